From an optimization exercise on the open Yosys and OpenROAD flow, aimed at a short achievable clock period and few clock cycles per item; shortcuts taken in it are not production practice. RTL that was checked went through simulation tests only; none was proved equivalent to the original. Order is by start time. A run may have started before the one above it ended, and the first run may already hold edits. Not every run is shown, and edits may drop behaviour that the tests do not exercise. Function not checked in runs 21, 23 and 32 to 34: the RTL went through the layout flow alone. The clock cells of runs 19 to 39 come from the design's own scripts or RTL, not from TritonCTS. The clock input has no modelled driver; a real chip could not lean on it and would need a root buffer or a full tree.

==> design.v <==
package bmem_pkg;
    localparam int BEAT_W      = 64;
    localparam int BEATS       = 4;
    localparam int LINE_W      = BEAT_W * BEATS;
    localparam int OFFSET_BITS = 5;
endpackage
module rr_arbiter2 (
    input  logic req_i,
    input  logic req_d,
    input  logic last_d,
    output logic gnt_d,
    output logic any_req
);
    assign gnt_d   = req_d & (~req_i | ~last_d);
    assign any_req = req_i | req_d;
endmodule
module bmem_line_adapter #(
    parameter int ADDR_W = 32,
    parameter int BEAT_W = 64,
    parameter int BEATS  = 4
) (
    input  logic                      clk,
    input  logic                      rst,
    input  logic [ADDR_W-1:0]         i_addr,
    input  logic                      i_read,
    output logic [BEAT_W*BEATS-1:0]   i_rdata,
    output logic                      i_resp,
    input  logic [ADDR_W-1:0]         d_addr,
    input  logic                      d_read,
    input  logic                      d_write,
    input  logic [BEAT_W*BEATS-1:0]   d_wdata,
    output logic [BEAT_W*BEATS-1:0]   d_rdata,
    output logic                      d_resp,
    output logic [ADDR_W-1:0]         bmem_addr,
    output logic                      bmem_read,
    output logic                      bmem_write,
    output logic [BEAT_W-1:0]         bmem_wdata,
    input  logic                      bmem_ready,
    input  logic [ADDR_W-1:0]         bmem_raddr,
    input  logic [BEAT_W-1:0]         bmem_rdata,
    input  logic                      bmem_rvalid
);
    localparam int LINE_W = BEAT_W * BEATS;
    localparam int CNT_W  = $clog2(BEATS);
    localparam int OFS    = bmem_pkg::OFFSET_BITS;
    localparam int LA_W   = ADDR_W - OFS;
    localparam logic [CNT_W-1:0] LAST_BEAT = CNT_W'(BEATS - 1);
    logic               i_rq, d_rq, d_wr_q;
    logic [LA_W-1:0]    i_la_q, d_la_q;
    logic [LINE_W-1:0]  d_wdata_q;
    logic               rreq_q, rwait_q, wr_q;
    logic               idle;
    logic [CNT_W-1:0]   rcnt_q, wcnt_q;
    logic               cur_d_q, last_d_q, i_taken_q, d_taken_q;
    logic [LA_W-1:0]    la_q;         
    logic [LA_W-1:0]    rd_la_q;      
    logic [BEAT_W-1:0]  wdata_q;
    logic               i_resp_q, d_resp_q;
    logic [BEAT_W-1:0]  rdata_q;
    logic               hit_q;
    logic [CNT_W-1:0]   hidx_q;
    logic [LINE_W-BEAT_W-1:0] asm_q;
    logic               pend_i, pend_d, nxt_d, nxt_valid, nxt_wr;
    logic [LA_W-1:0]    nxt_la;
    logic               hit, rd_done, wr_last, wr_done, start;
    assign pend_i = i_rq & ~i_taken_q;
    assign pend_d = d_rq & ~d_taken_q;
    rr_arbiter2 u_arb (
        .req_i   (pend_i),
        .req_d   (pend_d),
        .last_d  (last_d_q),
        .gnt_d   (nxt_d),
        .any_req (nxt_valid)
    );
    assign nxt_wr = nxt_d & d_wr_q;
    assign nxt_la = nxt_d ? d_la_q : i_la_q;
    assign idle   = ~(rreq_q | rwait_q | wr_q);
    assign hit     = rwait_q & bmem_rvalid & (bmem_raddr == {rd_la_q, {OFS{1'b0}}});
    assign rd_done = hit & (rcnt_q == LAST_BEAT);
    assign wr_last = wr_q & (wcnt_q == LAST_BEAT);
    assign wr_done = wr_last & bmem_ready;
    assign start   = nxt_valid & (idle | rd_done | wr_done);
    always_ff @(posedge clk or posedge rst) begin
        if (rst) begin
            i_rq      <= 1'b0;
            d_rq      <= 1'b0;
            d_wr_q    <= 1'b0;
            i_la_q    <= '0;
            d_la_q    <= '0;
            d_wdata_q <= '0;
            rreq_q    <= 1'b0;
            rwait_q   <= 1'b0;
            wr_q      <= 1'b0;
            rcnt_q    <= '0;
            wcnt_q    <= '0;
            cur_d_q   <= 1'b0;
            last_d_q  <= 1'b0;
            i_taken_q <= 1'b0;
            d_taken_q <= 1'b0;
            la_q      <= '0;
            rd_la_q   <= '0;
            wdata_q   <= '0;
            i_resp_q  <= 1'b0;
            d_resp_q  <= 1'b0;
            rdata_q   <= '0;
            hit_q     <= 1'b0;
            hidx_q    <= '0;
            asm_q     <= '0;
        end else begin
            i_rq      <= i_read & ~i_resp_q;
            d_rq      <= (d_read | d_write) & ~d_resp_q;
            d_wr_q    <= d_write;
            i_la_q    <= i_addr[ADDR_W-1:OFS];
            d_la_q    <= d_addr[ADDR_W-1:OFS];
            d_wdata_q <= d_wdata;
            rreq_q  <= (rreq_q & ~bmem_ready) | (start & ~nxt_wr);
            wr_q    <= (wr_q & ~wr_done) | (start & nxt_wr);
            rwait_q <= (rreq_q & bmem_ready) | (rwait_q & ~rd_done);
            rcnt_q  <= rwait_q ? rcnt_q + CNT_W'(hit) : '0;
            wcnt_q  <= wr_q ? wcnt_q + CNT_W'(bmem_ready) : '0;
            if (start) begin
                cur_d_q  <= nxt_d;
                last_d_q <= nxt_d;
            end
            i_taken_q <= (start & ~nxt_d) | (i_taken_q & ~i_resp_q);
            d_taken_q <= (start & nxt_d) | (d_taken_q & ~d_resp_q);
            i_resp_q <= rd_done & ~cur_d_q;
            d_resp_q <= (rd_done & cur_d_q) | wr_done;
            if (bmem_ready) begin
                if (!(wr_q && !wr_last))
                    la_q <= nxt_la;
            end else begin
                if (!(wr_q || rreq_q))
                    la_q <= nxt_la;
            end
            if (rreq_q)
                rd_la_q <= la_q;
            if (wr_q) begin
                if (bmem_ready)
                    wdata_q <= d_wdata_q[CNT_W'(wcnt_q + 1'b1)*BEAT_W +: BEAT_W];
            end else begin
                wdata_q <= d_wdata_q[BEAT_W-1:0];
            end
            rdata_q <= bmem_rdata;
            hit_q   <= hit;
            hidx_q  <= rcnt_q;
            if (hit_q && hidx_q != LAST_BEAT)
                asm_q[hidx_q*BEAT_W +: BEAT_W] <= rdata_q;
        end
    end
    assign bmem_addr  = {la_q, {OFS{1'b0}}};
    assign bmem_read  = rreq_q;
    assign bmem_write = wr_q;
    assign bmem_wdata = wdata_q;
    assign i_resp     = i_resp_q;
    assign d_resp     = d_resp_q;
    assign i_rdata    = {rdata_q, asm_q};
    assign d_rdata    = {rdata_q, asm_q};
endmodule
==> run.sh <==
#!/bin/bash
# synth_recipe.tcl (not shown) runs the flow's synth.tcl, then flattens the netlist and writes it again
# the make line also repeats each setting of config.mk as NAME=value (left out here)
make -C /OpenROAD-flow-scripts/flow DESIGN_CONFIG=/design/flow/config.mk WORK_HOME=/design/flow/orfs CLKGATE_MAP_FILE= SYNTH_SCRIPT=/design/flow/synth_recipe.tcl finish
==> config.mk <==
export PLATFORM = sky130hd
export DESIGN_NAME = bmem_line_adapter
export DESIGN_NICKNAME = bmem_line_adapter
export VERILOG_FILES = /design/flow/design.v
export SDC_FILE = /design/flow/constraint.sdc
export NUM_CORES = 4
export LEC_CHECK = 0
export ABC_CLOCK_PERIOD_IN_PS = 1500
export CAP_MARGIN = 20
export CORE_AREA = 5 5 245 245
export DIE_AREA = 0 0 250 250
export SETUP_SLACK_MARGIN = 3.5
export SLEW_MARGIN = 20
==> constraint.sdc <==
create_clock -name core_clock -period 5.0 [get_ports {clk}]
set_input_delay 1.0000 -clock core_clock [delete_from_list [all_inputs] [get_ports {clk}]]
set_output_delay 1.0000 -clock core_clock [all_outputs]
set_load 0.01 [all_outputs]
==> impl_metrics.yaml, run 1 <==
yosys:
  yosys.area.top_type: "dfrtp_1"
  synth_seq_cells: 702
  netlist_instances: 1871
  ys_types: 39
  synthesis.area_um2: 25960
  async_flop_share_pct: 100.0
  synthTopCellsByArea: "dfrtp_1 68%, buf_4 7.5%, mux4_2 5.6%, a22o_1 4.4%, nand2_1 2.8%"
  synthFlopType: "dfrtp_1"
  syn_area_per_cell_um2: 13.87
  synth_top_area_share_pct: 67.67
  synth_edf_count: 0
  ys_seq_area_share_pct: 67.67
  synth_warnings: 1
floorplan:
  row_count: 88
  die_h_um: 250
  initial_core_util_pct: 45.25
  die_x_um: 250
run_status:
  stop_error: "[ERROR PPL-0024] Number of IO pins (1035) exceeds maximum number of available positions (900). Increase the die perimeter from 1000.00um to 1407.60um."
  haltStage: "I/O pin placement"
  status: "did not finish"
-- Yosys cell counts, types with 3 or more instances --
master      n
dfrtp_1   702
buf_4     261
nand2_1   192
a22o_1    129
nor2_1     97
clkbuf_1   79
o21ai_0    66
a21oi_1    65
mux2i_1    64
mux4_2     64
a31oi_1    27
mux2_2     27
xor2_1     18
xnor2_1    11
buf_2      10
inv_1       8
buf_1       7
ha_1        7
and2_1      4
nand3_1     4
nor4_1      4
nand4_1     3
nor2b_1     3
-- kinds of logic after synthesis --
group	count (synthesis)	synth area share, %
AOI/OAI and AO/OA	295	7.775
xor gates and xnor gates	29	0.9784
adders and majority gates	7	0.3374
buffers and inverters	365	9.100
DFF	702	67.67
muxes	155	9.192
other	1	0.01445
and+or+nand+nor	317	4.931
Testbench counts, summed over its fixed seeds: cycles 31,485, items 4,800.
==> run 2: changes to the inputs <==
--- a/config.mk
+++ b/config.mk
@@ -7,7 +7,7 @@
 export LEC_CHECK = 0
 export ABC_CLOCK_PERIOD_IN_PS = 1500
 export CAP_MARGIN = 20
-export CORE_AREA = 5 5 245 245
-export DIE_AREA = 0 0 250 250
+export CORE_AREA = 5 5 355 355
+export DIE_AREA = 0 0 360 360
 export SETUP_SLACK_MARGIN = 3.5
 export SLEW_MARGIN = 20
==> impl_metrics.yaml, run 2 <==
critical_path:
  critPathCaptureType: "primary output"
  worstPathArrival_ns: 1.45
  slowest_stage: "dfrtp_4"
  path_buf_inv: 1
  crit_type: "flop to primary output"
  critPathTopFamily: "flip-flops"
  cp_slowest_stage_delay_ns: 0.58
  startpoint_type: "flop"
  worstPathMaxFanout: 3
  required_ns: 4.00
  worstPathCellList: "buf_6"
final_layout:
  n_fill_cell: 11070
  final_cells: 4981
  area_delta_synth_final_pct: 86.62
  nets: 3712
  final_cell_mix: "625 x buf_6, 612 x dfrtp_1, 377 x clkdlybuf4s50_1"
  largest_reg_flops: 256
  largestRegisters: "d_wdata_q x256, asm_q x192"
  mostFrequentLayoutCell: "buf_6"
  top_register: "d_wdata_q"
  drive_above_1_share_pct: 53.75
sta:
  slew_headroom_pct: 59.50
  worst_slack_ns: 2.552
  fin_crit_ns: 2.448
  skew_ns: 0.04569
  grt_setup_unrepaired: "yes"
  period_share_pct: 48.96
  max_freq_mhz: 408.5
  setup_violations: 0
  worst_pin_slew_ns: 0.6042
  slew_violations: 0
  hold_violations: 0
cts:
  htreeDepth: 3
  cts_tree: "done"
  cts_root_buf: "clkbuf_16"
  clk_latency_ns: 0.69
  numCtsBuffers: 83
  clk_path_buf_depth: 3
  cts-hold-fix-buffers: 0
  clock_sinks: 702
  clkTransAtPathRegs_ns: 0.08
yosys:
  synth_compound_area_share_pct: 7.775
  synth.most_common_cell: "dfrtp_1"
  async_flop_share_pct: 100.0
  yosys.area.top_type: "dfrtp_1"
  syn_area_per_cell_um2: 13.87
  synth_seq_cells: 702
  synthesis.area_um2: 25960
  synthAdderAreaFrac_pct: 0.3374
  synthTopCellsByArea: "dfrtp_1 68%, buf_4 7.5%, mux4_2 5.6%, a22o_1 4.4%, nand2_1 2.8%"
  synth_warnings: 1
  synth_edf_count: 0
  synth_xor_xnor_area_share_pct: 0.9785
  synth_comb_area_leader: "multiplexers"
  ys_top_cells_by_count: "702 x dfrtp_1, 261 x buf_4, 192 x nand2_1"
  ys_types: 39
  synthSimpleGateAreaFrac_pct: 4.931
  synth.area.mux_share_pct: 9.192
  synth_top_area_share_pct: 67.67
  synthFlopType: "dfrtp_1"
  ys_seq_area_share_pct: 67.67
  netlist_instances: 1871
grt:
  grt_pass1_vias: 21950
  grt_max_degree: 68
  antenna_found_initial: 27
  track_usage_pct: 20.73
  grt_pass1_wl_um: 187400
  grt_overflow: 0
floorplan:
  die_h_um: 360
  die-area_um2: 129600
  row_count: 128
  ios: 1035
  initial_core_util_pct: 21.33
  die_x_um: 360
  core_um2: 121700
detailed_routing:
  vias_per_cell: 4.355
  drc: 0
  wl_per_cell_um: 28.86
  dr_total_vias: 21690
  postRouteAntennaNets: 0
  drt_wl_total_um: 143800
  dr.pass1.iters: 7
  dr.first_iter.drc_count: 1515
run_status:
  status: "timing/DRC/antenna clean"
min_path:
  hold_path_class: "flop to flop"
flow_run:
  cap_viol_max_count: 0
placement:
  port_buffers: 1019
  post-place-cells: 4200
  gp_congestion: 0.8563
  dp_hpwl_um: 86150
  pre_cts_slack_ns: 1.587
run 2: stage by stage:
stage / area [µm²] / TNS [ns] / hold slack (ns) / util, %
finish: 48450 / 0 / 0.4688 / 39.80
detailed placement: 36340 / 0 / 0.4461 / 29.85
floorplan: 26320 / -3938.19 / 0.3936 / -
CTS: 45140 / 0 / 0.4603 / 37.08
global placement: 36340 / 0 / 0.4421 / 29.85
global route: 48440 / 0 / 0.4884 / 39.79
run 2: kinds of logic (layout without fill, tap and decap cells):
group           count (synthesis)  count (layout)
xor+xnor                       29              29
compound gates                295             296
simple gates                  317             339
buf+inv                       365            1816
fa+ha+maj                       7               7
flops                         702             702
other cells                     1              12
mux                           155             155
run 2: final timing paths:
| check | startpoint | to | slack, ns | cells after the start |
|---|---|---|---|---|
| worst max register to register | rwait_q | d_taken_q | 2.73 | 6 |
| worst min register to register | rcnt_q[0] | hidx_q[0] | 0.47 | 0 |
| max in group asynchronous | rst | rdata_q[43] | 3.66 | 6 |
| min in group asynchronous | rst | la_q[16] | 0.57 | 3 |
| worst min-delay path | rcnt_q[0] | hidx_q[0] | 0.47 | 0 |
| worst max-delay path | rdata_q[30] | i_rdata[222] | 2.55 | 1 |
run 2: final cells by class:
| class | count | area [µm²] | share of cell area (%) |
|---|---|---|---|
| Tap cell | 1625 | 2033 | 4.197 |
| Timing Repair Buffer | 1655 | 18130 | 37.43 |
| Multi-Input combinational cell | 831 | 7619 | 15.73 |
| Timing Repair inverter | 1 | 5.005 | 0.01033 |
| Sequential cell | 702 | 17690 | 36.51 |
| Antenna cell | 7 | 17.52 | 0.03616 |
| Inverter | 8 | 41.29 | 0.08523 |
| Clock buffer | 108 | 2291 | 4.729 |
| Clock inverter | 44 | 618.1 | 1.276 |
run 2: what timing repair did:
item	4_1_cts	5_1_grt
cloned	82	12
resized for setup	3595	464
setup buffers	381	147
hold endpoints to repair	0	0
pin swaps	138	191
endpoints found under the setup margin	1563	903
run 2: layer usage:
metal | global-route usage (%) | vias up | part of all wire, %
met5 | 0 | - | 0.036
met4 | 8.245 | 8 | 5.4
met3 | 7.428 | 290 | 9.6
met2 | 35.91 | 1135 | 50
met1 | 23.31 | 11170 | 35
li1 | - | 9093 | -
Power of run 2 is not shown: the default activity estimate is doubtful for this run.
==> run 3: changes to the inputs <==
--- a/design.v
+++ b/design.v
@@ -46,8 +46,6 @@
     localparam int LA_W   = ADDR_W - OFS;
     localparam logic [CNT_W-1:0] LAST_BEAT = CNT_W'(BEATS - 1);
     logic               i_rq, d_rq, d_wr_q;
-    logic [LA_W-1:0]    i_la_q, d_la_q;
-    logic [LINE_W-1:0]  d_wdata_q;
     logic               rreq_q, rwait_q, wr_q;
     logic               idle;
     logic [CNT_W-1:0]   rcnt_q, wcnt_q;
@@ -73,7 +71,7 @@
         .any_req (nxt_valid)
     );
     assign nxt_wr = nxt_d & d_wr_q;
-    assign nxt_la = nxt_d ? d_la_q : i_la_q;
+    assign nxt_la = nxt_d ? d_addr[ADDR_W-1:OFS] : i_addr[ADDR_W-1:OFS];
     assign idle   = ~(rreq_q | rwait_q | wr_q);
     assign hit     = rwait_q & bmem_rvalid & (bmem_raddr == {rd_la_q, {OFS{1'b0}}});
     assign rd_done = hit & (rcnt_q == LAST_BEAT);
@@ -85,9 +83,6 @@
             i_rq      <= 1'b0;
             d_rq      <= 1'b0;
             d_wr_q    <= 1'b0;
-            i_la_q    <= '0;
-            d_la_q    <= '0;
-            d_wdata_q <= '0;
             rreq_q    <= 1'b0;
             rwait_q   <= 1'b0;
             wr_q      <= 1'b0;
@@ -97,22 +92,14 @@
             last_d_q  <= 1'b0;
             i_taken_q <= 1'b0;
             d_taken_q <= 1'b0;
-            la_q      <= '0;
-            rd_la_q   <= '0;
-            wdata_q   <= '0;
             i_resp_q  <= 1'b0;
             d_resp_q  <= 1'b0;
-            rdata_q   <= '0;
             hit_q     <= 1'b0;
             hidx_q    <= '0;
-            asm_q     <= '0;
         end else begin
             i_rq      <= i_read & ~i_resp_q;
             d_rq      <= (d_read | d_write) & ~d_resp_q;
             d_wr_q    <= d_write;
-            i_la_q    <= i_addr[ADDR_W-1:OFS];
-            d_la_q    <= d_addr[ADDR_W-1:OFS];
-            d_wdata_q <= d_wdata;
             rreq_q  <= (rreq_q & ~bmem_ready) | (start & ~nxt_wr);
             wr_q    <= (wr_q & ~wr_done) | (start & nxt_wr);
             rwait_q <= (rreq_q & bmem_ready) | (rwait_q & ~rd_done);
@@ -126,27 +113,29 @@
             d_taken_q <= (start & nxt_d) | (d_taken_q & ~d_resp_q);
             i_resp_q <= rd_done & ~cur_d_q;
             d_resp_q <= (rd_done & cur_d_q) | wr_done;
-            if (bmem_ready) begin
-                if (!(wr_q && !wr_last))
-                    la_q <= nxt_la;
-            end else begin
-                if (!(wr_q || rreq_q))
-                    la_q <= nxt_la;
-            end
-            if (rreq_q)
-                rd_la_q <= la_q;
-            if (wr_q) begin
-                if (bmem_ready)
-                    wdata_q <= d_wdata_q[CNT_W'(wcnt_q + 1'b1)*BEAT_W +: BEAT_W];
-            end else begin
-                wdata_q <= d_wdata_q[BEAT_W-1:0];
-            end
-            rdata_q <= bmem_rdata;
-            hit_q   <= hit;
-            hidx_q  <= rcnt_q;
-            if (hit_q && hidx_q != LAST_BEAT)
-                asm_q[hidx_q*BEAT_W +: BEAT_W] <= rdata_q;
+            hit_q  <= hit;
+            hidx_q <= rcnt_q;
         end
+    end
+    always_ff @(posedge clk) begin
+        if (bmem_ready) begin
+            if (!(wr_q && !wr_last))
+                la_q <= nxt_la;
+        end else begin
+            if (!(wr_q || rreq_q))
+                la_q <= nxt_la;
+        end
+        if (rreq_q)
+            rd_la_q <= la_q;
+        if (wr_q) begin
+            if (bmem_ready)
+                wdata_q <= d_wdata[CNT_W'(wcnt_q + 1'b1)*BEAT_W +: BEAT_W];
+        end else begin
+            wdata_q <= d_wdata[BEAT_W-1:0];
+        end
+        rdata_q <= bmem_rdata;
+        if (hit_q && hidx_q != LAST_BEAT)
+            asm_q[hidx_q*BEAT_W +: BEAT_W] <= rdata_q;
     end
     assign bmem_addr  = {la_q, {OFS{1'b0}}};
     assign bmem_read  = rreq_q;
==> impl_metrics.yaml, run 3 <==
critical_path:
  startpoint_type: "flop"
  r2r_slack_ns: 2.77
  required_ns: 4.00
  critPathCaptureType: "primary output"
  worstPathMaxFanout: 2
  r2r_end: "rwait_q"
  r2r_cells: 6
  regToRegStartpoint: "rd_la_q[9]"
  crit_type: "flop to primary output"
  worstPathArrival_ns: 1.36
yosys:
  synthesis.area_um2: 18520
  ys_types: 39
  synth_seq_cells: 392
  synthTopCellsByArea: "edfxtp_1 50%, buf_4 11%, nand2_1 7.0%, o21ai_0 6.9%, dfxtp_1 6.9%"
  synth.most_common_cell: "nand2_1"
  ys_seq_area_share_pct: 59.61
  netlist_instances: 1755
  synth_edf_count: 310
  syn_area_per_cell_um2: 10.55
  async_flop_share_pct: 4.592
  synth_top_area_share_pct: 50.26
  yosys.area.top_type: "edfxtp_1"
  synth_warnings: 1
  synthFlopType: "edfxtp_1"
  ys_top_cells_by_count: "343 x nand2_1, 310 x edfxtp_1, 261 x buf_4"
detailed_routing:
  dr.first_iter.drc_count: 1578
  dr_total_vias: 18890
  postRouteAntennaNets: 0
  drt_wl_total_um: 152100
  wl_per_cell_um: 32.67
  dr.pass1.iters: 6
  drc: 0
  vias_per_cell: 4.056
cts:
  clkTransAtPathRegs_ns: 0.06
  clock_sinks: 392
  cts_tree: "done"
  cts-hold-fix-buffers: 0
  htreeDepth: 2
  cts_root_buf: "clkbuf_16"
  numCtsBuffers: 55
  clk_latency_ns: 0.66
  clk_path_buf_depth: 3
sta:
  hold-worst-slack_ns: 0.4336
  worst_pin_slew_ns: 0.5926
  grt_setup_unrepaired: "yes"
  fin_setup_tns_ns: 0
  max_freq_mhz: 423.9
  fin_crit_ns: 2.359
  skew_ns: 0.03442
  slew_violations: 0
  setup_violations: 0
  period_share_pct: 47.18
  hold_violations: 0
  slew_headroom_pct: 60.49
floorplan:
  die_x_um: 360
  core_um2: 121700
  initial_core_util_pct: 15.22
  ios: 1035
  die_h_um: 360
  die-area_um2: 129600
  row_count: 128
final_layout:
  largestRegisters: "asm_q x192, rdata_q x64, wdata_q x64"
  area_delta_synth_final_pct: 108.2
  area.sequential_um2: 11290
  top_register: "asm_q"
  drive_above_1_share_pct: 54.56
  final_cell_mix: "543 x buf_6, 381 x clkdlybuf4s50_1, 310 x edfxtp_1"
  largest_reg_flops: 192
  multiInputGateArea_um2: 6863
  final_area_um2: 38570
  mostFrequentLayoutCell: "buf_6"
  nets: 3397
  n_fill_cell: 12210
placement:
  placed_cell_area_um2: 28870
  gp_congestion: 0.8850
  port_buffers: 1019
  dp_hpwl_um: 97040
flow_run:
  cap_viol_max_count: 0
min_path:
  min_path_cells: 0
  holdCritStartpoint: "rcnt_q[1]"
  hold_path_class: "flop to flop"
  whs_endpoint: "hidx_q[1]"
run_status:
  status: "timing/DRC/antenna clean"
grt:
  antenna_found_initial: 39
  track_usage_pct: 21.77
  grt_pass1_wl_um: 188400
  grt_overflow: 0
  grt_max_degree: 61
  grt_pass1_vias: 18500
## run 3: area by class of cell
class,count,area share (%)
diodes,19,0.1233
clock buffers,75,4.192
clock inverters,28,0.5580
inverters,201,1.992
multi-input cells,837,17.80
flip-flops and latches,392,29.26
well taps,1625,5.272
repair buffers,1480,40.80
## run 3: worst max-delay path, cell delays in order (launching register included)
cell      delay [ns]
edfxtp_1        0.42
buf_6           0.15
buf_6           0.13
## run 3: metal layers
metal | track usage [%] | share of wire, %
met5 | 0 | 0.046
met2 | 38.25 | 50
met1 | 24.26 | 36
met4 | 7.453 | 4.4
met3 | 8.128 | 9.8
## run 3: worst max-delay path by stage
stage / from / to / slack, ns / cells past startpoint
after CTS: asm_q[19] / i_rdata[19] / 2.58 / 2
after global routing: asm_q[33] / i_rdata[33] / 2.58 / 2
after floorplan: hidx_q[0] / asm_q[0] / 1.14 / 2
final: asm_q[19] / i_rdata[19] / 2.64 / 2
after detailed placement: bmem_raddr[14] / rwait_q / 1.46 / 6
after global placement: bmem_raddr[14] / rwait_q / 1.45 / 6
## run 3: what timing repair did
action / 4_1_cts / 5_1_grt
pin swaps: 184 / 97
cloned: 59 / 13
setup buffers: 293 / 98
endpoints found under the setup margin: 1187 / 1094
resized for setup: 3966 / 519
## run 3: logic make-up (layout without fill, tap and decap cells)
family                   Yosys count  after routing  share of synthesized area [%]
adder cells (fa/ha/maj)            7              7                         0.4729
buffers and inverters            546           1784                          16.36
AND/OR/NAND/NOR                  383            395                          8.262
multiplexers                      64             64                          3.459
flip-flops                       392            392                          59.61
XOR/XNOR                          29             29                          1.371
AO/OA/AOI/OAI                    333            337                          10.44
other                              1             24                        0.02025
## run 3: metrics by stage
step | std cells | setup slack (ns) | utilization [%]
global placement | 4072 | 1.452 | 23.72
global route | 4645 | 2.580 | 31.66
CTS | 4527 | 2.582 | 29.37
floorplan | 1759 | 1.141 | -
detailed placement | 4072 | 1.456 | 23.72
finish | 4657 | 2.641 | 31.68
Testbench counts for the RTL of run 3, summed over its fixed seeds: cycles 31,485, items 4,800.
Power of run 3 is not shown: the default activity estimate is doubtful for this run.
==> run 4: changes to the inputs <==
--- a/config.mk
+++ b/config.mk
@@ -7,7 +7,7 @@
 export LEC_CHECK = 0
 export ABC_CLOCK_PERIOD_IN_PS = 1500
 export CAP_MARGIN = 20
-export CORE_AREA = 5 5 355 355
+export CORE_AREA = 105 105 255 255
 export DIE_AREA = 0 0 360 360
 export SETUP_SLACK_MARGIN = 3.5
 export SLEW_MARGIN = 20
==> impl_metrics.yaml, run 4 <==
yosys:
  netlist_instances: 1755
  synthFlopType: "edfxtp_1"
  ys_types: 39
  syn_area_per_cell_um2: 10.55
  synth_top_area_share_pct: 50.26
  synth_edf_count: 310
  synthTopCellsByArea: "edfxtp_1 50%, buf_4 11%, nand2_1 7.0%, o21ai_0 6.9%, dfxtp_1 6.9%"
  synthesis.area_um2: 18520
  async_flop_share_pct: 4.592
  yosys.area.top_type: "edfxtp_1"
  ys_top_cells_by_count: "343 x nand2_1, 310 x edfxtp_1, 261 x buf_4"
  synth.most_common_cell: "nand2_1"
  synth_seq_cells: 392
  ys_seq_area_share_pct: 59.61
  synth_warnings: 1
floorplan:
  initial_core_util_pct: 84.34
  ios: 1035
  die_x_um: 360
  die_h_um: 360
  row_count: 54
run_status:
  haltStage: "global placement"
  stop_error: "[ERROR GPL-0301] Utilization 126.809 % exceeds 100%."
  status: "did not finish"
placement:
  port_buffers: 1019
==> run 4: cell counts after synthesis <==
Identical to the previous run, type by type.
==> run 4: logic make-up after synthesis <==
family	Yosys count	share of synthesized area [%]
flops	392	59.61
fa+ha+maj	7	0.4729
xor+xnor	29	1.371
mux	64	3.459
simple gates	383	8.262
buf+inv	546	16.36
other cells	1	0.02025
compound gates	333	10.44
==> run 5: changes to the inputs <==
--- a/config.mk
+++ b/config.mk
@@ -7,7 +7,7 @@
 export LEC_CHECK = 0
 export ABC_CLOCK_PERIOD_IN_PS = 1500
 export CAP_MARGIN = 20
-export CORE_AREA = 105 105 255 255
+export CORE_AREA = 70 70 290 290
 export DIE_AREA = 0 0 360 360
 export SETUP_SLACK_MARGIN = 3.5
 export SLEW_MARGIN = 20
==> impl_metrics.yaml, run 5 <==
flow_run:
  cap_viol_max_count: 0
yosys:
  synthesis.area_um2: 18520
  synth_seq_cells: 392
  async_flop_share_pct: 4.592
  netlist_instances: 1755
  synthTopCellsByArea: "edfxtp_1 50%, buf_4 11%, nand2_1 7.0%, o21ai_0 6.9%, dfxtp_1 6.9%"
  ys_seq_area_share_pct: 59.61
  synth.most_common_cell: "nand2_1"
  yosys.area.top_type: "edfxtp_1"
  synthFlopType: "edfxtp_1"
  ys_top_cells_by_count: "343 x nand2_1, 310 x edfxtp_1, 261 x buf_4"
  synth_edf_count: 310
  syn_area_per_cell_um2: 10.55
  ys_types: 39
  synth_top_area_share_pct: 50.26
  synth_warnings: 1
critical_path:
  crit_type: "flop to primary output"
  required_ns: 4.00
  path_buf_inv: 1
  critPathTopFamily: "flip-flops"
  worstPathMaxFanout: 3
  slowest_stage: "edfxtp_1"
  setup.worst_path.start: "asm_q[0]"
  worstPathArrival_ns: 1.41
  worstPathCellList: "buf_6"
  critPathCaptureType: "primary output"
  regToRegStartpoint: "rd_la_q[17]"
  cp_slowest_stage_delay_ns: 0.57
  startpoint_type: "flop"
detailed_routing:
  drt_wl_total_um: 201300
  dr.first_iter.drc_count: 2102
  drc: 0
  postRouteAntennaNets: 2
  wl_per_cell_um: 54.80
  dr_total_vias: 20550
  vias_per_cell: 5.595
  dr.pass1.iters: 6
final_layout:
  nets: 3409
  mostFrequentLayoutCell: "buf_6"
  multiInputGateArea_um2: 6761
  area_delta_synth_final_pct: 108.1
  largest_reg_flops: 192
  largestRegisters: "asm_q x192, rdata_q x64, wdata_q x64"
  drive_above_1_share_pct: 54.43
  area.sequential_um2: 11290
  top_register: "asm_q"
  n_fill_cell: 2621
  final_cell_mix: "677 x buf_6, 378 x clkdlybuf4s50_1, 310 x edfxtp_1"
placement:
  dp_hpwl_um: 154000
  port_buffers: 1019
  pre_cts_slack_ns: 1.834
  gp_congestion: 0.9600
sta:
  max_freq_mhz: 415.6
  fin_setup_tns_ns: 0
  fin_crit_ns: 2.406
  slew_violations: 0
  setup_violations: 0
  grt_setup_unrepaired: "yes"
  hold_violations: 0
  skew_ns: 0.04323
  worst_slack_ns: 2.594
  period_share_pct: 48.12
min_path:
  hold_path_class: "flop to flop"
  holdCritStartpoint: "rcnt_q[1]"
cts:
  cts_root_buf: "clkbuf_16"
  clkTransAtPathRegs_ns: 0.08
  clock_sinks: 392
  numCtsBuffers: 44
  clk_latency_ns: 0.62
  clk_path_buf_depth: 3
  cts_tree: "done"
  htreeDepth: 2
  cts-hold-fix-buffers: 0
grt:
  grt_pass1_vias: 18850
  grt_overflow: 0
  track_usage_pct: 25.72
  grt_pass1_wl_um: 234400
  grt_max_degree: 46
  antenna_found_initial: 206
floorplan:
  die_h_um: 360
  core_um2: 47750
  die-area_um2: 129600
  die_x_um: 360
  initial_core_util_pct: 38.79
  row_count: 80
  ios: 1035
run_status:
  status: "failed layout checks"
  violations: "antenna rules"
run 5: cell counts after synthesis:
No cell type changed its count.
run 5: path summary, 6_finish.rpt:
kind                       slack, ns  depth (start not counted)    endpoint
hold reg to reg                 0.44                          0   hidx_q[1]
min in group asynchronous       0.77                          2   i_taken_q
hold / removal                  0.44                          0   hidx_q[1]
setup reg to reg                2.84                          5     rwait_q
max in group asynchronous       3.94                          2      rreq_q
setup / recovery                2.59                          1  d_rdata[0]
run 5: what timing repair did:
item | 4_1_cts | 5_1_grt
gates cloned | 97 | 3
gates resized for setup | 4596 | 582
setup endpoints to repair | 1186 | 1104
pin swaps | 204 | 140
setup buffers | 268 | 116
run 5: final cells by class:
type	instances	share of cell area, %
Tap cell	615	1.997
Timing Repair Buffer	1501	45.22
Clock inverter	20	0.4513
Multi-Input combinational cell	839	17.54
Antenna cell	43	0.2792
Inverter	201	1.993
Sequential cell	392	29.30
Clock buffer	62	3.217
run 5: cells by family after synthesis:
group | share of synthesized area [%]
buffers and inverters | 16.36
xor gates and xnor gates | 1.371
adders and majority gates | 0.4729
and+or+nand+nor | 8.262
AOI/OAI and AO/OA | 10.44
muxes | 3.459
other | 0.02025
DFF | 59.61
run 5: stage by stage:
step,cells,instance area [µm²],util (%),hold WS (ns)
4_1_cts,3511,35490,74.33,0.4306
2_1_floorplan,1759,18900,-,0.3816
5_1_grt,3651,38480,80.60,0.4612
3_5_place_dp,3064,27580,57.75,0.4187
6_report,3673,38540,80.72,0.4443
3_3_place_gp,3064,27580,57.75,0.3994
run 5: per-layer routing:
metal	vias to the layer above	part of all wire, %	GRT usage, %
li1	8210	-	-
met4	152	6.1	10.52
met3	670	15	17.17
met2	1678	52	47.83
met5	-	0.50	0
met1	9842	27	20.43
Power of run 5 is not shown: the default activity estimate is doubtful for this run.
==> run 6: changes to the inputs <==
--- a/config.mk
+++ b/config.mk
@@ -5,9 +5,9 @@
 export SDC_FILE = /design/flow/constraint.sdc
 export NUM_CORES = 4
 export LEC_CHECK = 0
-export ABC_CLOCK_PERIOD_IN_PS = 1500
+export ABC_CLOCK_PERIOD_IN_PS = 10
 export CAP_MARGIN = 20
-export CORE_AREA = 70 70 290 290
+export CORE_AREA = 5 5 355 355
 export DIE_AREA = 0 0 360 360
 export SETUP_SLACK_MARGIN = 3.5
 export SLEW_MARGIN = 20
==> impl_metrics.yaml, run 6 <==
run_status:
  status: "timing/DRC/antenna clean"
cts:
  cts-hold-fix-buffers: 0
  cts_root_buf: "clkbuf_16"
  numCtsBuffers: 55
  clock_sinks: 392
  htreeDepth: 2
  cts_tree: "done"
  clk_path_buf_depth: 3
  clk_latency_ns: 0.66
  clkTransAtPathRegs_ns: 0.06
placement:
  dp_hpwl_um: 97040
  gp_congestion: 0.8850
  port_buffers: 1019
  post-place-cells: 4072
flow_run:
  cap_viol_max_count: 0
floorplan:
  die-area_um2: 129600
  row_count: 128
  ios: 1035
  die_x_um: 360
  die_h_um: 360
  core_um2: 121700
  initial_core_util_pct: 15.22
yosys:
  synth_comb_area_leader: "buffers and inverters"
  synth_top_area_share_pct: 50.26
  synth_xor_xnor_area_share_pct: 1.371
  synth_edf_count: 310
  ys_seq_area_share_pct: 59.61
  synth_seq_cells: 392
  synthesis.area_um2: 18520
  synth.most_common_cell: "nand2_1"
  syn_area_per_cell_um2: 10.55
  async_flop_share_pct: 4.592
  synthFlopType: "edfxtp_1"
  synth_compound_area_share_pct: 10.44
  synthSimpleGateAreaFrac_pct: 8.262
  synthAdderAreaFrac_pct: 0.4729
  ys_types: 39
  yosys.area.top_type: "edfxtp_1"
  synth_warnings: 1
  netlist_instances: 1755
  synth.area.mux_share_pct: 3.459
  synthTopCellsByArea: "edfxtp_1 50%, buf_4 11%, nand2_1 7.0%, o21ai_0 6.9%, dfxtp_1 6.9%"
  ys_top_cells_by_count: "343 x nand2_1, 310 x edfxtp_1, 261 x buf_4"
critical_path:
  worstPathMaxFanout: 2
  critPathTopFamily: "flip-flops"
  cp_slowest_stage_delay_ns: 0.42
  required_ns: 4.00
  worstPathCellList: "buf_6, buf_6"
  startpoint_type: "flop"
  slowest_stage: "edfxtp_1"
  crit_type: "flop to primary output"
  path_buf_inv: 2
  cp_common_cell: "buf_6"
  critPathCaptureType: "primary output"
  worstPathArrival_ns: 1.36
final_layout:
  drive_above_1_share_pct: 54.56
  area.sequential_um2: 11290
  multiInputGateArea_um2: 6863
  area_delta_synth_final_pct: 108.2
  final_cells: 4657
  n_fill_cell: 12210
  final_cell_mix: "543 x buf_6, 381 x clkdlybuf4s50_1, 310 x edfxtp_1"
  largestRegisters: "asm_q x192, rdata_q x64, wdata_q x64"
  mostFrequentLayoutCell: "buf_6"
  nets: 3397
  top_register: "asm_q"
  largest_reg_flops: 192
sta:
  max_freq_mhz: 423.9
  fin_setup_tns_ns: 0
  hold_violations: 0
  slew_headroom_pct: 60.49
  setup_violations: 0
  skew_ns: 0.03442
  worst_pin_slew_ns: 0.5926
  fin_crit_ns: 2.359
  period_share_pct: 47.18
  slew_violations: 0
  grt_setup_unrepaired: "yes"
detailed_routing:
  wl_per_cell_um: 32.67
  dr.first_iter.drc_count: 1578
  met3_wirelength_um: 14870
  dr.pass1.iters: 6
  vias_per_cell: 4.056
  dr_total_vias: 18890
  route.met2.wl_um: 75430
  drt_wl_total_um: 152100
  drc: 0
  highest_layer: "met5"
  drt-met1-wl_um: 55000
  postRouteAntennaNets: 0
min_path:
  hold_path_class: "flop to flop"
grt:
  grt_pass1_vias: 18500
  antenna_found_initial: 39
  track_usage_pct: 21.77
  grt_overflow: 0
  grt_max_degree: 61
  grt_pass1_wl_um: 188400
run 6: cell type report:
class,count,share of cell area [%]
timing repair buffer,1480,40.80
sequential,392,29.26
multi-input combinational,837,17.80
tap,1625,5.272
clock buffer,75,4.192
inverter,201,1.992
clock inverter,28,0.5580
antenna,19,0.1233
run 6: routing by layer:
metal	vias to the layer above	global-route usage, %
met2	1062	38.25
met5	-	0
met4	14	7.453
met3	233	8.128
li1	8190	-
met1	9391	24.26
run 6: final timing paths:
kind	from	end	slack (ns)	depth (start not counted)
max in group asynchronous	rst	wr_q	3.85	2
min reg2reg	rcnt_q[1]	hidx_q[1]	0.43	0
min in group asynchronous	rst	wcnt_q[1]	0.82	2
max reg2reg	rd_la_q[9]	rwait_q	2.77	6
min	rcnt_q[1]	hidx_q[1]	0.43	0
max	asm_q[19]	i_rdata[19]	2.64	2
run 6: through the flow:
step	hold slack, ns	setup WS (ns)	cell area [µm²]	util, %
after floorplan	0.3816	1.141	18900	-
after global placement	0.4076	1.452	28870	23.72
after detailed placement	0.4130	1.456	28870	23.72
after CTS	0.4396	2.582	35750	29.37
after global routing	0.4516	2.580	38540	31.66
final	0.4336	2.641	38570	31.68
run 6: logic make-up (layout without fill, tap and decap cells):
family                     Yosys count  after routing
other                                1             24
muxes                               64             64
AOI/OAI and AO/OA                  333            337
and+or+nand+nor                    383            395
adders and majority gates            7              7
DFF                                392            392
xor gates and xnor gates            29             29
buffers and inverters              546           1784
run 6: what timing repair did:
item | in CTS | in global routing
resized for setup | 3966 | 519
setup endpoints to repair | 1187 | 1094
hold endpoints to repair | 0 | 0
setup buffers | 293 | 98
cloned | 59 | 13
pin swaps | 184 | 97
Power of run 6 is not shown: the default activity estimate is doubtful for this run.
==> run 7: changes to the inputs <==
--- a/design.v
+++ b/design.v
@@ -54,10 +54,10 @@
     logic [LA_W-1:0]    rd_la_q;      
     logic [BEAT_W-1:0]  wdata_q;
     logic               i_resp_q, d_resp_q;
-    logic [BEAT_W-1:0]  rdata_q;
+    logic [BEAT_W-1:0]  rdata_q, top_i_q, top_d_q;
     logic               hit_q;
     logic [CNT_W-1:0]   hidx_q;
-    logic [LINE_W-BEAT_W-1:0] asm_q;
+    logic [LINE_W-BEAT_W-1:0] asm_i_q, asm_d_q;
     logic               pend_i, pend_d, nxt_d, nxt_valid, nxt_wr;
     logic [LA_W-1:0]    nxt_la;
     logic               hit, rd_done, wr_last, wr_done, start;
@@ -134,8 +134,16 @@
             wdata_q <= d_wdata[BEAT_W-1:0];
         end
         rdata_q <= bmem_rdata;
-        if (hit_q && hidx_q != LAST_BEAT)
-            asm_q[hidx_q*BEAT_W +: BEAT_W] <= rdata_q;
+        if (rwait_q && !cur_d_q)
+            top_i_q <= bmem_rdata;
+        if (rwait_q && cur_d_q)
+            top_d_q <= bmem_rdata;
+        if (hit_q && hidx_q != LAST_BEAT) begin
+            if (!cur_d_q)
+                asm_i_q[hidx_q*BEAT_W +: BEAT_W] <= rdata_q;
+            else
+                asm_d_q[hidx_q*BEAT_W +: BEAT_W] <= rdata_q;
+        end
     end
     assign bmem_addr  = {la_q, {OFS{1'b0}}};
     assign bmem_read  = rreq_q;
@@ -143,6 +151,6 @@
     assign bmem_wdata = wdata_q;
     assign i_resp     = i_resp_q;
     assign d_resp     = d_resp_q;
-    assign i_rdata    = {rdata_q, asm_q};
-    assign d_rdata    = {rdata_q, asm_q};
+    assign i_rdata    = {top_i_q, asm_i_q};
+    assign d_rdata    = {top_d_q, asm_d_q};
 endmodule
--- a/config.mk
+++ b/config.mk
@@ -5,7 +5,7 @@
 export SDC_FILE = /design/flow/constraint.sdc
 export NUM_CORES = 4
 export LEC_CHECK = 0
-export ABC_CLOCK_PERIOD_IN_PS = 10
+export ABC_CLOCK_PERIOD_IN_PS = 1500
 export CAP_MARGIN = 20
 export CORE_AREA = 5 5 355 355
 export DIE_AREA = 0 0 360 360
==> impl_metrics.yaml, run 7 <==
cts:
  clk_path_buf_depth: 3
  clkTransAtPathRegs_ns: 0.06
  clock_sinks: 712
  clk_latency_ns: 0.69
  cts_root_buf: "clkbuf_16"
  numCtsBuffers: 83
  cts_tree: "done"
  htreeDepth: 3
critical_path:
  worstPathMaxFanout: 1
  cp_slowest_stage_delay_ns: 0.49
  worstPathCellList: "buf_2"
  worstPathArrival_ns: 1.37
  critPathTopFamily: "flip-flops"
  startpoint_type: "flop"
  critPathCaptureType: "primary output"
  path_buf_inv: 1
  slowest_stage: "edfxtp_1"
  setup.worst_path.start: "top_i_q[63]"
  crit_type: "flop to primary output"
  required_ns: 4.00
  regToRegStartpoint: "wcnt_q[0]"
yosys:
  ys_top_cells_by_count: "630 x edfxtp_1, 447 x o21ai_0, 392 x inv_1"
  synth.most_common_cell: "edfxtp_1"
  synthesis.area_um2: 28090
  async_flop_share_pct: 2.528
  ys_types: 41
  synth_top_area_share_pct: 67.34
  netlist_instances: 2227
  synth_edf_count: 630
  yosys.area.top_type: "edfxtp_1"
  ys_seq_area_share_pct: 73.50
  synth_seq_cells: 712
  synthFlopType: "edfxtp_1"
  synth_warnings: 1
  syn_area_per_cell_um2: 12.61
  synthTopCellsByArea: "edfxtp_1 67%, o21ai_0 8.0%, inv_1 5.2%, nand2_1 4.6%, dfxtp_1 4.6%"
placement:
  gp_congestion: 0.9491
  port_buffers: 1019
  dp_hpwl_um: 98070
detailed_routing:
  dr.first_iter.drc_count: 2207
  wl_per_cell_um: 30.39
  drc: 0
  drt_wl_total_um: 169900
  postRouteAntennaNets: 0
  dr.pass1.iters: 5
  vias_per_cell: 4.554
  dr_total_vias: 25460
sta:
  hold_violations: 0
  slew_headroom_pct: 50.37
  slew_violations: 0
  grt_setup_unrepaired: "yes"
  hold-worst-slack_ns: 0.4424
  worst_pin_slew_ns: 0.7436
  setup_violations: 0
  max_freq_mhz: 422.6
  fin_crit_ns: 2.366
  period_share_pct: 47.33
  skew_ns: 0.03597
final_layout:
  nets: 4309
  mostFrequentLayoutCell: "edfxtp_1"
  largestRegisters: "asm_d_q x192, asm_i_q x192"
  area_delta_synth_final_pct: 92.43
  final_cell_mix: "630 x edfxtp_1, 389 x inv_1, 378 x clkdlybuf4s50_1"
  drive_above_1_share_pct: 52.89
grt:
  grt_pass1_wl_um: 215300
  track_usage_pct: 24.13
  grt_overflow: 0
  grt_max_degree: 72
  antenna_found_initial: 38
  grt_pass1_vias: 24890
min_path:
  holdCritStartpoint: "la_q[2]"
  hold_path_class: "flop to flop"
floorplan:
  die-area_um2: 129600
  die_x_um: 360
  row_count: 128
  initial_core_util_pct: 23.08
  die_h_um: 360
  core_um2: 121700
  ios: 1035
flow_run:
  cap_viol_max_count: 0
run_status:
  status: "timing/DRC/antenna clean"
run 7: metrics by stage:
step	instances	utilization, %	setup TNS (ns)	area, µm²	worst slack (ns)
2_1_floorplan	2231	-	-171.99	28440	-0.8958
3_3_place_gp	4789	33.20	0	40410	1.891
3_5_place_dp	4789	33.20	0	40410	1.848
4_1_cts	5404	41.30	0	50270	2.560
5_1_grt	5587	44.41	0	54050	2.569
6_report	5590	44.41	0	54060	2.634
run 7: final timing paths:
kind                       cells after the start           end  slack, ns
setup / recovery                               1  i_rdata[255]       2.63
hold / removal                                 0    rd_la_q[2]       0.44
setup reg to reg                               7   wdata_q[10]       2.82
hold reg to reg                                0    rd_la_q[2]       0.44
max in group asynchronous                      2          wr_q       3.69
min in group asynchronous                      2     hidx_q[0]       0.74
run 7: what timing repair did:
action / in CTS / in global routing
cloned: 105 / 21
hold buffers: 0 / 0
setup endpoints to repair: 1697 / 1578
gates resized for setup: 4087 / 597
setup buffers: 354 / 150
pin swaps: 210 / 108
run 7: per-layer routing:
layer / share of wire [%] / GRT usage [%] / vias to the layer above / wire, µm
li1: - / - / 11140 / -
met1: 35 / 26.47 / 12640 / 59990
met2: 50 / 42.27 / 1325 / 84550
met3: 9.1 / 8.564 / 348 / 15400
met4: 5.8 / 10.41 / 8 / 9874
met5: 0.028 / 0 / - / 47
run 7: cells by family after synthesis:
| kind of cell | after synthesis | synth area share, % |
|---|---|---|
| mux | 64 | 2.280 |
| buf+inv | 503 | 6.957 |
| compound gates | 524 | 10.37 |
| xor+xnor | 29 | 0.9041 |
| flops | 712 | 73.50 |
| other cells | 1 | 0.01335 |
| fa+ha+maj | 7 | 0.3117 |
| simple gates | 387 | 5.661 |
run 7: final cells by class:
| class | instances | area [µm²] |
|---|---|---|
| timing repair buffer | 1656 | 17210 |
| clock buffer | 101 | 2226 |
| sequential | 712 | 20670 |
| fill | 10900 | 67660 |
| multi-input combinational | 1034 | 9761 |
| clock inverter | 55 | 646.9 |
| tap | 1625 | 2033 |
| antenna | 15 | 37.54 |
| inverter | 392 | 1480 |
Testbench counts for the RTL of run 7, summed over its fixed seeds: cycles 31,485, items 4,800.
Power of run 7 is not shown: the default activity estimate is doubtful for this run.
==> run 8: changes to the inputs <==
--- a/config.mk
+++ b/config.mk
@@ -5,9 +5,7 @@
 export SDC_FILE = /design/flow/constraint.sdc
 export NUM_CORES = 4
 export LEC_CHECK = 0
-export ABC_CLOCK_PERIOD_IN_PS = 1500
 export CAP_MARGIN = 20
 export CORE_AREA = 5 5 355 355
 export DIE_AREA = 0 0 360 360
-export SETUP_SLACK_MARGIN = 3.5
 export SLEW_MARGIN = 20
==> impl_metrics.yaml, run 8 <==
yosys:
  ys_top_cells_by_count: "630 x edfxtp_1, 447 x o21ai_0, 392 x inv_1"
  synthAdderAreaFrac_pct: 0.3118
  netlist_instances: 2227
  async_flop_share_pct: 2.528
  synthFlopType: "edfxtp_1"
  synth.most_common_cell: "edfxtp_1"
  yosys.area.top_type: "edfxtp_1"
  synthTopCellsByArea: "edfxtp_1 67%, o21ai_0 8.0%, inv_1 5.2%, nand2_1 4.6%, dfxtp_1 4.6%"
  synth_comb_area_leader: "compound AO/OA/AOI/OAI gates"
  synth_warnings: 1
  synth_compound_area_share_pct: 10.37
  ys_types: 41
  syn_area_per_cell_um2: 12.61
  synth_xor_xnor_area_share_pct: 0.9041
  synthesis.area_um2: 28090
  synth.area.mux_share_pct: 2.280
  synthSimpleGateAreaFrac_pct: 5.661
  synth_top_area_share_pct: 67.34
  ys_seq_area_share_pct: 73.50
  synth_edf_count: 630
  synth_seq_cells: 712
final_layout:
  largestRegisters: "asm_d_q x192, asm_i_q x192"
  n_fill_cell: 12030
  mostFrequentLayoutCell: "clkdlybuf4s50_1"
  nets: 3684
  drive_above_1_share_pct: 5.507
  final_cell_mix: "1,019 x clkdlybuf4s50_1, 630 x edfxtp_1, 447 x o21ai_0"
  area_delta_synth_final_pct: 53.19
critical_path:
  crit_cells: 4
  r2r_cells: 4
  crit_type: "flop to flop"
  path_buf_inv: 0
  worstPathArrival_ns: 3.44
  critPathTopFamily: "multiplexers"
  worstPathMaxFanout: 38
  slowest_stage: "mux2i_1"
  critPathCaptureType: "flop"
  startpoint_type: "flop"
  worstPathCellList: "ha_4, mux2i_1, o21ai_0, a22o_1"
  cp_slowest_stage_delay_ns: 1.03
  required_ns: 5.41
sta:
  slew_violations: 0
  max_freq_mhz: 330.6
  fin_crit_ns: 3.025
  worst_slack_ns: 1.975
  slew_headroom_pct: 19.30
  skew_ns: 0.03398
  hold_violations: 0
  setup_violations: 0
  period_share_pct: 60.50
  grt_setup_unrepaired: "no"
  worst_pin_slew_ns: 1.177
floorplan:
  initial_core_util_pct: 23.08
  die_h_um: 360
  row_count: 128
  die-area_um2: 129600
  die_x_um: 360
  core_um2: 121700
  ios: 1035
run_status:
  status: "timing/DRC/antenna clean"
cts:
  cts-hold-fix-buffers: 0
  clk_latency_ns: 0.68
  cts_tree: "done"
  cts_resized: 0
  numCtsBuffers: 81
  cts_root_buf: "clkbuf_16"
  clkTransAtPathRegs_ns: 0.06
  htreeDepth: 3
  clock_sinks: 712
  clk_path_buf_depth: 3
  post_cts_buffers: 0
placement:
  pre_cts_slack_ns: 1.848
  dp_hpwl_um: 97500
  port_buffers: 1019
  gp_congestion: 0.9234
grt:
  grt_pass1_wl_um: 171300
  grt_max_degree: 106
  track_usage_pct: 18.74
  antenna_found_initial: 59
  grt_overflow: 0
  grt_pass1_vias: 21630
detailed_routing:
  drc: 0
  dr.pass1.iters: 5
  dr.first_iter.drc_count: 1799
  postRouteAntennaNets: 0
  vias_per_cell: 4.298
  dr_total_vias: 21360
  drt_wl_total_um: 127300
  wl_per_cell_um: 25.61
min_path:
  min_path_cells: 0
  hold_path_class: "flop to flop"
flow_run:
  cap_viol_max_count: 0
==> run 8: layout make-up <==
type	instances	area, µm²	share of cell area [%]
Clock buffer	114	2313	5.376
Antenna cell	22	55.05	0.1279
Multi-Input combinational cell	1016	5617	13.05
Timing Repair Buffer	1051	10530	24.46
Sequential cell	712	20660	48.00
Clock inverter	38	360.3	0.8373
Tap cell	1625	2033	4.725
Inverter	392	1471	3.419
==> run 8: metrics by stage <==
step	util (%)	hold slack, ns	instance area [µm²]	setup TNS (ns)	cells
after floorplan	-	0.4669	28120	-171.99	2231
after CTS	35.31	0.4507	42980	0	4948
after global routing	35.34	0.4702	43020	0	4963
final	35.36	0.4439	43040	0	4970
after global placement	33.10	0.4304	40290	0	4795
after detailed placement	33.11	0.4379	40310	0	4796
==> run 8: path summary, 6_finish.rpt <==
path	start	to	slack [ns]
setup / recovery	wcnt_q[0]	wdata_q[10]	1.97
hold / removal	la_q[7]	rd_la_q[7]	0.44
setup reg to reg	wcnt_q[0]	wdata_q[10]	1.97
hold reg to reg	la_q[7]	rd_la_q[7]	0.44
max in group asynchronous	rst	wr_q	3.74
min in group asynchronous	rst	hidx_q[1]	0.73
==> run 8: cells by family after synthesis <==
group	after synthesis
compound gates	524
xor+xnor	29
simple gates	387
mux	64
buf+inv	503
fa+ha+maj	7
other cells	1
flops	712
==> run 8: routing by layer <==
metal / up-vias / routed length, µm / track usage, % / share of wire, %
met5: - / 221 / 0.6536 / 0.17
met4: 16 / 6992 / 10.21 / 5.5
met3: 234 / 13190 / 7.409 / 10
met2: 1039 / 61260 / 31.03 / 48
met1: 10340 / 45640 / 20.66 / 36
li1: 9733 / - / - / -
Power of run 8 is not shown: the default activity estimate is doubtful for this run.
==> run 9: changes to the inputs <==
--- a/config.mk
+++ b/config.mk
@@ -7,5 +7,8 @@
 export LEC_CHECK = 0
 export CAP_MARGIN = 20
 export CORE_AREA = 5 5 355 355
+export CTS_CLUSTER_DIAMETER = 60
+export CTS_CLUSTER_SIZE = 30
 export DIE_AREA = 0 0 360 360
+export SETUP_SLACK_MARGIN = 3.5
 export SLEW_MARGIN = 20
==> impl_metrics.yaml, run 9 <==
sta:
  fin_crit_ns: 2.375
  period_share_pct: 47.51
  setup_violations: 0
  max_freq_mhz: 421.0
  slew_violations: 0
  hold_violations: 0
  slew_headroom_pct: 48.73
  hold-worst-slack_ns: 0.4411
  worst_pin_slew_ns: 0.7682
  skew_ns: 0.04646
  grt_setup_unrepaired: "yes"
detailed_routing:
  drt_wl_total_um: 171000
  dr.pass1.iters: 5
  vias_per_cell: 4.577
  wl_per_cell_um: 30.51
  postRouteAntennaNets: 0
  drc: 0
  dr_total_vias: 25640
  dr.first_iter.drc_count: 2349
floorplan:
  die_h_um: 360
  core_um2: 121700
  ios: 1035
  row_count: 128
  initial_core_util_pct: 23.08
  die_x_um: 360
  die-area_um2: 129600
cts:
  htreeDepth: 3
  clkTransAtPathRegs_ns: 0.08
  clk_path_buf_depth: 3
  clock_sinks: 712
  cts_root_buf: "clkbuf_16"
  cts_tree: "done"
  numCtsBuffers: 79
  clk_latency_ns: 0.68
  cts-hold-fix-buffers: 0
critical_path:
  path_buf_inv: 1
  slowest_stage: "edfxtp_1"
  worstPathArrival_ns: 1.38
  startpoint_type: "flop"
  critPathCaptureType: "primary output"
  worstPathCellList: "buf_2"
  required_ns: 4.00
  critPathTopFamily: "flip-flops"
  worstPathMaxFanout: 1
  crit_type: "flop to primary output"
  cp_slowest_stage_delay_ns: 0.50
placement:
  post-place-cells: 4789
  gp_congestion: 0.9491
  port_buffers: 1019
  dp_hpwl_um: 98070
yosys:
  synthFlopType: "edfxtp_1"
  ys_seq_area_share_pct: 73.50
  synth.most_common_cell: "edfxtp_1"
  syn_area_per_cell_um2: 12.61
  async_flop_share_pct: 2.528
  synth_seq_cells: 712
  synth_edf_count: 630
  yosys.area.top_type: "edfxtp_1"
  synthesis.area_um2: 28090
  synthTopCellsByArea: "edfxtp_1 67%, o21ai_0 8.0%, inv_1 5.2%, nand2_1 4.6%, dfxtp_1 4.6%"
  synth_top_area_share_pct: 67.34
  ys_types: 41
  synth_warnings: 1
  netlist_instances: 2227
  ys_top_cells_by_count: "630 x edfxtp_1, 447 x o21ai_0, 392 x inv_1"
final_layout:
  final_cells: 5603
  post-route-util_pct: 44.71
  drive_above_1_share_pct: 53.57
  final_cell_mix: "630 x edfxtp_1, 388 x inv_1, 378 x clkdlybuf4s50_1"
  mostFrequentLayoutCell: "edfxtp_1"
  nets: 4325
  n_fill_cell: 10870
  largestRegisters: "asm_d_q x192, asm_i_q x192"
  area_delta_synth_final_pct: 93.71
grt:
  grt_overflow: 0
  grt_pass1_vias: 25080
  track_usage_pct: 24.13
  grt_pass1_wl_um: 216200
  antenna_found_initial: 39
  grt_max_degree: 72
flow_run:
  cap_viol_max_count: 0
min_path:
  hold_path_class: "flop to flop"
run_status:
  status: "timing/DRC/antenna clean"
==> run 9: cell counts after synthesis <==
Identical to the previous run, type by type.
==> run 9: path summary, 6_finish.rpt <==
kind,slack [ns],depth (start not counted),end,from
max,2.62,1,i_rdata[255],top_i_q[63]
min,0.44,0,rd_la_q[2],la_q[2]
max reg2reg,2.83,9,wdata_q[48],wcnt_q[0]
min reg2reg,0.44,0,rd_la_q[2],la_q[2]
max in group asynchronous,3.62,2,wcnt_q[0],rst
min in group asynchronous,0.78,2,rcnt_q[1],rst
==> run 9: logic make-up (layout without fill, tap and decap cells) <==
family / after synthesis / in the layout / share of synthesized area (%)
AOI/OAI and AO/OA: 524 / 529 / 10.37
xor gates and xnor gates: 29 / 29 / 0.9041
adders and majority gates: 7 / 7 / 0.3117
buffers and inverters: 503 / 2214 / 6.957
DFF: 712 / 712 / 73.50
muxes: 64 / 64 / 2.280
other: 1 / 22 / 0.01335
and+or+nand+nor: 387 / 401 / 5.661
==> run 9: layout make-up <==
type | instances | area (µm²) | share of cell area [%]
sequential | 712 | 20670 | 37.98
timing repair buffer | 1675 | 17600 | 32.33
multi-input combinational | 1035 | 9724 | 17.87
tap | 1625 | 2033 | 3.736
clock buffer | 86 | 2003 | 3.681
inverter | 392 | 1491 | 2.741
clock inverter | 61 | 860.8 | 1.582
antenna | 17 | 42.54 | 0.07817
==> run 9: routing by layer <==
| layer | global-route usage (%) | wire length (µm) | vias up |
|---|---|---|---|
| met3 | 8.524 | 15710 | 328 |
| li1 | - | - | 11200 |
| met4 | 9.162 | 8683 | 6 |
| met2 | 42.53 | 85720 | 1371 |
| met5 | 0 | 37 | - |
| met1 | 26.79 | 60810 | 12740 |
==> run 9: repair_timing <==
action	CTS	global route
setup buffers	370	155
resized for setup	4065	644
setup endpoints to repair	1697	1607
gates cloned	103	22
pin swaps	235	102
==> run 9: through the flow <==
stage | TNS [ns] | worst slack (ns) | instance area (µm²)
2_1_floorplan | -171.99 | -0.8958 | 28440
3_3_place_gp | 0 | 1.891 | 40410
3_5_place_dp | 0 | 1.848 | 40410
4_1_cts | 0 | 2.562 | 50370
5_1_grt | 0 | 2.557 | 54400
6_report | 0 | 2.625 | 54420
Power of run 9 is not shown: the default activity estimate is doubtful for this run.
==> run 10: changes to the inputs <==
==> flow/run.sh (new file) <==
#!/bin/bash
# Standard ORFS layout, with the I/O pins allowed one routing track apart so
# that a smaller die still has room for every port.
set -euo pipefail
bash standard.sh finish "PLACE_PINS_ARGS=-min_distance 1 -min_distance_in_tracks" > standard.log 2>&1
==> standard.sh (new file) <==
#!/bin/bash
# synth_recipe.tcl (not shown) runs the flow's synth.tcl, then flattens the netlist and writes it again
# the make line also repeats each setting of config.mk as NAME=value (left out here)
make -C /OpenROAD-flow-scripts/flow DESIGN_CONFIG=/design/flow/config.mk WORK_HOME=/design/flow/orfs CLKGATE_MAP_FILE= SYNTH_SCRIPT=/design/flow/synth_recipe.tcl "${@:-finish}"
--- a/config.mk
+++ b/config.mk
@@ -6,9 +6,7 @@
 export NUM_CORES = 4
 export LEC_CHECK = 0
 export CAP_MARGIN = 20
-export CORE_AREA = 5 5 355 355
-export CTS_CLUSTER_DIAMETER = 60
-export CTS_CLUSTER_SIZE = 30
-export DIE_AREA = 0 0 360 360
+export CORE_AREA = 5 5 255 255
+export DIE_AREA = 0 0 260 260
 export SETUP_SLACK_MARGIN = 3.5
 export SLEW_MARGIN = 20
removed: run.sh
==> impl_metrics.yaml, run 10 <==
run_status:
  status: "timing/DRC/antenna clean"
yosys:
  synthTopCellsByArea: "edfxtp_1 67%, o21ai_0 8.0%, inv_1 5.2%, nand2_1 4.6%, dfxtp_1 4.6%"
  synthFlopType: "edfxtp_1"
  ys_top_cells_by_count: "630 x edfxtp_1, 447 x o21ai_0, 392 x inv_1"
  synth_edf_count: 630
  synth.most_common_cell: "edfxtp_1"
  async_flop_share_pct: 2.528
  synth_xor_xnor_area_share_pct: 0.9041
  synth_comb_area_leader: "compound AO/OA/AOI/OAI gates"
  synth.area.mux_share_pct: 2.280
  synth_seq_cells: 712
  synthSimpleGateAreaFrac_pct: 5.661
  ys_types: 41
  ys_seq_area_share_pct: 73.50
  synthAdderAreaFrac_pct: 0.3118
  syn_area_per_cell_um2: 12.61
  netlist_instances: 2227
  synthesis.area_um2: 28090
  synth_top_area_share_pct: 67.34
  yosys.area.top_type: "edfxtp_1"
  synth_compound_area_share_pct: 10.37
  synth_warnings: 1
final_layout:
  largestRegisters: "asm_d_q x192, asm_i_q x192"
  area_delta_synth_final_pct: 91.94
  mostFrequentLayoutCell: "edfxtp_1"
  drive_above_1_share_pct: 52.84
  final_cell_mix: "630 x edfxtp_1, 409 x buf_4, 386 x inv_1"
  area.sequential_um2: 20670
  nets: 4398
  final_area_um2: 53920
  multiInputGateArea_um2: 9433
  n_fill_cell: 2482
  final_cells: 4920
sta:
  skew_ns: 0.03872
  hold_violations: 0
  setup_violations: 0
  fin_crit_ns: 2.472
  slew_violations: 0
  worst_pin_slew_ns: 0.6009
  worst_slack_ns: 2.528
  slew_headroom_pct: 59.94
  grt_setup_unrepaired: "yes"
  period_share_pct: 49.45
  max_freq_mhz: 404.5
grt:
  grt_overflow: 0
  grt_pass1_wl_um: 204700
  track_usage_pct: 42.86
  antenna_found_initial: 54
  grt_max_degree: 78
  grt_pass1_vias: 27290
detailed_routing:
  vias_per_cell: 6.304
  dr_total_vias: 31020
  drt_wl_total_um: 188700
  wl_per_cell_um: 38.35
  dr.first_iter.drc_count: 5036
  drc: 0
  dr.pass1.iters: 6
  postRouteAntennaNets: 0
min_path:
  holdCritStartpoint: "la_q[4]"
  hold_path_class: "flop to flop"
  min_path_cells: 0
  whs_endpoint: "rd_la_q[4]"
floorplan:
  die-area_um2: 67600
  initial_core_util_pct: 45.44
  row_count: 91
  die_x_um: 260
  ios: 1035
  die_h_um: 260
  core_um2: 61830
critical_path:
  startpoint_type: "flop"
  r2r_end: "asm_i_q[40]"
  worstPathMaxFanout: 6
  critPathCaptureType: "flop"
  worstPathArrival_ns: 2.91
  required_ns: 5.44
  crit_type: "flop to flop"
  regToRegStartpoint: "hidx_q[0]"
  r2r_cells: 12
  r2r_slack_ns: 2.53
cts:
  clock_sinks: 712
  cts_tree: "done"
  cts-hold-fix-buffers: 0
  clk_latency_ns: 0.67
  htreeDepth: 3
  clkTransAtPathRegs_ns: 0.08
  clk_path_buf_depth: 3
  numCtsBuffers: 76
  cts_root_buf: "clkbuf_16"
flow_run:
  cap_viol_max_count: 0
placement:
  port_buffers: 1019
  gp_congestion: 0.9935
  pre_cts_slack_ns: 1.948
  dp_hpwl_um: 79410
  placed_cell_area_um2: 39330
  post-place-cells: 3995
run 10: critical path: stages, from the launching register on:
cell and delay (ns):
dfrtp_2 0.43, buf_6 0.14, inv_6 0.08, ha_4 0.22
buf_6 0.13, buf_6 0.12, nor3b_4 0.26, buf_12 0.16
buf_8 0.13, buf_12 0.13, buf_16 0.19, nand2_4 0.08
o21ai_2 0.18
run 10: how the worst max path moves through the flow:
stage / from / endpoint / slack (ns) / depth (start not counted)
3_3_place_gp: bmem_raddr[17] / rcnt_q[1] / 1.97 / 8
6_report: hidx_q[0] / asm_i_q[40] / 2.53 / 12
4_1_cts: rreq_q / bmem_read / 2.69 / 1
2_1_floorplan: hidx_q[0] / asm_i_q[0] / -0.90 / 2
3_5_place_dp: bmem_raddr[5] / rcnt_q[1] / 1.95 / 8
5_1_grt: hidx_q[0] / asm_i_q[40] / 2.56 / 12
run 10: timing repair:
item	in CTS	in global routing
pin swaps	203	48
endpoints found under the setup margin	1698	1591
setup buffers	370	220
hold endpoints to repair	0	0
resized for setup	4021	702
gates cloned	124	18
run 10: final cells by class:
cell class	instances	share of cell area [%]
timing repair buffer	1745	34.65
multi-input combinational	1041	17.49
clock buffer	103	3.963
inverter	392	2.764
antenna	52	0.2413
clock inverter	38	0.6219
sequential	712	38.33
tap	837	1.942
run 10: cells by family (layout without fill, tap and decap cells):
group,after synthesis,count (layout)
buf+inv,503,2278
fa+ha+maj,7,7
compound gates,524,527
xor+xnor,29,29
mux,64,64
simple gates,387,409
flops,712,712
other cells,1,57
run 10: through the flow:
stage | util [%] | hold slack, ns | TNS, ns
6_report | 87.22 | 0.4433 | 0
5_1_grt | 87.16 | 0.4640 | 0
4_1_cts | 79.40 | 0.4412 | 0
3_5_place_dp | 63.62 | 0.4327 | 0
3_3_place_gp | 63.62 | 0.4297 | 0
2_1_floorplan | - | 0.4761 | -171.99
run 10: layer usage:
layer | track usage (%) | part of all wire, % | vias up
met4 | 29.24 | 12 | 22
met1 | 49.82 | 29 | 14630
met5 | 0.2924 | 0.21 | -
met2 | 63.98 | 41 | 3640
met3 | 19.06 | 17 | 1337
li1 | - | - | 11390
Power of run 10 is not shown: the default activity estimate is doubtful for this run.
==> run 11: changes to the inputs <==
--- a/design.v
+++ b/design.v
@@ -117,32 +117,27 @@
             hidx_q <= rcnt_q;
         end
     end
+    logic [LA_W-1:0]    cur_la;
+    logic               la_hold;
+    logic [CNT_W-1:0]   wbeat;
+    assign cur_la  = cur_d_q ? d_addr[ADDR_W-1:OFS] : i_addr[ADDR_W-1:OFS];
+    assign la_hold = (rreq_q & ~bmem_ready) | (wr_q & ~wr_done);
+    assign wbeat   = wr_q ? wcnt_q + CNT_W'(bmem_ready) : '0;
     always_ff @(posedge clk) begin
-        if (bmem_ready) begin
-            if (!(wr_q && !wr_last))
-                la_q <= nxt_la;
-        end else begin
-            if (!(wr_q || rreq_q))
-                la_q <= nxt_la;
-        end
-        if (rreq_q)
-            rd_la_q <= la_q;
-        if (wr_q) begin
-            if (bmem_ready)
-                wdata_q <= d_wdata[CNT_W'(wcnt_q + 1'b1)*BEAT_W +: BEAT_W];
-        end else begin
-            wdata_q <= d_wdata[BEAT_W-1:0];
-        end
+        la_q    <= la_hold ? cur_la : nxt_la;
+        rd_la_q <= cur_la;
+        wdata_q <= d_wdata[wbeat*BEAT_W +: BEAT_W];
         rdata_q <= bmem_rdata;
-        if (rwait_q && !cur_d_q)
-            top_i_q <= bmem_rdata;
-        if (rwait_q && cur_d_q)
-            top_d_q <= bmem_rdata;
-        if (hit_q && hidx_q != LAST_BEAT) begin
-            if (!cur_d_q)
-                asm_i_q[hidx_q*BEAT_W +: BEAT_W] <= rdata_q;
-            else
-                asm_d_q[hidx_q*BEAT_W +: BEAT_W] <= rdata_q;
+        top_i_q <= rwait_q ? bmem_rdata : rdata_q;
+        top_d_q <= rwait_q ? bmem_rdata : top_i_q;
+        for (int k = 0; k < BEATS-1; k++) begin
+            if (hit_q && hidx_q == CNT_W'(k)) begin
+                asm_i_q[k*BEAT_W +: BEAT_W] <= rdata_q;
+                asm_d_q[k*BEAT_W +: BEAT_W] <= rdata_q;
+            end else begin
+                asm_i_q[k*BEAT_W +: BEAT_W] <= asm_d_q[k*BEAT_W +: BEAT_W];
+                asm_d_q[k*BEAT_W +: BEAT_W] <= asm_i_q[k*BEAT_W +: BEAT_W];
+            end
         end
     end
     assign bmem_addr  = {la_q, {OFS{1'b0}}};
==> run.sh (new file) <==
#!/bin/bash
# synth_recipe.tcl (not shown) runs the flow's synth.tcl, then flattens the netlist and writes it again
# the make line also repeats each setting of config.mk as NAME=value (left out here)
make -C /OpenROAD-flow-scripts/flow DESIGN_CONFIG=/design/flow/config.mk WORK_HOME=/design/flow/orfs CLKGATE_MAP_FILE= SYNTH_SCRIPT=/design/flow/synth_recipe.tcl finish
--- a/config.mk
+++ b/config.mk
@@ -5,8 +5,9 @@
 export SDC_FILE = /design/flow/constraint.sdc
 export NUM_CORES = 4
 export LEC_CHECK = 0
+export ABC_CLOCK_PERIOD_IN_PS = 1500
 export CAP_MARGIN = 20
-export CORE_AREA = 5 5 255 255
-export DIE_AREA = 0 0 260 260
+export CORE_AREA = 5 5 355 355
+export DIE_AREA = 0 0 360 360
 export SETUP_SLACK_MARGIN = 3.5
 export SLEW_MARGIN = 20
removed: flow/run.sh
removed: standard.sh
==> impl_metrics.yaml, run 11 <==
sta:
  worst_pin_slew_ns: 0.7358
  slew_headroom_pct: 50.88
  skew_ns: 0.04649
  fin_crit_ns: 2.368
  period_share_pct: 47.37
  hold_violations: 0
  hold-worst-slack_ns: 0.4118
  setup_violations: 0
  slew_violations: 0
  grt_setup_unrepaired: "yes"
  max_freq_mhz: 422.2
  fin_setup_tns_ns: 0
final_layout:
  final_area_um2: 48100
  area_delta_synth_final_pct: 110.4
  mostFrequentLayoutCell: "nand2_1"
  largestRegisters: "asm_d_q x192, asm_i_q x192"
  drive_above_1_share_pct: 59.69
  final_cell_mix: "694 x nand2_1, 596 x buf_6, 511 x dfxtp_2"
  nets: 4466
cts:
  clkTransAtPathRegs_ns: 0.06
  cts-hold-fix-buffers: 0
  clk_path_buf_depth: 3
  clk_latency_ns: 0.68
  cts_root_buf: "clkbuf_16"
  numCtsBuffers: 81
  htreeDepth: 3
  cts_tree: "done"
  clock_sinks: 712
min_path:
  hold_path_class: "flop to flop"
critical_path:
  startpoint_type: "input port"
  slowest_stage: "or4_4"
  required_ns: 5.54
  cp_common_cell: "or4_4"
  worstPathMaxFanout: 4
  crit_type: "input port to flop"
  critPathCaptureType: "flop"
  worstPathArrival_ns: 2.90
  worstPathCellList: "buf_8, xnor2_4, nand4_1, or4_4, or4_4, buf_4, a22o_2"
  cp_slowest_stage_delay_ns: 0.55
yosys:
  async_flop_share_pct: 2.528
  synth_edf_count: 0
  ys_types: 40
  ys_top_cells_by_count: "1,287 x nand2_1, 694 x dfxtp_1, 135 x inv_1"
  synth_seq_cells: 712
  synthTopCellsByArea: "dfxtp_1 61%, nand2_1 21%, o21ai_0 2.8%, mux2_2 2.7%, inv_1 2.2%"
  syn_area_per_cell_um2: 8.600
  synth_warnings: 1
  synth_top_area_share_pct: 60.78
  synthFlopType: "dfxtp_1"
  yosys.area.top_type: "dfxtp_1"
  synth.most_common_cell: "nand2_1"
  synthesis.area_um2: 22860
  netlist_instances: 2658
  ys_seq_area_share_pct: 62.75
placement:
  dp_hpwl_um: 90790
  port_buffers: 1019
  placed_cell_area_um2: 34980
  gp_congestion: 0.8750
detailed_routing:
  dr.pass1.iters: 5
  dr.first_iter.drc_count: 1498
  wl_per_cell_um: 26.13
  dr_total_vias: 24190
  drt_wl_total_um: 150100
  drc: 0
  postRouteAntennaNets: 0
  vias_per_cell: 4.209
run_status:
  status: "timing/DRC/antenna clean"
grt:
  grt_max_degree: 95
  track_usage_pct: 21.21
  antenna_found_initial: 20
  grt_pass1_vias: 23930
  grt_pass1_wl_um: 193300
  grt_overflow: 0
floorplan:
  die_x_um: 360
  core_um2: 121700
  die_h_um: 360
  initial_core_util_pct: 18.78
  row_count: 128
  die-area_um2: 129600
  ios: 1035
flow_run:
  cap_viol_max_count: 0
==> run 11: final cells by class <==
cell class / instances / area, µm²
sequential: 712 / 15190
multi-input combinational: 1686 / 10710
antenna: 13 / 32.53
fill: 11670 / 73620
inverter: 135 / 539.3
timing repair buffer: 1417 / 16740
clock buffer: 119 / 2332
tap: 1625 / 2033
timing repair inverter: 8 / 122.6
clock inverter: 31 / 399.1
==> run 11: per-layer routing <==
metal | vias up | global-route usage, % | wire (µm)
met4 | 4 | 8.160 | 5540
met5 | - | 0 | 33
met1 | 11770 | 23.21 | 55310
li1 | 11150 | - | -
met3 | 233 | 6.377 | 11000
met2 | 1030 | 38.50 | 78240
==> run 11: kinds of logic (layout without fill, tap and decap cells) <==
logic type                 Yosys count  in the layout  share of synthesized area, %
AOI/OAI and AO/OA                  206            206                         4.970
xor gates and xnor gates            29             29                         1.144
adders and majority gates            2              2                        0.1095
buffers and inverters              272           1710                         4.576
DFF                                712            712                         62.75
muxes                               54             54                         2.660
other                                1             18                       0.01640
and+or+nand+nor                   1382           1390                         23.78
==> run 11: timing repair <==
action	in CTS	in global routing
endpoints found under the setup margin	1221	1099
cloned	92	11
gates resized for setup	4576	578
setup buffers	137	151
pin swaps	458	230
==> run 11: worst max-delay path, delay by kind of cell <==
kind,cells,cell delay (ns)
xor gates and xnor gates,1,0.17
and+or+nand+nor,3,1.24
buffers and inverters,2,0.27
AOI/OAI and AO/OA,1,0.21
==> run 11: final timing paths <==
check                      slack [ns]  cells past startpoint            from        end
setup / recovery                 2.63                      7  bmem_raddr[28]    rwait_q
hold / removal                   0.41                      0       rcnt_q[0]  hidx_q[0]
setup reg to reg                 2.71                      6     rd_la_q[23]    rwait_q
hold reg to reg                  0.41                      0       rcnt_q[0]  hidx_q[0]
max in group asynchronous        3.95                      2             rst    rwait_q
min in group asynchronous        0.72                      2             rst  hidx_q[1]
==> run 11: metrics by stage <==
stage	setup WS [ns]	util, %	instances
after global routing	2.681	39.51	5741
after detailed placement	1.547	28.74	5192
after CTS	2.606	36.62	5571
final	2.632	39.52	5746
after floorplan	2.417	-	2662
after global placement	1.535	28.74	5192
Testbench counts for the RTL of run 11, summed over its fixed seeds: cycles 31,485, items 4,800.
Power of run 11 is not shown: the default activity estimate is doubtful for this run.
==> run 12: changes to the inputs <==
--- a/design.v
+++ b/design.v
@@ -60,7 +60,7 @@
     logic [LINE_W-BEAT_W-1:0] asm_i_q, asm_d_q;
     logic               pend_i, pend_d, nxt_d, nxt_valid, nxt_wr;
     logic [LA_W-1:0]    nxt_la;
-    logic               hit, rd_done, wr_last, wr_done, start;
+    logic               wr_last, wr_done;
     assign pend_i = i_rq & ~i_taken_q;
     assign pend_d = d_rq & ~d_taken_q;
     rr_arbiter2 u_arb (
@@ -73,11 +73,52 @@
     assign nxt_wr = nxt_d & d_wr_q;
     assign nxt_la = nxt_d ? d_addr[ADDR_W-1:OFS] : i_addr[ADDR_W-1:OFS];
     assign idle   = ~(rreq_q | rwait_q | wr_q);
-    assign hit     = rwait_q & bmem_rvalid & (bmem_raddr == {rd_la_q, {OFS{1'b0}}});
-    assign rd_done = hit & (rcnt_q == LAST_BEAT);
+    localparam int NS_W = 14;
+    function automatic logic [NS_W-1:0] ctl_next(
+        input logic             rdy,
+        input logic             ev,
+        input logic             rreq, rwait, wr,
+        input logic [CNT_W-1:0] rcnt, wcnt,
+        input logic             cur_d, last_d, i_taken, d_taken, i_resp, d_resp,
+        input logic             nvalid, nd, nwr
+    );
+        logic             hit, rd_done, wr_done, start;
+        logic             n_rreq, n_wr, n_rwait, n_cur_d, n_last_d, n_i_taken, n_d_taken;
+        logic             n_i_resp, n_d_resp;
+        logic [CNT_W-1:0] n_rcnt, n_wcnt;
+        hit       = rwait & ev;
+        rd_done   = hit & (rcnt == LAST_BEAT);
+        wr_done   = wr & (wcnt == LAST_BEAT) & rdy;
+        start     = nvalid & (~(rreq | rwait | wr) | rd_done | wr_done);
+        n_rreq    = (rreq & ~rdy) | (start & ~nwr);
+        n_wr      = (wr & ~wr_done) | (start & nwr);
+        n_rwait   = (rreq & rdy) | (rwait & ~rd_done);
+        n_rcnt    = rwait ? rcnt + CNT_W'(hit) : '0;
+        n_wcnt    = wr ? wcnt + CNT_W'(rdy) : '0;
+        n_cur_d   = start ? nd : cur_d;
+        n_last_d  = start ? nd : last_d;
+        n_i_taken = (start & ~nd) | (i_taken & ~i_resp);
+        n_d_taken = (start & nd) | (d_taken & ~d_resp);
+        n_i_resp  = rd_done & ~cur_d;
+        n_d_resp  = (rd_done & cur_d) | wr_done;
+        ctl_next = {n_rreq, n_wr, n_rwait, n_rcnt, n_wcnt, n_cur_d, n_last_d,
+                    n_i_taken, n_d_taken, n_i_resp, n_d_resp, hit};
+    endfunction
+    logic             ev;
+    logic [NS_W-1:0]  ns_00, ns_01, ns_10, ns_11, ns;
+    logic             hit_d;
+    assign ev = bmem_rvalid & (bmem_raddr == {rd_la_q, {OFS{1'b0}}});
+    assign ns_00 = ctl_next(1'b0, 1'b0, rreq_q, rwait_q, wr_q, rcnt_q, wcnt_q, cur_d_q, last_d_q,
+                            i_taken_q, d_taken_q, i_resp_q, d_resp_q, nxt_valid, nxt_d, nxt_wr);
+    assign ns_01 = ctl_next(1'b0, 1'b1, rreq_q, rwait_q, wr_q, rcnt_q, wcnt_q, cur_d_q, last_d_q,
+                            i_taken_q, d_taken_q, i_resp_q, d_resp_q, nxt_valid, nxt_d, nxt_wr);
+    assign ns_10 = ctl_next(1'b1, 1'b0, rreq_q, rwait_q, wr_q, rcnt_q, wcnt_q, cur_d_q, last_d_q,
+                            i_taken_q, d_taken_q, i_resp_q, d_resp_q, nxt_valid, nxt_d, nxt_wr);
+    assign ns_11 = ctl_next(1'b1, 1'b1, rreq_q, rwait_q, wr_q, rcnt_q, wcnt_q, cur_d_q, last_d_q,
+                            i_taken_q, d_taken_q, i_resp_q, d_resp_q, nxt_valid, nxt_d, nxt_wr);
+    assign ns = ev ? (bmem_ready ? ns_11 : ns_01) : (bmem_ready ? ns_10 : ns_00);
     assign wr_last = wr_q & (wcnt_q == LAST_BEAT);
     assign wr_done = wr_last & bmem_ready;
-    assign start   = nxt_valid & (idle | rd_done | wr_done);
     always_ff @(posedge clk or posedge rst) begin
         if (rst) begin
             i_rq      <= 1'b0;
@@ -100,21 +141,9 @@
             i_rq      <= i_read & ~i_resp_q;
             d_rq      <= (d_read | d_write) & ~d_resp_q;
             d_wr_q    <= d_write;
-            rreq_q  <= (rreq_q & ~bmem_ready) | (start & ~nxt_wr);
-            wr_q    <= (wr_q & ~wr_done) | (start & nxt_wr);
-            rwait_q <= (rreq_q & bmem_ready) | (rwait_q & ~rd_done);
-            rcnt_q  <= rwait_q ? rcnt_q + CNT_W'(hit) : '0;
-            wcnt_q  <= wr_q ? wcnt_q + CNT_W'(bmem_ready) : '0;
-            if (start) begin
-                cur_d_q  <= nxt_d;
-                last_d_q <= nxt_d;
-            end
-            i_taken_q <= (start & ~nxt_d) | (i_taken_q & ~i_resp_q);
-            d_taken_q <= (start & nxt_d) | (d_taken_q & ~d_resp_q);
-            i_resp_q <= rd_done & ~cur_d_q;
-            d_resp_q <= (rd_done & cur_d_q) | wr_done;
-            hit_q  <= hit;
-            hidx_q <= rcnt_q;
+            {rreq_q, wr_q, rwait_q, rcnt_q, wcnt_q, cur_d_q, last_d_q,
+             i_taken_q, d_taken_q, i_resp_q, d_resp_q, hit_q} <= ns;
+            hidx_q    <= rcnt_q;
         end
     end
     logic [LA_W-1:0]    cur_la;
==> impl_metrics.yaml, run 12 <==
detailed_routing:
  postRouteAntennaNets: 0
  wl_per_cell_um: 32.28
  drc: 0
  dr.first_iter.drc_count: 1675
  dr_total_vias: 23050
  dr.pass1.iters: 7
  vias_per_cell: 4.262
  drt_wl_total_um: 174500
yosys:
  synthAdderAreaFrac_pct: 0.1113
  synth_compound_area_share_pct: 3.172
  ys_top_cells_by_count: "1,030 x nand2_1, 694 x dfxtp_1, 137 x inv_1"
  synth_warnings: 1
  synthTopCellsByArea: "dfxtp_1 62%, nand2_1 17%, mux4_2 6.4%, o21ai_0 2.9%, mux2_2 2.7%"
  synthesis.area_um2: 22480
  ys_seq_area_share_pct: 63.81
  ys_types: 35
  syn_area_per_cell_um2: 9.698
  synth_xor_xnor_area_share_pct: 1.208
  synth.most_common_cell: "nand2_1"
  async_flop_share_pct: 2.528
  synth_seq_cells: 712
  synth_comb_area_leader: "simple AND/OR/NAND/NOR gates"
  yosys.area.top_type: "dfxtp_1"
  synth_edf_count: 0
  synthSimpleGateAreaFrac_pct: 18.18
  synth_top_area_share_pct: 61.80
  synth.area.mux_share_pct: 9.267
  netlist_instances: 2318
  synthFlopType: "dfxtp_1"
cts:
  htreeDepth: 3
  cts_root_buf: "clkbuf_16"
  clk_path_buf_depth: 3
  clock_sinks: 712
  clk_latency_ns: 0.67
  numCtsBuffers: 81
  cts-hold-fix-buffers: 0
  clkTransAtPathRegs_ns: 0.06
  cts_tree: "done"
final_layout:
  final_cell_mix: "601 x buf_6, 561 x dfxtp_2, 442 x nand2_1"
  final_cells: 5407
  area_delta_synth_final_pct: 111.2
  mostFrequentLayoutCell: "buf_6"
  n_fill_cell: 11580
  largestRegisters: "asm_d_q x192, asm_i_q x192"
  drive_above_1_share_pct: 65.76
  nets: 4127
  final_area_um2: 47490
sta:
  grt_setup_unrepaired: "yes"
  hold_violations: 0
  slew_violations: 0
  fin_setup_tns_ns: 0
  worst_pin_slew_ns: 0.5631
  period_share_pct: 45.22
  fin_crit_ns: 2.261
  skew_ns: 0.02965
  slew_headroom_pct: 62.41
  max_freq_mhz: 442.3
  setup_violations: 0
grt:
  grt_max_degree: 100
  track_usage_pct: 24.84
  antenna_found_initial: 71
  grt_pass1_wl_um: 214500
  grt_pass1_vias: 21200
  grt_overflow: 0
critical_path:
  slowest_stage: "dfrtp_2"
  path_buf_inv: 1
  cp_slowest_stage_delay_ns: 0.46
  critPathCaptureType: "primary output"
  crit_type: "flop to primary output"
  r2r_cells: 7
  startpoint_type: "flop"
  worstPathMaxFanout: 2
  worstPathCellList: "buf_6"
  worstPathArrival_ns: 1.26
  critPathTopFamily: "flip-flops"
  required_ns: 4.00
  crit_cells: 1
placement:
  dp_hpwl_um: 120700
  placed_cell_area_um2: 34640
  gp_congestion: 0.9792
  post-place-cells: 4873
  port_buffers: 1019
min_path:
  hold_path_class: "flop to flop"
  min_path_cells: 2
floorplan:
  row_count: 128
  die_h_um: 360
  initial_core_util_pct: 18.47
  core_um2: 121700
  die-area_um2: 129600
  ios: 1035
  die_x_um: 360
run_status:
  status: "timing/DRC/antenna clean"
flow_run:
  cap_viol_max_count: 0
-- run 12: cell count changes in the layout (fill, tap and decap cells not counted), sizes merged, moves of 4 or more --
cell and change:
nand2 -249, a31oi -64, and3 -64, mux4 +64, buf -27, clkbuf -15
dlygate4sd2 +14, dlymetal6s2s -9, clkinv +6, bufinv +5, diode +4, inv -4
or3b -4
-- run 12: per-stage QoR --
| stage | utilization, % | hold slack, ns | setup slack, ns |
|---|---|---|---|
| detailed placement | 28.46 | 0.4280 | 1.450 |
| finish | 39.02 | 0.4331 | 2.739 |
| floorplan | - | 0.3933 | 2.487 |
| CTS | 35.68 | 0.4085 | 2.639 |
| global placement | 28.46 | 0.4218 | 1.459 |
| global route | 38.98 | 0.4475 | 2.674 |
-- run 12: path summary, 6_finish.rpt --
| check | startpoint | endpoint | slack (ns) |
|---|---|---|---|
| max | i_resp_q | i_resp | 2.74 |
| min | asm_i_q[80] | asm_d_q[80] | 0.43 |
| max reg2reg | rd_la_q[23] | wr_q | 2.83 |
| min reg2reg | asm_i_q[80] | asm_d_q[80] | 0.43 |
| max in group asynchronous | rst | rwait_q | 3.85 |
| min in group asynchronous | rst | hidx_q[1] | 0.85 |
-- run 12: layout make-up --
cell class              count  area [µm²]  share of cell area, %
repair buffers           1394       16310                  34.35
flip-flops and latches    712       15150                  31.90
multi-input cells        1376       10580                  22.28
clock buffers             104        2223                  4.682
well taps                1625        2033                  4.282
clock inverters            42       616.8                  1.299
inverters                 137       530.5                  1.117
diodes                     17       42.54                0.08958
-- run 12: cells by family after synthesis --
family,count (synthesis)
AND/OR/NAND/NOR,1065
AO/OA/AOI/OAI,140
buffers and inverters,246
XOR/XNOR,31
multiplexers,121
adder cells (fa/ha/maj),2
flip-flops,712
other,1
-- run 12: what timing repair did --
item,4_1_cts,5_1_grt
setup buffers,109,176
setup endpoints to repair,1165,1102
cloned,74,12
gates resized for setup,4617,670
pin swaps,429,310
-- run 12: worst reg2reg max path, stage by stage, from the launching register on --
cell and delay [ns]:
dfxtp_1 0.41, xnor2_4 0.16, nand4_1 0.16, or4_4 0.59
or3_4 0.37, buf_6 0.13, and2_4 0.13, o21ai_2 0.13
-- run 12: layer usage --
layer  GRT usage [%]  vias to the layer above  routed length (µm)  share of wire (%)
met5               0                        -                  79              0.045
met4           4.873                       12                4069                2.3
met3           7.964                      227               16690                9.6
met2           40.97                     1154               81800                 47
met1           32.09                    11520               71900                 41
li1                -                    10130                   -                  -
Testbench counts for the RTL of run 12, summed over its fixed seeds: cycles 31,485, items 4,800.
Power of run 12 is not shown: the default activity estimate is doubtful for this run.
==> run 13: changes to the inputs <==
--- a/design.v
+++ b/design.v
@@ -107,7 +107,18 @@
     logic             ev;
     logic [NS_W-1:0]  ns_00, ns_01, ns_10, ns_11, ns;
     logic             hit_d;
-    assign ev = bmem_rvalid & (bmem_raddr == {rd_la_q, {OFS{1'b0}}});
+    localparam int EQ_N = ADDR_W / 8;
+    logic [ADDR_W-1:0] rd_addr;
+    logic [EQ_N-1:0]   eq_part;
+    assign rd_addr = {rd_la_q, {OFS{1'b0}}};
+    for (genvar g = 0; g < EQ_N; g++) begin : g_eq
+        bmem_eq8 u_eq (
+            .a  (bmem_raddr[8*g +: 8]),
+            .b  (rd_addr[8*g +: 8]),
+            .eq (eq_part[g])
+        );
+    end
+    assign ev = bmem_rvalid & (&eq_part);
     assign ns_00 = ctl_next(1'b0, 1'b0, rreq_q, rwait_q, wr_q, rcnt_q, wcnt_q, cur_d_q, last_d_q,
                             i_taken_q, d_taken_q, i_resp_q, d_resp_q, nxt_valid, nxt_d, nxt_wr);
     assign ns_01 = ctl_next(1'b0, 1'b1, rreq_q, rwait_q, wr_q, rcnt_q, wcnt_q, cur_d_q, last_d_q,
@@ -178,3 +189,10 @@
     assign i_rdata    = {top_i_q, asm_i_q};
     assign d_rdata    = {top_d_q, asm_d_q};
 endmodule
+module bmem_eq8 (
+    input  logic [7:0] a,
+    input  logic [7:0] b,
+    output logic       eq
+);
+    assign eq = (a == b);
+endmodule
--- a/config.mk
+++ b/config.mk
@@ -5,9 +5,10 @@
 export SDC_FILE = /design/flow/constraint.sdc
 export NUM_CORES = 4
 export LEC_CHECK = 0
-export ABC_CLOCK_PERIOD_IN_PS = 1500
 export CAP_MARGIN = 20
 export CORE_AREA = 5 5 355 355
 export DIE_AREA = 0 0 360 360
 export SETUP_SLACK_MARGIN = 3.5
 export SLEW_MARGIN = 20
+export SYNTH_HIERARCHICAL = 1
+export SYNTH_MINIMUM_KEEP_SIZE = 0
==> impl_metrics.yaml, run 13 <==
yosys:
  netlist_instances: 2323
  synthesis.area_um2: 22550
  ys_seq_area_share_pct: 63.60
  yosys.area.top_type: "dfxtp_1"
  synth_edf_count: 0
  ys_types: 41
  synth_top_area_share_pct: 61.61
  synth.most_common_cell: "nand2_1"
  synthTopCellsByArea: "dfxtp_1 62%, nand2_1 17%, mux4_2 6.4%, o21ai_0 2.9%, mux2_2 2.6%"
  async_flop_share_pct: 2.528
  syn_area_per_cell_um2: 9.708
  synthFlopType: "dfxtp_1"
  synth_seq_cells: 712
  synth_warnings: 7
  ys_top_cells_by_count: "1,027 x nand2_1, 694 x dfxtp_1, 134 x inv_1"
sta:
  slew_violations: 0
  worst_pin_slew_ns: 0.7267
  period_share_pct: 45.73
  grt_setup_unrepaired: "yes"
  skew_ns: 0.02528
  fin_setup_tns_ns: 0
  hold_violations: 0
  fin_crit_ns: 2.286
  max_freq_mhz: 437.4
  setup_violations: 0
  slew_headroom_pct: 51.50
placement:
  port_buffers: 1019
  dp_hpwl_um: 112200
  gp_congestion: 0.8993
critical_path:
  slowest_stage: "dfrtp_4"
  worstPathMaxFanout: 2
  worstPathArrival_ns: 1.29
  regToRegStartpoint: "wr_q"
  startpoint_type: "flop"
  path_buf_inv: 1
  critPathCaptureType: "primary output"
  critPathTopFamily: "flip-flops"
  cp_slowest_stage_delay_ns: 0.49
  worstPathCellList: "buf_6"
  r2r_cells: 6
  required_ns: 4.00
  crit_type: "flop to primary output"
  r2r_end: "la_q[5]"
  r2r_slack_ns: 2.93
min_path:
  min_path_cells: 2
  holdCritStartpoint: "asm_d_q[106]"
  hold_path_class: "flop to flop"
  whs_endpoint: "asm_i_q[106]"
detailed_routing:
  dr_total_vias: 22810
  drc: 0
  dr.pass1.iters: 5
  vias_per_cell: 4.193
  dr.first_iter.drc_count: 1385
  drt_wl_total_um: 164500
  postRouteAntennaNets: 0
  wl_per_cell_um: 30.23
floorplan:
  row_count: 128
  die_h_um: 360
  ios: 1035
  initial_core_util_pct: 18.53
  die_x_um: 360
  die-area_um2: 129600
  core_um2: 121700
cts:
  numCtsBuffers: 84
  clock_sinks: 712
  clk_path_buf_depth: 3
  htreeDepth: 3
  cts_root_buf: "clkbuf_16"
  clk_latency_ns: 0.67
  clkTransAtPathRegs_ns: 0.07
  cts_tree: "done"
grt:
  grt_pass1_wl_um: 206200
  track_usage_pct: 23.60
  grt_max_degree: 76
  grt_pass1_vias: 21940
  grt_overflow: 0
  antenna_found_initial: 87
final_layout:
  final_cell_mix: "603 x buf_6, 565 x dfxtp_2, 447 x nand2_1"
  mostFrequentLayoutCell: "buf_6"
  largestRegisters: "asm_d_q x192, asm_i_q x192"
  area_delta_synth_final_pct: 109.2
  n_fill_cell: 11590
  post-route-util_pct: 38.76
  area.sequential_um2: 15140
  nets: 4145
  drive_above_1_share_pct: 66.22
  multiInputGateArea_um2: 10710
run_status:
  status: "timing/DRC/antenna clean"
flow_run:
  cap_viol_max_count: 0
==> run 13: area by class of cell <==
type | instances | area share [%]
diodes | 30 | 0.1591
clock buffers | 114 | 5.033
clock inverters | 38 | 1.061
inverters | 134 | 1.066
multi-input cells | 1391 | 22.70
flip-flops and latches | 712 | 32.09
well taps | 1625 | 4.309
repair buffers | 1397 | 33.59
==> run 13: worst max path at each step <==
stage	cells past startpoint	endpoint	from	slack, ns
floorplan	5	la_q[10]	bmem_ready	2.81
global placement	6	la_q[3]	bmem_ready	1.37
detailed placement	6	la_q[3]	bmem_ready	1.33
CTS	1	bmem_write	wr_q	2.65
global route	1	bmem_write	wr_q	2.67
finish	1	bmem_write	wr_q	2.71
==> run 13: metal layers <==
layer  track usage [%]  part of all wire [%]
met4             8.331                   4.2
met5                 0                 0.055
met3             8.926                   9.6
met2             40.58                    48
met1             26.83                    38
==> run 13: metrics by stage <==
| step | instances | hold slack, ns | area (µm²) | setup WS, ns |
|---|---|---|---|---|
| 2_1_floorplan | 2332 | 0.3944 | 22920 | 2.811 |
| 3_3_place_gp | 4885 | 0.4199 | 34780 | 1.372 |
| 3_5_place_dp | 4885 | 0.4258 | 34780 | 1.333 |
| 4_1_cts | 5223 | 0.4396 | 43320 | 2.651 |
| 5_1_grt | 5425 | 0.4603 | 47140 | 2.672 |
| 6_report | 5441 | 0.4466 | 47180 | 2.714 |
==> run 13: modules after synthesis, one instance, submodules excluded <==
| module | flip-flops and latches | cells inside | area [µm²] | copies in the design |
|---|---|---|---|---|
| rr_arbiter2 | 0 | 2 | 13.76 | 1 |
| bmem_line_adapter | 712 | 2277 | 22190 | 1 |
| bmem_eq8 | 0 | 11 | 86.33 | 4 |
==> run 13: worst min-delay path, cell delays in order, from the launching register on <==
cell	delay, ns
dfxtp_2	0.33
nand2_2	0.05
nand2_1	0.04
==> run 13: repair_timing <==
item                                    in CTS  in global routing
hold buffers                                 0                  0
gates resized for setup                   4667                627
endpoints found under the setup margin    1165               1094
hold endpoints to repair                     0                  0
gates cloned                                68                  7
setup buffers                              118                181
pin swaps                                  522                279
==> run 13: logic make-up after synthesis <==
family / share of synthesized area (%)
other cells: 0.01663
fa+ha+maj: 0.1109
simple gates: 18.21
compound gates: 3.174
flops: 63.60
xor+xnor: 1.398
mux: 9.254
buf+inv: 4.233
Testbench counts for the RTL of run 13, summed over its fixed seeds: cycles 31,485, items 4,800.
Power of run 13 is not shown: the default activity estimate is doubtful for this run.
==> run 14: changes to the inputs <==
--- a/config.mk
+++ b/config.mk
@@ -7,6 +7,7 @@
 export LEC_CHECK = 0
 export CAP_MARGIN = 20
 export CORE_AREA = 5 5 355 355
+export CTS_BUF_LIST = sky130_fd_sc_hd__clkbuf_8
 export DIE_AREA = 0 0 360 360
 export SETUP_SLACK_MARGIN = 3.5
 export SLEW_MARGIN = 20
==> impl_metrics.yaml, run 14 <==
grt:
  antenna_found_initial: 91
  grt_pass1_vias: 22450
  grt_pass1_wl_um: 208600
  grt_max_degree: 76
  track_usage_pct: 24.02
  grt_overflow: 0
yosys:
  synth_top_area_share_pct: 61.61
  ys_seq_area_share_pct: 63.60
  synthesis.area_um2: 22550
  ys_types: 41
  syn_area_per_cell_um2: 9.708
  synth_warnings: 7
  synth.most_common_cell: "nand2_1"
  async_flop_share_pct: 2.528
  ys_top_cells_by_count: "1,027 x nand2_1, 694 x dfxtp_1, 134 x inv_1"
  yosys.area.top_type: "dfxtp_1"
  synth_seq_cells: 712
  synthTopCellsByArea: "dfxtp_1 62%, nand2_1 17%, mux4_2 6.4%, o21ai_0 2.9%, mux2_2 2.6%"
  synth_edf_count: 0
  synthFlopType: "dfxtp_1"
  netlist_instances: 2323
critical_path:
  path_buf_inv: 1
  startpoint_type: "flop"
  worstPathArrival_ns: 1.41
  critPathCaptureType: "primary output"
  slowest_stage: "dfrtp_1"
  regToRegStartpoint: "hidx_q[1]"
  cp_slowest_stage_delay_ns: 0.40
  setup.worst_path.start: "d_resp_q"
  r2r_end: "asm_d_q[31]"
  critPathTopFamily: "flip-flops"
  worstPathCellList: "buf_6"
  r2r_slack_ns: 2.97
  crit_type: "flop to primary output"
  r2r_cells: 10
  worstPathMaxFanout: 2
  required_ns: 4.00
run_status:
  status: "timing/DRC/antenna clean"
floorplan:
  ios: 1035
  die_x_um: 360
  die-area_um2: 129600
  initial_core_util_pct: 18.53
  core_um2: 121700
  die_h_um: 360
  row_count: 128
detailed_routing:
  postRouteAntennaNets: 0
  dr.first_iter.drc_count: 1373
  dr_total_vias: 23220
  drc: 0
  wl_per_cell_um: 30.03
  dr.pass1.iters: 5
  vias_per_cell: 4.187
  drt_wl_total_um: 166500
final_layout:
  nets: 4213
  drive_above_1_share_pct: 64.85
  mostFrequentLayoutCell: "buf_6"
  largestRegisters: "asm_d_q x192, asm_i_q x192"
  final_cell_mix: "597 x buf_6, 565 x dfxtp_2, 484 x nand2_1"
  n_fill_cell: 11670
  area_delta_synth_final_pct: 109.2
sta:
  worst_pin_slew_ns: 0.7291
  fin_crit_ns: 2.409
  max_freq_mhz: 415.2
  grt_setup_unrepaired: "yes"
  fin_setup_tns_ns: 0
  slew_violations: 0
  setup_violations: 0
  period_share_pct: 48.17
  slew_headroom_pct: 51.34
  hold_violations: 0
  skew_ns: 0.03302
cts:
  cts_tree: "done"
  clk_path_buf_depth: 3
  clock_sinks: 712
  numCtsBuffers: 131
  clk_latency_ns: 0.87
  cts_root_buf: "clkbuf_8"
  clkTransAtPathRegs_ns: 0.06
  htreeDepth: 4
min_path:
  hold_path_class: "flop to flop"
  min_path_cells: 2
  holdCritStartpoint: "asm_d_q[53]"
  whs_endpoint: "asm_i_q[53]"
placement:
  gp_congestion: 0.8993
  port_buffers: 1019
  dp_hpwl_um: 112200
flow_run:
  cap_viol_max_count: 0
-- run 14: cell types whose count changed in the layout (fill, tap and decap cells not counted), moves of 8 or more --
cell	previous run	this run
nand2_1	447	484
buf_8	34	45
dlygate4sd2_1	0	29
nand2_2	319	303
clkbuf_1	14	0
clkbuf_16	89	5
buf_12	50	38
inv_1	134	164
nand2_4	256	237
clkbuf_8	16	165
buf_2	38	22
xnor2_1	7	15
-- run 14: final cells by class --
type                    instances  area (µm²)  area share, %
diodes                         32       80.08         0.1697
clock buffers                 165        2271          4.814
clock inverters                69       585.6          1.241
inverters                     134       503.0          1.066
multi-input cells            1397       10570          22.39
flip-flops and latches        712       15150          32.11
well taps                    1625        2033          4.310
repair buffers               1412       15990          33.90
-- run 14: per-stage QoR --
stage / area, µm² / setup WS [ns] / hold slack, ns / std cells / util (%)
3_5_place_dp: 34780 / 1.333 / 0.4258 / 4885 / 28.58
6_report: 47180 / 2.591 / 0.4351 / 5546 / 38.76
5_1_grt: 47160 / 2.485 / 0.4585 / 5539 / 38.74
4_1_cts: 43310 / 2.445 / 0.4327 / 5307 / 35.58
2_1_floorplan: 22920 / 2.811 / 0.3944 / 2332 / -
3_3_place_gp: 34780 / 1.372 / 0.4199 / 4885 / 28.58
-- run 14: cells by family (layout without fill, tap and decap cells) --
group	Yosys count	in the layout	share of synthesized area, %
xor gates and xnor gates	36	36	1.398
and+or+nand+nor	1070	1089	18.21
AOI/OAI and AO/OA	139	139	3.174
muxes	121	121	9.254
other	1	42	0.01663
buffers and inverters	242	1780	4.233
adders and majority gates	2	2	0.1109
DFF	712	712	63.60
-- run 14: worst max-delay path by stage --
stage / to / slack, ns / depth (start not counted)
after global placement: la_q[3] / 1.37 / 6
after CTS: d_resp / 2.44 / 1
after floorplan: la_q[10] / 2.81 / 5
final: d_resp / 2.59 / 1
after global routing: d_resp / 2.48 / 1
after detailed placement: la_q[3] / 1.33 / 6
-- run 14: timing repair --
| action | CTS | global route |
|---|---|---|
| cloned | 72 | 9 |
| resized for setup | 4601 | 561 |
| hold buffers | 0 | 0 |
| pin swaps | 478 | 202 |
| setup buffers | 116 | 198 |
| endpoints found under the setup margin | 1169 | 1094 |
-- run 14: modules after synthesis, one instance, submodules excluded --
module,flip-flops and latches,cells
bmem_line_adapter,712,2277
bmem_eq8,0,11
rr_arbiter2,0,2
-- run 14: routing by layer --
metal	vias up	wire, µm	track usage (%)	share of wire [%]
met4	16	7372	10.36	4.4
met2	1112	80690	40.18	48
met5	-	97	0	0.058
li1	10370	-	-	-
met3	290	14650	9.506	8.8
met1	11440	63730	27.23	38
Power of run 14 is not shown: the default activity estimate is doubtful for this run.
==> run 15: changes to the inputs <==
--- a/config.mk
+++ b/config.mk
@@ -7,8 +7,8 @@
 export LEC_CHECK = 0
 export CAP_MARGIN = 20
 export CORE_AREA = 5 5 355 355
-export CTS_BUF_LIST = sky130_fd_sc_hd__clkbuf_8
 export DIE_AREA = 0 0 360 360
+export PLACE_DENSITY = 0.85
 export SETUP_SLACK_MARGIN = 3.5
 export SLEW_MARGIN = 20
 export SYNTH_HIERARCHICAL = 1
==> impl_metrics.yaml, run 15 <==
detailed_routing:
  postRouteAntennaNets: 0
  drc: 0
  vias_per_cell: 4.701
  dr.first_iter.drc_count: 2716
  dr.pass1.iters: 8
  dr_total_vias: 25800
  drt_wl_total_um: 209900
  wl_per_cell_um: 38.25
final_layout:
  mostFrequentLayoutCell: "buf_6"
  final_cell_mix: "599 x buf_6, 523 x dfxtp_2, 387 x nand2_1"
  final_area_um2: 48450
  largestRegisters: "asm_d_q x192, asm_i_q x192"
  drive_above_1_share_pct: 67.92
  area_delta_synth_final_pct: 114.8
  nets: 4196
  n_fill_cell: 10970
grt:
  antenna_found_initial: 99
  grt_pass1_vias: 23430
  met2_usage_pct: 45.64
  grt_overflow: 0
  track_usage_pct: 28.19
  grt_most_used_layer: "met2"
  gr-usage-met3_pct: 11.45
  use_met1_pct: 32.69
  grt_pass1_wl_um: 241500
  grt_max_degree: 97
yosys:
  synth_comb_area_leader: "simple AND/OR/NAND/NOR gates"
  synth.most_common_cell: "nand2_1"
  async_flop_share_pct: 2.528
  synth_edf_count: 0
  synth_xor_xnor_area_share_pct: 1.398
  netlist_instances: 2323
  ys_top_cells_by_count: "1,027 x nand2_1, 694 x dfxtp_1, 134 x inv_1"
  synth_seq_cells: 712
  synthFlopType: "dfxtp_1"
  ys_types: 41
  synth.area.mux_share_pct: 9.254
  synth_compound_area_share_pct: 3.174
  synthSimpleGateAreaFrac_pct: 18.21
  ys_seq_area_share_pct: 63.60
  yosys.area.top_type: "dfxtp_1"
  synth_warnings: 7
  synthTopCellsByArea: "dfxtp_1 62%, nand2_1 17%, mux4_2 6.4%, o21ai_0 2.9%, mux2_2 2.6%"
  syn_area_per_cell_um2: 9.708
  synth_top_area_share_pct: 61.61
  synthAdderAreaFrac_pct: 0.1110
  synthesis.area_um2: 22550
min_path:
  min_path_cells: 2
  hold_path_class: "flop to flop"
cts:
  htreeDepth: 3
  cts_tree: "done"
  cts-hold-fix-buffers: 0
  cts_root_buf: "clkbuf_16"
  clock_sinks: 712
  numCtsBuffers: 82
  clkTransAtPathRegs_ns: 0.07
  clk_latency_ns: 0.71
  clk_path_buf_depth: 3
floorplan:
  die_h_um: 360
  ios: 1035
  row_count: 128
  core_um2: 121700
  initial_core_util_pct: 18.53
  die-area_um2: 129600
  die_x_um: 360
sta:
  setup_violations: 0
  fin_setup_tns_ns: 0
  hold_violations: 0
  fin_crit_ns: 2.305
  skew_ns: 0.03915
  worst_pin_slew_ns: 0.6893
  max_freq_mhz: 433.8
  slew_headroom_pct: 53.99
  grt_setup_unrepaired: "yes"
  period_share_pct: 46.10
  slew_violations: 0
critical_path:
  slowest_stage: "dfxtp_2"
  startpoint_type: "flop"
  crit_type: "flop to primary output"
  worstPathCellList: "buf_6"
  crit_cells: 1
  critPathTopFamily: "flip-flops"
  worstPathMaxFanout: 2
  cp_slowest_stage_delay_ns: 0.44
  critPathCaptureType: "primary output"
  worstPathArrival_ns: 1.31
  path_buf_inv: 1
  r2r_cells: 8
  required_ns: 4.00
flow_run:
  cap_viol_max_count: 0
placement:
  placed_cell_area_um2: 34790
  dp_hpwl_um: 128800
  gp_congestion: 1.032
  port_buffers: 1019
run_status:
  status: "timing/DRC/antenna clean"
==> run 15: modules after synthesis (local to each module, per instance) <==
module             flip-flops and latches  area, µm²
bmem_eq8                                0      86.33
bmem_line_adapter                     712      22190
rr_arbiter2                             0      13.76
==> run 15: stage by stage <==
stage	worst slack [ns]	util [%]	instances	hold WS, ns
6_report	2.695	39.81	5488	0.4359
5_1_grt	2.657	39.77	5471	0.4567
4_1_cts	2.653	36.00	5232	0.4333
3_5_place_dp	1.488	28.58	4881	0.4300
3_3_place_gp	1.514	28.58	4881	0.4204
2_1_floorplan	2.811	-	2332	0.3944
==> run 15: cell type report <==
type,count,area [µm²],area share [%]
Sequential cell,712,15260,31.49
Clock buffer,106,2263,4.672
Antenna cell,26,65.06,0.1343
Tap cell,1625,2033,4.196
Multi-Input combinational cell,1388,11150,23.01
Timing Repair Buffer,1453,16630,34.33
Clock inverter,44,543.0,1.121
Inverter,134,506.7,1.046
==> run 15: worst register-to-register path, cell delays in order (launching register included) <==
cell and delay [ns]:
dfrtp_2 0.43, buf_8 0.14, buf_6 0.11, nor3b_4 0.25, buf_6 0.16, buf_12 0.12, clkbuf_16 0.15, nand2_1 0.42
nand2_1 0.28
==> run 15: repair_timing <==
item,in CTS,in global routing
endpoints found under the setup margin,1128,1124
cloned,71,11
pin swaps,533,253
endpoints found under the hold margin,0,0
setup buffers,130,219
gates resized for setup,4785,724
==> run 15: kinds of logic (layout without fill, tap and decap cells) <==
family,Yosys count,after routing
muxes,121,121
other,1,36
AOI/OAI and AO/OA,139,139
buffers and inverters,242,1737
DFF,712,712
xor gates and xnor gates,36,36
adders and majority gates,2,2
and+or+nand+nor,1070,1080
==> run 15: worst paths after layout <==
| kind | start | slack (ns) | end |
|---|---|---|---|
| hold reg to reg | asm_d_q[2] | 0.44 | asm_i_q[2] |
| max in group asynchronous | rst | 3.93 | rwait_q |
| min in group asynchronous | rst | 0.73 | d_taken_q |
| setup / recovery | asm_i_q[20] | 2.69 | i_rdata[20] |
| hold / removal | asm_d_q[2] | 0.44 | asm_i_q[2] |
| setup reg to reg | hidx_q[0] | 2.88 | asm_d_q[24] |
==> run 15: metal layers <==
| layer | up-vias | wire length [µm] |
|---|---|---|
| li1 | 10300 | - |
| met1 | 12690 | 75650 |
| met2 | 2039 | 94890 |
| met3 | 732 | 25720 |
| met4 | 38 | 13420 |
| met5 | - | 220 |
Power of run 15 is not shown: the default activity estimate is doubtful for this run.
==> run 16: changes to the inputs <==
--- a/config.mk
+++ b/config.mk
@@ -7,8 +7,9 @@
 export LEC_CHECK = 0
 export CAP_MARGIN = 20
 export CORE_AREA = 5 5 355 355
+export CTS_CLUSTER_DIAMETER = 40
+export CTS_CLUSTER_SIZE = 8
 export DIE_AREA = 0 0 360 360
-export PLACE_DENSITY = 0.85
 export SETUP_SLACK_MARGIN = 3.5
 export SLEW_MARGIN = 20
 export SYNTH_HIERARCHICAL = 1
==> impl_metrics.yaml, run 16 <==
detailed_routing:
  drt_wl_total_um: 165900
  dr_total_vias: 23140
  dr.pass1.iters: 5
  drc: 0
  postRouteAntennaNets: 0
  vias_per_cell: 4.197
  wl_per_cell_um: 30.09
  dr.first_iter.drc_count: 1460
yosys:
  synth_top_area_share_pct: 61.61
  synthTopCellsByArea: "dfxtp_1 62%, nand2_1 17%, mux4_2 6.4%, o21ai_0 2.9%, mux2_2 2.6%"
  yosys.area.top_type: "dfxtp_1"
  synth_edf_count: 0
  synthesis.area_um2: 22550
  ys_types: 41
  ys_top_cells_by_count: "1,027 x nand2_1, 694 x dfxtp_1, 134 x inv_1"
  async_flop_share_pct: 2.528
  syn_area_per_cell_um2: 9.708
  netlist_instances: 2323
  synth_seq_cells: 712
  synth_warnings: 7
  synth.most_common_cell: "nand2_1"
  ys_seq_area_share_pct: 63.60
  synthFlopType: "dfxtp_1"
final_layout:
  final_cells: 5514
  n_fill_cell: 11490
  drive_above_1_share_pct: 66.28
  largestRegisters: "asm_d_q x192, asm_i_q x192"
  area_delta_synth_final_pct: 115.5
  final_cell_mix: "602 x buf_6, 568 x dfxtp_2, 456 x nand2_1"
  nets: 4196
  mostFrequentLayoutCell: "buf_6"
cts:
  cts_tree: "done"
  clk_latency_ns: 0.75
  clk_path_buf_depth: 3
  clock_sinks: 712
  cts-hold-fix-buffers: 0
  htreeDepth: 4
  numCtsBuffers: 139
  cts_root_buf: "clkbuf_16"
  clkTransAtPathRegs_ns: 0.05
sta:
  hold_violations: 0
  slew_violations: 0
  worst_pin_slew_ns: 0.7244
  setup_violations: 0
  fin_crit_ns: 2.290
  grt_setup_unrepaired: "yes"
  fin_setup_tns_ns: 0
  max_freq_mhz: 436.6
  skew_ns: 0.02423
  period_share_pct: 45.80
  slew_headroom_pct: 51.19
min_path:
  min_path_cells: 2
  whs_endpoint: "asm_i_q[172]"
  hold_path_class: "flop to flop"
  holdCritStartpoint: "asm_d_q[172]"
critical_path:
  r2r_slack_ns: 2.96
  required_ns: 4.00
  r2r_cells: 6
  startpoint_type: "flop"
  critPathCaptureType: "primary output"
  r2r_end: "la_q[19]"
  regToRegStartpoint: "wr_q"
  critPathTopFamily: "flip-flops"
  path_buf_inv: 1
  slowest_stage: "dfrtp_2"
  cp_slowest_stage_delay_ns: 0.42
  worstPathCellList: "buf_6"
  worstPathArrival_ns: 1.29
  worstPathMaxFanout: 2
  crit_type: "flop to primary output"
grt:
  track_usage_pct: 23.80
  antenna_found_initial: 88
  grt_overflow: 0
  grt_max_degree: 76
  grt_pass1_vias: 22380
  grt_pass1_wl_um: 206900
placement:
  post-place-cells: 4885
  dp_hpwl_um: 112200
  gp_congestion: 0.8993
  port_buffers: 1019
floorplan:
  core_um2: 121700
  die_h_um: 360
  die_x_um: 360
  row_count: 128
  initial_core_util_pct: 18.53
  ios: 1035
  die-area_um2: 129600
run_status:
  status: "timing/DRC/antenna clean"
flow_run:
  cap_viol_max_count: 0
[run 16: area by class of cell]
cell class,instances,area [µm²],area share (%)
sequential,712,15140,31.15
timing repair buffer,1392,15810,32.53
clock buffer,166,3702,7.619
multi-input combinational,1392,10620,21.85
tap,1625,2033,4.184
inverter,134,503.0,1.035
clock inverter,56,701.9,1.444
antenna,37,92.59,0.1905
[run 16: cell families (layout without fill, tap and decap cells)]
| logic type | after synthesis | in the layout | share of synthesized area, % |
|---|---|---|---|
| AND/OR/NAND/NOR | 1070 | 1084 | 18.21 |
| flip-flops | 712 | 712 | 63.60 |
| buffers and inverters | 242 | 1748 | 4.233 |
| AO/OA/AOI/OAI | 139 | 139 | 3.174 |
| multiplexers | 121 | 121 | 9.254 |
| XOR/XNOR | 36 | 36 | 1.398 |
| adder cells (fa/ha/maj) | 2 | 2 | 0.1109 |
| other | 1 | 47 | 0.01663 |
[run 16: modules after synthesis (local to each module, per instance)]
module / flops+latches / times used / cell area (µm²) / cells inside
rr_arbiter2: 0 / 1 / 13.76 / 2
bmem_eq8: 0 / 4 / 86.33 / 11
bmem_line_adapter: 712 / 1 / 22190 / 2277
[run 16: tightest hold or removal path: cells and delay by family (launching register included)]
| kind | cells | cell delay, ns |
|---|---|---|
| and+or+nand+nor | 2 | 0.09 |
| DFF | 1 | 0.32 |
[run 16: worst max path at each step]
stage               startpoint          to  slack, ns  cells past startpoint
floorplan           bmem_ready    la_q[10]       2.81                      5
global placement    bmem_ready     la_q[3]       1.37                      6
detailed placement  bmem_ready     la_q[3]       1.33                      6
CTS                       wr_q  bmem_write       2.64                      1
global route            rreq_q   bmem_read       2.64                      1
finish                    wr_q  bmem_write       2.71                      1
[run 16: repair_timing]
item | CTS | global route
setup buffers | 117 | 177
gates cloned | 64 | 12
resized for setup | 4585 | 669
pin swaps | 424 | 291
endpoints found under the setup margin | 1168 | 1095
[run 16: per-stage QoR]
step | setup slack (ns) | util (%) | area (µm²) | hold WS, ns
finish | 2.710 | 39.93 | 48600 | 0.4304
global route | 2.639 | 39.89 | 48550 | 0.4550
CTS | 2.639 | 36.63 | 44590 | 0.4383
detailed placement | 1.333 | 28.58 | 34780 | 0.4258
global placement | 1.372 | 28.58 | 34780 | 0.4199
floorplan | 2.811 | - | 22920 | 0.3944
[run 16: routing by layer]
layer	GRT usage (%)	wire (µm)	part of all wire (%)
met1	27.06	62220	38
met5	0	104	0.063
met4	9.341	7411	4.5
met3	9.595	15850	9.6
met2	40.02	80310	48
Power of run 16 is not shown: the default activity estimate is doubtful for this run.
==> run 17: changes to the inputs <==
--- a/config.mk
+++ b/config.mk
@@ -7,10 +7,8 @@
 export LEC_CHECK = 0
 export CAP_MARGIN = 20
 export CORE_AREA = 5 5 355 355
-export CTS_CLUSTER_DIAMETER = 40
-export CTS_CLUSTER_SIZE = 8
 export DIE_AREA = 0 0 360 360
-export SETUP_SLACK_MARGIN = 3.5
+export SETUP_SLACK_MARGIN = 4.5
 export SLEW_MARGIN = 20
 export SYNTH_HIERARCHICAL = 1
 export SYNTH_MINIMUM_KEEP_SIZE = 0
==> impl_metrics.yaml, run 17 <==
final_layout:
  nets: 4153
  area_delta_synth_final_pct: 119.5
  final_cells: 5446
  final_area_um2: 49500
  n_fill_cell: 11220
  final_cell_mix: "643 x buf_6, 548 x dfxtp_2, 382 x nand2_1"
  drive_above_1_share_pct: 72.03
  largestRegisters: "asm_d_q x192, asm_i_q x192"
  mostFrequentLayoutCell: "buf_6"
yosys:
  synthFlopType: "dfxtp_1"
  ys_top_cells_by_count: "1,027 x nand2_1, 694 x dfxtp_1, 134 x inv_1"
  ys_types: 41
  synth_top_area_share_pct: 61.61
  async_flop_share_pct: 2.528
  synth_seq_cells: 712
  synthTopCellsByArea: "dfxtp_1 62%, nand2_1 17%, mux4_2 6.4%, o21ai_0 2.9%, mux2_2 2.6%"
  synth_warnings: 7
  ys_seq_area_share_pct: 63.60
  netlist_instances: 2323
  yosys.area.top_type: "dfxtp_1"
  synth.most_common_cell: "nand2_1"
  synth_edf_count: 0
  synthesis.area_um2: 22550
  syn_area_per_cell_um2: 9.708
critical_path:
  regToRegStartpoint: "wr_q"
  slowest_stage: "dfrtp_4"
  startpoint_type: "flop"
  critPathTopFamily: "flip-flops"
  worstPathArrival_ns: 1.34
  crit_type: "flop to primary output"
  required_ns: 4.00
  cp_slowest_stage_delay_ns: 0.49
  path_buf_inv: 1
  setup.worst_path.start: "wr_q"
  r2r_slack_ns: 2.94
  critPathCaptureType: "primary output"
  worstPathMaxFanout: 2
  worstPathCellList: "buf_6"
sta:
  hold_violations: 0
  fin_crit_ns: 2.338
  fin_setup_tns_ns: 0
  period_share_pct: 46.77
  max_freq_mhz: 427.6
  slew_violations: 0
  setup_violations: 0
  worst_pin_slew_ns: 0.6656
  worst_slack_ns: 2.662
  grt_setup_unrepaired: "yes"
  slew_headroom_pct: 55.56
  skew_ns: 0.02771
cts:
  htreeDepth: 3
  clk_path_buf_depth: 3
  cts-hold-fix-buffers: 0
  clk_latency_ns: 0.70
  clock_sinks: 712
  cts_root_buf: "clkbuf_16"
  clkTransAtPathRegs_ns: 0.06
  numCtsBuffers: 84
  cts_tree: "done"
run_status:
  status: "timing/DRC/antenna clean"
detailed_routing:
  vias_per_cell: 4.386
  wl_per_cell_um: 31.45
  postRouteAntennaNets: 0
  drc: 0
  dr.first_iter.drc_count: 1764
  dr.pass1.iters: 5
  dr_total_vias: 23890
  drt_wl_total_um: 171300
floorplan:
  die_x_um: 360
  row_count: 128
  initial_core_util_pct: 18.53
  die-area_um2: 129600
  ios: 1035
  die_h_um: 360
  core_um2: 121700
grt:
  grt_overflow: 0
  track_usage_pct: 23.75
  grt_pass1_vias: 22310
  grt_max_degree: 59
  antenna_found_initial: 99
  grt_pass1_wl_um: 207600
placement:
  pre_cts_slack_ns: 1.481
  post-place-cells: 4884
  gp_congestion: 0.9136
  port_buffers: 1019
  dp_hpwl_um: 108000
  placed_cell_area_um2: 36620
flow_run:
  cap_viol_max_count: 0
min_path:
  hold_path_class: "input port to asynchronous set/reset pin"
==> run 17: cell types whose count changed in the layout (fill, tap and decap cells not counted), moves of 41 or more <==
| cell | change |
|---|---|
| clkdlybuf4s50_1 | -84 |
| buf_16 | +46 |
| o21ai_2 | +82 |
| clkbuf_16 | -49 |
| buf_6 | +41 |
| nand2_1 | -74 |
| o21ai_0 | -126 |
| nand2_4 | +49 |
| buf_4 | -55 |
==> run 17: Yosys stat by module (local to each module, per instance) <==
module,flip-flops and latches,times used
rr_arbiter2,0,1
bmem_line_adapter,712,1
bmem_eq8,0,4
==> run 17: worst paths after layout <==
path | endpoint | cells after the start
worst min register to register | hidx_q[1] | 0
min in group core_clock | hidx_q[1] | 0
worst min-delay path | hidx_q[1] | 4
max in group asynchronous | hit_q | 5
worst max-delay path | bmem_write | 1
worst max register to register | la_q[18] | 7
==> run 17: kinds of logic after synthesis <==
kind of cell             share of synthesized area, %
other                                         0.01663
adder cells (fa/ha/maj)                        0.1109
buffers and inverters                           4.233
multiplexers                                    9.254
AND/OR/NAND/NOR                                 18.21
XOR/XNOR                                        1.398
flip-flops                                      63.60
AO/OA/AOI/OAI                                   3.174
==> run 17: layout make-up <==
cell class / count / area (µm²) / share of cell area, %
Clock buffer: 118 / 2381 / 4.810
Clock inverter: 33 / 369.1 / 0.7457
Inverter: 134 / 506.7 / 1.024
Multi-Input combinational cell: 1394 / 11750 / 23.74
Tap cell: 1625 / 2033 / 4.108
Sequential cell: 712 / 15260 / 30.83
Timing Repair Buffer: 1402 / 17120 / 34.60
Antenna cell: 28 / 70.07 / 0.1416
==> run 17: what timing repair did <==
| action | 4_1_cts | 5_1_grt |
|---|---|---|
| pin swaps | 241 | 271 |
| resized for setup | 4321 | 697 |
| endpoints found under the hold margin | 0 | 0 |
| setup endpoints to repair | 1337 | 1273 |
| setup buffers | 135 | 120 |
| gates cloned | 99 | 29 |
==> run 17: layer usage <==
layer	vias to the layer above	global-route usage [%]	part of all wire [%]
met5	-	0	0.079
met4	22	8.447	4.8
li1	10260	-	-
met1	11810	26.67	36
met2	1328	42.25	50
met3	460	7.651	8.6
==> run 17: per-stage QoR <==
stage          hold slack, ns  util [%]
3_3_place_gp           0.4122     30.08
3_5_place_dp           0.4184     30.08
4_1_cts                0.3011     37.35
2_1_floorplan          0.3944         -
6_report               0.3693     40.67
5_1_grt                0.3335     40.63
Power of run 17 is not shown: the default activity estimate is doubtful for this run.
==> run 18: changes to the inputs <==
--- a/design.v
+++ b/design.v
@@ -130,7 +130,8 @@
     assign ns = ev ? (bmem_ready ? ns_11 : ns_01) : (bmem_ready ? ns_10 : ns_00);
     assign wr_last = wr_q & (wcnt_q == LAST_BEAT);
     assign wr_done = wr_last & bmem_ready;
-    always_ff @(posedge clk or posedge rst) begin
+    logic bmem_read_o, bmem_write_o, i_resp_o, d_resp_o;
+    always_ff @(posedge clk) begin
         if (rst) begin
             i_rq      <= 1'b0;
             d_rq      <= 1'b0;
@@ -157,6 +158,19 @@
             hidx_q    <= rcnt_q;
         end
     end
+    always_ff @(posedge clk or posedge rst) begin
+        if (rst) begin
+            bmem_read_o  <= 1'b0;
+            bmem_write_o <= 1'b0;
+            i_resp_o     <= 1'b0;
+            d_resp_o     <= 1'b0;
+        end else begin
+            bmem_read_o  <= ns[NS_W-1];
+            bmem_write_o <= ns[NS_W-2];
+            i_resp_o     <= ns[2];
+            d_resp_o     <= ns[1];
+        end
+    end
     logic [LA_W-1:0]    cur_la;
     logic               la_hold;
     logic [CNT_W-1:0]   wbeat;
@@ -181,11 +195,11 @@
         end
     end
     assign bmem_addr  = {la_q, {OFS{1'b0}}};
-    assign bmem_read  = rreq_q;
-    assign bmem_write = wr_q;
+    assign bmem_read  = bmem_read_o;
+    assign bmem_write = bmem_write_o;
     assign bmem_wdata = wdata_q;
-    assign i_resp     = i_resp_q;
-    assign d_resp     = d_resp_q;
+    assign i_resp     = i_resp_o;
+    assign d_resp     = d_resp_o;
     assign i_rdata    = {top_i_q, asm_i_q};
     assign d_rdata    = {top_d_q, asm_d_q};
 endmodule
--- a/config.mk
+++ b/config.mk
@@ -8,7 +8,7 @@
 export CAP_MARGIN = 20
 export CORE_AREA = 5 5 355 355
 export DIE_AREA = 0 0 360 360
-export SETUP_SLACK_MARGIN = 4.5
+export SETUP_SLACK_MARGIN = 3.5
 export SLEW_MARGIN = 20
 export SYNTH_HIERARCHICAL = 1
 export SYNTH_MINIMUM_KEEP_SIZE = 0
==> impl_metrics.yaml, run 18 <==
grt:
  antenna_found_initial: 68
  grt_pass1_wl_um: 179600
  grt_max_degree: 75
  track_usage_pct: 20.13
  grt_pass1_vias: 20450
  grt_overflow: 0
sta:
  worst_pin_slew_ns: 0.5605
  period_share_pct: 44.08
  slew_violations: 0
  grt_setup_unrepaired: "yes"
  setup_violations: 0
  fin_setup_tns_ns: 0
  slew_headroom_pct: 62.58
  max_freq_mhz: 453.7
  hold_violations: 0
  skew_ns: 0.03323
  fin_crit_ns: 2.204
  hold-worst-slack_ns: 0.4163
final_layout:
  nets: 3914
  final_cell_mix: "1,001 x nand2_1, 586 x buf_6, 565 x dfxtp_2"
  final_cells: 5199
  mostFrequentLayoutCell: "nand2_1"
  area_delta_synth_final_pct: 81.19
  n_fill_cell: 12210
  largestRegisters: "asm_d_q x192, asm_i_q x192"
  drive_above_1_share_pct: 48.07
cts:
  clock_sinks: 716
  numCtsBuffers: 82
  cts-hold-fix-buffers: 0
  clk_path_buf_depth: 3
  clk_latency_ns: 0.68
  cts_root_buf: "clkbuf_16"
  clkTransAtPathRegs_ns: 0.06
  cts_tree: "done"
  htreeDepth: 3
critical_path:
  worstPathMaxFanout: 1
  crit_type: "flop to primary output"
  path_buf_inv: 1
  critPathCaptureType: "primary output"
  slowest_stage: "dfrtp_1"
  worstPathCellList: "buf_6"
  critPathTopFamily: "flip-flops"
  worstPathArrival_ns: 1.20
  startpoint_type: "flop"
  required_ns: 4.00
  cp_slowest_stage_delay_ns: 0.40
placement:
  gp_congestion: 0.9329
  post-place-cells: 4895
  port_buffers: 1019
  dp_hpwl_um: 102500
yosys:
  netlist_instances: 2338
  synth_edf_count: 0
  synthFlopType: "dfxtp_1"
  synth_seq_cells: 716
  synth_top_area_share_pct: 62.66
  synth_warnings: 7
  async_flop_share_pct: 0.5587
  syn_area_per_cell_um2: 9.730
  ys_top_cells_by_count: "1,029 x nand2_1, 712 x dfxtp_1, 131 x o21ai_0"
  synthTopCellsByArea: "dfxtp_1 63%, nand2_1 17%, mux4_2 6.3%, o21ai_0 2.9%, inv_1 2.1%"
  ys_seq_area_share_pct: 63.10
  synthesis.area_um2: 22750
  synth.most_common_cell: "nand2_1"
  yosys.area.top_type: "dfxtp_1"
  ys_types: 48
floorplan:
  core_um2: 121700
  die-area_um2: 129600
  die_x_um: 360
  die_h_um: 360
  row_count: 128
  ios: 1035
  initial_core_util_pct: 18.69
detailed_routing:
  drt_wl_total_um: 138800
  wl_per_cell_um: 26.69
  drc: 0
  postRouteAntennaNets: 0
  dr_total_vias: 21170
  vias_per_cell: 4.071
  dr.pass1.iters: 5
  dr.first_iter.drc_count: 1522
run_status:
  status: "timing/DRC/antenna clean"
min_path:
  hold_path_class: "flop to flop"
flow_run:
  cap_viol_max_count: 0
run 18: changes by cell type in the layout (fill, tap and decap cells not counted), sizes merged, moves of 3 or more:
cell | previous run | this run
clkinv | 21 | 27
dfrtp | 18 | 4
buf | 1049 | 763
dlygate4sd2 | 19 | 0
diode | 28 | 17
inv | 140 | 133
clkdlybuf4s50 | 295 | 378
dlymetal6s2s | 22 | 0
nand4 | 8 | 11
nand3 | 4 | 1
dfxtp | 694 | 712
clkbuf | 133 | 124
nor2 | 10 | 13
run 18: worst register-to-register path: stages, from the launching register on:
cell and delay (ns):
dfxtp_4 0.37, ha_4 0.15, a21boi_4 0.06, a21oi_4 0.14
mux2i_4 0.29, buf_6 0.15, buf_6 0.11, buf_16 0.13
mux2_4 0.30
run 18: kinds of logic after synthesis:
family / after synthesis / synth area share (%)
simple gates: 1083 / 18.37
flops: 716 / 63.10
buf+inv: 239 / 4.246
compound gates: 141 / 3.289
mux: 120 / 9.482
xor+xnor: 36 / 1.386
fa+ha+maj: 2 / 0.1100
other cells: 1 / 0.01648
run 18: final cells by class:
cell class	count	area [µm²]	area share, %
Sequential cell	716	15150	36.75
Clock inverter	39	415.4	1.008
Timing Repair Buffer	1154	12540	30.42
Antenna cell	17	42.54	0.1032
Clock buffer	113	2350	5.701
Tap cell	1625	2033	4.933
Inverter	130	491.7	1.193
Multi-Input combinational cell	1405	8199	19.89
run 18: per-module statistics from Yosys, one instance, submodules excluded:
| module | times used | flip-flops and latches | cells inside |
|---|---|---|---|
| rr_arbiter2 | 1 | 0 | 2 |
| bmem_eq8 | 4 | 0 | 11 |
| bmem_line_adapter | 1 | 716 | 2292 |
run 18: repair_timing:
item / 4_1_cts / 5_1_grt
cloned: 25 / 4
gates resized for setup: 4105 / 135
pin swaps: 66 / 61
setup buffers: 71 / 35
setup endpoints to repair: 1170 / 803
endpoints found under the hold margin: 0 / 0
run 18: metal layers:
metal  vias up  global-route usage (%)  wire [µm]
met3       175                   6.362      11970
met4        12                   3.940       2322
met2      1014                   33.99      66260
li1       9728                       -          -
met1     10240                   25.43      58140
met5         -                       0         71
run 18: worst paths after layout:
kind,startpoint,cells past startpoint,endpoint,slack [ns]
min in group asynchronous,rst,2,i_resp_o,0.49
max in group asynchronous,rst,2,d_resp_o,4.34
hold reg to reg,d_resp_q,1,d_rq,0.42
setup reg to reg,wcnt_q[0],8,la_q[10],3.20
hold / removal,d_resp_q,1,d_rq,0.42
setup / recovery,i_resp_o,1,i_resp,2.80
run 18: through the flow:
| step | util (%) | area (µm²) | setup slack, ns |
|---|---|---|---|
| after floorplan | - | 23020 | 2.797 |
| after global placement | 28.60 | 34810 | 1.520 |
| after detailed placement | 28.60 | 34810 | 1.508 |
| after CTS | 33.17 | 40370 | 2.690 |
| after global routing | 33.83 | 41180 | 2.713 |
| final | 33.86 | 41220 | 2.796 |
Testbench counts for the RTL of run 18, summed over its fixed seeds: cycles 31,485, items 4,800.
Power of run 18 is not shown: the default activity estimate is doubtful for this run.
==> run 19: changes to the inputs <==
==> flow/run.sh (new file) <==
#!/bin/bash
# Standard ORFS layout, except that the clock tree is built by
# flow/clock_tree.tcl (two buffer levels) in place of TritonCTS.
set -euo pipefail
here=$(pwd)
bash standard.sh finish "PRE_CTS_TCL=$here/flow/clock_tree.tcl" > standard.log 2>&1
==> flow/clock_tree.tcl (new file) <==
# Sourced by ORFS's cts.tcl before its clock tree step (PRE_CTS_TCL). It
# replaces clock_tree_synthesis with a two-level tree of clkbuf_16 cells
# built here: the clock port drives 4 root buffers, each root drives the
# leaf buffers of one quarter of the flip-flops, and each leaf buffer drives
# a compact cluster of at most LEAF_MAX flip-flops. Every flip-flop is behind
# exactly two buffers, so the tree is balanced by construction; the rest of
# cts.tcl (legalisation, timing repair) runs unchanged.

proc my_tree_split {pts max} {
  # pts: list of {x y iterm}; split along the longer side at the median
  # until each part holds at most max points. Returns a list of parts.
  if {[llength $pts] <= $max} { return [list $pts] }
  set xs [lsort -integer [lmap p $pts {lindex $p 0}]]
  set ys [lsort -integer [lmap p $pts {lindex $p 1}]]
  set w [expr {[lindex $xs end] - [lindex $xs 0]}]
  set h [expr {[lindex $ys end] - [lindex $ys 0]}]
  set k [expr {$w >= $h ? 0 : 1}]
  set s [lsort -integer -index $k $pts]
  set n [expr {[llength $s] / 2}]
  return [concat [my_tree_split [lrange $s 0 [expr {$n - 1}]] $max] \
                 [my_tree_split [lrange $s $n end] $max]]
}

proc my_tree_centroid {pts} {
  set sx 0; set sy 0
  foreach p $pts { set sx [expr {$sx + [lindex $p 0]}]; set sy [expr {$sy + [lindex $p 1]}] }
  set n [llength $pts]
  return [list [expr {$sx / $n}] [expr {$sy / $n}]]
}

proc my_tree_buffer {block master name xy} {
  set inst [odb::dbInst_create $block $master $name]
  set w [[$inst getMaster] getWidth]
  set h [[$inst getMaster] getHeight]
  $inst setLocation [expr {[lindex $xy 0] - $w / 2}] [expr {[lindex $xy 1] - $h / 2}]
  $inst setPlacementStatus PLACED
  return $inst
}

proc my_tree_net {block name} {
  set net [odb::dbNet_create $block $name]
  $net setSigType CLOCK
  return $net
}

rename clock_tree_synthesis my_orig_clock_tree_synthesis
proc clock_tree_synthesis {args} {
  set leaf_max 12
  if {[info exists ::env(FLOW_LEAF_MAX)]} { set leaf_max $::env(FLOW_LEAF_MAX) }
  set block [ord::get_db_block]
  set master [[ord::get_db] findMaster sky130_fd_sc_hd__clkbuf_16]
  set clk [$block findNet clk]
  set sinks {}
  foreach it [$clk getITerms] {
    set xy [$it getAvgXY]
    if {[lindex $xy 0] == 0} {
      set loc [[$it getInst] getLocation]
      set xy [list 1 [lindex $loc 0] [lindex $loc 1]]
    }
    lappend sinks [list [lindex $xy 1] [lindex $xy 2] $it]
  }
  puts "bench clock tree: [llength $sinks] sinks on clk"
  # four quarters of equal size, then clusters inside each
  set quarters [my_tree_split $sinks [expr {([llength $sinks] + 3) / 4}]]
  if {[llength $quarters] != 4} { error "expected 4 quarters, got [llength $quarters]" }
  set q 0
  set nleaf 0
  foreach quarter $quarters {
    set clusters [my_tree_split $quarter $leaf_max]
    set leaf_xy {}
    set rnet [my_tree_net $block "clknet_root_$q"]
    foreach cl $clusters {
      set xy [my_tree_centroid $cl]
      lappend leaf_xy $xy
      set leaf [my_tree_buffer $block $master "clkbuf_leaf_${q}_$nleaf" $xy]
      set lnet [my_tree_net $block "clknet_leaf_${q}_$nleaf"]
      foreach p $cl {
        set it [lindex $p 2]
        $it disconnect
        $it connect $lnet
      }
      [$leaf findITerm X] connect $lnet
      [$leaf findITerm A] connect $rnet
      incr nleaf
    }
    set root [my_tree_buffer $block $master "clkbuf_root_$q" [my_tree_centroid $leaf_xy]]
    [$root findITerm X] connect $rnet
    [$root findITerm A] connect $clk
    puts "bench clock tree: root $q drives [llength $clusters] leaf buffers"
    incr q
  }
  puts "bench clock tree: $nleaf leaf buffers"
  set_propagated_clock [all_clocks]
}
==> standard.sh (new file) <==
#!/bin/bash
# synth_recipe.tcl (not shown) runs the flow's synth.tcl, then flattens the netlist and writes it again
# the make line also repeats each setting of config.mk as NAME=value (left out here)
make -C /OpenROAD-flow-scripts/flow DESIGN_CONFIG=/design/flow/config.mk WORK_HOME=/design/flow/orfs CLKGATE_MAP_FILE= SYNTH_SCRIPT=/design/flow/synth_recipe.tcl "${@:-finish}"
removed: run.sh
==> impl_metrics.yaml, run 19 <==
sta:
  period_share_pct: 40.64
  setup_violations: 0
  slew_violations: 0
  hold_violations: 0
  max_freq_mhz: 492.1
  fin_crit_ns: 2.032
  slew_headroom_pct: 57.41
  grt_setup_unrepaired: "yes"
  skew_ns: 0.04311
  worst_pin_slew_ns: 0.6380
  fin_setup_tns_ns: 0
yosys:
  syn_area_per_cell_um2: 9.730
  ys_types: 48
  synth.most_common_cell: "nand2_1"
  synth_edf_count: 0
  yosys.area.top_type: "dfxtp_1"
  synthesis.area_um2: 22750
  synth_warnings: 7
  synth_top_area_share_pct: 62.66
  ys_seq_area_share_pct: 63.10
  async_flop_share_pct: 0.5587
  synthTopCellsByArea: "dfxtp_1 63%, nand2_1 17%, mux4_2 6.3%, o21ai_0 2.9%, inv_1 2.1%"
  netlist_instances: 2338
  ys_top_cells_by_count: "1,029 x nand2_1, 712 x dfxtp_1, 131 x o21ai_0"
  synth_seq_cells: 716
  synthFlopType: "dfxtp_1"
detailed_routing:
  drt-met1-wl_um: 63410
  dr_total_vias: 21600
  dr.first_iter.drc_count: 1710
  drc: 0
  route.met2.wl_um: 71800
  vias_per_cell: 4.145
  drt_wl_total_um: 150300
  met3_wirelength_um: 11860
  highest_layer: "met5"
  dr.pass1.iters: 5
  wl_per_cell_um: 28.83
  postRouteAntennaNets: 0
critical_path:
  crit_cells: 1
  r2r_slack_ns: 3.15
  cp_slowest_stage_delay_ns: 0.40
  setup.worst_path.start: "bmem_write_o"
  critPathCaptureType: "primary output"
  worstPathCellList: "buf_6"
  slowest_stage: "dfrtp_1"
  endpoint: "bmem_write"
  worstPathMaxFanout: 1
  path_buf_inv: 1
  r2r_cells: 8
  crit_type: "flop to primary output"
  r2r_end: "la_q[11]"
  startpoint_type: "flop"
  required_ns: 4.00
  regToRegStartpoint: "wcnt_q[1]"
  critPathTopFamily: "flip-flops"
  worstPathArrival_ns: 1.03
grt:
  grt_pass1_wl_um: 177100
  track_usage_pct: 19.55
  grt_max_degree: 76
  grt_overflow: 0
  antenna_found_initial: 69
  grt_pass1_vias: 20000
floorplan:
  die_x_um: 360
  die_h_um: 360
  initial_core_util_pct: 18.69
  row_count: 128
  ios: 1035
  die-area_um2: 129600
  core_um2: 121700
min_path:
  min_path_cells: 1
  hold_path_class: "flop to flop"
placement:
  post-place-cells: 4895
  dp_hpwl_um: 102500
  port_buffers: 1019
  gp_congestion: 0.9329
run_status:
  status: "timing/DRC/antenna clean"
cts:
  cts-hold-fix-buffers: 0
  clk_latency_ns: 0.49
  clkTransAtPathRegs_ns: 0.07
final_layout:
  final_cell_mix: "771 x nand2_1, 589 x buf_6, 564 x dfxtp_2"
  largestRegisters: "asm_d_q x192, asm_i_q x192"
  area_delta_synth_final_pct: 88.90
  drive_above_1_share_pct: 55.06
  nets: 3996
  final_cells: 5211
  mostFrequentLayoutCell: "nand2_1"
flow_run:
  cap_viol_max_count: 0
-- run 19: cell count changes in the layout (fill, tap and decap cells not counted), sizes merged --
cell and delta:
buf +72, bufbuf -2, bufinv -4, clkbuf -18
clkinv -27, clkinvlp -4, inv -4, nand2 -1
-- run 19: worst min path at each step --
| stage | slack [ns] | from | to |
|---|---|---|---|
| floorplan | 0.39 | i_resp_q | i_rq |
| global placement | 0.41 | i_resp_q | i_rq |
| detailed placement | 0.41 | i_resp_q | i_rq |
| CTS | 0.40 | asm_i_q[159] | asm_d_q[159] |
| global route | 0.44 | asm_i_q[159] | asm_d_q[159] |
| finish | 0.41 | i_resp_q | i_rq |
-- run 19: what timing repair did --
item	CTS	global route
setup buffers	79	76
gates resized for setup	4156	472
endpoints found under the setup margin	1197	1010
pin swaps	158	229
cloned	22	54
-- run 19: layout make-up --
class / instances / area [µm²]
repair buffers: 1251 / 14270
fillers: 11990 / 78750
diodes: 17 / 42.54
flip-flops and latches: 716 / 15150
plain buffers: 68 / 1702
multi-input cells: 1404 / 9281
inverters: 130 / 491.7
well taps: 1625 / 2033
-- run 19: kinds of logic (layout without fill, tap and decap cells) --
family,after synthesis,after routing,synth area share [%]
compound gates,141,141,3.289
fa+ha+maj,2,2,0.1100
flops,716,716,63.10
buf+inv,239,1449,4.246
simple gates,1083,1095,18.37
other cells,1,27,0.01648
xor+xnor,36,36,1.386
mux,120,120,9.482
-- run 19: metal layers --
metal / track usage [%] / vias up
li1: - / 9835
met1: 25.23 / 10550
met2: 33.60 / 1001
met3: 5.400 / 202
met4: 2.510 / 14
met5: 0 / -
-- run 19: stage by stage --
stage / util, % / area (µm²) / hold WS, ns / worst slack [ns]
after floorplan: - / 23020 / 0.3883 / 2.797
after global placement: 28.60 / 34810 / 0.4077 / 1.520
after detailed placement: 28.60 / 34810 / 0.4075 / 1.508
after CTS: 32.46 / 39510 / 0.4004 / 2.901
after global routing: 35.27 / 42930 / 0.4394 / 2.909
final: 35.30 / 42970 / 0.4129 / 2.968
-- run 19: Yosys stat by module (local to each module, per instance) --
module / flip-flops and latches / cell area (µm²)
rr_arbiter2: 0 / 13.76
bmem_line_adapter: 716 / 22390
bmem_eq8: 0 / 86.33
Power of run 19 is not shown: the default activity estimate is doubtful for this run.
==> run 20: changes to the inputs <==
==> flow/run.sh (replaced) <==
#!/bin/bash
# Standard ORFS layout, except that the clock tree is built by
# flow/clock_tree.tcl (two buffer levels) in place of TritonCTS.
set -euo pipefail
here=$(pwd)
FLOW_LEAF_MAX=23 bash standard.sh finish "PRE_CTS_TCL=$here/flow/clock_tree.tcl" > standard.log 2>&1
==> impl_metrics.yaml, run 20 <==
grt:
  met2_usage_pct: 33.39
  track_usage_pct: 19.42
  grt_pass1_vias: 19610
  use_met1_pct: 25.07
  grt_max_degree: 76
  antenna_found_initial: 65
  grt_overflow: 0
  grt_most_used_layer: "met2"
  gr-usage-met3_pct: 5.246
  grt_pass1_wl_um: 175300
detailed_routing:
  dr.first_iter.drc_count: 1784
  dr.pass1.iters: 5
  postRouteAntennaNets: 0
  drc: 0
  dr_total_vias: 20990
  vias_per_cell: 4.091
  wl_per_cell_um: 28.26
  drt_wl_total_um: 145000
final_layout:
  final_area_um2: 41020
  mostFrequentLayoutCell: "nand2_1"
  drive_above_1_share_pct: 52.28
  largestRegisters: "asm_d_q x192, asm_i_q x192"
  nets: 3910
  area_delta_synth_final_pct: 80.34
  n_fill_cell: 12260
  final_cell_mix: "829 x nand2_1, 594 x buf_6, 565 x dfxtp_2"
yosys:
  ys_top_cells_by_count: "1,029 x nand2_1, 712 x dfxtp_1, 131 x o21ai_0"
  synth_warnings: 7
  ys_seq_area_share_pct: 63.10
  synth_compound_area_share_pct: 3.289
  async_flop_share_pct: 0.5587
  ys_types: 48
  synth_top_area_share_pct: 62.66
  synthFlopType: "dfxtp_1"
  synth_seq_cells: 716
  synthesis.area_um2: 22750
  netlist_instances: 2338
  synth_comb_area_leader: "simple AND/OR/NAND/NOR gates"
  synth_edf_count: 0
  synth_xor_xnor_area_share_pct: 1.386
  synthAdderAreaFrac_pct: 0.1100
  syn_area_per_cell_um2: 9.730
  synthTopCellsByArea: "dfxtp_1 63%, nand2_1 17%, mux4_2 6.3%, o21ai_0 2.9%, inv_1 2.1%"
  synth.most_common_cell: "nand2_1"
  synth.area.mux_share_pct: 9.482
  yosys.area.top_type: "dfxtp_1"
  synthSimpleGateAreaFrac_pct: 18.37
sta:
  hold_violations: 0
  slew_headroom_pct: 56.36
  fin_crit_ns: 1.991
  hold-worst-slack_ns: 0.4176
  skew_ns: 0.03078
  worst_slack_ns: 3.009
  worst_pin_slew_ns: 0.6537
  period_share_pct: 39.82
  fin_setup_tns_ns: 0
  max_freq_mhz: 502.2
  grt_setup_unrepaired: "yes"
  setup_violations: 0
  slew_violations: 0
placement:
  dp_hpwl_um: 102500
  gp_congestion: 0.9329
  port_buffers: 1019
  placed_cell_area_um2: 34810
  pre_cts_slack_ns: 1.508
cts:
  clkTransAtPathRegs_ns: 0.09
  clk_latency_ns: 0.41
  cts-hold-fix-buffers: 0
critical_path:
  required_ns: 5.31
  crit_type: "input port to flop"
  critPathCaptureType: "flop"
  worstPathMaxFanout: 4
  startpoint_type: "input port"
  worstPathArrival_ns: 2.30
floorplan:
  initial_core_util_pct: 18.69
  ios: 1035
  die-area_um2: 129600
  core_um2: 121700
  row_count: 128
  die_x_um: 360
  die_h_um: 360
flow_run:
  cap_viol_max_count: 0
run_status:
  status: "timing/DRC/antenna clean"
min_path:
  hold_path_class: "flop to flop"
## run 20: Yosys stat by module, one instance, submodules excluded
| module | cells | cell area, µm² | copies in the design |
|---|---|---|---|
| rr_arbiter2 | 2 | 13.76 | 1 |
| bmem_eq8 | 11 | 86.33 | 4 |
| bmem_line_adapter | 2292 | 22390 | 1 |
## run 20: metrics by stage
step / utilization, % / cells
5_1_grt: 33.66 / 5111
3_3_place_gp: 28.60 / 4895
6_report: 33.70 / 5130
4_1_cts: 31.61 / 5025
3_5_place_dp: 28.60 / 4895
2_1_floorplan: - / 2347
## run 20: what timing repair did
action	in CTS	in global routing
resized for setup	4118	406
gates cloned	22	41
hold endpoints to repair	0	0
pin swaps	73	200
endpoints found under the setup margin	1202	1025
setup buffers	72	42
## run 20: cells by family after synthesis
group	after synthesis
and+or+nand+nor	1083
DFF	716
buffers and inverters	239
AOI/OAI and AO/OA	141
muxes	120
xor gates and xnor gates	36
adders and majority gates	2
other	1
## run 20: worst paths after layout
check                      cells after the start  slack, ns           from     endpoint
max reg2reg                                    8       3.10      wcnt_q[0]      la_q[6]
min reg2reg                                    1       0.42       i_resp_q         i_rq
max in group asynchronous                      4       4.11            rst  bmem_read_o
min in group asynchronous                      3       0.72            rst     i_resp_o
max                                            8       3.01  bmem_raddr[5]     last_d_q
min                                            1       0.42       i_resp_q         i_rq
## run 20: metal layers
layer	wire length, µm	part of all wire [%]	vias up
met3	11610	8.0	131
met4	2278	1.6	10
met1	61070	42	10290
met2	69970	48	901
li1	-	-	9658
met5	69	0.048	-
## run 20: layout make-up
cell class,instances,area (µm²),area share (%)
diodes,22,55.05,0.1342
plain buffers,36,900.9,2.196
inverters,130,491.7,1.199
multi-input cells,1404,8974,21.87
flip-flops and latches,716,15140,36.90
well taps,1625,2033,4.956
repair buffers,1197,13430,32.74
## run 20: critical path, cell delays in order
cell	delay, ns
buf_6	0.10
xnor2_2	0.11
nand4_1	0.19
nor2_2	0.17
nand4_1	0.22
nor2_4	0.21
o21ai_2	0.10
a21bo_2	0.19
Power of run 20 is not shown: the default activity estimate is doubtful for this run.
==> run 21: changes to the inputs <==
--- a/design.v
+++ b/design.v
@@ -47,20 +47,17 @@
     localparam logic [CNT_W-1:0] LAST_BEAT = CNT_W'(BEATS - 1);
     logic               i_rq, d_rq, d_wr_q;
     logic               rreq_q, rwait_q, wr_q;
-    logic               idle;
     logic [CNT_W-1:0]   rcnt_q, wcnt_q;
     logic               cur_d_q, last_d_q, i_taken_q, d_taken_q;
+    logic               i_resp_q, d_resp_q;
     logic [LA_W-1:0]    la_q;         
     logic [LA_W-1:0]    rd_la_q;      
     logic [BEAT_W-1:0]  wdata_q;
-    logic               i_resp_q, d_resp_q;
     logic [BEAT_W-1:0]  rdata_q, top_i_q, top_d_q;
     logic               hit_q;
     logic [CNT_W-1:0]   hidx_q;
     logic [LINE_W-BEAT_W-1:0] asm_i_q, asm_d_q;
     logic               pend_i, pend_d, nxt_d, nxt_valid, nxt_wr;
-    logic [LA_W-1:0]    nxt_la;
-    logic               wr_last, wr_done;
     assign pend_i = i_rq & ~i_taken_q;
     assign pend_d = d_rq & ~d_taken_q;
     rr_arbiter2 u_arb (
@@ -71,10 +68,22 @@
         .any_req (nxt_valid)
     );
     assign nxt_wr = nxt_d & d_wr_q;
-    assign nxt_la = nxt_d ? d_addr[ADDR_W-1:OFS] : i_addr[ADDR_W-1:OFS];
-    assign idle   = ~(rreq_q | rwait_q | wr_q);
+    localparam int EQ_N = ADDR_W / 8;
+    logic [ADDR_W-1:0] rd_addr;
+    logic [EQ_N-1:0]   eq_part;
+    logic              ev;
+    assign rd_addr = {rd_la_q, {OFS{1'b0}}};
+    for (genvar g = 0; g < EQ_N; g++) begin : g_eq
+        bmem_eq8 u_eq (
+            .a  (bmem_raddr[8*g +: 8]),
+            .b  (rd_addr[8*g +: 8]),
+            .eq (eq_part[g])
+        );
+    end
+    assign ev = bmem_rvalid & (&eq_part);
     localparam int NS_W = 14;
     function automatic logic [NS_W-1:0] ctl_next(
+        input logic             reset,
         input logic             rdy,
         input logic             ev,
         input logic             rreq, rwait, wr,
@@ -101,62 +110,41 @@
         n_d_taken = (start & nd) | (d_taken & ~d_resp);
         n_i_resp  = rd_done & ~cur_d;
         n_d_resp  = (rd_done & cur_d) | wr_done;
-        ctl_next = {n_rreq, n_wr, n_rwait, n_rcnt, n_wcnt, n_cur_d, n_last_d,
+        ctl_next = reset ? '0 :
+                   {n_rreq, n_wr, n_rwait, n_rcnt, n_wcnt, n_cur_d, n_last_d,
                     n_i_taken, n_d_taken, n_i_resp, n_d_resp, hit};
     endfunction
-    logic             ev;
-    logic [NS_W-1:0]  ns_00, ns_01, ns_10, ns_11, ns;
-    logic             hit_d;
-    localparam int EQ_N = ADDR_W / 8;
-    logic [ADDR_W-1:0] rd_addr;
-    logic [EQ_N-1:0]   eq_part;
-    assign rd_addr = {rd_la_q, {OFS{1'b0}}};
-    for (genvar g = 0; g < EQ_N; g++) begin : g_eq
-        bmem_eq8 u_eq (
-            .a  (bmem_raddr[8*g +: 8]),
-            .b  (rd_addr[8*g +: 8]),
-            .eq (eq_part[g])
-        );
-    end
-    assign ev = bmem_rvalid & (&eq_part);
-    assign ns_00 = ctl_next(1'b0, 1'b0, rreq_q, rwait_q, wr_q, rcnt_q, wcnt_q, cur_d_q, last_d_q,
-                            i_taken_q, d_taken_q, i_resp_q, d_resp_q, nxt_valid, nxt_d, nxt_wr);
-    assign ns_01 = ctl_next(1'b0, 1'b1, rreq_q, rwait_q, wr_q, rcnt_q, wcnt_q, cur_d_q, last_d_q,
-                            i_taken_q, d_taken_q, i_resp_q, d_resp_q, nxt_valid, nxt_d, nxt_wr);
-    assign ns_10 = ctl_next(1'b1, 1'b0, rreq_q, rwait_q, wr_q, rcnt_q, wcnt_q, cur_d_q, last_d_q,
-                            i_taken_q, d_taken_q, i_resp_q, d_resp_q, nxt_valid, nxt_d, nxt_wr);
-    assign ns_11 = ctl_next(1'b1, 1'b1, rreq_q, rwait_q, wr_q, rcnt_q, wcnt_q, cur_d_q, last_d_q,
-                            i_taken_q, d_taken_q, i_resp_q, d_resp_q, nxt_valid, nxt_d, nxt_wr);
-    assign ns = ev ? (bmem_ready ? ns_11 : ns_01) : (bmem_ready ? ns_10 : ns_00);
-    assign wr_last = wr_q & (wcnt_q == LAST_BEAT);
-    assign wr_done = wr_last & bmem_ready;
+    logic [NS_W-1:0]  ns_00, ns_01, ns_10, ns_11, ns_0, ns_1, ns;
+    assign ns_00 = ctl_next(rst, 1'b0, 1'b0, rreq_q, rwait_q, wr_q, rcnt_q, wcnt_q, cur_d_q,
+                            last_d_q, i_taken_q, d_taken_q, i_resp_q, d_resp_q,
+                            nxt_valid, nxt_d, nxt_wr);
+    assign ns_01 = ctl_next(rst, 1'b0, 1'b1, rreq_q, rwait_q, wr_q, rcnt_q, wcnt_q, cur_d_q,
+                            last_d_q, i_taken_q, d_taken_q, i_resp_q, d_resp_q,
+                            nxt_valid, nxt_d, nxt_wr);
+    assign ns_10 = ctl_next(rst, 1'b1, 1'b0, rreq_q, rwait_q, wr_q, rcnt_q, wcnt_q, cur_d_q,
+                            last_d_q, i_taken_q, d_taken_q, i_resp_q, d_resp_q,
+                            nxt_valid, nxt_d, nxt_wr);
+    assign ns_11 = ctl_next(rst, 1'b1, 1'b1, rreq_q, rwait_q, wr_q, rcnt_q, wcnt_q, cur_d_q,
+                            last_d_q, i_taken_q, d_taken_q, i_resp_q, d_resp_q,
+                            nxt_valid, nxt_d, nxt_wr);
+    bmem_mux2 #(.W(NS_W)) u_ns_0 (.s(bmem_ready), .a(ns_00), .b(ns_10), .y(ns_0));
+    bmem_mux2 #(.W(NS_W)) u_ns_1 (.s(bmem_ready), .a(ns_01), .b(ns_11), .y(ns_1));
+    bmem_mux2 #(.W(NS_W)) u_ns   (.s(ev),         .a(ns_0),  .b(ns_1),  .y(ns));
     logic bmem_read_o, bmem_write_o, i_resp_o, d_resp_o;
     always_ff @(posedge clk) begin
         if (rst) begin
-            i_rq      <= 1'b0;
-            d_rq      <= 1'b0;
-            d_wr_q    <= 1'b0;
-            rreq_q    <= 1'b0;
-            rwait_q   <= 1'b0;
-            wr_q      <= 1'b0;
-            rcnt_q    <= '0;
-            wcnt_q    <= '0;
-            cur_d_q   <= 1'b0;
-            last_d_q  <= 1'b0;
-            i_taken_q <= 1'b0;
-            d_taken_q <= 1'b0;
-            i_resp_q  <= 1'b0;
-            d_resp_q  <= 1'b0;
-            hit_q     <= 1'b0;
-            hidx_q    <= '0;
+            i_rq   <= 1'b0;
+            d_rq   <= 1'b0;
+            d_wr_q <= 1'b0;
+            hidx_q <= '0;
         end else begin
-            i_rq      <= i_read & ~i_resp_q;
-            d_rq      <= (d_read | d_write) & ~d_resp_q;
-            d_wr_q    <= d_write;
-            {rreq_q, wr_q, rwait_q, rcnt_q, wcnt_q, cur_d_q, last_d_q,
-             i_taken_q, d_taken_q, i_resp_q, d_resp_q, hit_q} <= ns;
-            hidx_q    <= rcnt_q;
-        end
+            i_rq   <= i_read & ~i_resp_q;
+            d_rq   <= (d_read | d_write) & ~d_resp_q;
+            d_wr_q <= d_write;
+            hidx_q <= rcnt_q;
+        end
+        {rreq_q, wr_q, rwait_q, rcnt_q, wcnt_q, cur_d_q, last_d_q,
+         i_taken_q, d_taken_q, i_resp_q, d_resp_q, hit_q} <= ns;
     end
     always_ff @(posedge clk or posedge rst) begin
         if (rst) begin
@@ -171,16 +159,35 @@
             d_resp_o     <= ns[1];
         end
     end
-    logic [LA_W-1:0]    cur_la;
-    logic               la_hold;
-    logic [CNT_W-1:0]   wbeat;
-    assign cur_la  = cur_d_q ? d_addr[ADDR_W-1:OFS] : i_addr[ADDR_W-1:OFS];
-    assign la_hold = (rreq_q & ~bmem_ready) | (wr_q & ~wr_done);
-    assign wbeat   = wr_q ? wcnt_q + CNT_W'(bmem_ready) : '0;
+    logic [LA_W-1:0]    ia, da, cur_la, nxt_la, la_rdy, la_nrdy, la_d;
+    logic [CNT_W-1:0]   wsel_rdy, wsel_nrdy;
+    logic [BEAT_W-1:0]  wd_rdy, wd_nrdy, wd_d;
+    assign ia     = i_addr[ADDR_W-1:OFS];
+    assign da     = d_addr[ADDR_W-1:OFS];
+    assign cur_la = cur_d_q ? da : ia;
+    assign nxt_la = nxt_d ? da : ia;
+    always_comb begin
+        if (rreq_q) begin
+            la_rdy  = cur_la;
+            la_nrdy = cur_la;
+        end else if (wr_q) begin
+            la_rdy  = (wcnt_q == LAST_BEAT) ? nxt_la : cur_la;
+            la_nrdy = cur_la;
+        end else begin
+            la_rdy  = nxt_la;
+            la_nrdy = nxt_la;
+        end
+    end
+    bmem_mux2 #(.W(LA_W)) u_la (.s(bmem_ready), .a(la_nrdy), .b(la_rdy), .y(la_d));
+    assign wsel_nrdy = wr_q ? wcnt_q : '0;
+    assign wsel_rdy  = wr_q ? CNT_W'(wcnt_q + 1'b1) : '0;
+    assign wd_nrdy   = d_wdata[wsel_nrdy*BEAT_W +: BEAT_W];
+    assign wd_rdy    = d_wdata[wsel_rdy*BEAT_W +: BEAT_W];
+    bmem_mux2 #(.W(BEAT_W)) u_wd (.s(bmem_ready), .a(wd_nrdy), .b(wd_rdy), .y(wd_d));
     always_ff @(posedge clk) begin
-        la_q    <= la_hold ? cur_la : nxt_la;
+        la_q    <= la_d;
         rd_la_q <= cur_la;
-        wdata_q <= d_wdata[wbeat*BEAT_W +: BEAT_W];
+        wdata_q <= wd_d;
         rdata_q <= bmem_rdata;
         top_i_q <= rwait_q ? bmem_rdata : rdata_q;
         top_d_q <= rwait_q ? bmem_rdata : top_i_q;
@@ -210,3 +217,13 @@
 );
     assign eq = (a == b);
 endmodule
+module bmem_mux2 #(
+    parameter int W = 1
+) (
+    input  logic         s,
+    input  logic [W-1:0] a,
+    input  logic [W-1:0] b,
+    output logic [W-1:0] y
+);
+    assign y = s ? b : a;
+endmodule
==> flow/run.sh (replaced) <==
#!/bin/bash
# Standard ORFS layout, except that the clock tree is built by
# flow/clock_tree.tcl (two buffer levels) in place of TritonCTS.
set -euo pipefail
here=$(pwd)
FLOW_LEAF_MAX=16 bash standard.sh finish "PRE_CTS_TCL=$here/flow/clock_tree.tcl" > standard.log 2>&1
--- a/flow/clock_tree.tcl
+++ b/flow/clock_tree.tcl
@@ -7,18 +7,24 @@
 # cts.tcl (legalisation, timing repair) runs unchanged.
 
 proc my_tree_split {pts max} {
-  # pts: list of {x y iterm}; split along the longer side at the median
-  # until each part holds at most max points. Returns a list of parts.
-  if {[llength $pts] <= $max} { return [list $pts] }
+  # pts: list of {x y iterm}. Cut along the longer side into
+  # ceil(n / max) parts of near-equal size, by recursive cuts in proportion
+  # to the number of parts on each side. Returns a list of parts.
+  set n [llength $pts]
+  set parts [expr {($n + $max - 1) / $max}]
+  if {$parts <= 1} { return [list $pts] }
   set xs [lsort -integer [lmap p $pts {lindex $p 0}]]
   set ys [lsort -integer [lmap p $pts {lindex $p 1}]]
   set w [expr {[lindex $xs end] - [lindex $xs 0]}]
   set h [expr {[lindex $ys end] - [lindex $ys 0]}]
   set k [expr {$w >= $h ? 0 : 1}]
   set s [lsort -integer -index $k $pts]
-  set n [expr {[llength $s] / 2}]
-  return [concat [my_tree_split [lrange $s 0 [expr {$n - 1}]] $max] \
-                 [my_tree_split [lrange $s $n end] $max]]
+  set p1 [expr {$parts / 2}]
+  set cut [expr {($n * $p1 + $parts / 2) / $parts}]
+  set m1 [expr {($cut + $p1 - 1) / $p1}]
+  set m2 [expr {($n - $cut + ($parts - $p1) - 1) / ($parts - $p1)}]
+  return [concat [my_tree_split [lrange $s 0 [expr {$cut - 1}]] $m1] \
+                 [my_tree_split [lrange $s $cut end] $m2]]
 }
 
 proc my_tree_centroid {pts} {
@@ -43,7 +49,7 @@
   return $net
 }
 
-rename clock_tree_synthesis my_orig_clock_tree_synthesis
+catch {rename clock_tree_synthesis my_orig_clock_tree_synthesis}
 proc clock_tree_synthesis {args} {
   set leaf_max 12
   if {[info exists ::env(FLOW_LEAF_MAX)]} { set leaf_max $::env(FLOW_LEAF_MAX) }
==> impl_metrics.yaml, run 21 <==
critical_path:
  startpoint_type: "input port"
  slowest_stage: "mux2_4"
  r2r_end: "bmem_write_o"
  worstPathArrival_ns: 2.44
  r2r_slack_ns: 2.93
  critPathTopFamily: "simple AND/OR/NAND/NOR gates"
  r2r_cells: 7
  crit_type: "input port to flop"
  path_buf_inv: 3
  required_ns: 5.35
  regToRegStartpoint: "i_rq"
  critPathCaptureType: "flop"
  worstPathMaxFanout: 7
  cp_slowest_stage_delay_ns: 0.28
  worstPathCellList: "buf_8, xnor2_4, nand4_1, nor2_4, nand3_2, nor2_4, buf_12, buf_12, mux2_4"
yosys:
  synthesis.area_um2: 27920
  async_flop_share_pct: 0.5579
  netlist_instances: 3308
  ys_top_cells_by_count: "1,291 x nand2_1, 713 x dfxtp_1, 137 x nor2b_1"
  synth_seq_cells: 717
  synth_edf_count: 0
  ys_seq_area_share_pct: 51.48
  ys_types: 49
  synthFlopType: "dfxtp_1"
  synth.most_common_cell: "nand2_1"
  synth_warnings: 7
  yosys.area.top_type: "dfxtp_1"
  synth_top_area_share_pct: 51.12
  syn_area_per_cell_um2: 8.441
  synthTopCellsByArea: "dfxtp_1 51%, nand2_1 17%, mux2_4 4.3%, a211oi_1 3.5%, nor2b_1 3.1%"
detailed_routing:
  wl_per_cell_um: 26.78
  postRouteAntennaNets: 0
  dr_total_vias: 28810
  drc: 0
  drt_wl_total_um: 165100
  vias_per_cell: 4.672
  dr.pass1.iters: 5
  dr.first_iter.drc_count: 2147
grt:
  grt_pass1_vias: 27630
  grt_overflow: 0
  track_usage_pct: 22.04
  antenna_found_initial: 66
  grt_pass1_wl_um: 210800
  grt_max_degree: 100
placement:
  dp_hpwl_um: 97230
  gp_congestion: 0.8639
  port_buffers: 1019
final_layout:
  nets: 4933
  largestRegisters: "asm_d_q x192, asm_i_q x192"
  final_cell_mix: "934 x nand2_1, 613 x buf_6, 568 x dfxtp_2"
  drive_above_1_share_pct: 53.05
  area_delta_synth_final_pct: 83.51
  mostFrequentLayoutCell: "nand2_1"
min_path:
  holdCritStartpoint: "d_resp_q"
  whs_endpoint: "d_rq"
  hold_path_class: "flop to flop"
  min_path_cells: 1
sta:
  slew_headroom_pct: 57.51
  fin_setup_tns_ns: 0
  hold_violations: 0
  worst_pin_slew_ns: 0.6374
  grt_setup_unrepaired: "yes"
  slew_violations: 0
  period_share_pct: 41.89
  max_freq_mhz: 477.4
  setup_violations: 0
  fin_crit_ns: 2.095
  skew_ns: 0.05929
run_status:
  status: "timing/DRC/antenna clean"
floorplan:
  die_h_um: 360
  die-area_um2: 129600
  ios: 1035
  row_count: 128
  die_x_um: 360
  initial_core_util_pct: 22.94
  core_um2: 121700
flow_run:
  cap_viol_max_count: 0
cts:
  clk_latency_ns: 0.46
  clkTransAtPathRegs_ns: 0.09
-- run 21: logic make-up (layout without fill, tap and decap cells) --
logic type,count (synthesis),after routing,synth area share [%]
simple gates,1521,1534,22.21
flops,717,717,51.48
compound gates,496,497,10.76
buf+inv,352,1523,5.964
mux,187,187,8.496
xor+xnor,33,33,1.035
fa+ha+maj,1,1,0.04480
other cells,1,49,0.01343
-- run 21: repair_timing --
item                       in CTS  in global routing
setup buffers                 117                 81
hold buffers                    0                  0
pin swaps                     293                286
setup endpoints to repair    1146               1074
cloned                         79                 34
hold endpoints to repair        0                  0
gates resized for setup      4459                707
-- run 21: metal layers --
layer	wire length, µm	track usage (%)
met3	13860	7.086
met4	7724	8.533
met1	59450	24.22
met5	182	0
met2	83880	39.49
-- run 21: through the flow --
| step | setup slack, ns | util, % | hold slack (ns) | cells | cell area, µm² |
|---|---|---|---|---|---|
| floorplan | 2.822 | - | 0.3884 | 3322 | 28320 |
| global placement | 1.632 | 32.63 | 0.4224 | 5769 | 39710 |
| detailed placement | 1.606 | 32.63 | 0.4016 | 5769 | 39710 |
| global route | 2.881 | 42.06 | 0.4279 | 6149 | 51200 |
| finish | 2.905 | 42.10 | 0.4150 | 6166 | 51240 |
| CTS | 2.879 | 38.54 | 0.4264 | 6017 | 46910 |
-- run 21: layout make-up --
type / count / area [µm²]
fill: 11460 / 70480
tap: 1625 / 2033
multi-input combinational: 2267 / 15910
buffer: 52 / 1301
timing repair buffer: 1337 / 16220
inverter: 134 / 505.5
antenna: 34 / 85.08
sequential: 717 / 15190
-- run 21: worst max-delay path by stage --
stage	endpoint	slack, ns	from	depth (start not counted)
after floorplan	wcnt_q[0]	2.82	bmem_raddr[25]	7
after global placement	d_resp_o	1.63	rst	6
after detailed placement	d_resp_o	1.61	rst	6
after CTS	bmem_write	2.88	bmem_write_o	1
after global routing	bmem_write_o	2.88	i_rq	7
final	cur_d_q	2.91	bmem_raddr[15]	9
-- run 21: worst reg2reg max path, cell delays in order, from the launching register on --
cell and delay [ns]:
dfxtp_1 0.30, nor2b_4 0.13, or2_4 0.29, and4_1 0.28, nor3_4 0.27, o22ai_1 0.14
mux2_2 0.29, mux2_4 0.26
-- run 21: per-module statistics from Yosys, one instance, submodules excluded, a selection --
| module | times used | flip-flops and latches | cells inside | cell area (µm²) |
|---|---|---|---|---|
| bmem_line_adapter | 1 | 717 | 3116 | 25550 |
| bmem_eq8 | 4 | 0 | 11 | 86.33 |
| rr_arbiter2 | 1 | 0 | 2 | 13.76 |
Power of run 21 is not shown: the default activity estimate is doubtful for this run.
==> run 22: changes to the inputs <==
==> design.v: back to that of run 18 <==
==> impl_metrics.yaml, run 22 <==
run_status:
  status: "timing/DRC/antenna clean"
min_path:
  min_path_cells: 1
  whs_endpoint: "i_rq"
  holdCritStartpoint: "i_resp_q"
  hold_path_class: "flop to flop"
placement:
  dp_hpwl_um: 102500
  gp_congestion: 0.9329
  port_buffers: 1019
critical_path:
  crit_type: "flop to primary output"
  r2r_slack_ns: 3.11
  worstPathMaxFanout: 1
  r2r_cells: 8
  worstPathArrival_ns: 1.02
  startpoint_type: "flop"
  worstPathCellList: "buf_6"
  cp_slowest_stage_delay_ns: 0.42
  path_buf_inv: 1
  regToRegStartpoint: "wcnt_q[1]"
  r2r_end: "la_q[26]"
  critPathTopFamily: "flip-flops"
  slowest_stage: "dfrtp_1"
  crit_cells: 1
  required_ns: 4.00
  critPathCaptureType: "primary output"
yosys:
  synth_comb_area_leader: "simple AND/OR/NAND/NOR gates"
  ys_top_cells_by_count: "1,029 x nand2_1, 712 x dfxtp_1, 131 x o21ai_0"
  async_flop_share_pct: 0.5587
  synth_seq_cells: 716
  synth_xor_xnor_area_share_pct: 1.386
  ys_types: 48
  synth_compound_area_share_pct: 3.289
  synth_edf_count: 0
  synthesis.area_um2: 22750
  yosys.area.top_type: "dfxtp_1"
  netlist_instances: 2338
  syn_area_per_cell_um2: 9.730
  synth_top_area_share_pct: 62.66
  synthTopCellsByArea: "dfxtp_1 63%, nand2_1 17%, mux4_2 6.3%, o21ai_0 2.9%, inv_1 2.1%"
  synthFlopType: "dfxtp_1"
  ys_seq_area_share_pct: 63.10
  synth.most_common_cell: "nand2_1"
  synthSimpleGateAreaFrac_pct: 18.37
  synth_warnings: 7
  synth.area.mux_share_pct: 9.482
  synthAdderAreaFrac_pct: 0.1100
sta:
  fin_setup_tns_ns: 0
  worst_pin_slew_ns: 0.7069
  grt_setup_unrepaired: "yes"
  slew_violations: 0
  hold_violations: 0
  fin_crit_ns: 2.019
  skew_ns: 0.04813
  max_freq_mhz: 495.3
  period_share_pct: 40.38
  slew_headroom_pct: 52.87
  setup_violations: 0
grt:
  track_usage_pct: 19.72
  grt_pass1_vias: 19890
  grt_overflow: 0
  grt_max_degree: 76
  antenna_found_initial: 67
  grt_pass1_wl_um: 178100
detailed_routing:
  wl_per_cell_um: 28.02
  dr_total_vias: 21220
  drt_wl_total_um: 144900
  vias_per_cell: 4.103
  drc: 0
  postRouteAntennaNets: 0
  dr.first_iter.drc_count: 1695
  dr.pass1.iters: 5
cts:
  clk_latency_ns: 0.44
  clkTransAtPathRegs_ns: 0.08
floorplan:
  row_count: 128
  die_x_um: 360
  core_um2: 121700
  initial_core_util_pct: 18.69
  ios: 1035
  die-area_um2: 129600
  die_h_um: 360
final_layout:
  n_fill_cell: 12110
  nets: 3954
  drive_above_1_share_pct: 55.20
  mostFrequentLayoutCell: "nand2_1"
  post-route-util_pct: 34.53
  area_delta_synth_final_pct: 84.76
  final_cell_mix: "748 x nand2_1, 591 x buf_6, 564 x dfxtp_2"
  largestRegisters: "asm_d_q x192, asm_i_q x192"
flow_run:
  cap_viol_max_count: 0
[run 22: cell types whose count changed in the layout (fill, tap and decap cells not counted), moves of 37 or more]
cell / previous run / this run
nand2_2: 207 / 158
nand2_1: 934 / 748
nor2b_1: 132 / 6
mux4_2: 0 / 64
a31oi_1: 90 / 0
mux2_4: 126 / 27
clkdlybuf4s50_1: 294 / 377
a21oi_2: 37 / 0
a21oi_1: 54 / 0
a211oi_2: 80 / 0
buf_16: 78 / 28
dlygate4sd2_1: 60 / 1
[run 22: logic make-up (layout without fill, tap and decap cells)]
| kind of cell | count (synthesis) | in the layout |
|---|---|---|
| compound gates | 141 | 141 |
| xor+xnor | 36 | 36 |
| fa+ha+maj | 2 | 2 |
| buf+inv | 239 | 1407 |
| flops | 716 | 716 |
| mux | 120 | 120 |
| other cells | 1 | 30 |
| simple gates | 1083 | 1095 |
[run 22: cell type report]
type | count | area [µm²] | share of cell area (%)
multi-input cells | 1404 | 9387 | 22.33
inverters | 130 | 491.7 | 1.170
plain buffers | 52 | 1301 | 3.096
diodes | 20 | 50.05 | 0.1191
flip-flops and latches | 716 | 15140 | 36.03
repair buffers | 1225 | 13630 | 32.42
well taps | 1625 | 2033 | 4.837
[run 22: modules after synthesis (local to each module, per instance)]
module | cells inside | area, µm² | times used | flip-flops and latches
bmem_line_adapter | 2292 | 22390 | 1 | 716
bmem_eq8 | 11 | 86.33 | 4 | 0
rr_arbiter2 | 2 | 13.76 | 1 | 0
[run 22: worst max path at each step]
stage,start,to,slack (ns)
final,i_resp_o,i_resp,2.98
after global routing,i_resp_o,i_resp,2.94
after detailed placement,bmem_ready,wdata_q[5],1.51
after floorplan,bmem_ready,la_q[10],2.80
after global placement,bmem_ready,wdata_q[6],1.52
after CTS,i_resp_o,i_resp,2.94
[run 22: layer usage]
layer | wire, µm | part of all wire (%) | track usage [%] | vias up
met4 | 2756 | 1.9 | 2.689 | 12
met2 | 69690 | 48 | 33.90 | 921
met1 | 61290 | 42 | 25.52 | 10370
met5 | 75 | 0.052 | 0 | -
met3 | 11090 | 7.7 | 5.217 | 168
li1 | - | - | - | 9749
[run 22: what timing repair did]
item | in CTS | in global routing
setup buffers | 78 | 69
cloned | 28 | 30
endpoints found under the setup margin | 1203 | 1065
hold buffers | 0 | 0
pin swaps | 157 | 254
resized for setup | 4190 | 464
[run 22: through the flow]
| step | worst slack [ns] | area [µm²] | cells | hold WS, ns |
|---|---|---|---|---|
| floorplan | 2.797 | 23020 | 2347 | 0.3883 |
| detailed placement | 1.508 | 34810 | 4895 | 0.4075 |
| global placement | 1.520 | 34810 | 4895 | 0.4077 |
| finish | 2.981 | 42030 | 5172 | 0.4049 |
| CTS | 2.937 | 39270 | 5053 | 0.4008 |
| global route | 2.943 | 41990 | 5154 | 0.4280 |
Testbench counts for the RTL of run 22, summed over its fixed seeds: cycles 31,485, items 4,800.
Power of run 22 is not shown: the default activity estimate is doubtful for this run.
==> run 23: changes to the inputs <==
--- a/design.v
+++ b/design.v
@@ -47,20 +47,17 @@
     localparam logic [CNT_W-1:0] LAST_BEAT = CNT_W'(BEATS - 1);
     logic               i_rq, d_rq, d_wr_q;
     logic               rreq_q, rwait_q, wr_q;
-    logic               idle;
     logic [CNT_W-1:0]   rcnt_q, wcnt_q;
     logic               cur_d_q, last_d_q, i_taken_q, d_taken_q;
+    logic               i_resp_q, d_resp_q;
     logic [LA_W-1:0]    la_q;         
     logic [LA_W-1:0]    rd_la_q;      
     logic [BEAT_W-1:0]  wdata_q;
-    logic               i_resp_q, d_resp_q;
     logic [BEAT_W-1:0]  rdata_q, top_i_q, top_d_q;
     logic               hit_q;
     logic [CNT_W-1:0]   hidx_q;
     logic [LINE_W-BEAT_W-1:0] asm_i_q, asm_d_q;
     logic               pend_i, pend_d, nxt_d, nxt_valid, nxt_wr;
-    logic [LA_W-1:0]    nxt_la;
-    logic               wr_last, wr_done;
     assign pend_i = i_rq & ~i_taken_q;
     assign pend_d = d_rq & ~d_taken_q;
     rr_arbiter2 u_arb (
@@ -71,8 +68,19 @@
         .any_req (nxt_valid)
     );
     assign nxt_wr = nxt_d & d_wr_q;
-    assign nxt_la = nxt_d ? d_addr[ADDR_W-1:OFS] : i_addr[ADDR_W-1:OFS];
-    assign idle   = ~(rreq_q | rwait_q | wr_q);
+    localparam int EQ_N = ADDR_W / 8;
+    logic [ADDR_W-1:0] rd_addr;
+    logic [EQ_N-1:0]   eq_part;
+    logic              ev;
+    assign rd_addr = {rd_la_q, {OFS{1'b0}}};
+    for (genvar g = 0; g < EQ_N; g++) begin : g_eq
+        bmem_eq8 u_eq (
+            .a  (bmem_raddr[8*g +: 8]),
+            .b  (rd_addr[8*g +: 8]),
+            .eq (eq_part[g])
+        );
+    end
+    assign ev = bmem_rvalid & (&eq_part);
     localparam int NS_W = 14;
     function automatic logic [NS_W-1:0] ctl_next(
         input logic             rdy,
@@ -104,83 +112,75 @@
         ctl_next = {n_rreq, n_wr, n_rwait, n_rcnt, n_wcnt, n_cur_d, n_last_d,
                     n_i_taken, n_d_taken, n_i_resp, n_d_resp, hit};
     endfunction
-    logic             ev;
-    logic [NS_W-1:0]  ns_00, ns_01, ns_10, ns_11, ns;
-    logic             hit_d;
-    localparam int EQ_N = ADDR_W / 8;
-    logic [ADDR_W-1:0] rd_addr;
-    logic [EQ_N-1:0]   eq_part;
-    assign rd_addr = {rd_la_q, {OFS{1'b0}}};
-    for (genvar g = 0; g < EQ_N; g++) begin : g_eq
-        bmem_eq8 u_eq (
-            .a  (bmem_raddr[8*g +: 8]),
-            .b  (rd_addr[8*g +: 8]),
-            .eq (eq_part[g])
-        );
-    end
-    assign ev = bmem_rvalid & (&eq_part);
-    assign ns_00 = ctl_next(1'b0, 1'b0, rreq_q, rwait_q, wr_q, rcnt_q, wcnt_q, cur_d_q, last_d_q,
-                            i_taken_q, d_taken_q, i_resp_q, d_resp_q, nxt_valid, nxt_d, nxt_wr);
-    assign ns_01 = ctl_next(1'b0, 1'b1, rreq_q, rwait_q, wr_q, rcnt_q, wcnt_q, cur_d_q, last_d_q,
-                            i_taken_q, d_taken_q, i_resp_q, d_resp_q, nxt_valid, nxt_d, nxt_wr);
-    assign ns_10 = ctl_next(1'b1, 1'b0, rreq_q, rwait_q, wr_q, rcnt_q, wcnt_q, cur_d_q, last_d_q,
-                            i_taken_q, d_taken_q, i_resp_q, d_resp_q, nxt_valid, nxt_d, nxt_wr);
-    assign ns_11 = ctl_next(1'b1, 1'b1, rreq_q, rwait_q, wr_q, rcnt_q, wcnt_q, cur_d_q, last_d_q,
-                            i_taken_q, d_taken_q, i_resp_q, d_resp_q, nxt_valid, nxt_d, nxt_wr);
+    logic [NS_W-1:0]  ns_00, ns_01, ns_10, ns_11, ns, st_n;
+    assign ns_00 = ctl_next(1'b0, 1'b0, rreq_q, rwait_q, wr_q, rcnt_q, wcnt_q, cur_d_q,
+                            last_d_q, i_taken_q, d_taken_q, i_resp_q, d_resp_q,
+                            nxt_valid, nxt_d, nxt_wr);
+    assign ns_01 = ctl_next(1'b0, 1'b1, rreq_q, rwait_q, wr_q, rcnt_q, wcnt_q, cur_d_q,
+                            last_d_q, i_taken_q, d_taken_q, i_resp_q, d_resp_q,
+                            nxt_valid, nxt_d, nxt_wr);
+    assign ns_10 = ctl_next(1'b1, 1'b0, rreq_q, rwait_q, wr_q, rcnt_q, wcnt_q, cur_d_q,
+                            last_d_q, i_taken_q, d_taken_q, i_resp_q, d_resp_q,
+                            nxt_valid, nxt_d, nxt_wr);
+    assign ns_11 = ctl_next(1'b1, 1'b1, rreq_q, rwait_q, wr_q, rcnt_q, wcnt_q, cur_d_q,
+                            last_d_q, i_taken_q, d_taken_q, i_resp_q, d_resp_q,
+                            nxt_valid, nxt_d, nxt_wr);
     assign ns = ev ? (bmem_ready ? ns_11 : ns_01) : (bmem_ready ? ns_10 : ns_00);
-    assign wr_last = wr_q & (wcnt_q == LAST_BEAT);
-    assign wr_done = wr_last & bmem_ready;
     logic bmem_read_o, bmem_write_o, i_resp_o, d_resp_o;
-    always_ff @(posedge clk) begin
-        if (rst) begin
-            i_rq      <= 1'b0;
-            d_rq      <= 1'b0;
-            d_wr_q    <= 1'b0;
-            rreq_q    <= 1'b0;
-            rwait_q   <= 1'b0;
-            wr_q      <= 1'b0;
-            rcnt_q    <= '0;
-            wcnt_q    <= '0;
-            cur_d_q   <= 1'b0;
-            last_d_q  <= 1'b0;
-            i_taken_q <= 1'b0;
-            d_taken_q <= 1'b0;
-            i_resp_q  <= 1'b0;
-            d_resp_q  <= 1'b0;
-            hit_q     <= 1'b0;
-            hidx_q    <= '0;
-        end else begin
-            i_rq      <= i_read & ~i_resp_q;
-            d_rq      <= (d_read | d_write) & ~d_resp_q;
-            d_wr_q    <= d_write;
-            {rreq_q, wr_q, rwait_q, rcnt_q, wcnt_q, cur_d_q, last_d_q,
-             i_taken_q, d_taken_q, i_resp_q, d_resp_q, hit_q} <= ns;
-            hidx_q    <= rcnt_q;
-        end
-    end
     always_ff @(posedge clk or posedge rst) begin
         if (rst) begin
+            i_rq         <= 1'b0;
+            d_rq         <= 1'b0;
+            d_wr_q       <= 1'b0;
+            hidx_q       <= '0;
+            st_n         <= '1;
             bmem_read_o  <= 1'b0;
             bmem_write_o <= 1'b0;
             i_resp_o     <= 1'b0;
             d_resp_o     <= 1'b0;
         end else begin
+            i_rq         <= i_read & ~i_resp_q;
+            d_rq         <= (d_read | d_write) & ~d_resp_q;
+            d_wr_q       <= d_write;
+            hidx_q       <= rcnt_q;
+            st_n         <= ~ns;
             bmem_read_o  <= ns[NS_W-1];
             bmem_write_o <= ns[NS_W-2];
             i_resp_o     <= ns[2];
             d_resp_o     <= ns[1];
         end
     end
-    logic [LA_W-1:0]    cur_la;
-    logic               la_hold;
-    logic [CNT_W-1:0]   wbeat;
-    assign cur_la  = cur_d_q ? d_addr[ADDR_W-1:OFS] : i_addr[ADDR_W-1:OFS];
-    assign la_hold = (rreq_q & ~bmem_ready) | (wr_q & ~wr_done);
-    assign wbeat   = wr_q ? wcnt_q + CNT_W'(bmem_ready) : '0;
+    assign {rreq_q, wr_q, rwait_q, rcnt_q, wcnt_q, cur_d_q, last_d_q,
+            i_taken_q, d_taken_q, i_resp_q, d_resp_q, hit_q} = ~st_n;
+    logic [LA_W-1:0]    ia, da, cur_la, nxt_la, la_rdy, la_nrdy, la_d;
+    logic [CNT_W-1:0]   wsel_rdy, wsel_nrdy;
+    logic [BEAT_W-1:0]  wd_rdy, wd_nrdy, wd_d;
+    assign ia     = i_addr[ADDR_W-1:OFS];
+    assign da     = d_addr[ADDR_W-1:OFS];
+    assign cur_la = cur_d_q ? da : ia;
+    assign nxt_la = nxt_d ? da : ia;
+    always_comb begin
+        if (rreq_q) begin
+            la_rdy  = cur_la;
+            la_nrdy = cur_la;
+        end else if (wr_q) begin
+            la_rdy  = (wcnt_q == LAST_BEAT) ? nxt_la : cur_la;
+            la_nrdy = cur_la;
+        end else begin
+            la_rdy  = nxt_la;
+            la_nrdy = nxt_la;
+        end
+    end
+    bmem_mux2 #(.W(LA_W)) u_la (.s(bmem_ready), .a(la_nrdy), .b(la_rdy), .y(la_d));
+    assign wsel_nrdy = wr_q ? wcnt_q : '0;
+    assign wsel_rdy  = wr_q ? CNT_W'(wcnt_q + 1'b1) : '0;
+    assign wd_nrdy   = d_wdata[wsel_nrdy*BEAT_W +: BEAT_W];
+    assign wd_rdy    = d_wdata[wsel_rdy*BEAT_W +: BEAT_W];
+    bmem_mux2 #(.W(BEAT_W)) u_wd (.s(bmem_ready), .a(wd_nrdy), .b(wd_rdy), .y(wd_d));
     always_ff @(posedge clk) begin
-        la_q    <= la_hold ? cur_la : nxt_la;
+        la_q    <= la_d;
         rd_la_q <= cur_la;
-        wdata_q <= d_wdata[wbeat*BEAT_W +: BEAT_W];
+        wdata_q <= wd_d;
         rdata_q <= bmem_rdata;
         top_i_q <= rwait_q ? bmem_rdata : rdata_q;
         top_d_q <= rwait_q ? bmem_rdata : top_i_q;
@@ -210,3 +210,13 @@
 );
     assign eq = (a == b);
 endmodule
+module bmem_mux2 #(
+    parameter int W = 1
+) (
+    input  logic         s,
+    input  logic [W-1:0] a,
+    input  logic [W-1:0] b,
+    output logic [W-1:0] y
+);
+    assign y = s ? b : a;
+endmodule
==> impl_metrics.yaml, run 23 <==
grt:
  use_met1_pct: 25.03
  track_usage_pct: 22.50
  grt_pass1_vias: 26850
  antenna_found_initial: 46
  grt_overflow: 0
  gr-usage-met3_pct: 7.478
  grt_pass1_wl_um: 212300
  grt_max_degree: 109
  grt_most_used_layer: "met2"
  met2_usage_pct: 40.31
yosys:
  ys_types: 43
  synthesis.area_um2: 27300
  synthFlopType: "dfxtp_1"
  syn_area_per_cell_um2: 8.519
  async_flop_share_pct: 3.073
  ys_top_cells_by_count: "1,478 x nand2_1, 694 x dfxtp_1, 129 x a31oi_1"
  synth_edf_count: 0
  yosys.area.top_type: "dfxtp_1"
  netlist_instances: 3205
  synth_seq_cells: 716
  synth.most_common_cell: "nand2_1"
  synthTopCellsByArea: "dfxtp_1 51%, nand2_1 20%, mux2_4 4.4%, a211oi_1 3.5%, a31oi_1 3.0%"
  synth_top_area_share_pct: 50.89
  synth_warnings: 7
  ys_seq_area_share_pct: 52.96
detailed_routing:
  dr_total_vias: 28640
  dr.pass1.iters: 9
  wl_per_cell_um: 28.17
  vias_per_cell: 4.701
  postRouteAntennaNets: 0
  drc: 0
  drt_wl_total_um: 171600
  dr.first_iter.drc_count: 2209
sta:
  hold_violations: 0
  slew_violations: 0
  grt_setup_unrepaired: "yes"
  period_share_pct: 42.87
  worst_pin_slew_ns: 0.7355
  setup_violations: 0
  skew_ns: 0.04747
  slew_headroom_pct: 50.90
  max_freq_mhz: 466.5
  fin_setup_tns_ns: 0
  fin_crit_ns: 2.143
critical_path:
  critPathCaptureType: "flop"
  slowest_stage: "dfstp_4"
  worstPathCellList: "buf_12, buf_12, or2_4, clkbuf_16, nand2_1, a31oi_1, mux2_4"
  worstPathArrival_ns: 2.53
  critPathTopFamily: "flip-flops"
  startpoint_type: "flop"
  cp_slowest_stage_delay_ns: 0.71
  worstPathMaxFanout: 13
  path_buf_inv: 3
  crit_type: "flop to flop"
  cp_common_cell: "buf_12"
  required_ns: 5.39
flow_run:
  cap_viol_max_count: 0
placement:
  dp_hpwl_um: 102600
  gp_congestion: 0.8759
  port_buffers: 1019
final_layout:
  largestRegisters: "asm_d_q x192, asm_i_q x192"
  multiInputGateArea_um2: 16370
  n_fill_cell: 11430
  final_cell_mix: "846 x nand2_1, 632 x buf_6, 551 x dfxtp_2"
  mostFrequentLayoutCell: "nand2_1"
  area.sequential_um2: 15280
  nets: 4872
  drive_above_1_share_pct: 58.50
  area_delta_synth_final_pct: 87.86
floorplan:
  ios: 1035
  core_um2: 121700
  die-area_um2: 129600
  die_h_um: 360
  die_x_um: 360
  initial_core_util_pct: 22.43
  row_count: 128
run_status:
  status: "timing/DRC/antenna clean"
cts:
  clk_latency_ns: 0.44
  cts-hold-fix-buffers: 0
  clkTransAtPathRegs_ns: 0.08
min_path:
  hold_path_class: "flop to flop"
## run 23: worst paths after layout
path,endpoint,slack [ns],from,depth (start not counted)
worst max-delay path,wdata_q[51],2.86,st_n[7],7
worst min-delay path,asm_i_q[80],0.44,asm_d_q[80],2
worst max register to register,wdata_q[51],2.86,st_n[7],7
worst min register to register,asm_i_q[80],0.44,asm_d_q[80],2
max in group asynchronous,st_n[4],3.71,rst,2
min in group asynchronous,bmem_write_o,0.94,rst,2
## run 23: Yosys stat by module, one instance, submodules excluded, a selection
| module | times used | area [µm²] | cells inside | flip-flops and latches |
|---|---|---|---|---|
| bmem_eq8 | 4 | 86.33 | 11 | 0 |
| bmem_line_adapter | 1 | 25440 | 3058 | 716 |
| rr_arbiter2 | 1 | 13.76 | 2 | 0 |
## run 23: cells by family (layout without fill, tap and decap cells)
family          Yosys count  count (layout)  share of synthesized area (%)
compound gates          324             324                          7.864
xor+xnor                 34              34                          1.091
fa+ha+maj                 1               1                        0.04582
buf+inv                 214            1417                          4.464
flops                   716             716                          52.96
mux                     147             147                          7.035
other cells               1              31                        0.01374
simple gates           1768            1797                          26.52
## run 23: per-stage QoR
stage	cell area (µm²)	instances	hold WS, ns	util (%)	setup slack (ns)
floorplan	27970	3214	0.4351	-	2.866
global placement	39170	5680	0.4294	32.18	1.639
detailed placement	39170	5680	0.4327	32.18	1.640
CTS	46780	5941	0.4141	38.44	2.886
global route	51280	6086	0.4405	42.13	2.862
finish	51290	6092	0.4432	42.14	2.857
## run 23: what timing repair did
action | in CTS | in global routing
setup endpoints to repair | 1272 | 1138
gates resized for setup | 4679 | 800
pin swaps | 314 | 353
setup buffers | 146 | 83
cloned | 63 | 47
endpoints found under the hold margin | 0 | 0
## run 23: tightest hold or removal path, cell delays in order (launching register included)
cell	delay, ns
dfxtp_2	0.32
nand2_1	0.05
nand2_1	0.04
## run 23: layout make-up
type	instances	area share, %
Timing Repair inverter	1	0.01708
Multi-Input combinational cell	2313	31.92
Sequential cell	716	29.80
Inverter	12	0.1317
Tap cell	1625	3.964
Timing Repair Buffer	1352	31.53
Buffer	52	2.537
Antenna cell	21	0.1025
## run 23: layer usage
metal | vias to the layer above | wire length [µm] | part of all wire, %
met5 | - | 208 | 0.12
met4 | 28 | 8157 | 4.8
met3 | 358 | 16070 | 9.4
met2 | 1461 | 86370 | 50
met1 | 13950 | 60820 | 35
li1 | 12840 | - | -
Power of run 23 is not shown: the default activity estimate is doubtful for this run.
==> run 24: changes to the inputs <==
==> design.v: back to that of run 18 <==
==> flow/run.sh (replaced) <==
#!/bin/bash
# Standard ORFS layout, except that the clock tree is built by
# flow/clock_tree.tcl (two buffer levels) in place of TritonCTS.
set -euo pipefail
here=$(pwd)
FLOW_LEAF_MAX=19 bash standard.sh finish "PRE_CTS_TCL=$here/flow/clock_tree.tcl" > standard.log 2>&1
==> impl_metrics.yaml, run 24 <==
sta:
  worst_pin_slew_ns: 0.6339
  fin_setup_tns_ns: 0
  period_share_pct: 40.41
  worst_slack_ns: 2.979
  setup_violations: 0
  slew_violations: 0
  fin_crit_ns: 2.021
  skew_ns: 0.04958
  hold_violations: 0
  hold-worst-slack_ns: 0.4083
  grt_setup_unrepaired: "yes"
  slew_headroom_pct: 57.68
  max_freq_mhz: 494.9
detailed_routing:
  dr.pass1.iters: 5
  dr_total_vias: 21400
  postRouteAntennaNets: 0
  drt_wl_total_um: 146300
  vias_per_cell: 4.099
  dr.first_iter.drc_count: 1926
  drc: 0
  wl_per_cell_um: 28.02
floorplan:
  die_h_um: 360
  initial_core_util_pct: 18.69
  row_count: 128
  ios: 1035
  die-area_um2: 129600
  core_um2: 121700
  die_x_um: 360
yosys:
  yosys.area.top_type: "dfxtp_1"
  synth_compound_area_share_pct: 3.289
  netlist_instances: 2338
  syn_area_per_cell_um2: 9.730
  synthFlopType: "dfxtp_1"
  synthAdderAreaFrac_pct: 0.1100
  synthTopCellsByArea: "dfxtp_1 63%, nand2_1 17%, mux4_2 6.3%, o21ai_0 2.9%, inv_1 2.1%"
  synth_xor_xnor_area_share_pct: 1.386
  synth.area.mux_share_pct: 9.482
  synth.most_common_cell: "nand2_1"
  ys_top_cells_by_count: "1,029 x nand2_1, 712 x dfxtp_1, 131 x o21ai_0"
  synth_edf_count: 0
  synthesis.area_um2: 22750
  synth_warnings: 7
  ys_types: 48
  ys_seq_area_share_pct: 63.10
  synth_seq_cells: 716
  synthSimpleGateAreaFrac_pct: 18.37
  synth_comb_area_leader: "simple AND/OR/NAND/NOR gates"
  async_flop_share_pct: 0.5587
  synth_top_area_share_pct: 62.66
grt:
  antenna_found_initial: 66
  grt_max_degree: 75
  grt_pass1_vias: 19900
  track_usage_pct: 19.87
  grt_pass1_wl_um: 179200
  grt_overflow: 0
placement:
  gp_congestion: 0.9329
  port_buffers: 1019
  pre_cts_slack_ns: 1.508
  dp_hpwl_um: 102500
final_layout:
  mostFrequentLayoutCell: "nand2_1"
  final_cell_mix: "785 x nand2_1, 595 x buf_6, 563 x dfxtp_2"
  multiInputGateArea_um2: 9235
  largestRegisters: "asm_d_q x192, asm_i_q x192"
  drive_above_1_share_pct: 54.73
  n_fill_cell: 12100
  nets: 4001
  area.sequential_um2: 15140
  area_delta_synth_final_pct: 86.38
cts:
  clk_latency_ns: 0.44
  clkTransAtPathRegs_ns: 0.09
critical_path:
  critPathCaptureType: "primary output"
  startpoint_type: "flop"
  path_buf_inv: 1
  worstPathCellList: "buf_6"
  worstPathMaxFanout: 1
  required_ns: 4.00
  critPathTopFamily: "flip-flops"
  slowest_stage: "dfrtp_1"
  crit_type: "flop to primary output"
  cp_slowest_stage_delay_ns: 0.42
  worstPathArrival_ns: 1.02
min_path:
  hold_path_class: "flop to flop"
flow_run:
  cap_viol_max_count: 0
run_status:
  status: "timing/DRC/antenna clean"
## run 24: cell types whose count changed after synthesis, moves of 64 or more
cell      delta
nand2_1    -449
a211oi_1   -128
mux4_2      +64
inv_1      +117
buf_2      -114
nand2b_1    -68
and2_1      -68
o21ai_0    +131
a31oi_1    -129
## run 24: stage by stage
stage | cells | instance area [µm²] | utilization [%]
after global placement | 4895 | 34810 | 28.60
after detailed placement | 4895 | 34810 | 28.60
after CTS | 5049 | 39320 | 32.30
after global routing | 5202 | 42350 | 34.79
final | 5222 | 42400 | 34.83
after floorplan | 2347 | 23020 | -
## run 24: cell type report
type                            count  area share, %
Sequential cell                   716          35.72
Timing Repair Buffer             1280          33.81
Multi-Input combinational cell   1404          21.78
Tap cell                         1625          4.796
Buffer                             44          2.597
Inverter                          130          1.160
Antenna cell                       23         0.1358
## run 24: cells by family (layout without fill, tap and decap cells)
logic type | after synthesis | count (layout)
AO/OA/AOI/OAI | 141 | 141
XOR/XNOR | 36 | 36
adder cells (fa/ha/maj) | 2 | 2
buffers and inverters | 239 | 1454
flip-flops | 716 | 716
multiplexers | 120 | 120
other | 1 | 33
AND/OR/NAND/NOR | 1083 | 1095
## run 24: timing repair
item | CTS | global route
resized for setup | 4240 | 369
setup buffers | 79 | 114
hold buffers | 0 | 0
setup endpoints to repair | 1203 | 1049
pin swaps | 270 | 93
endpoints found under the hold margin | 0 | 0
gates cloned | 31 | 36
## run 24: worst paths after layout
kind	start	to	slack [ns]	cells past startpoint
min reg2reg	d_resp_q	d_rq	0.41	1
min in group asynchronous	rst	d_resp_o	0.72	3
min	d_resp_q	d_rq	0.41	1
max	i_resp_o	i_resp	2.98	1
max in group asynchronous	rst	bmem_read_o	4.10	4
max reg2reg	wcnt_q[0]	la_q[26]	3.08	8
## run 24: per-module statistics from Yosys, one instance, submodules excluded
module             copies in the design  cells  flip-flops and latches  cell area, µm²
bmem_line_adapter                     1   2292                     716           22390
bmem_eq8                              4     11                       0           86.33
rr_arbiter2                           1      2                       0           13.76
## run 24: per-layer routing
metal / part of all wire (%) / up-vias / track usage [%]
met4: 1.8 / 14 / 2.502
met5: 0.079 / - / 0
met1: 42 / 10450 / 25.75
li1: - / 9858 / -
met3: 7.6 / 161 / 5.246
met2: 48 / 926 / 34.21
Testbench counts for the RTL of run 24, summed over its fixed seeds: cycles 31,485, items 4,800.
Power of run 24 is not shown: the default activity estimate is doubtful for this run.
==> run 25: changes to the inputs <==
==> flow/run.sh (replaced) <==
#!/bin/bash
# Standard ORFS layout, except that the clock tree is built by
# flow/clock_tree.tcl (two buffer levels) in place of TritonCTS.
set -euo pipefail
here=$(pwd)
FLOW_LEAF_MAX=13 bash standard.sh finish "PRE_CTS_TCL=$here/flow/clock_tree.tcl" > standard.log 2>&1
==> impl_metrics.yaml, run 25 <==
detailed_routing:
  vias_per_cell: 4.115
  wl_per_cell_um: 28.41
  postRouteAntennaNets: 0
  drt_wl_total_um: 147600
  dr.first_iter.drc_count: 1788
  dr.pass1.iters: 7
  drc: 0
  dr_total_vias: 21380
critical_path:
  worstPathMaxFanout: 1
  worstPathCellList: "buf_6"
  path_buf_inv: 1
  required_ns: 4.00
  setup.worst_path.start: "i_resp_o"
  crit_type: "flop to primary output"
  critPathCaptureType: "primary output"
  slowest_stage: "dfrtp_1"
  worstPathArrival_ns: 1.04
  regToRegStartpoint: "wcnt_q[0]"
  cp_slowest_stage_delay_ns: 0.41
  critPathTopFamily: "flip-flops"
  startpoint_type: "flop"
yosys:
  synth.most_common_cell: "nand2_1"
  ys_seq_area_share_pct: 63.10
  syn_area_per_cell_um2: 9.730
  netlist_instances: 2338
  async_flop_share_pct: 0.5587
  synthTopCellsByArea: "dfxtp_1 63%, nand2_1 17%, mux4_2 6.3%, o21ai_0 2.9%, inv_1 2.1%"
  synthesis.area_um2: 22750
  synthFlopType: "dfxtp_1"
  yosys.area.top_type: "dfxtp_1"
  ys_top_cells_by_count: "1,029 x nand2_1, 712 x dfxtp_1, 131 x o21ai_0"
  synth_edf_count: 0
  synth_top_area_share_pct: 62.66
  ys_types: 48
  synth_warnings: 7
  synth_seq_cells: 716
cts:
  clk_latency_ns: 0.47
  clkTransAtPathRegs_ns: 0.06
flow_run:
  cap_viol_max_count: 0
sta:
  slew_violations: 0
  hold-worst-slack_ns: 0.4129
  fin_setup_tns_ns: 0
  max_freq_mhz: 490.2
  hold_violations: 0
  skew_ns: 0.05736
  fin_crit_ns: 2.040
  worst_pin_slew_ns: 0.5947
  grt_setup_unrepaired: "yes"
  setup_violations: 0
  period_share_pct: 40.80
  slew_headroom_pct: 60.30
min_path:
  holdCritStartpoint: "asm_i_q[159]"
  hold_path_class: "flop to flop"
floorplan:
  initial_core_util_pct: 18.69
  die_x_um: 360
  die-area_um2: 129600
  core_um2: 121700
  row_count: 128
  ios: 1035
  die_h_um: 360
final_layout:
  nets: 3978
  largestRegisters: "asm_d_q x192, asm_i_q x192"
  final_cell_mix: "775 x nand2_1, 599 x buf_6, 564 x dfxtp_2"
  drive_above_1_share_pct: 54.72
  area_delta_synth_final_pct: 86.44
  mostFrequentLayoutCell: "nand2_1"
placement:
  port_buffers: 1019
  gp_congestion: 0.9329
  dp_hpwl_um: 102500
run_status:
  status: "timing/DRC/antenna clean"
grt:
  grt_overflow: 0
  grt_pass1_wl_um: 177800
  grt_pass1_vias: 20090
  antenna_found_initial: 68
  track_usage_pct: 19.64
  grt_max_degree: 76
[run 25: final timing paths]
check,depth (start not counted),slack [ns],endpoint
max,1,2.96,i_resp
min,2,0.41,asm_d_q[159]
max reg2reg,8,3.12,la_q[11]
min reg2reg,2,0.41,asm_d_q[159]
max in group asynchronous,4,4.11,i_resp_o
min in group asynchronous,3,0.70,d_resp_o
[run 25: final cells by class]
class / count / area (µm²)
diodes: 19 / 47.55
multi-input cells: 1404 / 9244
well taps: 1625 / 2033
inverters: 130 / 491.7
repair buffers: 1241 / 13950
flip-flops and latches: 716 / 15140
plain buffers: 60 / 1501
fillers: 12090 / 79300
[run 25: per-stage QoR]
stage	setup WS [ns]	area, µm²	utilization [%]	std cells
floorplan	2.797	23020	-	2347
global placement	1.520	34810	28.60	4895
detailed placement	1.508	34810	28.60	4895
CTS	2.918	39350	32.33	5060
global route	2.923	42370	34.81	5179
finish	2.960	42410	34.84	5195
[run 25: kinds of logic after synthesis]
logic type	count (synthesis)	synth area share (%)
AOI/OAI and AO/OA	141	3.289
xor gates and xnor gates	36	1.386
other	1	0.01648
and+or+nand+nor	1083	18.37
buffers and inverters	239	4.246
adders and majority gates	2	0.1100
DFF	716	63.10
muxes	120	9.482
[run 25: per-module statistics from Yosys (local to each module, per instance)]
module             flip-flops and latches  times used  cells inside  cell area [µm²]
bmem_line_adapter                     716           1          2292            22390
bmem_eq8                                0           4            11            86.33
rr_arbiter2                             0           1             2            13.76
[run 25: per-layer routing]
layer | vias up | GRT usage (%) | routed length (µm)
met1 | 10420 | 25.15 | 62240
met5 | - | 0 | 98
li1 | 9805 | - | -
met4 | 14 | 2.914 | 2667
met2 | 966 | 33.75 | 70710
met3 | 169 | 5.475 | 11890
[run 25: repair_timing]
item                       4_1_cts  5_1_grt
resized for setup             4155      457
setup endpoints to repair     1200     1057
hold endpoints to repair         0        0
hold buffers                     0        0
pin swaps                      144      227
setup buffers                   80       73
cloned                          25       43
Power of run 25 is not shown: the default activity estimate is doubtful for this run.
==> run 26: changes to the inputs <==
==> flow/run.sh (replaced) <==
#!/bin/bash
# Standard ORFS layout, except that the clock tree is built by
# flow/clock_tree.tcl (two buffer levels) in place of TritonCTS.
set -euo pipefail
here=$(pwd)
FLOW_LEAF_MAX=16 bash standard.sh finish "PRE_CTS_TCL=$here/flow/clock_tree.tcl" > standard.log 2>&1
--- a/config.mk
+++ b/config.mk
@@ -8,7 +8,7 @@
 export CAP_MARGIN = 20
 export CORE_AREA = 5 5 355 355
 export DIE_AREA = 0 0 360 360
-export SETUP_SLACK_MARGIN = 3.5
+export SETUP_SLACK_MARGIN = 3.1
 export SLEW_MARGIN = 20
 export SYNTH_HIERARCHICAL = 1
 export SYNTH_MINIMUM_KEEP_SIZE = 0
==> impl_metrics.yaml, run 26 <==
yosys:
  synth_seq_cells: 716
  synth_top_area_share_pct: 62.66
  ys_types: 48
  async_flop_share_pct: 0.5587
  synthTopCellsByArea: "dfxtp_1 63%, nand2_1 17%, mux4_2 6.3%, o21ai_0 2.9%, inv_1 2.1%"
  syn_area_per_cell_um2: 9.730
  netlist_instances: 2338
  ys_top_cells_by_count: "1,029 x nand2_1, 712 x dfxtp_1, 131 x o21ai_0"
  synthFlopType: "dfxtp_1"
  synth_warnings: 7
  yosys.area.top_type: "dfxtp_1"
  synth_edf_count: 0
  ys_seq_area_share_pct: 63.10
  synth.most_common_cell: "nand2_1"
  synthesis.area_um2: 22750
critical_path:
  worstPathMaxFanout: 4
  worstPathArrival_ns: 2.45
  r2r_slack_ns: 3.15
  slowest_stage: "nand4_1"
  r2r_cells: 4
  regToRegStartpoint: "hidx_q[1]"
  startpoint_type: "input port"
  cp_slowest_stage_delay_ns: 0.23
  crit_type: "input port to flop"
  worstPathCellList: "buf_8, xnor2_4, nand4_1, nor2_2, nand4_1, nor2_4, o2111ai_2, a21bo_2"
  critPathCaptureType: "flop"
  cp_common_cell: "nand4_1"
  r2r_end: "asm_i_q[93]"
  required_ns: 5.40
sta:
  setup_violations: 0
  slew_headroom_pct: 35.70
  worst_pin_slew_ns: 0.9646
  slew_violations: 0
  hold_violations: 0
  skew_ns: 0.04724
  grt_setup_unrepaired: "yes"
  max_freq_mhz: 487.5
  fin_crit_ns: 2.051
  fin_setup_tns_ns: 0
  period_share_pct: 41.02
final_layout:
  nets: 3816
  n_fill_cell: 12650
  largestRegisters: "asm_d_q x192, asm_i_q x192"
  final_cell_mix: "1,028 x nand2_1, 494 x dfxtp_2, 446 x buf_6"
  mostFrequentLayoutCell: "nand2_1"
  multiInputGateArea_um2: 7996
  drive_above_1_share_pct: 43.17
  area.sequential_um2: 15100
  area_delta_synth_final_pct: 65.87
detailed_routing:
  drt_wl_total_um: 132500
  wl_per_cell_um: 26.33
  postRouteAntennaNets: 0
  dr.pass1.iters: 6
  dr_total_vias: 20450
  drc: 0
  vias_per_cell: 4.065
  dr.first_iter.drc_count: 1527
grt:
  antenna_found_initial: 84
  grt_pass1_wl_um: 171100
  track_usage_pct: 18.83
  grt_max_degree: 129
  grt_pass1_vias: 19700
  grt_overflow: 0
floorplan:
  die_h_um: 360
  die-area_um2: 129600
  ios: 1035
  row_count: 128
  core_um2: 121700
  initial_core_util_pct: 18.69
  die_x_um: 360
min_path:
  whs_endpoint: "d_rq"
  holdCritStartpoint: "d_resp_q"
  hold_path_class: "flop to flop"
  min_path_cells: 1
flow_run:
  cap_viol_max_count: 0
placement:
  gp_congestion: 0.9605
  port_buffers: 1019
  dp_hpwl_um: 104600
cts:
  clk_latency_ns: 0.44
  cts-hold-fix-buffers: 0
  clkTransAtPathRegs_ns: 0.07
run_status:
  status: "timing/DRC/antenna clean"
## run 26: worst max-delay path, delay by kind of cell
family | cells | cell delay, ns
buf+inv | 1 | 0.11
xor+xnor | 1 | 0.14
simple gates | 4 | 0.85
compound gates | 2 | 0.34
## run 26: cells by family after synthesis
group	count (synthesis)	synth area share, %
DFF	716	63.10
muxes	120	9.482
buffers and inverters	239	4.246
adders and majority gates	2	0.1100
other	1	0.01648
xor gates and xnor gates	36	1.386
AOI/OAI and AO/OA	141	3.289
and+or+nand+nor	1083	18.37
## run 26: routing by layer
metal | wire length, µm | part of all wire [%] | GRT usage [%] | vias to the layer above
met4 | 3189 | 2.4 | 3.536 | 16
met1 | 55300 | 42 | 24.41 | 9843
met3 | 12950 | 9.8 | 6.114 | 172
met5 | 97 | 0.073 | 0 | -
met2 | 60960 | 46 | 30.99 | 973
li1 | - | - | - | 9450
## run 26: layout make-up
type | instances | share of cell area, %
flip-flops and latches | 716 | 40.02
repair buffers | 1088 | 28.53
well taps | 1625 | 5.388
diodes | 18 | 0.1194
multi-input cells | 1403 | 21.19
inverters | 130 | 1.303
plain buffers | 52 | 3.449
## run 26: timing repair
| action | in CTS | in global routing |
|---|---|---|
| setup endpoints to repair | 905 | 742 |
| setup buffers | 35 | 18 |
| gates resized for setup | 3652 | 319 |
| gates cloned | 9 | 5 |
| endpoints found under the hold margin | 0 | 0 |
| pin swaps | 43 | 45 |
## run 26: worst max-delay path by stage
stage	to	cells after the start	slack, ns	from
after global routing	wr_q	8	2.92	bmem_raddr[13]
after CTS	asm_i_q[155]	4	2.81	hidx_q[0]
after global placement	wdata_q[14]	5	1.51	bmem_ready
final	last_d_q	8	2.95	bmem_raddr[13]
after detailed placement	wdata_q[22]	5	1.51	bmem_ready
after floorplan	la_q[10]	5	2.80	bmem_ready
## run 26: modules after synthesis, one instance, submodules excluded
| module | cell area, µm² | copies in the design | flip-flops and latches |
|---|---|---|---|
| rr_arbiter2 | 13.76 | 1 | 0 |
| bmem_line_adapter | 22390 | 1 | 716 |
| bmem_eq8 | 86.33 | 4 | 0 |
## run 26: through the flow
step | area, µm² | instances | util (%) | hold WS, ns | setup WS, ns
detailed placement | 34820 | 4895 | 28.61 | 0.4063 | 1.512
global route | 37700 | 5018 | 30.97 | 0.4484 | 2.921
finish | 37730 | 5032 | 31.00 | 0.4182 | 2.949
CTS | 36520 | 4991 | 30.01 | 0.4158 | 2.811
floorplan | 23020 | 2347 | - | 0.3883 | 2.797
global placement | 34820 | 4895 | 28.61 | 0.4107 | 1.515
Power of run 26 is not shown: the default activity estimate is doubtful for this run.
==> run 27: changes to the inputs <==
--- a/config.mk
+++ b/config.mk
@@ -8,7 +8,7 @@
 export CAP_MARGIN = 20
 export CORE_AREA = 5 5 355 355
 export DIE_AREA = 0 0 360 360
-export SETUP_SLACK_MARGIN = 3.1
+export SETUP_SLACK_MARGIN = 2.9
 export SLEW_MARGIN = 20
 export SYNTH_HIERARCHICAL = 1
 export SYNTH_MINIMUM_KEEP_SIZE = 0
==> impl_metrics.yaml, run 27 <==
yosys:
  ys_types: 48
  synth_comb_area_leader: "simple AND/OR/NAND/NOR gates"
  synth.most_common_cell: "nand2_1"
  yosys.area.top_type: "dfxtp_1"
  synthTopCellsByArea: "dfxtp_1 63%, nand2_1 17%, mux4_2 6.3%, o21ai_0 2.9%, inv_1 2.1%"
  synth_top_area_share_pct: 62.66
  synthFlopType: "dfxtp_1"
  synth_xor_xnor_area_share_pct: 1.386
  async_flop_share_pct: 0.5587
  netlist_instances: 2338
  synth_warnings: 7
  synthSimpleGateAreaFrac_pct: 18.37
  syn_area_per_cell_um2: 9.730
  synth.area.mux_share_pct: 9.482
  ys_seq_area_share_pct: 63.10
  synth_edf_count: 0
  synth_compound_area_share_pct: 3.289
  ys_top_cells_by_count: "1,029 x nand2_1, 712 x dfxtp_1, 131 x o21ai_0"
  synth_seq_cells: 716
  synthesis.area_um2: 22750
  synthAdderAreaFrac_pct: 0.1100
final_layout:
  largestRegisters: "asm_d_q x192, asm_i_q x192"
  nets: 3763
  drive_above_1_share_pct: 12.74
  final_cell_mix: "1,028 x nand2_1, 696 x dfxtp_1, 380 x clkdlybuf4s50_1"
  mostFrequentLayoutCell: "nand2_1"
  area_delta_synth_final_pct: 57.18
critical_path:
  r2r_end: "asm_d_q[107]"
  worstPathCellList: "buf_6, xnor2_2, nand4_1, nor2_4, nand4_1, nor2_4, o2111ai_2, a21bo_2"
  required_ns: 5.38
  startpoint_type: "input port"
  worstPathMaxFanout: 4
  critPathTopFamily: "simple AND/OR/NAND/NOR gates"
  cp_slowest_stage_delay_ns: 0.33
  slowest_stage: "nand4_1"
  path_buf_inv: 1
  critPathCaptureType: "flop"
  worstPathArrival_ns: 2.59
  regToRegStartpoint: "hidx_q[1]"
  r2r_slack_ns: 2.84
  crit_type: "input port to flop"
  r2r_cells: 4
sta:
  period_share_pct: 44.21
  slew_violations: 0
  worst_pin_slew_ns: 1.022
  hold_violations: 0
  setup_violations: 0
  grt_setup_unrepaired: "yes"
  max_freq_mhz: 452.4
  skew_ns: 0.02977
  fin_setup_tns_ns: 0
  slew_headroom_pct: 31.89
  fin_crit_ns: 2.210
floorplan:
  die-area_um2: 129600
  initial_core_util_pct: 18.69
  die_h_um: 360
  core_um2: 121700
  row_count: 128
  die_x_um: 360
  ios: 1035
placement:
  gp_congestion: 0.9132
  port_buffers: 1019
  dp_hpwl_um: 107600
grt:
  grt_pass1_wl_um: 173100
  grt_max_degree: 129
  antenna_found_initial: 81
  grt_overflow: 0
  grt_pass1_vias: 19280
  track_usage_pct: 19.17
detailed_routing:
  vias_per_cell: 3.952
  drc: 0
  dr.pass1.iters: 6
  postRouteAntennaNets: 0
  dr.first_iter.drc_count: 1356
  dr_total_vias: 19700
  drt_wl_total_um: 131400
  wl_per_cell_um: 26.37
run_status:
  status: "timing/DRC/antenna clean"
cts:
  cts-hold-fix-buffers: 0
  clkTransAtPathRegs_ns: 0.07
  clk_latency_ns: 0.43
min_path:
  holdCritStartpoint: "i_resp_q"
  whs_endpoint: "i_rq"
  min_path_cells: 1
  hold_path_class: "flop to flop"
flow_run:
  cap_viol_max_count: 0
[run 27: worst max path at each step]
stage	depth (start not counted)	to	slack [ns]	from
after floorplan	5	la_q[10]	2.80	bmem_ready
after global placement	6	la_q[22]	1.35	bmem_ready
after detailed placement	6	la_q[23]	1.34	bmem_ready
after CTS	8	last_d_q	2.72	bmem_raddr[2]
after global routing	4	asm_d_q[107]	2.70	hidx_q[1]
final	8	last_d_q	2.79	bmem_raddr[3]
[run 27: final cells by class]
| cell class | instances | area (µm²) |
|---|---|---|
| Timing Repair Buffer | 1042 | 9701 |
| Multi-Input combinational cell | 1396 | 7790 |
| Sequential cell | 716 | 14380 |
| Antenna cell | 23 | 57.56 |
| Inverter | 130 | 488.0 |
| Buffer | 52 | 1301 |
| Tap cell | 1625 | 2033 |
| Fill cell | 12770 | 85960 |
[run 27: logic make-up (layout without fill, tap and decap cells)]
family                   after synthesis  in the layout
AO/OA/AOI/OAI                        141            141
XOR/XNOR                              36             36
adder cells (fa/ha/maj)                2              2
buffers and inverters                239           1224
flip-flops                           716            716
multiplexers                         120            120
other                                  1             33
AND/OR/NAND/NOR                     1083           1087
[run 27: timing repair]
action                     4_1_cts  5_1_grt
cloned                           4        0
resized for setup             1197       99
pin swaps                       35       23
setup endpoints to repair      789      228
setup buffers                    9        2
[run 27: per-layer routing]
metal  wire length [µm]  global-route usage (%)  vias up
met2              61190                   31.88      818
met5                106                       0        -
met3              11680                   6.010      144
met1              56240                   24.89     9372
li1                   -                       -     9344
met4               2215                   3.124       20
[run 27: stage by stage]
stage | area [µm²] | util [%] | hold slack (ns) | worst slack (ns) | cells
after floorplan | 22950 | - | 0.3883 | 2.797 | 2347
after global placement | 34750 | 28.55 | 0.4104 | 1.355 | 4894
after detailed placement | 34750 | 28.55 | 0.4192 | 1.342 | 4894
after CTS | 35670 | 29.31 | 0.4144 | 2.716 | 4959
after global routing | 35710 | 29.34 | 0.4457 | 2.699 | 4966
final | 35750 | 29.38 | 0.4203 | 2.790 | 4984
[run 27: modules after synthesis (local to each module, per instance)]
module             cells  copies in the design  flip-flops and latches  area, µm²
bmem_eq8              11                     4                       0      86.33
bmem_line_adapter   2292                     1                     716      22390
rr_arbiter2            2                     1                       0      13.76
Power of run 27 is not shown: the default activity estimate is doubtful for this run.
==> run 28: changes to the inputs <==
--- a/design.v
+++ b/design.v
@@ -130,8 +130,7 @@
     assign ns = ev ? (bmem_ready ? ns_11 : ns_01) : (bmem_ready ? ns_10 : ns_00);
     assign wr_last = wr_q & (wcnt_q == LAST_BEAT);
     assign wr_done = wr_last & bmem_ready;
-    logic bmem_read_o, bmem_write_o, i_resp_o, d_resp_o;
-    always_ff @(posedge clk) begin
+    always_ff @(posedge clk or posedge rst) begin
         if (rst) begin
             i_rq      <= 1'b0;
             d_rq      <= 1'b0;
@@ -158,19 +157,6 @@
             hidx_q    <= rcnt_q;
         end
     end
-    always_ff @(posedge clk or posedge rst) begin
-        if (rst) begin
-            bmem_read_o  <= 1'b0;
-            bmem_write_o <= 1'b0;
-            i_resp_o     <= 1'b0;
-            d_resp_o     <= 1'b0;
-        end else begin
-            bmem_read_o  <= ns[NS_W-1];
-            bmem_write_o <= ns[NS_W-2];
-            i_resp_o     <= ns[2];
-            d_resp_o     <= ns[1];
-        end
-    end
     logic [LA_W-1:0]    cur_la;
     logic               la_hold;
     logic [CNT_W-1:0]   wbeat;
@@ -195,11 +181,11 @@
         end
     end
     assign bmem_addr  = {la_q, {OFS{1'b0}}};
-    assign bmem_read  = bmem_read_o;
-    assign bmem_write = bmem_write_o;
+    assign bmem_read  = rreq_q;
+    assign bmem_write = wr_q;
     assign bmem_wdata = wdata_q;
-    assign i_resp     = i_resp_o;
-    assign d_resp     = d_resp_o;
+    assign i_resp     = i_resp_q;
+    assign d_resp     = d_resp_q;
     assign i_rdata    = {top_i_q, asm_i_q};
     assign d_rdata    = {top_d_q, asm_d_q};
 endmodule
--- a/config.mk
+++ b/config.mk
@@ -8,7 +8,7 @@
 export CAP_MARGIN = 20
 export CORE_AREA = 5 5 355 355
 export DIE_AREA = 0 0 360 360
-export SETUP_SLACK_MARGIN = 2.9
+export SETUP_SLACK_MARGIN = 3.5
 export SLEW_MARGIN = 20
 export SYNTH_HIERARCHICAL = 1
 export SYNTH_MINIMUM_KEEP_SIZE = 0
==> impl_metrics.yaml, run 28 <==
critical_path:
  regToRegStartpoint: "wr_q"
  required_ns: 4.00
  r2r_end: "la_q[5]"
  cp_slowest_stage_delay_ns: 0.50
  r2r_slack_ns: 2.98
  r2r_cells: 6
  worstPathMaxFanout: 2
  slowest_stage: "dfrtp_4"
  setup.worst_path.start: "wr_q"
  path_buf_inv: 1
  crit_type: "flop to primary output"
  critPathTopFamily: "flip-flops"
  worstPathArrival_ns: 1.09
  critPathCaptureType: "primary output"
  crit_cells: 1
  startpoint_type: "flop"
  worstPathCellList: "buf_6"
  endpoint: "bmem_write"
detailed_routing:
  drt_wl_total_um: 159500
  drc: 0
  dr_total_vias: 21950
  vias_per_cell: 4.193
  postRouteAntennaNets: 0
  dr.first_iter.drc_count: 1443
  dr.pass1.iters: 5
  wl_per_cell_um: 30.46
run_status:
  status: "timing/DRC/antenna clean"
sta:
  slew_violations: 0
  grt_setup_unrepaired: "yes"
  max_freq_mhz: 477.8
  fin_setup_tns_ns: 0
  hold_violations: 0
  worst_pin_slew_ns: 0.7021
  skew_ns: 0.05050
  setup_violations: 0
  fin_crit_ns: 2.093
  slew_headroom_pct: 53.13
  hold-worst-slack_ns: 0.4333
  period_share_pct: 41.86
final_layout:
  final_area_um2: 44420
  area.sequential_um2: 15130
  drive_above_1_share_pct: 64.04
  area_delta_synth_final_pct: 96.98
  multiInputGateArea_um2: 10690
  mostFrequentLayoutCell: "buf_6"
  largestRegisters: "asm_d_q x192, asm_i_q x192"
  nets: 4009
  final_cell_mix: "599 x buf_6, 566 x dfxtp_2, 468 x nand2_1"
  n_fill_cell: 11960
cts:
  clk_latency_ns: 0.46
  clkTransAtPathRegs_ns: 0.09
  cts-hold-fix-buffers: 0
yosys:
  netlist_instances: 2323
  synth_seq_cells: 712
  async_flop_share_pct: 2.528
  synth_top_area_share_pct: 61.61
  synthTopCellsByArea: "dfxtp_1 62%, nand2_1 17%, mux4_2 6.4%, o21ai_0 2.9%, mux2_2 2.6%"
  ys_top_cells_by_count: "1,027 x nand2_1, 694 x dfxtp_1, 134 x inv_1"
  yosys.area.top_type: "dfxtp_1"
  synthesis.area_um2: 22550
  synth.most_common_cell: "nand2_1"
  ys_seq_area_share_pct: 63.60
  synth_warnings: 7
  synth_edf_count: 0
  syn_area_per_cell_um2: 9.708
  synthFlopType: "dfxtp_1"
  ys_types: 41
grt:
  use_met1_pct: 26.97
  grt_max_degree: 76
  met2_usage_pct: 39.36
  track_usage_pct: 22.86
  grt_pass1_vias: 21220
  antenna_found_initial: 83
  grt_most_used_layer: "met2"
  grt_pass1_wl_um: 201400
  grt_overflow: 0
  gr-usage-met3_pct: 7.086
flow_run:
  cap_viol_max_count: 0
floorplan:
  die-area_um2: 129600
  core_um2: 121700
  row_count: 128
  die_h_um: 360
  ios: 1035
  initial_core_util_pct: 18.53
  die_x_um: 360
placement:
  placed_cell_area_um2: 34780
  dp_hpwl_um: 112200
  port_buffers: 1019
  gp_congestion: 0.8993
min_path:
  hold_path_class: "flop to flop"
run 28: worst min path at each step:
stage                             from  slack (ns)  cells past startpoint           end
after floorplan              rcnt_q[0]        0.39                      0     hidx_q[0]
after global placement       rcnt_q[0]        0.42                      0     hidx_q[0]
after detailed placement     rcnt_q[0]        0.43                      0     hidx_q[0]
after CTS                 asm_d_q[175]        0.42                      2  asm_i_q[175]
after global routing       asm_d_q[40]        0.43                      2   asm_i_q[40]
final                      asm_d_q[40]        0.43                      2   asm_i_q[40]
run 28: cell type report:
| class | count | share of cell area [%] |
|---|---|---|
| inverters | 134 | 1.141 |
| diodes | 28 | 0.1577 |
| repair buffers | 1288 | 33.08 |
| plain buffers | 52 | 2.929 |
| flip-flops and latches | 712 | 34.06 |
| well taps | 1625 | 4.577 |
| multi-input cells | 1396 | 24.06 |
run 28: layer usage:
metal	share of wire, %	up-vias
li1	-	9869
met1	39	10840
met2	48	996
met3	8.3	237
met4	4.4	10
met5	0.043	-
run 28: logic make-up (layout without fill, tap and decap cells):
logic type,count (synthesis),after routing,synth area share (%)
xor gates and xnor gates,36,36,1.398
AOI/OAI and AO/OA,139,139,3.174
other,1,38,0.01663
buffers and inverters,242,1474,4.233
muxes,121,121,9.254
adders and majority gates,2,2,0.1109
and+or+nand+nor,1070,1088,18.21
DFF,712,712,63.60
run 28: what timing repair did:
| action | CTS | global route |
|---|---|---|
| endpoints found under the setup margin | 1166 | 1097 |
| resized for setup | 4552 | 679 |
| pin swaps | 277 | 303 |
| setup buffers | 130 | 68 |
| gates cloned | 64 | 8 |
run 28: per-stage QoR:
| stage | utilization (%) | worst slack, ns | std cells |
|---|---|---|---|
| detailed placement | 28.58 | 1.333 | 4885 |
| floorplan | - | 2.811 | 2332 |
| global placement | 28.58 | 1.372 | 4885 |
| CTS | 33.97 | 2.878 | 5131 |
| finish | 36.50 | 2.907 | 5235 |
| global route | 36.48 | 2.871 | 5226 |
run 28: modules after synthesis, one instance, submodules excluded:
module	cells	copies in the design	cell area, µm²	flops+latches
bmem_eq8	11	4	86.33	0
bmem_line_adapter	2277	1	22190	712
rr_arbiter2	2	1	13.76	0
Testbench counts for the RTL of run 28, summed over its fixed seeds: cycles 31,485, items 4,800.
Power of run 28 is not shown: the default activity estimate is doubtful for this run.
==> run 29: changes to the inputs <==
--- a/design.v
+++ b/design.v
@@ -130,7 +130,8 @@
     assign ns = ev ? (bmem_ready ? ns_11 : ns_01) : (bmem_ready ? ns_10 : ns_00);
     assign wr_last = wr_q & (wcnt_q == LAST_BEAT);
     assign wr_done = wr_last & bmem_ready;
-    always_ff @(posedge clk or posedge rst) begin
+    logic bmem_read_o, bmem_write_o, i_resp_o, d_resp_o;
+    always_ff @(posedge clk) begin
         if (rst) begin
             i_rq      <= 1'b0;
             d_rq      <= 1'b0;
@@ -157,6 +158,19 @@
             hidx_q    <= rcnt_q;
         end
     end
+    always_ff @(posedge clk or posedge rst) begin
+        if (rst) begin
+            bmem_read_o  <= 1'b0;
+            bmem_write_o <= 1'b0;
+            i_resp_o     <= 1'b0;
+            d_resp_o     <= 1'b0;
+        end else begin
+            bmem_read_o  <= ns[NS_W-1];
+            bmem_write_o <= ns[NS_W-2];
+            i_resp_o     <= ns[2];
+            d_resp_o     <= ns[1];
+        end
+    end
     logic [LA_W-1:0]    cur_la;
     logic               la_hold;
     logic [CNT_W-1:0]   wbeat;
@@ -181,11 +195,11 @@
         end
     end
     assign bmem_addr  = {la_q, {OFS{1'b0}}};
-    assign bmem_read  = rreq_q;
-    assign bmem_write = wr_q;
+    assign bmem_read  = bmem_read_o;
+    assign bmem_write = bmem_write_o;
     assign bmem_wdata = wdata_q;
-    assign i_resp     = i_resp_q;
-    assign d_resp     = d_resp_q;
+    assign i_resp     = i_resp_o;
+    assign d_resp     = d_resp_o;
     assign i_rdata    = {top_i_q, asm_i_q};
     assign d_rdata    = {top_d_q, asm_d_q};
 endmodule
--- a/config.mk
+++ b/config.mk
@@ -8,7 +8,7 @@
 export CAP_MARGIN = 20
 export CORE_AREA = 5 5 355 355
 export DIE_AREA = 0 0 360 360
-export SETUP_SLACK_MARGIN = 3.5
+export SETUP_SLACK_MARGIN = 3.8
 export SLEW_MARGIN = 20
 export SYNTH_HIERARCHICAL = 1
 export SYNTH_MINIMUM_KEEP_SIZE = 0
==> impl_metrics.yaml, run 29 <==
run_status:
  status: "timing/DRC/antenna clean"
final_layout:
  drive_above_1_share_pct: 49.57
  nets: 3891
  area_delta_synth_final_pct: 80.53
  final_cell_mix: "963 x nand2_1, 604 x buf_6, 549 x dfxtp_2"
  mostFrequentLayoutCell: "nand2_1"
  largestRegisters: "asm_d_q x192, asm_i_q x192"
  final_cells: 5122
grt:
  grt_overflow: 0
  grt_max_degree: 129
  grt_pass1_wl_um: 182200
  antenna_found_initial: 110
  grt_pass1_vias: 20200
  track_usage_pct: 20.34
yosys:
  synthFlopType: "dfxtp_1"
  synthesis.area_um2: 22750
  synth_top_area_share_pct: 62.66
  async_flop_share_pct: 0.5587
  synth_warnings: 7
  syn_area_per_cell_um2: 9.730
  ys_top_cells_by_count: "1,029 x nand2_1, 712 x dfxtp_1, 131 x o21ai_0"
  ys_types: 48
  synth.most_common_cell: "nand2_1"
  synthTopCellsByArea: "dfxtp_1 63%, nand2_1 17%, mux4_2 6.3%, o21ai_0 2.9%, inv_1 2.1%"
  synth_seq_cells: 716
  ys_seq_area_share_pct: 63.10
  netlist_instances: 2338
  synth_edf_count: 0
  yosys.area.top_type: "dfxtp_1"
cts:
  clk_latency_ns: 0.45
  clkTransAtPathRegs_ns: 0.08
  cts-hold-fix-buffers: 0
sta:
  max_freq_mhz: 444.4
  worst_pin_slew_ns: 0.8059
  period_share_pct: 45.01
  fin_crit_ns: 2.250
  setup_violations: 0
  skew_ns: 0.03875
  grt_setup_unrepaired: "yes"
  fin_setup_tns_ns: 0
  slew_headroom_pct: 46.27
  slew_violations: 0
  hold_violations: 0
floorplan:
  die_x_um: 360
  row_count: 128
  initial_core_util_pct: 18.69
  die-area_um2: 129600
  ios: 1035
  die_h_um: 360
  core_um2: 121700
placement:
  post-place-cells: 4896
  dp_hpwl_um: 106400
  port_buffers: 1019
  gp_congestion: 0.9515
detailed_routing:
  postRouteAntennaNets: 0
  dr.pass1.iters: 5
  drc: 0
  wl_per_cell_um: 27.91
  drt_wl_total_um: 142900
  dr.first_iter.drc_count: 1650
  vias_per_cell: 4.144
  dr_total_vias: 21230
critical_path:
  crit_type: "input port to flop"
  required_ns: 5.39
  startpoint_type: "input port"
  r2r_cells: 7
  critPathCaptureType: "flop"
  worstPathMaxFanout: 4
  worstPathArrival_ns: 2.64
min_path:
  hold_path_class: "flop to flop"
  min_path_cells: 2
flow_run:
  cap_viol_max_count: 0
## run 29: cell types whose count changed in the layout (fill, tap and decap cells not counted), moves of 70 or more
| cell | before | now |
|---|---|---|
| clkdlybuf4s50_1 | 379 | 258 |
| nand2_2 | 314 | 1 |
| o21ai_1 | 2 | 79 |
| nand2_1 | 468 | 963 |
| o21ai_0 | 125 | 1 |
| nand2_4 | 237 | 62 |
| dlygate4sd2_1 | 0 | 132 |
| buf_4 | 133 | 63 |
## run 29: kinds of logic after synthesis
| family | synth area share [%] |
|---|---|
| AOI/OAI and AO/OA | 3.289 |
| xor gates and xnor gates | 1.386 |
| adders and majority gates | 0.1100 |
| buffers and inverters | 4.246 |
| DFF | 63.10 |
| muxes | 9.482 |
| other | 0.01648 |
| and+or+nand+nor | 18.37 |
## run 29: layout make-up
cell class,count,area [µm²]
Inverter,130,491.7
Buffer,52,1301
Timing Repair Buffer,1161,13070
Antenna cell,33,82.58
Multi-Input combinational cell,1405,8836
Tap cell,1625,2033
Fill cell,12270,80650
Sequential cell,716,15250
## run 29: critical path, cell delays in order
cell	delay [ns]
buf_6	0.10
xnor2_2	0.14
nand4_1	0.35
nor2_2	0.25
nand4_1	0.21
nor2_4	0.22
o2111ai_2	0.13
a21bo_2	0.21
## run 29: per-layer routing
layer | share of wire, % | routed length (µm) | global-route usage, % | vias up
met5 | 0.12 | 171 | 0 | -
met4 | 4.2 | 5935 | 5.479 | 28
met3 | 9.8 | 13960 | 7.552 | 278
met2 | 50 | 70760 | 36.56 | 1011
met1 | 36 | 52110 | 22.61 | 10250
li1 | - | - | - | 9662
## run 29: Yosys stat by module, one instance, submodules excluded
module | copies in the design | flip-flops and latches | cells inside | cell area (µm²)
bmem_eq8 | 4 | 0 | 11 | 86.33
bmem_line_adapter | 1 | 716 | 2292 | 22390
rr_arbiter2 | 1 | 0 | 2 | 13.76
## run 29: final timing paths
kind,start,end,slack [ns]
worst max-delay path,bmem_raddr[26],last_d_q,2.75
worst min-delay path,asm_i_q[26],asm_d_q[26],0.43
worst max register to register,rd_la_q[22],last_d_q,3.02
worst min register to register,asm_i_q[26],asm_d_q[26],0.43
max in group asynchronous,rst,bmem_read_o,4.22
min in group asynchronous,rst,bmem_write_o,0.58
## run 29: repair_timing
action                     4_1_cts  5_1_grt
gates cloned                    31       16
setup buffers                   68       26
gates resized for setup       3822       92
pin swaps                       38       44
setup endpoints to repair     1276     1227
## run 29: metrics by stage
| step | hold slack [ns] | utilization (%) | cell area [µm²] | worst slack [ns] |
|---|---|---|---|---|
| 2_1_floorplan | 0.3994 | - | 24530 | 2.797 |
| 3_3_place_gp | 0.4142 | 29.62 | 36060 | 1.556 |
| 4_1_cts | 0.4271 | 32.93 | 40090 | 2.719 |
| 6_report | 0.4347 | 33.74 | 41070 | 2.750 |
| 5_1_grt | 0.4238 | 33.72 | 41040 | 2.729 |
| 3_5_place_dp | 0.4168 | 29.62 | 36060 | 1.529 |
Testbench counts for the RTL of run 29, summed over its fixed seeds: cycles 31,485, items 4,800.
Power of run 29 is not shown: the default activity estimate is doubtful for this run.
==> run 30: changes to the inputs <==
--- a/config.mk
+++ b/config.mk
@@ -8,7 +8,7 @@
 export CAP_MARGIN = 20
 export CORE_AREA = 5 5 355 355
 export DIE_AREA = 0 0 360 360
-export SETUP_SLACK_MARGIN = 3.8
+export SETUP_SLACK_MARGIN = 4.2
 export SLEW_MARGIN = 20
 export SYNTH_HIERARCHICAL = 1
 export SYNTH_MINIMUM_KEEP_SIZE = 0
==> impl_metrics.yaml, run 30 <==
grt:
  met2_usage_pct: 37.06
  grt_max_degree: 30
  use_met1_pct: 22.85
  antenna_found_initial: 25
  track_usage_pct: 20.64
  grt_most_used_layer: "met2"
  grt_pass1_wl_um: 187400
  grt_overflow: 0
  gr-usage-met3_pct: 7.503
  grt_pass1_vias: 21690
critical_path:
  startpoint_type: "input port"
  r2r_slack_ns: 3.16
  required_ns: 5.38
  worstPathArrival_ns: 2.39
  worstPathMaxFanout: 4
  critPathCaptureType: "flop"
  r2r_cells: 7
  crit_type: "input port to flop"
  regToRegStartpoint: "wcnt_q[0]"
  r2r_end: "la_q[6]"
detailed_routing:
  dr.pass1.iters: 5
  wl_per_cell_um: 27.73
  drt_wl_total_um: 148700
  vias_per_cell: 4.228
  dr.first_iter.drc_count: 1447
  drc: 0
  postRouteAntennaNets: 0
  dr_total_vias: 22670
sta:
  setup_violations: 0
  fin_setup_tns_ns: 0
  slew_violations: 0
  hold_violations: 0
  skew_ns: 0.02619
  grt_setup_unrepaired: "yes"
  slew_headroom_pct: 60.49
  worst_pin_slew_ns: 0.5918
  period_share_pct: 40.28
  max_freq_mhz: 496.5
  hold-worst-slack_ns: 0.4348
  fin_crit_ns: 2.014
min_path:
  holdCritStartpoint: "d_resp_q"
  min_path_cells: 1
  whs_endpoint: "d_rq"
  hold_path_class: "flop to flop"
floorplan:
  die_x_um: 360
  die_h_um: 360
  core_um2: 121700
  row_count: 128
  initial_core_util_pct: 18.69
  die-area_um2: 129600
  ios: 1035
yosys:
  ys_seq_area_share_pct: 63.10
  synth_seq_cells: 716
  ys_types: 48
  synth_warnings: 7
  synth_top_area_share_pct: 62.66
  netlist_instances: 2338
  syn_area_per_cell_um2: 9.730
  ys_top_cells_by_count: "1,029 x nand2_1, 712 x dfxtp_1, 131 x o21ai_0"
  synth_edf_count: 0
  synthesis.area_um2: 22750
  async_flop_share_pct: 0.5587
  synth.most_common_cell: "nand2_1"
  synthFlopType: "dfxtp_1"
  yosys.area.top_type: "dfxtp_1"
  synthTopCellsByArea: "dfxtp_1 63%, nand2_1 17%, mux4_2 6.3%, o21ai_0 2.9%, inv_1 2.1%"
cts:
  cts-hold-fix-buffers: 0
  clk_latency_ns: 0.44
  clkTransAtPathRegs_ns: 0.07
placement:
  port_buffers: 1019
  placed_cell_area_um2: 36850
  dp_hpwl_um: 94050
  gp_congestion: 0.9468
final_layout:
  drive_above_1_share_pct: 75.15
  final_cell_mix: "666 x buf_6, 531 x dfxtp_2, 368 x nand2_4"
  area_delta_synth_final_pct: 112.8
  final_area_um2: 48420
  nets: 4153
  largestRegisters: "asm_d_q x192, asm_i_q x192"
  mostFrequentLayoutCell: "buf_6"
  n_fill_cell: 11380
run_status:
  status: "timing/DRC/antenna clean"
flow_run:
  cap_viol_max_count: 0
-- run 30: cell types whose count changed in the layout (fill, tap and decap cells not counted), moves of 62 or more --
cell           delta
nand2_1         -665
nand2_2         +349
nand2_4         +306
buf_4           +110
dlygate4sd2_1   -108
buf_2            +67
buf_16           +64
buf_6            +62
-- run 30: layout make-up --
class / count / area, µm² / share of cell area (%)
antenna: 12 / 30.03 / 0.06202
tap: 1625 / 2033 / 4.199
multi-input combinational: 1411 / 12510 / 25.84
sequential: 716 / 15310 / 31.61
timing repair buffer: 1417 / 16750 / 34.59
buffer: 52 / 1301 / 2.687
inverter: 130 / 491.7 / 1.016
-- run 30: repair_timing --
action,CTS,global route
endpoints found under the setup margin,1327,1270
setup buffers,137,153
gates cloned,97,11
pin swaps,403,407
resized for setup,4670,689
-- run 30: kinds of logic (layout without fill, tap and decap cells) --
group           count (synthesis)  after routing  share of synthesized area, %
compound gates                141            141                         3.289
xor+xnor                       36             36                         1.386
fa+ha+maj                       2              2                        0.1100
buf+inv                       239           1599                         4.246
flops                         716            716                         63.10
mux                           120            120                         9.482
other cells                     1             22                       0.01648
simple gates                 1083           1102                         18.37
-- run 30: through the flow --
| stage | cells | util, % | worst slack, ns |
|---|---|---|---|
| 2_1_floorplan | 2347 | - | 2.797 |
| 3_3_place_gp | 4901 | 30.28 | 1.335 |
| 3_5_place_dp | 4901 | 30.28 | 1.307 |
| 4_1_cts | 5187 | 36.52 | 2.968 |
| 5_1_grt | 5356 | 39.77 | 2.939 |
| 6_report | 5363 | 39.78 | 2.986 |
-- run 30: Yosys stat by module, one instance, submodules excluded --
module,area [µm²],times used,cells inside
bmem_eq8,86.33,4,11
bmem_line_adapter,22390,1,2292
rr_arbiter2,13.76,1,2
-- run 30: how the worst max path moves through the flow --
stage             startpoint  endpoint  slack (ns)
4_1_cts             i_resp_o    i_resp        2.97
6_report       bmem_raddr[1]  last_d_q        2.99
3_5_place_dp      bmem_ready   la_q[2]        1.31
5_1_grt        bmem_raddr[1]  last_d_q        2.94
3_3_place_gp      bmem_ready   la_q[2]        1.34
2_1_floorplan     bmem_ready  la_q[10]        2.80
-- run 30: worst max-delay path, stage by stage --
cell,delay [ns]
buf_8,0.10
xnor2_4,0.15
nand4_1,0.14
nor2_2,0.17
nand4_1,0.23
nor2_4,0.24
o2111ai_2,0.14
a21bo_2,0.21
-- run 30: per-layer routing --
metal / part of all wire, % / up-vias
met2: 51 / 969
met1: 36 / 11210
met5: 0.083 / -
met3: 9.4 / 271
li1: - / 10210
met4: 4.3 / 18
Power of run 30 is not shown: the default activity estimate is doubtful for this run.
==> run 31: changes to the inputs <==
==> flow/run.sh (replaced) <==
#!/bin/bash
# Standard ORFS layout, except that the clock tree is built by
# flow/clock_tree.tcl (two buffer levels) in place of TritonCTS.
set -euo pipefail
here=$(pwd)
FLOW_ROOT_CELL=sky130_fd_sc_hd__clkinv_16 FLOW_LEAF_CELL=sky130_fd_sc_hd__clkinv_8 FLOW_LEAF_MAX=16 bash standard.sh finish "PRE_CTS_TCL=$here/flow/clock_tree.tcl" > standard.log 2>&1
--- a/flow/clock_tree.tcl
+++ b/flow/clock_tree.tcl
@@ -34,6 +34,13 @@
   return [list [expr {$sx / $n}] [expr {$sy / $n}]]
 }
 
+proc my_tree_out {inst} {
+  foreach it [$inst getITerms] {
+    if {[$it isOutputSignal]} { return $it }
+  }
+  error "no output pin on [$inst getName]"
+}
+
 proc my_tree_buffer {block master name xy} {
   set inst [odb::dbInst_create $block $master $name]
   set w [[$inst getMaster] getWidth]
@@ -54,7 +61,12 @@
   set leaf_max 12
   if {[info exists ::env(FLOW_LEAF_MAX)]} { set leaf_max $::env(FLOW_LEAF_MAX) }
   set block [ord::get_db_block]
-  set master [[ord::get_db] findMaster sky130_fd_sc_hd__clkbuf_16]
+  set root_cell sky130_fd_sc_hd__clkbuf_16
+  set leaf_cell sky130_fd_sc_hd__clkbuf_16
+  if {[info exists ::env(FLOW_ROOT_CELL)]} { set root_cell $::env(FLOW_ROOT_CELL) }
+  if {[info exists ::env(FLOW_LEAF_CELL)]} { set leaf_cell $::env(FLOW_LEAF_CELL) }
+  set root_master [[ord::get_db] findMaster $root_cell]
+  set leaf_master [[ord::get_db] findMaster $leaf_cell]
   set clk [$block findNet clk]
   set sinks {}
   foreach it [$clk getITerms] {
@@ -78,19 +90,19 @@
     foreach cl $clusters {
       set xy [my_tree_centroid $cl]
       lappend leaf_xy $xy
-      set leaf [my_tree_buffer $block $master "clkbuf_leaf_${q}_$nleaf" $xy]
+      set leaf [my_tree_buffer $block $leaf_master "clkbuf_leaf_${q}_$nleaf" $xy]
       set lnet [my_tree_net $block "clknet_leaf_${q}_$nleaf"]
       foreach p $cl {
         set it [lindex $p 2]
         $it disconnect
         $it connect $lnet
       }
-      [$leaf findITerm X] connect $lnet
+      [my_tree_out $leaf] connect $lnet
       [$leaf findITerm A] connect $rnet
       incr nleaf
     }
-    set root [my_tree_buffer $block $master "clkbuf_root_$q" [my_tree_centroid $leaf_xy]]
-    [$root findITerm X] connect $rnet
+    set root [my_tree_buffer $block $root_master "clkbuf_root_$q" [my_tree_centroid $leaf_xy]]
+    [my_tree_out $root] connect $rnet
     [$root findITerm A] connect $clk
     puts "bench clock tree: root $q drives [llength $clusters] leaf buffers"
     incr q
--- a/config.mk
+++ b/config.mk
@@ -8,7 +8,7 @@
 export CAP_MARGIN = 20
 export CORE_AREA = 5 5 355 355
 export DIE_AREA = 0 0 360 360
-export SETUP_SLACK_MARGIN = 4.2
+export SETUP_SLACK_MARGIN = 3.5
 export SLEW_MARGIN = 20
 export SYNTH_HIERARCHICAL = 1
 export SYNTH_MINIMUM_KEEP_SIZE = 0
==> impl_metrics.yaml, run 31 <==
run_status:
  status: "timing/DRC/antenna clean"
final_layout:
  drive_above_1_share_pct: 60.10
  mostFrequentLayoutCell: "nand2_1"
  n_fill_cell: 11970
  area_delta_synth_final_pct: 91.99
  largestRegisters: "asm_d_q x192, asm_i_q x192"
  nets: 4031
  post-route-util_pct: 35.88
  final_cell_mix: "599 x nand2_1, 591 x buf_6, 562 x dfxtp_2"
critical_path:
  worstPathMaxFanout: 8
  r2r_cells: 8
  crit_type: "input port to flop"
  worstPathArrival_ns: 2.30
  required_ns: 5.21
  critPathCaptureType: "flop"
  startpoint_type: "input port"
floorplan:
  die_h_um: 360
  ios: 1035
  die-area_um2: 129600
  core_um2: 121700
  initial_core_util_pct: 18.69
  die_x_um: 360
  row_count: 128
grt:
  antenna_found_initial: 73
  grt_max_degree: 75
  gr-usage-met3_pct: 5.817
  grt_most_used_layer: "met2"
  grt_pass1_wl_um: 187000
  grt_pass1_vias: 20400
  track_usage_pct: 20.88
  use_met1_pct: 26.99
  grt_overflow: 0
  met2_usage_pct: 35.42
placement:
  port_buffers: 1019
  gp_congestion: 0.9329
  dp_hpwl_um: 102500
detailed_routing:
  vias_per_cell: 4.140
  dr.pass1.iters: 5
  dr_total_vias: 21750
  wl_per_cell_um: 28.21
  drt_wl_total_um: 148200
  drc: 0
  dr.first_iter.drc_count: 1540
  postRouteAntennaNets: 0
sta:
  slew_headroom_pct: 57.29
  grt_setup_unrepaired: "yes"
  worst_pin_slew_ns: 0.6397
  fin_setup_tns_ns: 0
  period_share_pct: 41.80
  max_freq_mhz: 478.5
  fin_crit_ns: 2.090
  slew_violations: 0
  hold_violations: 0
  skew_ns: 0.03558
  setup_violations: 0
yosys:
  synth_edf_count: 0
  netlist_instances: 2338
  synthFlopType: "dfxtp_1"
  synth_top_area_share_pct: 62.66
  yosys.area.top_type: "dfxtp_1"
  synthesis.area_um2: 22750
  ys_types: 48
  ys_top_cells_by_count: "1,029 x nand2_1, 712 x dfxtp_1, 131 x o21ai_0"
  synth.most_common_cell: "nand2_1"
  async_flop_share_pct: 0.5587
  syn_area_per_cell_um2: 9.730
  synth_seq_cells: 716
  ys_seq_area_share_pct: 63.10
  synthTopCellsByArea: "dfxtp_1 63%, nand2_1 17%, mux4_2 6.3%, o21ai_0 2.9%, inv_1 2.1%"
  synth_warnings: 7
min_path:
  min_path_cells: 1
  hold_path_class: "flop to flop"
cts:
  cts-hold-fix-buffers: 0
  clk_latency_ns: 0.33
  clkTransAtPathRegs_ns: 0.09
flow_run:
  cap_viol_max_count: 0
run 31: cell counts after synthesis:
Identical to the previous run, type by type.
run 31: routing by layer:
| metal | vias to the layer above | part of all wire (%) | routed length (µm) |
|---|---|---|---|
| li1 | 9925 | - | - |
| met1 | 10650 | 42 | 61850 |
| met2 | 983 | 48 | 71370 |
| met3 | 179 | 8.0 | 11900 |
| met4 | 14 | 2.0 | 2989 |
| met5 | - | 0.056 | 83 |
run 31: cell families after synthesis:
logic type,Yosys count,share of synthesized area [%]
AOI/OAI and AO/OA,141,3.289
xor gates and xnor gates,36,1.386
adders and majority gates,2,0.1100
buffers and inverters,239,4.246
DFF,716,63.10
muxes,120,9.482
other,1,0.01648
and+or+nand+nor,1083,18.37
run 31: worst max-delay path, cell delays in order:
cell	delay, ns
buf_12	0.12
ha_4	0.23
buf_12	0.15
buf_12	0.15
nand2_8	0.11
mux4_2	0.51
run 31: cell type report:
| cell class | instances | area, µm² | share of cell area [%] |
|---|---|---|---|
| antenna | 24 | 60.06 | 0.1375 |
| inverter | 182 | 1393 | 3.189 |
| multi-input combinational | 1405 | 10160 | 23.27 |
| sequential | 716 | 15140 | 34.67 |
| tap | 1625 | 2033 | 4.655 |
| timing repair buffer | 1301 | 14880 | 34.07 |
run 31: path summary, 6_finish.rpt:
check | to | slack, ns | from
worst max-delay path | wdata_q[62] | 2.91 | bmem_ready
worst min-delay path | i_rq | 0.41 | i_resp_q
worst max register to register | la_q[15] | 3.01 | wcnt_q[0]
worst min register to register | i_rq | 0.41 | i_resp_q
max in group asynchronous | bmem_read_o | 3.95 | rst
min in group asynchronous | d_resp_o | 0.79 | rst
run 31: timing repair:
item,CTS,global route
setup endpoints to repair,1225,1080
setup buffers,95,114
gates resized for setup,4322,610
gates cloned,58,15
pin swaps,243,315
run 31: per-stage QoR:
stage	instances	hold WS (ns)	worst slack (ns)	area, µm²
finish	5253	0.4082	2.910	43670
global placement	4895	0.4077	1.520	34810
floorplan	2347	0.3883	2.797	23020
CTS	5100	0.4039	2.904	40300
detailed placement	4895	0.4075	1.508	34810
global route	5233	0.4237	2.904	43620
run 31: Yosys stat by module, one instance, submodules excluded:
module	area, µm²	cells inside	copies in the design	flops+latches
rr_arbiter2	13.76	2	1	0
bmem_line_adapter	22390	2292	1	716
bmem_eq8	86.33	11	4	0
Power of run 31 is not shown: the default activity estimate is doubtful for this run.
==> run 32: changes to the inputs <==
--- a/design.v
+++ b/design.v
@@ -107,18 +107,12 @@
     logic             ev;
     logic [NS_W-1:0]  ns_00, ns_01, ns_10, ns_11, ns;
     logic             hit_d;
-    localparam int EQ_N = ADDR_W / 8;
-    logic [ADDR_W-1:0] rd_addr;
-    logic [EQ_N-1:0]   eq_part;
-    assign rd_addr = {rd_la_q, {OFS{1'b0}}};
-    for (genvar g = 0; g < EQ_N; g++) begin : g_eq
-        bmem_eq8 u_eq (
-            .a  (bmem_raddr[8*g +: 8]),
-            .b  (rd_addr[8*g +: 8]),
-            .eq (eq_part[g])
-        );
-    end
-    assign ev = bmem_rvalid & (&eq_part);
+    bmem_line_match #(.ADDR_W(ADDR_W), .OFS(OFS)) u_match (
+        .raddr  (bmem_raddr),
+        .rvalid (bmem_rvalid),
+        .line   (rd_la_q),
+        .hit    (ev)
+    );
     assign ns_00 = ctl_next(1'b0, 1'b0, rreq_q, rwait_q, wr_q, rcnt_q, wcnt_q, cur_d_q, last_d_q,
                             i_taken_q, d_taken_q, i_resp_q, d_resp_q, nxt_valid, nxt_d, nxt_wr);
     assign ns_01 = ctl_next(1'b0, 1'b1, rreq_q, rwait_q, wr_q, rcnt_q, wcnt_q, cur_d_q, last_d_q,
@@ -203,10 +197,49 @@
     assign i_rdata    = {top_i_q, asm_i_q};
     assign d_rdata    = {top_d_q, asm_d_q};
 endmodule
-module bmem_eq8 (
-    input  logic [7:0] a,
-    input  logic [7:0] b,
-    output logic       eq
+module bmem_line_match #(
+    parameter int ADDR_W = 32,
+    parameter int OFS    = 5
+) (
+    input  logic [ADDR_W-1:0]     raddr,
+    input  logic                  rvalid,
+    input  logic [ADDR_W-OFS-1:0] line,
+    output logic                  hit
 );
-    assign eq = (a == b);
-endmodule
+    logic [29:0] t0;
+    logic [14:0] t1;     
+    logic [6:0]  t2;     
+    logic [2:0]  t3;     
+    for (genvar i = 0; i < ADDR_W - OFS; i++) begin : g_x
+        bmem_xnor2 u (.a(raddr[OFS+i]), .b(line[i]), .y(t0[i]));
+    end
+    assign t0[27] = rvalid;
+    bmem_nor3 u_z0 (.a(raddr[0]), .b(raddr[1]), .c(raddr[2]), .y(t0[28]));
+    bmem_nor2 u_z1 (.a(raddr[3]), .b(raddr[4]), .y(t0[29]));
+    for (genvar i = 0; i < 15; i++) begin : g_l1
+        bmem_nand2 u (.a(t0[2*i]), .b(t0[2*i+1]), .y(t1[i]));
+    end
+    for (genvar i = 0; i < 6; i++) begin : g_l2
+        bmem_nor2 u (.a(t1[2*i]), .b(t1[2*i+1]), .y(t2[i]));
+    end
+    bmem_nor3 u_l2 (.a(t1[12]), .b(t1[13]), .c(t1[14]), .y(t2[6]));
+    bmem_nand3 u_l3a (.a(t2[0]), .b(t2[1]), .c(t2[2]), .y(t3[0]));
+    bmem_nand2 u_l3b (.a(t2[3]), .b(t2[4]), .y(t3[1]));
+    bmem_nand2 u_l3c (.a(t2[5]), .b(t2[6]), .y(t3[2]));
+    bmem_nor3 u_l4 (.a(t3[0]), .b(t3[1]), .c(t3[2]), .y(hit));
+endmodule
+module bmem_xnor2 (input logic a, input logic b, output logic y);
+    assign y = ~(a ^ b);
+endmodule
+module bmem_nand2 (input logic a, input logic b, output logic y);
+    assign y = ~(a & b);
+endmodule
+module bmem_nand3 (input logic a, input logic b, input logic c, output logic y);
+    assign y = ~(a & b & c);
+endmodule
+module bmem_nor2 (input logic a, input logic b, output logic y);
+    assign y = ~(a | b);
+endmodule
+module bmem_nor3 (input logic a, input logic b, input logic c, output logic y);
+    assign y = ~(a | b | c);
+endmodule
==> flow/run.sh (replaced) <==
#!/bin/bash
# Standard ORFS layout, except that the clock tree is built by
# flow/clock_tree.tcl (two buffer levels) in place of TritonCTS.
set -euo pipefail
here=$(pwd)
FLOW_LEAF_MAX=16 bash standard.sh finish "PRE_CTS_TCL=$here/flow/clock_tree.tcl" > standard.log 2>&1
--- a/flow/clock_tree.tcl
+++ b/flow/clock_tree.tcl
@@ -34,13 +34,6 @@
   return [list [expr {$sx / $n}] [expr {$sy / $n}]]
 }
 
-proc my_tree_out {inst} {
-  foreach it [$inst getITerms] {
-    if {[$it isOutputSignal]} { return $it }
-  }
-  error "no output pin on [$inst getName]"
-}
-
 proc my_tree_buffer {block master name xy} {
   set inst [odb::dbInst_create $block $master $name]
   set w [[$inst getMaster] getWidth]
@@ -61,12 +54,7 @@
   set leaf_max 12
   if {[info exists ::env(FLOW_LEAF_MAX)]} { set leaf_max $::env(FLOW_LEAF_MAX) }
   set block [ord::get_db_block]
-  set root_cell sky130_fd_sc_hd__clkbuf_16
-  set leaf_cell sky130_fd_sc_hd__clkbuf_16
-  if {[info exists ::env(FLOW_ROOT_CELL)]} { set root_cell $::env(FLOW_ROOT_CELL) }
-  if {[info exists ::env(FLOW_LEAF_CELL)]} { set leaf_cell $::env(FLOW_LEAF_CELL) }
-  set root_master [[ord::get_db] findMaster $root_cell]
-  set leaf_master [[ord::get_db] findMaster $leaf_cell]
+  set master [[ord::get_db] findMaster sky130_fd_sc_hd__clkbuf_16]
   set clk [$block findNet clk]
   set sinks {}
   foreach it [$clk getITerms] {
@@ -90,19 +78,19 @@
     foreach cl $clusters {
       set xy [my_tree_centroid $cl]
       lappend leaf_xy $xy
-      set leaf [my_tree_buffer $block $leaf_master "clkbuf_leaf_${q}_$nleaf" $xy]
+      set leaf [my_tree_buffer $block $master "clkbuf_leaf_${q}_$nleaf" $xy]
       set lnet [my_tree_net $block "clknet_leaf_${q}_$nleaf"]
       foreach p $cl {
         set it [lindex $p 2]
         $it disconnect
         $it connect $lnet
       }
-      [my_tree_out $leaf] connect $lnet
+      [$leaf findITerm X] connect $lnet
       [$leaf findITerm A] connect $rnet
       incr nleaf
     }
-    set root [my_tree_buffer $block $root_master "clkbuf_root_$q" [my_tree_centroid $leaf_xy]]
-    [my_tree_out $root] connect $rnet
+    set root [my_tree_buffer $block $master "clkbuf_root_$q" [my_tree_centroid $leaf_xy]]
+    [$root findITerm X] connect $rnet
     [$root findITerm A] connect $clk
     puts "bench clock tree: root $q drives [llength $clusters] leaf buffers"
     incr q
==> impl_metrics.yaml, run 32 <==
run_status:
  status: "timing/DRC/antenna clean"
grt:
  antenna_found_initial: 18
  grt_most_used_layer: "met2"
  gr-usage-met3_pct: 5.033
  grt_overflow: 0
  met2_usage_pct: 29.46
  track_usage_pct: 17.11
  grt_pass1_wl_um: 160000
  grt_pass1_vias: 20010
  grt_max_degree: 120
  use_met1_pct: 21.78
sta:
  fin_crit_ns: 2.242
  max_freq_mhz: 445.9
  slew_violations: 0
  grt_setup_unrepaired: "yes"
  period_share_pct: 44.85
  slew_headroom_pct: 54.61
  worst_pin_slew_ns: 0.6809
  hold_violations: 0
  fin_setup_tns_ns: 0
  setup_violations: 0
  hold-worst-slack_ns: 0.4109
  skew_ns: 0.01780
detailed_routing:
  postRouteAntennaNets: 0
  dr.first_iter.drc_count: 1299
  drt_wl_total_um: 132200
  dr.pass1.iters: 7
  dr_total_vias: 20810
  vias_per_cell: 4.041
  wl_per_cell_um: 25.67
  drc: 0
floorplan:
  die_h_um: 360
  initial_core_util_pct: 18.64
  core_um2: 121700
  die_x_um: 360
  row_count: 128
  ios: 1035
  die-area_um2: 129600
min_path:
  hold_path_class: "flop to flop"
yosys:
  synth_edf_count: 0
  synth_top_area_share_pct: 62.84
  ys_top_cells_by_count: "1,050 x nand2_1, 712 x dfxtp_1, 130 x inv_1, 130 x o21ai_0, 86 x clkbuf_1"
  ys_seq_area_share_pct: 63.28
  synth.area.mux_share_pct: 9.509
  async_flop_share_pct: 0.5587
  ys_types: 42
  synth_warnings: 7
  synthesis.area_um2: 22680
  synth.most_common_cell: "nand2_1"
  synthTopCellsByArea: "dfxtp_1 63%, nand2_1 17%, mux4_2 6.4%, o21ai_0 2.9%, inv_1 2.2%"
  synth_comb_area_leader: "simple AND/OR/NAND/NOR gates"
  synthSimpleGateAreaFrac_pct: 18.57
  yosys.area.top_type: "dfxtp_1"
  syn_area_per_cell_um2: 9.678
  synth_xor_xnor_area_share_pct: 1.197
  netlist_instances: 2344
  synth_compound_area_share_pct: 3.166
  synthAdderAreaFrac_pct: 0.1103
  synthFlopType: "dfxtp_1"
  synth_seq_cells: 716
final_layout:
  mostFrequentLayoutCell: "nand2_1"
  final_cell_mix: "714 x nand2_1, 597 x buf_6, 557 x dfxtp_2"
  nets: 3948
  largestRegisters: "asm_d_q x192, asm_i_q x192"
  area_delta_synth_final_pct: 86.35
  drive_above_1_share_pct: 55.92
  final_cells: 5150
  final_area_um2: 42270
placement:
  port_buffers: 1019
  placed_cell_area_um2: 34830
  gp_congestion: 0.9201
  post-place-cells: 4898
  dp_hpwl_um: 83960
cts:
  cts-hold-fix-buffers: 0
  clk_latency_ns: 0.43
  clkTransAtPathRegs_ns: 0.07
critical_path:
  critPathCaptureType: "flop"
  crit_type: "input port to flop"
  startpoint_type: "input port"
  worstPathMaxFanout: 5
  worstPathArrival_ns: 2.61
  required_ns: 5.37
flow_run:
  cap_viol_max_count: 0
-- run 32: cell count changes after synthesis, moves of 3 or more --
cell     change
nor3_2       +3
nand4_1     -11
xnor2_1      -4
nand2_1     +21
-- run 32: per-stage QoR --
step / util (%) / setup WS (ns)
5_1_grt: 34.72 / 2.690
3_5_place_dp: 28.61 / 1.489
3_3_place_gp: 28.61 / 1.517
6_report: 34.73 / 2.758
4_1_cts: 31.97 / 2.776
2_1_floorplan: - / 2.701
-- run 32: cell type report --
type,instances,area (µm²)
diodes,4,10.01
plain buffers,52,1301
fillers,12050,79440
inverters,130,490.5
multi-input cells,1405,9487
flip-flops and latches,716,15120
well taps,1625,2033
repair buffers,1218,13830
-- run 32: repair_timing --
| action | in CTS | in global routing |
|---|---|---|
| setup buffers | 57 | 69 |
| pin swaps | 126 | 271 |
| endpoints found under the setup margin | 1091 | 1099 |
| cloned | 26 | 44 |
| resized for setup | 4086 | 555 |
-- run 32: final timing paths --
path | start | end | slack, ns | cells past startpoint
setup / recovery | bmem_raddr[5] | rreq_q | 2.76 | 10
hold / removal | d_resp_q | d_rq | 0.41 | 1
setup reg to reg | wr_q | la_q[7] | 3.05 | 6
hold reg to reg | d_resp_q | d_rq | 0.41 | 1
max in group asynchronous | rst | i_resp_o | 4.24 | 2
min in group asynchronous | rst | bmem_read_o | 0.62 | 2
-- run 32: cell families (layout without fill, tap and decap cells) --
group,Yosys count,count (layout)
AO/OA/AOI/OAI,138,138
XOR/XNOR,31,31
adder cells (fa/ha/maj),2,2
buffers and inverters,239,1400
flip-flops,716,716
multiplexers,120,120
other,1,9
AND/OR/NAND/NOR,1097,1109
-- run 32: Yosys stat by module (local to each module, per instance), a selection --
module	cells inside	times used
bmem_line_adapter	2287	1
bmem_nand3	1	1
bmem_nor2	1	7
bmem_nor3	1	3
bmem_xnor2	1	27
rr_arbiter2	2	1
-- run 32: worst max-delay path: stages --
cell and delay (ns):
buf_2 0.11, xnor2_2 0.19, nand2_1 0.10, nor2_2 0.13, nand3_2 0.12, nor3_4 0.25
and4_4 0.27, o31ai_4 0.12, o21ai_2 0.19, and2_1 0.14
-- run 32: per-layer routing --
| metal | up-vias | routed length [µm] |
|---|---|---|
| met3 | 126 | 9891 |
| met4 | 12 | 2334 |
| met5 | - | 74 |
| met1 | 10240 | 56940 |
| li1 | 9719 | - |
| met2 | 715 | 62940 |
Power of run 32 is not shown: the default activity estimate is doubtful for this run.
==> run 33: changes to the inputs <==
--- a/design.v
+++ b/design.v
@@ -47,7 +47,6 @@
     localparam logic [CNT_W-1:0] LAST_BEAT = CNT_W'(BEATS - 1);
     logic               i_rq, d_rq, d_wr_q;
     logic               rreq_q, rwait_q, wr_q;
-    logic               idle;
     logic [CNT_W-1:0]   rcnt_q, wcnt_q;
     logic               cur_d_q, last_d_q, i_taken_q, d_taken_q;
     logic [LA_W-1:0]    la_q;         
@@ -59,8 +58,6 @@
     logic [CNT_W-1:0]   hidx_q;
     logic [LINE_W-BEAT_W-1:0] asm_i_q, asm_d_q;
     logic               pend_i, pend_d, nxt_d, nxt_valid, nxt_wr;
-    logic [LA_W-1:0]    nxt_la;
-    logic               wr_last, wr_done;
     assign pend_i = i_rq & ~i_taken_q;
     assign pend_d = d_rq & ~d_taken_q;
     rr_arbiter2 u_arb (
@@ -71,8 +68,6 @@
         .any_req (nxt_valid)
     );
     assign nxt_wr = nxt_d & d_wr_q;
-    assign nxt_la = nxt_d ? d_addr[ADDR_W-1:OFS] : i_addr[ADDR_W-1:OFS];
-    assign idle   = ~(rreq_q | rwait_q | wr_q);
     localparam int NS_W = 14;
     function automatic logic [NS_W-1:0] ctl_next(
         input logic             rdy,
@@ -122,8 +117,6 @@
     assign ns_11 = ctl_next(1'b1, 1'b1, rreq_q, rwait_q, wr_q, rcnt_q, wcnt_q, cur_d_q, last_d_q,
                             i_taken_q, d_taken_q, i_resp_q, d_resp_q, nxt_valid, nxt_d, nxt_wr);
     assign ns = ev ? (bmem_ready ? ns_11 : ns_01) : (bmem_ready ? ns_10 : ns_00);
-    assign wr_last = wr_q & (wcnt_q == LAST_BEAT);
-    assign wr_done = wr_last & bmem_ready;
     logic bmem_read_o, bmem_write_o, i_resp_o, d_resp_o;
     always_ff @(posedge clk) begin
         if (rst) begin
@@ -165,16 +158,35 @@
             d_resp_o     <= ns[1];
         end
     end
-    logic [LA_W-1:0]    cur_la;
-    logic               la_hold;
-    logic [CNT_W-1:0]   wbeat;
-    assign cur_la  = cur_d_q ? d_addr[ADDR_W-1:OFS] : i_addr[ADDR_W-1:OFS];
-    assign la_hold = (rreq_q & ~bmem_ready) | (wr_q & ~wr_done);
-    assign wbeat   = wr_q ? wcnt_q + CNT_W'(bmem_ready) : '0;
+    logic [LA_W-1:0]    ia, da, cur_la, nxt_la, la_rdy, la_nrdy, la_d;
+    logic [CNT_W-1:0]   wsel_rdy, wsel_nrdy;
+    logic [BEAT_W-1:0]  wd_rdy, wd_nrdy, wd_d;
+    assign ia     = i_addr[ADDR_W-1:OFS];
+    assign da     = d_addr[ADDR_W-1:OFS];
+    assign cur_la = cur_d_q ? da : ia;
+    assign nxt_la = nxt_d ? da : ia;
+    always_comb begin
+        if (rreq_q) begin
+            la_rdy  = cur_la;
+            la_nrdy = cur_la;
+        end else if (wr_q) begin
+            la_rdy  = (wcnt_q == LAST_BEAT) ? nxt_la : cur_la;
+            la_nrdy = cur_la;
+        end else begin
+            la_rdy  = nxt_la;
+            la_nrdy = nxt_la;
+        end
+    end
+    bmem_mux2 #(.W(LA_W)) u_la (.s(bmem_ready), .a(la_nrdy), .b(la_rdy), .y(la_d));
+    assign wsel_nrdy = wr_q ? wcnt_q : '0;
+    assign wsel_rdy  = wr_q ? CNT_W'(wcnt_q + 1'b1) : '0;
+    assign wd_nrdy   = d_wdata[wsel_nrdy*BEAT_W +: BEAT_W];
+    assign wd_rdy    = d_wdata[wsel_rdy*BEAT_W +: BEAT_W];
+    bmem_mux2 #(.W(BEAT_W)) u_wd (.s(bmem_ready), .a(wd_nrdy), .b(wd_rdy), .y(wd_d));
     always_ff @(posedge clk) begin
-        la_q    <= la_hold ? cur_la : nxt_la;
+        la_q    <= la_d;
         rd_la_q <= cur_la;
-        wdata_q <= d_wdata[wbeat*BEAT_W +: BEAT_W];
+        wdata_q <= wd_d;
         rdata_q <= bmem_rdata;
         top_i_q <= rwait_q ? bmem_rdata : rdata_q;
         top_d_q <= rwait_q ? bmem_rdata : top_i_q;
@@ -243,3 +255,13 @@
 module bmem_nor3 (input logic a, input logic b, input logic c, output logic y);
     assign y = ~(a | b | c);
 endmodule
+module bmem_mux2 #(
+    parameter int W = 1
+) (
+    input  logic         s,
+    input  logic [W-1:0] a,
+    input  logic [W-1:0] b,
+    output logic [W-1:0] y
+);
+    assign y = s ? b : a;
+endmodule
==> flow/run.sh (replaced) <==
#!/bin/bash
# Standard ORFS layout, except that the clock tree is built by
# flow/clock_tree.tcl (two buffer levels) in place of TritonCTS.
set -euo pipefail
here=$(pwd)
FLOW_ROOT_CELL=sky130_fd_sc_hd__clkinv_16 FLOW_LEAF_CELL=sky130_fd_sc_hd__clkinv_8 FLOW_LEAF_MAX=16 bash standard.sh finish "PRE_CTS_TCL=$here/flow/clock_tree.tcl" > standard.log 2>&1
--- a/flow/clock_tree.tcl
+++ b/flow/clock_tree.tcl
@@ -34,6 +34,13 @@
   return [list [expr {$sx / $n}] [expr {$sy / $n}]]
 }
 
+proc my_tree_out {inst} {
+  foreach it [$inst getITerms] {
+    if {[$it isOutputSignal]} { return $it }
+  }
+  error "no output pin on [$inst getName]"
+}
+
 proc my_tree_buffer {block master name xy} {
   set inst [odb::dbInst_create $block $master $name]
   set w [[$inst getMaster] getWidth]
@@ -54,7 +61,12 @@
   set leaf_max 12
   if {[info exists ::env(FLOW_LEAF_MAX)]} { set leaf_max $::env(FLOW_LEAF_MAX) }
   set block [ord::get_db_block]
-  set master [[ord::get_db] findMaster sky130_fd_sc_hd__clkbuf_16]
+  set root_cell sky130_fd_sc_hd__clkbuf_16
+  set leaf_cell sky130_fd_sc_hd__clkbuf_16
+  if {[info exists ::env(FLOW_ROOT_CELL)]} { set root_cell $::env(FLOW_ROOT_CELL) }
+  if {[info exists ::env(FLOW_LEAF_CELL)]} { set leaf_cell $::env(FLOW_LEAF_CELL) }
+  set root_master [[ord::get_db] findMaster $root_cell]
+  set leaf_master [[ord::get_db] findMaster $leaf_cell]
   set clk [$block findNet clk]
   set sinks {}
   foreach it [$clk getITerms] {
@@ -78,19 +90,19 @@
     foreach cl $clusters {
       set xy [my_tree_centroid $cl]
       lappend leaf_xy $xy
-      set leaf [my_tree_buffer $block $master "clkbuf_leaf_${q}_$nleaf" $xy]
+      set leaf [my_tree_buffer $block $leaf_master "clkbuf_leaf_${q}_$nleaf" $xy]
       set lnet [my_tree_net $block "clknet_leaf_${q}_$nleaf"]
       foreach p $cl {
         set it [lindex $p 2]
         $it disconnect
         $it connect $lnet
       }
-      [$leaf findITerm X] connect $lnet
+      [my_tree_out $leaf] connect $lnet
       [$leaf findITerm A] connect $rnet
       incr nleaf
     }
-    set root [my_tree_buffer $block $master "clkbuf_root_$q" [my_tree_centroid $leaf_xy]]
-    [$root findITerm X] connect $rnet
+    set root [my_tree_buffer $block $root_master "clkbuf_root_$q" [my_tree_centroid $leaf_xy]]
+    [my_tree_out $root] connect $rnet
     [$root findITerm A] connect $clk
     puts "bench clock tree: root $q drives [llength $clusters] leaf buffers"
     incr q
==> impl_metrics.yaml, run 33 <==
floorplan:
  core_um2: 121700
  die_x_um: 360
  initial_core_util_pct: 22.57
  die-area_um2: 129600
  row_count: 128
  die_h_um: 360
  ios: 1035
detailed_routing:
  dr_total_vias: 29220
  drc: 0
  dr.pass1.iters: 5
  postRouteAntennaNets: 0
  drt_wl_total_um: 161000
  wl_per_cell_um: 25.76
  dr.first_iter.drc_count: 2497
  vias_per_cell: 4.676
yosys:
  yosys.area.top_type: "dfxtp_1"
  synth_seq_cells: 716
  ys_types: 48
  synth_compound_area_share_pct: 9.560
  synth_xor_xnor_area_share_pct: 0.9564
  netlist_instances: 3214
  syn_area_per_cell_um2: 8.548
  synth.most_common_cell: "nand2_1"
  synth_warnings: 7
  synthSimpleGateAreaFrac_pct: 22.27
  async_flop_share_pct: 0.5587
  synthesis.area_um2: 27470
  synth.area.mux_share_pct: 7.975
  synthFlopType: "dfxtp_1"
  ys_top_cells_by_count: "1,302 x nand2_1, 712 x dfxtp_1, 158 x inv_1"
  ys_seq_area_share_pct: 52.25
  synth_edf_count: 0
  synth_comb_area_leader: "simple AND/OR/NAND/NOR gates"
  synthAdderAreaFrac_pct: 0.04554
  synth_top_area_share_pct: 51.88
  synthTopCellsByArea: "dfxtp_1 52%, nand2_1 18%, mux2_4 4.4%, a211oi_1 3.5%, nor2b_1 3.1%"
final_layout:
  area_delta_synth_final_pct: 88.51
  drive_above_1_share_pct: 58.42
  mostFrequentLayoutCell: "nand2_1"
  final_cells: 6248
  largestRegisters: "asm_d_q x192, asm_i_q x192"
  final_cell_mix: "702 x nand2_1, 636 x buf_6, 525 x dfxtp_2"
  nets: 5008
  post-route-util_pct: 42.55
cts:
  clk_latency_ns: 0.37
  cts-hold-fix-buffers: 0
  clkTransAtPathRegs_ns: 0.11
placement:
  dp_hpwl_um: 93410
  port_buffers: 1019
  post-place-cells: 5686
  gp_congestion: 0.8649
critical_path:
  critPathCaptureType: "flop"
  worstPathArrival_ns: 2.52
  regToRegStartpoint: "hidx_q[1]"
  setup.worst_path.start: "bmem_raddr[16]"
  startpoint_type: "input port"
  worstPathMaxFanout: 7
  required_ns: 5.26
  crit_type: "input port to flop"
sta:
  fin_setup_tns_ns: 0
  max_freq_mhz: 442.4
  worst_pin_slew_ns: 0.9234
  slew_headroom_pct: 38.35
  fin_crit_ns: 2.260
  grt_setup_unrepaired: "yes"
  skew_ns: 0.07408
  slew_violations: 0
  hold_violations: 0
  setup_violations: 0
  period_share_pct: 45.20
min_path:
  holdCritStartpoint: "asm_i_q[25]"
  hold_path_class: "flop to flop"
grt:
  track_usage_pct: 21.39
  grt_max_degree: 106
  grt_pass1_vias: 27020
  grt_pass1_wl_um: 204600
  antenna_found_initial: 64
  grt_overflow: 0
flow_run:
  cap_viol_max_count: 0
run_status:
  status: "timing/DRC/antenna clean"
## run 33: cell count changes in the layout (fill, tap and decap cells not counted), sizes merged, moves of 65 or more
cell           delta
clkdlybuf4s50   -203
dlygate4sd2     +151
mux2             +65
nor2b           +128
nand2           +265
a31oi           +128
buf             +267
a211oi          +128
## run 33: final timing paths
path	cells after the start	slack [ns]	end
worst max-delay path	10	2.74	d_taken_q
worst min-delay path	2	0.40	asm_d_q[25]
worst max register to register	9	3.04	asm_i_q[40]
worst min register to register	2	0.40	asm_d_q[25]
max in group asynchronous	2	4.22	bmem_write_o
min in group asynchronous	2	0.63	i_resp_o
## run 33: critical path: stages
cell	delay, ns
clkdlybuf4s15_1	0.20
xnor2_2	0.12
nand2_1	0.07
nor2_2	0.15
nand3_2	0.10
nor3_4	0.24
and4_4	0.28
o31ai_4	0.11
buf_4	0.16
o32ai_1	0.09
## run 33: timing repair
action,4_1_cts,5_1_grt
pin swaps,473,394
setup buffers,151,198
setup endpoints to repair,1175,1111
gates resized for setup,4800,849
gates cloned,75,45
## run 33: cell type report
cell class / instances / area [µm²]
fill: 11410 / 69930
timing repair buffer: 1488 / 17330
multi-input combinational: 2167 / 15550
sequential: 716 / 15270
tap: 1625 / 2033
inverter: 211 / 1503
antenna: 41 / 102.6
## run 33: kinds of logic (layout without fill, tap and decap cells)
kind of cell,Yosys count,count (layout)
DFF,716,716
and+or+nand+nor,1510,1535
buffers and inverters,360,1699
other,1,46
muxes,174,174
AOI/OAI and AO/OA,422,422
xor gates and xnor gates,30,30
adders and majority gates,1,1
## run 33: through the flow
| stage | setup WS, ns | hold slack (ns) | area, µm² |
|---|---|---|---|
| floorplan | 2.765 | 0.3883 | 27670 |
| global placement | 1.681 | 0.4154 | 38880 |
| detailed placement | 1.629 | 0.4288 | 38880 |
| CTS | 2.751 | 0.3474 | 46340 |
| global route | 2.670 | 0.4069 | 51770 |
| finish | 2.740 | 0.4045 | 51790 |
## run 33: metal layers
metal	vias to the layer above	GRT usage (%)	share of wire (%)
li1	13150	-	-
met4	22	6.606	4.8
met1	14080	27.14	40
met5	-	0	0.089
met3	391	5.455	9.0
met2	1570	35.76	46
## run 33: per-module statistics from Yosys (local to each module, per instance), a selection
| module | times used | cells inside |
|---|---|---|
| bmem_nor2 | 7 | 1 |
| rr_arbiter2 | 1 | 2 |
| bmem_line_adapter | 1 | 3056 |
| bmem_nand2 | 17 | 1 |
| bmem_nand3 | 1 | 1 |
| bmem_nor3 | 3 | 1 |
Power of run 33 is not shown: the default activity estimate is doubtful for this run.
==> run 34: changes to the inputs <==
--- a/design.v
+++ b/design.v
@@ -99,10 +99,10 @@
         ctl_next = {n_rreq, n_wr, n_rwait, n_rcnt, n_wcnt, n_cur_d, n_last_d,
                     n_i_taken, n_d_taken, n_i_resp, n_d_resp, hit};
     endfunction
-    logic             ev;
     logic [NS_W-1:0]  ns_00, ns_01, ns_10, ns_11, ns;
-    logic             hit_d;
-    bmem_line_match #(.ADDR_W(ADDR_W), .OFS(OFS)) u_match (
+    localparam int HIT_N = 4;
+    logic [HIT_N-1:0] ev;
+    bmem_line_match #(.ADDR_W(ADDR_W), .OFS(OFS), .N(HIT_N)) u_match (
         .raddr  (bmem_raddr),
         .rvalid (bmem_rvalid),
         .line   (rd_la_q),
@@ -116,34 +116,36 @@
                             i_taken_q, d_taken_q, i_resp_q, d_resp_q, nxt_valid, nxt_d, nxt_wr);
     assign ns_11 = ctl_next(1'b1, 1'b1, rreq_q, rwait_q, wr_q, rcnt_q, wcnt_q, cur_d_q, last_d_q,
                             i_taken_q, d_taken_q, i_resp_q, d_resp_q, nxt_valid, nxt_d, nxt_wr);
-    assign ns = ev ? (bmem_ready ? ns_11 : ns_01) : (bmem_ready ? ns_10 : ns_00);
+    logic [NS_W-1:0] ns_0, ns_1;
+    assign ns_0 = rst ? '0 : (bmem_ready ? ns_10 : ns_00);
+    assign ns_1 = rst ? '0 : (bmem_ready ? ns_11 : ns_01);
+    for (genvar i = 0; i < NS_W; i++) begin : g_ns
+        if (i == 7 || i == 8) begin : g_w
+            assign ns[i] = ns_0[i];
+        end else begin : g_e
+            bmem_seln u_sel (
+                .s  (ev[i % HIT_N]),
+                .an (~ns_0[i]),
+                .bn (~ns_1[i]),
+                .y  (ns[i])
+            );
+        end
+    end
     logic bmem_read_o, bmem_write_o, i_resp_o, d_resp_o;
     always_ff @(posedge clk) begin
         if (rst) begin
             i_rq      <= 1'b0;
             d_rq      <= 1'b0;
             d_wr_q    <= 1'b0;
-            rreq_q    <= 1'b0;
-            rwait_q   <= 1'b0;
-            wr_q      <= 1'b0;
-            rcnt_q    <= '0;
-            wcnt_q    <= '0;
-            cur_d_q   <= 1'b0;
-            last_d_q  <= 1'b0;
-            i_taken_q <= 1'b0;
-            d_taken_q <= 1'b0;
-            i_resp_q  <= 1'b0;
-            d_resp_q  <= 1'b0;
-            hit_q     <= 1'b0;
             hidx_q    <= '0;
         end else begin
             i_rq      <= i_read & ~i_resp_q;
             d_rq      <= (d_read | d_write) & ~d_resp_q;
             d_wr_q    <= d_write;
-            {rreq_q, wr_q, rwait_q, rcnt_q, wcnt_q, cur_d_q, last_d_q,
-             i_taken_q, d_taken_q, i_resp_q, d_resp_q, hit_q} <= ns;
             hidx_q    <= rcnt_q;
         end
+        {rreq_q, wr_q, rwait_q, rcnt_q, wcnt_q, cur_d_q, last_d_q,
+         i_taken_q, d_taken_q, i_resp_q, d_resp_q, hit_q} <= ns;
     end
     always_ff @(posedge clk or posedge rst) begin
         if (rst) begin
@@ -211,17 +213,18 @@
 endmodule
 module bmem_line_match #(
     parameter int ADDR_W = 32,
-    parameter int OFS    = 5
+    parameter int OFS    = 5,
+    parameter int N      = 1
 ) (
     input  logic [ADDR_W-1:0]     raddr,
     input  logic                  rvalid,
     input  logic [ADDR_W-OFS-1:0] line,
-    output logic                  hit
+    output logic [N-1:0]          hit
 );
     logic [29:0] t0;
     logic [14:0] t1;     
     logic [6:0]  t2;     
-    logic [2:0]  t3;     
+    logic [1:0]  t3;     
     for (genvar i = 0; i < ADDR_W - OFS; i++) begin : g_x
         bmem_xnor2 u (.a(raddr[OFS+i]), .b(line[i]), .y(t0[i]));
     end
@@ -235,10 +238,11 @@
         bmem_nor2 u (.a(t1[2*i]), .b(t1[2*i+1]), .y(t2[i]));
     end
     bmem_nor3 u_l2 (.a(t1[12]), .b(t1[13]), .c(t1[14]), .y(t2[6]));
-    bmem_nand3 u_l3a (.a(t2[0]), .b(t2[1]), .c(t2[2]), .y(t3[0]));
-    bmem_nand2 u_l3b (.a(t2[3]), .b(t2[4]), .y(t3[1]));
-    bmem_nand2 u_l3c (.a(t2[5]), .b(t2[6]), .y(t3[2]));
-    bmem_nor3 u_l4 (.a(t3[0]), .b(t3[1]), .c(t3[2]), .y(hit));
+    bmem_nand4 u_l3a (.a(t2[0]), .b(t2[1]), .c(t2[2]), .d(t2[3]), .y(t3[0]));
+    bmem_nand3 u_l3b (.a(t2[4]), .b(t2[5]), .c(t2[6]), .y(t3[1]));
+    for (genvar i = 0; i < N; i++) begin : g_l4
+        bmem_nor2 u (.a(t3[0]), .b(t3[1]), .y(hit[i]));
+    end
 endmodule
 module bmem_xnor2 (input logic a, input logic b, output logic y);
     assign y = ~(a ^ b);
@@ -248,6 +252,10 @@
 endmodule
 module bmem_nand3 (input logic a, input logic b, input logic c, output logic y);
     assign y = ~(a & b & c);
+endmodule
+module bmem_nand4 (input logic a, input logic b, input logic c, input logic d,
+                   output logic y);
+    assign y = ~(a & b & c & d);
 endmodule
 module bmem_nor2 (input logic a, input logic b, output logic y);
     assign y = ~(a | b);
@@ -265,3 +273,11 @@
 );
     assign y = s ? b : a;
 endmodule
+module bmem_seln (
+    input  logic s,
+    input  logic an,
+    input  logic bn,
+    output logic y
+);
+    assign y = ~(s ? bn : an);
+endmodule
==> impl_metrics.yaml, run 34 <==
run_status:
  status: "timing/DRC/antenna clean"
floorplan:
  initial_core_util_pct: 22.64
  die_x_um: 360
  core_um2: 121700
  ios: 1035
  die-area_um2: 129600
  die_h_um: 360
  row_count: 128
sta:
  slew_headroom_pct: 44.72
  setup_violations: 0
  grt_setup_unrepaired: "yes"
  slew_violations: 0
  fin_crit_ns: 2.048
  period_share_pct: 40.95
  skew_ns: 0.06745
  max_freq_mhz: 488.4
  worst_pin_slew_ns: 0.8280
  fin_setup_tns_ns: 0
  hold_violations: 0
yosys:
  synthesis.area_um2: 27550
  synthAdderAreaFrac_pct: 0.04541
  synthSimpleGateAreaFrac_pct: 22.32
  synth.most_common_cell: "nand2_1"
  synth_edf_count: 0
  netlist_instances: 3254
  synth_top_area_share_pct: 51.81
  synthFlopType: "dfxtp_1"
  synth.area.mux_share_pct: 8.351
  ys_types: 49
  synth_comb_area_leader: "simple AND/OR/NAND/NOR gates"
  synth_xor_xnor_area_share_pct: 0.9219
  ys_top_cells_by_count: "1,306 x nand2_1, 713 x dfxtp_1, 159 x inv_1"
  syn_area_per_cell_um2: 8.467
  synth_compound_area_share_pct: 9.868
  ys_seq_area_share_pct: 52.17
  async_flop_share_pct: 0.5579
  synthTopCellsByArea: "dfxtp_1 52%, nand2_1 18%, mux2_4 4.4%, a211oi_1 3.5%, a31oi_1 3.0%"
  synth_seq_cells: 717
  yosys.area.top_type: "dfxtp_1"
  synth_warnings: 7
min_path:
  holdCritStartpoint: "asm_i_q[26]"
  min_path_cells: 2
  hold_path_class: "flop to flop"
  whs_endpoint: "asm_d_q[26]"
critical_path:
  r2r_end: "wdata_q[9]"
  path_buf_inv: 2
  worstPathCellList: "clkdlybuf4s15_1, xnor2_1, nand2_1, nor2_1, nand4_1, buf_6, nor2_4, mux2i_2"
  r2r_cells: 10
  worstPathArrival_ns: 2.30
  r2r_slack_ns: 3.19
  critPathCaptureType: "flop"
  required_ns: 5.25
  worstPathMaxFanout: 4
  critPathTopFamily: "simple AND/OR/NAND/NOR gates"
  crit_type: "input port to flop"
  slowest_stage: "mux2i_2"
  regToRegStartpoint: "wcnt_q[0]"
  cp_slowest_stage_delay_ns: 0.27
  startpoint_type: "input port"
detailed_routing:
  dr.first_iter.drc_count: 2150
  wl_per_cell_um: 25.37
  drt_wl_total_um: 156500
  drc: 0
  dr_total_vias: 28850
  vias_per_cell: 4.676
  dr.pass1.iters: 5
  postRouteAntennaNets: 0
cts:
  clk_latency_ns: 0.35
  clkTransAtPathRegs_ns: 0.09
final_layout:
  drive_above_1_share_pct: 52.80
  area_delta_synth_final_pct: 79.90
  n_fill_cell: 11700
  final_cells: 6170
  multiInputGateArea_um2: 15030
  final_area_um2: 49560
  nets: 4928
  largestRegisters: "asm_d_q x192, asm_i_q x192"
  final_cell_mix: "899 x nand2_1, 620 x buf_6, 561 x dfxtp_2"
  mostFrequentLayoutCell: "nand2_1"
  area.sequential_um2: 15150
grt:
  track_usage_pct: 21.40
  grt_max_degree: 131
  antenna_found_initial: 66
  grt_pass1_wl_um: 205300
  grt_pass1_vias: 27580
  grt_overflow: 0
placement:
  placed_cell_area_um2: 39220
  dp_hpwl_um: 93600
  port_buffers: 1019
  gp_congestion: 0.8585
  post-place-cells: 5721
flow_run:
  cap_viol_max_count: 0
## run 34: cell types whose count changed after synthesis, sizes merged, moves of 4 or more
| cell | change |
|---|---|
| clkbuf | +13 |
| mux2i | +11 |
| buf | -8 |
| a21o | +7 |
| and2b | +5 |
| a31oi | +4 |
## run 34: routing by layer
metal / wire length, µm / vias to the layer above / GRT usage (%)
li1: - / 13090 / -
met1: 60910 / 13910 / 25.61
met2: 73680 / 1454 / 35.85
met3: 14580 / 364 / 6.967
met4: 7144 / 32 / 8.012
met5: 228 / - / 0
## run 34: timing repair
item,4_1_cts,5_1_grt
pin swaps,454,320
cloned,77,21
setup buffers,166,90
endpoints found under the setup margin,1140,1043
hold buffers,0,0
hold endpoints to repair,0,0
gates resized for setup,4732,624
## run 34: per-stage QoR
stage / setup slack (ns) / utilization, % / hold slack, ns
finish: 2.952 / 40.72 / 0.4205
global route: 2.939 / 40.71 / 0.4183
CTS: 3.005 / 37.76 / 0.3564
detailed placement: 1.963 / 32.22 / 0.4298
global placement: 1.981 / 32.22 / 0.4263
floorplan: 2.963 / - / 0.4024
## run 34: worst register-to-register path: cells and delay by family (launching register included)
kind	cells	cell delay [ns]
AO/OA/AOI/OAI	1	0.18
flip-flops	1	0.37
multiplexers	1	0.16
AND/OR/NAND/NOR	2	0.18
buffers and inverters	6	0.86
## run 34: layout make-up
class | instances | area share [%]
antenna | 43 | 0.2171
inverter | 211 | 3.029
multi-input combinational | 2200 | 30.32
sequential | 717 | 30.58
tap | 1625 | 4.102
timing repair buffer | 1374 | 31.75
## run 34: worst max-delay path by stage
| stage | start | to | slack, ns | cells after the start |
|---|---|---|---|---|
| final | bmem_raddr[20] | bmem_read_o | 2.95 | 8 |
| after global routing | bmem_raddr[2] | bmem_read_o | 2.94 | 7 |
| after CTS | bmem_raddr[2] | bmem_read_o | 3.01 | 7 |
| after detailed placement | bmem_raddr[9] | bmem_write_o | 1.96 | 7 |
| after global placement | bmem_raddr[9] | bmem_write_o | 1.98 | 7 |
| after floorplan | bmem_ready | bmem_read_o | 2.96 | 6 |
## run 34: logic make-up after synthesis
kind of cell	after synthesis
AO/OA/AOI/OAI	437
AND/OR/NAND/NOR	1518
other	2
adder cells (fa/ha/maj)	1
buffers and inverters	365
multiplexers	185
XOR/XNOR	29
flip-flops	717
## run 34: per-module statistics from Yosys (local to each module, per instance), excerpt
module,cells inside,copies in the design,flip-flops and latches,area [µm²]
bmem_line_adapter,3082,1,717,25540
bmem_nand2,1,15,0,3.754
bmem_nand3,1,1,0,5.005
bmem_nand4,1,1,0,6.256
bmem_nor2,1,11,0,3.754
bmem_nor3,1,2,0,10.01
bmem_seln,1,12,0,10.01
bmem_xnor2,1,27,0,8.758
rr_arbiter2,2,1,0,13.76
Power of run 34 is not shown: the default activity estimate is doubtful for this run.
==> run 35: changes to the inputs <==
--- a/design.v
+++ b/design.v
@@ -100,7 +100,7 @@
                     n_i_taken, n_d_taken, n_i_resp, n_d_resp, hit};
     endfunction
     logic [NS_W-1:0]  ns_00, ns_01, ns_10, ns_11, ns;
-    localparam int HIT_N = 4;
+    localparam int HIT_N = 8;
     logic [HIT_N-1:0] ev;
     bmem_line_match #(.ADDR_W(ADDR_W), .OFS(OFS), .N(HIT_N)) u_match (
         .raddr  (bmem_raddr),
@@ -119,6 +119,7 @@
     logic [NS_W-1:0] ns_0, ns_1;
     assign ns_0 = rst ? '0 : (bmem_ready ? ns_10 : ns_00);
     assign ns_1 = rst ? '0 : (bmem_ready ? ns_11 : ns_01);
+    logic [3:0] ns_o;
     for (genvar i = 0; i < NS_W; i++) begin : g_ns
         if (i == 7 || i == 8) begin : g_w
             assign ns[i] = ns_0[i];
@@ -131,6 +132,10 @@
             );
         end
     end
+    bmem_seln u_sel_o0 (.s(ev[4]), .an(~ns_0[NS_W-1]), .bn(~ns_1[NS_W-1]), .y(ns_o[0]));
+    bmem_seln u_sel_o1 (.s(ev[5]), .an(~ns_0[NS_W-2]), .bn(~ns_1[NS_W-2]), .y(ns_o[1]));
+    bmem_seln u_sel_o2 (.s(ev[6]), .an(~ns_0[2]),      .bn(~ns_1[2]),      .y(ns_o[2]));
+    bmem_seln u_sel_o3 (.s(ev[7]), .an(~ns_0[1]),      .bn(~ns_1[1]),      .y(ns_o[3]));
     logic bmem_read_o, bmem_write_o, i_resp_o, d_resp_o;
     always_ff @(posedge clk) begin
         if (rst) begin
@@ -154,10 +159,10 @@
             i_resp_o     <= 1'b0;
             d_resp_o     <= 1'b0;
         end else begin
-            bmem_read_o  <= ns[NS_W-1];
-            bmem_write_o <= ns[NS_W-2];
-            i_resp_o     <= ns[2];
-            d_resp_o     <= ns[1];
+            bmem_read_o  <= ns_o[0];
+            bmem_write_o <= ns_o[1];
+            i_resp_o     <= ns_o[2];
+            d_resp_o     <= ns_o[3];
         end
     end
     logic [LA_W-1:0]    ia, da, cur_la, nxt_la, la_rdy, la_nrdy, la_d;
==> impl_metrics.yaml, run 35 <==
run_status:
  status: "timing/DRC/antenna clean"
cts:
  clkTransAtPathRegs_ns: 0.12
  clk_latency_ns: 0.37
  cts-hold-fix-buffers: 0
grt:
  track_usage_pct: 23.51
  grt_pass1_wl_um: 222900
  grt_overflow: 0
  grt_pass1_vias: 28620
  grt_max_degree: 82
  antenna_found_initial: 52
detailed_routing:
  dr.pass1.iters: 5
  vias_per_cell: 4.724
  dr.first_iter.drc_count: 2208
  dr_total_vias: 30110
  drt_wl_total_um: 169000
  postRouteAntennaNets: 0
  wl_per_cell_um: 26.51
  drc: 0
yosys:
  ys_seq_area_share_pct: 52.07
  netlist_instances: 3262
  synthTopCellsByArea: "dfxtp_1 52%, nand2_1 18%, mux2_4 4.4%, a211oi_1 3.5%, a31oi_1 3.0%"
  ys_top_cells_by_count: "1,306 x nand2_1, 713 x dfxtp_1, 159 x inv_1"
  synth_top_area_share_pct: 51.70
  yosys.area.top_type: "dfxtp_1"
  synthesis.area_um2: 27610
  synth_edf_count: 0
  ys_types: 49
  synth_warnings: 7
  async_flop_share_pct: 0.5579
  synth.most_common_cell: "nand2_1"
  synth_seq_cells: 717
  syn_area_per_cell_um2: 8.463
  synthFlopType: "dfxtp_1"
critical_path:
  slowest_stage: "dfrtp_1"
  startpoint_type: "flop"
  worstPathArrival_ns: 0.97
  cp_slowest_stage_delay_ns: 0.44
  crit_type: "flop to primary output"
  worstPathCellList: "buf_6"
  critPathCaptureType: "primary output"
  worstPathMaxFanout: 1
  required_ns: 4.00
  critPathTopFamily: "flip-flops"
  path_buf_inv: 1
final_layout:
  area.sequential_um2: 15230
  final_cell_mix: "699 x nand2_1, 630 x buf_6, 535 x dfxtp_2"
  mostFrequentLayoutCell: "nand2_1"
  largestRegisters: "asm_d_q x192, asm_i_q x192"
  area_delta_synth_final_pct: 96.38
  n_fill_cell: 11130
  drive_above_1_share_pct: 59.69
  multiInputGateArea_um2: 16580
  nets: 5139
floorplan:
  ios: 1035
  die_h_um: 360
  initial_core_util_pct: 22.68
  row_count: 128
  die-area_um2: 129600
  core_um2: 121700
  die_x_um: 360
flow_run:
  cap_viol_max_count: 0
sta:
  skew_ns: 0.08076
  worst_pin_slew_ns: 0.5891
  fin_crit_ns: 1.974
  slew_headroom_pct: 60.67
  fin_setup_tns_ns: 0
  max_freq_mhz: 506.5
  slew_violations: 0
  period_share_pct: 39.49
  hold_violations: 0
  setup_violations: 0
  grt_setup_unrepaired: "yes"
placement:
  gp_congestion: 0.8488
  port_buffers: 1019
  dp_hpwl_um: 91310
min_path:
  hold_path_class: "flop to flop"
-- run 35: cell count changes in the layout (fill, tap and decap cells not counted), sizes merged, moves of 2 or more --
| cell | change |
|---|---|
| bufbuf | -5 |
| mux2i | +4 |
| buf | +205 |
| clkbuf | -2 |
| clkdlybuf4s15 | -7 |
| nor2 | +4 |
| and2 | +2 |
| clkdlybuf4s50 | +12 |
| dlymetal6s2s | -3 |
| nand2 | +3 |
| and3b | -2 |
| diode | -7 |
| dlygate4sd2 | -2 |
-- run 35: cells by family after synthesis --
group	after synthesis	share of synthesized area, %
other cells	2	0.02720
mux	189	8.480
simple gates	1522	22.33
flops	717	52.07
xor+xnor	29	0.9201
compound gates	437	9.849
buf+inv	365	6.282
fa+ha+maj	1	0.04532
-- run 35: timing repair --
item                                    in CTS  in global routing
endpoints found under the hold margin        0                  0
endpoints found under the setup margin    1231               1130
pin swaps                                  687                413
setup buffers                              247                177
cloned                                     127                  7
resized for setup                         5021                794
-- run 35: layout make-up --
class / count / area share [%]
sequential: 717 / 28.10
antenna: 36 / 0.1662
timing repair buffer: 1572 / 34.63
tap: 1625 / 3.750
multi-input combinational: 2213 / 30.58
inverter: 211 / 2.770
-- run 35: metal layers --
layer | up-vias | share of wire, % | global-route usage, %
met2 | 1618 | 46 | 39.08
met5 | - | 0.058 | 0
met4 | 16 | 5.4 | 9.325
li1 | 13500 | - | -
met1 | 14570 | 39 | 28.67
met3 | 407 | 9.3 | 6.868
-- run 35: worst paths after layout --
kind	startpoint	end	slack, ns	depth (start not counted)
min in group asynchronous	rst	i_resp_o	0.72	3
max reg2reg	wcnt_q[0]	wdata_q[32]	3.15	8
max	i_resp_o	i_resp	3.03	1
min	asm_d_q[144]	asm_i_q[144]	0.41	2
max in group asynchronous	rst	bmem_write_o	4.18	3
min reg2reg	asm_d_q[144]	asm_i_q[144]	0.41	2
-- run 35: per-stage QoR --
stage	area [µm²]	instances	setup WS (ns)	util [%]	hold slack, ns
after floorplan	27890	3268	2.928	-	0.4024
final	54210	6374	3.026	44.54	0.4122
after CTS	49490	6154	2.953	40.66	0.3621
after detailed placement	39230	5728	1.644	32.23	0.4263
after global routing	54200	6368	2.965	44.53	0.4202
after global placement	39230	5728	1.734	32.23	0.4268
-- run 35: Yosys stat by module, one instance, submodules excluded, excerpt --
module | times used | cells inside | cell area (µm²) | flip-flops and latches
rr_arbiter2 | 1 | 2 | 13.76 | 0
bmem_line_adapter | 1 | 3082 | 25540 | 717
bmem_nor2 | 15 | 1 | 3.754 | 0
bmem_nand3 | 1 | 1 | 5.005 | 0
bmem_nand2 | 15 | 1 | 3.754 | 0
bmem_seln | 16 | 1 | 10.01 | 0
bmem_nor3 | 2 | 1 | 10.01 | 0
bmem_xnor2 | 27 | 1 | 8.758 | 0
bmem_nand4 | 1 | 1 | 6.256 | 0
Testbench counts for the RTL of run 35, summed over its fixed seeds: cycles 31,485, items 4,800.
Power of run 35 is not shown: the default activity estimate is doubtful for this run.
==> run 36: changes to the inputs <==
==> flow/run.sh (replaced) <==
#!/bin/bash
# Standard ORFS layout, except that the clock tree is built by
# flow/clock_tree.tcl (two buffer levels) in place of TritonCTS.
set -euo pipefail
here=$(pwd)
FLOW_LEAF_MAX=16 bash standard.sh finish "PRE_CTS_TCL=$here/flow/clock_tree.tcl" > standard.log 2>&1
--- a/flow/clock_tree.tcl
+++ b/flow/clock_tree.tcl
@@ -34,13 +34,6 @@
   return [list [expr {$sx / $n}] [expr {$sy / $n}]]
 }
 
-proc my_tree_out {inst} {
-  foreach it [$inst getITerms] {
-    if {[$it isOutputSignal]} { return $it }
-  }
-  error "no output pin on [$inst getName]"
-}
-
 proc my_tree_buffer {block master name xy} {
   set inst [odb::dbInst_create $block $master $name]
   set w [[$inst getMaster] getWidth]
@@ -61,12 +54,7 @@
   set leaf_max 12
   if {[info exists ::env(FLOW_LEAF_MAX)]} { set leaf_max $::env(FLOW_LEAF_MAX) }
   set block [ord::get_db_block]
-  set root_cell sky130_fd_sc_hd__clkbuf_16
-  set leaf_cell sky130_fd_sc_hd__clkbuf_16
-  if {[info exists ::env(FLOW_ROOT_CELL)]} { set root_cell $::env(FLOW_ROOT_CELL) }
-  if {[info exists ::env(FLOW_LEAF_CELL)]} { set leaf_cell $::env(FLOW_LEAF_CELL) }
-  set root_master [[ord::get_db] findMaster $root_cell]
-  set leaf_master [[ord::get_db] findMaster $leaf_cell]
+  set master [[ord::get_db] findMaster sky130_fd_sc_hd__clkbuf_16]
   set clk [$block findNet clk]
   set sinks {}
   foreach it [$clk getITerms] {
@@ -90,19 +78,19 @@
     foreach cl $clusters {
       set xy [my_tree_centroid $cl]
       lappend leaf_xy $xy
-      set leaf [my_tree_buffer $block $leaf_master "clkbuf_leaf_${q}_$nleaf" $xy]
+      set leaf [my_tree_buffer $block $master "clkbuf_leaf_${q}_$nleaf" $xy]
       set lnet [my_tree_net $block "clknet_leaf_${q}_$nleaf"]
       foreach p $cl {
         set it [lindex $p 2]
         $it disconnect
         $it connect $lnet
       }
-      [my_tree_out $leaf] connect $lnet
+      [$leaf findITerm X] connect $lnet
       [$leaf findITerm A] connect $rnet
       incr nleaf
     }
-    set root [my_tree_buffer $block $root_master "clkbuf_root_$q" [my_tree_centroid $leaf_xy]]
-    [my_tree_out $root] connect $rnet
+    set root [my_tree_buffer $block $master "clkbuf_root_$q" [my_tree_centroid $leaf_xy]]
+    [$root findITerm X] connect $rnet
     [$root findITerm A] connect $clk
     puts "bench clock tree: root $q drives [llength $clusters] leaf buffers"
     incr q
==> impl_metrics.yaml, run 36 <==
critical_path:
  worstPathArrival_ns: 1.10
  r2r_cells: 6
  worstPathCellList: "buf_6"
  critPathTopFamily: "flip-flops"
  regToRegStartpoint: "wcnt_q[0]"
  cp_slowest_stage_delay_ns: 0.44
  path_buf_inv: 1
  r2r_end: "wdata_q[25]"
  critPathCaptureType: "primary output"
  worstPathMaxFanout: 1
  r2r_slack_ns: 3.11
  crit_type: "flop to primary output"
  startpoint_type: "flop"
  slowest_stage: "dfrtp_1"
  required_ns: 4.00
final_layout:
  nets: 5079
  final_cell_mix: "704 x nand2_1, 632 x buf_6, 554 x dfxtp_2"
  drive_above_1_share_pct: 58.11
  n_fill_cell: 11200
  largestRegisters: "asm_d_q x192, asm_i_q x192"
  area_delta_synth_final_pct: 94.00
  area.sequential_um2: 15180
  mostFrequentLayoutCell: "nand2_1"
  multiInputGateArea_um2: 16180
grt:
  grt_most_used_layer: "met2"
  grt_pass1_vias: 29000
  grt_overflow: 0
  grt_pass1_wl_um: 223200
  antenna_found_initial: 60
  use_met1_pct: 28.52
  met2_usage_pct: 39.45
  track_usage_pct: 23.46
  grt_max_degree: 82
  gr-usage-met3_pct: 6.704
yosys:
  ys_seq_area_share_pct: 52.07
  ys_top_cells_by_count: "1,306 x nand2_1, 713 x dfxtp_1, 159 x inv_1"
  async_flop_share_pct: 0.5579
  ys_types: 49
  syn_area_per_cell_um2: 8.463
  synth_warnings: 7
  synthesis.area_um2: 27610
  synth_seq_cells: 717
  synthTopCellsByArea: "dfxtp_1 52%, nand2_1 18%, mux2_4 4.4%, a211oi_1 3.5%, a31oi_1 3.0%"
  synth_edf_count: 0
  netlist_instances: 3262
  synth.most_common_cell: "nand2_1"
  synthFlopType: "dfxtp_1"
  synth_top_area_share_pct: 51.70
  yosys.area.top_type: "dfxtp_1"
floorplan:
  die_x_um: 360
  initial_core_util_pct: 22.68
  ios: 1035
  row_count: 128
  die-area_um2: 129600
  core_um2: 121700
  die_h_um: 360
placement:
  pre_cts_slack_ns: 1.644
  port_buffers: 1019
  dp_hpwl_um: 91310
  gp_congestion: 0.8488
min_path:
  whs_endpoint: "asm_d_q[37]"
  hold_path_class: "flop to flop"
  min_path_cells: 2
  holdCritStartpoint: "asm_i_q[37]"
sta:
  skew_ns: 0.1032
  period_share_pct: 42.06
  worst_pin_slew_ns: 0.5448
  max_freq_mhz: 475.5
  grt_setup_unrepaired: "yes"
  setup_violations: 0
  worst_slack_ns: 2.897
  fin_crit_ns: 2.103
  slew_headroom_pct: 63.68
  fin_setup_tns_ns: 0
  slew_violations: 0
  hold_violations: 0
detailed_routing:
  wl_per_cell_um: 26.50
  drt_wl_total_um: 167500
  dr.first_iter.drc_count: 2301
  drc: 0
  vias_per_cell: 4.736
  dr_total_vias: 29920
  postRouteAntennaNets: 0
  dr.pass1.iters: 7
cts:
  clk_latency_ns: 0.50
  clkTransAtPathRegs_ns: 0.10
run_status:
  status: "timing/DRC/antenna clean"
flow_run:
  cap_viol_max_count: 0
==> run 36: area by class of cell <==
cell class / instances / area share (%)
Inverter: 159 / 1.121
Multi-Input combinational cell: 2215 / 30.22
Timing Repair Buffer: 1510 / 33.90
Buffer: 52 / 2.430
Sequential cell: 717 / 28.34
Antenna cell: 40 / 0.1869
Tap cell: 1625 / 3.796
==> run 36: how the worst max path moves through the flow <==
stage                           from     endpoint  slack [ns]  cells after the start
after global placement     wcnt_q[0]  wdata_q[43]        1.73                      6
final                       i_resp_o       i_resp        2.90                      1
after detailed placement   wcnt_q[0]  wdata_q[43]        1.64                      6
after CTS                   i_resp_o       i_resp        2.83                      1
after global routing        i_resp_o       i_resp        2.85                      1
after floorplan           bmem_ready  bmem_read_o        2.93                      6
==> run 36: cell families after synthesis <==
logic type                 count (synthesis)  synth area share [%]
DFF                                      717                 52.07
xor gates and xnor gates                  29                0.9201
AOI/OAI and AO/OA                        437                 9.849
muxes                                    189                 8.480
and+or+nand+nor                         1522                 22.33
buffers and inverters                    365                 6.282
other                                      2               0.02720
adders and majority gates                  1               0.04532
==> run 36: worst reg2reg max path, cell delays in order, from the launching register on <==
cell and delay [ns]:
dfxtp_4 0.38, ha_4 0.36, buf_12 0.20, nand2_8 0.14
a211oi_1 0.35, a31oi_1 0.09, mux2_4 0.28
==> run 36: repair_timing <==
action,in CTS,in global routing
resized for setup,4732,788
setup endpoints to repair,1230,1103
setup buffers,248,117
pin swaps,558,429
hold buffers,0,0
gates cloned,128,5
==> run 36: routing by layer <==
metal / part of all wire, % / routed length, µm
met5: 0.094 / 158
met4: 5.5 / 9139
met3: 9.1 / 15190
met2: 47 / 78040
met1: 39 / 64930
==> run 36: per-module statistics from Yosys (local to each module, per instance), a selection <==
module | copies in the design | flops+latches | cell area, µm²
bmem_line_adapter | 1 | 717 | 25540
bmem_seln | 16 | 0 | 10.01
bmem_nor3 | 2 | 0 | 10.01
rr_arbiter2 | 1 | 0 | 13.76
bmem_xnor2 | 27 | 0 | 8.758
bmem_nand2 | 15 | 0 | 3.754
bmem_nand3 | 1 | 0 | 5.005
bmem_nand4 | 1 | 0 | 6.256
bmem_nor2 | 15 | 0 | 3.754
==> run 36: through the flow <==
| step | instances | hold WS (ns) | instance area [µm²] | utilization, % |
|---|---|---|---|---|
| 6_report | 6318 | 0.3929 | 53560 | 44.00 |
| 5_1_grt | 6312 | 0.3930 | 53540 | 43.99 |
| 4_1_cts | 6156 | 0.3366 | 49410 | 40.60 |
| 3_5_place_dp | 5728 | 0.4263 | 39230 | 32.23 |
| 3_3_place_gp | 5728 | 0.4268 | 39230 | 32.23 |
| 2_1_floorplan | 3268 | 0.4024 | 27890 | - |
Power of run 36 is not shown: the default activity estimate is doubtful for this run.
==> run 37: changes to the inputs <==
==> flow/run.sh (replaced) <==
#!/bin/bash
# Standard ORFS layout, except that the clock tree is built by
# flow/clock_tree.tcl (two buffer levels) in place of TritonCTS.
set -euo pipefail
here=$(pwd)
FLOW_ROOT_CELL=sky130_fd_sc_hd__clkinv_16 FLOW_LEAF_CELL=sky130_fd_sc_hd__clkinv_8 FLOW_LEAF_MAX=16 bash standard.sh finish "PRE_CTS_TCL=$here/flow/clock_tree.tcl" "BUFFER_PORTS_ARGS=-inputs -outputs -buffer_cell sky130_fd_sc_hd__buf_4" > standard.log 2>&1
--- a/flow/clock_tree.tcl
+++ b/flow/clock_tree.tcl
@@ -34,6 +34,13 @@
   return [list [expr {$sx / $n}] [expr {$sy / $n}]]
 }
 
+proc my_tree_out {inst} {
+  foreach it [$inst getITerms] {
+    if {[$it isOutputSignal]} { return $it }
+  }
+  error "no output pin on [$inst getName]"
+}
+
 proc my_tree_buffer {block master name xy} {
   set inst [odb::dbInst_create $block $master $name]
   set w [[$inst getMaster] getWidth]
@@ -54,7 +61,12 @@
   set leaf_max 12
   if {[info exists ::env(FLOW_LEAF_MAX)]} { set leaf_max $::env(FLOW_LEAF_MAX) }
   set block [ord::get_db_block]
-  set master [[ord::get_db] findMaster sky130_fd_sc_hd__clkbuf_16]
+  set root_cell sky130_fd_sc_hd__clkbuf_16
+  set leaf_cell sky130_fd_sc_hd__clkbuf_16
+  if {[info exists ::env(FLOW_ROOT_CELL)]} { set root_cell $::env(FLOW_ROOT_CELL) }
+  if {[info exists ::env(FLOW_LEAF_CELL)]} { set leaf_cell $::env(FLOW_LEAF_CELL) }
+  set root_master [[ord::get_db] findMaster $root_cell]
+  set leaf_master [[ord::get_db] findMaster $leaf_cell]
   set clk [$block findNet clk]
   set sinks {}
   foreach it [$clk getITerms] {
@@ -78,19 +90,19 @@
     foreach cl $clusters {
       set xy [my_tree_centroid $cl]
       lappend leaf_xy $xy
-      set leaf [my_tree_buffer $block $master "clkbuf_leaf_${q}_$nleaf" $xy]
+      set leaf [my_tree_buffer $block $leaf_master "clkbuf_leaf_${q}_$nleaf" $xy]
       set lnet [my_tree_net $block "clknet_leaf_${q}_$nleaf"]
       foreach p $cl {
         set it [lindex $p 2]
         $it disconnect
         $it connect $lnet
       }
-      [$leaf findITerm X] connect $lnet
+      [my_tree_out $leaf] connect $lnet
       [$leaf findITerm A] connect $rnet
       incr nleaf
     }
-    set root [my_tree_buffer $block $master "clkbuf_root_$q" [my_tree_centroid $leaf_xy]]
-    [$root findITerm X] connect $rnet
+    set root [my_tree_buffer $block $root_master "clkbuf_root_$q" [my_tree_centroid $leaf_xy]]
+    [my_tree_out $root] connect $rnet
     [$root findITerm A] connect $clk
     puts "bench clock tree: root $q drives [llength $clusters] leaf buffers"
     incr q
==> impl_metrics.yaml, run 37 <==
detailed_routing:
  dr_total_vias: 29220
  vias_per_cell: 4.737
  dr.pass1.iters: 9
  postRouteAntennaNets: 0
  drc: 0
  wl_per_cell_um: 25.71
  dr.first_iter.drc_count: 2690
  drt_wl_total_um: 158500
grt:
  grt_pass1_vias: 27240
  antenna_found_initial: 30
  grt_overflow: 0
  grt_most_used_layer: "met2"
  track_usage_pct: 20.63
  grt_pass1_wl_um: 199100
  met2_usage_pct: 35.21
  gr-usage-met3_pct: 6.159
  use_met1_pct: 24.80
  grt_max_degree: 83
critical_path:
  required_ns: 5.30
  worstPathCellList: "buf_12, buf_4, nand2b_4, buf_12, nand2_1, a31oi_1, mux2_4"
  crit_type: "flop to flop"
  cp_common_cell: "buf_12"
  setup.worst_path.start: "wcnt_q[0]"
  critPathCaptureType: "flop"
  regToRegStartpoint: "wcnt_q[0]"
  slowest_stage: "dfxtp_4"
  startpoint_type: "flop"
  cp_slowest_stage_delay_ns: 0.42
  worstPathArrival_ns: 2.32
  worstPathMaxFanout: 32
yosys:
  synth_comb_area_leader: "simple AND/OR/NAND/NOR gates"
  synth.area.mux_share_pct: 8.480
  synthTopCellsByArea: "dfxtp_1 52%, nand2_1 18%, mux2_4 4.4%, a211oi_1 3.5%, a31oi_1 3.0%"
  ys_top_cells_by_count: "1,306 x nand2_1, 713 x dfxtp_1, 159 x inv_1"
  synth_xor_xnor_area_share_pct: 0.9201
  synth_warnings: 7
  yosys.area.top_type: "dfxtp_1"
  synth_seq_cells: 717
  async_flop_share_pct: 0.5579
  netlist_instances: 3262
  synthesis.area_um2: 27610
  synthAdderAreaFrac_pct: 0.04532
  ys_types: 49
  synthSimpleGateAreaFrac_pct: 22.33
  synth.most_common_cell: "nand2_1"
  ys_seq_area_share_pct: 52.07
  synth_compound_area_share_pct: 9.849
  syn_area_per_cell_um2: 8.463
  synthFlopType: "dfxtp_1"
  synth_top_area_share_pct: 51.70
  synth_edf_count: 0
floorplan:
  initial_core_util_pct: 22.68
  die-area_um2: 129600
  core_um2: 121700
  die_x_um: 360
  row_count: 128
  die_h_um: 360
  ios: 1035
sta:
  setup_violations: 0
  fin_crit_ns: 2.017
  hold_violations: 0
  slew_headroom_pct: 65.50
  period_share_pct: 40.33
  worst_pin_slew_ns: 0.5168
  max_freq_mhz: 495.8
  grt_setup_unrepaired: "yes"
  skew_ns: 0.09184
  fin_setup_tns_ns: 0
  slew_violations: 0
final_layout:
  area_delta_synth_final_pct: 79.50
  n_fill_cell: 11590
  nets: 4950
  final_cell_mix: "922 x nand2_1, 641 x buf_6, 591 x dfxtp_2"
  drive_above_1_share_pct: 61.12
  mostFrequentLayoutCell: "nand2_1"
  largestRegisters: "asm_d_q x192, asm_i_q x192"
flow_run:
  cap_viol_max_count: 0
min_path:
  hold_path_class: "flop to flop"
  holdCritStartpoint: "asm_i_q[76]"
placement:
  gp_congestion: 0.8826
  port_buffers: 1019
  dp_hpwl_um: 90600
cts:
  clk_latency_ns: 0.37
  clkTransAtPathRegs_ns: 0.11
run_status:
  status: "timing/DRC/antenna clean"
[run 37: changes by cell type in the layout (fill, tap and decap cells not counted), sizes merged]
cell and change:
bufbuf +5, nand2 +6, buf +224, and3b +2, dlygate4sd2 -84, diode -22
dlymetal6s2s -7, clkdlybuf4s15 -12, clkinv +52, clkbuf -21, and2 +3, clkdlybuf4s50 -291
or3b -6
[run 37: worst paths after layout]
| kind | end | slack (ns) | cells past startpoint |
|---|---|---|---|
| max in group asynchronous | bmem_write_o | 4.05 | 4 |
| min in group asynchronous | i_resp_o | 0.75 | 3 |
| max reg2reg | wdata_q[2] | 2.98 | 7 |
| min | asm_d_q[76] | 0.40 | 2 |
| max | wdata_q[2] | 2.98 | 7 |
| min reg2reg | asm_d_q[76] | 0.40 | 2 |
[run 37: timing repair]
item	4_1_cts	5_1_grt
setup endpoints to repair	1210	1061
setup buffers	152	90
pin swaps	217	326
resized for setup	1519	707
cloned	69	58
hold buffers	0	0
[run 37: through the flow]
step | hold WS [ns] | area [µm²] | instances | util [%] | setup slack, ns
5_1_grt | 0.4075 | 49550 | 6163 | 40.71 | 2.928
3_5_place_dp | 0.4216 | 36710 | 5728 | 30.16 | 2.142
6_report | 0.4011 | 49560 | 6167 | 40.71 | 2.983
4_1_cts | 0.3845 | 44690 | 6001 | 36.72 | 2.994
2_1_floorplan | 0.4024 | 27890 | 3268 | - | 2.928
3_3_place_gp | 0.4277 | 36710 | 5728 | 30.16 | 2.179
[run 37: Yosys stat by module, one instance, submodules excluded, excerpt]
module / cells inside / cell area (µm²) / flops+latches / times used
bmem_line_adapter: 3082 / 25540 / 717 / 1
bmem_nand2: 1 / 3.754 / 0 / 15
bmem_nand3: 1 / 5.005 / 0 / 1
bmem_nand4: 1 / 6.256 / 0 / 1
bmem_nor2: 1 / 3.754 / 0 / 15
bmem_nor3: 1 / 10.01 / 0 / 2
bmem_seln: 1 / 10.01 / 0 / 16
bmem_xnor2: 1 / 8.758 / 0 / 27
rr_arbiter2: 2 / 13.76 / 0 / 1
[run 37: cell type report]
cell class                 instances  area (µm²)  area share [%]
antenna                           18       45.04         0.09090
timing repair buffer            1376       15470           31.21
sequential                       717       15190           30.65
tap                             1625        2033           4.103
multi-input combinational       2220       15320           30.92
inverter                         211        1501           3.030
[run 37: cells by family after synthesis]
group,after synthesis
xor+xnor,29
other cells,2
buf+inv,365
flops,717
compound gates,437
mux,189
simple gates,1522
fa+ha+maj,1
[run 37: layer usage]
metal | part of all wire (%) | vias to the layer above | wire, µm
met2 | 46 | 1754 | 72990
li1 | - | 13100 | -
met3 | 10 | 464 | 16100
met5 | 0.033 | - | 53
met4 | 5.8 | 10 | 9270
met1 | 38 | 13890 | 60130
[run 37: critical path, delay by kind of cell (launching register included)]
kind	cells	cell delay, ns
mux	1	0.25
flops	1	0.42
buf+inv	3	0.52
compound gates	1	0.39
simple gates	2	0.36
Power of run 37 is not shown: the default activity estimate is doubtful for this run.
==> run 38: changes to the inputs <==
==> flow/run.sh (replaced) <==
#!/bin/bash
# Standard ORFS layout, except that the clock tree is built by
# flow/clock_tree.tcl (two buffer levels) in place of TritonCTS.
set -euo pipefail
here=$(pwd)
FLOW_ROOT_CELL=sky130_fd_sc_hd__clkinv_16 FLOW_LEAF_CELL=sky130_fd_sc_hd__clkinv_8 FLOW_LEAF_MAX=12 bash standard.sh finish "PRE_CTS_TCL=$here/flow/clock_tree.tcl" "BUFFER_PORTS_ARGS=-inputs -outputs -buffer_cell sky130_fd_sc_hd__buf_4" > standard.log 2>&1
==> impl_metrics.yaml, run 38 <==
critical_path:
  required_ns: 5.32
  startpoint_type: "input port"
  cp_common_cell: "buf_12"
  critPathCaptureType: "flop"
  critPathTopFamily: "simple AND/OR/NAND/NOR gates"
  slowest_stage: "nor3_4"
  worstPathCellList: "buf_6, xnor2_2, nand2_2, nor3_4, nand3_4, buf_12, buf_12, nor2_4, mux2i_1"
  worstPathMaxFanout: 7
  worstPathArrival_ns: 2.33
  crit_type: "input port to flop"
  cp_slowest_stage_delay_ns: 0.26
  path_buf_inv: 3
sta:
  fin_setup_tns_ns: 0
  slew_violations: 0
  period_share_pct: 40.12
  worst_pin_slew_ns: 0.5031
  setup_violations: 0
  fin_crit_ns: 2.006
  skew_ns: 0.09364
  max_freq_mhz: 498.5
  hold_violations: 0
  grt_setup_unrepaired: "yes"
  worst_slack_ns: 2.994
  slew_headroom_pct: 66.43
yosys:
  synthTopCellsByArea: "dfxtp_1 52%, nand2_1 18%, mux2_4 4.4%, a211oi_1 3.5%, a31oi_1 3.0%"
  syn_area_per_cell_um2: 8.463
  ys_top_cells_by_count: "1,306 x nand2_1, 713 x dfxtp_1, 159 x inv_1"
  synth_comb_area_leader: "simple AND/OR/NAND/NOR gates"
  synth.area.mux_share_pct: 8.480
  synthFlopType: "dfxtp_1"
  synth_warnings: 7
  synth_edf_count: 0
  async_flop_share_pct: 0.5579
  synth_xor_xnor_area_share_pct: 0.9201
  synth_top_area_share_pct: 51.70
  synth_compound_area_share_pct: 9.849
  synthSimpleGateAreaFrac_pct: 22.33
  netlist_instances: 3262
  synth.most_common_cell: "nand2_1"
  synth_seq_cells: 717
  synthAdderAreaFrac_pct: 0.04532
  ys_seq_area_share_pct: 52.07
  synthesis.area_um2: 27610
  ys_types: 49
  yosys.area.top_type: "dfxtp_1"
final_layout:
  largestRegisters: "asm_d_q x192, asm_i_q x192"
  drive_above_1_share_pct: 64.80
  nets: 5006
  n_fill_cell: 11390
  multiInputGateArea_um2: 15780
  area_delta_synth_final_pct: 85.72
  mostFrequentLayoutCell: "nand2_1"
  final_cell_mix: "771 x nand2_1, 646 x buf_6, 589 x dfxtp_2"
  area.sequential_um2: 15190
placement:
  gp_congestion: 0.8826
  dp_hpwl_um: 90600
  pre_cts_slack_ns: 2.142
  port_buffers: 1019
detailed_routing:
  dr.pass1.iters: 5
  drc: 0
  postRouteAntennaNets: 0
  wl_per_cell_um: 26.61
  vias_per_cell: 4.784
  dr_total_vias: 29790
  dr.first_iter.drc_count: 2603
  drt_wl_total_um: 165700
floorplan:
  die_x_um: 360
  die-area_um2: 129600
  ios: 1035
  die_h_um: 360
  initial_core_util_pct: 22.68
  core_um2: 121700
  row_count: 128
cts:
  clk_latency_ns: 0.40
  clkTransAtPathRegs_ns: 0.09
grt:
  grt_max_degree: 83
  track_usage_pct: 21.81
  grt_pass1_vias: 28340
  antenna_found_initial: 35
  grt_overflow: 0
  grt_pass1_wl_um: 209200
flow_run:
  cap_viol_max_count: 0
run_status:
  status: "timing/DRC/antenna clean"
min_path:
  hold_path_class: "flop to flop"
==> run 38: changes by cell type in the layout (fill, tap and decap cells not counted), sizes merged <==
cell    before   now
and2         7     6
buf       1335  1390
bufbuf       5     2
clkbuf      36    30
clkinv      52    64
diode       18    23
nand2     1328  1326
or3b         1     2
==> run 38: routing by layer <==
layer  up-vias  wire, µm  track usage, %
met5         -        93               0
met4        14     10660           8.719
met3       515     16730           7.642
met2      1810     76030           36.44
met1     14200     62240           25.64
li1      13250         -               -
==> run 38: worst register-to-register path, cell delays in order, from the launching register on <==
cell,delay (ns)
dfxtp_4,0.37
buf_12,0.13
buf_12,0.14
buf_6,0.13
buf_12,0.15
buf_12,0.14
buf_16,0.15
a211oi_2,0.19
a31oi_1,0.08
mux2_4,0.31
==> run 38: cell type report <==
class / instances / share of cell area [%]
antenna: 23 / 0.1123
inverter: 223 / 3.309
multi-input combinational: 2218 / 30.79
sequential: 717 / 29.63
tap: 1625 / 3.966
timing repair buffer: 1422 / 32.19
==> run 38: cells by family after synthesis <==
family | Yosys count
AO/OA/AOI/OAI | 437
XOR/XNOR | 29
adder cells (fa/ha/maj) | 1
buffers and inverters | 365
flip-flops | 717
multiplexers | 189
other | 2
AND/OR/NAND/NOR | 1522
==> run 38: repair_timing <==
action	4_1_cts	5_1_grt
gates resized for setup	1711	775
hold buffers	0	0
pin swaps	356	400
cloned	99	43
setup buffers	185	86
endpoints found under the hold margin	0	0
setup endpoints to repair	1211	1091
==> run 38: through the flow <==
stage / hold slack [ns] / std cells / utilization, % / area (µm²)
floorplan: 0.4024 / 3268 / - / 27890
global placement: 0.4277 / 5728 / 30.16 / 36710
detailed placement: 0.4216 / 5728 / 30.16 / 36710
CTS: 0.3916 / 6076 / 38.33 / 46650
global route: 0.4189 / 6222 / 42.11 / 51260
finish: 0.4151 / 6228 / 42.12 / 51270
==> run 38: worst paths after layout <==
| path | cells past startpoint | from | slack (ns) | to |
|---|---|---|---|---|
| hold / removal | 2 | asm_i_q[76] | 0.42 | asm_d_q[76] |
| hold reg to reg | 2 | asm_i_q[76] | 0.42 | asm_d_q[76] |
| setup reg to reg | 9 | wcnt_q[0] | 3.14 | wdata_q[3] |
| max in group asynchronous | 2 | rst | 4.12 | d_resp_o |
| min in group asynchronous | 2 | rst | 0.69 | bmem_read_o |
| setup / recovery | 9 | bmem_raddr[30] | 2.99 | i_resp_q |
==> run 38: modules after synthesis, one instance, submodules excluded, excerpt <==
module             flops+latches  cells  cell area [µm²]
bmem_line_adapter            717   3082            25540
rr_arbiter2                    0      2            13.76
bmem_nor3                      0      1            10.01
bmem_seln                      0      1            10.01
bmem_xnor2                     0      1            8.758
bmem_nand4                     0      1            6.256
bmem_nand3                     0      1            5.005
bmem_nand2                     0      1            3.754
bmem_nor2                      0      1            3.754
Power of run 38 is not shown: the default activity estimate is doubtful for this run.
==> run 39: changes to the inputs <==
==> flow/run.sh (replaced) <==
#!/bin/bash
# Standard ORFS layout, except that the clock tree is built by
# flow/clock_tree.tcl in place of TritonCTS: the clock port drives four
# clkinv_16 roots, each root drives clkinv_8 leaves, and each leaf drives a
# compact cluster of at most 16 flip-flops (two inversions, so every
# flip-flop sees the clock's own polarity behind the same two cells).
# make's and the tools' full output goes to standard.log; ORFS keeps each
# step's log under orfs/logs.
set -euo pipefail
here=$(pwd)
FLOW_ROOT_CELL=sky130_fd_sc_hd__clkinv_16 FLOW_LEAF_CELL=sky130_fd_sc_hd__clkinv_8 FLOW_LEAF_MAX=16 bash standard.sh finish "PRE_CTS_TCL=$here/flow/clock_tree.tcl" > standard.log 2>&1
--- a/flow/clock_tree.tcl
+++ b/flow/clock_tree.tcl
@@ -1,10 +1,12 @@
 # Sourced by ORFS's cts.tcl before its clock tree step (PRE_CTS_TCL). It
-# replaces clock_tree_synthesis with a two-level tree of clkbuf_16 cells
-# built here: the clock port drives 4 root buffers, each root drives the
-# leaf buffers of one quarter of the flip-flops, and each leaf buffer drives
-# a compact cluster of at most LEAF_MAX flip-flops. Every flip-flop is behind
-# exactly two buffers, so the tree is balanced by construction; the rest of
-# cts.tcl (legalisation, timing repair) runs unchanged.
+# replaces clock_tree_synthesis with a two-level tree built here: the clock
+# port drives 4 root cells, each root drives the leaf cells of one quarter of
+# the flip-flops, and each leaf drives a compact cluster of at most
+# FLOW_LEAF_MAX flip-flops. The root and leaf cells are FLOW_ROOT_CELL and
+# FLOW_LEAF_CELL (clkbuf_16 by default; two inverters keep the clock's
+# polarity). Every flip-flop is behind exactly one root and one leaf, so the
+# tree is balanced by construction; the rest of cts.tcl (legalisation, timing
+# repair) runs unchanged.
 
 proc my_tree_split {pts max} {
   # pts: list of {x y iterm}. Cut along the longer side into
==> impl_metrics.yaml, run 39 <==
yosys:
  ys_top_cells_by_count: "1,306 x nand2_1, 713 x dfxtp_1, 159 x inv_1"
  ys_seq_area_share_pct: 52.07
  synthTopCellsByArea: "dfxtp_1 52%, nand2_1 18%, mux2_4 4.4%, a211oi_1 3.5%, a31oi_1 3.0%"
  synth_edf_count: 0
  async_flop_share_pct: 0.5579
  synth.area.mux_share_pct: 8.480
  synth_comb_area_leader: "simple AND/OR/NAND/NOR gates"
  synth_seq_cells: 717
  synth_warnings: 7
  synthesis.area_um2: 27610
  synth_compound_area_share_pct: 9.849
  synthSimpleGateAreaFrac_pct: 22.33
  yosys.area.top_type: "dfxtp_1"
  synthFlopType: "dfxtp_1"
  synth_xor_xnor_area_share_pct: 0.9201
  netlist_instances: 3262
  syn_area_per_cell_um2: 8.463
  synthAdderAreaFrac_pct: 0.04532
  synth_top_area_share_pct: 51.70
  synth.most_common_cell: "nand2_1"
  ys_types: 49
grt:
  grt_max_degree: 82
  grt_pass1_wl_um: 222900
  antenna_found_initial: 52
  track_usage_pct: 23.51
  grt_pass1_vias: 28620
  grt_overflow: 0
floorplan:
  initial_core_util_pct: 22.68
  die-area_um2: 129600
  row_count: 128
  ios: 1035
  core_um2: 121700
  die_h_um: 360
  die_x_um: 360
critical_path:
  startpoint_type: "flop"
  worstPathArrival_ns: 0.97
  required_ns: 4.00
  r2r_slack_ns: 3.15
  critPathCaptureType: "primary output"
  worstPathCellList: "buf_6"
  worstPathMaxFanout: 1
  path_buf_inv: 1
  critPathTopFamily: "flip-flops"
  crit_type: "flop to primary output"
  slowest_stage: "dfrtp_1"
  cp_slowest_stage_delay_ns: 0.44
sta:
  fin_crit_ns: 1.974
  slew_headroom_pct: 60.67
  max_freq_mhz: 506.5
  fin_setup_tns_ns: 0
  period_share_pct: 39.49
  slew_violations: 0
  worst_pin_slew_ns: 0.5891
  hold-worst-slack_ns: 0.4122
  setup_violations: 0
  grt_setup_unrepaired: "yes"
  hold_violations: 0
  skew_ns: 0.08076
placement:
  port_buffers: 1019
  dp_hpwl_um: 91310
  gp_congestion: 0.8488
final_layout:
  largestRegisters: "asm_d_q x192, asm_i_q x192"
  n_fill_cell: 11130
  nets: 5139
  final_cell_mix: "699 x nand2_1, 630 x buf_6, 535 x dfxtp_2"
  area_delta_synth_final_pct: 96.38
  mostFrequentLayoutCell: "nand2_1"
  drive_above_1_share_pct: 59.69
min_path:
  hold_path_class: "flop to flop"
detailed_routing:
  dr_total_vias: 30110
  postRouteAntennaNets: 0
  drt_wl_total_um: 169000
  wl_per_cell_um: 26.51
  dr.first_iter.drc_count: 2208
  vias_per_cell: 4.724
  drc: 0
  dr.pass1.iters: 5
cts:
  clkTransAtPathRegs_ns: 0.12
  clk_latency_ns: 0.37
run_status:
  status: "timing/DRC/antenna clean"
flow_run:
  cap_viol_max_count: 0
[run 39: layer usage]
| layer | GRT usage [%] | wire length [µm] |
|---|---|---|
| met1 | 28.67 | 65430 |
| met2 | 39.08 | 78570 |
| met3 | 6.868 | 15780 |
| met4 | 9.325 | 9111 |
| met5 | 0 | 98 |
[run 39: cells by family (layout without fill, tap and decap cells)]
| kind of cell | Yosys count | in the layout |
|---|---|---|
| simple gates | 1522 | 1549 |
| flops | 717 | 717 |
| compound gates | 437 | 437 |
| buf+inv | 365 | 1783 |
| mux | 189 | 189 |
| xor+xnor | 29 | 29 |
| other cells | 2 | 44 |
| fa+ha+maj | 1 | 1 |
[run 39: stage by stage]
| step | util, % | std cells | worst slack (ns) | instance area, µm² |
|---|---|---|---|---|
| after floorplan | - | 3268 | 2.928 | 27890 |
| after global placement | 32.23 | 5728 | 1.734 | 39230 |
| after detailed placement | 32.23 | 5728 | 1.644 | 39230 |
| after CTS | 40.66 | 6154 | 2.953 | 49490 |
| after global routing | 44.53 | 6368 | 2.965 | 54200 |
| final | 44.54 | 6374 | 3.026 | 54210 |
[run 39: final cells by class]
| cell class | count | area (µm²) | area share [%] |
|---|---|---|---|
| Inverter | 211 | 1501 | 2.770 |
| Tap cell | 1625 | 2033 | 3.750 |
| Timing Repair Buffer | 1572 | 18780 | 34.63 |
| Multi-Input combinational cell | 2213 | 16580 | 30.58 |
| Sequential cell | 717 | 15230 | 28.10 |
| Antenna cell | 36 | 90.09 | 0.1662 |
[run 39: repair_timing]
item                       in CTS  in global routing
gates resized for setup      5021                794
setup endpoints to repair    1231               1130
setup buffers                 247                177
pin swaps                     687                413
cloned                        127                  7
hold buffers                    0                  0
[run 39: worst min-delay path, delay by kind of cell (launching register included)]
kind             cells  cell delay (ns)
flip-flops           1             0.34
AND/OR/NAND/NOR      2             0.09
[run 39: path summary, 6_finish.rpt]
check / from / endpoint / cells past startpoint
setup / recovery: i_resp_o / i_resp / 1
hold / removal: asm_d_q[144] / asm_i_q[144] / 2
setup reg to reg: wcnt_q[0] / wdata_q[32] / 8
hold reg to reg: asm_d_q[144] / asm_i_q[144] / 2
max in group asynchronous: rst / bmem_write_o / 3
min in group asynchronous: rst / i_resp_o / 3
[run 39: per-module statistics from Yosys (local to each module, per instance), excerpt]
module,cells inside,copies in the design
bmem_seln,1,16
rr_arbiter2,2,1
bmem_nor2,1,15
bmem_nand2,1,15
bmem_nand4,1,1
bmem_line_adapter,3082,1
bmem_xnor2,1,27
bmem_nand3,1,1
bmem_nor3,1,2
Power of run 39 is not shown: the default activity estimate is doubtful for this run.

==> separate check: timing with driven ports <==
Ports are ideal in the flow. The routed layouts listed here were re-timed in OpenROAD. Step 1: set_driving_cell puts a clkbuf_16 on clk and a buf_2 on each other input, an assumption about the parent block. Step 2 times the ports against the registers' clock, not the clock port: input delays grow and output delays shrink by t, the midpoint of the rising clock arrivals with the driver on. Three values: ideal, step 1, step 2; two values: the first two.
run	t (ns)	setup WS [ns]	worst setup path at the end
run 2	0.728	2.552 / 2.494 / 1.943	input to register
run 3	0.699	2.641 / 2.580 / 2.016	input to register
run 5	0.664	2.594 / 2.524 / 2.090	input to register
run 6	0.699	2.641 / 2.580 / 2.016	input to register
run 7	0.739	2.634 / 2.568 / 2.362	input to register
run 8	0.728	1.975 / 1.913 / 1.830	input to register
run 9	0.718	2.625 / 2.560 / 2.306	input to register
run 10	0.716	2.528 / 2.505 / 2.070	input to register
run 11	0.732	2.632 / 2.653 / 1.921	input to register
run 12	0.725	2.739 / 2.666 / 2.075	input to register
run 13	0.732	2.714 / 2.644 / 2.450	input to register
run 14	0.909	2.591 / 2.529 / 2.246	input to register
run 15	0.754	2.695 / 2.626 / 2.293	input to register
run 16	0.802	2.710 / 2.641 / 2.353	input to register
run 17	0.752	2.662 / 2.598 / 2.208	input to register
run 18	0.728	2.796 / 2.728 / 2.481	input to register
run 19	0.629	2.968 / 2.803 / 2.510	input to register
run 20	0.560	3.009 / 2.851 / 2.510	input to register
run 21	0.601	2.905 / 2.791 / 2.425	input to register
run 22	0.574	2.981 / 2.832 / 2.482	input to register
run 23	0.579	2.857 / 2.812 / 2.489	input to register
run 24	0.573	2.979 / 2.823 / 2.471	input to register
run 25	0.599	2.960 / 2.807 / 2.516	input to register
run 26	0.576	2.949 / 2.842 / 2.479	input to register
run 27	0.577	2.790 / 2.765 / 2.313	input to register
run 28	0.587	2.907 / 2.752 / 2.528	input to register
run 29	0.581	2.750 / 2.838 / 2.287	input to register
run 30	0.581	2.986 / 2.832 / 2.519	input to register
run 31	0.597	2.910 / 2.816 / 2.506	input to register
run 32	0.587	2.758 / 2.830 / 2.299	input to register
run 33	0.611	2.740 / 2.760 / 2.375	input to register
run 34	0.604	2.952 / 2.809 / 2.582	input to register
run 35	0.610	3.026 / 2.743 / 2.698	input to register
run 36	0.605	2.897 / 2.740 / 2.582	input to register
run 37	0.602	2.983 / 2.752 / 2.623	input to register
run 38	0.637	2.994 / 2.730 / 2.592	input to register
run 39	0.610	3.026 / 2.743 / 2.698	input to register
The setup slack of run 11, which loses most, moves by +0.021 ns with the drivers and by -0.711 ns with both steps.
